This is an optimization exercise on Yosys and OpenROAD, whose aim is small area and a short achievable clock period, not a production implementation.
At most, simulation tests tie the RTL to the original design; equivalence was not proved.
Order is by start time. A run may have started before the one above it ended, and the first run may already hold edits.
Some runs may be left out. An edit can pass the tests and still lose a function that they never use.
Function not checked in runs 2, 3, 5 to 7, 12, 17, 19, 20 and 22: the RTL went through the layout flow alone.

[design.v]
package pcl_pkg;
    localparam int COUNT_W    = 16;
    localparam int OUT_W      = 33;
    localparam int RANGE_W    = 2;
    localparam int CFG_IDX_W  = 2;
    localparam int CFG_DATA_W = 15;
endpackage
import pcl_pkg::*;
module pressure_count_linearizer (
    input  logic                  clk,
    input  logic                  rst_n,
    input  logic                  cfg_we,
    input  logic [pcl_pkg::CFG_IDX_W-1:0]  cfg_index,
    input  logic [pcl_pkg::CFG_DATA_W-1:0] cfg_data,
    input  logic                  start,
    output logic                  busy,
    input  logic [pcl_pkg::COUNT_W-1:0]    factory_count,
    input  logic [pcl_pkg::COUNT_W-1:0]    raw_count,
    output logic                  done,
    output logic [pcl_pkg::OUT_W-1:0]      pressure_utorr,
    output logic [pcl_pkg::RANGE_W-1:0]    display_range
);
    localparam int TB   = 12;
    localparam int N    = 19;
    localparam int MW   = 38;
    localparam int SUBW = 3;
    localparam int BW   = 16 - TB;
    localparam int IW   = 1 + BW + SUBW;
    localparam int W    = 34 + N;
    assign busy = 1'b0;
    logic               mode_r;
    logic signed [10:0] ot_r;
    logic signed [14:0] om_r;
    logic signed [10:0] ot_raw, ot_cl;
    logic signed [14:0] om_raw, om_cl;
    logic signed [30:0] ofs_c_r;
    logic signed [24:0] ofs_f_r;
    always_comb begin
        ot_raw = $signed(cfg_data[10:0]);
        om_raw = $signed(cfg_data[14:0]);
        if (ot_raw > 11'sd700)       ot_cl = 11'sd700;
        else if (ot_raw < -11'sd700) ot_cl = -11'sd700;
        else                         ot_cl = ot_raw;
        if (om_raw > 15'sd10000)       om_cl = 15'sd10000;
        else if (om_raw < -15'sd10000) om_cl = -15'sd10000;
        else                           om_cl = om_raw;
    end
    always_ff @(posedge clk or negedge rst_n) begin
        if (!rst_n) begin
            mode_r <= 1'b0;
            ot_r   <= '0;
            om_r   <= '0;
        end else if (cfg_we) begin
            case (cfg_index)
                2'd0: mode_r <= cfg_data[0];
                2'd1: ot_r   <= ot_cl;
                2'd2: om_r   <= om_cl;
                default: ;
            endcase
        end
    end
    always_ff @(posedge clk or negedge rst_n) begin
        if (!rst_n) begin
            ofs_c_r <= '0;
            ofs_f_r <= '0;
        end else begin
            ofs_c_r <= 31'(ot_r) * 31'sd1000000;
            ofs_f_r <= 25'(om_r) * 25'sd1000;
        end
    end
    logic [SUBW-1:0] sub_t, sub_f;
    logic            sel_t, sel_f;
    pcl_sub_t u_sub_t (.v(raw_count),     .sub(sub_t), .sel(sel_t));
    pcl_sub_f u_sub_f (.v(factory_count), .sub(sub_f), .sel(sel_f));
    logic          s1_valid;
    logic [IW-1:0] s1_idx;
    logic [TB-1:0] s1_t;
    logic          s1_sel;
    always_ff @(posedge clk or negedge rst_n) begin
        if (!rst_n) s1_valid <= 1'b0;
        else        s1_valid <= start;
    end
    always_ff @(posedge clk) begin
        if (mode_r) begin
            s1_idx <= {1'b1, raw_count[15:TB], sub_t};
            s1_t   <= ~raw_count[TB-1:0];
            s1_sel <= sel_t;
        end else begin
            s1_idx <= {1'b0, factory_count[15:TB], sub_f};
            s1_t   <= factory_count[TB-1:0];
            s1_sel <= sel_f;
        end
    end
    logic [MW-1:0]       m;
    logic signed [W-1:0] k;
    logic signed [30:0]  ofs;
    logic signed [W-1:0] sum;
    pcl_tables u_tab (.idx(s1_idx), .m(m), .k(k));
    always_comb begin
        ofs = s1_sel ? ofs_c_r : {{6{ofs_f_r[24]}}, ofs_f_r};
        sum = k + $signed({{(W-TB){1'b0}}, s1_t}) * $signed({{(W-MW){1'b0}}, m})
                + $signed({{(W-31-N){ofs[30]}}, ofs, {N{1'b0}}});
    end
    logic               s2_valid;
    logic signed [33:0] s2_q;
    always_ff @(posedge clk or negedge rst_n) begin
        if (!rst_n) s2_valid <= 1'b0;
        else        s2_valid <= s1_valid;
    end
    always_ff @(posedge clk) begin
        s2_q <= sum[W-1:N];
    end
    logic        done_r;
    logic [32:0] p_r;
    logic [1:0]  rng_r;
    always_ff @(posedge clk or negedge rst_n) begin
        if (!rst_n) done_r <= 1'b0;
        else        done_r <= s2_valid;
    end
    always_ff @(posedge clk) begin
        p_r <= s2_q[33] ? 33'd0 : s2_q[32:0];
        if (s2_q > 34'sd100000000)     rng_r <= 2'd0;
        else if (s2_q >= 34'sd1000000) rng_r <= 2'd1;
        else                           rng_r <= 2'd2;
    end
    assign done           = done_r;
    assign pressure_utorr = p_r;
    assign display_range  = rng_r;
endmodule
module pcl_tables (input logic [7:0] idx, output logic [37:0] m, output logic signed [52:0] k);
    always_comb begin
        case (idx)
            8'd0: begin m = 38'd524288000; k = 53'sd0; end
            8'd8: begin m = 38'd524288000; k = 53'sd2147483648000; end
            8'd16: begin m = 38'd524288000; k = 53'sd4294967296000; end
            8'd17: begin m = 38'd524288000; k = 53'sd4294967296000; end
            8'd24: begin m = 38'd524288000; k = 53'sd6442450944000; end
            8'd32: begin m = 38'd524288000; k = 53'sd8589934592000; end
            8'd40: begin m = 38'd524288000; k = 53'sd10737418240000; end
            8'd48: begin m = 38'd524288000; k = 53'sd12884901888000; end
            8'd56: begin m = 38'd524288000; k = 53'sd15032385536000; end
            8'd64: begin m = 38'd524288000; k = 53'sd17179869184000; end
            8'd72: begin m = 38'd524288000; k = 53'sd19327352832000; end
            8'd80: begin m = 38'd524288000; k = 53'sd21474836480000; end
            8'd88: begin m = 38'd524288000; k = 53'sd23622320128000; end
            8'd96: begin m = 38'd524288000; k = 53'sd25769803776000; end
            8'd97: begin m = 38'd23959961600; k = 53'sd5896352563200; end
            8'd104: begin m = 38'd23959961600; k = 53'sd104036355276800; end
            8'd112: begin m = 38'd23959961600; k = 53'sd202176357990400; end
            8'd120: begin m = 38'd23959961600; k = 53'sd300316360704000; end
            8'd128: begin m = 38'd176152094116; k = 53'sd2995116899394980; end
            8'd136: begin m = 38'd176152094116; k = 53'sd2273597921889700; end
            8'd144: begin m = 38'd176152094116; k = 53'sd1552078944383396; end
            8'd152: begin m = 38'd176152094116; k = 53'sd830559966878116; end
            8'd160: begin m = 38'd176152094120; k = 53'sd109040989361576; end
            8'd161: begin m = 38'd176152094120; k = 53'sd109040989881768; end
            8'd168: begin m = 38'd176152094112; k = -53'sd612477987600992; end
            8'd169: begin m = 38'd5915638936; k = -53'sd5925497807720; end
            8'd170: begin m = 38'd2150217588; k = 53'sd4086757557620; end
            8'd171: begin m = 38'd2150217472; k = 53'sd4086757610240; end
            8'd172: begin m = 38'd930416640; k = 53'sd4317299937280; end
            8'd176: begin m = 38'd930416624; k = 53'sd506313448432; end
            8'd177: begin m = 38'd620051511; k = 53'sd1376266858551; end
            8'd178: begin m = 38'd407900416; k = 53'sd1648032410880; end
            8'd179: begin m = 38'd351414656; k = 53'sd1665938385280; end
            8'd184: begin m = 38'd351414656; k = 53'sd226543954304; end
            8'd185: begin m = 38'd277815648; k = 53'sd483257295200; end
            8'd186: begin m = 38'd290732720; k = 53'sd447709518512; end
            8'd187: begin m = 38'd260957824; k = 53'sd513541813888; end
            8'd188: begin m = 38'd200223140; k = 53'sd634403835300; end
            8'd192: begin m = 38'd200223140; k = -53'sd185710146140; end
            8'd200: begin m = 38'd200223140; k = -53'sd1005824127580; end
            8'd208: begin m = 38'd200223140; k = -53'sd1825938109532; end
            8'd216: begin m = 38'd200223140; k = -53'sd2646052090972; end
            8'd224: begin m = 38'd200223140; k = -53'sd3466166072412; end
            8'd232: begin m = 38'd200223140; k = -53'sd4286280053852; end
            8'd240: begin m = 38'd200223140; k = -53'sd5106394035804; end
            8'd248: begin m = 38'd200223140; k = -53'sd5926508017244; end
            default: begin m = '0; k = '0; end
        endcase
    end
endmodule
module pcl_sub_t (input logic [15:0] v, output logic [2:0] sub, output logic sel);
    always_comb begin
        sub = '0;
        case (v[15:12])
            4'd4: begin
                if (v[11:0] >= 12'd2452) sub = 3'd1;
            end
            4'd5: begin
                if (v[11:0] >= 12'd532) sub = 3'd1;
                if (v[11:0] >= 12'd1436) sub = 3'd2;
                if (v[11:0] >= 12'd3558) sub = 3'd3;
                if (v[11:0] >= 12'd3906) sub = 3'd4;
            end
            4'd6: begin
                if (v[11:0] >= 12'd1292) sub = 3'd1;
                if (v[11:0] >= 12'd2814) sub = 3'd2;
                if (v[11:0] >= 12'd3778) sub = 3'd3;
            end
            4'd7: begin
                if (v[11:0] >= 12'd607) sub = 3'd1;
                if (v[11:0] >= 12'd1343) sub = 3'd2;
                if (v[11:0] >= 12'd1884) sub = 3'd3;
                if (v[11:0] >= 12'd2105) sub = 3'd4;
            end
            default: ;
        endcase
    end
    assign sel = v < 16'd24038;
endmodule
module pcl_sub_f (input logic [15:0] v, output logic [2:0] sub, output logic sel);
    always_comb begin
        sub = '0;
        case (v[15:12])
            4'd2: begin
                if (v[11:0] >= 12'd1809) sub = 3'd1;
            end
            4'd12: begin
                if (v[11:0] >= 12'd849) sub = 3'd1;
            end
            default: ;
        endcase
    end
    assign sel = v >= 16'd10001;
endmodule
[run.sh]
#!/bin/bash
# synth_recipe.tcl (not shown) runs the flow's synth.tcl, then flattens the netlist and writes it again
# the make line also repeats each setting of config.mk as NAME=value (left out here)
make -C /OpenROAD-flow-scripts/flow DESIGN_CONFIG=/design/flow/config.mk WORK_HOME=/design/flow/orfs CLKGATE_MAP_FILE= SYNTH_SCRIPT=/design/flow/synth_recipe.tcl finish
[config.mk]
export PLATFORM = sky130hd
export DESIGN_NAME = pressure_count_linearizer
export DESIGN_NICKNAME = pressure_count_linearizer
export VERILOG_FILES = /design/flow/design.v
export SDC_FILE = /design/flow/constraint.sdc
export NUM_CORES = 4
export LEC_CHECK = 0
export CAP_MARGIN = 20
export CORE_MARGIN = 2
export CORE_UTILIZATION = 40
export SLEW_MARGIN = 20
[constraint.sdc]
create_clock -name core_clock -period 12.0 [get_ports {clk}]
set_input_delay 2.4000 -clock core_clock [delete_from_list [all_inputs] [get_ports {clk}]]
set_output_delay 2.4000 -clock core_clock [all_outputs]
set_load 0.01 [all_outputs]
==> flow_summary.toml, run 1 <==
[layout]
antennaDiodeCount = 0
layout.filler_cells = 7136
fraction_of_final_layout_cells_sized_beyond_drive_strength_1_pct = 4.53
area_of_all_sequential_standard_cells_um2 = 3740
layout_area_overhead_pct = 9.20
multi_input_comb_area_um2 = 22500
final_net_count = 4121

[placement]
portBuffers = 88
dp.final_hpwl_um = 66300
gp_congestion = 0.991

[grt]
maximum_number_of_pins_on_one_net_before_global_route_repair = 78
first_global_vias = 23800
grt_first_pass_wirelength_um = 130000
track_usage_pct = 22.3
grt.overflow.total = 0
initial_antenna_violation_count = 3

[die]
die_x_um = 272
fp.dieH_um = 272
die_area_um2 = 74200
core_area_um2 = 71400
effective_utilization_at_floorplan_pct = 40.4
placementRows = 98
floorplan.io_pins = 90

[drt]
avgRoutedWirePerCell_um = 18.8
drt_via_density = 5.30
route.final.wire_length_um = 80000
detailedRoute.firstPassIterationCount = 6
antenna_violating_nets_post_route = 0
dr_total_vias = 22600
remaining_drc_errors = 0
drt_iter0_markers = 1553
routed-wl-met2_um = 38400
routed-wl-met3_um = 3410
top_layer = "met4"
wl_met1_um = 35200

[cts]
clock_insertion_delay_worst_skew_ns = 0.46
numCtsBuffers = 17
post_cts_resized = 0
clock-root-buffer = "clkbuf_16"
cts-hold-fix-buffers = 0
htree_num_levels = 4
tritoncts = "built"
clock-sinks = 167
worst_setup_hold_path_clk_slew_ns = 0.07
cts.repair_timing.setup_buffer_count = 0
clock_path_buffers = 2

[sta]
setup-tns-final_ns = 0
final_min_period_over_clock_period_pct = 94.7
max_slew_margin_vs_limit_pct = 36.3
timing.final.crit_period_ns = 11.37
skew_ns = 0.0207
tightest_slew_ns = 0.931
finalHoldViolCount = 0
report.final.setup_viol = 0
rsz0062_at_grt = "false"
fmax_ghz = 0.0880
report.final.slew_viol_count = 0

[outcome]
status = "timing/DRC/antenna clean"

[synth]
syn-mean-instance-area_um2 = 8.81
synthesis.area_um2 = 28800
yosys_warnings = 4
synth_seq_cells = 167
synth_edf_count = 0
netlist.top_cell.by_area = "fa_1"
post_synth_inst_count = 3270
synth-async-reset-ratio_pct = 46.1
synth_seq_area_share_pct = 12.9
synthFlopType = "dfxtp_1"
syn_nets = 4091
synth.area.top_cells = "fa_1 (31%), ha_1 (14%), inv_1 (7.1%)"
synth_cell_type_count = 87
netlist.area_leader.share_pct = 31.4

[job]
max-cap-violations = 0

[setup_path]
crit_fanout = 18
worstPathArrival_ns = 11.75
worstSetupStartpointType = "register"
crit_required_ns = 12.38
criticalPathCategory = "reg2reg"
critical_path.max_stage_delay_ns = 0.72
cp_slowest_cell = "dfxtp_1"
endpoint_kind = "register"
crit_path_frequent_cell = "fa_1"

[worst_hold_path]
hp-class = "reg2reg"
## final cells by class
| cell class | instances | share of cell area, % |
|---|---|---|
| repair buffers | 155 | 4.40 |
| flip-flops and latches | 167 | 11.9 |
| multi-input cells | 2412 | 71.5 |
| clock buffers | 21 | 1.53 |
| clock inverters | 11 | 0.425 |
| inverters | 547 | 6.52 |
| well taps | 950 | 3.78 |
## logic make-up after synthesis
logic type / after synthesis / share of synthesized area (%)
and+or+nand+nor: 1005 / 17.0
adders and majority gates: 768 / 45.1
buffers and inverters: 691 / 9.03
AOI/OAI and AO/OA: 485 / 11.0
DFF: 167 / 12.9
xor gates and xnor gates: 114 / 3.46
muxes: 39 / 1.41
other: 1 / 0.0130
## cell usage in the layout (no fill, tap or decap), types with 7 or more instances in the layout
cell type / count
a211o_1: 7
a211oi_1: 15
a21o_1: 58
a21oi_1: 150
a22oi_1: 8
a31oi_1: 16
and2_1: 129
and3_1: 18
buf_4: 67
clkbuf_16: 18
clkdlybuf4s50_1: 87
dfrtp_1: 77
dfxtp_1: 83
dfxtp_2: 7
fa_1: 452
ha_1: 316
inv_1: 547
mux2_2: 13
mux2i_1: 26
nand2_1: 408
nand2b_1: 34
nand3_1: 58
nand4_1: 26
nor2_1: 133
nor2b_1: 72
nor3_1: 45
nor4_1: 16
o211ai_1: 8
o21a_1: 19
o21ai_0: 86
o21bai_1: 20
o22ai_1: 8
o31ai_1: 9
or2_2: 15
or3_1: 10
or4_1: 10
xnor2_1: 78
xor2_1: 36
## flip-flops by register name (all words and copies together) (netlist names)
register,cells
done_r,1
mode_r,1
ofs_c_r,25
ofs_f_r,22
om_r,15
ot_r,11
p_r,33
rng_r,2
s1_idx,8
s1_sel,1
s1_t,12
s1_valid,1
s2_q,34
s2_valid,1
## metal layers
| metal | track usage, % | vias up |
|---|---|---|
| met1 | 29.4 | 11300 |
| met3 | 2.41 | 142 |
| met2 | 38.1 | 609 |
| met4 | 7.85 | 0 |
| met5 | 0 | - |
| li1 | - | 10600 |
## cell usage after synthesis (7+ instances only)
| master | instances |
|---|---|
| inv_1 | 547 |
| fa_1 | 452 |
| nand2_1 | 408 |
| ha_1 | 316 |
| a21oi_1 | 150 |
| nor2_1 | 133 |
| and2_1 | 129 |
| clkbuf_1 | 126 |
| dfxtp_1 | 90 |
| o21ai_0 | 86 |
| xnor2_1 | 78 |
| dfrtp_1 | 77 |
| nor2b_1 | 72 |
| a21o_1 | 58 |
| nand3_1 | 58 |
| nor3_1 | 45 |
| xor2_1 | 36 |
| nand2b_1 | 34 |
| mux2i_1 | 26 |
| nand4_1 | 26 |
| o21bai_1 | 20 |
| o21a_1 | 19 |
| and3_1 | 18 |
| a31oi_1 | 16 |
| nor4_1 | 16 |
| a211oi_1 | 15 |
| or2_2 | 15 |
| buf_1 | 13 |
| mux2_2 | 13 |
| or3_1 | 10 |
| or4_1 | 10 |
| o31ai_1 | 9 |
| a22oi_1 | 8 |
| o211ai_1 | 8 |
| o22ai_1 | 8 |
| a2111oi_0 | 7 |
| a211o_1 | 7 |
## critical path, delay by kind of cell, from the launching register on
family | cells | cell delay, ns
AO/OA/AOI/OAI | 15 | 3.49
adder cells (fa/ha/maj) | 8 | 3.47
AND/OR/NAND/NOR | 9 | 2.76
flip-flops | 1 | 0.72
XOR/XNOR | 2 | 0.63
buffers and inverters | 4 | 0.20
## per-stage QoR
stage	area [um^2]	std cells	utilization, %	setup slack [ns]	hold slack (ns)
2_1_floorplan	28800	3270	-	2.42	0.331
3_3_place_gp	30800	4231	43.2	0.625	0.333
3_5_place_dp	30800	4231	43.2	0.758	0.341
4_1_cts	31500	4263	44.1	0.704	0.358
5_1_grt	31500	4263	44.1	0.00958	0.366
6_report	31500	4263	44.1	0.635	0.355
## final timing paths
| kind | end | slack, ns | cells after the start | start |
|---|---|---|---|---|
| max | s2_q[33] | 0.63 | 38 | s1_idx[7] |
| min | done_r | 0.36 | 0 | s2_valid |
| max reg2reg | s2_q[33] | 0.63 | 38 | s1_idx[7] |
| min reg2reg | done_r | 0.36 | 0 | s2_valid |
| max in group asynchronous | ofs_c_r[8] | 9.53 | 1 | rst_n |
| min in group asynchronous | ofs_c_r[24] | 1.95 | 1 | rst_n |
Power of run 1 is left out: the tool's default activity adds up to more than one toggle a clock period on the data nets, which glitch-free logic cannot reach.
==> run 2: changes to the inputs <==
==> design.v (replaced) <==
package pcl_pkg;
    localparam int COUNT_W    = 16;
    localparam int OUT_W      = 33;
    localparam int RANGE_W    = 2;
    localparam int CFG_IDX_W  = 2;
    localparam int CFG_DATA_W = 15;
endpackage
import pcl_pkg::*;
module pressure_count_linearizer (
    input  logic                  clk,
    input  logic                  rst_n,
    input  logic                  cfg_we,
    input  logic [pcl_pkg::CFG_IDX_W-1:0]  cfg_index,
    input  logic [pcl_pkg::CFG_DATA_W-1:0] cfg_data,
    input  logic                  start,
    output logic                  busy,
    input  logic [pcl_pkg::COUNT_W-1:0]    factory_count,
    input  logic [pcl_pkg::COUNT_W-1:0]    raw_count,
    output logic                  done,
    output logic [pcl_pkg::OUT_W-1:0]      pressure_utorr,
    output logic [pcl_pkg::RANGE_W-1:0]    display_range
);
    assign busy = 1'b0;
    logic               mode_r;
    logic signed [10:0] ot_r;
    logic signed [14:0] om_r;
    logic signed [10:0] ot_raw, ot_cl;
    logic signed [14:0] om_raw, om_cl;
    always_comb begin
        ot_raw = $signed(cfg_data[10:0]);
        om_raw = $signed(cfg_data[14:0]);
        if (ot_raw > 11'sd700)       ot_cl = 11'sd700;
        else if (ot_raw < -11'sd700) ot_cl = -11'sd700;
        else                         ot_cl = ot_raw;
        if (om_raw > 15'sd10000)       om_cl = 15'sd10000;
        else if (om_raw < -15'sd10000) om_cl = -15'sd10000;
        else                           om_cl = om_raw;
    end
    always_ff @(posedge clk or negedge rst_n) begin
        if (!rst_n) begin
            mode_r <= 1'b0;
            ot_r   <= '0;
            om_r   <= '0;
        end else if (cfg_we) begin
            case (cfg_index)
                2'd0: mode_r <= cfg_data[0];
                2'd1: ot_r   <= ot_cl;
                2'd2: om_r   <= om_cl;
                default: ;
            endcase
        end
    end
    logic [2:0] sub_t, sub_f;
    logic       sel_t, sel_f;
    logic [12:0] g_t, g_f;
    always_comb begin
        sub_t = '0;
        case (raw_count[15:12])
            4'd4: begin
                if (raw_count[11:0] >= 12'd2452) sub_t = 3'd1;
            end
            4'd5: begin
                if (raw_count[11:0] >= 12'd532) sub_t = 3'd1;
                if (raw_count[11:0] >= 12'd1436) sub_t = 3'd2;
                if (raw_count[11:0] >= 12'd3558) sub_t = 3'd3;
                if (raw_count[11:0] >= 12'd3906) sub_t = 3'd4;
            end
            4'd6: begin
                if (raw_count[11:0] >= 12'd1292) sub_t = 3'd1;
                if (raw_count[11:0] >= 12'd2814) sub_t = 3'd2;
                if (raw_count[11:0] >= 12'd3778) sub_t = 3'd3;
            end
            4'd7: begin
                if (raw_count[11:0] >= 12'd607) sub_t = 3'd1;
                if (raw_count[11:0] >= 12'd1343) sub_t = 3'd2;
                if (raw_count[11:0] >= 12'd1884) sub_t = 3'd3;
                if (raw_count[11:0] >= 12'd2105) sub_t = 3'd4;
            end
            default: ;
        endcase
    end
    always_comb begin
        sub_f = '0;
        case (factory_count[15:12])
            4'd2: begin
                if (factory_count[11:0] >= 12'd1809) sub_f = 3'd1;
            end
            4'd12: begin
                if (factory_count[11:0] >= 12'd849) sub_f = 3'd1;
            end
            default: ;
        endcase
    end
    assign sel_t = raw_count < 16'd24038;
    assign sel_f = factory_count > 16'd10000;
    assign g_t[0] = raw_count < 16'd21012;
    assign g_f[0] = 1'b0;
    assign g_t[1] = raw_count >= 16'd21012 && raw_count < 16'd21916;
    assign g_f[1] = 1'b0;
    assign g_t[2] = raw_count >= 16'd21916 && raw_count < 16'd24386;
    assign g_f[2] = 1'b0;
    assign g_t[3] = raw_count >= 16'd24386 && raw_count < 16'd25868;
    assign g_f[3] = 1'b0;
    assign g_t[4] = raw_count >= 16'd25868 && raw_count < 16'd27390;
    assign g_f[4] = 1'b0;
    assign g_t[5] = raw_count >= 16'd27390 && raw_count < 16'd28354;
    assign g_f[5] = 1'b0;
    assign g_t[6] = raw_count >= 16'd28354 && raw_count < 16'd29279;
    assign g_f[6] = 1'b0;
    assign g_t[7] = raw_count >= 16'd29279 && raw_count < 16'd30015;
    assign g_f[7] = 1'b0;
    assign g_t[8] = raw_count >= 16'd30015 && raw_count < 16'd30556;
    assign g_f[8] = 1'b0;
    assign g_t[9] = raw_count >= 16'd30556 && raw_count < 16'd30777;
    assign g_f[9] = 1'b0;
    assign g_t[10] = raw_count >= 16'd30777;
    assign g_f[10] = 1'b0;
    assign g_t[11] = 1'b0;
    assign g_f[11] = factory_count <= 16'd50000;
    assign g_t[12] = 1'b0;
    assign g_f[12] = factory_count > 16'd50000;
    logic            s1_valid;
    logic [7:0] s1_idx;
    logic [11:0] s1_t;
    logic [12:0] s1_g;
    logic            s1_sel;
    always_ff @(posedge clk or negedge rst_n) begin
        if (!rst_n) s1_valid <= 1'b0;
        else        s1_valid <= start;
    end
    logic [11:0] t_in;
    assign t_in = mode_r ? ~raw_count[11:0] : factory_count[11:0];
    logic [6:0] s1_one, s1_two, s1_neg;
    always_ff @(posedge clk) begin
        s1_one[0] <= t_in[0] ^ 1'b0;
        s1_two[0] <= (t_in[1] & ~t_in[0] & ~1'b0) | (~t_in[1] & t_in[0] & 1'b0);
        s1_neg[0] <= t_in[1] & ~(t_in[0] & 1'b0);
        s1_one[1] <= t_in[2] ^ t_in[1];
        s1_two[1] <= (t_in[3] & ~t_in[2] & ~t_in[1]) | (~t_in[3] & t_in[2] & t_in[1]);
        s1_neg[1] <= t_in[3] & ~(t_in[2] & t_in[1]);
        s1_one[2] <= t_in[4] ^ t_in[3];
        s1_two[2] <= (t_in[5] & ~t_in[4] & ~t_in[3]) | (~t_in[5] & t_in[4] & t_in[3]);
        s1_neg[2] <= t_in[5] & ~(t_in[4] & t_in[3]);
        s1_one[3] <= t_in[6] ^ t_in[5];
        s1_two[3] <= (t_in[7] & ~t_in[6] & ~t_in[5]) | (~t_in[7] & t_in[6] & t_in[5]);
        s1_neg[3] <= t_in[7] & ~(t_in[6] & t_in[5]);
        s1_one[4] <= t_in[8] ^ t_in[7];
        s1_two[4] <= (t_in[9] & ~t_in[8] & ~t_in[7]) | (~t_in[9] & t_in[8] & t_in[7]);
        s1_neg[4] <= t_in[9] & ~(t_in[8] & t_in[7]);
        s1_one[5] <= t_in[10] ^ t_in[9];
        s1_two[5] <= (t_in[11] & ~t_in[10] & ~t_in[9]) | (~t_in[11] & t_in[10] & t_in[9]);
        s1_neg[5] <= t_in[11] & ~(t_in[10] & t_in[9]);
        s1_one[6] <= 1'b0 ^ t_in[11];
        s1_two[6] <= 1'b0 & t_in[11];
        s1_neg[6] <= 1'b0;
    end
    always_ff @(posedge clk) begin
        if (mode_r) begin
            s1_idx <= {1'b1, raw_count[15:12], sub_t};
            s1_t   <= ~raw_count[11:0];
            s1_g   <= g_t;
            s1_sel <= sel_t;
        end else begin
            s1_idx <= {1'b0, factory_count[15:12], sub_f};
            s1_t   <= factory_count[11:0];
            s1_g   <= g_f;
            s1_sel <= sel_f;
        end
    end
    logic [52:0] k;
    logic [37:0] m;
    always_comb begin
        case (s1_idx)
            8'd128: k = 53'h5d14afed96800;
            8'd136: k = 53'h34113447f0c00;
            8'd144: k = 53'hb0db8a24b400;
            8'd152: k = 53'h1e20a3cfca5800;
            8'd160: k = 53'h1b906c15700000;
            8'd161: k = 53'h1b906c1577e000;
            8'd168: k = 53'h1900345b1d9000;
            8'd169: k = 53'h1b27dc5ccee000;
            8'd170: k = 53'h1b30f785bb8600;
            8'd171: k = 53'h1d50e786bb8800;
            8'd172: k = 53'h1d511d34212000;
            8'd176: k = 53'h1d4da5e3a21c00;
            8'd177: k = 53'h1d4e7070e5b000;
            8'd178: k = 53'h1d4eafb762ec00;
            8'd179: k = 53'h1d4eb3e2aa8000;
            8'd184: k = 53'h1d4d64c0128000;
            8'd185: k = 53'h1d4da085612000;
            8'd186: k = 53'h1d4d983e911a00;
            8'd187: k = 53'h1d4da7927a3800;
            8'd188: k = 53'h1d4dc3b66a4e00;
            8'd192: k = 53'h1d4d04c3d00e00;
            8'd200: k = 53'h1d4c45d135cc00;
            8'd208: k = 53'h1d4b86de9b8c00;
            8'd216: k = 53'h1d4ac7ec014c00;
            8'd224: k = 53'h1d4a08f9670c00;
            8'd232: k = 53'h1d494a06cccc00;
            8'd240: k = 53'h1d488b14328a00;
            8'd248: k = 53'h1d47cc21984a00;
            8'd0: k = 53'h1d4d3001000000;
            8'd8: k = 53'h1d4f2401000000;
            8'd16: k = 53'h1d511801000000;
            8'd17: k = 53'h1b312800000000;
            8'd24: k = 53'h1b331c00000000;
            8'd32: k = 53'h1b351000000000;
            8'd40: k = 53'h1b370400000000;
            8'd48: k = 53'h1b38f800000000;
            8'd56: k = 53'h1b3aec00000000;
            8'd64: k = 53'h1b3ce000000000;
            8'd72: k = 53'h1b3ed400000000;
            8'd80: k = 53'h1b40c800000000;
            8'd88: k = 53'h1b42bc00000000;
            8'd96: k = 53'h1b44b000000000;
            8'd97: k = 53'h1b329cda000000;
            8'd104: k = 53'h1b8bdeda000000;
            8'd112: k = 53'h1be520da000000;
            8'd120: k = 53'h1c3e62da000000;
            default: k = '0;
        endcase
    end
    assign m[33] = 1'b0;
    assign m[36] = 1'b0;
    logic pp1, pp2, pp3, pp4, pp5, pp6, pp7, pp8, pp9, pp10, pp11, pp12, pp13, pp14, pp15, pp16;
    logic pp17, pp18, pp19, pp20, pp21, pp22, pp23, pp24, pp25, pp26, pp27, pp28, pp29, pp30, pp31, pp32;
    logic pp33, pp34, pp35, pp36, pp37, pp38, pp39, bs40, pp41, pp42, pp43, pp44, pp45, pp46, pp47, pp48;
    logic pp49, pp50, pp51, pp52, pp53, pp54, pp55, pp56, pp57, pp58, pp59, pp60, pp61, pp62, pp63, pp64;
    logic pp65, pp66, pp67, pp68, pp69, pp70, pp71, pp72, pp73, pp74, pp75, pp76, pp77, pp78, pp79, bs80;
    logic pp81, pp82, pp83, pp84, pp85, pp86, pp87, pp88, pp89, pp90, pp91, pp92, pp93, pp94, pp95, pp96;
    logic pp97, pp98, pp99, pp100, pp101, pp102, pp103, pp104, pp105, pp106, pp107, pp108, pp109, pp110, pp111, pp112;
    logic pp113, pp114, pp115, pp116, pp117, pp118, pp119, bs120, pp121, pp122, pp123, pp124, pp125, pp126, pp127, pp128;
    logic pp129, pp130, pp131, pp132, pp133, pp134, pp135, pp136, pp137, pp138, pp139, pp140, pp141, pp142, pp143, pp144;
    logic pp145, pp146, pp147, pp148, pp149, pp150, pp151, pp152, pp153, pp154, pp155, pp156, pp157, pp158, pp159, bs160;
    logic pp161, pp162, pp163, pp164, pp165, pp166, pp167, pp168, pp169, pp170, pp171, pp172, pp173, pp174, pp175, pp176;
    logic pp177, pp178, pp179, pp180, pp181, pp182, pp183, pp184, pp185, pp186, pp187, pp188, pp189, pp190, pp191, pp192;
    logic pp193, pp194, pp195, pp196, pp197, pp198, pp199, bs200, pp201, pp202, pp203, pp204, pp205, pp206, pp207, pp208;
    logic pp209, pp210, pp211, pp212, pp213, pp214, pp215, pp216, pp217, pp218, pp219, pp220, pp221, pp222, pp223, pp224;
    logic pp225, pp226, pp227, pp228, pp229, pp230, pp231, pp232, pp233, pp234, pp235, pp236, pp237, pp238, pp239, bs240;
    logic pp241, pp242, pp243, pp244, pp245, pp246, pp247, pp248, pp249, pp250, pp251, pp252, pp253, pp254, pp255, pp256;
    logic pp257, pp258, pp259, pp260, pp261, pp262, pp263, pp264, pp265, pp266, pp267, pp268, pp269, pp270, pp271, pp272;
    logic pp273, pp274, pp275, pp276, pp277, pp278, pp279, of280, of281, of282, of283, of284, of285, of286, of287, of288;
    logic of289, of290, of291, of292, of293, of294, of295, of296, of297, of298, of299, of300, of301, of302, of303, of304;
    logic of305, of306, of307, of308, of309, of310, of311, of312, of313, of314, of315, of316, of317, of318, of319, of320;
    logic of321, of322, of323, of324, of325, of326, of327, of328, of329, of330, of331, of332, of333, of334, of335, of336;
    logic of337, of338, of339, of340, of341, of342, of343, of344, of345, of346, s347, c348, s349, c350, s351, c352;
    logic s353, c354, s355, c356, s357, c358, s359, c360, s361, c362, s363, c364, s365, c366, s367, c368;
    logic s369, c370, s371, c372, s373, c374, s375, c376, s377, c378, s379, c380, s381, c382, s383, c384;
    logic s385, c386, s387, c388, s389, c390, s391, c392, s393, c394, s395, c396, s397, c398, s399, c400;
    logic s401, c402, s403, c404, s405, c406, s407, c408, s409, c410, s411, c412, s413, c414, s415, c416;
    logic s417, c418, s419, c420, s421, c422, s423, c424, s425, c426, s427, c428, s429, c430, s431, c432;
    logic s433, c434, s435, c436, s437, c438, s439, c440, s441, c442, s443, c444, s445, c446, s447, c448;
    logic s449, c450, s451, c452, s453, c454, s455, c456, s457, c458, s459, c460, s461, c462, s463, c464;
    logic s465, c466, s467, c468, s469, c470, s471, c472, s473, c474, s475, c476, s477, c478, s479, c480;
    logic s481, c482, s483, c484, s485, c486, s487, c488, s489, c490, s491, c492, s493, c494, s495, c496;
    logic s497, c498, s499, c500, s501, c502, s503, c504, s505, c506, s507, c508, s509, c510, s511, c512;
    logic s513, c514, s515, c516, s517, c518, s519, c520, s521, c522, s523, c524, s525, c526, s527, c528;
    logic s529, c530, s531, c532, s533, c534, s535, c536, s537, c538, s539, c540, s541, c542, s543, c544;
    logic s545, c546, s547, c548, s549, c550, s551, c552, s553, c554, s555, c556, s557, c558, s559, c560;
    logic s561, c562, s563, c564, s565, c566, s567, c568, s569, c570, s571, c572, s573, c574, s575, c576;
    logic s577, c578, s579, c580, s581, c582, s583, c584, s585, c586, s587, c588, s589, c590, s591, c592;
    logic s593, c594, s595, c596, s597, c598, s599, c600, s601, c602, s603, c604, s605, c606, s607, c608;
    logic s609, c610, s611, c612, s613, c614, s615, c616, s617, c618, s619, c620, s621, c622, s623, c624;
    logic s625, c626, s627, c628, s629, c630, s631, c632, s633, c634, s635, c636, s637, c638, s639, c640;
    logic s641, c642, s643, c644, s645, c646, s647, c648, s649, c650, s651, c652, s653, c654, s655, c656;
    logic s657, c658, s659, c660, s661, c662, s663, c664, s665, c666, s667, c668, s669, c670, s671, c672;
    logic s673, c674, s675, c676, s677, c678, s679, c680, s681, c682, s683, c684, s685, c686, s687, c688;
    logic s689, c690, s691, c692, s693, c694, s695, c696, s697, c698, s699, c700, s701, c702, s703, c704;
    logic s705, c706, s707, c708, s709, c710, s711, c712, s713, c714, s715, c716, s717, c718, s719, c720;
    logic s721, c722, s723, c724, s725, c726, s727, c728, s729, c730, s731, c732, s733, c734, s735, c736;
    logic s737, c738, s739, c740, s741, c742, s743, c744, s745, c746, s747, c748, s749, c750, s751, c752;
    logic s753, c754, s755, c756, s757, c758, s759, c760, s761, c762, s763, c764, s765, c766, s767, c768;
    logic s769, c770, s771, c772, s773, c774, s775, c776, s777, c778, s779, c780, s781, c782, s783, c784;
    logic s785, c786, s787, c788, s789, c790, s791, c792, s793, c794, s795, c796, s797, c798, s799, c800;
    logic s801, c802, s803, c804, s805, c806, s807, c808, s809, c810, s811, c812, s813, c814, s815, c816;
    logic s817, c818, s819, c820, s821, c822, s823, c824, s825, c826, s827, c828, s829, c830, s831, c832;
    logic s833, c834, s835, c836, s837, c838, s839, c840, s841, c842, s843, c844, s845, c846, s847, c848;
    logic s849, c850, s851, c852, s853, c854, s855, c856, s857, c858, s859, c860, s861, c862, s863, c864;
    logic s865, c866, s867, c868, s869, c870, s871, c872, s873, c874, s875, c876, s877, c878, s879, c880;
    logic s881, c882, s883, c884, s885, c886, s887, c888, s889, c890, s891, c892, s893, c894, s895, c896;
    logic s897, c898, s899, c900, s901, c902, s903, c904, s905, c906, s907, c908, s909, c910, s911, c912;
    logic s913, c914, s915, c916, s917, c918, s919, c920, s921, c922, s923, c924, s925, c926, s927, c928;
    logic s929, c930, s931, c932, s933, c934, s935, c936, s937, c938, s939, c940, s941, c942, s943, c944;
    logic s945, c946, s947, c948, s949, c950, s951, c952, s953, c954, s955, c956, s957, c958, s959, c960;
    logic s961, c962, s963, c964, s965, c966, s967, c968, s969, c970, s971, c972;
    assign m[0] = s1_g[4];
    assign m[1] = s1_g[4];
    assign m[2] = s1_g[0] | s1_g[2] | s1_g[4] | s1_g[10];
    assign m[3] = s1_g[1];
    assign m[4] = s1_g[1] | s1_g[2] | s1_g[3] | s1_g[4] | s1_g[8];
    assign m[5] = s1_g[0] | s1_g[2] | s1_g[3] | s1_g[4] | s1_g[7] | s1_g[8] | s1_g[10];
    assign m[6] = s1_g[2] | s1_g[3] | s1_g[7];
    assign m[7] = s1_g[0] | s1_g[1] | s1_g[3] | s1_g[6] | s1_g[8] | s1_g[9] | s1_g[10];
    assign m[8] = s1_g[0] | s1_g[2] | s1_g[3] | s1_g[5] | s1_g[6] | s1_g[7] | s1_g[10];
    assign m[9] = s1_g[2] | s1_g[3] | s1_g[8] | s1_g[9];
    assign m[10] = s1_g[0] | s1_g[1] | s1_g[2] | s1_g[3] | s1_g[4] | s1_g[9];
    assign m[11] = s1_g[1] | s1_g[4] | s1_g[6] | s1_g[8] | s1_g[10];
    assign m[12] = s1_g[1] | s1_g[2] | s1_g[4] | s1_g[5] | s1_g[8];
    assign m[13] = s1_g[0] | s1_g[1] | s1_g[2] | s1_g[4] | s1_g[6] | s1_g[7] | s1_g[8] | s1_g[9] | s1_g[10];
    assign m[14] = s1_g[1] | s1_g[9];
    assign m[15] = s1_g[0] | s1_g[2] | s1_g[9];
    assign m[16] = s1_g[0] | s1_g[1] | s1_g[2] | s1_g[3] | s1_g[4] | s1_g[7] | s1_g[9] | s1_g[10];
    assign m[17] = s1_g[0] | s1_g[6] | s1_g[7] | s1_g[10];
    assign m[18] = s1_g[3] | s1_g[4] | s1_g[7] | s1_g[8] | s1_g[9] | s1_g[10];
    assign m[19] = s1_g[0] | s1_g[1] | s1_g[2] | s1_g[7] | s1_g[9] | s1_g[10];
    assign m[20] = s1_g[0] | s1_g[1] | s1_g[3] | s1_g[4] | s1_g[5] | s1_g[6] | s1_g[8];
    assign m[21] = s1_g[0] | s1_g[2] | s1_g[3] | s1_g[4] | s1_g[6] | s1_g[10] | s1_g[12];
    assign m[22] = s1_g[0] | s1_g[3] | s1_g[4] | s1_g[5] | s1_g[6] | s1_g[8] | s1_g[10] | s1_g[11];
    assign m[23] = s1_g[1] | s1_g[4] | s1_g[6] | s1_g[7] | s1_g[9] | s1_g[10];
    assign m[24] = s1_g[0] | s1_g[3] | s1_g[8] | s1_g[9] | s1_g[10] | s1_g[11];
    assign m[25] = s1_g[0] | s1_g[3] | s1_g[9] | s1_g[10] | s1_g[11];
    assign m[26] = s1_g[3] | s1_g[4] | s1_g[6] | s1_g[9] | s1_g[11] | s1_g[12];
    assign m[27] = s1_g[5] | s1_g[9] | s1_g[10] | s1_g[11];
    assign m[28] = s1_g[3] | s1_g[5] | s1_g[6] | s1_g[7] | s1_g[8] | s1_g[11] | s1_g[12];
    assign m[29] = s1_g[1] | s1_g[3] | s1_g[4];
    assign m[30] = s1_g[1];
    assign m[31] = s1_g[2] | s1_g[12];
    assign m[32] = s1_g[0] | s1_g[1] | s1_g[12];
    assign m[34] = s1_g[12];
    assign m[35] = s1_g[0];
    assign m[37] = s1_g[0];
    assign pp1 = ((s1_one[0] & m[0])) ^ s1_neg[0];
    assign pp2 = ((s1_one[0] & m[1]) | (s1_two[0] & m[0])) ^ s1_neg[0];
    assign pp3 = ((s1_one[0] & m[2]) | (s1_two[0] & m[1])) ^ s1_neg[0];
    assign pp4 = ((s1_one[0] & m[3]) | (s1_two[0] & m[2])) ^ s1_neg[0];
    assign pp5 = ((s1_one[0] & m[4]) | (s1_two[0] & m[3])) ^ s1_neg[0];
    assign pp6 = ((s1_one[0] & m[5]) | (s1_two[0] & m[4])) ^ s1_neg[0];
    assign pp7 = ((s1_one[0] & m[6]) | (s1_two[0] & m[5])) ^ s1_neg[0];
    assign pp8 = ((s1_one[0] & m[7]) | (s1_two[0] & m[6])) ^ s1_neg[0];
    assign pp9 = ((s1_one[0] & m[8]) | (s1_two[0] & m[7])) ^ s1_neg[0];
    assign pp10 = ((s1_one[0] & m[9]) | (s1_two[0] & m[8])) ^ s1_neg[0];
    assign pp11 = ((s1_one[0] & m[10]) | (s1_two[0] & m[9])) ^ s1_neg[0];
    assign pp12 = ((s1_one[0] & m[11]) | (s1_two[0] & m[10])) ^ s1_neg[0];
    assign pp13 = ((s1_one[0] & m[12]) | (s1_two[0] & m[11])) ^ s1_neg[0];
    assign pp14 = ((s1_one[0] & m[13]) | (s1_two[0] & m[12])) ^ s1_neg[0];
    assign pp15 = ((s1_one[0] & m[14]) | (s1_two[0] & m[13])) ^ s1_neg[0];
    assign pp16 = ((s1_one[0] & m[15]) | (s1_two[0] & m[14])) ^ s1_neg[0];
    assign pp17 = ((s1_one[0] & m[16]) | (s1_two[0] & m[15])) ^ s1_neg[0];
    assign pp18 = ((s1_one[0] & m[17]) | (s1_two[0] & m[16])) ^ s1_neg[0];
    assign pp19 = ((s1_one[0] & m[18]) | (s1_two[0] & m[17])) ^ s1_neg[0];
    assign pp20 = ((s1_one[0] & m[19]) | (s1_two[0] & m[18])) ^ s1_neg[0];
    assign pp21 = ((s1_one[0] & m[20]) | (s1_two[0] & m[19])) ^ s1_neg[0];
    assign pp22 = ((s1_one[0] & m[21]) | (s1_two[0] & m[20])) ^ s1_neg[0];
    assign pp23 = ((s1_one[0] & m[22]) | (s1_two[0] & m[21])) ^ s1_neg[0];
    assign pp24 = ((s1_one[0] & m[23]) | (s1_two[0] & m[22])) ^ s1_neg[0];
    assign pp25 = ((s1_one[0] & m[24]) | (s1_two[0] & m[23])) ^ s1_neg[0];
    assign pp26 = ((s1_one[0] & m[25]) | (s1_two[0] & m[24])) ^ s1_neg[0];
    assign pp27 = ((s1_one[0] & m[26]) | (s1_two[0] & m[25])) ^ s1_neg[0];
    assign pp28 = ((s1_one[0] & m[27]) | (s1_two[0] & m[26])) ^ s1_neg[0];
    assign pp29 = ((s1_one[0] & m[28]) | (s1_two[0] & m[27])) ^ s1_neg[0];
    assign pp30 = ((s1_one[0] & m[29]) | (s1_two[0] & m[28])) ^ s1_neg[0];
    assign pp31 = ((s1_one[0] & m[30]) | (s1_two[0] & m[29])) ^ s1_neg[0];
    assign pp32 = ((s1_one[0] & m[31]) | (s1_two[0] & m[30])) ^ s1_neg[0];
    assign pp33 = ((s1_one[0] & m[32]) | (s1_two[0] & m[31])) ^ s1_neg[0];
    assign pp34 = ((s1_two[0] & m[32])) ^ s1_neg[0];
    assign pp35 = ((s1_one[0] & m[34])) ^ s1_neg[0];
    assign pp36 = ((s1_one[0] & m[35]) | (s1_two[0] & m[34])) ^ s1_neg[0];
    assign pp37 = ((s1_two[0] & m[35])) ^ s1_neg[0];
    assign pp38 = ((s1_one[0] & m[37])) ^ s1_neg[0];
    assign pp39 = ((s1_two[0] & m[37])) ^ s1_neg[0];
    assign bs40 = ~s1_neg[0];
    assign pp41 = ((s1_one[1] & m[0])) ^ s1_neg[1];
    assign pp42 = ((s1_one[1] & m[1]) | (s1_two[1] & m[0])) ^ s1_neg[1];
    assign pp43 = ((s1_one[1] & m[2]) | (s1_two[1] & m[1])) ^ s1_neg[1];
    assign pp44 = ((s1_one[1] & m[3]) | (s1_two[1] & m[2])) ^ s1_neg[1];
    assign pp45 = ((s1_one[1] & m[4]) | (s1_two[1] & m[3])) ^ s1_neg[1];
    assign pp46 = ((s1_one[1] & m[5]) | (s1_two[1] & m[4])) ^ s1_neg[1];
    assign pp47 = ((s1_one[1] & m[6]) | (s1_two[1] & m[5])) ^ s1_neg[1];
    assign pp48 = ((s1_one[1] & m[7]) | (s1_two[1] & m[6])) ^ s1_neg[1];
    assign pp49 = ((s1_one[1] & m[8]) | (s1_two[1] & m[7])) ^ s1_neg[1];
    assign pp50 = ((s1_one[1] & m[9]) | (s1_two[1] & m[8])) ^ s1_neg[1];
    assign pp51 = ((s1_one[1] & m[10]) | (s1_two[1] & m[9])) ^ s1_neg[1];
    assign pp52 = ((s1_one[1] & m[11]) | (s1_two[1] & m[10])) ^ s1_neg[1];
    assign pp53 = ((s1_one[1] & m[12]) | (s1_two[1] & m[11])) ^ s1_neg[1];
    assign pp54 = ((s1_one[1] & m[13]) | (s1_two[1] & m[12])) ^ s1_neg[1];
    assign pp55 = ((s1_one[1] & m[14]) | (s1_two[1] & m[13])) ^ s1_neg[1];
    assign pp56 = ((s1_one[1] & m[15]) | (s1_two[1] & m[14])) ^ s1_neg[1];
    assign pp57 = ((s1_one[1] & m[16]) | (s1_two[1] & m[15])) ^ s1_neg[1];
    assign pp58 = ((s1_one[1] & m[17]) | (s1_two[1] & m[16])) ^ s1_neg[1];
    assign pp59 = ((s1_one[1] & m[18]) | (s1_two[1] & m[17])) ^ s1_neg[1];
    assign pp60 = ((s1_one[1] & m[19]) | (s1_two[1] & m[18])) ^ s1_neg[1];
    assign pp61 = ((s1_one[1] & m[20]) | (s1_two[1] & m[19])) ^ s1_neg[1];
    assign pp62 = ((s1_one[1] & m[21]) | (s1_two[1] & m[20])) ^ s1_neg[1];
    assign pp63 = ((s1_one[1] & m[22]) | (s1_two[1] & m[21])) ^ s1_neg[1];
    assign pp64 = ((s1_one[1] & m[23]) | (s1_two[1] & m[22])) ^ s1_neg[1];
    assign pp65 = ((s1_one[1] & m[24]) | (s1_two[1] & m[23])) ^ s1_neg[1];
    assign pp66 = ((s1_one[1] & m[25]) | (s1_two[1] & m[24])) ^ s1_neg[1];
    assign pp67 = ((s1_one[1] & m[26]) | (s1_two[1] & m[25])) ^ s1_neg[1];
    assign pp68 = ((s1_one[1] & m[27]) | (s1_two[1] & m[26])) ^ s1_neg[1];
    assign pp69 = ((s1_one[1] & m[28]) | (s1_two[1] & m[27])) ^ s1_neg[1];
    assign pp70 = ((s1_one[1] & m[29]) | (s1_two[1] & m[28])) ^ s1_neg[1];
    assign pp71 = ((s1_one[1] & m[30]) | (s1_two[1] & m[29])) ^ s1_neg[1];
    assign pp72 = ((s1_one[1] & m[31]) | (s1_two[1] & m[30])) ^ s1_neg[1];
    assign pp73 = ((s1_one[1] & m[32]) | (s1_two[1] & m[31])) ^ s1_neg[1];
    assign pp74 = ((s1_two[1] & m[32])) ^ s1_neg[1];
    assign pp75 = ((s1_one[1] & m[34])) ^ s1_neg[1];
    assign pp76 = ((s1_one[1] & m[35]) | (s1_two[1] & m[34])) ^ s1_neg[1];
    assign pp77 = ((s1_two[1] & m[35])) ^ s1_neg[1];
    assign pp78 = ((s1_one[1] & m[37])) ^ s1_neg[1];
    assign pp79 = ((s1_two[1] & m[37])) ^ s1_neg[1];
    assign bs80 = ~s1_neg[1];
    assign pp81 = ((s1_one[2] & m[0])) ^ s1_neg[2];
    assign pp82 = ((s1_one[2] & m[1]) | (s1_two[2] & m[0])) ^ s1_neg[2];
    assign pp83 = ((s1_one[2] & m[2]) | (s1_two[2] & m[1])) ^ s1_neg[2];
    assign pp84 = ((s1_one[2] & m[3]) | (s1_two[2] & m[2])) ^ s1_neg[2];
    assign pp85 = ((s1_one[2] & m[4]) | (s1_two[2] & m[3])) ^ s1_neg[2];
    assign pp86 = ((s1_one[2] & m[5]) | (s1_two[2] & m[4])) ^ s1_neg[2];
    assign pp87 = ((s1_one[2] & m[6]) | (s1_two[2] & m[5])) ^ s1_neg[2];
    assign pp88 = ((s1_one[2] & m[7]) | (s1_two[2] & m[6])) ^ s1_neg[2];
    assign pp89 = ((s1_one[2] & m[8]) | (s1_two[2] & m[7])) ^ s1_neg[2];
    assign pp90 = ((s1_one[2] & m[9]) | (s1_two[2] & m[8])) ^ s1_neg[2];
    assign pp91 = ((s1_one[2] & m[10]) | (s1_two[2] & m[9])) ^ s1_neg[2];
    assign pp92 = ((s1_one[2] & m[11]) | (s1_two[2] & m[10])) ^ s1_neg[2];
    assign pp93 = ((s1_one[2] & m[12]) | (s1_two[2] & m[11])) ^ s1_neg[2];
    assign pp94 = ((s1_one[2] & m[13]) | (s1_two[2] & m[12])) ^ s1_neg[2];
    assign pp95 = ((s1_one[2] & m[14]) | (s1_two[2] & m[13])) ^ s1_neg[2];
    assign pp96 = ((s1_one[2] & m[15]) | (s1_two[2] & m[14])) ^ s1_neg[2];
    assign pp97 = ((s1_one[2] & m[16]) | (s1_two[2] & m[15])) ^ s1_neg[2];
    assign pp98 = ((s1_one[2] & m[17]) | (s1_two[2] & m[16])) ^ s1_neg[2];
    assign pp99 = ((s1_one[2] & m[18]) | (s1_two[2] & m[17])) ^ s1_neg[2];
    assign pp100 = ((s1_one[2] & m[19]) | (s1_two[2] & m[18])) ^ s1_neg[2];
    assign pp101 = ((s1_one[2] & m[20]) | (s1_two[2] & m[19])) ^ s1_neg[2];
    assign pp102 = ((s1_one[2] & m[21]) | (s1_two[2] & m[20])) ^ s1_neg[2];
    assign pp103 = ((s1_one[2] & m[22]) | (s1_two[2] & m[21])) ^ s1_neg[2];
    assign pp104 = ((s1_one[2] & m[23]) | (s1_two[2] & m[22])) ^ s1_neg[2];
    assign pp105 = ((s1_one[2] & m[24]) | (s1_two[2] & m[23])) ^ s1_neg[2];
    assign pp106 = ((s1_one[2] & m[25]) | (s1_two[2] & m[24])) ^ s1_neg[2];
    assign pp107 = ((s1_one[2] & m[26]) | (s1_two[2] & m[25])) ^ s1_neg[2];
    assign pp108 = ((s1_one[2] & m[27]) | (s1_two[2] & m[26])) ^ s1_neg[2];
    assign pp109 = ((s1_one[2] & m[28]) | (s1_two[2] & m[27])) ^ s1_neg[2];
    assign pp110 = ((s1_one[2] & m[29]) | (s1_two[2] & m[28])) ^ s1_neg[2];
    assign pp111 = ((s1_one[2] & m[30]) | (s1_two[2] & m[29])) ^ s1_neg[2];
    assign pp112 = ((s1_one[2] & m[31]) | (s1_two[2] & m[30])) ^ s1_neg[2];
    assign pp113 = ((s1_one[2] & m[32]) | (s1_two[2] & m[31])) ^ s1_neg[2];
    assign pp114 = ((s1_two[2] & m[32])) ^ s1_neg[2];
    assign pp115 = ((s1_one[2] & m[34])) ^ s1_neg[2];
    assign pp116 = ((s1_one[2] & m[35]) | (s1_two[2] & m[34])) ^ s1_neg[2];
    assign pp117 = ((s1_two[2] & m[35])) ^ s1_neg[2];
    assign pp118 = ((s1_one[2] & m[37])) ^ s1_neg[2];
    assign pp119 = ((s1_two[2] & m[37])) ^ s1_neg[2];
    assign bs120 = ~s1_neg[2];
    assign pp121 = ((s1_one[3] & m[0])) ^ s1_neg[3];
    assign pp122 = ((s1_one[3] & m[1]) | (s1_two[3] & m[0])) ^ s1_neg[3];
    assign pp123 = ((s1_one[3] & m[2]) | (s1_two[3] & m[1])) ^ s1_neg[3];
    assign pp124 = ((s1_one[3] & m[3]) | (s1_two[3] & m[2])) ^ s1_neg[3];
    assign pp125 = ((s1_one[3] & m[4]) | (s1_two[3] & m[3])) ^ s1_neg[3];
    assign pp126 = ((s1_one[3] & m[5]) | (s1_two[3] & m[4])) ^ s1_neg[3];
    assign pp127 = ((s1_one[3] & m[6]) | (s1_two[3] & m[5])) ^ s1_neg[3];
    assign pp128 = ((s1_one[3] & m[7]) | (s1_two[3] & m[6])) ^ s1_neg[3];
    assign pp129 = ((s1_one[3] & m[8]) | (s1_two[3] & m[7])) ^ s1_neg[3];
    assign pp130 = ((s1_one[3] & m[9]) | (s1_two[3] & m[8])) ^ s1_neg[3];
    assign pp131 = ((s1_one[3] & m[10]) | (s1_two[3] & m[9])) ^ s1_neg[3];
    assign pp132 = ((s1_one[3] & m[11]) | (s1_two[3] & m[10])) ^ s1_neg[3];
    assign pp133 = ((s1_one[3] & m[12]) | (s1_two[3] & m[11])) ^ s1_neg[3];
    assign pp134 = ((s1_one[3] & m[13]) | (s1_two[3] & m[12])) ^ s1_neg[3];
    assign pp135 = ((s1_one[3] & m[14]) | (s1_two[3] & m[13])) ^ s1_neg[3];
    assign pp136 = ((s1_one[3] & m[15]) | (s1_two[3] & m[14])) ^ s1_neg[3];
    assign pp137 = ((s1_one[3] & m[16]) | (s1_two[3] & m[15])) ^ s1_neg[3];
    assign pp138 = ((s1_one[3] & m[17]) | (s1_two[3] & m[16])) ^ s1_neg[3];
    assign pp139 = ((s1_one[3] & m[18]) | (s1_two[3] & m[17])) ^ s1_neg[3];
    assign pp140 = ((s1_one[3] & m[19]) | (s1_two[3] & m[18])) ^ s1_neg[3];
    assign pp141 = ((s1_one[3] & m[20]) | (s1_two[3] & m[19])) ^ s1_neg[3];
    assign pp142 = ((s1_one[3] & m[21]) | (s1_two[3] & m[20])) ^ s1_neg[3];
    assign pp143 = ((s1_one[3] & m[22]) | (s1_two[3] & m[21])) ^ s1_neg[3];
    assign pp144 = ((s1_one[3] & m[23]) | (s1_two[3] & m[22])) ^ s1_neg[3];
    assign pp145 = ((s1_one[3] & m[24]) | (s1_two[3] & m[23])) ^ s1_neg[3];
    assign pp146 = ((s1_one[3] & m[25]) | (s1_two[3] & m[24])) ^ s1_neg[3];
    assign pp147 = ((s1_one[3] & m[26]) | (s1_two[3] & m[25])) ^ s1_neg[3];
    assign pp148 = ((s1_one[3] & m[27]) | (s1_two[3] & m[26])) ^ s1_neg[3];
    assign pp149 = ((s1_one[3] & m[28]) | (s1_two[3] & m[27])) ^ s1_neg[3];
    assign pp150 = ((s1_one[3] & m[29]) | (s1_two[3] & m[28])) ^ s1_neg[3];
    assign pp151 = ((s1_one[3] & m[30]) | (s1_two[3] & m[29])) ^ s1_neg[3];
    assign pp152 = ((s1_one[3] & m[31]) | (s1_two[3] & m[30])) ^ s1_neg[3];
    assign pp153 = ((s1_one[3] & m[32]) | (s1_two[3] & m[31])) ^ s1_neg[3];
    assign pp154 = ((s1_two[3] & m[32])) ^ s1_neg[3];
    assign pp155 = ((s1_one[3] & m[34])) ^ s1_neg[3];
    assign pp156 = ((s1_one[3] & m[35]) | (s1_two[3] & m[34])) ^ s1_neg[3];
    assign pp157 = ((s1_two[3] & m[35])) ^ s1_neg[3];
    assign pp158 = ((s1_one[3] & m[37])) ^ s1_neg[3];
    assign pp159 = ((s1_two[3] & m[37])) ^ s1_neg[3];
    assign bs160 = ~s1_neg[3];
    assign pp161 = ((s1_one[4] & m[0])) ^ s1_neg[4];
    assign pp162 = ((s1_one[4] & m[1]) | (s1_two[4] & m[0])) ^ s1_neg[4];
    assign pp163 = ((s1_one[4] & m[2]) | (s1_two[4] & m[1])) ^ s1_neg[4];
    assign pp164 = ((s1_one[4] & m[3]) | (s1_two[4] & m[2])) ^ s1_neg[4];
    assign pp165 = ((s1_one[4] & m[4]) | (s1_two[4] & m[3])) ^ s1_neg[4];
    assign pp166 = ((s1_one[4] & m[5]) | (s1_two[4] & m[4])) ^ s1_neg[4];
    assign pp167 = ((s1_one[4] & m[6]) | (s1_two[4] & m[5])) ^ s1_neg[4];
    assign pp168 = ((s1_one[4] & m[7]) | (s1_two[4] & m[6])) ^ s1_neg[4];
    assign pp169 = ((s1_one[4] & m[8]) | (s1_two[4] & m[7])) ^ s1_neg[4];
    assign pp170 = ((s1_one[4] & m[9]) | (s1_two[4] & m[8])) ^ s1_neg[4];
    assign pp171 = ((s1_one[4] & m[10]) | (s1_two[4] & m[9])) ^ s1_neg[4];
    assign pp172 = ((s1_one[4] & m[11]) | (s1_two[4] & m[10])) ^ s1_neg[4];
    assign pp173 = ((s1_one[4] & m[12]) | (s1_two[4] & m[11])) ^ s1_neg[4];
    assign pp174 = ((s1_one[4] & m[13]) | (s1_two[4] & m[12])) ^ s1_neg[4];
    assign pp175 = ((s1_one[4] & m[14]) | (s1_two[4] & m[13])) ^ s1_neg[4];
    assign pp176 = ((s1_one[4] & m[15]) | (s1_two[4] & m[14])) ^ s1_neg[4];
    assign pp177 = ((s1_one[4] & m[16]) | (s1_two[4] & m[15])) ^ s1_neg[4];
    assign pp178 = ((s1_one[4] & m[17]) | (s1_two[4] & m[16])) ^ s1_neg[4];
    assign pp179 = ((s1_one[4] & m[18]) | (s1_two[4] & m[17])) ^ s1_neg[4];
    assign pp180 = ((s1_one[4] & m[19]) | (s1_two[4] & m[18])) ^ s1_neg[4];
    assign pp181 = ((s1_one[4] & m[20]) | (s1_two[4] & m[19])) ^ s1_neg[4];
    assign pp182 = ((s1_one[4] & m[21]) | (s1_two[4] & m[20])) ^ s1_neg[4];
    assign pp183 = ((s1_one[4] & m[22]) | (s1_two[4] & m[21])) ^ s1_neg[4];
    assign pp184 = ((s1_one[4] & m[23]) | (s1_two[4] & m[22])) ^ s1_neg[4];
    assign pp185 = ((s1_one[4] & m[24]) | (s1_two[4] & m[23])) ^ s1_neg[4];
    assign pp186 = ((s1_one[4] & m[25]) | (s1_two[4] & m[24])) ^ s1_neg[4];
    assign pp187 = ((s1_one[4] & m[26]) | (s1_two[4] & m[25])) ^ s1_neg[4];
    assign pp188 = ((s1_one[4] & m[27]) | (s1_two[4] & m[26])) ^ s1_neg[4];
    assign pp189 = ((s1_one[4] & m[28]) | (s1_two[4] & m[27])) ^ s1_neg[4];
    assign pp190 = ((s1_one[4] & m[29]) | (s1_two[4] & m[28])) ^ s1_neg[4];
    assign pp191 = ((s1_one[4] & m[30]) | (s1_two[4] & m[29])) ^ s1_neg[4];
    assign pp192 = ((s1_one[4] & m[31]) | (s1_two[4] & m[30])) ^ s1_neg[4];
    assign pp193 = ((s1_one[4] & m[32]) | (s1_two[4] & m[31])) ^ s1_neg[4];
    assign pp194 = ((s1_two[4] & m[32])) ^ s1_neg[4];
    assign pp195 = ((s1_one[4] & m[34])) ^ s1_neg[4];
    assign pp196 = ((s1_one[4] & m[35]) | (s1_two[4] & m[34])) ^ s1_neg[4];
    assign pp197 = ((s1_two[4] & m[35])) ^ s1_neg[4];
    assign pp198 = ((s1_one[4] & m[37])) ^ s1_neg[4];
    assign pp199 = ((s1_two[4] & m[37])) ^ s1_neg[4];
    assign bs200 = ~s1_neg[4];
    assign pp201 = ((s1_one[5] & m[0])) ^ s1_neg[5];
    assign pp202 = ((s1_one[5] & m[1]) | (s1_two[5] & m[0])) ^ s1_neg[5];
    assign pp203 = ((s1_one[5] & m[2]) | (s1_two[5] & m[1])) ^ s1_neg[5];
    assign pp204 = ((s1_one[5] & m[3]) | (s1_two[5] & m[2])) ^ s1_neg[5];
    assign pp205 = ((s1_one[5] & m[4]) | (s1_two[5] & m[3])) ^ s1_neg[5];
    assign pp206 = ((s1_one[5] & m[5]) | (s1_two[5] & m[4])) ^ s1_neg[5];
    assign pp207 = ((s1_one[5] & m[6]) | (s1_two[5] & m[5])) ^ s1_neg[5];
    assign pp208 = ((s1_one[5] & m[7]) | (s1_two[5] & m[6])) ^ s1_neg[5];
    assign pp209 = ((s1_one[5] & m[8]) | (s1_two[5] & m[7])) ^ s1_neg[5];
    assign pp210 = ((s1_one[5] & m[9]) | (s1_two[5] & m[8])) ^ s1_neg[5];
    assign pp211 = ((s1_one[5] & m[10]) | (s1_two[5] & m[9])) ^ s1_neg[5];
    assign pp212 = ((s1_one[5] & m[11]) | (s1_two[5] & m[10])) ^ s1_neg[5];
    assign pp213 = ((s1_one[5] & m[12]) | (s1_two[5] & m[11])) ^ s1_neg[5];
    assign pp214 = ((s1_one[5] & m[13]) | (s1_two[5] & m[12])) ^ s1_neg[5];
    assign pp215 = ((s1_one[5] & m[14]) | (s1_two[5] & m[13])) ^ s1_neg[5];
    assign pp216 = ((s1_one[5] & m[15]) | (s1_two[5] & m[14])) ^ s1_neg[5];
    assign pp217 = ((s1_one[5] & m[16]) | (s1_two[5] & m[15])) ^ s1_neg[5];
    assign pp218 = ((s1_one[5] & m[17]) | (s1_two[5] & m[16])) ^ s1_neg[5];
    assign pp219 = ((s1_one[5] & m[18]) | (s1_two[5] & m[17])) ^ s1_neg[5];
    assign pp220 = ((s1_one[5] & m[19]) | (s1_two[5] & m[18])) ^ s1_neg[5];
    assign pp221 = ((s1_one[5] & m[20]) | (s1_two[5] & m[19])) ^ s1_neg[5];
    assign pp222 = ((s1_one[5] & m[21]) | (s1_two[5] & m[20])) ^ s1_neg[5];
    assign pp223 = ((s1_one[5] & m[22]) | (s1_two[5] & m[21])) ^ s1_neg[5];
    assign pp224 = ((s1_one[5] & m[23]) | (s1_two[5] & m[22])) ^ s1_neg[5];
    assign pp225 = ((s1_one[5] & m[24]) | (s1_two[5] & m[23])) ^ s1_neg[5];
    assign pp226 = ((s1_one[5] & m[25]) | (s1_two[5] & m[24])) ^ s1_neg[5];
    assign pp227 = ((s1_one[5] & m[26]) | (s1_two[5] & m[25])) ^ s1_neg[5];
    assign pp228 = ((s1_one[5] & m[27]) | (s1_two[5] & m[26])) ^ s1_neg[5];
    assign pp229 = ((s1_one[5] & m[28]) | (s1_two[5] & m[27])) ^ s1_neg[5];
    assign pp230 = ((s1_one[5] & m[29]) | (s1_two[5] & m[28])) ^ s1_neg[5];
    assign pp231 = ((s1_one[5] & m[30]) | (s1_two[5] & m[29])) ^ s1_neg[5];
    assign pp232 = ((s1_one[5] & m[31]) | (s1_two[5] & m[30])) ^ s1_neg[5];
    assign pp233 = ((s1_one[5] & m[32]) | (s1_two[5] & m[31])) ^ s1_neg[5];
    assign pp234 = ((s1_two[5] & m[32])) ^ s1_neg[5];
    assign pp235 = ((s1_one[5] & m[34])) ^ s1_neg[5];
    assign pp236 = ((s1_one[5] & m[35]) | (s1_two[5] & m[34])) ^ s1_neg[5];
    assign pp237 = ((s1_two[5] & m[35])) ^ s1_neg[5];
    assign pp238 = ((s1_one[5] & m[37])) ^ s1_neg[5];
    assign pp239 = ((s1_two[5] & m[37])) ^ s1_neg[5];
    assign bs240 = ~s1_neg[5];
    assign pp241 = (s1_one[6] & m[0]);
    assign pp242 = (s1_one[6] & m[1]) | (s1_two[6] & m[0]);
    assign pp243 = (s1_one[6] & m[2]) | (s1_two[6] & m[1]);
    assign pp244 = (s1_one[6] & m[3]) | (s1_two[6] & m[2]);
    assign pp245 = (s1_one[6] & m[4]) | (s1_two[6] & m[3]);
    assign pp246 = (s1_one[6] & m[5]) | (s1_two[6] & m[4]);
    assign pp247 = (s1_one[6] & m[6]) | (s1_two[6] & m[5]);
    assign pp248 = (s1_one[6] & m[7]) | (s1_two[6] & m[6]);
    assign pp249 = (s1_one[6] & m[8]) | (s1_two[6] & m[7]);
    assign pp250 = (s1_one[6] & m[9]) | (s1_two[6] & m[8]);
    assign pp251 = (s1_one[6] & m[10]) | (s1_two[6] & m[9]);
    assign pp252 = (s1_one[6] & m[11]) | (s1_two[6] & m[10]);
    assign pp253 = (s1_one[6] & m[12]) | (s1_two[6] & m[11]);
    assign pp254 = (s1_one[6] & m[13]) | (s1_two[6] & m[12]);
    assign pp255 = (s1_one[6] & m[14]) | (s1_two[6] & m[13]);
    assign pp256 = (s1_one[6] & m[15]) | (s1_two[6] & m[14]);
    assign pp257 = (s1_one[6] & m[16]) | (s1_two[6] & m[15]);
    assign pp258 = (s1_one[6] & m[17]) | (s1_two[6] & m[16]);
    assign pp259 = (s1_one[6] & m[18]) | (s1_two[6] & m[17]);
    assign pp260 = (s1_one[6] & m[19]) | (s1_two[6] & m[18]);
    assign pp261 = (s1_one[6] & m[20]) | (s1_two[6] & m[19]);
    assign pp262 = (s1_one[6] & m[21]) | (s1_two[6] & m[20]);
    assign pp263 = (s1_one[6] & m[22]) | (s1_two[6] & m[21]);
    assign pp264 = (s1_one[6] & m[23]) | (s1_two[6] & m[22]);
    assign pp265 = (s1_one[6] & m[24]) | (s1_two[6] & m[23]);
    assign pp266 = (s1_one[6] & m[25]) | (s1_two[6] & m[24]);
    assign pp267 = (s1_one[6] & m[26]) | (s1_two[6] & m[25]);
    assign pp268 = (s1_one[6] & m[27]) | (s1_two[6] & m[26]);
    assign pp269 = (s1_one[6] & m[28]) | (s1_two[6] & m[27]);
    assign pp270 = (s1_one[6] & m[29]) | (s1_two[6] & m[28]);
    assign pp271 = (s1_one[6] & m[30]) | (s1_two[6] & m[29]);
    assign pp272 = (s1_one[6] & m[31]) | (s1_two[6] & m[30]);
    assign pp273 = (s1_one[6] & m[32]) | (s1_two[6] & m[31]);
    assign pp274 = (s1_two[6] & m[32]);
    assign pp275 = (s1_one[6] & m[34]);
    assign pp276 = (s1_one[6] & m[35]) | (s1_two[6] & m[34]);
    assign pp277 = (s1_two[6] & m[35]);
    assign pp278 = (s1_one[6] & m[37]);
    assign pp279 = (s1_two[6] & m[37]);
    assign of280 = ~s1_sel & om_r[0];
    assign of281 = ~s1_sel & om_r[1];
    assign of282 = ~s1_sel & om_r[2];
    assign of283 = s1_sel ? ot_r[0] : om_r[3];
    assign of284 = s1_sel ? ot_r[1] : om_r[4];
    assign of285 = s1_sel ? ot_r[2] : om_r[5];
    assign of286 = s1_sel ? ot_r[3] : om_r[6];
    assign of287 = s1_sel ? ot_r[4] : om_r[7];
    assign of288 = s1_sel ? ot_r[5] : om_r[8];
    assign of289 = s1_sel ? ot_r[6] : om_r[9];
    assign of290 = s1_sel ? ot_r[7] : om_r[10];
    assign of291 = s1_sel ? ot_r[8] : om_r[11];
    assign of292 = s1_sel ? ot_r[9] : om_r[12];
    assign of293 = s1_sel ? ~ot_r[10] : om_r[13];
    assign of294 = ~s1_sel & ~om_r[14];
    assign of295 = ~s1_sel & ~om_r[0];
    assign of296 = ~s1_sel & ~om_r[1];
    assign of297 = ~s1_sel & ~om_r[2];
    assign of298 = ~s1_sel & ~om_r[3];
    assign of299 = s1_sel ? ot_r[0] : ~om_r[4];
    assign of300 = s1_sel ? ot_r[1] : ~om_r[5];
    assign of301 = s1_sel ? ot_r[2] : ~om_r[6];
    assign of302 = s1_sel ? ot_r[3] : ~om_r[7];
    assign of303 = s1_sel ? ot_r[4] : ~om_r[8];
    assign of304 = s1_sel ? ot_r[5] : ~om_r[9];
    assign of305 = s1_sel ? ot_r[6] : ~om_r[10];
    assign of306 = s1_sel ? ot_r[7] : ~om_r[11];
    assign of307 = s1_sel ? ot_r[8] : ~om_r[12];
    assign of308 = s1_sel ? ot_r[9] : ~om_r[13];
    assign of309 = s1_sel ? ~ot_r[10] : om_r[14];
    assign of310 = ~s1_sel & om_r[0];
    assign of311 = ~s1_sel & om_r[1];
    assign of312 = ~s1_sel & om_r[2];
    assign of313 = ~s1_sel & om_r[3];
    assign of314 = s1_sel ? ot_r[0] : om_r[4];
    assign of315 = s1_sel ? ot_r[1] : om_r[5];
    assign of316 = s1_sel ? ot_r[2] : om_r[6];
    assign of317 = s1_sel ? ot_r[3] : om_r[7];
    assign of318 = s1_sel ? ot_r[4] : om_r[8];
    assign of319 = s1_sel ? ot_r[5] : om_r[9];
    assign of320 = s1_sel ? ot_r[6] : om_r[10];
    assign of321 = s1_sel ? ot_r[7] : om_r[11];
    assign of322 = s1_sel ? ot_r[8] : om_r[12];
    assign of323 = s1_sel ? ot_r[9] : om_r[13];
    assign of324 = s1_sel ? ~ot_r[10] : ~om_r[14];
    assign of325 = s1_sel & ~ot_r[0];
    assign of326 = s1_sel & ~ot_r[1];
    assign of327 = s1_sel & ~ot_r[2];
    assign of328 = s1_sel & ~ot_r[3];
    assign of329 = s1_sel & ~ot_r[4];
    assign of330 = s1_sel & ~ot_r[5];
    assign of331 = s1_sel & ~ot_r[6];
    assign of332 = s1_sel & ~ot_r[7];
    assign of333 = s1_sel & ~ot_r[8];
    assign of334 = s1_sel & ~ot_r[9];
    assign of335 = s1_sel & ot_r[10];
    assign of336 = s1_sel & ot_r[0];
    assign of337 = s1_sel & ot_r[1];
    assign of338 = s1_sel & ot_r[2];
    assign of339 = s1_sel & ot_r[3];
    assign of340 = s1_sel & ot_r[4];
    assign of341 = s1_sel & ot_r[5];
    assign of342 = s1_sel & ot_r[6];
    assign of343 = s1_sel & ot_r[7];
    assign of344 = s1_sel & ot_r[8];
    assign of345 = s1_sel & ot_r[9];
    assign of346 = s1_sel & ~ot_r[10];
    assign s347 = s1_neg[1] ^ pp3 ^ pp41;
    assign c348 = (s1_neg[1] & pp3) | (pp41 & (s1_neg[1] ^ pp3));
    assign s349 = pp4 ^ pp42 ^ c348;
    assign c350 = (pp4 & pp42) | (c348 & (pp4 ^ pp42));
    assign s351 = s1_neg[2] ^ pp5 ^ pp43;
    assign c352 = (s1_neg[2] & pp5) | (pp43 & (s1_neg[2] ^ pp5));
    assign s353 = pp81 ^ s351 ^ c350;
    assign c354 = (pp81 & s351) | (c350 & (pp81 ^ s351));
    assign s355 = pp6 ^ pp44 ^ pp82;
    assign c356 = (pp6 & pp44) | (pp82 & (pp6 ^ pp44));
    assign s357 = c352 ^ s355 ^ c354;
    assign c358 = (c352 & s355) | (c354 & (c352 ^ s355));
    assign s359 = s1_neg[3] ^ pp7 ^ pp45;
    assign c360 = (s1_neg[3] & pp7) | (pp45 & (s1_neg[3] ^ pp7));
    assign s361 = pp83 ^ pp121 ^ c356;
    assign c362 = (pp83 & pp121) | (c356 & (pp83 ^ pp121));
    assign s363 = s359 ^ s361 ^ c358;
    assign c364 = (s359 & s361) | (c358 & (s359 ^ s361));
    assign s365 = pp8 ^ pp46 ^ pp84;
    assign c366 = (pp8 & pp46) | (pp84 & (pp8 ^ pp46));
    assign s367 = pp122 ^ c360 ^ s365;
    assign c368 = (pp122 & c360) | (s365 & (pp122 ^ c360));
    assign s369 = c362 ^ s367 ^ c364;
    assign c370 = (c362 & s367) | (c364 & (c362 ^ s367));
    assign s371 = s1_neg[4] ^ pp9 ^ pp47;
    assign c372 = (s1_neg[4] & pp9) | (pp47 & (s1_neg[4] ^ pp9));
    assign s373 = pp85 ^ pp123 ^ pp161;
    assign c374 = (pp85 & pp123) | (pp161 & (pp85 ^ pp123));
    assign s375 = c366 ^ s371 ^ s373;
    assign c376 = (c366 & s371) | (s373 & (c366 ^ s371));
    assign s377 = c368 ^ s375 ^ c370;
    assign c378 = (c368 & s375) | (c370 & (c368 ^ s375));
    assign s379 = pp10 ^ pp48 ^ pp86;
    assign c380 = (pp10 & pp48) | (pp86 & (pp10 ^ pp48));
    assign s381 = pp124 ^ pp162 ^ c372;
    assign c382 = (pp124 & pp162) | (c372 & (pp124 ^ pp162));
    assign s383 = c374 ^ s379 ^ k[9];
    assign c384 = (c374 & s379) | (k[9] & (c374 ^ s379));
    assign s385 = s381 ^ c376 ^ s383;
    assign c386 = (s381 & c376) | (s383 & (s381 ^ c376));
    assign s387 = s1_neg[5] ^ pp11 ^ pp49;
    assign c388 = (s1_neg[5] & pp11) | (pp49 & (s1_neg[5] ^ pp11));
    assign s389 = pp87 ^ pp125 ^ pp163;
    assign c390 = (pp87 & pp125) | (pp163 & (pp87 ^ pp125));
    assign s391 = pp201 ^ c380 ^ s387;
    assign c392 = (pp201 & c380) | (s387 & (pp201 ^ c380));
    assign s393 = s389 ^ k[10] ^ c382;
    assign c394 = (s389 & k[10]) | (c382 & (s389 ^ k[10]));
    assign s395 = s391 ^ c384 ^ s393;
    assign c396 = (s391 & c384) | (s393 & (s391 ^ c384));
    assign s397 = pp12 ^ pp50 ^ pp88;
    assign c398 = (pp12 & pp50) | (pp88 & (pp12 ^ pp50));
    assign s399 = pp126 ^ pp164 ^ pp202;
    assign c400 = (pp126 & pp164) | (pp202 & (pp126 ^ pp164));
    assign s401 = c388 ^ c390 ^ s397;
    assign c402 = (c388 & c390) | (s397 & (c388 ^ c390));
    assign s403 = s399 ^ k[11] ^ c392;
    assign c404 = (s399 & k[11]) | (c392 & (s399 ^ k[11]));
    assign s405 = s401 ^ c394 ^ s403;
    assign c406 = (s401 & c394) | (s403 & (s401 ^ c394));
    assign s407 = pp13 ^ pp51 ^ pp89;
    assign c408 = (pp13 & pp51) | (pp89 & (pp13 ^ pp51));
    assign s409 = pp127 ^ pp165 ^ pp203;
    assign c410 = (pp127 & pp165) | (pp203 & (pp127 ^ pp165));
    assign s411 = pp241 ^ c398 ^ c400;
    assign c412 = (pp241 & c398) | (c400 & (pp241 ^ c398));
    assign s413 = s407 ^ s409 ^ k[12];
    assign c414 = (s407 & s409) | (k[12] & (s407 ^ s409));
    assign s415 = s411 ^ c402 ^ s413;
    assign c416 = (s411 & c402) | (s413 & (s411 ^ c402));
    assign s417 = c404 ^ s415 ^ c406;
    assign c418 = (c404 & s415) | (c406 & (c404 ^ s415));
    assign s419 = pp14 ^ pp52 ^ pp90;
    assign c420 = (pp14 & pp52) | (pp90 & (pp14 ^ pp52));
    assign s421 = pp128 ^ pp166 ^ pp204;
    assign c422 = (pp128 & pp166) | (pp204 & (pp128 ^ pp166));
    assign s423 = pp242 ^ c408 ^ c410;
    assign c424 = (pp242 & c408) | (c410 & (pp242 ^ c408));
    assign s425 = s419 ^ s421 ^ k[13];
    assign c426 = (s419 & s421) | (k[13] & (s419 ^ s421));
    assign s427 = c412 ^ s423 ^ c414;
    assign c428 = (c412 & s423) | (c414 & (c412 ^ s423));
    assign s429 = s425 ^ c416 ^ s427;
    assign c430 = (s425 & c416) | (s427 & (s425 ^ c416));
    assign s431 = pp15 ^ pp53 ^ pp91;
    assign c432 = (pp15 & pp53) | (pp91 & (pp15 ^ pp53));
    assign s433 = pp129 ^ pp167 ^ pp205;
    assign c434 = (pp129 & pp167) | (pp205 & (pp129 ^ pp167));
    assign s435 = pp243 ^ c420 ^ c422;
    assign c436 = (pp243 & c420) | (c422 & (pp243 ^ c420));
    assign s437 = s431 ^ s433 ^ k[14];
    assign c438 = (s431 & s433) | (k[14] & (s431 ^ s433));
    assign s439 = c424 ^ s435 ^ c426;
    assign c440 = (c424 & s435) | (c426 & (c424 ^ s435));
    assign s441 = s437 ^ c428 ^ s439;
    assign c442 = (s437 & c428) | (s439 & (s437 ^ c428));
    assign s443 = pp16 ^ pp54 ^ pp92;
    assign c444 = (pp16 & pp54) | (pp92 & (pp16 ^ pp54));
    assign s445 = pp130 ^ pp168 ^ pp206;
    assign c446 = (pp130 & pp168) | (pp206 & (pp130 ^ pp168));
    assign s447 = pp244 ^ c432 ^ c434;
    assign c448 = (pp244 & c432) | (c434 & (pp244 ^ c432));
    assign s449 = s443 ^ s445 ^ k[15];
    assign c450 = (s443 & s445) | (k[15] & (s443 ^ s445));
    assign s451 = c436 ^ s447 ^ c438;
    assign c452 = (c436 & s447) | (c438 & (c436 ^ s447));
    assign s453 = s449 ^ c440 ^ s451;
    assign c454 = (s449 & c440) | (s451 & (s449 ^ c440));
    assign s455 = pp17 ^ pp55 ^ pp93;
    assign c456 = (pp17 & pp55) | (pp93 & (pp17 ^ pp55));
    assign s457 = pp131 ^ pp169 ^ pp207;
    assign c458 = (pp131 & pp169) | (pp207 & (pp131 ^ pp169));
    assign s459 = pp245 ^ c444 ^ c446;
    assign c460 = (pp245 & c444) | (c446 & (pp245 ^ c444));
    assign s461 = s455 ^ s457 ^ k[16];
    assign c462 = (s455 & s457) | (k[16] & (s455 ^ s457));
    assign s463 = c448 ^ s459 ^ c450;
    assign c464 = (c448 & s459) | (c450 & (c448 ^ s459));
    assign s465 = s461 ^ c452 ^ s463;
    assign c466 = (s461 & c452) | (s463 & (s461 ^ c452));
    assign s467 = pp18 ^ pp56 ^ pp94;
    assign c468 = (pp18 & pp56) | (pp94 & (pp18 ^ pp56));
    assign s469 = pp132 ^ pp170 ^ pp208;
    assign c470 = (pp132 & pp170) | (pp208 & (pp132 ^ pp170));
    assign s471 = pp246 ^ c456 ^ c458;
    assign c472 = (pp246 & c456) | (c458 & (pp246 ^ c456));
    assign s473 = s467 ^ s469 ^ k[17];
    assign c474 = (s467 & s469) | (k[17] & (s467 ^ s469));
    assign s475 = c460 ^ s471 ^ c462;
    assign c476 = (c460 & s471) | (c462 & (c460 ^ s471));
    assign s477 = s473 ^ c464 ^ s475;
    assign c478 = (s473 & c464) | (s475 & (s473 ^ c464));
    assign s479 = pp19 ^ pp57 ^ pp95;
    assign c480 = (pp19 & pp57) | (pp95 & (pp19 ^ pp57));
    assign s481 = pp133 ^ pp171 ^ pp209;
    assign c482 = (pp133 & pp171) | (pp209 & (pp133 ^ pp171));
    assign s483 = pp247 ^ c468 ^ c470;
    assign c484 = (pp247 & c468) | (c470 & (pp247 ^ c468));
    assign s485 = s479 ^ s481 ^ k[18];
    assign c486 = (s479 & s481) | (k[18] & (s479 ^ s481));
    assign s487 = c472 ^ s483 ^ c474;
    assign c488 = (c472 & s483) | (c474 & (c472 ^ s483));
    assign s489 = s485 ^ c476 ^ s487;
    assign c490 = (s485 & c476) | (s487 & (s485 ^ c476));
    assign s491 = pp20 ^ pp58 ^ pp96;
    assign c492 = (pp20 & pp58) | (pp96 & (pp20 ^ pp58));
    assign s493 = pp134 ^ pp172 ^ pp210;
    assign c494 = (pp134 & pp172) | (pp210 & (pp134 ^ pp172));
    assign s495 = pp248 ^ c480 ^ c482;
    assign c496 = (pp248 & c480) | (c482 & (pp248 ^ c480));
    assign s497 = s491 ^ s493 ^ k[19];
    assign c498 = (s491 & s493) | (k[19] & (s491 ^ s493));
    assign s499 = c484 ^ s495 ^ c486;
    assign c500 = (c484 & s495) | (c486 & (c484 ^ s495));
    assign s501 = s497 ^ c488 ^ s499;
    assign c502 = (s497 & c488) | (s499 & (s497 ^ c488));
    assign s503 = pp21 ^ pp59 ^ pp97;
    assign c504 = (pp21 & pp59) | (pp97 & (pp21 ^ pp59));
    assign s505 = pp135 ^ pp173 ^ pp211;
    assign c506 = (pp135 & pp173) | (pp211 & (pp135 ^ pp173));
    assign s507 = pp249 ^ c492 ^ c494;
    assign c508 = (pp249 & c492) | (c494 & (pp249 ^ c492));
    assign s509 = s503 ^ s505 ^ k[20];
    assign c510 = (s503 & s505) | (k[20] & (s503 ^ s505));
    assign s511 = c496 ^ s507 ^ c498;
    assign c512 = (c496 & s507) | (c498 & (c496 ^ s507));
    assign s513 = s509 ^ c500 ^ s511;
    assign c514 = (s509 & c500) | (s511 & (s509 ^ c500));
    assign s515 = pp22 ^ pp60 ^ pp98;
    assign c516 = (pp22 & pp60) | (pp98 & (pp22 ^ pp60));
    assign s517 = pp136 ^ pp174 ^ pp212;
    assign c518 = (pp136 & pp174) | (pp212 & (pp136 ^ pp174));
    assign s519 = pp250 ^ c504 ^ c506;
    assign c520 = (pp250 & c504) | (c506 & (pp250 ^ c504));
    assign s521 = s515 ^ s517 ^ k[21];
    assign c522 = (s515 & s517) | (k[21] & (s515 ^ s517));
    assign s523 = c508 ^ s519 ^ c510;
    assign c524 = (c508 & s519) | (c510 & (c508 ^ s519));
    assign s525 = s521 ^ c512 ^ s523;
    assign c526 = (s521 & c512) | (s523 & (s521 ^ c512));
    assign s527 = of280 ^ pp23 ^ pp61;
    assign c528 = (of280 & pp23) | (pp61 & (of280 ^ pp23));
    assign s529 = pp99 ^ pp137 ^ pp175;
    assign c530 = (pp99 & pp137) | (pp175 & (pp99 ^ pp137));
    assign s531 = pp213 ^ pp251 ^ c516;
    assign c532 = (pp213 & pp251) | (c516 & (pp213 ^ pp251));
    assign s533 = c518 ^ s527 ^ s529;
    assign c534 = (c518 & s527) | (s529 & (c518 ^ s527));
    assign s535 = k[22] ^ c520 ^ s531;
    assign c536 = (k[22] & c520) | (s531 & (k[22] ^ c520));
    assign s537 = s533 ^ c522 ^ s535;
    assign c538 = (s533 & c522) | (s535 & (s533 ^ c522));
    assign s539 = c524 ^ s537 ^ c526;
    assign c540 = (c524 & s537) | (c526 & (c524 ^ s537));
    assign s541 = of281 ^ pp24 ^ pp62;
    assign c542 = (of281 & pp24) | (pp62 & (of281 ^ pp24));
    assign s543 = pp100 ^ pp138 ^ pp176;
    assign c544 = (pp100 & pp138) | (pp176 & (pp100 ^ pp138));
    assign s545 = pp214 ^ pp252 ^ c528;
    assign c546 = (pp214 & pp252) | (c528 & (pp214 ^ pp252));
    assign s547 = c530 ^ s541 ^ s543;
    assign c548 = (c530 & s541) | (s543 & (c530 ^ s541));
    assign s549 = k[23] ^ c532 ^ s545;
    assign c550 = (k[23] & c532) | (s545 & (k[23] ^ c532));
    assign s551 = c534 ^ s547 ^ c536;
    assign c552 = (c534 & s547) | (c536 & (c534 ^ s547));
    assign s553 = s549 ^ c538 ^ s551;
    assign c554 = (s549 & c538) | (s551 & (s549 ^ c538));
    assign s555 = of282 ^ of295 ^ pp25;
    assign c556 = (of282 & of295) | (pp25 & (of282 ^ of295));
    assign s557 = pp63 ^ pp101 ^ pp139;
    assign c558 = (pp63 & pp101) | (pp139 & (pp63 ^ pp101));
    assign s559 = pp177 ^ pp215 ^ pp253;
    assign c560 = (pp177 & pp215) | (pp253 & (pp177 ^ pp215));
    assign s561 = c542 ^ c544 ^ s555;
    assign c562 = (c542 & c544) | (s555 & (c542 ^ c544));
    assign s563 = s557 ^ s559 ^ k[24];
    assign c564 = (s557 & s559) | (k[24] & (s557 ^ s559));
    assign s565 = c546 ^ c548 ^ s561;
    assign c566 = (c546 & c548) | (s561 & (c546 ^ c548));
    assign s567 = s563 ^ c550 ^ s565;
    assign c568 = (s563 & c550) | (s565 & (s563 ^ c550));
    assign s569 = c552 ^ s567 ^ c554;
    assign c570 = (c552 & s567) | (c554 & (c552 ^ s567));
    assign s571 = of283 ^ of296 ^ pp26;
    assign c572 = (of283 & of296) | (pp26 & (of283 ^ of296));
    assign s573 = pp64 ^ pp102 ^ pp140;
    assign c574 = (pp64 & pp102) | (pp140 & (pp64 ^ pp102));
    assign s575 = pp178 ^ pp216 ^ pp254;
    assign c576 = (pp178 & pp216) | (pp254 & (pp178 ^ pp216));
    assign s577 = c556 ^ c558 ^ c560;
    assign c578 = (c556 & c558) | (c560 & (c556 ^ c558));
    assign s579 = s571 ^ s573 ^ s575;
    assign c580 = (s571 & s573) | (s575 & (s571 ^ s573));
    assign s581 = k[25] ^ s577 ^ c562;
    assign c582 = (k[25] & s577) | (c562 & (k[25] ^ s577));
    assign s583 = s579 ^ c564 ^ c566;
    assign c584 = (s579 & c564) | (c566 & (s579 ^ c564));
    assign s585 = s581 ^ c568 ^ s583;
    assign c586 = (s581 & c568) | (s583 & (s581 ^ c568));
    assign s587 = of284 ^ of297 ^ pp27;
    assign c588 = (of284 & of297) | (pp27 & (of284 ^ of297));
    assign s589 = pp65 ^ pp103 ^ pp141;
    assign c590 = (pp65 & pp103) | (pp141 & (pp65 ^ pp103));
    assign s591 = pp179 ^ pp217 ^ pp255;
    assign c592 = (pp179 & pp217) | (pp255 & (pp179 ^ pp217));
    assign s593 = c572 ^ c574 ^ c576;
    assign c594 = (c572 & c574) | (c576 & (c572 ^ c574));
    assign s595 = s587 ^ s589 ^ s591;
    assign c596 = (s587 & s589) | (s591 & (s587 ^ s589));
    assign s597 = k[26] ^ c578 ^ s593;
    assign c598 = (k[26] & c578) | (s593 & (k[26] ^ c578));
    assign s599 = c580 ^ s595 ^ c582;
    assign c600 = (c580 & s595) | (c582 & (c580 ^ s595));
    assign s601 = s597 ^ c584 ^ s599;
    assign c602 = (s597 & c584) | (s599 & (s597 ^ c584));
    assign s603 = of285 ^ of298 ^ pp28;
    assign c604 = (of285 & of298) | (pp28 & (of285 ^ of298));
    assign s605 = pp66 ^ pp104 ^ pp142;
    assign c606 = (pp66 & pp104) | (pp142 & (pp66 ^ pp104));
    assign s607 = pp180 ^ pp218 ^ pp256;
    assign c608 = (pp180 & pp218) | (pp256 & (pp180 ^ pp218));
    assign s609 = c588 ^ c590 ^ c592;
    assign c610 = (c588 & c590) | (c592 & (c588 ^ c590));
    assign s611 = s603 ^ s605 ^ s607;
    assign c612 = (s603 & s605) | (s607 & (s603 ^ s605));
    assign s613 = k[27] ^ c594 ^ s609;
    assign c614 = (k[27] & c594) | (s609 & (k[27] ^ c594));
    assign s615 = c596 ^ s611 ^ c598;
    assign c616 = (c596 & s611) | (c598 & (c596 ^ s611));
    assign s617 = s613 ^ c600 ^ s615;
    assign c618 = (s613 & c600) | (s615 & (s613 ^ c600));
    assign s619 = of286 ^ of299 ^ pp29;
    assign c620 = (of286 & of299) | (pp29 & (of286 ^ of299));
    assign s621 = pp67 ^ pp105 ^ pp143;
    assign c622 = (pp67 & pp105) | (pp143 & (pp67 ^ pp105));
    assign s623 = pp181 ^ pp219 ^ pp257;
    assign c624 = (pp181 & pp219) | (pp257 & (pp181 ^ pp219));
    assign s625 = c604 ^ c606 ^ c608;
    assign c626 = (c604 & c606) | (c608 & (c604 ^ c606));
    assign s627 = s619 ^ s621 ^ s623;
    assign c628 = (s619 & s621) | (s623 & (s619 ^ s621));
    assign s629 = k[28] ^ c610 ^ s625;
    assign c630 = (k[28] & c610) | (s625 & (k[28] ^ c610));
    assign s631 = c612 ^ s627 ^ c614;
    assign c632 = (c612 & s627) | (c614 & (c612 ^ s627));
    assign s633 = s629 ^ c616 ^ s631;
    assign c634 = (s629 & c616) | (s631 & (s629 ^ c616));
    assign s635 = of287 ^ of300 ^ of310;
    assign c636 = (of287 & of300) | (of310 & (of287 ^ of300));
    assign s637 = s635 ^ pp30 ^ pp68;
    assign c638 = (s635 & pp30) | (pp68 & (s635 ^ pp30));
    assign s639 = pp106 ^ pp144 ^ pp182;
    assign c640 = (pp106 & pp144) | (pp182 & (pp106 ^ pp144));
    assign s641 = pp220 ^ pp258 ^ c620;
    assign c642 = (pp220 & pp258) | (c620 & (pp220 ^ pp258));
    assign s643 = c622 ^ c624 ^ s637;
    assign c644 = (c622 & c624) | (s637 & (c622 ^ c624));
    assign s645 = s639 ^ k[29] ^ c626;
    assign c646 = (s639 & k[29]) | (c626 & (s639 ^ k[29]));
    assign s647 = s641 ^ c628 ^ s643;
    assign c648 = (s641 & c628) | (s643 & (s641 ^ c628));
    assign s649 = c630 ^ s645 ^ s647;
    assign c650 = (c630 & s645) | (s647 & (c630 ^ s645));
    assign s651 = c632 ^ s649 ^ c634;
    assign c652 = (c632 & s649) | (c634 & (c632 ^ s649));
    assign s653 = of288 ^ of301 ^ of311;
    assign c654 = (of288 & of301) | (of311 & (of288 ^ of301));
    assign s655 = c636 ^ s653 ^ pp31;
    assign c656 = (c636 & s653) | (pp31 & (c636 ^ s653));
    assign s657 = pp69 ^ pp107 ^ pp145;
    assign c658 = (pp69 & pp107) | (pp145 & (pp69 ^ pp107));
    assign s659 = pp183 ^ pp221 ^ pp259;
    assign c660 = (pp183 & pp221) | (pp259 & (pp183 ^ pp221));
    assign s661 = c638 ^ c640 ^ s655;
    assign c662 = (c638 & c640) | (s655 & (c638 ^ c640));
    assign s663 = s657 ^ s659 ^ k[30];
    assign c664 = (s657 & s659) | (k[30] & (s657 ^ s659));
    assign s665 = c642 ^ c644 ^ s661;
    assign c666 = (c642 & c644) | (s661 & (c642 ^ c644));
    assign s667 = s663 ^ c646 ^ c648;
    assign c668 = (s663 & c646) | (c648 & (s663 ^ c646));
    assign s669 = s665 ^ c650 ^ s667;
    assign c670 = (s665 & c650) | (s667 & (s665 ^ c650));
    assign s671 = of289 ^ of302 ^ of312;
    assign c672 = (of289 & of302) | (of312 & (of289 ^ of302));
    assign s673 = c654 ^ s671 ^ pp32;
    assign c674 = (c654 & s671) | (pp32 & (c654 ^ s671));
    assign s675 = pp70 ^ pp108 ^ pp146;
    assign c676 = (pp70 & pp108) | (pp146 & (pp70 ^ pp108));
    assign s677 = pp184 ^ pp222 ^ pp260;
    assign c678 = (pp184 & pp222) | (pp260 & (pp184 ^ pp222));
    assign s679 = c656 ^ c658 ^ c660;
    assign c680 = (c656 & c658) | (c660 & (c656 ^ c658));
    assign s681 = s673 ^ s675 ^ s677;
    assign c682 = (s673 & s675) | (s677 & (s673 ^ s675));
    assign s683 = k[31] ^ s679 ^ c662;
    assign c684 = (k[31] & s679) | (c662 & (k[31] ^ s679));
    assign s685 = s681 ^ c664 ^ c666;
    assign c686 = (s681 & c664) | (c666 & (s681 ^ c664));
    assign s687 = s683 ^ c668 ^ s685;
    assign c688 = (s683 & c668) | (s685 & (s683 ^ c668));
    assign s689 = of290 ^ of303 ^ of313;
    assign c690 = (of290 & of303) | (of313 & (of290 ^ of303));
    assign s691 = c672 ^ s689 ^ pp33;
    assign c692 = (c672 & s689) | (pp33 & (c672 ^ s689));
    assign s693 = pp71 ^ pp109 ^ pp147;
    assign c694 = (pp71 & pp109) | (pp147 & (pp71 ^ pp109));
    assign s695 = pp185 ^ pp223 ^ pp261;
    assign c696 = (pp185 & pp223) | (pp261 & (pp185 ^ pp223));
    assign s697 = c674 ^ c676 ^ c678;
    assign c698 = (c674 & c676) | (c678 & (c674 ^ c676));
    assign s699 = s691 ^ s693 ^ s695;
    assign c700 = (s691 & s693) | (s695 & (s691 ^ s693));
    assign s701 = k[32] ^ c680 ^ s697;
    assign c702 = (k[32] & c680) | (s697 & (k[32] ^ c680));
    assign s703 = c682 ^ s699 ^ c684;
    assign c704 = (c682 & s699) | (c684 & (c682 ^ s699));
    assign s705 = s701 ^ c686 ^ s703;
    assign c706 = (s701 & c686) | (s703 & (s701 ^ c686));
    assign s707 = of291 ^ of304 ^ of314;
    assign c708 = (of291 & of304) | (of314 & (of291 ^ of304));
    assign s709 = c690 ^ s707 ^ pp34;
    assign c710 = (c690 & s707) | (pp34 & (c690 ^ s707));
    assign s711 = pp72 ^ pp110 ^ pp148;
    assign c712 = (pp72 & pp110) | (pp148 & (pp72 ^ pp110));
    assign s713 = pp186 ^ pp224 ^ pp262;
    assign c714 = (pp186 & pp224) | (pp262 & (pp186 ^ pp224));
    assign s715 = c692 ^ c694 ^ c696;
    assign c716 = (c692 & c694) | (c696 & (c692 ^ c694));
    assign s717 = s709 ^ s711 ^ s713;
    assign c718 = (s709 & s711) | (s713 & (s709 ^ s711));
    assign s719 = k[33] ^ c698 ^ s715;
    assign c720 = (k[33] & c698) | (s715 & (k[33] ^ c698));
    assign s721 = c700 ^ s717 ^ c702;
    assign c722 = (c700 & s717) | (c702 & (c700 ^ s717));
    assign s723 = s719 ^ c704 ^ s721;
    assign c724 = (s719 & c704) | (s721 & (s719 ^ c704));
    assign s725 = of292 ^ of305 ^ of315;
    assign c726 = (of292 & of305) | (of315 & (of292 ^ of305));
    assign s727 = c708 ^ s725 ^ pp35;
    assign c728 = (c708 & s725) | (pp35 & (c708 ^ s725));
    assign s729 = pp73 ^ pp111 ^ pp149;
    assign c730 = (pp73 & pp111) | (pp149 & (pp73 ^ pp111));
    assign s731 = pp187 ^ pp225 ^ pp263;
    assign c732 = (pp187 & pp225) | (pp263 & (pp187 ^ pp225));
    assign s733 = c710 ^ c712 ^ c714;
    assign c734 = (c710 & c712) | (c714 & (c710 ^ c712));
    assign s735 = s727 ^ s729 ^ s731;
    assign c736 = (s727 & s729) | (s731 & (s727 ^ s729));
    assign s737 = k[34] ^ c716 ^ s733;
    assign c738 = (k[34] & c716) | (s733 & (k[34] ^ c716));
    assign s739 = c718 ^ s735 ^ c720;
    assign c740 = (c718 & s735) | (c720 & (c718 ^ s735));
    assign s741 = s737 ^ c722 ^ s739;
    assign c742 = (s737 & c722) | (s739 & (s737 ^ c722));
    assign s743 = of293 ^ of306 ^ of316;
    assign c744 = (of293 & of306) | (of316 & (of293 ^ of306));
    assign s745 = of325 ^ c726 ^ s743;
    assign c746 = (of325 & c726) | (s743 & (of325 ^ c726));
    assign s747 = pp36 ^ pp74 ^ pp112;
    assign c748 = (pp36 & pp74) | (pp112 & (pp36 ^ pp74));
    assign s749 = pp150 ^ pp188 ^ pp226;
    assign c750 = (pp150 & pp188) | (pp226 & (pp150 ^ pp188));
    assign s751 = pp264 ^ c728 ^ c730;
    assign c752 = (pp264 & c728) | (c730 & (pp264 ^ c728));
    assign s753 = c732 ^ s745 ^ s747;
    assign c754 = (c732 & s745) | (s747 & (c732 ^ s745));
    assign s755 = s749 ^ k[35] ^ c734;
    assign c756 = (s749 & k[35]) | (c734 & (s749 ^ k[35]));
    assign s757 = s751 ^ c736 ^ s753;
    assign c758 = (s751 & c736) | (s753 & (s751 ^ c736));
    assign s759 = c738 ^ s755 ^ s757;
    assign c760 = (c738 & s755) | (s757 & (c738 ^ s755));
    assign s761 = c740 ^ s759 ^ c742;
    assign c762 = (c740 & s759) | (c742 & (c740 ^ s759));
    assign s763 = of294 ^ of307 ^ of317;
    assign c764 = (of294 & of307) | (of317 & (of294 ^ of307));
    assign s765 = of326 ^ c744 ^ s763;
    assign c766 = (of326 & c744) | (s763 & (of326 ^ c744));
    assign s767 = pp37 ^ pp75 ^ pp113;
    assign c768 = (pp37 & pp75) | (pp113 & (pp37 ^ pp75));
    assign s769 = pp151 ^ pp189 ^ pp227;
    assign c770 = (pp151 & pp189) | (pp227 & (pp151 ^ pp189));
    assign s771 = pp265 ^ c746 ^ c748;
    assign c772 = (pp265 & c746) | (c748 & (pp265 ^ c746));
    assign s773 = c750 ^ s765 ^ s767;
    assign c774 = (c750 & s765) | (s767 & (c750 ^ s765));
    assign s775 = s769 ^ k[36] ^ c752;
    assign c776 = (s769 & k[36]) | (c752 & (s769 ^ k[36]));
    assign s777 = s771 ^ c754 ^ s773;
    assign c778 = (s771 & c754) | (s773 & (s771 ^ c754));
    assign s779 = c756 ^ s775 ^ c758;
    assign c780 = (c756 & s775) | (c758 & (c756 ^ s775));
    assign s781 = s777 ^ c760 ^ s779;
    assign c782 = (s777 & c760) | (s779 & (s777 ^ c760));
    assign s783 = of308 ^ of318 ^ of327;
    assign c784 = (of308 & of318) | (of327 & (of308 ^ of318));
    assign s785 = c764 ^ s783 ^ pp38;
    assign c786 = (c764 & s783) | (pp38 & (c764 ^ s783));
    assign s787 = pp76 ^ pp114 ^ pp152;
    assign c788 = (pp76 & pp114) | (pp152 & (pp76 ^ pp114));
    assign s789 = pp190 ^ pp228 ^ pp266;
    assign c790 = (pp190 & pp228) | (pp266 & (pp190 ^ pp228));
    assign s791 = c766 ^ c768 ^ c770;
    assign c792 = (c766 & c768) | (c770 & (c766 ^ c768));
    assign s793 = s785 ^ s787 ^ s789;
    assign c794 = (s785 & s787) | (s789 & (s785 ^ s787));
    assign s795 = k[37] ^ c772 ^ s791;
    assign c796 = (k[37] & c772) | (s791 & (k[37] ^ c772));
    assign s797 = c774 ^ s793 ^ c776;
    assign c798 = (c774 & s793) | (c776 & (c774 ^ s793));
    assign s799 = c778 ^ s795 ^ s797;
    assign c800 = (c778 & s795) | (s797 & (c778 ^ s795));
    assign s801 = c780 ^ s799 ^ c782;
    assign c802 = (c780 & s799) | (c782 & (c780 ^ s799));
    assign s803 = of309 ^ of319 ^ of328;
    assign c804 = (of309 & of319) | (of328 & (of309 ^ of319));
    assign s805 = c784 ^ s803 ^ pp39;
    assign c806 = (c784 & s803) | (pp39 & (c784 ^ s803));
    assign s807 = pp77 ^ pp115 ^ pp153;
    assign c808 = (pp77 & pp115) | (pp153 & (pp77 ^ pp115));
    assign s809 = pp191 ^ pp229 ^ pp267;
    assign c810 = (pp191 & pp229) | (pp267 & (pp191 ^ pp229));
    assign s811 = c786 ^ c788 ^ c790;
    assign c812 = (c786 & c788) | (c790 & (c786 ^ c788));
    assign s813 = s805 ^ s807 ^ s809;
    assign c814 = (s805 & s807) | (s809 & (s805 ^ s807));
    assign s815 = k[38] ^ c792 ^ s811;
    assign c816 = (k[38] & c792) | (s811 & (k[38] ^ c792));
    assign s817 = c794 ^ s813 ^ c796;
    assign c818 = (c794 & s813) | (c796 & (c794 ^ s813));
    assign s819 = s815 ^ c798 ^ s817;
    assign c820 = (s815 & c798) | (s817 & (s815 ^ c798));
    assign s821 = c800 ^ s819 ^ c802;
    assign c822 = (c800 & s819) | (c802 & (c800 ^ s819));
    assign s823 = of320 ^ of329 ^ of336;
    assign c824 = (of320 & of329) | (of336 & (of320 ^ of329));
    assign s825 = bs40 ^ c804 ^ s823;
    assign c826 = (bs40 & c804) | (s823 & (bs40 ^ c804));
    assign s827 = pp78 ^ pp116 ^ pp154;
    assign c828 = (pp78 & pp116) | (pp154 & (pp78 ^ pp116));
    assign s829 = pp192 ^ pp230 ^ pp268;
    assign c830 = (pp192 & pp230) | (pp268 & (pp192 ^ pp230));
    assign s831 = c806 ^ c808 ^ c810;
    assign c832 = (c806 & c808) | (c810 & (c806 ^ c808));
    assign s833 = s825 ^ s827 ^ s829;
    assign c834 = (s825 & s827) | (s829 & (s825 ^ s827));
    assign s835 = k[39] ^ c812 ^ s831;
    assign c836 = (k[39] & c812) | (s831 & (k[39] ^ c812));
    assign s837 = c814 ^ s833 ^ c816;
    assign c838 = (c814 & s833) | (c816 & (c814 ^ s833));
    assign s839 = s835 ^ c818 ^ s837;
    assign c840 = (s835 & c818) | (s837 & (s835 ^ c818));
    assign s841 = c820 ^ s839 ^ c822;
    assign c842 = (c820 & s839) | (c822 & (c820 ^ s839));
    assign s843 = of321 ^ of330 ^ of337;
    assign c844 = (of321 & of330) | (of337 & (of321 ^ of330));
    assign s845 = c824 ^ s843 ^ pp79;
    assign c846 = (c824 & s843) | (pp79 & (c824 ^ s843));
    assign s847 = pp117 ^ pp155 ^ pp193;
    assign c848 = (pp117 & pp155) | (pp193 & (pp117 ^ pp155));
    assign s849 = pp231 ^ pp269 ^ c826;
    assign c850 = (pp231 & pp269) | (c826 & (pp231 ^ pp269));
    assign s851 = c828 ^ c830 ^ s845;
    assign c852 = (c828 & c830) | (s845 & (c828 ^ c830));
    assign s853 = s847 ^ k[40] ^ c832;
    assign c854 = (s847 & k[40]) | (c832 & (s847 ^ k[40]));
    assign s855 = s849 ^ c834 ^ s851;
    assign c856 = (s849 & c834) | (s851 & (s849 ^ c834));
    assign s857 = c836 ^ s853 ^ s855;
    assign c858 = (c836 & s853) | (s855 & (c836 ^ s853));
    assign s859 = c838 ^ s857 ^ c840;
    assign c860 = (c838 & s857) | (c840 & (c838 ^ s857));
    assign s861 = of322 ^ of331 ^ of338;
    assign c862 = (of322 & of331) | (of338 & (of322 ^ of331));
    assign s863 = bs80 ^ c844 ^ s861;
    assign c864 = (bs80 & c844) | (s861 & (bs80 ^ c844));
    assign s865 = pp118 ^ pp156 ^ pp194;
    assign c866 = (pp118 & pp156) | (pp194 & (pp118 ^ pp156));
    assign s867 = pp232 ^ pp270 ^ c846;
    assign c868 = (pp232 & pp270) | (c846 & (pp232 ^ pp270));
    assign s869 = c848 ^ s863 ^ s865;
    assign c870 = (c848 & s863) | (s865 & (c848 ^ s863));
    assign s871 = k[41] ^ c850 ^ s867;
    assign c872 = (k[41] & c850) | (s867 & (k[41] ^ c850));
    assign s873 = c852 ^ s869 ^ c854;
    assign c874 = (c852 & s869) | (c854 & (c852 ^ s869));
    assign s875 = c856 ^ s871 ^ s873;
    assign c876 = (c856 & s871) | (s873 & (c856 ^ s871));
    assign s877 = c858 ^ s875 ^ c860;
    assign c878 = (c858 & s875) | (c860 & (c858 ^ s875));
    assign s879 = of323 ^ of332 ^ of339;
    assign c880 = (of323 & of332) | (of339 & (of323 ^ of332));
    assign s881 = c862 ^ s879 ^ pp119;
    assign c882 = (c862 & s879) | (pp119 & (c862 ^ s879));
    assign s883 = pp157 ^ pp195 ^ pp233;
    assign c884 = (pp157 & pp195) | (pp233 & (pp157 ^ pp195));
    assign s885 = pp271 ^ c864 ^ c866;
    assign c886 = (pp271 & c864) | (c866 & (pp271 ^ c864));
    assign s887 = s881 ^ s883 ^ k[42];
    assign c888 = (s881 & s883) | (k[42] & (s881 ^ s883));
    assign s889 = c868 ^ s885 ^ c870;
    assign c890 = (c868 & s885) | (c870 & (c868 ^ s885));
    assign s891 = s887 ^ c872 ^ s889;
    assign c892 = (s887 & c872) | (s889 & (s887 ^ c872));
    assign s893 = c874 ^ s891 ^ c876;
    assign c894 = (c874 & s891) | (c876 & (c874 ^ s891));
    assign s895 = of324 ^ of333 ^ of340;
    assign c896 = (of324 & of333) | (of340 & (of324 ^ of333));
    assign s897 = bs120 ^ c880 ^ s895;
    assign c898 = (bs120 & c880) | (s895 & (bs120 ^ c880));
    assign s899 = pp158 ^ pp196 ^ pp234;
    assign c900 = (pp158 & pp196) | (pp234 & (pp158 ^ pp196));
    assign s901 = pp272 ^ c882 ^ c884;
    assign c902 = (pp272 & c882) | (c884 & (pp272 ^ c882));
    assign s903 = s897 ^ s899 ^ k[43];
    assign c904 = (s897 & s899) | (k[43] & (s897 ^ s899));
    assign s905 = c886 ^ s901 ^ c888;
    assign c906 = (c886 & s901) | (c888 & (c886 ^ s901));
    assign s907 = s903 ^ c890 ^ s905;
    assign c908 = (s903 & c890) | (s905 & (s903 ^ c890));
    assign s909 = c892 ^ s907 ^ c894;
    assign c910 = (c892 & s907) | (c894 & (c892 ^ s907));
    assign s911 = of334 ^ of341 ^ c896;
    assign c912 = (of334 & of341) | (c896 & (of334 ^ of341));
    assign s913 = pp159 ^ pp197 ^ pp235;
    assign c914 = (pp159 & pp197) | (pp235 & (pp159 ^ pp197));
    assign s915 = pp273 ^ c898 ^ s911;
    assign c916 = (pp273 & c898) | (s911 & (pp273 ^ c898));
    assign s917 = c900 ^ s913 ^ k[44];
    assign c918 = (c900 & s913) | (k[44] & (c900 ^ s913));
    assign s919 = c902 ^ s915 ^ c904;
    assign c920 = (c902 & s915) | (c904 & (c902 ^ s915));
    assign s921 = s917 ^ c906 ^ s919;
    assign c922 = (s917 & c906) | (s919 & (s917 ^ c906));
    assign s923 = c908 ^ s921 ^ c910;
    assign c924 = (c908 & s921) | (c910 & (c908 ^ s921));
    assign s925 = of335 ^ of342 ^ bs160;
    assign c926 = (of335 & of342) | (bs160 & (of335 ^ of342));
    assign s927 = pp198 ^ pp236 ^ pp274;
    assign c928 = (pp198 & pp236) | (pp274 & (pp198 ^ pp236));
    assign s929 = s925 ^ c912 ^ c914;
    assign c930 = (s925 & c912) | (c914 & (s925 ^ c912));
    assign s931 = s927 ^ k[45] ^ c916;
    assign c932 = (s927 & k[45]) | (c916 & (s927 ^ k[45]));
    assign s933 = s929 ^ c918 ^ s931;
    assign c934 = (s929 & c918) | (s931 & (s929 ^ c918));
    assign s935 = c920 ^ s933 ^ c922;
    assign c936 = (c920 & s933) | (c922 & (c920 ^ s933));
    assign s937 = of343 ^ pp199 ^ pp237;
    assign c938 = (of343 & pp199) | (pp237 & (of343 ^ pp199));
    assign s939 = pp275 ^ c926 ^ c928;
    assign c940 = (pp275 & c926) | (c928 & (pp275 ^ c926));
    assign s941 = s937 ^ k[46] ^ c930;
    assign c942 = (s937 & k[46]) | (c930 & (s937 ^ k[46]));
    assign s943 = s939 ^ c932 ^ s941;
    assign c944 = (s939 & c932) | (s941 & (s939 ^ c932));
    assign s945 = c934 ^ s943 ^ c936;
    assign c946 = (c934 & s943) | (c936 & (c934 ^ s943));
    assign s947 = of344 ^ bs200 ^ pp238;
    assign c948 = (of344 & bs200) | (pp238 & (of344 ^ bs200));
    assign s949 = pp276 ^ c938 ^ s947;
    assign c950 = (pp276 & c938) | (s947 & (pp276 ^ c938));
    assign s951 = k[47] ^ c940 ^ s949;
    assign c952 = (k[47] & c940) | (s949 & (k[47] ^ c940));
    assign s953 = c942 ^ s951 ^ c944;
    assign c954 = (c942 & s951) | (c944 & (c942 ^ s951));
    assign s955 = of345 ^ pp239 ^ pp277;
    assign c956 = (of345 & pp239) | (pp277 & (of345 ^ pp239));
    assign s957 = c948 ^ s955 ^ k[48];
    assign c958 = (c948 & s955) | (k[48] & (c948 ^ s955));
    assign s959 = c950 ^ s957 ^ c952;
    assign c960 = (c950 & s957) | (c952 & (c950 ^ s957));
    assign s961 = of346 ^ bs240 ^ pp278;
    assign c962 = (of346 & bs240) | (pp278 & (of346 ^ bs240));
    assign s963 = c956 ^ s961 ^ k[49];
    assign c964 = (c956 & s961) | (k[49] & (c956 ^ s961));
    assign s965 = c958 ^ s963 ^ c960;
    assign c966 = (c958 & s963) | (c960 & (c958 ^ s963));
    assign s967 = pp279 ^ c962 ^ k[50];
    assign c968 = (pp279 & c962) | (k[50] & (pp279 ^ c962));
    assign s969 = c964 ^ s967 ^ c966;
    assign c970 = (c964 & s967) | (c966 & (c964 ^ s967));
    assign s971 = k[51] ^ c968 ^ c970;
    assign c972 = (k[51] & c968) | (c970 & (k[51] ^ c968));
    logic            s2_valid;
    logic [52:19] s2_a, s2_b;
    logic [18:0] s2_la, s2_lb;
    always_ff @(posedge clk or negedge rst_n) begin
        if (!rst_n) s2_valid <= 1'b0;
        else        s2_valid <= s1_valid;
    end
    always_ff @(posedge clk) begin
        s2_a <= {k[52], s971, s969, s965, c954, c946, s945, c924, s923, s909, c878, s877, c842, s841, s821, s801, c762, s761, c724, c706, c688, c670, c652, s651, c618, c602, c586, c570, s569, c540, s539, c514, c502, c490};
        s2_b <= {c972, 1'b0, 1'b0, 1'b0, s959, s953, 1'b0, s935, 1'b0, 1'b0, s893, 1'b0, s859, 1'b0, 1'b0, 1'b0, s781, 1'b0, s741, s723, s705, s687, s669, 1'b0, s633, s617, s601, s585, 1'b0, s553, 1'b0, s525, s513, s501};
        s2_la <= {c478, c466, c454, c442, c430, c418, s417, c396, c386, c378, s377, s369, s363, s357, s353, s349, s347, pp2, pp1};
        s2_lb <= {s489, s477, s465, s453, s441, s429, 1'b0, s405, s395, s385, 1'b0, 1'b0, 1'b0, 1'b0, 1'b0, 1'b0, 1'b0, 1'b0, s1_neg[0]};
    end
    logic signed [33:0] q;
    logic [52:0] full;
    assign full = {s2_a, s2_la} + {s2_b, s2_lb};
    assign q = full[52:19];
    logic        done_r;
    logic [32:0] p_r;
    logic [1:0]  rng_r;
    always_ff @(posedge clk or negedge rst_n) begin
        if (!rst_n) done_r <= 1'b0;
        else        done_r <= s2_valid;
    end
    always_ff @(posedge clk) begin
        p_r <= q[33] ? 33'd0 : q[32:0];
        if (q > 34'sd100000000)     rng_r <= 2'd0;
        else if (q >= 34'sd1000000) rng_r <= 2'd1;
        else                        rng_r <= 2'd2;
    end
    assign done           = done_r;
    assign pressure_utorr = p_r;
    assign display_range  = rng_r;
endmodule
==> flow_summary.toml, run 2 <==
[sta]
fmax_ghz = 0.171
skew_ns = 0.0164
max_slew_margin_vs_limit_pct = 28.3
setup-tns-final_ns = 0
tightest_slew_ns = 1.07
report.final.setup_viol = 0
final_min_period_over_clock_period_pct = 48.8
report.final.slew_viol_count = 0
rsz0062_at_grt = "false"
finalHoldViolCount = 0
timing.final.crit_period_ns = 5.86

[synth]
yosys_warnings = 1
netlist_top_cells_count = "inv_1 (318), fa_1 (309), nor2_1 (210)"
yosys.cell_count.top_type = "inv_1"
synth-async-reset-ratio_pct = 15.9
synth_edf_count = 0
synth_cell_type_count = 103
synthFlopType = "dfxtp_1"
syn_nets = 2939
synth_seq_cells = 189
netlist.area_leader.share_pct = 27.9
synth_seq_area_share_pct = 17.7
synth.area.top_cells = "fa_1 (28%), dfxtp_1 (14%), a22oi_1 (6.0%)"
post_synth_inst_count = 2539
syn-mean-instance-area_um2 = 8.74
netlist.top_cell.by_area = "fa_1"
synthesis.area_um2 = 22200

[die]
fp.dieH_um = 240
effective_utilization_at_floorplan_pct = 40.4
placementRows = 86
die_x_um = 240
die_area_um2 = 57400
core_area_um2 = 55000
floorplan.io_pins = 90

[drt]
drt_via_density = 5.74
dr_total_vias = 18700
remaining_drc_errors = 0
avgRoutedWirePerCell_um = 23.0
antenna_violating_nets_post_route = 0
drt_iter0_markers = 1860
route.final.wire_length_um = 74800
detailedRoute.firstPassIterationCount = 6

[grt]
grt_first_pass_wirelength_um = 115000
first_global_vias = 18600
track_usage_pct = 26.7
grt.overflow.total = 0
initial_antenna_violation_count = 4
maximum_number_of_pins_on_one_net_before_global_route_repair = 42

[cts]
tritoncts = "built"
clock_path_buffers = 2
post_cts_resized = 0
clock-sinks = 189
cts.repair_timing.setup_buffer_count = 0
numCtsBuffers = 17
worst_setup_hold_path_clk_slew_ns = 0.08
htree_num_levels = 4
clock_insertion_delay_worst_skew_ns = 0.49
clock-root-buffer = "clkbuf_16"
cts-hold-fix-buffers = 0

[setup_path]
crit_path_cell_trace = "inv_1 -> nor2_1 -> a21oi_1 -> fa_1 -> fa_1 -> fa_1 -> inv_1 -> fa_1 -> inv_1 -> fa_1 -> inv_1 -> fa_1 -> fa_1 -> inv_1 -> fa_1 -> inv_1 -> fa_1"
crit_fanout = 30
timing.critical_path.to = "s2_a[39]"
worstPathArrival_ns = 6.23
worstSetupStartpointType = "register"
crit_required_ns = 12.37
cpLargestDelayFamily = "adder cells"
r2r_start = "s1_sel"
critical_path_cell_count = 17
reg2reg_to = "s2_a[39]"
crit_buf_inv = 6
critical_path.startpoint = "s1_sel"
critical_path.max_stage_delay_ns = 0.90
criticalPathCategory = "reg2reg"
cp_slowest_cell = "dfxtp_1"
crit_path_frequent_cell = "fa_1"
reg2reg_setup_slack_ns = 6.14
reg2regPathDepth = 17
endpoint_kind = "register"

[layout]
reg.largest.list = "s2_a: 34 flops, p_r: 33 flops, s2_b: 20 flops"
layout.cells.most_common_list = "inv_1 (318), fa_1 (309), nor2_1 (210)"
final_common_cell = "inv_1"
antennaDiodeCount = 0
largest_register = "s2_a"
layout.filler_cells = 5508
number_of_flip_flops_under_the_largest_register_name = 34
fraction_of_final_layout_cells_sized_beyond_drive_strength_1_pct = 5.71
layout_area_overhead_pct = 8.20
post-route-util_pct = 43.7
final_net_count = 2893

[worst_hold_path]
hp-class = "reg2reg"

[outcome]
status = "timing/DRC/antenna clean"

[placement]
dp.final_hpwl_um = 59000
gp_congestion = 1.01
portBuffers = 88

[job]
max-cap-violations = 0
## run 2: cell types whose count changed in the layout (fill, tap and decap cells not counted), sizes merged, moves of 36 or more
cell	delta
a21oi	-51
a22oi	+169
and2	-95
buf	-36
dfrtp	-47
dfxtp	+69
fa	-143
ha	-278
inv	-228
nand2	-225
nor2	+79
nor2b	-45
xnor2	+51
xor2	+87
## run 2: worst min path at each step
| stage | slack [ns] | startpoint | depth (start not counted) | endpoint |
|---|---|---|---|---|
| 4_1_cts | 0.35 | s1_valid | 0 | s2_valid |
| 6_report | 0.35 | s1_valid | 0 | s2_valid |
| 3_3_place_gp | 0.33 | s1_valid | 0 | s2_valid |
| 2_1_floorplan | 0.33 | s2_valid | 0 | done_r |
| 5_1_grt | 0.37 | s1_valid | 0 | s2_valid |
| 3_5_place_dp | 0.33 | s1_valid | 0 | s2_valid |
## run 2: cells by family (layout without fill, tap and decap cells)
kind of cell / Yosys count / after routing / synth area share [%]
muxes: 6 / 6 / 0.304
buffers and inverters: 504 / 469 / 9.03
other: 1 / 1 / 0.0169
AOI/OAI and AO/OA: 502 / 502 / 16.3
and+or+nand+nor: 738 / 738 / 16.6
DFF: 189 / 189 / 17.7
adders and majority gates: 347 / 347 / 30.0
xor gates and xnor gates: 252 / 252 / 10.0
## run 2: cell type report
cell class,instances,area (um^2),share of cell area (%)
repair buffers,120,1120,4.67
multi-input cells,1846,16300,67.7
well taps,748,936,3.90
inverters,319,1200,4.99
clock buffers,19,454,1.89
clock inverters,11,108,0.448
flip-flops and latches,189,3940,16.4
## run 2: metrics by stage
step                      cells  cell area [um^2]  setup WS, ns  hold slack (ns)
after floorplan            2539             22200          6.87            0.331
after global placement     3222             23500          6.24            0.333
after detailed placement   3222             23500          6.15            0.335
after CTS                  3252             24000          6.15            0.353
after global routing       3252             24000          5.72            0.375
final                      3252             24000          6.14            0.350
## run 2: routing by layer
metal	wire [um]	GRT usage [%]	up-vias
met1	32000	36.1	9263
met4	3440	12.6	0
li1	-	-	8316
met2	34300	42.3	922
met3	5020	3.42	152
met5	0	0	-
Power of run 2 is left out for the same reason.
==> run 3: changes to the inputs <==
--- a/config.mk
+++ b/config.mk
@@ -8,4 +8,4 @@
 export CAP_MARGIN = 20
 export CORE_MARGIN = 2
-export CORE_UTILIZATION = 40
+export CORE_UTILIZATION = 65
 export SLEW_MARGIN = 20
==> flow_summary.toml, run 3 <==
[grt]
grt.overflow.total = 0
grtUsageMet1_pct = 49.5
maximum_number_of_pins_on_one_net_before_global_route_repair = 42
grt_busiest_layer = "met2"
initial_antenna_violation_count = 1
grt_first_pass_wirelength_um = 109000
track_usage_pct = 40.1
global_route.usage.met2_pct = 64.8
first_global_vias = 19400
met3_usage_pct = 10.7

[cts]
clock_path_buffers = 2
htree_num_levels = 4
worst_setup_hold_path_clk_slew_ns = 0.07
numCtsBuffers = 17
post_cts_resized = 0
tritoncts = "built"
clock-root-buffer = "clkbuf_16"
clock_insertion_delay_worst_skew_ns = 0.46
cts-hold-fix-buffers = 0
clock-sinks = 189
cts.repair_timing.setup_buffer_count = 0

[layout]
fraction_of_final_layout_cells_sized_beyond_drive_strength_1_pct = 5.59
layout.cells.most_common_list = "inv_1 (318), fa_1 (309), nor2_1 (210)"
post-route-util_pct = 70.3
final_net_count = 2891
number_of_flip_flops_under_the_largest_register_name = 34
reg.largest.list = "s2_a: 34 flops, p_r: 33 flops, s2_b: 20 flops"
fin_cells = 2952
largest_register = "s2_a"
layout_area_overhead_pct = 6.53
layout.filler_cells = 2541
final_common_cell = "inv_1"

[die]
placementRows = 67
fp.dieH_um = 189
die_x_um = 189
core_area_um2 = 33600
floorplan.io_pins = 90
die_area_um2 = 35600
effective_utilization_at_floorplan_pct = 66.0

[placement]
dpl.cell_count = 2920
portBuffers = 88
gp_congestion = 1.05
dp.final_hpwl_um = 54000

[setup_path]
criticalPathCategory = "reg2reg"
crit_path_frequent_cell = "fa_1"
endpoint_kind = "register"
worstSetupStartpointType = "register"
crit_fanout = 30
critical_path.startpoint = "s1_sel"
crit_required_ns = 12.34
cp_slowest_cell = "dfxtp_1"
crit_path_cell_trace = "inv_1 -> nor2_1 -> a21oi_1 -> fa_1 -> fa_1 -> fa_1 -> inv_1 -> fa_1 -> inv_1 -> fa_1 -> inv_1 -> fa_1 -> fa_1 -> inv_1 -> fa_1 -> inv_1 -> fa_1"
critical_path.max_stage_delay_ns = 0.88
r2r_start = "s1_sel"
worstPathArrival_ns = 6.14

[sta]
tightest_slew_ns = 1.08
finalHoldWorstSlack_ns = 0.358
timing.final.crit_period_ns = 5.80
finalHoldViolCount = 0
report.final.setup_viol = 0
report.final.slew_viol_count = 0
max_slew_margin_vs_limit_pct = 27.6
fmax_ghz = 0.172
rsz0062_at_grt = "false"
skew_ns = 0.0123
setup-tns-final_ns = 0
final_min_period_over_clock_period_pct = 48.3

[drt]
remaining_drc_errors = 0
detailedRoute.firstPassIterationCount = 8
route.final.wire_length_um = 69700
dr_total_vias = 19200
antenna_violating_nets_post_route = 0
drt_via_density = 6.50
drt_iter0_markers = 2410
avgRoutedWirePerCell_um = 23.6

[synth]
synth_seq_cells = 189
syn_nets = 2939
netlist_top_cells_count = "inv_1 (318), fa_1 (309), nor2_1 (210)"
syn-mean-instance-area_um2 = 8.74
netlist.area_leader.share_pct = 27.9
synthFlopType = "dfxtp_1"
synth_seq_area_share_pct = 17.7
yosys.cell_count.top_type = "inv_1"
synth-async-reset-ratio_pct = 15.9
synth_edf_count = 0
yosys_warnings = 1
synth_cell_type_count = 103
synth.area.top_cells = "fa_1 (28%), dfxtp_1 (14%), a22oi_1 (6.0%)"
post_synth_inst_count = 2539
netlist.top_cell.by_area = "fa_1"
synthesis.area_um2 = 22200

[outcome]
status = "timing/DRC/antenna clean"

[job]
max-cap-violations = 0

[worst_hold_path]
hold_path.startpoint = "s1_valid"
hp-class = "reg2reg"
-- run 3: cell counts after synthesis --
No cell type changed its count.
-- run 3: stage by stage --
stage	cell area (um^2)	worst slack, ns
floorplan	22200	6.87
global placement	23100	6.35
detailed placement	23100	6.25
CTS	23600	6.23
global route	23600	5.87
finish	23600	6.20
-- run 3: worst max-delay path: cells and delay by family, from the launching register on --
family,cells,cell delay [ns]
AOI/OAI and AO/OA,1,0.11
adders and majority gates,9,3.50
buffers and inverters,6,0.85
DFF,1,0.88
and+or+nand+nor,1,0.33
-- run 3: logic make-up (layout without fill, tap and decap cells) --
group,count (synthesis),count (layout),synth area share [%]
and+or+nand+nor,738,738,16.6
buffers and inverters,504,468,9.03
AOI/OAI and AO/OA,502,502,16.3
adders and majority gates,347,347,30.0
xor gates and xnor gates,252,252,10.0
DFF,189,189,17.7
muxes,6,6,0.304
other,1,2,0.0169
-- run 3: path summary, 6_finish.rpt --
check	end	cells past startpoint	slack (ns)
setup / recovery	s2_a[39]	17	6.20
min in group asynchronous	om_r[12]	2	2.32
hold / removal	s2_valid	0	0.36
hold reg to reg	s2_valid	0	0.36
max in group asynchronous	ot_r[9]	2	9.41
setup reg to reg	s2_a[39]	17	6.20
-- run 3: area by class of cell --
type / count / area [um^2] / share of cell area (%)
flip-flops and latches: 189 / 3940 / 16.7
inverters: 319 / 1200 / 5.06
repair buffers: 118 / 1110 / 4.68
diodes: 1 / 2.50 / 0.0106
multi-input cells: 1846 / 16300 / 68.8
clock buffers: 22 / 464 / 1.96
clock inverters: 9 / 113 / 0.476
well taps: 448 / 561 / 2.37
-- run 3: routing by layer --
| layer | part of all wire (%) | routed length (um) |
|---|---|---|
| met5 | 0.016 | 11 |
| met4 | 6.0 | 4190 |
| met3 | 11 | 8000 |
| met2 | 46 | 32100 |
| met1 | 36 | 25400 |
Power of run 3 is left out for the same reason.
==> run 4: changes to the inputs <==
==> design.v (replaced) <==
package pcl_pkg;
    localparam int COUNT_W    = 16;
    localparam int OUT_W      = 33;
    localparam int RANGE_W    = 2;
    localparam int CFG_IDX_W  = 2;
    localparam int CFG_DATA_W = 15;
endpackage
import pcl_pkg::*;
module pressure_count_linearizer (
    input  logic                  clk,
    input  logic                  rst_n,
    input  logic                  cfg_we,
    input  logic [pcl_pkg::CFG_IDX_W-1:0]  cfg_index,
    input  logic [pcl_pkg::CFG_DATA_W-1:0] cfg_data,
    input  logic                  start,
    output logic                  busy,
    input  logic [pcl_pkg::COUNT_W-1:0]    factory_count,
    input  logic [pcl_pkg::COUNT_W-1:0]    raw_count,
    output logic                  done,
    output logic [pcl_pkg::OUT_W-1:0]      pressure_utorr,
    output logic [pcl_pkg::RANGE_W-1:0]    display_range
);
    assign busy = 1'b0;
    logic               mode_r;
    logic signed [10:0] ot_r;
    logic signed [14:0] om_r;
    logic               we_t, we_m;
    logic [14:0]        cfg_d;
    logic signed [10:0] ot_raw, ot_cl;
    logic signed [14:0] om_raw, om_cl;
    always_ff @(posedge clk or negedge rst_n) begin
        if (!rst_n) begin
            mode_r <= 1'b0;
            we_t   <= 1'b0;
            we_m   <= 1'b0;
        end else begin
            if (cfg_we && cfg_index == 2'd0)
                mode_r <= cfg_data[0];
            we_t <= cfg_we && cfg_index == 2'd1;
            we_m <= cfg_we && cfg_index == 2'd2;
        end
    end
    always_ff @(posedge clk) begin
        cfg_d <= cfg_data;
    end
    always_comb begin
        ot_raw = $signed(cfg_d[10:0]);
        om_raw = $signed(cfg_d[14:0]);
        if (ot_raw > 11'sd700)       ot_cl = 11'sd700;
        else if (ot_raw < -11'sd700) ot_cl = -11'sd700;
        else                         ot_cl = ot_raw;
        if (om_raw > 15'sd10000)       om_cl = 15'sd10000;
        else if (om_raw < -15'sd10000) om_cl = -15'sd10000;
        else                           om_cl = om_raw;
    end
    always_ff @(posedge clk or negedge rst_n) begin
        if (!rst_n) begin
            ot_r <= '0;
            om_r <= '0;
        end else begin
            if (we_t) ot_r <= ot_cl;
            if (we_m) om_r <= om_cl;
        end
    end
    logic        s1_valid;
    logic        s1_mode;
    logic [15:0] s1_v;
    always_ff @(posedge clk or negedge rst_n) begin
        if (!rst_n) s1_valid <= 1'b0;
        else        s1_valid <= start;
    end
    always_ff @(posedge clk) begin
        s1_mode <= mode_r;
        s1_v    <= mode_r ? raw_count : factory_count;
    end
    logic [2:0] sub;
    logic [7:0] idx;
    logic [12:0] grp;
    logic       sel;
    logic [52:0] k;
    logic [37:0] m;
    logic [11:0] t;
    always_comb begin
        sub = '0;
        if (s1_mode) begin
            case (s1_v[15:12])
                4'd4: begin
                    if (s1_v[11:0] >= 12'd2452) sub = 3'd1;
                end
                4'd5: begin
                    if (s1_v[11:0] >= 12'd532) sub = 3'd1;
                    if (s1_v[11:0] >= 12'd1436) sub = 3'd2;
                    if (s1_v[11:0] >= 12'd3558) sub = 3'd3;
                    if (s1_v[11:0] >= 12'd3906) sub = 3'd4;
                end
                4'd6: begin
                    if (s1_v[11:0] >= 12'd1292) sub = 3'd1;
                    if (s1_v[11:0] >= 12'd2814) sub = 3'd2;
                    if (s1_v[11:0] >= 12'd3778) sub = 3'd3;
                end
                4'd7: begin
                    if (s1_v[11:0] >= 12'd607) sub = 3'd1;
                    if (s1_v[11:0] >= 12'd1343) sub = 3'd2;
                    if (s1_v[11:0] >= 12'd1884) sub = 3'd3;
                    if (s1_v[11:0] >= 12'd2105) sub = 3'd4;
                end
                default: ;
            endcase
        end else begin
            case (s1_v[15:12])
                4'd2: begin
                    if (s1_v[11:0] >= 12'd1809) sub = 3'd1;
                end
                4'd12: begin
                    if (s1_v[11:0] >= 12'd849) sub = 3'd1;
                end
                default: ;
            endcase
        end
    end
    assign idx = {s1_mode, s1_v[15:12], sub};
    assign sel = s1_mode ? (s1_v < 16'd24038) : (s1_v > 16'd10000);
    assign grp[0] = s1_mode && s1_v < 16'd21012;
    assign grp[1] = s1_mode && s1_v >= 16'd21012 && s1_v < 16'd21916;
    assign grp[2] = s1_mode && s1_v >= 16'd21916 && s1_v < 16'd24386;
    assign grp[3] = s1_mode && s1_v >= 16'd24386 && s1_v < 16'd25868;
    assign grp[4] = s1_mode && s1_v >= 16'd25868 && s1_v < 16'd27390;
    assign grp[5] = s1_mode && s1_v >= 16'd27390 && s1_v < 16'd28354;
    assign grp[6] = s1_mode && s1_v >= 16'd28354 && s1_v < 16'd29279;
    assign grp[7] = s1_mode && s1_v >= 16'd29279 && s1_v < 16'd30015;
    assign grp[8] = s1_mode && s1_v >= 16'd30015 && s1_v < 16'd30556;
    assign grp[9] = s1_mode && s1_v >= 16'd30556 && s1_v < 16'd30777;
    assign grp[10] = s1_mode && s1_v >= 16'd30777;
    assign grp[11] = !s1_mode && (s1_v <= 16'd50000);
    assign grp[12] = !s1_mode && (s1_v > 16'd50000);
    assign m[0] = grp[4];
    assign m[1] = grp[4];
    assign m[2] = grp[0] | grp[2] | grp[4] | grp[10];
    assign m[3] = grp[1];
    assign m[4] = grp[1] | grp[2] | grp[3] | grp[4] | grp[8];
    assign m[5] = grp[0] | grp[2] | grp[3] | grp[4] | grp[7] | grp[8] | grp[10];
    assign m[6] = grp[2] | grp[3] | grp[7];
    assign m[7] = grp[0] | grp[1] | grp[3] | grp[6] | grp[8] | grp[9] | grp[10];
    assign m[8] = grp[0] | grp[2] | grp[3] | grp[5] | grp[6] | grp[7] | grp[10];
    assign m[9] = grp[2] | grp[3] | grp[8] | grp[9];
    assign m[10] = grp[0] | grp[1] | grp[2] | grp[3] | grp[4] | grp[9];
    assign m[11] = grp[1] | grp[4] | grp[6] | grp[8] | grp[10];
    assign m[12] = grp[1] | grp[2] | grp[4] | grp[5] | grp[8];
    assign m[13] = grp[0] | grp[1] | grp[2] | grp[4] | grp[6] | grp[7] | grp[8] | grp[9] | grp[10];
    assign m[14] = grp[1] | grp[9];
    assign m[15] = grp[0] | grp[2] | grp[9];
    assign m[16] = grp[0] | grp[1] | grp[2] | grp[3] | grp[4] | grp[7] | grp[9] | grp[10];
    assign m[17] = grp[0] | grp[6] | grp[7] | grp[10];
    assign m[18] = grp[3] | grp[4] | grp[7] | grp[8] | grp[9] | grp[10];
    assign m[19] = grp[0] | grp[1] | grp[2] | grp[7] | grp[9] | grp[10];
    assign m[20] = grp[0] | grp[1] | grp[3] | grp[4] | grp[5] | grp[6] | grp[8];
    assign m[21] = grp[0] | grp[2] | grp[3] | grp[4] | grp[6] | grp[10] | grp[12];
    assign m[22] = grp[0] | grp[3] | grp[4] | grp[5] | grp[6] | grp[8] | grp[10] | grp[11];
    assign m[23] = grp[1] | grp[4] | grp[6] | grp[7] | grp[9] | grp[10];
    assign m[24] = grp[0] | grp[3] | grp[8] | grp[9] | grp[10] | grp[11];
    assign m[25] = grp[0] | grp[3] | grp[9] | grp[10] | grp[11];
    assign m[26] = grp[3] | grp[4] | grp[6] | grp[9] | grp[11] | grp[12];
    assign m[27] = grp[5] | grp[9] | grp[10] | grp[11];
    assign m[28] = grp[3] | grp[5] | grp[6] | grp[7] | grp[8] | grp[11] | grp[12];
    assign m[29] = grp[1] | grp[3] | grp[4];
    assign m[30] = grp[1];
    assign m[31] = grp[2] | grp[12];
    assign m[32] = grp[0] | grp[1] | grp[12];
    assign m[33] = 1'b0;
    assign m[34] = grp[12];
    assign m[35] = grp[0];
    assign m[36] = 1'b0;
    assign m[37] = grp[0];
    always_comb begin
        case (idx)
            8'd128: k = 53'h5d14afed96800;
            8'd136: k = 53'h34113447f0c00;
            8'd144: k = 53'hb0db8a24b400;
            8'd152: k = 53'h1e20a3cfca5800;
            8'd160: k = 53'h1b906c15700000;
            8'd161: k = 53'h1b906c1577e000;
            8'd168: k = 53'h1900345b1d9000;
            8'd169: k = 53'h1b27dc5ccee000;
            8'd170: k = 53'h1b30f785bb8600;
            8'd171: k = 53'h1d50e786bb8800;
            8'd172: k = 53'h1d511d34212000;
            8'd176: k = 53'h1d4da5e3a21c00;
            8'd177: k = 53'h1d4e7070e5b000;
            8'd178: k = 53'h1d4eafb762ec00;
            8'd179: k = 53'h1d4eb3e2aa8000;
            8'd184: k = 53'h1d4d64c0128000;
            8'd185: k = 53'h1d4da085612000;
            8'd186: k = 53'h1d4d983e911a00;
            8'd187: k = 53'h1d4da7927a3800;
            8'd188: k = 53'h1d4dc3b66a4e00;
            8'd192: k = 53'h1d4d04c3d00e00;
            8'd200: k = 53'h1d4c45d135cc00;
            8'd208: k = 53'h1d4b86de9b8c00;
            8'd216: k = 53'h1d4ac7ec014c00;
            8'd224: k = 53'h1d4a08f9670c00;
            8'd232: k = 53'h1d494a06cccc00;
            8'd240: k = 53'h1d488b14328a00;
            8'd248: k = 53'h1d47cc21984a00;
            8'd0: k = 53'h1d4d3001000000;
            8'd8: k = 53'h1d4f2401000000;
            8'd16: k = 53'h1d511801000000;
            8'd17: k = 53'h1b312800000000;
            8'd24: k = 53'h1b331c00000000;
            8'd32: k = 53'h1b351000000000;
            8'd40: k = 53'h1b370400000000;
            8'd48: k = 53'h1b38f800000000;
            8'd56: k = 53'h1b3aec00000000;
            8'd64: k = 53'h1b3ce000000000;
            8'd72: k = 53'h1b3ed400000000;
            8'd80: k = 53'h1b40c800000000;
            8'd88: k = 53'h1b42bc00000000;
            8'd96: k = 53'h1b44b000000000;
            8'd97: k = 53'h1b329cda000000;
            8'd104: k = 53'h1b8bdeda000000;
            8'd112: k = 53'h1be520da000000;
            8'd120: k = 53'h1c3e62da000000;
            default: k = '0;
        endcase
    end
    assign t = s1_mode ? ~s1_v[11:0] : s1_v[11:0];
    logic        s2_valid;
    logic        s2_sel;
    logic [52:0] s2_k;
    logic [37:0] s2_m;
    logic [6:0] s2_one, s2_two, s2_neg;
    always_ff @(posedge clk or negedge rst_n) begin
        if (!rst_n) s2_valid <= 1'b0;
        else        s2_valid <= s1_valid;
    end
    always_ff @(posedge clk) begin
        s2_sel <= sel;
        s2_k[9] <= k[9];
        s2_k[10] <= k[10];
        s2_k[11] <= k[11];
        s2_k[12] <= k[12];
        s2_k[13] <= k[13];
        s2_k[14] <= k[14];
        s2_k[15] <= k[15];
        s2_k[16] <= k[16];
        s2_k[17] <= k[17];
        s2_k[18] <= k[18];
        s2_k[19] <= k[19];
        s2_k[20] <= k[20];
        s2_k[21] <= k[21];
        s2_k[22] <= k[22];
        s2_k[23] <= k[23];
        s2_k[24] <= k[24];
        s2_k[25] <= k[25];
        s2_k[26] <= k[26];
        s2_k[27] <= k[27];
        s2_k[28] <= k[28];
        s2_k[29] <= k[29];
        s2_k[30] <= k[30];
        s2_k[31] <= k[31];
        s2_k[32] <= k[32];
        s2_k[33] <= k[33];
        s2_k[34] <= k[34];
        s2_k[35] <= k[35];
        s2_k[36] <= k[36];
        s2_k[37] <= k[37];
        s2_k[38] <= k[38];
        s2_k[39] <= k[39];
        s2_k[40] <= k[40];
        s2_k[41] <= k[41];
        s2_k[42] <= k[42];
        s2_k[43] <= k[43];
        s2_k[44] <= k[44];
        s2_k[45] <= k[45];
        s2_k[46] <= k[46];
        s2_k[47] <= k[47];
        s2_k[48] <= k[48];
        s2_k[49] <= k[49];
        s2_k[50] <= k[50];
        s2_k[51] <= k[51];
        s2_k[52] <= k[52];
        s2_m[0] <= m[0];
        s2_m[1] <= m[1];
        s2_m[2] <= m[2];
        s2_m[3] <= m[3];
        s2_m[4] <= m[4];
        s2_m[5] <= m[5];
        s2_m[6] <= m[6];
        s2_m[7] <= m[7];
        s2_m[8] <= m[8];
        s2_m[9] <= m[9];
        s2_m[10] <= m[10];
        s2_m[11] <= m[11];
        s2_m[12] <= m[12];
        s2_m[13] <= m[13];
        s2_m[14] <= m[14];
        s2_m[15] <= m[15];
        s2_m[16] <= m[16];
        s2_m[17] <= m[17];
        s2_m[18] <= m[18];
        s2_m[19] <= m[19];
        s2_m[20] <= m[20];
        s2_m[21] <= m[21];
        s2_m[22] <= m[22];
        s2_m[23] <= m[23];
        s2_m[24] <= m[24];
        s2_m[25] <= m[25];
        s2_m[26] <= m[26];
        s2_m[27] <= m[27];
        s2_m[28] <= m[28];
        s2_m[29] <= m[29];
        s2_m[30] <= m[30];
        s2_m[31] <= m[31];
        s2_m[32] <= m[32];
        s2_m[34] <= m[34];
        s2_m[35] <= m[35];
        s2_m[37] <= m[37];
        s2_one[0] <= t[0] ^ 1'b0;
        s2_two[0] <= (t[1] & ~t[0] & ~1'b0) | (~t[1] & t[0] & 1'b0);
        s2_neg[0] <= t[1] & ~(t[0] & 1'b0);
        s2_one[1] <= t[2] ^ t[1];
        s2_two[1] <= (t[3] & ~t[2] & ~t[1]) | (~t[3] & t[2] & t[1]);
        s2_neg[1] <= t[3] & ~(t[2] & t[1]);
        s2_one[2] <= t[4] ^ t[3];
        s2_two[2] <= (t[5] & ~t[4] & ~t[3]) | (~t[5] & t[4] & t[3]);
        s2_neg[2] <= t[5] & ~(t[4] & t[3]);
        s2_one[3] <= t[6] ^ t[5];
        s2_two[3] <= (t[7] & ~t[6] & ~t[5]) | (~t[7] & t[6] & t[5]);
        s2_neg[3] <= t[7] & ~(t[6] & t[5]);
        s2_one[4] <= t[8] ^ t[7];
        s2_two[4] <= (t[9] & ~t[8] & ~t[7]) | (~t[9] & t[8] & t[7]);
        s2_neg[4] <= t[9] & ~(t[8] & t[7]);
        s2_one[5] <= t[10] ^ t[9];
        s2_two[5] <= (t[11] & ~t[10] & ~t[9]) | (~t[11] & t[10] & t[9]);
        s2_neg[5] <= t[11] & ~(t[10] & t[9]);
        s2_one[6] <= 1'b0 ^ t[11];
        s2_two[6] <= 1'b0 & t[11];
    end
    logic pp1, pp2, pp3, pp4, pp5, pp6, pp7, pp8, pp9, pp10, pp11, pp12, pp13, pp14, pp15, pp16;
    logic pp17, pp18, pp19, pp20, pp21, pp22, pp23, pp24, pp25, pp26, pp27, pp28, pp29, pp30, pp31, pp32;
    logic pp33, pp34, pp35, pp36, pp37, pp38, pp39, bs40, pp41, pp42, pp43, pp44, pp45, pp46, pp47, pp48;
    logic pp49, pp50, pp51, pp52, pp53, pp54, pp55, pp56, pp57, pp58, pp59, pp60, pp61, pp62, pp63, pp64;
    logic pp65, pp66, pp67, pp68, pp69, pp70, pp71, pp72, pp73, pp74, pp75, pp76, pp77, pp78, pp79, bs80;
    logic pp81, pp82, pp83, pp84, pp85, pp86, pp87, pp88, pp89, pp90, pp91, pp92, pp93, pp94, pp95, pp96;
    logic pp97, pp98, pp99, pp100, pp101, pp102, pp103, pp104, pp105, pp106, pp107, pp108, pp109, pp110, pp111, pp112;
    logic pp113, pp114, pp115, pp116, pp117, pp118, pp119, bs120, pp121, pp122, pp123, pp124, pp125, pp126, pp127, pp128;
    logic pp129, pp130, pp131, pp132, pp133, pp134, pp135, pp136, pp137, pp138, pp139, pp140, pp141, pp142, pp143, pp144;
    logic pp145, pp146, pp147, pp148, pp149, pp150, pp151, pp152, pp153, pp154, pp155, pp156, pp157, pp158, pp159, bs160;
    logic pp161, pp162, pp163, pp164, pp165, pp166, pp167, pp168, pp169, pp170, pp171, pp172, pp173, pp174, pp175, pp176;
    logic pp177, pp178, pp179, pp180, pp181, pp182, pp183, pp184, pp185, pp186, pp187, pp188, pp189, pp190, pp191, pp192;
    logic pp193, pp194, pp195, pp196, pp197, pp198, pp199, bs200, pp201, pp202, pp203, pp204, pp205, pp206, pp207, pp208;
    logic pp209, pp210, pp211, pp212, pp213, pp214, pp215, pp216, pp217, pp218, pp219, pp220, pp221, pp222, pp223, pp224;
    logic pp225, pp226, pp227, pp228, pp229, pp230, pp231, pp232, pp233, pp234, pp235, pp236, pp237, pp238, pp239, bs240;
    logic pp241, pp242, pp243, pp244, pp245, pp246, pp247, pp248, pp249, pp250, pp251, pp252, pp253, pp254, pp255, pp256;
    logic pp257, pp258, pp259, pp260, pp261, pp262, pp263, pp264, pp265, pp266, pp267, pp268, pp269, pp270, pp271, pp272;
    logic pp273, pp274, pp275, pp276, pp277, pp278, pp279, of280, of281, of282, of283, of284, of285, of286, of287, of288;
    logic of289, of290, of291, of292, of293, of294, of295, of296, of297, of298, of299, of300, of301, of302, of303, of304;
    logic of305, of306, of307, of308, of309, of310, of311, of312, of313, of314, of315, of316, of317, of318, of319, of320;
    logic of321, of322, of323, of324, of325, of326, of327, of328, of329, of330, of331, of332, of333, of334, of335, of336;
    logic of337, of338, of339, of340, of341, of342, of343, of344, of345, of346, s347, c348, s349, c350, s351, c352;
    logic s353, c354, s355, c356, s357, c358, s359, c360, s361, c362, s363, c364, s365, c366, s367, c368;
    logic s369, c370, s371, c372, s373, c374, s375, c376, s377, c378, s379, c380, s381, c382, s383, c384;
    logic s385, c386, s387, c388, s389, c390, s391, c392, s393, c394, s395, c396, s397, c398, s399, c400;
    logic s401, c402, s403, c404, s405, c406, s407, c408, s409, c410, s411, c412, s413, c414, s415, c416;
    logic s417, c418, s419, c420, s421, c422, s423, c424, s425, c426, s427, c428, s429, c430, s431, c432;
    logic s433, c434, s435, c436, s437, c438, s439, c440, s441, c442, s443, c444, s445, c446, s447, c448;
    logic s449, c450, s451, c452, s453, c454, s455, c456, s457, c458, s459, c460, s461, c462, s463, c464;
    logic s465, c466, s467, c468, s469, c470, s471, c472, s473, c474, s475, c476, s477, c478, s479, c480;
    logic s481, c482, s483, c484, s485, c486, s487, c488, s489, c490, s491, c492, s493, c494, s495, c496;
    logic s497, c498, s499, c500, s501, c502, s503, c504, s505, c506, s507, c508, s509, c510, s511, c512;
    logic s513, c514, s515, c516, s517, c518, s519, c520, s521, c522, s523, c524, s525, c526, s527, c528;
    logic s529, c530, s531, c532, s533, c534, s535, c536, s537, c538, s539, c540, s541, c542, s543, c544;
    logic s545, c546, s547, c548, s549, c550, s551, c552, s553, c554, s555, c556, s557, c558, s559, c560;
    logic s561, c562, s563, c564, s565, c566, s567, c568, s569, c570, s571, c572, s573, c574, s575, c576;
    logic s577, c578, s579, c580, s581, c582, s583, c584, s585, c586, s587, c588, s589, c590, s591, c592;
    logic s593, c594, s595, c596, s597, c598, s599, c600, s601, c602, s603, c604, s605, c606, s607, c608;
    logic s609, c610, s611, c612, s613, c614, s615, c616, s617, c618, s619, c620, s621, c622, s623, c624;
    logic s625, c626, s627, c628, s629, c630, s631, c632, s633, c634, s635, c636, s637, c638, s639, c640;
    logic s641, c642, s643, c644, s645, c646, s647, c648, s649, c650, s651, c652, s653, c654, s655, c656;
    logic s657, c658, s659, c660, s661, c662, s663, c664, s665, c666, s667, c668, s669, c670, s671, c672;
    logic s673, c674, s675, c676, s677, c678, s679, c680, s681, c682, s683, c684, s685, c686, s687, c688;
    logic s689, c690, s691, c692, s693, c694, s695, c696, s697, c698, s699, c700, s701, c702, s703, c704;
    logic s705, c706, s707, c708, s709, c710, s711, c712, s713, c714, s715, c716, s717, c718, s719, c720;
    logic s721, c722, s723, c724, s725, c726, s727, c728, s729, c730, s731, c732, s733, c734, s735, c736;
    logic s737, c738, s739, c740, s741, c742, s743, c744, s745, c746, s747, c748, s749, c750, s751, c752;
    logic s753, c754, s755, c756, s757, c758, s759, c760, s761, c762, s763, c764, s765, c766, s767, c768;
    logic s769, c770, s771, c772, s773, c774, s775, c776, s777, c778, s779, c780, s781, c782, s783, c784;
    logic s785, c786, s787, c788, s789, c790, s791, c792, s793, c794, s795, c796, s797, c798, s799, c800;
    logic s801, c802, s803, c804, s805, c806, s807, c808, s809, c810, s811, c812, s813, c814, s815, c816;
    logic s817, c818, s819, c820, s821, c822, s823, c824, s825, c826, s827, c828, s829, c830, s831, c832;
    logic s833, c834, s835, c836, s837, c838, s839, c840, s841, c842, s843, c844, s845, c846, s847, c848;
    logic s849, c850, s851, c852, s853, c854, s855, c856, s857, c858, s859, c860, s861, c862, s863, c864;
    logic s865, c866, s867, c868, s869, c870, s871, c872, s873, c874, s875, c876, s877, c878, s879, c880;
    logic s881, c882, s883, c884, s885, c886, s887, c888, s889, c890, s891, c892, s893, c894, s895, c896;
    logic s897, c898, s899, c900, s901, c902, s903, c904, s905, c906, s907, c908, s909, c910, s911, c912;
    logic s913, c914, s915, c916, s917, c918, s919, c920, s921, c922, s923, c924, s925, c926, s927, c928;
    logic s929, c930, s931, c932, s933, c934, s935, c936, s937, c938, s939, c940, s941, c942, s943, c944;
    logic s945, c946, s947, c948, s949, c950, s951, c952, s953, c954, s955, c956, s957, c958, s959, c960;
    logic s961, c962, s963, c964, s965, c966, s967, c968, s969, c970, s971, c972;
    assign pp1 = ((s2_one[0] & s2_m[0])) ^ s2_neg[0];
    assign pp2 = ((s2_one[0] & s2_m[1]) | (s2_two[0] & s2_m[0])) ^ s2_neg[0];
    assign pp3 = ((s2_one[0] & s2_m[2]) | (s2_two[0] & s2_m[1])) ^ s2_neg[0];
    assign pp4 = ((s2_one[0] & s2_m[3]) | (s2_two[0] & s2_m[2])) ^ s2_neg[0];
    assign pp5 = ((s2_one[0] & s2_m[4]) | (s2_two[0] & s2_m[3])) ^ s2_neg[0];
    assign pp6 = ((s2_one[0] & s2_m[5]) | (s2_two[0] & s2_m[4])) ^ s2_neg[0];
    assign pp7 = ((s2_one[0] & s2_m[6]) | (s2_two[0] & s2_m[5])) ^ s2_neg[0];
    assign pp8 = ((s2_one[0] & s2_m[7]) | (s2_two[0] & s2_m[6])) ^ s2_neg[0];
    assign pp9 = ((s2_one[0] & s2_m[8]) | (s2_two[0] & s2_m[7])) ^ s2_neg[0];
    assign pp10 = ((s2_one[0] & s2_m[9]) | (s2_two[0] & s2_m[8])) ^ s2_neg[0];
    assign pp11 = ((s2_one[0] & s2_m[10]) | (s2_two[0] & s2_m[9])) ^ s2_neg[0];
    assign pp12 = ((s2_one[0] & s2_m[11]) | (s2_two[0] & s2_m[10])) ^ s2_neg[0];
    assign pp13 = ((s2_one[0] & s2_m[12]) | (s2_two[0] & s2_m[11])) ^ s2_neg[0];
    assign pp14 = ((s2_one[0] & s2_m[13]) | (s2_two[0] & s2_m[12])) ^ s2_neg[0];
    assign pp15 = ((s2_one[0] & s2_m[14]) | (s2_two[0] & s2_m[13])) ^ s2_neg[0];
    assign pp16 = ((s2_one[0] & s2_m[15]) | (s2_two[0] & s2_m[14])) ^ s2_neg[0];
    assign pp17 = ((s2_one[0] & s2_m[16]) | (s2_two[0] & s2_m[15])) ^ s2_neg[0];
    assign pp18 = ((s2_one[0] & s2_m[17]) | (s2_two[0] & s2_m[16])) ^ s2_neg[0];
    assign pp19 = ((s2_one[0] & s2_m[18]) | (s2_two[0] & s2_m[17])) ^ s2_neg[0];
    assign pp20 = ((s2_one[0] & s2_m[19]) | (s2_two[0] & s2_m[18])) ^ s2_neg[0];
    assign pp21 = ((s2_one[0] & s2_m[20]) | (s2_two[0] & s2_m[19])) ^ s2_neg[0];
    assign pp22 = ((s2_one[0] & s2_m[21]) | (s2_two[0] & s2_m[20])) ^ s2_neg[0];
    assign pp23 = ((s2_one[0] & s2_m[22]) | (s2_two[0] & s2_m[21])) ^ s2_neg[0];
    assign pp24 = ((s2_one[0] & s2_m[23]) | (s2_two[0] & s2_m[22])) ^ s2_neg[0];
    assign pp25 = ((s2_one[0] & s2_m[24]) | (s2_two[0] & s2_m[23])) ^ s2_neg[0];
    assign pp26 = ((s2_one[0] & s2_m[25]) | (s2_two[0] & s2_m[24])) ^ s2_neg[0];
    assign pp27 = ((s2_one[0] & s2_m[26]) | (s2_two[0] & s2_m[25])) ^ s2_neg[0];
    assign pp28 = ((s2_one[0] & s2_m[27]) | (s2_two[0] & s2_m[26])) ^ s2_neg[0];
    assign pp29 = ((s2_one[0] & s2_m[28]) | (s2_two[0] & s2_m[27])) ^ s2_neg[0];
    assign pp30 = ((s2_one[0] & s2_m[29]) | (s2_two[0] & s2_m[28])) ^ s2_neg[0];
    assign pp31 = ((s2_one[0] & s2_m[30]) | (s2_two[0] & s2_m[29])) ^ s2_neg[0];
    assign pp32 = ((s2_one[0] & s2_m[31]) | (s2_two[0] & s2_m[30])) ^ s2_neg[0];
    assign pp33 = ((s2_one[0] & s2_m[32]) | (s2_two[0] & s2_m[31])) ^ s2_neg[0];
    assign pp34 = ((s2_two[0] & s2_m[32])) ^ s2_neg[0];
    assign pp35 = ((s2_one[0] & s2_m[34])) ^ s2_neg[0];
    assign pp36 = ((s2_one[0] & s2_m[35]) | (s2_two[0] & s2_m[34])) ^ s2_neg[0];
    assign pp37 = ((s2_two[0] & s2_m[35])) ^ s2_neg[0];
    assign pp38 = ((s2_one[0] & s2_m[37])) ^ s2_neg[0];
    assign pp39 = ((s2_two[0] & s2_m[37])) ^ s2_neg[0];
    assign bs40 = ~s2_neg[0];
    assign pp41 = ((s2_one[1] & s2_m[0])) ^ s2_neg[1];
    assign pp42 = ((s2_one[1] & s2_m[1]) | (s2_two[1] & s2_m[0])) ^ s2_neg[1];
    assign pp43 = ((s2_one[1] & s2_m[2]) | (s2_two[1] & s2_m[1])) ^ s2_neg[1];
    assign pp44 = ((s2_one[1] & s2_m[3]) | (s2_two[1] & s2_m[2])) ^ s2_neg[1];
    assign pp45 = ((s2_one[1] & s2_m[4]) | (s2_two[1] & s2_m[3])) ^ s2_neg[1];
    assign pp46 = ((s2_one[1] & s2_m[5]) | (s2_two[1] & s2_m[4])) ^ s2_neg[1];
    assign pp47 = ((s2_one[1] & s2_m[6]) | (s2_two[1] & s2_m[5])) ^ s2_neg[1];
    assign pp48 = ((s2_one[1] & s2_m[7]) | (s2_two[1] & s2_m[6])) ^ s2_neg[1];
    assign pp49 = ((s2_one[1] & s2_m[8]) | (s2_two[1] & s2_m[7])) ^ s2_neg[1];
    assign pp50 = ((s2_one[1] & s2_m[9]) | (s2_two[1] & s2_m[8])) ^ s2_neg[1];
    assign pp51 = ((s2_one[1] & s2_m[10]) | (s2_two[1] & s2_m[9])) ^ s2_neg[1];
    assign pp52 = ((s2_one[1] & s2_m[11]) | (s2_two[1] & s2_m[10])) ^ s2_neg[1];
    assign pp53 = ((s2_one[1] & s2_m[12]) | (s2_two[1] & s2_m[11])) ^ s2_neg[1];
    assign pp54 = ((s2_one[1] & s2_m[13]) | (s2_two[1] & s2_m[12])) ^ s2_neg[1];
    assign pp55 = ((s2_one[1] & s2_m[14]) | (s2_two[1] & s2_m[13])) ^ s2_neg[1];
    assign pp56 = ((s2_one[1] & s2_m[15]) | (s2_two[1] & s2_m[14])) ^ s2_neg[1];
    assign pp57 = ((s2_one[1] & s2_m[16]) | (s2_two[1] & s2_m[15])) ^ s2_neg[1];
    assign pp58 = ((s2_one[1] & s2_m[17]) | (s2_two[1] & s2_m[16])) ^ s2_neg[1];
    assign pp59 = ((s2_one[1] & s2_m[18]) | (s2_two[1] & s2_m[17])) ^ s2_neg[1];
    assign pp60 = ((s2_one[1] & s2_m[19]) | (s2_two[1] & s2_m[18])) ^ s2_neg[1];
    assign pp61 = ((s2_one[1] & s2_m[20]) | (s2_two[1] & s2_m[19])) ^ s2_neg[1];
    assign pp62 = ((s2_one[1] & s2_m[21]) | (s2_two[1] & s2_m[20])) ^ s2_neg[1];
    assign pp63 = ((s2_one[1] & s2_m[22]) | (s2_two[1] & s2_m[21])) ^ s2_neg[1];
    assign pp64 = ((s2_one[1] & s2_m[23]) | (s2_two[1] & s2_m[22])) ^ s2_neg[1];
    assign pp65 = ((s2_one[1] & s2_m[24]) | (s2_two[1] & s2_m[23])) ^ s2_neg[1];
    assign pp66 = ((s2_one[1] & s2_m[25]) | (s2_two[1] & s2_m[24])) ^ s2_neg[1];
    assign pp67 = ((s2_one[1] & s2_m[26]) | (s2_two[1] & s2_m[25])) ^ s2_neg[1];
    assign pp68 = ((s2_one[1] & s2_m[27]) | (s2_two[1] & s2_m[26])) ^ s2_neg[1];
    assign pp69 = ((s2_one[1] & s2_m[28]) | (s2_two[1] & s2_m[27])) ^ s2_neg[1];
    assign pp70 = ((s2_one[1] & s2_m[29]) | (s2_two[1] & s2_m[28])) ^ s2_neg[1];
    assign pp71 = ((s2_one[1] & s2_m[30]) | (s2_two[1] & s2_m[29])) ^ s2_neg[1];
    assign pp72 = ((s2_one[1] & s2_m[31]) | (s2_two[1] & s2_m[30])) ^ s2_neg[1];
    assign pp73 = ((s2_one[1] & s2_m[32]) | (s2_two[1] & s2_m[31])) ^ s2_neg[1];
    assign pp74 = ((s2_two[1] & s2_m[32])) ^ s2_neg[1];
    assign pp75 = ((s2_one[1] & s2_m[34])) ^ s2_neg[1];
    assign pp76 = ((s2_one[1] & s2_m[35]) | (s2_two[1] & s2_m[34])) ^ s2_neg[1];
    assign pp77 = ((s2_two[1] & s2_m[35])) ^ s2_neg[1];
    assign pp78 = ((s2_one[1] & s2_m[37])) ^ s2_neg[1];
    assign pp79 = ((s2_two[1] & s2_m[37])) ^ s2_neg[1];
    assign bs80 = ~s2_neg[1];
    assign pp81 = ((s2_one[2] & s2_m[0])) ^ s2_neg[2];
    assign pp82 = ((s2_one[2] & s2_m[1]) | (s2_two[2] & s2_m[0])) ^ s2_neg[2];
    assign pp83 = ((s2_one[2] & s2_m[2]) | (s2_two[2] & s2_m[1])) ^ s2_neg[2];
    assign pp84 = ((s2_one[2] & s2_m[3]) | (s2_two[2] & s2_m[2])) ^ s2_neg[2];
    assign pp85 = ((s2_one[2] & s2_m[4]) | (s2_two[2] & s2_m[3])) ^ s2_neg[2];
    assign pp86 = ((s2_one[2] & s2_m[5]) | (s2_two[2] & s2_m[4])) ^ s2_neg[2];
    assign pp87 = ((s2_one[2] & s2_m[6]) | (s2_two[2] & s2_m[5])) ^ s2_neg[2];
    assign pp88 = ((s2_one[2] & s2_m[7]) | (s2_two[2] & s2_m[6])) ^ s2_neg[2];
    assign pp89 = ((s2_one[2] & s2_m[8]) | (s2_two[2] & s2_m[7])) ^ s2_neg[2];
    assign pp90 = ((s2_one[2] & s2_m[9]) | (s2_two[2] & s2_m[8])) ^ s2_neg[2];
    assign pp91 = ((s2_one[2] & s2_m[10]) | (s2_two[2] & s2_m[9])) ^ s2_neg[2];
    assign pp92 = ((s2_one[2] & s2_m[11]) | (s2_two[2] & s2_m[10])) ^ s2_neg[2];
    assign pp93 = ((s2_one[2] & s2_m[12]) | (s2_two[2] & s2_m[11])) ^ s2_neg[2];
    assign pp94 = ((s2_one[2] & s2_m[13]) | (s2_two[2] & s2_m[12])) ^ s2_neg[2];
    assign pp95 = ((s2_one[2] & s2_m[14]) | (s2_two[2] & s2_m[13])) ^ s2_neg[2];
    assign pp96 = ((s2_one[2] & s2_m[15]) | (s2_two[2] & s2_m[14])) ^ s2_neg[2];
    assign pp97 = ((s2_one[2] & s2_m[16]) | (s2_two[2] & s2_m[15])) ^ s2_neg[2];
    assign pp98 = ((s2_one[2] & s2_m[17]) | (s2_two[2] & s2_m[16])) ^ s2_neg[2];
    assign pp99 = ((s2_one[2] & s2_m[18]) | (s2_two[2] & s2_m[17])) ^ s2_neg[2];
    assign pp100 = ((s2_one[2] & s2_m[19]) | (s2_two[2] & s2_m[18])) ^ s2_neg[2];
    assign pp101 = ((s2_one[2] & s2_m[20]) | (s2_two[2] & s2_m[19])) ^ s2_neg[2];
    assign pp102 = ((s2_one[2] & s2_m[21]) | (s2_two[2] & s2_m[20])) ^ s2_neg[2];
    assign pp103 = ((s2_one[2] & s2_m[22]) | (s2_two[2] & s2_m[21])) ^ s2_neg[2];
    assign pp104 = ((s2_one[2] & s2_m[23]) | (s2_two[2] & s2_m[22])) ^ s2_neg[2];
    assign pp105 = ((s2_one[2] & s2_m[24]) | (s2_two[2] & s2_m[23])) ^ s2_neg[2];
    assign pp106 = ((s2_one[2] & s2_m[25]) | (s2_two[2] & s2_m[24])) ^ s2_neg[2];
    assign pp107 = ((s2_one[2] & s2_m[26]) | (s2_two[2] & s2_m[25])) ^ s2_neg[2];
    assign pp108 = ((s2_one[2] & s2_m[27]) | (s2_two[2] & s2_m[26])) ^ s2_neg[2];
    assign pp109 = ((s2_one[2] & s2_m[28]) | (s2_two[2] & s2_m[27])) ^ s2_neg[2];
    assign pp110 = ((s2_one[2] & s2_m[29]) | (s2_two[2] & s2_m[28])) ^ s2_neg[2];
    assign pp111 = ((s2_one[2] & s2_m[30]) | (s2_two[2] & s2_m[29])) ^ s2_neg[2];
    assign pp112 = ((s2_one[2] & s2_m[31]) | (s2_two[2] & s2_m[30])) ^ s2_neg[2];
    assign pp113 = ((s2_one[2] & s2_m[32]) | (s2_two[2] & s2_m[31])) ^ s2_neg[2];
    assign pp114 = ((s2_two[2] & s2_m[32])) ^ s2_neg[2];
    assign pp115 = ((s2_one[2] & s2_m[34])) ^ s2_neg[2];
    assign pp116 = ((s2_one[2] & s2_m[35]) | (s2_two[2] & s2_m[34])) ^ s2_neg[2];
    assign pp117 = ((s2_two[2] & s2_m[35])) ^ s2_neg[2];
    assign pp118 = ((s2_one[2] & s2_m[37])) ^ s2_neg[2];
    assign pp119 = ((s2_two[2] & s2_m[37])) ^ s2_neg[2];
    assign bs120 = ~s2_neg[2];
    assign pp121 = ((s2_one[3] & s2_m[0])) ^ s2_neg[3];
    assign pp122 = ((s2_one[3] & s2_m[1]) | (s2_two[3] & s2_m[0])) ^ s2_neg[3];
    assign pp123 = ((s2_one[3] & s2_m[2]) | (s2_two[3] & s2_m[1])) ^ s2_neg[3];
    assign pp124 = ((s2_one[3] & s2_m[3]) | (s2_two[3] & s2_m[2])) ^ s2_neg[3];
    assign pp125 = ((s2_one[3] & s2_m[4]) | (s2_two[3] & s2_m[3])) ^ s2_neg[3];
    assign pp126 = ((s2_one[3] & s2_m[5]) | (s2_two[3] & s2_m[4])) ^ s2_neg[3];
    assign pp127 = ((s2_one[3] & s2_m[6]) | (s2_two[3] & s2_m[5])) ^ s2_neg[3];
    assign pp128 = ((s2_one[3] & s2_m[7]) | (s2_two[3] & s2_m[6])) ^ s2_neg[3];
    assign pp129 = ((s2_one[3] & s2_m[8]) | (s2_two[3] & s2_m[7])) ^ s2_neg[3];
    assign pp130 = ((s2_one[3] & s2_m[9]) | (s2_two[3] & s2_m[8])) ^ s2_neg[3];
    assign pp131 = ((s2_one[3] & s2_m[10]) | (s2_two[3] & s2_m[9])) ^ s2_neg[3];
    assign pp132 = ((s2_one[3] & s2_m[11]) | (s2_two[3] & s2_m[10])) ^ s2_neg[3];
    assign pp133 = ((s2_one[3] & s2_m[12]) | (s2_two[3] & s2_m[11])) ^ s2_neg[3];
    assign pp134 = ((s2_one[3] & s2_m[13]) | (s2_two[3] & s2_m[12])) ^ s2_neg[3];
    assign pp135 = ((s2_one[3] & s2_m[14]) | (s2_two[3] & s2_m[13])) ^ s2_neg[3];
    assign pp136 = ((s2_one[3] & s2_m[15]) | (s2_two[3] & s2_m[14])) ^ s2_neg[3];
    assign pp137 = ((s2_one[3] & s2_m[16]) | (s2_two[3] & s2_m[15])) ^ s2_neg[3];
    assign pp138 = ((s2_one[3] & s2_m[17]) | (s2_two[3] & s2_m[16])) ^ s2_neg[3];
    assign pp139 = ((s2_one[3] & s2_m[18]) | (s2_two[3] & s2_m[17])) ^ s2_neg[3];
    assign pp140 = ((s2_one[3] & s2_m[19]) | (s2_two[3] & s2_m[18])) ^ s2_neg[3];
    assign pp141 = ((s2_one[3] & s2_m[20]) | (s2_two[3] & s2_m[19])) ^ s2_neg[3];
    assign pp142 = ((s2_one[3] & s2_m[21]) | (s2_two[3] & s2_m[20])) ^ s2_neg[3];
    assign pp143 = ((s2_one[3] & s2_m[22]) | (s2_two[3] & s2_m[21])) ^ s2_neg[3];
    assign pp144 = ((s2_one[3] & s2_m[23]) | (s2_two[3] & s2_m[22])) ^ s2_neg[3];
    assign pp145 = ((s2_one[3] & s2_m[24]) | (s2_two[3] & s2_m[23])) ^ s2_neg[3];
    assign pp146 = ((s2_one[3] & s2_m[25]) | (s2_two[3] & s2_m[24])) ^ s2_neg[3];
    assign pp147 = ((s2_one[3] & s2_m[26]) | (s2_two[3] & s2_m[25])) ^ s2_neg[3];
    assign pp148 = ((s2_one[3] & s2_m[27]) | (s2_two[3] & s2_m[26])) ^ s2_neg[3];
    assign pp149 = ((s2_one[3] & s2_m[28]) | (s2_two[3] & s2_m[27])) ^ s2_neg[3];
    assign pp150 = ((s2_one[3] & s2_m[29]) | (s2_two[3] & s2_m[28])) ^ s2_neg[3];
    assign pp151 = ((s2_one[3] & s2_m[30]) | (s2_two[3] & s2_m[29])) ^ s2_neg[3];
    assign pp152 = ((s2_one[3] & s2_m[31]) | (s2_two[3] & s2_m[30])) ^ s2_neg[3];
    assign pp153 = ((s2_one[3] & s2_m[32]) | (s2_two[3] & s2_m[31])) ^ s2_neg[3];
    assign pp154 = ((s2_two[3] & s2_m[32])) ^ s2_neg[3];
    assign pp155 = ((s2_one[3] & s2_m[34])) ^ s2_neg[3];
    assign pp156 = ((s2_one[3] & s2_m[35]) | (s2_two[3] & s2_m[34])) ^ s2_neg[3];
    assign pp157 = ((s2_two[3] & s2_m[35])) ^ s2_neg[3];
    assign pp158 = ((s2_one[3] & s2_m[37])) ^ s2_neg[3];
    assign pp159 = ((s2_two[3] & s2_m[37])) ^ s2_neg[3];
    assign bs160 = ~s2_neg[3];
    assign pp161 = ((s2_one[4] & s2_m[0])) ^ s2_neg[4];
    assign pp162 = ((s2_one[4] & s2_m[1]) | (s2_two[4] & s2_m[0])) ^ s2_neg[4];
    assign pp163 = ((s2_one[4] & s2_m[2]) | (s2_two[4] & s2_m[1])) ^ s2_neg[4];
    assign pp164 = ((s2_one[4] & s2_m[3]) | (s2_two[4] & s2_m[2])) ^ s2_neg[4];
    assign pp165 = ((s2_one[4] & s2_m[4]) | (s2_two[4] & s2_m[3])) ^ s2_neg[4];
    assign pp166 = ((s2_one[4] & s2_m[5]) | (s2_two[4] & s2_m[4])) ^ s2_neg[4];
    assign pp167 = ((s2_one[4] & s2_m[6]) | (s2_two[4] & s2_m[5])) ^ s2_neg[4];
    assign pp168 = ((s2_one[4] & s2_m[7]) | (s2_two[4] & s2_m[6])) ^ s2_neg[4];
    assign pp169 = ((s2_one[4] & s2_m[8]) | (s2_two[4] & s2_m[7])) ^ s2_neg[4];
    assign pp170 = ((s2_one[4] & s2_m[9]) | (s2_two[4] & s2_m[8])) ^ s2_neg[4];
    assign pp171 = ((s2_one[4] & s2_m[10]) | (s2_two[4] & s2_m[9])) ^ s2_neg[4];
    assign pp172 = ((s2_one[4] & s2_m[11]) | (s2_two[4] & s2_m[10])) ^ s2_neg[4];
    assign pp173 = ((s2_one[4] & s2_m[12]) | (s2_two[4] & s2_m[11])) ^ s2_neg[4];
    assign pp174 = ((s2_one[4] & s2_m[13]) | (s2_two[4] & s2_m[12])) ^ s2_neg[4];
    assign pp175 = ((s2_one[4] & s2_m[14]) | (s2_two[4] & s2_m[13])) ^ s2_neg[4];
    assign pp176 = ((s2_one[4] & s2_m[15]) | (s2_two[4] & s2_m[14])) ^ s2_neg[4];
    assign pp177 = ((s2_one[4] & s2_m[16]) | (s2_two[4] & s2_m[15])) ^ s2_neg[4];
    assign pp178 = ((s2_one[4] & s2_m[17]) | (s2_two[4] & s2_m[16])) ^ s2_neg[4];
    assign pp179 = ((s2_one[4] & s2_m[18]) | (s2_two[4] & s2_m[17])) ^ s2_neg[4];
    assign pp180 = ((s2_one[4] & s2_m[19]) | (s2_two[4] & s2_m[18])) ^ s2_neg[4];
    assign pp181 = ((s2_one[4] & s2_m[20]) | (s2_two[4] & s2_m[19])) ^ s2_neg[4];
    assign pp182 = ((s2_one[4] & s2_m[21]) | (s2_two[4] & s2_m[20])) ^ s2_neg[4];
    assign pp183 = ((s2_one[4] & s2_m[22]) | (s2_two[4] & s2_m[21])) ^ s2_neg[4];
    assign pp184 = ((s2_one[4] & s2_m[23]) | (s2_two[4] & s2_m[22])) ^ s2_neg[4];
    assign pp185 = ((s2_one[4] & s2_m[24]) | (s2_two[4] & s2_m[23])) ^ s2_neg[4];
    assign pp186 = ((s2_one[4] & s2_m[25]) | (s2_two[4] & s2_m[24])) ^ s2_neg[4];
    assign pp187 = ((s2_one[4] & s2_m[26]) | (s2_two[4] & s2_m[25])) ^ s2_neg[4];
    assign pp188 = ((s2_one[4] & s2_m[27]) | (s2_two[4] & s2_m[26])) ^ s2_neg[4];
    assign pp189 = ((s2_one[4] & s2_m[28]) | (s2_two[4] & s2_m[27])) ^ s2_neg[4];
    assign pp190 = ((s2_one[4] & s2_m[29]) | (s2_two[4] & s2_m[28])) ^ s2_neg[4];
    assign pp191 = ((s2_one[4] & s2_m[30]) | (s2_two[4] & s2_m[29])) ^ s2_neg[4];
    assign pp192 = ((s2_one[4] & s2_m[31]) | (s2_two[4] & s2_m[30])) ^ s2_neg[4];
    assign pp193 = ((s2_one[4] & s2_m[32]) | (s2_two[4] & s2_m[31])) ^ s2_neg[4];
    assign pp194 = ((s2_two[4] & s2_m[32])) ^ s2_neg[4];
    assign pp195 = ((s2_one[4] & s2_m[34])) ^ s2_neg[4];
    assign pp196 = ((s2_one[4] & s2_m[35]) | (s2_two[4] & s2_m[34])) ^ s2_neg[4];
    assign pp197 = ((s2_two[4] & s2_m[35])) ^ s2_neg[4];
    assign pp198 = ((s2_one[4] & s2_m[37])) ^ s2_neg[4];
    assign pp199 = ((s2_two[4] & s2_m[37])) ^ s2_neg[4];
    assign bs200 = ~s2_neg[4];
    assign pp201 = ((s2_one[5] & s2_m[0])) ^ s2_neg[5];
    assign pp202 = ((s2_one[5] & s2_m[1]) | (s2_two[5] & s2_m[0])) ^ s2_neg[5];
    assign pp203 = ((s2_one[5] & s2_m[2]) | (s2_two[5] & s2_m[1])) ^ s2_neg[5];
    assign pp204 = ((s2_one[5] & s2_m[3]) | (s2_two[5] & s2_m[2])) ^ s2_neg[5];
    assign pp205 = ((s2_one[5] & s2_m[4]) | (s2_two[5] & s2_m[3])) ^ s2_neg[5];
    assign pp206 = ((s2_one[5] & s2_m[5]) | (s2_two[5] & s2_m[4])) ^ s2_neg[5];
    assign pp207 = ((s2_one[5] & s2_m[6]) | (s2_two[5] & s2_m[5])) ^ s2_neg[5];
    assign pp208 = ((s2_one[5] & s2_m[7]) | (s2_two[5] & s2_m[6])) ^ s2_neg[5];
    assign pp209 = ((s2_one[5] & s2_m[8]) | (s2_two[5] & s2_m[7])) ^ s2_neg[5];
    assign pp210 = ((s2_one[5] & s2_m[9]) | (s2_two[5] & s2_m[8])) ^ s2_neg[5];
    assign pp211 = ((s2_one[5] & s2_m[10]) | (s2_two[5] & s2_m[9])) ^ s2_neg[5];
    assign pp212 = ((s2_one[5] & s2_m[11]) | (s2_two[5] & s2_m[10])) ^ s2_neg[5];
    assign pp213 = ((s2_one[5] & s2_m[12]) | (s2_two[5] & s2_m[11])) ^ s2_neg[5];
    assign pp214 = ((s2_one[5] & s2_m[13]) | (s2_two[5] & s2_m[12])) ^ s2_neg[5];
    assign pp215 = ((s2_one[5] & s2_m[14]) | (s2_two[5] & s2_m[13])) ^ s2_neg[5];
    assign pp216 = ((s2_one[5] & s2_m[15]) | (s2_two[5] & s2_m[14])) ^ s2_neg[5];
    assign pp217 = ((s2_one[5] & s2_m[16]) | (s2_two[5] & s2_m[15])) ^ s2_neg[5];
    assign pp218 = ((s2_one[5] & s2_m[17]) | (s2_two[5] & s2_m[16])) ^ s2_neg[5];
    assign pp219 = ((s2_one[5] & s2_m[18]) | (s2_two[5] & s2_m[17])) ^ s2_neg[5];
    assign pp220 = ((s2_one[5] & s2_m[19]) | (s2_two[5] & s2_m[18])) ^ s2_neg[5];
    assign pp221 = ((s2_one[5] & s2_m[20]) | (s2_two[5] & s2_m[19])) ^ s2_neg[5];
    assign pp222 = ((s2_one[5] & s2_m[21]) | (s2_two[5] & s2_m[20])) ^ s2_neg[5];
    assign pp223 = ((s2_one[5] & s2_m[22]) | (s2_two[5] & s2_m[21])) ^ s2_neg[5];
    assign pp224 = ((s2_one[5] & s2_m[23]) | (s2_two[5] & s2_m[22])) ^ s2_neg[5];
    assign pp225 = ((s2_one[5] & s2_m[24]) | (s2_two[5] & s2_m[23])) ^ s2_neg[5];
    assign pp226 = ((s2_one[5] & s2_m[25]) | (s2_two[5] & s2_m[24])) ^ s2_neg[5];
    assign pp227 = ((s2_one[5] & s2_m[26]) | (s2_two[5] & s2_m[25])) ^ s2_neg[5];
    assign pp228 = ((s2_one[5] & s2_m[27]) | (s2_two[5] & s2_m[26])) ^ s2_neg[5];
    assign pp229 = ((s2_one[5] & s2_m[28]) | (s2_two[5] & s2_m[27])) ^ s2_neg[5];
    assign pp230 = ((s2_one[5] & s2_m[29]) | (s2_two[5] & s2_m[28])) ^ s2_neg[5];
    assign pp231 = ((s2_one[5] & s2_m[30]) | (s2_two[5] & s2_m[29])) ^ s2_neg[5];
    assign pp232 = ((s2_one[5] & s2_m[31]) | (s2_two[5] & s2_m[30])) ^ s2_neg[5];
    assign pp233 = ((s2_one[5] & s2_m[32]) | (s2_two[5] & s2_m[31])) ^ s2_neg[5];
    assign pp234 = ((s2_two[5] & s2_m[32])) ^ s2_neg[5];
    assign pp235 = ((s2_one[5] & s2_m[34])) ^ s2_neg[5];
    assign pp236 = ((s2_one[5] & s2_m[35]) | (s2_two[5] & s2_m[34])) ^ s2_neg[5];
    assign pp237 = ((s2_two[5] & s2_m[35])) ^ s2_neg[5];
    assign pp238 = ((s2_one[5] & s2_m[37])) ^ s2_neg[5];
    assign pp239 = ((s2_two[5] & s2_m[37])) ^ s2_neg[5];
    assign bs240 = ~s2_neg[5];
    assign pp241 = (s2_one[6] & s2_m[0]);
    assign pp242 = (s2_one[6] & s2_m[1]) | (s2_two[6] & s2_m[0]);
    assign pp243 = (s2_one[6] & s2_m[2]) | (s2_two[6] & s2_m[1]);
    assign pp244 = (s2_one[6] & s2_m[3]) | (s2_two[6] & s2_m[2]);
    assign pp245 = (s2_one[6] & s2_m[4]) | (s2_two[6] & s2_m[3]);
    assign pp246 = (s2_one[6] & s2_m[5]) | (s2_two[6] & s2_m[4]);
    assign pp247 = (s2_one[6] & s2_m[6]) | (s2_two[6] & s2_m[5]);
    assign pp248 = (s2_one[6] & s2_m[7]) | (s2_two[6] & s2_m[6]);
    assign pp249 = (s2_one[6] & s2_m[8]) | (s2_two[6] & s2_m[7]);
    assign pp250 = (s2_one[6] & s2_m[9]) | (s2_two[6] & s2_m[8]);
    assign pp251 = (s2_one[6] & s2_m[10]) | (s2_two[6] & s2_m[9]);
    assign pp252 = (s2_one[6] & s2_m[11]) | (s2_two[6] & s2_m[10]);
    assign pp253 = (s2_one[6] & s2_m[12]) | (s2_two[6] & s2_m[11]);
    assign pp254 = (s2_one[6] & s2_m[13]) | (s2_two[6] & s2_m[12]);
    assign pp255 = (s2_one[6] & s2_m[14]) | (s2_two[6] & s2_m[13]);
    assign pp256 = (s2_one[6] & s2_m[15]) | (s2_two[6] & s2_m[14]);
    assign pp257 = (s2_one[6] & s2_m[16]) | (s2_two[6] & s2_m[15]);
    assign pp258 = (s2_one[6] & s2_m[17]) | (s2_two[6] & s2_m[16]);
    assign pp259 = (s2_one[6] & s2_m[18]) | (s2_two[6] & s2_m[17]);
    assign pp260 = (s2_one[6] & s2_m[19]) | (s2_two[6] & s2_m[18]);
    assign pp261 = (s2_one[6] & s2_m[20]) | (s2_two[6] & s2_m[19]);
    assign pp262 = (s2_one[6] & s2_m[21]) | (s2_two[6] & s2_m[20]);
    assign pp263 = (s2_one[6] & s2_m[22]) | (s2_two[6] & s2_m[21]);
    assign pp264 = (s2_one[6] & s2_m[23]) | (s2_two[6] & s2_m[22]);
    assign pp265 = (s2_one[6] & s2_m[24]) | (s2_two[6] & s2_m[23]);
    assign pp266 = (s2_one[6] & s2_m[25]) | (s2_two[6] & s2_m[24]);
    assign pp267 = (s2_one[6] & s2_m[26]) | (s2_two[6] & s2_m[25]);
    assign pp268 = (s2_one[6] & s2_m[27]) | (s2_two[6] & s2_m[26]);
    assign pp269 = (s2_one[6] & s2_m[28]) | (s2_two[6] & s2_m[27]);
    assign pp270 = (s2_one[6] & s2_m[29]) | (s2_two[6] & s2_m[28]);
    assign pp271 = (s2_one[6] & s2_m[30]) | (s2_two[6] & s2_m[29]);
    assign pp272 = (s2_one[6] & s2_m[31]) | (s2_two[6] & s2_m[30]);
    assign pp273 = (s2_one[6] & s2_m[32]) | (s2_two[6] & s2_m[31]);
    assign pp274 = (s2_two[6] & s2_m[32]);
    assign pp275 = (s2_one[6] & s2_m[34]);
    assign pp276 = (s2_one[6] & s2_m[35]) | (s2_two[6] & s2_m[34]);
    assign pp277 = (s2_two[6] & s2_m[35]);
    assign pp278 = (s2_one[6] & s2_m[37]);
    assign pp279 = (s2_two[6] & s2_m[37]);
    assign of280 = ~s2_sel & om_r[0];
    assign of281 = ~s2_sel & om_r[1];
    assign of282 = ~s2_sel & om_r[2];
    assign of283 = s2_sel ? ot_r[0] : om_r[3];
    assign of284 = s2_sel ? ot_r[1] : om_r[4];
    assign of285 = s2_sel ? ot_r[2] : om_r[5];
    assign of286 = s2_sel ? ot_r[3] : om_r[6];
    assign of287 = s2_sel ? ot_r[4] : om_r[7];
    assign of288 = s2_sel ? ot_r[5] : om_r[8];
    assign of289 = s2_sel ? ot_r[6] : om_r[9];
    assign of290 = s2_sel ? ot_r[7] : om_r[10];
    assign of291 = s2_sel ? ot_r[8] : om_r[11];
    assign of292 = s2_sel ? ot_r[9] : om_r[12];
    assign of293 = s2_sel ? ~ot_r[10] : om_r[13];
    assign of294 = ~s2_sel & ~om_r[14];
    assign of295 = ~s2_sel & ~om_r[0];
    assign of296 = ~s2_sel & ~om_r[1];
    assign of297 = ~s2_sel & ~om_r[2];
    assign of298 = ~s2_sel & ~om_r[3];
    assign of299 = s2_sel ? ot_r[0] : ~om_r[4];
    assign of300 = s2_sel ? ot_r[1] : ~om_r[5];
    assign of301 = s2_sel ? ot_r[2] : ~om_r[6];
    assign of302 = s2_sel ? ot_r[3] : ~om_r[7];
    assign of303 = s2_sel ? ot_r[4] : ~om_r[8];
    assign of304 = s2_sel ? ot_r[5] : ~om_r[9];
    assign of305 = s2_sel ? ot_r[6] : ~om_r[10];
    assign of306 = s2_sel ? ot_r[7] : ~om_r[11];
    assign of307 = s2_sel ? ot_r[8] : ~om_r[12];
    assign of308 = s2_sel ? ot_r[9] : ~om_r[13];
    assign of309 = s2_sel ? ~ot_r[10] : om_r[14];
    assign of310 = ~s2_sel & om_r[0];
    assign of311 = ~s2_sel & om_r[1];
    assign of312 = ~s2_sel & om_r[2];
    assign of313 = ~s2_sel & om_r[3];
    assign of314 = s2_sel ? ot_r[0] : om_r[4];
    assign of315 = s2_sel ? ot_r[1] : om_r[5];
    assign of316 = s2_sel ? ot_r[2] : om_r[6];
    assign of317 = s2_sel ? ot_r[3] : om_r[7];
    assign of318 = s2_sel ? ot_r[4] : om_r[8];
    assign of319 = s2_sel ? ot_r[5] : om_r[9];
    assign of320 = s2_sel ? ot_r[6] : om_r[10];
    assign of321 = s2_sel ? ot_r[7] : om_r[11];
    assign of322 = s2_sel ? ot_r[8] : om_r[12];
    assign of323 = s2_sel ? ot_r[9] : om_r[13];
    assign of324 = s2_sel ? ~ot_r[10] : ~om_r[14];
    assign of325 = s2_sel & ~ot_r[0];
    assign of326 = s2_sel & ~ot_r[1];
    assign of327 = s2_sel & ~ot_r[2];
    assign of328 = s2_sel & ~ot_r[3];
    assign of329 = s2_sel & ~ot_r[4];
    assign of330 = s2_sel & ~ot_r[5];
    assign of331 = s2_sel & ~ot_r[6];
    assign of332 = s2_sel & ~ot_r[7];
    assign of333 = s2_sel & ~ot_r[8];
    assign of334 = s2_sel & ~ot_r[9];
    assign of335 = s2_sel & ot_r[10];
    assign of336 = s2_sel & ot_r[0];
    assign of337 = s2_sel & ot_r[1];
    assign of338 = s2_sel & ot_r[2];
    assign of339 = s2_sel & ot_r[3];
    assign of340 = s2_sel & ot_r[4];
    assign of341 = s2_sel & ot_r[5];
    assign of342 = s2_sel & ot_r[6];
    assign of343 = s2_sel & ot_r[7];
    assign of344 = s2_sel & ot_r[8];
    assign of345 = s2_sel & ot_r[9];
    assign of346 = s2_sel & ~ot_r[10];
    assign s347 = s2_k[24] ^ of282;
    assign c348 = s2_k[24] & of282;
    assign s349 = s2_k[25] ^ of283 ^ of296;
    assign c350 = (s2_k[25] & of283) | (of296 & (s2_k[25] ^ of283));
    assign s351 = s2_k[26] ^ of284 ^ of297;
    assign c352 = (s2_k[26] & of284) | (of297 & (s2_k[26] ^ of284));
    assign s353 = s2_k[27] ^ of285 ^ of298;
    assign c354 = (s2_k[27] & of285) | (of298 & (s2_k[27] ^ of285));
    assign s355 = s2_k[28] ^ of286 ^ of299;
    assign c356 = (s2_k[28] & of286) | (of299 & (s2_k[28] ^ of286));
    assign s357 = s2_k[29] ^ of287 ^ of300;
    assign c358 = (s2_k[29] & of287) | (of300 & (s2_k[29] ^ of287));
    assign s359 = of310 ^ pp30;
    assign c360 = of310 & pp30;
    assign s361 = s2_k[30] ^ of288 ^ of301;
    assign c362 = (s2_k[30] & of288) | (of301 & (s2_k[30] ^ of288));
    assign s363 = of311 ^ pp31 ^ pp69;
    assign c364 = (of311 & pp31) | (pp69 & (of311 ^ pp31));
    assign s365 = s2_k[31] ^ of289 ^ of302;
    assign c366 = (s2_k[31] & of289) | (of302 & (s2_k[31] ^ of289));
    assign s367 = of312 ^ pp32 ^ pp70;
    assign c368 = (of312 & pp32) | (pp70 & (of312 ^ pp32));
    assign s369 = s2_k[32] ^ of290 ^ of303;
    assign c370 = (s2_k[32] & of290) | (of303 & (s2_k[32] ^ of290));
    assign s371 = of313 ^ pp33 ^ pp71;
    assign c372 = (of313 & pp33) | (pp71 & (of313 ^ pp33));
    assign s373 = s2_k[33] ^ of291 ^ of304;
    assign c374 = (s2_k[33] & of291) | (of304 & (s2_k[33] ^ of291));
    assign s375 = of314 ^ pp34 ^ pp72;
    assign c376 = (of314 & pp34) | (pp72 & (of314 ^ pp34));
    assign s377 = s2_k[34] ^ of292 ^ of305;
    assign c378 = (s2_k[34] & of292) | (of305 & (s2_k[34] ^ of292));
    assign s379 = of315 ^ pp35 ^ pp73;
    assign c380 = (of315 & pp35) | (pp73 & (of315 ^ pp35));
    assign s381 = s2_k[35] ^ of293 ^ of306;
    assign c382 = (s2_k[35] & of293) | (of306 & (s2_k[35] ^ of293));
    assign s383 = of316 ^ of325 ^ pp36;
    assign c384 = (of316 & of325) | (pp36 & (of316 ^ of325));
    assign s385 = pp74 ^ pp112;
    assign c386 = pp74 & pp112;
    assign s387 = s2_k[36] ^ of294 ^ of307;
    assign c388 = (s2_k[36] & of294) | (of307 & (s2_k[36] ^ of294));
    assign s389 = of317 ^ of326 ^ pp37;
    assign c390 = (of317 & of326) | (pp37 & (of317 ^ of326));
    assign s391 = pp75 ^ pp113 ^ pp151;
    assign c392 = (pp75 & pp113) | (pp151 & (pp75 ^ pp113));
    assign s393 = s2_k[37] ^ of308 ^ of318;
    assign c394 = (s2_k[37] & of308) | (of318 & (s2_k[37] ^ of308));
    assign s395 = of327 ^ pp38 ^ pp76;
    assign c396 = (of327 & pp38) | (pp76 & (of327 ^ pp38));
    assign s397 = pp114 ^ pp152;
    assign c398 = pp114 & pp152;
    assign s399 = s2_k[38] ^ of309 ^ of319;
    assign c400 = (s2_k[38] & of309) | (of319 & (s2_k[38] ^ of309));
    assign s401 = of328 ^ pp39 ^ pp77;
    assign c402 = (of328 & pp39) | (pp77 & (of328 ^ pp39));
    assign s403 = pp115 ^ pp153;
    assign c404 = pp115 & pp153;
    assign s405 = s2_k[39] ^ bs40 ^ of320;
    assign c406 = (s2_k[39] & bs40) | (of320 & (s2_k[39] ^ bs40));
    assign s407 = of329 ^ of336 ^ pp78;
    assign c408 = (of329 & of336) | (pp78 & (of329 ^ of336));
    assign s409 = pp116 ^ pp154;
    assign c410 = pp116 & pp154;
    assign s411 = s2_k[40] ^ of321 ^ of330;
    assign c412 = (s2_k[40] & of321) | (of330 & (s2_k[40] ^ of321));
    assign s413 = of337 ^ pp79 ^ pp117;
    assign c414 = (of337 & pp79) | (pp117 & (of337 ^ pp79));
    assign s415 = s2_k[41] ^ bs80 ^ of322;
    assign c416 = (s2_k[41] & bs80) | (of322 & (s2_k[41] ^ bs80));
    assign s417 = of331 ^ of338;
    assign c418 = of331 & of338;
    assign s419 = s2_k[42] ^ of323 ^ of332;
    assign c420 = (s2_k[42] & of323) | (of332 & (s2_k[42] ^ of323));
    assign s421 = s2_k[43] ^ bs120;
    assign c422 = s2_k[43] & bs120;
    assign s423 = s2_k[10] ^ s2_neg[5] ^ pp11;
    assign c424 = (s2_k[10] & s2_neg[5]) | (pp11 & (s2_k[10] ^ s2_neg[5]));
    assign s425 = s2_k[11] ^ pp12 ^ pp50;
    assign c426 = (s2_k[11] & pp12) | (pp50 & (s2_k[11] ^ pp12));
    assign s427 = s2_k[12] ^ pp13 ^ pp51;
    assign c428 = (s2_k[12] & pp13) | (pp51 & (s2_k[12] ^ pp13));
    assign s429 = pp89 ^ pp127;
    assign c430 = pp89 & pp127;
    assign s431 = s2_k[13] ^ pp14 ^ pp52;
    assign c432 = (s2_k[13] & pp14) | (pp52 & (s2_k[13] ^ pp14));
    assign s433 = pp90 ^ pp128 ^ pp166;
    assign c434 = (pp90 & pp128) | (pp166 & (pp90 ^ pp128));
    assign s435 = s2_k[14] ^ pp15 ^ pp53;
    assign c436 = (s2_k[14] & pp15) | (pp53 & (s2_k[14] ^ pp15));
    assign s437 = pp91 ^ pp129 ^ pp167;
    assign c438 = (pp91 & pp129) | (pp167 & (pp91 ^ pp129));
    assign s439 = s2_k[15] ^ pp16 ^ pp54;
    assign c440 = (s2_k[15] & pp16) | (pp54 & (s2_k[15] ^ pp16));
    assign s441 = pp92 ^ pp130 ^ pp168;
    assign c442 = (pp92 & pp130) | (pp168 & (pp92 ^ pp130));
    assign s443 = s2_k[16] ^ pp17 ^ pp55;
    assign c444 = (s2_k[16] & pp17) | (pp55 & (s2_k[16] ^ pp17));
    assign s445 = pp93 ^ pp131 ^ pp169;
    assign c446 = (pp93 & pp131) | (pp169 & (pp93 ^ pp131));
    assign s447 = s2_k[17] ^ pp18 ^ pp56;
    assign c448 = (s2_k[17] & pp18) | (pp56 & (s2_k[17] ^ pp18));
    assign s449 = pp94 ^ pp132 ^ pp170;
    assign c450 = (pp94 & pp132) | (pp170 & (pp94 ^ pp132));
    assign s451 = s2_k[18] ^ pp19 ^ pp57;
    assign c452 = (s2_k[18] & pp19) | (pp57 & (s2_k[18] ^ pp19));
    assign s453 = pp95 ^ pp133 ^ pp171;
    assign c454 = (pp95 & pp133) | (pp171 & (pp95 ^ pp133));
    assign s455 = s2_k[19] ^ pp20 ^ pp58;
    assign c456 = (s2_k[19] & pp20) | (pp58 & (s2_k[19] ^ pp20));
    assign s457 = pp96 ^ pp134 ^ pp172;
    assign c458 = (pp96 & pp134) | (pp172 & (pp96 ^ pp134));
    assign s459 = s2_k[20] ^ pp21 ^ pp59;
    assign c460 = (s2_k[20] & pp21) | (pp59 & (s2_k[20] ^ pp21));
    assign s461 = pp97 ^ pp135 ^ pp173;
    assign c462 = (pp97 & pp135) | (pp173 & (pp97 ^ pp135));
    assign s463 = s2_k[21] ^ pp22 ^ pp60;
    assign c464 = (s2_k[21] & pp22) | (pp60 & (s2_k[21] ^ pp22));
    assign s465 = pp98 ^ pp136 ^ pp174;
    assign c466 = (pp98 & pp136) | (pp174 & (pp98 ^ pp136));
    assign s467 = s2_k[22] ^ of280 ^ pp23;
    assign c468 = (s2_k[22] & of280) | (pp23 & (s2_k[22] ^ of280));
    assign s469 = pp61 ^ pp99 ^ pp137;
    assign c470 = (pp61 & pp99) | (pp137 & (pp61 ^ pp99));
    assign s471 = pp175 ^ pp213;
    assign c472 = pp175 & pp213;
    assign s473 = s2_k[23] ^ of281 ^ pp24;
    assign c474 = (s2_k[23] & of281) | (pp24 & (s2_k[23] ^ of281));
    assign s475 = pp62 ^ pp100 ^ pp138;
    assign c476 = (pp62 & pp100) | (pp138 & (pp62 ^ pp100));
    assign s477 = pp176 ^ pp214 ^ pp252;
    assign c478 = (pp176 & pp214) | (pp252 & (pp176 ^ pp214));
    assign s479 = of295 ^ pp25 ^ pp63;
    assign c480 = (of295 & pp25) | (pp63 & (of295 ^ pp25));
    assign s481 = pp101 ^ pp139 ^ pp177;
    assign c482 = (pp101 & pp139) | (pp177 & (pp101 ^ pp139));
    assign s483 = pp215 ^ pp253 ^ s347;
    assign c484 = (pp215 & pp253) | (s347 & (pp215 ^ pp253));
    assign s485 = pp26 ^ pp64 ^ pp102;
    assign c486 = (pp26 & pp64) | (pp102 & (pp26 ^ pp64));
    assign s487 = pp140 ^ pp178 ^ pp216;
    assign c488 = (pp140 & pp178) | (pp216 & (pp140 ^ pp178));
    assign s489 = pp254 ^ c348 ^ s349;
    assign c490 = (pp254 & c348) | (s349 & (pp254 ^ c348));
    assign s491 = pp27 ^ pp65 ^ pp103;
    assign c492 = (pp27 & pp65) | (pp103 & (pp27 ^ pp65));
    assign s493 = pp141 ^ pp179 ^ pp217;
    assign c494 = (pp141 & pp179) | (pp217 & (pp141 ^ pp179));
    assign s495 = pp255 ^ c350 ^ s351;
    assign c496 = (pp255 & c350) | (s351 & (pp255 ^ c350));
    assign s497 = pp28 ^ pp66 ^ pp104;
    assign c498 = (pp28 & pp66) | (pp104 & (pp28 ^ pp66));
    assign s499 = pp142 ^ pp180 ^ pp218;
    assign c500 = (pp142 & pp180) | (pp218 & (pp142 ^ pp180));
    assign s501 = pp256 ^ c352 ^ s353;
    assign c502 = (pp256 & c352) | (s353 & (pp256 ^ c352));
    assign s503 = pp29 ^ pp67 ^ pp105;
    assign c504 = (pp29 & pp67) | (pp105 & (pp29 ^ pp67));
    assign s505 = pp143 ^ pp181 ^ pp219;
    assign c506 = (pp143 & pp181) | (pp219 & (pp143 ^ pp181));
    assign s507 = pp257 ^ c354 ^ s355;
    assign c508 = (pp257 & c354) | (s355 & (pp257 ^ c354));
    assign s509 = pp68 ^ pp106 ^ pp144;
    assign c510 = (pp68 & pp106) | (pp144 & (pp68 ^ pp106));
    assign s511 = pp182 ^ pp220 ^ pp258;
    assign c512 = (pp182 & pp220) | (pp258 & (pp182 ^ pp220));
    assign s513 = c356 ^ s359 ^ s357;
    assign c514 = (c356 & s359) | (s357 & (c356 ^ s359));
    assign s515 = pp107 ^ pp145 ^ pp183;
    assign c516 = (pp107 & pp145) | (pp183 & (pp107 ^ pp145));
    assign s517 = pp221 ^ pp259 ^ c360;
    assign c518 = (pp221 & pp259) | (c360 & (pp221 ^ pp259));
    assign s519 = c358 ^ s361 ^ s363;
    assign c520 = (c358 & s361) | (s363 & (c358 ^ s361));
    assign s521 = pp108 ^ pp146 ^ pp184;
    assign c522 = (pp108 & pp146) | (pp184 & (pp108 ^ pp146));
    assign s523 = pp222 ^ pp260 ^ c362;
    assign c524 = (pp222 & pp260) | (c362 & (pp222 ^ pp260));
    assign s525 = s365 ^ c364 ^ s367;
    assign c526 = (s365 & c364) | (s367 & (s365 ^ c364));
    assign s527 = pp109 ^ pp147 ^ pp185;
    assign c528 = (pp109 & pp147) | (pp185 & (pp109 ^ pp147));
    assign s529 = pp223 ^ pp261 ^ c366;
    assign c530 = (pp223 & pp261) | (c366 & (pp223 ^ pp261));
    assign s531 = s369 ^ c368 ^ s371;
    assign c532 = (s369 & c368) | (s371 & (s369 ^ c368));
    assign s533 = pp110 ^ pp148 ^ pp186;
    assign c534 = (pp110 & pp148) | (pp186 & (pp110 ^ pp148));
    assign s535 = pp224 ^ pp262 ^ c370;
    assign c536 = (pp224 & pp262) | (c370 & (pp224 ^ pp262));
    assign s537 = s373 ^ c372 ^ s375;
    assign c538 = (s373 & c372) | (s375 & (s373 ^ c372));
    assign s539 = pp111 ^ pp149 ^ pp187;
    assign c540 = (pp111 & pp149) | (pp187 & (pp111 ^ pp149));
    assign s541 = pp225 ^ pp263 ^ c374;
    assign c542 = (pp225 & pp263) | (c374 & (pp225 ^ pp263));
    assign s543 = s377 ^ c376 ^ s379;
    assign c544 = (s377 & c376) | (s379 & (s377 ^ c376));
    assign s545 = pp150 ^ pp188 ^ pp226;
    assign c546 = (pp150 & pp188) | (pp226 & (pp150 ^ pp188));
    assign s547 = pp264 ^ c378 ^ s385;
    assign c548 = (pp264 & c378) | (s385 & (pp264 ^ c378));
    assign s549 = s381 ^ c380 ^ s383;
    assign c550 = (s381 & c380) | (s383 & (s381 ^ c380));
    assign s551 = pp189 ^ pp227 ^ pp265;
    assign c552 = (pp189 & pp227) | (pp265 & (pp189 ^ pp227));
    assign s553 = c386 ^ c382 ^ s387;
    assign c554 = (c386 & c382) | (s387 & (c386 ^ c382));
    assign s555 = c384 ^ s389 ^ s391;
    assign c556 = (c384 & s389) | (s391 & (c384 ^ s389));
    assign s557 = pp190 ^ pp228 ^ pp266;
    assign c558 = (pp190 & pp228) | (pp266 & (pp190 ^ pp228));
    assign s559 = c388 ^ s397 ^ s393;
    assign c560 = (c388 & s397) | (s393 & (c388 ^ s397));
    assign s561 = c390 ^ c392 ^ s395;
    assign c562 = (c390 & c392) | (s395 & (c390 ^ c392));
    assign s563 = pp191 ^ pp229 ^ pp267;
    assign c564 = (pp191 & pp229) | (pp267 & (pp191 ^ pp229));
    assign s565 = c398 ^ c394 ^ s403;
    assign c566 = (c398 & c394) | (s403 & (c398 ^ c394));
    assign s567 = s399 ^ c396 ^ s401;
    assign c568 = (s399 & c396) | (s401 & (s399 ^ c396));
    assign s569 = pp192 ^ pp230 ^ pp268;
    assign c570 = (pp192 & pp230) | (pp268 & (pp192 ^ pp230));
    assign s571 = c404 ^ c400 ^ s409;
    assign c572 = (c404 & c400) | (s409 & (c404 ^ c400));
    assign s573 = s405 ^ c402 ^ s407;
    assign c574 = (s405 & c402) | (s407 & (s405 ^ c402));
    assign s575 = pp155 ^ pp193 ^ pp231;
    assign c576 = (pp155 & pp193) | (pp231 & (pp155 ^ pp193));
    assign s577 = pp269 ^ c410 ^ c406;
    assign c578 = (pp269 & c410) | (c406 & (pp269 ^ c410));
    assign s579 = s411 ^ c408 ^ s413;
    assign c580 = (s411 & c408) | (s413 & (s411 ^ c408));
    assign s581 = pp118 ^ pp156 ^ pp194;
    assign c582 = (pp118 & pp156) | (pp194 & (pp118 ^ pp156));
    assign s583 = pp232 ^ pp270 ^ s417;
    assign c584 = (pp232 & pp270) | (s417 & (pp232 ^ pp270));
    assign s585 = c412 ^ s415 ^ c414;
    assign c586 = (c412 & s415) | (c414 & (c412 ^ s415));
    assign s587 = of339 ^ pp119 ^ pp157;
    assign c588 = (of339 & pp119) | (pp157 & (of339 ^ pp119));
    assign s589 = pp195 ^ pp233 ^ pp271;
    assign c590 = (pp195 & pp233) | (pp271 & (pp195 ^ pp233));
    assign s591 = c418 ^ c416 ^ s419;
    assign c592 = (c418 & c416) | (s419 & (c418 ^ c416));
    assign s593 = of324 ^ of333 ^ of340;
    assign c594 = (of324 & of333) | (of340 & (of324 ^ of333));
    assign s595 = s421 ^ pp158 ^ pp196;
    assign c596 = (s421 & pp158) | (pp196 & (s421 ^ pp158));
    assign s597 = pp234 ^ pp272 ^ c420;
    assign c598 = (pp234 & pp272) | (c420 & (pp234 ^ pp272));
    assign s599 = s2_k[44] ^ of334 ^ of341;
    assign c600 = (s2_k[44] & of334) | (of341 & (s2_k[44] ^ of334));
    assign s601 = c422 ^ pp159 ^ pp197;
    assign c602 = (c422 & pp159) | (pp197 & (c422 ^ pp159));
    assign s603 = pp235 ^ pp273;
    assign c604 = pp235 & pp273;
    assign s605 = s2_k[45] ^ bs160 ^ of335;
    assign c606 = (s2_k[45] & bs160) | (of335 & (s2_k[45] ^ bs160));
    assign s607 = of342 ^ pp198 ^ pp236;
    assign c608 = (of342 & pp198) | (pp236 & (of342 ^ pp198));
    assign s609 = s2_k[46] ^ of343;
    assign c610 = s2_k[46] & of343;
    assign s611 = s2_neg[3] ^ pp7;
    assign c612 = s2_neg[3] & pp7;
    assign s613 = pp8 ^ pp46;
    assign c614 = pp8 & pp46;
    assign s615 = s2_neg[4] ^ pp9 ^ pp47;
    assign c616 = (s2_neg[4] & pp9) | (pp47 & (s2_neg[4] ^ pp9));
    assign s617 = pp85 ^ pp123;
    assign c618 = pp85 & pp123;
    assign s619 = s2_k[9] ^ pp10 ^ pp48;
    assign c620 = (s2_k[9] & pp10) | (pp48 & (s2_k[9] ^ pp10));
    assign s621 = pp86 ^ pp124 ^ pp162;
    assign c622 = (pp86 & pp124) | (pp162 & (pp86 ^ pp124));
    assign s623 = pp49 ^ pp87 ^ pp125;
    assign c624 = (pp49 & pp87) | (pp125 & (pp49 ^ pp87));
    assign s625 = pp163 ^ pp201 ^ s423;
    assign c626 = (pp163 & pp201) | (s423 & (pp163 ^ pp201));
    assign s627 = pp88 ^ pp126 ^ pp164;
    assign c628 = (pp88 & pp126) | (pp164 & (pp88 ^ pp126));
    assign s629 = pp202 ^ c424 ^ s425;
    assign c630 = (pp202 & c424) | (s425 & (pp202 ^ c424));
    assign s631 = pp165 ^ pp203 ^ pp241;
    assign c632 = (pp165 & pp203) | (pp241 & (pp165 ^ pp203));
    assign s633 = s429 ^ c426 ^ s427;
    assign c634 = (s429 & c426) | (s427 & (s429 ^ c426));
    assign s635 = pp204 ^ pp242 ^ c430;
    assign c636 = (pp204 & pp242) | (c430 & (pp204 ^ pp242));
    assign s637 = c428 ^ s431 ^ s433;
    assign c638 = (c428 & s431) | (s433 & (c428 ^ s431));
    assign s639 = pp205 ^ pp243 ^ c432;
    assign c640 = (pp205 & pp243) | (c432 & (pp205 ^ pp243));
    assign s641 = c434 ^ s435 ^ s437;
    assign c642 = (c434 & s435) | (s437 & (c434 ^ s435));
    assign s643 = pp206 ^ pp244 ^ c436;
    assign c644 = (pp206 & pp244) | (c436 & (pp206 ^ pp244));
    assign s645 = c438 ^ s439 ^ s441;
    assign c646 = (c438 & s439) | (s441 & (c438 ^ s439));
    assign s647 = pp207 ^ pp245 ^ c440;
    assign c648 = (pp207 & pp245) | (c440 & (pp207 ^ pp245));
    assign s649 = c442 ^ s443 ^ s445;
    assign c650 = (c442 & s443) | (s445 & (c442 ^ s443));
    assign s651 = pp208 ^ pp246 ^ c444;
    assign c652 = (pp208 & pp246) | (c444 & (pp208 ^ pp246));
    assign s653 = c446 ^ s447 ^ s449;
    assign c654 = (c446 & s447) | (s449 & (c446 ^ s447));
    assign s655 = pp209 ^ pp247 ^ c448;
    assign c656 = (pp209 & pp247) | (c448 & (pp209 ^ pp247));
    assign s657 = c450 ^ s451 ^ s453;
    assign c658 = (c450 & s451) | (s453 & (c450 ^ s451));
    assign s659 = pp210 ^ pp248 ^ c452;
    assign c660 = (pp210 & pp248) | (c452 & (pp210 ^ pp248));
    assign s661 = c454 ^ s455 ^ s457;
    assign c662 = (c454 & s455) | (s457 & (c454 ^ s455));
    assign s663 = pp211 ^ pp249 ^ c456;
    assign c664 = (pp211 & pp249) | (c456 & (pp211 ^ pp249));
    assign s665 = c458 ^ s459 ^ s461;
    assign c666 = (c458 & s459) | (s461 & (c458 ^ s459));
    assign s667 = pp212 ^ pp250 ^ c460;
    assign c668 = (pp212 & pp250) | (c460 & (pp212 ^ pp250));
    assign s669 = c462 ^ s463 ^ s465;
    assign c670 = (c462 & s463) | (s465 & (c462 ^ s463));
    assign s671 = pp251 ^ s471 ^ c464;
    assign c672 = (pp251 & s471) | (c464 & (pp251 ^ s471));
    assign s673 = c466 ^ s467 ^ s469;
    assign c674 = (c466 & s467) | (s469 & (c466 ^ s467));
    assign s675 = c472 ^ c468 ^ c470;
    assign c676 = (c472 & c468) | (c470 & (c472 ^ c468));
    assign s677 = s473 ^ s475 ^ s477;
    assign c678 = (s473 & s475) | (s477 & (s473 ^ s475));
    assign s679 = c474 ^ c476 ^ c478;
    assign c680 = (c474 & c476) | (c478 & (c474 ^ c476));
    assign s681 = s479 ^ s481 ^ s483;
    assign c682 = (s479 & s481) | (s483 & (s479 ^ s481));
    assign s683 = c480 ^ c482 ^ s485;
    assign c684 = (c480 & c482) | (s485 & (c480 ^ c482));
    assign s685 = s487 ^ c484 ^ s489;
    assign c686 = (s487 & c484) | (s489 & (s487 ^ c484));
    assign s687 = c486 ^ c488 ^ s491;
    assign c688 = (c486 & c488) | (s491 & (c486 ^ c488));
    assign s689 = s493 ^ c490 ^ s495;
    assign c690 = (s493 & c490) | (s495 & (s493 ^ c490));
    assign s691 = c492 ^ c494 ^ s497;
    assign c692 = (c492 & c494) | (s497 & (c492 ^ c494));
    assign s693 = s499 ^ c496 ^ s501;
    assign c694 = (s499 & c496) | (s501 & (s499 ^ c496));
    assign s695 = c498 ^ c500 ^ s503;
    assign c696 = (c498 & c500) | (s503 & (c498 ^ c500));
    assign s697 = s505 ^ c502 ^ s507;
    assign c698 = (s505 & c502) | (s507 & (s505 ^ c502));
    assign s699 = c504 ^ c506 ^ s509;
    assign c700 = (c504 & c506) | (s509 & (c504 ^ c506));
    assign s701 = s511 ^ c508 ^ s513;
    assign c702 = (s511 & c508) | (s513 & (s511 ^ c508));
    assign s703 = c510 ^ c512 ^ s515;
    assign c704 = (c510 & c512) | (s515 & (c510 ^ c512));
    assign s705 = s517 ^ c514 ^ s519;
    assign c706 = (s517 & c514) | (s519 & (s517 ^ c514));
    assign s707 = c516 ^ s521 ^ c518;
    assign c708 = (c516 & s521) | (c518 & (c516 ^ s521));
    assign s709 = s523 ^ c520 ^ s525;
    assign c710 = (s523 & c520) | (s525 & (s523 ^ c520));
    assign s711 = c522 ^ s527 ^ c524;
    assign c712 = (c522 & s527) | (c524 & (c522 ^ s527));
    assign s713 = s529 ^ c526 ^ s531;
    assign c714 = (s529 & c526) | (s531 & (s529 ^ c526));
    assign s715 = c528 ^ s533 ^ c530;
    assign c716 = (c528 & s533) | (c530 & (c528 ^ s533));
    assign s717 = s535 ^ c532 ^ s537;
    assign c718 = (s535 & c532) | (s537 & (s535 ^ c532));
    assign s719 = c534 ^ s539 ^ c536;
    assign c720 = (c534 & s539) | (c536 & (c534 ^ s539));
    assign s721 = s541 ^ c538 ^ s543;
    assign c722 = (s541 & c538) | (s543 & (s541 ^ c538));
    assign s723 = c540 ^ s545 ^ c542;
    assign c724 = (c540 & s545) | (c542 & (c540 ^ s545));
    assign s725 = s547 ^ c544 ^ s549;
    assign c726 = (s547 & c544) | (s549 & (s547 ^ c544));
    assign s727 = c546 ^ s551 ^ c548;
    assign c728 = (c546 & s551) | (c548 & (c546 ^ s551));
    assign s729 = s553 ^ c550 ^ s555;
    assign c730 = (s553 & c550) | (s555 & (s553 ^ c550));
    assign s731 = c552 ^ s557 ^ c554;
    assign c732 = (c552 & s557) | (c554 & (c552 ^ s557));
    assign s733 = s559 ^ c556 ^ s561;
    assign c734 = (s559 & c556) | (s561 & (s559 ^ c556));
    assign s735 = c558 ^ s563 ^ c560;
    assign c736 = (c558 & s563) | (c560 & (c558 ^ s563));
    assign s737 = s565 ^ c562 ^ s567;
    assign c738 = (s565 & c562) | (s567 & (s565 ^ c562));
    assign s739 = c564 ^ s569 ^ c566;
    assign c740 = (c564 & s569) | (c566 & (c564 ^ s569));
    assign s741 = s571 ^ c568 ^ s573;
    assign c742 = (s571 & c568) | (s573 & (s571 ^ c568));
    assign s743 = c570 ^ s575 ^ c572;
    assign c744 = (c570 & s575) | (c572 & (c570 ^ s575));
    assign s745 = s577 ^ c574 ^ s579;
    assign c746 = (s577 & c574) | (s579 & (s577 ^ c574));
    assign s747 = c576 ^ s581 ^ s583;
    assign c748 = (c576 & s581) | (s583 & (c576 ^ s581));
    assign s749 = c578 ^ s585 ^ c580;
    assign c750 = (c578 & s585) | (c580 & (c578 ^ s585));
    assign s751 = c582 ^ s587 ^ s589;
    assign c752 = (c582 & s587) | (s589 & (c582 ^ s587));
    assign s753 = c584 ^ c586 ^ s591;
    assign c754 = (c584 & c586) | (s591 & (c584 ^ c586));
    assign s755 = s593 ^ c588 ^ c590;
    assign c756 = (s593 & c588) | (c590 & (s593 ^ c588));
    assign s757 = s595 ^ c592 ^ s597;
    assign c758 = (s595 & c592) | (s597 & (s595 ^ c592));
    assign s759 = c594 ^ s603 ^ s599;
    assign c760 = (c594 & s603) | (s599 & (c594 ^ s603));
    assign s761 = c596 ^ s601 ^ c598;
    assign c762 = (c596 & s601) | (c598 & (c596 ^ s601));
    assign s763 = pp274 ^ c604 ^ c600;
    assign c764 = (pp274 & c604) | (c600 & (pp274 ^ c604));
    assign s765 = s605 ^ c602 ^ s607;
    assign c766 = (s605 & c602) | (s607 & (s605 ^ c602));
    assign s767 = pp199 ^ pp237 ^ pp275;
    assign c768 = (pp199 & pp237) | (pp275 & (pp199 ^ pp237));
    assign s769 = s609 ^ c606 ^ c608;
    assign c770 = (s609 & c606) | (c608 & (s609 ^ c606));
    assign s771 = s2_k[47] ^ bs200 ^ of344;
    assign c772 = (s2_k[47] & bs200) | (of344 & (s2_k[47] ^ bs200));
    assign s773 = pp238 ^ pp276 ^ c610;
    assign c774 = (pp238 & pp276) | (c610 & (pp238 ^ pp276));
    assign s775 = s2_k[48] ^ of345 ^ pp239;
    assign c776 = (s2_k[48] & of345) | (pp239 & (s2_k[48] ^ of345));
    assign s777 = s2_k[49] ^ bs240;
    assign c778 = s2_k[49] & bs240;
    assign s779 = s2_neg[2] ^ pp5;
    assign c780 = s2_neg[2] & pp5;
    assign s781 = pp6 ^ pp44;
    assign c782 = pp6 & pp44;
    assign s783 = pp45 ^ pp83 ^ pp121;
    assign c784 = (pp45 & pp83) | (pp121 & (pp45 ^ pp83));
    assign s785 = pp84 ^ pp122 ^ c612;
    assign c786 = (pp84 & pp122) | (c612 & (pp84 ^ pp122));
    assign s787 = pp161 ^ c614 ^ s617;
    assign c788 = (pp161 & c614) | (s617 & (pp161 ^ c614));
    assign s789 = c618 ^ c616 ^ s619;
    assign c790 = (c618 & c616) | (s619 & (c618 ^ c616));
    assign s791 = c620 ^ c622 ^ s623;
    assign c792 = (c620 & c622) | (s623 & (c620 ^ c622));
    assign s793 = c624 ^ s627 ^ c626;
    assign c794 = (c624 & s627) | (c626 & (c624 ^ s627));
    assign s795 = c628 ^ s631 ^ c630;
    assign c796 = (c628 & s631) | (c630 & (c628 ^ s631));
    assign s797 = c632 ^ s635 ^ c634;
    assign c798 = (c632 & s635) | (c634 & (c632 ^ s635));
    assign s799 = c636 ^ s639 ^ c638;
    assign c800 = (c636 & s639) | (c638 & (c636 ^ s639));
    assign s801 = c640 ^ s643 ^ c642;
    assign c802 = (c640 & s643) | (c642 & (c640 ^ s643));
    assign s803 = c644 ^ s647 ^ c646;
    assign c804 = (c644 & s647) | (c646 & (c644 ^ s647));
    assign s805 = c648 ^ s651 ^ c650;
    assign c806 = (c648 & s651) | (c650 & (c648 ^ s651));
    assign s807 = c652 ^ s655 ^ c654;
    assign c808 = (c652 & s655) | (c654 & (c652 ^ s655));
    assign s809 = c656 ^ s659 ^ c658;
    assign c810 = (c656 & s659) | (c658 & (c656 ^ s659));
    assign s811 = c660 ^ s663 ^ c662;
    assign c812 = (c660 & s663) | (c662 & (c660 ^ s663));
    assign s813 = c664 ^ s667 ^ c666;
    assign c814 = (c664 & s667) | (c666 & (c664 ^ s667));
    assign s815 = c668 ^ s671 ^ c670;
    assign c816 = (c668 & s671) | (c670 & (c668 ^ s671));
    assign s817 = c672 ^ s675 ^ c674;
    assign c818 = (c672 & s675) | (c674 & (c672 ^ s675));
    assign s819 = c676 ^ s679 ^ c678;
    assign c820 = (c676 & s679) | (c678 & (c676 ^ s679));
    assign s821 = c680 ^ s683 ^ c682;
    assign c822 = (c680 & s683) | (c682 & (c680 ^ s683));
    assign s823 = c684 ^ s687 ^ c686;
    assign c824 = (c684 & s687) | (c686 & (c684 ^ s687));
    assign s825 = c688 ^ s691 ^ c690;
    assign c826 = (c688 & s691) | (c690 & (c688 ^ s691));
    assign s827 = c692 ^ s695 ^ c694;
    assign c828 = (c692 & s695) | (c694 & (c692 ^ s695));
    assign s829 = c696 ^ s699 ^ c698;
    assign c830 = (c696 & s699) | (c698 & (c696 ^ s699));
    assign s831 = c700 ^ s703 ^ c702;
    assign c832 = (c700 & s703) | (c702 & (c700 ^ s703));
    assign s833 = c704 ^ s707 ^ c706;
    assign c834 = (c704 & s707) | (c706 & (c704 ^ s707));
    assign s835 = c708 ^ s711 ^ c710;
    assign c836 = (c708 & s711) | (c710 & (c708 ^ s711));
    assign s837 = c712 ^ s715 ^ c714;
    assign c838 = (c712 & s715) | (c714 & (c712 ^ s715));
    assign s839 = c716 ^ s719 ^ c718;
    assign c840 = (c716 & s719) | (c718 & (c716 ^ s719));
    assign s841 = c720 ^ s723 ^ c722;
    assign c842 = (c720 & s723) | (c722 & (c720 ^ s723));
    assign s843 = c724 ^ s727 ^ c726;
    assign c844 = (c724 & s727) | (c726 & (c724 ^ s727));
    assign s845 = c728 ^ s731 ^ c730;
    assign c846 = (c728 & s731) | (c730 & (c728 ^ s731));
    assign s847 = c732 ^ s735 ^ c734;
    assign c848 = (c732 & s735) | (c734 & (c732 ^ s735));
    assign s849 = c736 ^ s739 ^ c738;
    assign c850 = (c736 & s739) | (c738 & (c736 ^ s739));
    assign s851 = c740 ^ s743 ^ c742;
    assign c852 = (c740 & s743) | (c742 & (c740 ^ s743));
    assign s853 = c744 ^ s747 ^ c746;
    assign c854 = (c744 & s747) | (c746 & (c744 ^ s747));
    assign s855 = s751 ^ c748 ^ c750;
    assign c856 = (s751 & c748) | (c750 & (s751 ^ c748));
    assign s857 = s755 ^ c752 ^ c754;
    assign c858 = (s755 & c752) | (c754 & (s755 ^ c752));
    assign s859 = c756 ^ s759 ^ c758;
    assign c860 = (c756 & s759) | (c758 & (c756 ^ s759));
    assign s861 = c760 ^ s763 ^ s765;
    assign c862 = (c760 & s763) | (s765 & (c760 ^ s763));
    assign s863 = s767 ^ c764 ^ s769;
    assign c864 = (s767 & c764) | (s769 & (s767 ^ c764));
    assign s865 = s771 ^ c768 ^ s773;
    assign c866 = (s771 & c768) | (s773 & (s771 ^ c768));
    assign s867 = pp277 ^ c772 ^ s775;
    assign c868 = (pp277 & c772) | (s775 & (pp277 ^ c772));
    assign s869 = of346 ^ s777 ^ pp278;
    assign c870 = (of346 & s777) | (pp278 & (of346 ^ s777));
    assign s871 = s2_k[50] ^ c778;
    assign c872 = s2_k[50] & c778;
    assign s873 = s2_neg[1] ^ pp3;
    assign c874 = s2_neg[1] & pp3;
    assign s875 = pp4 ^ pp42;
    assign c876 = pp4 & pp42;
    assign s877 = pp43 ^ pp81 ^ s779;
    assign c878 = (pp43 & pp81) | (s779 & (pp43 ^ pp81));
    assign s879 = pp82 ^ c780 ^ s781;
    assign c880 = (pp82 & c780) | (s781 & (pp82 ^ c780));
    assign s881 = c782 ^ s611 ^ s783;
    assign c882 = (c782 & s611) | (s783 & (c782 ^ s611));
    assign s883 = s613 ^ c784 ^ s785;
    assign c884 = (s613 & c784) | (s785 & (s613 ^ c784));
    assign s885 = s615 ^ c786 ^ s787;
    assign c886 = (s615 & c786) | (s787 & (s615 ^ c786));
    assign s887 = s621 ^ c788 ^ s789;
    assign c888 = (s621 & c788) | (s789 & (s621 ^ c788));
    assign s889 = c790 ^ s791 ^ s625;
    assign c890 = (c790 & s791) | (s625 & (c790 ^ s791));
    assign s891 = c792 ^ s629 ^ s793;
    assign c892 = (c792 & s629) | (s793 & (c792 ^ s629));
    assign s893 = s633 ^ c794 ^ s795;
    assign c894 = (s633 & c794) | (s795 & (s633 ^ c794));
    assign s895 = s637 ^ c796 ^ s797;
    assign c896 = (s637 & c796) | (s797 & (s637 ^ c796));
    assign s897 = s641 ^ c798 ^ s799;
    assign c898 = (s641 & c798) | (s799 & (s641 ^ c798));
    assign s899 = s645 ^ c800 ^ s801;
    assign c900 = (s645 & c800) | (s801 & (s645 ^ c800));
    assign s901 = s649 ^ c802 ^ s803;
    assign c902 = (s649 & c802) | (s803 & (s649 ^ c802));
    assign s903 = s653 ^ c804 ^ s805;
    assign c904 = (s653 & c804) | (s805 & (s653 ^ c804));
    assign s905 = s657 ^ c806 ^ s807;
    assign c906 = (s657 & c806) | (s807 & (s657 ^ c806));
    assign s907 = s661 ^ c808 ^ s809;
    assign c908 = (s661 & c808) | (s809 & (s661 ^ c808));
    assign s909 = s665 ^ c810 ^ s811;
    assign c910 = (s665 & c810) | (s811 & (s665 ^ c810));
    assign s911 = s669 ^ c812 ^ s813;
    assign c912 = (s669 & c812) | (s813 & (s669 ^ c812));
    assign s913 = s673 ^ c814 ^ s815;
    assign c914 = (s673 & c814) | (s815 & (s673 ^ c814));
    assign s915 = s677 ^ c816 ^ s817;
    assign c916 = (s677 & c816) | (s817 & (s677 ^ c816));
    assign s917 = s681 ^ c818 ^ s819;
    assign c918 = (s681 & c818) | (s819 & (s681 ^ c818));
    assign s919 = c820 ^ s685 ^ s821;
    assign c920 = (c820 & s685) | (s821 & (c820 ^ s685));
    assign s921 = s689 ^ c822 ^ s823;
    assign c922 = (s689 & c822) | (s823 & (s689 ^ c822));
    assign s923 = s693 ^ c824 ^ s825;
    assign c924 = (s693 & c824) | (s825 & (s693 ^ c824));
    assign s925 = s697 ^ c826 ^ s827;
    assign c926 = (s697 & c826) | (s827 & (s697 ^ c826));
    assign s927 = s701 ^ c828 ^ s829;
    assign c928 = (s701 & c828) | (s829 & (s701 ^ c828));
    assign s929 = s705 ^ c830 ^ s831;
    assign c930 = (s705 & c830) | (s831 & (s705 ^ c830));
    assign s931 = s709 ^ c832 ^ s833;
    assign c932 = (s709 & c832) | (s833 & (s709 ^ c832));
    assign s933 = s713 ^ c834 ^ s835;
    assign c934 = (s713 & c834) | (s835 & (s713 ^ c834));
    assign s935 = s717 ^ c836 ^ s837;
    assign c936 = (s717 & c836) | (s837 & (s717 ^ c836));
    assign s937 = s721 ^ c838 ^ s839;
    assign c938 = (s721 & c838) | (s839 & (s721 ^ c838));
    assign s939 = s725 ^ c840 ^ s841;
    assign c940 = (s725 & c840) | (s841 & (s725 ^ c840));
    assign s941 = s729 ^ c842 ^ s843;
    assign c942 = (s729 & c842) | (s843 & (s729 ^ c842));
    assign s943 = s733 ^ c844 ^ s845;
    assign c944 = (s733 & c844) | (s845 & (s733 ^ c844));
    assign s945 = s737 ^ c846 ^ s847;
    assign c946 = (s737 & c846) | (s847 & (s737 ^ c846));
    assign s947 = s741 ^ c848 ^ s849;
    assign c948 = (s741 & c848) | (s849 & (s741 ^ c848));
    assign s949 = s745 ^ c850 ^ s851;
    assign c950 = (s745 & c850) | (s851 & (s745 ^ c850));
    assign s951 = s749 ^ c852 ^ s853;
    assign c952 = (s749 & c852) | (s853 & (s749 ^ c852));
    assign s953 = s753 ^ c854 ^ s855;
    assign c954 = (s753 & c854) | (s855 & (s753 ^ c854));
    assign s955 = s757 ^ c856 ^ s857;
    assign c956 = (s757 & c856) | (s857 & (s757 ^ c856));
    assign s957 = s761 ^ c858 ^ s859;
    assign c958 = (s761 & c858) | (s859 & (s761 ^ c858));
    assign s959 = c762 ^ s861 ^ c860;
    assign c960 = (c762 & s861) | (c860 & (c762 ^ s861));
    assign s961 = c766 ^ c862 ^ s863;
    assign c962 = (c766 & c862) | (s863 & (c766 ^ c862));
    assign s963 = c770 ^ s865 ^ c864;
    assign c964 = (c770 & s865) | (c864 & (c770 ^ s865));
    assign s965 = c774 ^ s867 ^ c866;
    assign c966 = (c774 & s867) | (c866 & (c774 ^ s867));
    assign s967 = c776 ^ s869 ^ c868;
    assign c968 = (c776 & s869) | (c868 & (c776 ^ s869));
    assign s969 = pp279 ^ s871 ^ c870;
    assign c970 = (pp279 & s871) | (c870 & (pp279 ^ s871));
    assign s971 = s2_k[51] ^ c872;
    assign c972 = s2_k[51] & c872;
    logic            s3_valid;
    logic [52:0] s3_a, s3_b;
    always_ff @(posedge clk or negedge rst_n) begin
        if (!rst_n) s3_valid <= 1'b0;
        else        s3_valid <= s2_valid;
    end
    always_ff @(posedge clk) begin
        s3_a <= {c972, c970, c968, c966, c964, c962, c960, c958, c956, c954, c952, c950, c948, c946, c944, c942, c940, c938, c936, c934, c932, c930, c928, c926, c924, c922, c920, c918, c916, c914, c912, c910, c908, c906, c904, c902, c900, c898, c896, c894, c892, c890, c888, c886, c884, c882, c880, c878, c876, c874, s873, pp2, s2_neg[0]};
        s3_b <= {s2_k[52], s971, s969, s967, s965, s963, s961, s959, s957, s955, s953, s951, s949, s947, s945, s943, s941, s939, s937, s935, s933, s931, s929, s927, s925, s923, s921, s919, s917, s915, s913, s911, s909, s907, s905, s903, s901, s899, s897, s895, s893, s891, s889, s887, s885, s883, s881, s879, s877, s875, pp41, 1'b0, pp1};
    end
    logic [52:0] total;
    logic signed [33:0] q;
    assign total = s3_a + s3_b;
    assign q = total[52:19];
    logic        done_r;
    logic [32:0] p_r;
    logic [1:0]  rng_r;
    always_ff @(posedge clk or negedge rst_n) begin
        if (!rst_n) done_r <= 1'b0;
        else        done_r <= s3_valid;
    end
    always_ff @(posedge clk) begin
        p_r <= q[33] ? 33'd0 : q[32:0];
        if (q > 34'sd100000000)     rng_r <= 2'd0;
        else if (q >= 34'sd1000000) rng_r <= 2'd1;
        else                        rng_r <= 2'd2;
    end
    assign done           = done_r;
    assign pressure_utorr = p_r;
    assign display_range  = rng_r;
endmodule
--- a/config.mk
+++ b/config.mk
@@ -8,4 +8,4 @@
 export CAP_MARGIN = 20
 export CORE_MARGIN = 2
-export CORE_UTILIZATION = 65
+export CORE_UTILIZATION = 40
 export SLEW_MARGIN = 20
==> flow_summary.toml, run 4 <==
[outcome]
status = "timing/DRC/antenna clean"

[sta]
max_slew_margin_vs_limit_pct = 26.6
timing.final.crit_period_ns = 4.39
final_min_period_over_clock_period_pct = 36.6
skew_ns = 0.0461
finalHoldViolCount = 0
fmax_ghz = 0.228
tightest_slew_ns = 1.07
report.final.setup_viol = 0
rsz0062_at_grt = "false"
setup-tns-final_ns = 0
report.final.slew_viol_count = 0

[setup_path]
critical_path.max_stage_delay_ns = 0.57
criticalPathCategory = "reg2reg"
worstPathArrival_ns = 4.81
crit_required_ns = 12.42
worstSetupStartpointType = "register"
cpLargestDelayFamily = "adder cells"
crit_path_cell_trace = "buf_4 -> clkinv_1 -> nor2_1 -> nor2_1 -> fa_1 -> fa_1 -> inv_1 -> fa_1 -> inv_1 -> fa_1 -> inv_1 -> fa_1"
cp_slowest_cell = "fa_1"
crit_path_frequent_cell = "fa_1"
reg2reg_setup_slack_ns = 7.61
crit_fanout = 37
crit_buf_inv = 5
endpoint_kind = "register"

[layout]
layout.cells.most_common_list = "inv_1 (347), fa_1 (288), dfxtp_1 (261)"
layout_area_overhead_pct = 10.6
final_net_count = 3146
post-route-util_pct = 44.7
final_common_cell = "inv_1"
antennaDiodeCount = 0
largest_register = "s3_a"
fraction_of_final_layout_cells_sized_beyond_drive_strength_1_pct = 5.79
fin_cells = 3534
layout.filler_cells = 5968
stdcell_area_um2 = 27500
reg.largest.list = "s3_a: 53 flops, s3_b: 52 flops, s2_k: 43 flops"
number_of_flip_flops_under_the_largest_register_name = 53

[job]
max-cap-violations = 0

[cts]
tritoncts = "built"
cts-hold-fix-buffers = 0
clock_insertion_delay_worst_skew_ns = 0.59
clock-root-buffer = "clkbuf_16"
post_cts_resized = 0
clock-sinks = 301
numCtsBuffers = 38
clock_path_buffers = 3
cts.repair_timing.setup_buffer_count = 0
htree_num_levels = 2
worst_setup_hold_path_clk_slew_ns = 0.06

[worst_hold_path]
hp-class = "reg2reg"

[grt]
first_global_vias = 20800
met3_usage_pct = 4.48
maximum_number_of_pins_on_one_net_before_global_route_repair = 46
track_usage_pct = 25.8
grt.overflow.total = 0
grtUsageMet1_pct = 35.6
grt_busiest_layer = "met2"
initial_antenna_violation_count = 0
grt_first_pass_wirelength_um = 126000
global_route.usage.met2_pct = 40.4

[die]
floorplan.io_pins = 90
die_area_um2 = 64100
core_area_um2 = 61500
effective_utilization_at_floorplan_pct = 40.4
fp.dieH_um = 253
placementRows = 91
die_x_um = 253

[synth]
netlist.area_leader.share_pct = 23.2
syn-mean-instance-area_um2 = 9.08
yosys_warnings = 1
synthesis.area_um2 = 24800
syn_nets = 3163
netlist.top_cell.by_area = "fa_1"
synth_edf_count = 0
post_synth_inst_count = 2734
synth_cell_type_count = 100
netlist_top_cells_count = "inv_1 (347), fa_1 (288), dfxtp_1 (268)"
synth.area.top_cells = "fa_1 (23%), dfxtp_1 (22%), xnor2_1 (6.7%)"
yosys.cell_count.top_type = "inv_1"
synthFlopType = "dfxtp_1"
synth_seq_area_share_pct = 24.9
synth-async-reset-ratio_pct = 11.0
synth_seq_cells = 301

[drt]
antenna_violating_nets_post_route = 0
drt_via_density = 5.71
avgRoutedWirePerCell_um = 23.2
route.final.wire_length_um = 82000
remaining_drc_errors = 0
dr_total_vias = 20200
detailedRoute.firstPassIterationCount = 8
drt_iter0_markers = 1976

[placement]
dp.final_hpwl_um = 61900
portBuffers = 88
dpl.cell_count = 3467
post_dp_cell_area_um2 = 26200
gp_congestion = 0.995
==> run 4: cells by family after synthesis <==
kind of cell / synth area share (%)
adder cells (fa/ha/maj): 27.7
XOR/XNOR: 9.80
AO/OA/AOI/OAI: 15.9
other: 0.0151
multiplexers: 0.902
flip-flops: 24.9
buffers and inverters: 8.31
AND/OR/NAND/NOR: 12.4
==> run 4: per-layer routing <==
metal,up-vias,share of wire (%)
met5,-,0
met4,0,3.9
met3,203,8.3
met2,1057,44
met1,9904,43
li1,9031,-
==> run 4: cell type report <==
type	instances	area, um^2	share of cell area, %
sequential	301	6200	22.6
inverter	353	1330	4.82
multi-input combinational	1899	16600	60.3
clock buffer	53	1080	3.92
clock inverter	14	149	0.542
timing repair buffer	124	1150	4.19
tap	790	988	3.60
==> run 4: path summary, 6_finish.rpt <==
path	startpoint	end	cells past startpoint
hold / removal	s3_valid	done_r	0
min in group asynchronous	rst_n	om_r[8]	2
max in group asynchronous	rst_n	we_m	2
setup / recovery	s2_sel	s3_b[34]	12
setup reg to reg	s2_sel	s3_b[34]	12
hold reg to reg	s3_valid	done_r	0
==> run 4: through the flow <==
step                hold WS, ns  setup slack (ns)
finish                    0.351              7.61
global route              0.369              7.45
CTS                       0.354              7.66
detailed placement        0.336              7.70
global placement          0.343              7.43
floorplan                 0.331              8.13
Power of run 4 is left out for the same reason.
==> run 5: changes to the inputs <==
--- a/design.v
+++ b/design.v
@@ -225,5 +225,5 @@
     assign t = s1_mode ? ~s1_v[11:0] : s1_v[11:0];
     logic        s2_valid;
-    logic        s2_sel;
+    logic        s2_sel, s2_seln;    
     logic [52:0] s2_k;
     logic [37:0] s2_m;
@@ -235,4 +235,5 @@
     always_ff @(posedge clk) begin
         s2_sel <= sel;
+        s2_seln <= ~sel;
         s2_k[9] <= k[9];
         s2_k[10] <= k[10];
@@ -691,19 +692,19 @@
     assign of293 = s2_sel ? ~ot_r[10] : om_r[13];
     assign of294 = ~s2_sel & ~om_r[14];
-    assign of295 = ~s2_sel & ~om_r[0];
-    assign of296 = ~s2_sel & ~om_r[1];
-    assign of297 = ~s2_sel & ~om_r[2];
-    assign of298 = ~s2_sel & ~om_r[3];
-    assign of299 = s2_sel ? ot_r[0] : ~om_r[4];
-    assign of300 = s2_sel ? ot_r[1] : ~om_r[5];
-    assign of301 = s2_sel ? ot_r[2] : ~om_r[6];
-    assign of302 = s2_sel ? ot_r[3] : ~om_r[7];
-    assign of303 = s2_sel ? ot_r[4] : ~om_r[8];
-    assign of304 = s2_sel ? ot_r[5] : ~om_r[9];
-    assign of305 = s2_sel ? ot_r[6] : ~om_r[10];
-    assign of306 = s2_sel ? ot_r[7] : ~om_r[11];
-    assign of307 = s2_sel ? ot_r[8] : ~om_r[12];
-    assign of308 = s2_sel ? ot_r[9] : ~om_r[13];
-    assign of309 = s2_sel ? ~ot_r[10] : om_r[14];
+    assign of295 = s2_seln & ~om_r[0];
+    assign of296 = s2_seln & ~om_r[1];
+    assign of297 = s2_seln & ~om_r[2];
+    assign of298 = s2_seln & ~om_r[3];
+    assign of299 = s2_seln ? ~om_r[4] : ot_r[0];
+    assign of300 = s2_seln ? ~om_r[5] : ot_r[1];
+    assign of301 = s2_seln ? ~om_r[6] : ot_r[2];
+    assign of302 = s2_seln ? ~om_r[7] : ot_r[3];
+    assign of303 = s2_seln ? ~om_r[8] : ot_r[4];
+    assign of304 = s2_seln ? ~om_r[9] : ot_r[5];
+    assign of305 = s2_seln ? ~om_r[10] : ot_r[6];
+    assign of306 = s2_seln ? ~om_r[11] : ot_r[7];
+    assign of307 = s2_seln ? ~om_r[12] : ot_r[8];
+    assign of308 = s2_seln ? ~om_r[13] : ot_r[9];
+    assign of309 = s2_seln ? om_r[14] : ~ot_r[10];
     assign of310 = ~s2_sel & om_r[0];
     assign of311 = ~s2_sel & om_r[1];
@@ -721,15 +722,15 @@
     assign of323 = s2_sel ? ot_r[9] : om_r[13];
     assign of324 = s2_sel ? ~ot_r[10] : ~om_r[14];
-    assign of325 = s2_sel & ~ot_r[0];
-    assign of326 = s2_sel & ~ot_r[1];
-    assign of327 = s2_sel & ~ot_r[2];
-    assign of328 = s2_sel & ~ot_r[3];
-    assign of329 = s2_sel & ~ot_r[4];
-    assign of330 = s2_sel & ~ot_r[5];
-    assign of331 = s2_sel & ~ot_r[6];
-    assign of332 = s2_sel & ~ot_r[7];
-    assign of333 = s2_sel & ~ot_r[8];
-    assign of334 = s2_sel & ~ot_r[9];
-    assign of335 = s2_sel & ot_r[10];
+    assign of325 = ~s2_seln & ~ot_r[0];
+    assign of326 = ~s2_seln & ~ot_r[1];
+    assign of327 = ~s2_seln & ~ot_r[2];
+    assign of328 = ~s2_seln & ~ot_r[3];
+    assign of329 = ~s2_seln & ~ot_r[4];
+    assign of330 = ~s2_seln & ~ot_r[5];
+    assign of331 = ~s2_seln & ~ot_r[6];
+    assign of332 = ~s2_seln & ~ot_r[7];
+    assign of333 = ~s2_seln & ~ot_r[8];
+    assign of334 = ~s2_seln & ~ot_r[9];
+    assign of335 = ~s2_seln & ot_r[10];
     assign of336 = s2_sel & ot_r[0];
     assign of337 = s2_sel & ot_r[1];
@@ -1370,5 +1371,8 @@
     assign c972 = s2_k[51] & c872;
     logic            s3_valid;
-    logic [52:0] s3_a, s3_b;
+    logic [52:11] s3_a, s3_b;
+    logic            s3_c;
+    logic [11:0]   low_sum;
+    assign low_sum = {1'b0, c888, c886, c884, c882, c880, c878, c876, c874, s873, pp2, s2_neg[0]} + {1'b0, s889, s887, s885, s883, s881, s879, s877, s875, pp41, 1'b0, pp1};
     always_ff @(posedge clk or negedge rst_n) begin
         if (!rst_n) s3_valid <= 1'b0;
@@ -1376,10 +1380,11 @@
     end
     always_ff @(posedge clk) begin
-        s3_a <= {c972, c970, c968, c966, c964, c962, c960, c958, c956, c954, c952, c950, c948, c946, c944, c942, c940, c938, c936, c934, c932, c930, c928, c926, c924, c922, c920, c918, c916, c914, c912, c910, c908, c906, c904, c902, c900, c898, c896, c894, c892, c890, c888, c886, c884, c882, c880, c878, c876, c874, s873, pp2, s2_neg[0]};
-        s3_b <= {s2_k[52], s971, s969, s967, s965, s963, s961, s959, s957, s955, s953, s951, s949, s947, s945, s943, s941, s939, s937, s935, s933, s931, s929, s927, s925, s923, s921, s919, s917, s915, s913, s911, s909, s907, s905, s903, s901, s899, s897, s895, s893, s891, s889, s887, s885, s883, s881, s879, s877, s875, pp41, 1'b0, pp1};
+        s3_a <= {c972, c970, c968, c966, c964, c962, c960, c958, c956, c954, c952, c950, c948, c946, c944, c942, c940, c938, c936, c934, c932, c930, c928, c926, c924, c922, c920, c918, c916, c914, c912, c910, c908, c906, c904, c902, c900, c898, c896, c894, c892, c890};
+        s3_b <= {s2_k[52], s971, s969, s967, s965, s963, s961, s959, s957, s955, s953, s951, s949, s947, s945, s943, s941, s939, s937, s935, s933, s931, s929, s927, s925, s923, s921, s919, s917, s915, s913, s911, s909, s907, s905, s903, s901, s899, s897, s895, s893, s891};
+        s3_c <= low_sum[11];
     end
-    logic [52:0] total;
+    logic [52:11] total;
     logic signed [33:0] q;
-    assign total = s3_a + s3_b;
+    assign total = s3_a + s3_b + {41'd0, s3_c};
     assign q = total[52:19];
     logic        done_r;
--- a/config.mk
+++ b/config.mk
@@ -6,6 +6,6 @@
 export NUM_CORES = 4
 export LEC_CHECK = 0
-export CAP_MARGIN = 20
+export CAP_MARGIN = 50
 export CORE_MARGIN = 2
 export CORE_UTILIZATION = 40
-export SLEW_MARGIN = 20
+export SLEW_MARGIN = 75
==> flow_summary.toml, run 5 <==
[cts]
tritoncts = "built"
cts-hold-fix-buffers = 0
clock-sinks = 282
clock_path_buffers = 3
clock_insertion_delay_worst_skew_ns = 0.58
numCtsBuffers = 36
post_cts_resized = 0
cts.repair_timing.setup_buffer_count = 0
clock-root-buffer = "clkbuf_16"
htree_num_levels = 2
worst_setup_hold_path_clk_slew_ns = 0.06

[setup_path]
cpLargestDelayFamily = "simple AND/OR/NAND/NOR gates"
crit_required_ns = 12.45
r2r_start = "s1_v[2]"
critical_path.max_stage_delay_ns = 0.55
reg2regPathDepth = 12
reg2reg_setup_slack_ns = 7.73
crit_path_cell_trace = "or4_4 -> o211ai_2 -> a2111oi_4 -> clkdlybuf4s50_1 -> a21oi_2 -> o21ai_2 -> a221o_4 -> o211ai_4 -> buf_2 -> nor2b_4 -> nand3_1 -> or4b_1"
criticalPathCategory = "reg2reg"
endpoint_kind = "register"
reg2reg_to = "s2_k[42]"
worstPathArrival_ns = 4.71
crit_fanout = 13
worstSetupStartpointType = "register"
cp_slowest_cell = "or4_4"
crit_buf_inv = 2
critical_path.startpoint = "s1_v[2]"

[drt]
drt_iter0_markers = 2106
remaining_drc_errors = 0
dr_total_vias = 20100
drt_via_density = 5.72
detailedRoute.firstPassIterationCount = 6
avgRoutedWirePerCell_um = 23.2
antenna_violating_nets_post_route = 0
route.final.wire_length_um = 81800

[grt]
maximum_number_of_pins_on_one_net_before_global_route_repair = 42
first_global_vias = 20900
grt_first_pass_wirelength_um = 127000
initial_antenna_violation_count = 0
track_usage_pct = 26.1
grt.overflow.total = 0

[worst_hold_path]
whs_path_depth = 0
hp-class = "reg2reg"
hold_path.startpoint = "s1_valid"
min_delay_worst_endpoint = "s2_valid"

[layout]
layout_area_overhead_pct = 16.6
final_net_count = 3141
final_common_cell = "inv_1"
antennaDiodeCount = 0
layout.cells.most_common_list = "inv_1 (351), fa_1 (288), a22oi_1 (196)"
largest_register = "s2_k"
fraction_of_final_layout_cells_sized_beyond_drive_strength_1_pct = 13.6
reg.largest.list = "s2_k: 43 flops, s3_a: 42 flops, s3_b: 42 flops"
number_of_flip_flops_under_the_largest_register_name = 43

[sta]
report.final.slew_viol_count = 0
final_min_period_over_clock_period_pct = 35.5
finalHoldViolCount = 0
fmax_ghz = 0.234
report.final.setup_viol = 0
skew_ns = 0.0354
rsz0062_at_grt = "false"
timing.final.crit_period_ns = 4.27
setup-tns-final_ns = 0

[synth]
synth_edf_count = 0
synth_cell_type_count = 93
syn_nets = 3123
synthesis.area_um2 = 24500
yosys.cell_count.top_type = "inv_1"
post_synth_inst_count = 2694
synth_seq_area_share_pct = 23.7
netlist_top_cells_count = "inv_1 (355), fa_1 (288), dfxtp_1 (249)"
synth.area.top_cells = "fa_1 (24%), dfxtp_1 (20%), xnor2_1 (6.6%)"
synthFlopType = "dfxtp_1"
synth_seq_cells = 282
yosys_warnings = 1
syn-mean-instance-area_um2 = 9.10
synth-async-reset-ratio_pct = 11.7
netlist.area_leader.share_pct = 23.5
netlist.top_cell.by_area = "fa_1"

[placement]
dp.final_hpwl_um = 62700
gp_congestion = 0.998
portBuffers = 88

[die]
die_x_um = 252
effective_utilization_at_floorplan_pct = 40.5
core_area_um2 = 60500
placementRows = 90
fp.dieH_um = 252
die_area_um2 = 63300
floorplan.io_pins = 90

[outcome]
status = "timing/DRC/antenna clean"

[job]
max-cap-violations = 0
## run 5: cell count changes in the layout (fill, tap and decap cells not counted), sizes merged, moves of 15 or more
cell,previous run,this run
and3,8,23
nor2,177,138
buf,36,63
o21ai,111,88
nand2,205,180
dfxtp,268,249
## run 5: final cells by class
cell class	instances	area, um^2
Fill cell	5797	31900
Multi-Input combinational cell	1872	17500
Sequential cell	282	5920
Timing Repair Buffer	162	1620
Inverter	358	1350
Clock buffer	50	1060
Tap cell	782	978
Clock inverter	14	194
## run 5: per-layer routing
metal  GRT usage, %  part of all wire [%]  vias to the layer above
met5              0                     0                        -
met4           9.64                   3.8                        0
met3           4.00                   7.7                      186
met2           41.6                    45                     1003
met1           35.8                    43                     9927
li1               -                     -                     9032
## run 5: kinds of logic (layout without fill, tap and decap cells)
group	after synthesis	after routing	share of synthesized area [%]
muxes	22	22	0.995
DFF	282	282	23.7
AOI/OAI and AO/OA	575	575	16.6
other	1	1	0.0153
xor gates and xnor gates	264	264	9.46
and+or+nand+nor	634	634	12.8
adders and majority gates	376	376	28.0
buffers and inverters	540	584	8.41
## run 5: through the flow
step	util (%)	instance area (um^2)	setup WS, ns	hold WS (ns)	cells
2_1_floorplan	-	24500	8.03	0.331	2694
3_3_place_gp	42.7	25800	7.51	0.334	3407
3_5_place_dp	44.7	27100	7.83	0.335	3451
4_1_cts	46.8	28300	7.80	0.348	3515
5_1_grt	47.3	28600	7.56	0.360	3520
6_report	47.3	28600	7.73	0.347	3520
## run 5: worst max-delay path by stage
stage / end / slack, ns / cells past startpoint
after floorplan: s3_b[41] / 8.03 / 12
after global placement: s2_k[42] / 7.51 / 10
after detailed placement: s2_k[42] / 7.83 / 12
after CTS: s2_k[42] / 7.80 / 12
after global routing: rng_r[0] / 7.56 / 13
final: s2_k[42] / 7.73 / 12
## run 5: worst reg2reg max path, cell delays in order, from the launching register on
cell and delay [ns]:
dfxtp_2 0.40, or4_4 0.55, o211ai_2 0.23, a2111oi_4 0.11, clkdlybuf4s50_1 0.46, a21oi_2 0.18
o21ai_2 0.12, a221o_4 0.50, o211ai_4 0.26, buf_2 0.26, nor2b_4 0.38, nand3_1 0.15
or4b_1 0.54
Power of run 5 is left out for the same reason.
==> run 6: changes to the inputs <==
==> flow/run.sh (new file) <==
#!/bin/bash
# Standard layout, with one netlist step between synthesis and floorplan:
# polfix.py picks the polarity of each full adder so that fewer inverters are
# needed (a full adder with all inputs inverted gives both outputs inverted).
# Registers, their names and cell types are those of the standard synthesis.
set -e
cd "$(dirname "$0")/.."
bash standard.sh synth > synth.log 2>&1
R=orfs/results/sky130hd/pressure_count_linearizer/base
cp $R/1_2_yosys.v 1_2_yosys.standard.v
python3 flow/polfix.py 1_2_yosys.standard.v $R/1_2_yosys.v > polfix.log 2>&1
touch $R/1_2_yosys.v
bash standard.sh finish > layout.log 2>&1
==> flow/polfix.py (new file) <==
#!/usr/bin/env python3
"""Remove inverters around full adders in a flat Yosys netlist.

A full adder is self-dual: FA(~a,~b,~c) = (~sum, ~cout). So each full adder
may be used in either polarity, and an inverter is only needed where a
signal reaches a pin in the other polarity. This script removes the
inverters between cells, picks a polarity for every full adder by simulated
annealing to need as few inverters as possible, and puts back one inverter
per net that some pin needs inverted. Registers and other cells are kept as
they are.  usage: polfix.py IN.v OUT.v"""
import re, sys, random, math
from collections import defaultdict

src = open(sys.argv[1]).read()
src = re.sub(r'\(\*.*?\*\)', '', src)
src = re.sub(r'/\*.*?\*/', '', src, flags=re.S)
mod = re.search(r'module\s+(\S+)\s*\((.*?)\);(.*)endmodule', src, re.S)
top, portlist, body = mod.group(1), mod.group(2), mod.group(3)

decls, assigns, order = [], [], []
cells = {}
ports = set()
inst_re = re.compile(r'^(\S+)\s+(\S+)\s*\((.*)\)$', re.S)
for s in (x.strip() for x in body.split(';')):
    if not s:
        continue
    if s.startswith(('input', 'output', 'inout', 'wire', 'reg')):
        decls.append(s)
        if s.startswith(('input', 'output', 'inout')):
            for n in re.sub(r'\[.*?\]', '', s.split(None, 1)[1]).replace(',', ' ').split():
                ports.add(n)
        continue
    if s.startswith('assign'):
        assigns.append(s)
        continue
    m = inst_re.match(s)
    if not m:
        raise SystemExit('polfix: cannot parse: ' + s[:200])
    typ, name, conns = m.groups()
    pins = {}
    for pm in re.finditer(r'\.(\w+)\s*\(\s*(.*?)\s*\)\s*(?:,|$)', conns.strip(), re.S):
        pins[pm.group(1)] = pm.group(2)
    cells[name] = [typ, pins]
    order.append(name)

fixed = set()
for a in assigns:
    for tok in re.findall(r"[\\\w$.]+(?:\s*\[\d+\])?", a):
        fixed.add(tok.replace(' ', ''))
def isfixed(n):
    b = re.sub(r'\s*\[\d+\]$', '', n)
    return n in fixed or n in ports or b in ports or n.startswith("1'")

OUTP = {'X', 'Y', 'SUM', 'COUT', 'Q', 'Q_N', 'HI', 'LO'}
INV = re.compile(r'sky130_fd_sc_hd__(inv|clkinv)_\d+$')
FA = re.compile(r'sky130_fd_sc_hd__fa_\d+$')

drv = {}
for nm, (typ, pins) in cells.items():
    for p, n in pins.items():
        if p in OUTP:
            drv[n] = nm

# inverters whose output is not a port or an assign operand can go
removable = [c for c in order if INV.match(cells[c][0]) and not isfixed(cells[c][1]['Y'])]
def resolve(n):
    par = 0
    seen = 0
    while n in drv and drv[n] in rm_set and seen < 100:
        n = cells[drv[n]][1]['A']
        par ^= 1
        seen += 1
    return n, par
rm_set = set(removable)

# requirements: for every input pin of a kept cell, (net, parity)
req = {}
for nm in order:
    if nm in rm_set:
        continue
    typ, pins = cells[nm]
    for p, n in pins.items():
        if p in OUTP:
            continue
        req[(nm, p)] = resolve(n)
ninv0 = sum(1 for c in order if INV.match(cells[c][0]))

# cells whose output polarity can be swapped for a sibling cell type, with
# the area change in units of an inverter (3.75 um2)
SWAP = {
    'xor2_1': ('xnor2_1', 'X', 'Y', 0.0), 'xnor2_1': ('xor2_1', 'Y', 'X', 0.0),
    'nand2_1': ('and2_1', 'Y', 'X', 0.67), 'and2_1': ('nand2_1', 'X', 'Y', -0.67),
    'nor2_1': ('or2_1', 'Y', 'X', 0.67), 'or2_1': ('nor2_1', 'X', 'Y', -0.67),
    'a22oi_1': ('a22o_1', 'Y', 'X', 0.34), 'a22o_1': ('a22oi_1', 'X', 'Y', -0.34),
    'a21oi_1': ('a21o_1', 'Y', 'X', 0.67), 'a21o_1': ('a21oi_1', 'X', 'Y', -0.67),
    'o21ai_0': ('o21a_1', 'Y', 'X', 0.67), 'o21a_1': ('o21ai_0', 'X', 'Y', -0.67),
    'nand3_1': ('and3_1', 'Y', 'X', 0.34), 'and3_1': ('nand3_1', 'X', 'Y', -0.34),
    'nor3_1': ('or3_1', 'Y', 'X', 0.34), 'or3_1': ('nor3_1', 'X', 'Y', -0.34),
}
def swappable(c):
    t = cells[c][0]
    return t.startswith('sky130_fd_sc_hd__') and t[17:] in SWAP
fas = [c for c in order if FA.match(cells[c][0])]
gs = [c for c in order if c not in rm_set and swappable(c)]
gcost = {}
for c in gs:
    gcost[c] = SWAP[cells[c][0][17:]][3]
isfa = set(fas)
fas = fas + gs
fidx = {c: i for i, c in enumerate(fas)}
# terms: (a, b, p) with a, b FA indices or -1; inverter needed iff p ^ s[a] ^ s[b]
# group loads by (net, parity) since one inverter per net serves all its loads
terms = []
for (nm, p), (n, par) in req.items():
    a = fidx.get(drv.get(n), -1)
    b = fidx.get(nm, -1) if (p in ('A', 'B', 'CIN') and nm in isfa) else -1
    terms.append((a, b, par))
nf = len(fas)
inc = defaultdict(list)
for t, (a, b, p) in enumerate(terms):
    if a >= 0: inc[a].append(t)
    if b >= 0 and b != a: inc[b].append(t)
s = [0] * nf
def tcost(t):
    a, b, p = terms[t]
    return p ^ (s[a] if a >= 0 else 0) ^ (s[b] if b >= 0 else 0)
vcost = [gcost.get(c, 0.0) for c in fas]
def delta(i):
    d = vcost[i] * (1 - 2 * s[i])
    for t in inc[i]:
        d += 1 - 2 * tcost(t)
    return d
cost = sum(tcost(t) for t in range(len(terms))) + sum(vcost[i] * s[i] for i in range(nf))
best = cost; bests = s[:]
random.seed(1)
T = 2.0
iters = 400 * max(nf, 1)
for it in range(iters):
    T = 2.0 * (1 - it / iters) + 0.01
    i = random.randrange(nf) if nf else 0
    if not nf:
        break
    d = delta(i)
    if d <= 0 or random.random() < math.exp(-d / T):
        s[i] ^= 1
        cost += d
        if cost < best:
            best = cost; bests = s[:]
s = bests
# greedy clean-up
improved = True
while improved:
    improved = False
    for i in range(nf):
        if delta(i) < -1e-9:
            s[i] ^= 1; improved = True

# rebuild
for c in removable:
    order.remove(c)
    del cells[c]
flipped = {fas[i] for i in range(nf) if s[i]}
for c in flipped:
    if c in isfa:
        continue
    t = cells[c][0][17:]
    nt, op, np_, _ = SWAP[t]
    pins = cells[c][1]
    pins[np_] = pins.pop(op)
    cells[c][0] = 'sky130_fd_sc_hd__' + nt
invnet = {}
newwires = []
cnt = [0]
def inv_for(n):
    if n not in invnet:
        cnt[0] += 1
        y = f'_pf{cnt[0]}_'
        nm = f'_pfi{cnt[0]}_'
        cells[nm] = ['sky130_fd_sc_hd__inv_1', {'A': n, 'Y': y}]
        order.append(nm)
        newwires.append(y)
        invnet[n] = y
    return invnet[n]
for (nm, p), (n, par) in req.items():
    if nm not in cells:
        continue
    if n in drv and drv[n] in flipped:
        par ^= 1
    if nm in flipped and nm in isfa and p in ('A', 'B', 'CIN'):
        par ^= 1
    cells[nm][1][p] = inv_for(n) if par else n
ninv1 = sum(1 for c in order if INV.match(cells[c][0]))

def esc(n):
    return n + ' ' if n.startswith('\\') else n
out = [f'module {top}({portlist});']
for d in decls:
    out.append(f'  {d} ;')
for w in newwires:
    out.append(f'  wire {w};')
for a in assigns:
    out.append(f'  {a} ;')
for nm in order:
    typ, pins = cells[nm]
    out.append(f'  {typ} {nm} (' + ', '.join(f'.{p}({esc(n)})' for p, n in pins.items()) + ');')
out.append('endmodule')
open(sys.argv[2], 'w').write('\n'.join(out) + '\n')
print(f'polfix: {len(isfa)} full adders, {len(gs)} swappable gates, {len(flipped)} flipped, inverters {ninv0} -> {ninv1}', file=sys.stderr)
==> standard.sh (new file) <==
#!/bin/bash
# synth_recipe.tcl (not shown) runs the flow's synth.tcl, then flattens the netlist and writes it again
# the make line also repeats each setting of config.mk as NAME=value (left out here)
make -C /OpenROAD-flow-scripts/flow DESIGN_CONFIG=/design/flow/config.mk WORK_HOME=/design/flow/orfs CLKGATE_MAP_FILE= SYNTH_SCRIPT=/design/flow/synth_recipe.tcl "${@:-finish}"
--- a/config.mk
+++ b/config.mk
@@ -6,6 +6,6 @@
 export NUM_CORES = 4
 export LEC_CHECK = 0
-export CAP_MARGIN = 50
+export CAP_MARGIN = 20
 export CORE_MARGIN = 2
 export CORE_UTILIZATION = 40
-export SLEW_MARGIN = 75
+export SLEW_MARGIN = 20
removed: run.sh
==> flow_summary.toml, run 6 <==
[outcome]
status = "timing/DRC/antenna clean"

[die]
fp.dieH_um = 246
floorplan.io_pins = 90
placementRows = 88
die_area_um2 = 60700
die_x_um = 246
effective_utilization_at_floorplan_pct = 40.6
core_area_um2 = 57900

[setup_path]
critical_path.startpoint = "s1_v[7]"
cp_slowest_cell = "nor2b_1"
crit_path_cell_trace = "nand2_1 -> o21ai_0 -> a21oi_1 -> a221oi_1 -> o41ai_4 -> a221o_4 -> o211ai_2 -> nor2b_1 -> nand3_1 -> or4b_1"
reg2reg_setup_slack_ns = 7.40
endpoint_kind = "register"
crit_buf_inv = 0
reg2regPathDepth = 10
reg2reg_to = "s2_k[42]"
criticalPathCategory = "reg2reg"
cpLargestDelayFamily = "compound AO/OA/AOI/OAI gates"
worstSetupStartpointType = "register"
worstPathArrival_ns = 5.04
critical_path.max_stage_delay_ns = 0.75
critical_path_cell_count = 10
crit_fanout = 18
crit_required_ns = 12.43
timing.critical_path.to = "s2_k[42]"
r2r_start = "s1_v[7]"

[cts]
clock_insertion_delay_worst_skew_ns = 0.57
numCtsBuffers = 35
clock-sinks = 282
tritoncts = "built"
htree_num_levels = 2
cts.repair_timing.setup_buffer_count = 0
cts-hold-fix-buffers = 0
clock-root-buffer = "clkbuf_16"
worst_setup_hold_path_clk_slew_ns = 0.06
post_cts_resized = 0
clock_path_buffers = 3

[sta]
max_slew_margin_vs_limit_pct = 22.3
setup-tns-final_ns = 0
skew_ns = 0.0251
fmax_ghz = 0.217
timing.final.ws_setup_ns = 7.40
tightest_slew_ns = 1.16
rsz0062_at_grt = "false"
report.final.slew_viol_count = 0
finalHoldViolCount = 0
timing.final.crit_period_ns = 4.60
final_min_period_over_clock_period_pct = 38.4
report.final.setup_viol = 0
finalHoldWorstSlack_ns = 0.350

[grt]
first_global_vias = 19200
maximum_number_of_pins_on_one_net_before_global_route_repair = 41
track_usage_pct = 25.7
grt.overflow.total = 0
initial_antenna_violation_count = 1
grt_first_pass_wirelength_um = 120000

[synth]
yosys_warnings = 1
synthesis.area_um2 = 23500
syn-mean-instance-area_um2 = 9.76
post_synth_inst_count = 2406
syn_nets = 2835

[drt]
dr_total_vias = 18900
remaining_drc_errors = 0
drt_via_density = 5.96
avgRoutedWirePerCell_um = 24.3
route.final.wire_length_um = 77100
detailedRoute.firstPassIterationCount = 6
antenna_violating_nets_post_route = 0
drt_iter0_markers = 2115

[placement]
dp_slack_ns = 7.47
gp_congestion = 0.976
portBuffers = 88
dp.final_hpwl_um = 58300

[layout]
layout.filler_cells = 5654
reg.largest.list = "s2_k: 43 flops, s3_a: 42 flops, s3_b: 42 flops"
final_net_count = 2806
largest_register = "s2_k"
fraction_of_final_layout_cells_sized_beyond_drive_strength_1_pct = 6.04
layout_area_overhead_pct = 10.8
layout.cells.most_common_list = "fa_1 (288), dfxtp_1 (244), a22oi_1 (196)"
final_common_cell = "fa_1"
number_of_flip_flops_under_the_largest_register_name = 43
antennaDiodeCount = 0

[job]
max-cap-violations = 0

[worst_hold_path]
hp-class = "reg2reg"
[run 6: final cells by class]
type / instances / area (um^2) / area share, %
sequential: 282 / 5820 / 22.4
inverter: 70 / 263 / 1.01
clock buffer: 46 / 968 / 3.72
tap: 765 / 957 / 3.68
multi-input combinational: 1872 / 16700 / 64.2
timing repair buffer: 116 / 1090 / 4.17
clock inverter: 16 / 230 / 0.885
[run 6: how the worst min path moves through the flow]
stage	slack, ns	from	cells after the start	to
2_1_floorplan	0.33	s3_valid	0	done_r
3_3_place_gp	0.33	s3_valid	0	done_r
5_1_grt	0.36	s3_valid	0	done_r
4_1_cts	0.35	s3_valid	0	done_r
6_report	0.35	s2_valid	0	s3_valid
3_5_place_dp	0.34	s3_valid	0	done_r
[run 6: through the flow]
stage	std cells	utilization, %	area [um^2]
3_5_place_dp	3105	42.9	24800
4_1_cts	3167	44.9	26000
3_3_place_gp	3105	42.9	24800
2_1_floorplan	2406	-	23500
6_report	3167	44.9	26000
5_1_grt	3167	44.9	26000
[run 6: worst register-to-register path: stages (launching register included)]
cell,delay (ns)
dfxtp_1,0.73
nand2_1,0.24
o21ai_0,0.23
a21oi_1,0.15
a221oi_1,0.44
o41ai_4,0.16
a221o_4,0.48
o211ai_2,0.55
nor2b_1,0.75
nand3_1,0.21
or4b_1,0.54
[run 6: layer usage]
layer	track usage [%]	share of wire, %	wire, um
met5	0	0.013	10
met4	8.11	3.1	2420
met3	4.29	8.4	6440
met2	40.2	45	34600
met1	36.2	44	33600
Power of run 6 is left out for the same reason.
==> run 7: changes to the inputs <==
==> run.sh (new file) <==
#!/bin/bash
# synth_recipe.tcl (not shown) runs the flow's synth.tcl, then flattens the netlist and writes it again
# the make line also repeats each setting of config.mk as NAME=value (left out here)
make -C /OpenROAD-flow-scripts/flow DESIGN_CONFIG=/design/flow/config.mk WORK_HOME=/design/flow/orfs CLKGATE_MAP_FILE= SYNTH_SCRIPT=/design/flow/synth_recipe.tcl finish
removed: flow/run.sh
removed: flow/polfix.py
removed: standard.sh
==> flow_summary.toml, run 7 <==
[layout]
layout.cells.most_common_list = "inv_1 (355), fa_1 (288), dfxtp_1 (242)"
fraction_of_final_layout_cells_sized_beyond_drive_strength_1_pct = 5.57
layout.filler_cells = 5897
reg.largest.list = "s2_k: 43 flops, s3_a: 42 flops, s3_b: 42 flops"
layout_area_overhead_pct = 10.5
final_common_cell = "inv_1"
multi_input_comb_area_um2 = 16600
area_of_all_sequential_standard_cells_um2 = 5820
number_of_flip_flops_under_the_largest_register_name = 43
largest_register = "s2_k"
final_net_count = 3092
antennaDiodeCount = 0

[worst_hold_path]
hp-class = "reg2reg"
min_delay_worst_endpoint = "s2_valid"
whs_path_depth = 0
hold_path.startpoint = "s1_valid"

[setup_path]
crit_fanout = 18
endpoint_kind = "register"
reg2reg_to = "s2_k[42]"
worstSetupStartpointType = "register"
reg2reg_setup_slack_ns = 7.30
worstPathArrival_ns = 5.13
reg2regPathDepth = 10
criticalPathCategory = "reg2reg"
crit_required_ns = 12.43
r2r_start = "s1_v[7]"

[drt]
avgRoutedWirePerCell_um = 23.4
drt_iter0_markers = 2099
dr_total_vias = 19900
detailedRoute.firstPassIterationCount = 6
drt_via_density = 5.73
antenna_violating_nets_post_route = 0
route.final.wire_length_um = 81100
remaining_drc_errors = 0

[placement]
gp_congestion = 0.998
dp.final_hpwl_um = 61300
portBuffers = 88

[synth]
synth.area.top_cells = "fa_1 (24%), dfxtp_1 (20%), xnor2_1 (6.6%)"
netlist.area_leader.share_pct = 23.5
synth_seq_area_share_pct = 23.7
synth_edf_count = 0
synth_seq_cells = 282
netlist.top_cell.by_area = "fa_1"
synthFlopType = "dfxtp_1"
yosys_warnings = 1
synth-async-reset-ratio_pct = 11.7
post_synth_inst_count = 2694
netlist_top_cells_count = "inv_1 (355), fa_1 (288), dfxtp_1 (249)"
synth_cell_type_count = 93
syn_nets = 3123
synthesis.area_um2 = 24500
syn-mean-instance-area_um2 = 9.10
yosys.cell_count.top_type = "inv_1"

[grt]
track_usage_pct = 26.0
grt_first_pass_wirelength_um = 127000
initial_antenna_violation_count = 0
first_global_vias = 20700
maximum_number_of_pins_on_one_net_before_global_route_repair = 42
grt.overflow.total = 0

[sta]
skew_ns = 0.0261
report.final.slew_viol_count = 0
setup-tns-final_ns = 0
timing.final.crit_period_ns = 4.70
fmax_ghz = 0.213
final_min_period_over_clock_period_pct = 39.2
tightest_slew_ns = 1.19
finalHoldViolCount = 0
report.final.setup_viol = 0
max_slew_margin_vs_limit_pct = 20.3
rsz0062_at_grt = "false"

[die]
die_x_um = 252
effective_utilization_at_floorplan_pct = 40.5
die_area_um2 = 63300
core_area_um2 = 60500
floorplan.io_pins = 90
fp.dieH_um = 252
placementRows = 90

[cts]
cts.repair_timing.setup_buffer_count = 0
clock-root-buffer = "clkbuf_16"
htree_num_levels = 2
tritoncts = "built"
clock-sinks = 282
clock_path_buffers = 3
worst_setup_hold_path_clk_slew_ns = 0.05
cts-hold-fix-buffers = 0
numCtsBuffers = 36
post_cts_resized = 0
clock_insertion_delay_worst_skew_ns = 0.58

[job]
max-cap-violations = 0

[outcome]
status = "timing/DRC/antenna clean"
## run 7: changes by cell type in the layout (fill, tap and decap cells not counted), moves of 3 or more
cell and delta:
inv_1 +285, and2_1 -16, nand2_1 +16, xnor2_1 +10, xor2_1 -10, inv_6 +4, nor2_1 +4, or2_1 -4
a21o_1 -3, a21oi_1 +3, buf_4 -3
## run 7: metal layers
| metal | GRT usage, % | wire, um | part of all wire (%) | vias to the layer above |
|---|---|---|---|---|
| met1 | 36.1 | 35300 | 43 | 9793 |
| met5 | 0 | 0 | 0 | - |
| met3 | 4.02 | 6350 | 7.8 | 176 |
| met2 | 41.2 | 36700 | 45 | 1027 |
| li1 | - | - | - | 8912 |
| met4 | 9.20 | 2800 | 3.5 | 0 |
## run 7: metrics by stage
stage	hold WS (ns)	util (%)	area (um^2)	setup slack, ns	instances
4_1_cts	0.348	44.8	27100	7.49	3473
3_5_place_dp	0.335	42.8	25900	7.51	3407
6_report	0.347	44.8	27100	7.30	3473
5_1_grt	0.360	44.8	27100	7.01	3473
3_3_place_gp	0.334	42.7	25800	7.51	3407
2_1_floorplan	0.331	-	24500	8.03	2694
## run 7: worst max-delay path by stage
stage / startpoint / end / slack, ns / depth (start not counted)
floorplan: s2_neg[2] / s3_b[41] / 8.03 / 12
global placement: s1_v[7] / s2_k[42] / 7.51 / 10
detailed placement: s1_v[7] / s2_k[42] / 7.51 / 10
CTS: s1_v[9] / s2_k[42] / 7.49 / 10
global route: s1_v[7] / s2_k[42] / 7.01 / 10
finish: s1_v[7] / s2_k[42] / 7.30 / 10
## run 7: final cells by class
| type | count | share of cell area, % |
|---|---|---|
| sequential | 282 | 21.5 |
| clock buffer | 47 | 3.59 |
| clock inverter | 19 | 0.910 |
| timing repair buffer | 113 | 3.93 |
| multi-input combinational | 1872 | 61.5 |
| tap | 782 | 3.61 |
| inverter | 358 | 4.96 |
## run 7: worst max-delay path, cell delays in order (launching register included)
cell,delay [ns]
dfxtp_1,0.74
nand2_1,0.24
o21ai_0,0.22
a21oi_1,0.15
a221oi_1,0.47
o41ai_4,0.16
a221o_4,0.48
o211ai_2,0.50
nor2b_1,0.84
nand3_1,0.19
or4b_1,0.56
## run 7: logic make-up after synthesis
kind of cell               share of synthesized area, %
and+or+nand+nor                                    12.8
AOI/OAI and AO/OA                                  16.6
buffers and inverters                              8.41
adders and majority gates                          28.0
DFF                                                23.7
xor gates and xnor gates                           9.46
muxes                                             0.995
other                                            0.0153
Power of run 7 is left out for the same reason.
--- run 8: outline of the changes from run 7 ---
design.v: 1406 -> 1473 lines; modules unchanged: 0
  pressure_count_linearizer: edited, 1398 -> 1465 lines, shown in part
==> module pressure_count_linearizer, changes in run 8, first 48 of 1819 lines <==
@@ -58,4 +58,9 @@
     logic        s1_mode;
     logic [15:0] s1_v;
+    logic [2:0] sub;
+    logic [12:0] grp;
+    logic       sel;
+    logic [11:0] s1_ct;
+    logic [1:0] s1_cf;
     always_ff @(posedge clk or negedge rst_n) begin
         if (!rst_n) s1_valid <= 1'b0;
@@ -65,9 +70,20 @@
         s1_mode <= mode_r;
         s1_v    <= mode_r ? raw_count : factory_count;
+        s1_ct[0] <= raw_count >= 16'd18836;
+        s1_ct[1] <= raw_count >= 16'd21012;
+        s1_ct[2] <= raw_count >= 16'd21916;
+        s1_ct[3] <= raw_count >= 16'd24038;
+        s1_ct[4] <= raw_count >= 16'd24386;
+        s1_ct[5] <= raw_count >= 16'd25868;
+        s1_ct[6] <= raw_count >= 16'd27390;
+        s1_ct[7] <= raw_count >= 16'd28354;
+        s1_ct[8] <= raw_count >= 16'd29279;
+        s1_ct[9] <= raw_count >= 16'd30015;
+        s1_ct[10] <= raw_count >= 16'd30556;
+        s1_ct[11] <= raw_count >= 16'd30777;
+        s1_cf[0] <= factory_count >= 16'd10001;
+        s1_cf[1] <= factory_count >= 16'd50001;
     end
-    logic [2:0] sub;
     logic [7:0] idx;
-    logic [12:0] grp;
-    logic       sel;
     logic [52:0] k;
     logic [37:0] m;
@@ -78,22 +94,22 @@
             case (s1_v[15:12])
                 4'd4: begin
-                    if (s1_v[11:0] >= 12'd2452) sub = 3'd1;
+                    if (s1_ct[0]) sub = 3'd1;
                 end
                 4'd5: begin
-                    if (s1_v[11:0] >= 12'd532) sub = 3'd1;
-                    if (s1_v[11:0] >= 12'd1436) sub = 3'd2;
-                    if (s1_v[11:0] >= 12'd3558) sub = 3'd3;
-                    if (s1_v[11:0] >= 12'd3906) sub = 3'd4;
+                    if (s1_ct[1]) sub = 3'd1;
+                    if (s1_ct[2]) sub = 3'd2;
+                    if (s1_ct[3]) sub = 3'd3;
removed: run.sh
==> flow/run.sh (new file) <==
#!/bin/bash
# Standard layout, with one netlist step between synthesis and floorplan:
# polfix.py picks the polarity of each full adder so that fewer inverters are
# needed (a full adder with all inputs inverted gives both outputs inverted).
# Registers, their names and cell types are those of the standard synthesis.
set -e
cd "$(dirname "$0")/.."
bash standard.sh synth > synth.log 2>&1
R=orfs/results/sky130hd/pressure_count_linearizer/base
cp $R/1_2_yosys.v 1_2_yosys.standard.v
python3 flow/polfix.py 1_2_yosys.standard.v $R/1_2_yosys.v > polfix.log 2>&1
touch $R/1_2_yosys.v
bash standard.sh finish > layout.log 2>&1
==> flow/polfix.py: back to that of run 6 <==
==> standard.sh (new file) <==
#!/bin/bash
# synth_recipe.tcl (not shown) runs the flow's synth.tcl, then flattens the netlist and writes it again
# the make line also repeats each setting of config.mk as NAME=value (left out here)
make -C /OpenROAD-flow-scripts/flow DESIGN_CONFIG=/design/flow/config.mk WORK_HOME=/design/flow/orfs CLKGATE_MAP_FILE= SYNTH_SCRIPT=/design/flow/synth_recipe.tcl "${@:-finish}"
==> flow_summary.toml, run 8 <==
[grt]
grt_first_pass_wirelength_um = 115000
first_global_vias = 19200
track_usage_pct = 23.6
maximum_number_of_pins_on_one_net_before_global_route_repair = 60
grt.overflow.total = 0
initial_antenna_violation_count = 2

[drt]
antenna_violating_nets_post_route = 0
drt_via_density = 5.81
dr_total_vias = 18600
avgRoutedWirePerCell_um = 23.0
remaining_drc_errors = 0
route.final.wire_length_um = 73800
drt_iter0_markers = 1813
detailedRoute.firstPassIterationCount = 8

[cts]
cts.repair_timing.setup_buffer_count = 0
tritoncts = "built"
clock_insertion_delay_worst_skew_ns = 0.58
post_cts_resized = 0
clock_path_buffers = 3
clock-sinks = 323
cts-hold-fix-buffers = 0
numCtsBuffers = 40
htree_num_levels = 2
clock-root-buffer = "clkbuf_16"
worst_setup_hold_path_clk_slew_ns = 0.06

[synth]
synthesis.area_um2 = 24000
syn_nets = 2863
post_synth_inst_count = 2432
yosys_warnings = 1
syn-mean-instance-area_um2 = 9.89

[placement]
dpl.cell_count = 3133
dp.final_hpwl_um = 55400
post_dp_cell_area_um2 = 25300
gp_congestion = 0.991
portBuffers = 88

[die]
effective_utilization_at_floorplan_pct = 40.6
placementRows = 89
core_area_um2 = 59200
die_x_um = 249
die_area_um2 = 62100
fp.dieH_um = 249
floorplan.io_pins = 90

[setup_path]
crit_fanout = 20
crit_required_ns = 12.45
worstSetupStartpointType = "register"
worstPathArrival_ns = 5.05
criticalPathCategory = "reg2reg"
endpoint_kind = "register"

[layout]
multi_input_comb_area_um2 = 16500
largest_register = "s2_ka"
antennaDiodeCount = 0
fin_cells = 3205
layout.filler_cells = 5647
stdcell_area_um2 = 26700
fraction_of_final_layout_cells_sized_beyond_drive_strength_1_pct = 5.96
reg.largest.list = "s2_ka: 43 flops, s3_a: 42 flops, s3_b: 42 flops"
layout_area_overhead_pct = 11.2
area_of_all_sequential_standard_cells_um2 = 6640
layout.cells.most_common_list = "fa_1 (288), dfxtp_1 (280), a22oi_1 (193)"
final_common_cell = "fa_1"
final_net_count = 2833
number_of_flip_flops_under_the_largest_register_name = 43

[sta]
max_slew_margin_vs_limit_pct = 24.7
report.final.slew_viol_count = 0
tightest_slew_ns = 1.13
setup-tns-final_ns = 0
fmax_ghz = 0.217
finalHoldViolCount = 0
skew_ns = 0.0323
rsz0062_at_grt = "false"
timing.final.crit_period_ns = 4.60
final_min_period_over_clock_period_pct = 38.3
report.final.setup_viol = 0

[outcome]
status = "timing/DRC/antenna clean"

[job]
max-cap-violations = 0

[worst_hold_path]
hp-class = "reg2reg"
## run 8: metrics by stage
stage / util [%] / setup WS (ns) / hold WS (ns)
global route: 45.1 / 7.10 / 0.363
detailed placement: 42.8 / 7.58 / 0.337
floorplan: - / 8.34 / 0.331
CTS: 45.1 / 7.55 / 0.355
global placement: 42.8 / 7.56 / 0.334
finish: 45.1 / 7.40 / 0.353
## run 8: layout make-up
class                      instances  share of cell area (%)
clock inverter                    19                   0.955
timing repair buffer             109                    3.87
clock buffer                      53                    4.23
tap                              773                    3.62
inverter                          67                   0.941
multi-input combinational       1861                    61.5
sequential                       323                    24.9
## run 8: critical path, cell delays in order (launching register included)
cell and delay, ns:
dfxtp_1 0.76, nor3b_1 0.50, o21ai_1 0.15, a311oi_2 0.41
a2111o_1 0.62, nor2_1 0.19, nor2_1 0.35, nand4_1 0.14
nor2_1 0.12, o2111ai_1 0.22, fa_1 0.59, fa_1 0.43
## run 8: path summary, 6_finish.rpt
kind                       startpoint        end  slack (ns)  depth (start not counted)
max                          s1_v[12]  s2_kb[36]        7.40                         11
max reg2reg                  s1_v[12]  s2_kb[36]        7.40                         11
min reg2reg                  s3_valid     done_r        0.35                          0
min                          s3_valid     done_r        0.35                          0
min in group asynchronous       rst_n   s1_valid        1.88                          1
max in group asynchronous       rst_n       we_m        9.65                          1
## run 8: routing by layer
metal / part of all wire, % / GRT usage, % / vias to the layer above
met5: 0.030 / 0 / -
li1: - / - / 8363
met3: 8.0 / 4.60 / 175
met4: 4.1 / 9.45 / 4
met2: 44 / 36.6 / 904
met1: 43 / 32.4 / 9191
Power of run 8 is left out for the same reason.
==> run 9: changes to the inputs <==
--- a/flow/run.sh
+++ b/flow/run.sh
@@ -11,3 +11,3 @@
 python3 flow/polfix.py 1_2_yosys.standard.v $R/1_2_yosys.v > polfix.log 2>&1
 touch $R/1_2_yosys.v
-bash standard.sh finish > layout.log 2>&1
+bash standard.sh SETUP_SLACK_MARGIN=8 finish > layout.log 2>&1
==> flow_summary.toml, run 9 <==
[grt]
grt_first_pass_wirelength_um = 115000
initial_antenna_violation_count = 2
first_global_vias = 19200
grt.overflow.total = 0
maximum_number_of_pins_on_one_net_before_global_route_repair = 60
track_usage_pct = 23.6

[cts]
numCtsBuffers = 40
clock-sinks = 323
cts-hold-fix-buffers = 0
clock_insertion_delay_worst_skew_ns = 0.59
tritoncts = "built"
worst_setup_hold_path_clk_slew_ns = 0.06
clock-root-buffer = "clkbuf_16"
htree_num_levels = 2
clock_path_buffers = 3

[layout]
layout_area_overhead_pct = 12.2
number_of_flip_flops_under_the_largest_register_name = 43
antennaDiodeCount = 0
largest_register = "s2_ka"
layout.cells.most_common_list = "fa_1 (288), dfxtp_1 (276), a22oi_1 (193)"
reg.largest.list = "s2_ka: 43 flops, s3_a: 42 flops, s3_b: 42 flops"
fraction_of_final_layout_cells_sized_beyond_drive_strength_1_pct = 7.24
final_common_cell = "fa_1"
final_net_count = 2846
stdcell_area_um2 = 27000

[worst_hold_path]
whs_path_depth = 0
hold_path.startpoint = "s3_valid"
hp-class = "reg2reg"

[placement]
gp_congestion = 0.991
dp_slack_ns = 7.58
post_dp_cell_area_um2 = 25300
dp.final_hpwl_um = 55400
portBuffers = 88

[setup_path]
cpLargestDelayFamily = "simple AND/OR/NAND/NOR gates"
crit_fanout = 34
crit_path_cell_trace = "buf_4 -> clkinvlp_4 -> nor2_1 -> buf_4 -> nand2_1 -> nor2_1 -> a21oi_1 -> nand4_1 -> nor2_1 -> o2111ai_1 -> fa_1 -> fa_1"
critical_path.max_stage_delay_ns = 0.66
worstSetupStartpointType = "register"
reg2regPathDepth = 12
r2r_start = "s1_v[14]"
cp_slowest_cell = "nor2_1"
critical_path_cell_count = 12
crit_buf_inv = 3
critical_path.startpoint = "s1_v[14]"
worstPathArrival_ns = 4.50
crit_required_ns = 12.46
crit_path_frequent_cell = "nor2_1"
endpoint_kind = "register"
criticalPathCategory = "reg2reg"

[sta]
timing.final.ws_setup_ns = 7.95
skew_ns = 0.0332
report.final.setup_viol = 0
rsz0062_at_grt = "true"
setup-tns-final_ns = 0
timing.final.crit_period_ns = 4.05
final_min_period_over_clock_period_pct = 33.7
fmax_ghz = 0.247
report.final.slew_viol_count = 0
max_slew_margin_vs_limit_pct = 25.9
tightest_slew_ns = 1.11
finalHoldViolCount = 0

[die]
die_x_um = 249
die_area_um2 = 62100
floorplan.io_pins = 90
core_area_um2 = 59200
effective_utilization_at_floorplan_pct = 40.6
fp.dieH_um = 249
placementRows = 89

[synth]
yosys_warnings = 1
syn-mean-instance-area_um2 = 9.89
synthesis.area_um2 = 24000
post_synth_inst_count = 2432
syn_nets = 2863

[drt]
dr_total_vias = 18600
remaining_drc_errors = 0
avgRoutedWirePerCell_um = 23.0
detailedRoute.firstPassIterationCount = 6
route.final.wire_length_um = 74100
antenna_violating_nets_post_route = 0
drt_via_density = 5.79
drt_iter0_markers = 1862

[job]
max-cap-violations = 0

[outcome]
status = "timing/DRC/antenna clean"
-- run 9: worst register-to-register path: cells and delay by family (launching register included) --
family | cells | cell delay (ns)
buffers and inverters | 3 | 0.87
DFF | 1 | 0.31
AOI/OAI and AO/OA | 2 | 0.51
adders and majority gates | 2 | 0.98
and+or+nand+nor | 5 | 1.26
-- run 9: path summary, 6_finish.rpt --
kind                              to  slack [ns]
max in group asynchronous       we_m        9.65
setup reg to reg           s2_kb[36]        7.95
hold / removal                done_r        0.35
min in group asynchronous   s1_valid        1.88
hold reg to reg               done_r        0.35
setup / recovery           s2_kb[36]        7.95
-- run 9: routing by layer --
metal  share of wire (%)  track usage [%]  routed length [um]  up-vias
met4                 4.1             8.97                3030        4
met1                  44             32.4               32600     9175
met2                  44             36.8               32900      864
met5               0.030                0                  22        -
li1                    -                -                   -     8394
met3                 7.6             4.59                5620      188
-- run 9: what timing repair did --
item / 4_1_cts / 5_1_grt
setup buffers: 1 / 10
endpoints found under the hold margin: 0 / 0
gates cloned: 0 / 2
pin swaps: 0 / 5
setup endpoints to repair: 70 / 27
gates resized for setup: 8 / 19
-- run 9: final cells by class --
| cell class | count | area (um^2) |
|---|---|---|
| fill | 5619 | 32300 |
| multi-input combinational | 1861 | 16500 |
| sequential | 323 | 6650 |
| timing repair buffer | 122 | 1190 |
| clock buffer | 53 | 1130 |
| tap | 773 | 967 |
| inverter | 67 | 263 |
| clock inverter | 19 | 255 |
-- run 9: metrics by stage --
| stage | util [%] | std cells | hold WS, ns |
|---|---|---|---|
| 2_1_floorplan | - | 2432 | 0.331 |
| 3_5_place_dp | 42.8 | 3133 | 0.337 |
| 4_1_cts | 45.2 | 3206 | 0.355 |
| 6_report | 45.5 | 3218 | 0.352 |
| 3_3_place_gp | 42.8 | 3133 | 0.334 |
| 5_1_grt | 45.5 | 3218 | 0.363 |
Power of run 9 is left out for the same reason.
==> run 10: changes to the inputs <==
--- a/flow/run.sh
+++ b/flow/run.sh
@@ -11,3 +11,3 @@
 python3 flow/polfix.py 1_2_yosys.standard.v $R/1_2_yosys.v > polfix.log 2>&1
 touch $R/1_2_yosys.v
-bash standard.sh SETUP_SLACK_MARGIN=8 finish > layout.log 2>&1
+bash standard.sh SETUP_SLACK_MARGIN=8.3 finish > layout.log 2>&1
==> flow_summary.toml, run 10 <==
[sta]
timing.final.crit_period_ns = 3.70
skew_ns = 0.0328
finalHoldViolCount = 0
fmax_ghz = 0.270
report.final.slew_viol_count = 0
report.final.setup_viol = 0
tightest_slew_ns = 1.02
rsz0062_at_grt = "true"
setup-tns-final_ns = 0
max_slew_margin_vs_limit_pct = 31.8
final_min_period_over_clock_period_pct = 30.9

[layout]
layout_area_overhead_pct = 13.2
layout.filler_cells = 5633
final_net_count = 2860
multi_input_comb_area_um2 = 16600
reg.largest.list = "s2_ka: 43 flops, s3_a: 42 flops, s3_b: 42 flops"
final_common_cell = "fa_1"
area_of_all_sequential_standard_cells_um2 = 6660
antennaDiodeCount = 0
stdcell_area_um2 = 27200
largest_register = "s2_ka"
fraction_of_final_layout_cells_sized_beyond_drive_strength_1_pct = 8.91
number_of_flip_flops_under_the_largest_register_name = 43
post-route-util_pct = 45.9
layout.cells.most_common_list = "fa_1 (288), dfxtp_1 (273), a22oi_1 (193)"

[synth]
syn-mean-instance-area_um2 = 9.89
synthesis.area_um2 = 24000
yosys_warnings = 1
post_synth_inst_count = 2432
syn_nets = 2863

[worst_hold_path]
whs_path_depth = 0
hp-class = "reg2reg"
hold_path.startpoint = "s3_valid"
min_delay_worst_endpoint = "done_r"

[setup_path]
r2r_start = "s1_v[13]"
critical_path.max_stage_delay_ns = 0.67
crit_required_ns = 12.46
reg2reg_to = "s2_kb[30]"
crit_buf_inv = 3
worstPathArrival_ns = 4.16
crit_fanout = 13
reg2regPathDepth = 11
criticalPathCategory = "reg2reg"
worstSetupStartpointType = "register"
endpoint_kind = "register"
reg2reg_setup_slack_ns = 8.30
cp_slowest_cell = "a211oi_1"
cpLargestDelayFamily = "compound AO/OA/AOI/OAI gates"
crit_path_cell_trace = "buf_12 -> nor2_1 -> a311o_1 -> a311oi_2 -> mux2_4 -> nor2_2 -> buf_4 -> a211oi_1 -> nor4bb_1 -> inv_1 -> fa_1"

[cts]
htree_num_levels = 2
numCtsBuffers = 40
clock_insertion_delay_worst_skew_ns = 0.59
tritoncts = "built"
worst_setup_hold_path_clk_slew_ns = 0.06
clock-sinks = 323
clock-root-buffer = "clkbuf_16"
clock_path_buffers = 3

[grt]
initial_antenna_violation_count = 2
maximum_number_of_pins_on_one_net_before_global_route_repair = 41
grt_first_pass_wirelength_um = 116000
grt.overflow.total = 0
track_usage_pct = 23.8
first_global_vias = 19300

[placement]
portBuffers = 88
dp.final_hpwl_um = 55400
post_dp_cell_area_um2 = 25300
gp_congestion = 0.991

[job]
max-cap-violations = 0

[drt]
route.final.wire_length_um = 74700
drt_iter0_markers = 1828
remaining_drc_errors = 0
detailedRoute.firstPassIterationCount = 6
drt_via_density = 5.83
avgRoutedWirePerCell_um = 23.1
antenna_violating_nets_post_route = 0
dr_total_vias = 18800

[die]
placementRows = 89
fp.dieH_um = 249
floorplan.io_pins = 90
die_area_um2 = 62100
die_x_um = 249
effective_utilization_at_floorplan_pct = 40.6
core_area_um2 = 59200

[outcome]
status = "timing/DRC/antenna clean"
run 10: cell types whose count changed in the layout (fill, tap and decap cells not counted), moves of 4 or more:
| cell | before | now |
|---|---|---|
| o21ai_0 | 96 | 92 |
| buf_4 | 30 | 41 |
| dlymetal6s2s_1 | 0 | 6 |
| clkdlybuf4s50_1 | 87 | 44 |
| o21ai_1 | 9 | 13 |
| dlygate4sd2_1 | 0 | 37 |
run 10: through the flow:
stage               setup WS [ns]  std cells  hold WS (ns)
floorplan                    8.34       2432         0.331
global placement             7.56       3133         0.334
detailed placement           7.58       3133         0.337
CTS                          8.30       3222         0.355
global route                 8.21       3232         0.363
finish                       8.30       3232         0.353
run 10: what timing repair did:
| item | in CTS | in global routing |
|---|---|---|
| pin swaps | 6 | 9 |
| setup buffers | 15 | 9 |
| cloned | 2 | 1 |
| setup endpoints to repair | 144 | 64 |
| gates resized for setup | 66 | 43 |
| hold buffers | 0 | 0 |
run 10: metal layers:
metal | up-vias | global-route usage (%) | wire [um]
li1 | 8415 | - | -
met1 | 9251 | 32.7 | 32000
met2 | 972 | 36.9 | 33100
met3 | 192 | 4.67 | 6370
met4 | 4 | 9.78 | 3130
met5 | - | 0 | 22
run 10: worst max-delay path by stage:
stage,startpoint,endpoint,slack [ns],depth (start not counted)
2_1_floorplan,s2_neg[0],s3_c,8.34,10
3_3_place_gp,s1_mode,s2_kb[36],7.56,12
3_5_place_dp,s2_neg[0],s3_b[39],7.58,6
4_1_cts,s1_v[15],s2_kb[36],8.30,12
5_1_grt,s1_v[15],s2_kb[36],8.21,13
6_report,s1_v[13],s2_kb[30],8.30,11
run 10: cell type report:
cell class | count | area share [%]
sequential | 323 | 24.5
timing repair buffer | 136 | 4.80
inverter | 67 | 0.979
tap | 773 | 3.55
clock inverter | 19 | 0.938
multi-input combinational | 1861 | 61.1
clock buffer | 53 | 4.15
Power of run 10 is left out for the same reason.
==> run 11: changes to the inputs <==
--- a/flow/run.sh
+++ b/flow/run.sh
@@ -11,3 +11,3 @@
 python3 flow/polfix.py 1_2_yosys.standard.v $R/1_2_yosys.v > polfix.log 2>&1
 touch $R/1_2_yosys.v
-bash standard.sh SETUP_SLACK_MARGIN=8.3 finish > layout.log 2>&1
+bash standard.sh SETUP_SLACK_MARGIN=8.8 finish > layout.log 2>&1
==> flow_summary.toml, run 11 <==
[outcome]
status = "timing/DRC/antenna clean"

[worst_hold_path]
hold_path.startpoint = "s2_valid"
hp-class = "reg2reg"

[setup_path]
crit_path_frequent_cell = "buf_4"
cp_slowest_cell = "or4_4"
crit_required_ns = 12.53
critical_path.max_stage_delay_ns = 0.57
criticalPathCategory = "reg2reg"
worstSetupStartpointType = "register"
crit_path_cell_trace = "buf_12 -> a311o_1 -> a311oi_2 -> buf_4 -> mux2_4 -> nor2_4 -> buf_4 -> o31ai_4 -> and2b_2 -> nand3_2 -> or4_4 -> fa_2"
critical_path.startpoint = "s1_v[13]"
r2r_start = "s1_v[13]"
worstPathArrival_ns = 4.11
crit_fanout = 6
endpoint_kind = "register"

[die]
die_area_um2 = 62100
die_x_um = 249
placementRows = 89
effective_utilization_at_floorplan_pct = 40.6
fp.dieH_um = 249
core_area_um2 = 59200
floorplan.io_pins = 90

[synth]
syn-mean-instance-area_um2 = 9.89
post_synth_inst_count = 2432
yosys_warnings = 1
syn_nets = 2863
synthesis.area_um2 = 24000

[cts]
worst_setup_hold_path_clk_slew_ns = 0.06
htree_num_levels = 2
clock_path_buffers = 3
cts-hold-fix-buffers = 0
clock_insertion_delay_worst_skew_ns = 0.59
clock-sinks = 323
tritoncts = "built"
clock-root-buffer = "clkbuf_16"
numCtsBuffers = 39

[drt]
drt_via_density = 5.89
route.final.wire_length_um = 80400
detailedRoute.firstPassIterationCount = 6
antenna_violating_nets_post_route = 0
avgRoutedWirePerCell_um = 24.0
drt_iter0_markers = 1844
remaining_drc_errors = 0
dr_total_vias = 19700

[sta]
timing.final.crit_period_ns = 3.57
report.final.slew_viol_count = 0
tightest_slew_ns = 0.946
report.final.setup_viol = 0
fmax_ghz = 0.280
skew_ns = 0.0265
final_min_period_over_clock_period_pct = 29.8
rsz0062_at_grt = "true"
max_slew_margin_vs_limit_pct = 36.5
finalHoldViolCount = 0
setup-tns-final_ns = 0

[layout]
antennaDiodeCount = 0
reg.largest.list = "s2_ka: 43 flops, s3_a: 42 flops, s3_b: 42 flops"
layout.cells.most_common_list = "fa_1 (269), dfxtp_1 (226), a22oi_1 (184)"
layout_area_overhead_pct = 23.2
fraction_of_final_layout_cells_sized_beyond_drive_strength_1_pct = 23.2
number_of_flip_flops_under_the_largest_register_name = 43
largest_register = "s2_ka"
layout.filler_cells = 5358
final_net_count = 2975
final_common_cell = "fa_1"

[grt]
grt_first_pass_wirelength_um = 118000
grt.overflow.total = 0
maximum_number_of_pins_on_one_net_before_global_route_repair = 41
initial_antenna_violation_count = 1
track_usage_pct = 24.4
first_global_vias = 19700

[placement]
portBuffers = 88
dp.final_hpwl_um = 55500
gp_congestion = 0.969

[job]
max-cap-violations = 0
==> run 11: changes by cell type in the layout (fill, tap and decap cells not counted), sizes merged, moves of 2 or more <==
cell and change:
buf +150, dlygate4sd2 -35, clkdlybuf4s50 -13, clkbuf +8, clkinvlp +6, dlymetal6s2s -5, clkdlybuf4s15 +4, bufbuf +2
inv -2
==> run 11: worst max-delay path, delay by kind of cell, from the launching register on <==
family	cells	cell delay, ns
flip-flops	1	0.35
multiplexers	1	0.20
AND/OR/NAND/NOR	4	0.96
AO/OA/AOI/OAI	3	1.02
buffers and inverters	3	0.46
adder cells (fa/ha/maj)	1	0.53
==> run 11: area by class of cell <==
type                       count  area, um^2  share of cell area [%]
multi-input combinational   1861       17700                    59.9
tap                          773         967                    3.27
sequential                   323        6760                    22.8
clock inverter                22         239                   0.807
inverter                      67         270                   0.913
clock buffer                  48        1090                    3.68
timing repair buffer         252        2550                    8.61
==> run 11: final timing paths <==
kind                        endpoint  cells past startpoint  slack (ns)
max                        s2_kb[31]                     12        8.43
min                         s3_valid                      0        0.35
max reg2reg                s2_kb[31]                     12        8.43
min reg2reg                 s3_valid                      0        0.35
max in group asynchronous    ot_r[3]                      1        9.69
min in group asynchronous   ot_r[10]                      1        1.86
==> run 11: metrics by stage <==
stage	util (%)	cell area [um^2]	setup WS (ns)	std cells	hold slack [ns]
floorplan	-	24100	8.49	2432	0.331
global placement	42.8	25400	7.29	3133	0.332
detailed placement	42.8	25400	7.41	3133	0.338
CTS	47.3	28000	8.49	3277	0.352
global route	50.0	29600	8.40	3346	0.357
finish	50.0	29600	8.43	3346	0.349
==> run 11: layer usage <==
| layer | routed length [um] | share of wire, % | GRT usage [%] |
|---|---|---|---|
| met4 | 4630 | 5.8 | 9.91 |
| met2 | 35600 | 44 | 38.1 |
| met5 | 0 | 0 | 0 |
| met3 | 6940 | 8.6 | 5.13 |
| met1 | 33200 | 41 | 32.9 |
==> run 11: what timing repair did <==
action                                  4_1_cts  5_1_grt
resized for setup                           399      244
pin swaps                                    63       83
setup buffers                                69       63
endpoints found under the setup margin      225      138
gates cloned                                  5        6
Power of run 11 is left out for the same reason.
==> run 12: changes to the inputs <==
--- a/design.v
+++ b/design.v
@@ -1435,5 +1435,74 @@
     logic            s3_c;
     logic [11:0]   low_sum;
-    assign low_sum = {1'b0, c904, c902, c900, c898, c896, c894, c892, c890, s889, pp2, s2_neg[0]} + {1'b0, s905, s903, s901, s899, s897, s895, s893, s891, pp41, 1'b0, pp1};
+    logic lc_g0, lc_g1, lc_g2, lc_g3, lc_g4, lc_g5, lc_g6, lc_g7, lc_g8, lc_g9, lc_g10, lc_p0, lc_p1, lc_p2, lc_p3, lc_p4, lc_p5, lc_p6, lc_p7, lc_p8, lc_p9, lc_p10;
+    assign lc_g0 = s2_neg[0] & pp1;
+    assign lc_p0 = s2_neg[0] ^ pp1;
+    assign lc_g1 = pp2 & 1'b0;
+    assign lc_p1 = pp2 ^ 1'b0;
+    assign lc_g2 = s889 & pp41;
+    assign lc_p2 = s889 ^ pp41;
+    assign lc_g3 = c890 & s891;
+    assign lc_p3 = c890 ^ s891;
+    assign lc_g4 = c892 & s893;
+    assign lc_p4 = c892 ^ s893;
+    assign lc_g5 = c894 & s895;
+    assign lc_p5 = c894 ^ s895;
+    assign lc_g6 = c896 & s897;
+    assign lc_p6 = c896 ^ s897;
+    assign lc_g7 = c898 & s899;
+    assign lc_p7 = c898 ^ s899;
+    assign lc_g8 = c900 & s901;
+    assign lc_p8 = c900 ^ s901;
+    assign lc_g9 = c902 & s903;
+    assign lc_p9 = c902 ^ s903;
+    assign lc_g10 = c904 & s905;
+    assign lc_p10 = c904 ^ s905;
+    logic lc_G1, lc_P1;
+    assign lc_G1 = lc_g1 | (lc_p1 & lc_g0);
+    assign lc_P1 = lc_p1 & lc_p0;
+    logic lc_G2, lc_P2;
+    assign lc_G2 = lc_g3 | (lc_p3 & lc_g2);
+    assign lc_P2 = lc_p3 & lc_p2;
+    logic lc_G3, lc_P3;
+    assign lc_G3 = lc_g5 | (lc_p5 & lc_g4);
+    assign lc_P3 = lc_p5 & lc_p4;
+    logic lc_G4, lc_P4;
+    assign lc_G4 = lc_g7 | (lc_p7 & lc_g6);
+    assign lc_P4 = lc_p7 & lc_p6;
+    logic lc_G5, lc_P5;
+    assign lc_G5 = lc_g9 | (lc_p9 & lc_g8);
+    assign lc_P5 = lc_p9 & lc_p8;
+    logic lc_G6, lc_P6;
+    assign lc_G6 = lc_G2 | (lc_P2 & lc_G1);
+    assign lc_P6 = lc_P2 & lc_P1;
+    logic lc_G7, lc_P7;
+    assign lc_G7 = lc_G4 | (lc_P4 & lc_G3);
+    assign lc_P7 = lc_P4 & lc_P3;
+    logic lc_G8, lc_P8;
+    assign lc_G8 = lc_G7 | (lc_P7 & lc_G6);
+    assign lc_P8 = lc_P7 & lc_P6;
+    logic lc_G9, lc_P9;
+    assign lc_G9 = lc_G3 | (lc_P3 & lc_G6);
+    assign lc_P9 = lc_P3 & lc_P6;
+    logic lc_G10, lc_P10;
+    assign lc_G10 = lc_G5 | (lc_P5 & lc_G8);
+    assign lc_P10 = lc_P5 & lc_P8;
+    logic lc_G11, lc_P11;
+    assign lc_G11 = lc_g2 | (lc_p2 & lc_G1);
+    assign lc_P11 = lc_p2 & lc_P1;
+    logic lc_G12, lc_P12;
+    assign lc_G12 = lc_g4 | (lc_p4 & lc_G6);
+    assign lc_P12 = lc_p4 & lc_P6;
+    logic lc_G13, lc_P13;
+    assign lc_G13 = lc_g6 | (lc_p6 & lc_G9);
+    assign lc_P13 = lc_p6 & lc_P9;
+    logic lc_G14, lc_P14;
+    assign lc_G14 = lc_g8 | (lc_p8 & lc_G8);
+    assign lc_P14 = lc_p8 & lc_P8;
+    logic lc_G15, lc_P15;
+    assign lc_G15 = lc_g10 | (lc_p10 & lc_G10);
+    assign lc_P15 = lc_p10 & lc_P10;
+    assign low_sum[11] = lc_G15;
+    assign low_sum[10:0] = '0;
     always_ff @(posedge clk or negedge rst_n) begin
         if (!rst_n) s3_valid <= 1'b0;
@@ -1447,12 +1516,318 @@
     logic [52:11] total;
     logic signed [33:0] q;
-    assign total = s3_a + s3_b + {41'd0, s3_c};
+    logic fa4_g0, fa4_g1, fa4_g2, fa4_g3, fa4_g4, fa4_g5, fa4_g6, fa4_g7, fa4_g8, fa4_g9, fa4_g10, fa4_g11, fa4_g12, fa4_g13, fa4_g14, fa4_g15, fa4_g16, fa4_g17, fa4_g18, fa4_g19, fa4_g20, fa4_g21, fa4_g22, fa4_g23, fa4_g24, fa4_g25, fa4_g26, fa4_g27, fa4_g28, fa4_g29, fa4_g30, fa4_g31, fa4_g32, fa4_g33, fa4_g34, fa4_g35, fa4_g36, fa4_g37, fa4_g38, fa4_g39, fa4_g40, fa4_g41, fa4_p0, fa4_p1, fa4_p2, fa4_p3, fa4_p4, fa4_p5, fa4_p6, fa4_p7, fa4_p8, fa4_p9, fa4_p10, fa4_p11, fa4_p12, fa4_p13, fa4_p14, fa4_p15, fa4_p16, fa4_p17, fa4_p18, fa4_p19, fa4_p20, fa4_p21, fa4_p22, fa4_p23, fa4_p24, fa4_p25, fa4_p26, fa4_p27, fa4_p28, fa4_p29, fa4_p30, fa4_p31, fa4_p32, fa4_p33, fa4_p34, fa4_p35, fa4_p36, fa4_p37, fa4_p38, fa4_p39, fa4_p40, fa4_p41;
+    assign fa4_g0 = s3_a[11] & s3_b[11];
+    assign fa4_p0 = s3_a[11] ^ s3_b[11];
+    assign fa4_g1 = s3_a[12] & s3_b[12];
+    assign fa4_p1 = s3_a[12] ^ s3_b[12];
+    assign fa4_g2 = s3_a[13] & s3_b[13];
+    assign fa4_p2 = s3_a[13] ^ s3_b[13];
+    assign fa4_g3 = s3_a[14] & s3_b[14];
+    assign fa4_p3 = s3_a[14] ^ s3_b[14];
+    assign fa4_g4 = s3_a[15] & s3_b[15];
+    assign fa4_p4 = s3_a[15] ^ s3_b[15];
+    assign fa4_g5 = s3_a[16] & s3_b[16];
+    assign fa4_p5 = s3_a[16] ^ s3_b[16];
+    assign fa4_g6 = s3_a[17] & s3_b[17];
+    assign fa4_p6 = s3_a[17] ^ s3_b[17];
+    assign fa4_g7 = s3_a[18] & s3_b[18];
+    assign fa4_p7 = s3_a[18] ^ s3_b[18];
+    assign fa4_g8 = s3_a[19] & s3_b[19];
+    assign fa4_p8 = s3_a[19] ^ s3_b[19];
+    assign fa4_g9 = s3_a[20] & s3_b[20];
+    assign fa4_p9 = s3_a[20] ^ s3_b[20];
+    assign fa4_g10 = s3_a[21] & s3_b[21];
+    assign fa4_p10 = s3_a[21] ^ s3_b[21];
+    assign fa4_g11 = s3_a[22] & s3_b[22];
+    assign fa4_p11 = s3_a[22] ^ s3_b[22];
+    assign fa4_g12 = s3_a[23] & s3_b[23];
+    assign fa4_p12 = s3_a[23] ^ s3_b[23];
+    assign fa4_g13 = s3_a[24] & s3_b[24];
+    assign fa4_p13 = s3_a[24] ^ s3_b[24];
+    assign fa4_g14 = s3_a[25] & s3_b[25];
+    assign fa4_p14 = s3_a[25] ^ s3_b[25];
+    assign fa4_g15 = s3_a[26] & s3_b[26];
+    assign fa4_p15 = s3_a[26] ^ s3_b[26];
+    assign fa4_g16 = s3_a[27] & s3_b[27];
+    assign fa4_p16 = s3_a[27] ^ s3_b[27];
+    assign fa4_g17 = s3_a[28] & s3_b[28];
+    assign fa4_p17 = s3_a[28] ^ s3_b[28];
+    assign fa4_g18 = s3_a[29] & s3_b[29];
+    assign fa4_p18 = s3_a[29] ^ s3_b[29];
+    assign fa4_g19 = s3_a[30] & s3_b[30];
+    assign fa4_p19 = s3_a[30] ^ s3_b[30];
+    assign fa4_g20 = s3_a[31] & s3_b[31];
+    assign fa4_p20 = s3_a[31] ^ s3_b[31];
+    assign fa4_g21 = s3_a[32] & s3_b[32];
+    assign fa4_p21 = s3_a[32] ^ s3_b[32];
+    assign fa4_g22 = s3_a[33] & s3_b[33];
+    assign fa4_p22 = s3_a[33] ^ s3_b[33];
+    assign fa4_g23 = s3_a[34] & s3_b[34];
+    assign fa4_p23 = s3_a[34] ^ s3_b[34];
+    assign fa4_g24 = s3_a[35] & s3_b[35];
+    assign fa4_p24 = s3_a[35] ^ s3_b[35];
+    assign fa4_g25 = s3_a[36] & s3_b[36];
+    assign fa4_p25 = s3_a[36] ^ s3_b[36];
+    assign fa4_g26 = s3_a[37] & s3_b[37];
+    assign fa4_p26 = s3_a[37] ^ s3_b[37];
+    assign fa4_g27 = s3_a[38] & s3_b[38];
+    assign fa4_p27 = s3_a[38] ^ s3_b[38];
+    assign fa4_g28 = s3_a[39] & s3_b[39];
+    assign fa4_p28 = s3_a[39] ^ s3_b[39];
+    assign fa4_g29 = s3_a[40] & s3_b[40];
+    assign fa4_p29 = s3_a[40] ^ s3_b[40];
+    assign fa4_g30 = s3_a[41] & s3_b[41];
+    assign fa4_p30 = s3_a[41] ^ s3_b[41];
+    assign fa4_g31 = s3_a[42] & s3_b[42];
+    assign fa4_p31 = s3_a[42] ^ s3_b[42];
+    assign fa4_g32 = s3_a[43] & s3_b[43];
+    assign fa4_p32 = s3_a[43] ^ s3_b[43];
+    assign fa4_g33 = s3_a[44] & s3_b[44];
+    assign fa4_p33 = s3_a[44] ^ s3_b[44];
+    assign fa4_g34 = s3_a[45] & s3_b[45];
+    assign fa4_p34 = s3_a[45] ^ s3_b[45];
+    assign fa4_g35 = s3_a[46] & s3_b[46];
+    assign fa4_p35 = s3_a[46] ^ s3_b[46];
+    assign fa4_g36 = s3_a[47] & s3_b[47];
+    assign fa4_p36 = s3_a[47] ^ s3_b[47];
+    assign fa4_g37 = s3_a[48] & s3_b[48];
+    assign fa4_p37 = s3_a[48] ^ s3_b[48];
+    assign fa4_g38 = s3_a[49] & s3_b[49];
+    assign fa4_p38 = s3_a[49] ^ s3_b[49];
+    assign fa4_g39 = s3_a[50] & s3_b[50];
+    assign fa4_p39 = s3_a[50] ^ s3_b[50];
+    assign fa4_g40 = s3_a[51] & s3_b[51];
+    assign fa4_p40 = s3_a[51] ^ s3_b[51];
+    assign fa4_g41 = s3_a[52] & s3_b[52];
+    assign fa4_p41 = s3_a[52] ^ s3_b[52];
+    logic fa4_gc;
+    assign fa4_gc = fa4_g0 | (fa4_p0 & s3_c);
+    logic fa4_G1, fa4_P1;
+    assign fa4_G1 = fa4_g1 | (fa4_p1 & fa4_gc);
+    assign fa4_P1 = fa4_p1 & fa4_p0;
+    logic fa4_G2, fa4_P2;
+    assign fa4_G2 = fa4_g3 | (fa4_p3 & fa4_g2);
+    assign fa4_P2 = fa4_p3 & fa4_p2;
+    logic fa4_G3, fa4_P3;
+    assign fa4_G3 = fa4_g5 | (fa4_p5 & fa4_g4);
+    assign fa4_P3 = fa4_p5 & fa4_p4;
+    logic fa4_G4, fa4_P4;
+    assign fa4_G4 = fa4_g7 | (fa4_p7 & fa4_g6);
+    assign fa4_P4 = fa4_p7 & fa4_p6;
+    logic fa4_G5, fa4_P5;
+    assign fa4_G5 = fa4_g9 | (fa4_p9 & fa4_g8);
+    assign fa4_P5 = fa4_p9 & fa4_p8;
+    logic fa4_G6, fa4_P6;
+    assign fa4_G6 = fa4_g11 | (fa4_p11 & fa4_g10);
+    assign fa4_P6 = fa4_p11 & fa4_p10;
+    logic fa4_G7, fa4_P7;
+    assign fa4_G7 = fa4_g13 | (fa4_p13 & fa4_g12);
+    assign fa4_P7 = fa4_p13 & fa4_p12;
+    logic fa4_G8, fa4_P8;
+    assign fa4_G8 = fa4_g15 | (fa4_p15 & fa4_g14);
+    assign fa4_P8 = fa4_p15 & fa4_p14;
+    logic fa4_G9, fa4_P9;
+    assign fa4_G9 = fa4_g17 | (fa4_p17 & fa4_g16);
+    assign fa4_P9 = fa4_p17 & fa4_p16;
+    logic fa4_G10, fa4_P10;
+    assign fa4_G10 = fa4_g19 | (fa4_p19 & fa4_g18);
+    assign fa4_P10 = fa4_p19 & fa4_p18;
+    logic fa4_G11, fa4_P11;
+    assign fa4_G11 = fa4_g21 | (fa4_p21 & fa4_g20);
+    assign fa4_P11 = fa4_p21 & fa4_p20;
+    logic fa4_G12, fa4_P12;
+    assign fa4_G12 = fa4_g23 | (fa4_p23 & fa4_g22);
+    assign fa4_P12 = fa4_p23 & fa4_p22;
+    logic fa4_G13, fa4_P13;
+    assign fa4_G13 = fa4_g25 | (fa4_p25 & fa4_g24);
+    assign fa4_P13 = fa4_p25 & fa4_p24;
+    logic fa4_G14, fa4_P14;
+    assign fa4_G14 = fa4_g27 | (fa4_p27 & fa4_g26);
+    assign fa4_P14 = fa4_p27 & fa4_p26;
+    logic fa4_G15, fa4_P15;
+    assign fa4_G15 = fa4_g29 | (fa4_p29 & fa4_g28);
+    assign fa4_P15 = fa4_p29 & fa4_p28;
+    logic fa4_G16, fa4_P16;
+    assign fa4_G16 = fa4_g31 | (fa4_p31 & fa4_g30);
+    assign fa4_P16 = fa4_p31 & fa4_p30;
+    logic fa4_G17, fa4_P17;
+    assign fa4_G17 = fa4_g33 | (fa4_p33 & fa4_g32);
+    assign fa4_P17 = fa4_p33 & fa4_p32;
+    logic fa4_G18, fa4_P18;
+    assign fa4_G18 = fa4_g35 | (fa4_p35 & fa4_g34);
+    assign fa4_P18 = fa4_p35 & fa4_p34;
+    logic fa4_G19, fa4_P19;
+    assign fa4_G19 = fa4_g37 | (fa4_p37 & fa4_g36);
+    assign fa4_P19 = fa4_p37 & fa4_p36;
+    logic fa4_G20, fa4_P20;
+    assign fa4_G20 = fa4_g39 | (fa4_p39 & fa4_g38);
+    assign fa4_P20 = fa4_p39 & fa4_p38;
+    logic fa4_G21, fa4_P21;
+    assign fa4_G21 = fa4_g41 | (fa4_p41 & fa4_g40);
+    assign fa4_P21 = fa4_p41 & fa4_p40;
+    logic fa4_G22, fa4_P22;
+    assign fa4_G22 = fa4_G2 | (fa4_P2 & fa4_G1);
+    assign fa4_P22 = fa4_P2 & fa4_P1;
+    logic fa4_G23, fa4_P23;
+    assign fa4_G23 = fa4_G4 | (fa4_P4 & fa4_G3);
+    assign fa4_P23 = fa4_P4 & fa4_P3;
+    logic fa4_G24, fa4_P24;
+    assign fa4_G24 = fa4_G6 | (fa4_P6 & fa4_G5);
+    assign fa4_P24 = fa4_P6 & fa4_P5;
+    logic fa4_G25, fa4_P25;
+    assign fa4_G25 = fa4_G8 | (fa4_P8 & fa4_G7);
+    assign fa4_P25 = fa4_P8 & fa4_P7;
+    logic fa4_G26, fa4_P26;
+    assign fa4_G26 = fa4_G10 | (fa4_P10 & fa4_G9);
+    assign fa4_P26 = fa4_P10 & fa4_P9;
+    logic fa4_G27, fa4_P27;
+    assign fa4_G27 = fa4_G12 | (fa4_P12 & fa4_G11);
+    assign fa4_P27 = fa4_P12 & fa4_P11;
+    logic fa4_G28, fa4_P28;
+    assign fa4_G28 = fa4_G14 | (fa4_P14 & fa4_G13);
+    assign fa4_P28 = fa4_P14 & fa4_P13;
+    logic fa4_G29, fa4_P29;
+    assign fa4_G29 = fa4_G16 | (fa4_P16 & fa4_G15);
+    assign fa4_P29 = fa4_P16 & fa4_P15;
+    logic fa4_G30, fa4_P30;
+    assign fa4_G30 = fa4_G18 | (fa4_P18 & fa4_G17);
+    assign fa4_P30 = fa4_P18 & fa4_P17;
+    logic fa4_G31, fa4_P31;
+    assign fa4_G31 = fa4_G20 | (fa4_P20 & fa4_G19);
+    assign fa4_P31 = fa4_P20 & fa4_P19;
+    logic fa4_G32, fa4_P32;
+    assign fa4_G32 = fa4_G23 | (fa4_P23 & fa4_G22);
+    assign fa4_P32 = fa4_P23 & fa4_P22;
+    logic fa4_G33, fa4_P33;
+    assign fa4_G33 = fa4_G25 | (fa4_P25 & fa4_G24);
+    assign fa4_P33 = fa4_P25 & fa4_P24;
+    logic fa4_G34, fa4_P34;
+    assign fa4_G34 = fa4_G27 | (fa4_P27 & fa4_G26);
+    assign fa4_P34 = fa4_P27 & fa4_P26;
+    logic fa4_G35, fa4_P35;
+    assign fa4_G35 = fa4_G29 | (fa4_P29 & fa4_G28);
+    assign fa4_P35 = fa4_P29 & fa4_P28;
+    logic fa4_G36, fa4_P36;
+    assign fa4_G36 = fa4_G31 | (fa4_P31 & fa4_G30);
+    assign fa4_P36 = fa4_P31 & fa4_P30;
+    logic fa4_G37, fa4_P37;
+    assign fa4_G37 = fa4_G33 | (fa4_P33 & fa4_G32);
+    assign fa4_P37 = fa4_P33 & fa4_P32;
+    logic fa4_G38, fa4_P38;
+    assign fa4_G38 = fa4_G35 | (fa4_P35 & fa4_G34);
+    assign fa4_P38 = fa4_P35 & fa4_P34;
+    logic fa4_G39, fa4_P39;
+    assign fa4_G39 = fa4_G38 | (fa4_P38 & fa4_G37);
+    assign fa4_P39 = fa4_P38 & fa4_P37;
+    logic fa4_G40, fa4_P40;
+    assign fa4_G40 = fa4_G34 | (fa4_P34 & fa4_G37);
+    assign fa4_P40 = fa4_P34 & fa4_P37;
+    logic fa4_G41, fa4_P41;
+    assign fa4_G41 = fa4_G36 | (fa4_P36 & fa4_G39);
+    assign fa4_P41 = fa4_P36 & fa4_P39;
+    logic fa4_G42, fa4_P42;
+    assign fa4_G42 = fa4_G24 | (fa4_P24 & fa4_G32);
+    assign fa4_P42 = fa4_P24 & fa4_P32;
+    logic fa4_G43, fa4_P43;
+    assign fa4_G43 = fa4_G26 | (fa4_P26 & fa4_G37);
+    assign fa4_P43 = fa4_P26 & fa4_P37;
+    logic fa4_G44, fa4_P44;
+    assign fa4_G44 = fa4_G28 | (fa4_P28 & fa4_G40);
+    assign fa4_P44 = fa4_P28 & fa4_P40;
+    logic fa4_G45, fa4_P45;
+    assign fa4_G45 = fa4_G30 | (fa4_P30 & fa4_G39);
+    assign fa4_P45 = fa4_P30 & fa4_P39;
+    logic fa4_G46, fa4_P46;
+    assign fa4_G46 = fa4_G3 | (fa4_P3 & fa4_G22);
+    assign fa4_P46 = fa4_P3 & fa4_P22;
+    logic fa4_G47, fa4_P47;
+    assign fa4_G47 = fa4_G5 | (fa4_P5 & fa4_G32);
+    assign fa4_P47 = fa4_P5 & fa4_P32;
+    logic fa4_G48, fa4_P48;
+    assign fa4_G48 = fa4_G7 | (fa4_P7 & fa4_G42);
+    assign fa4_P48 = fa4_P7 & fa4_P42;
+    logic fa4_G49, fa4_P49;
+    assign fa4_G49 = fa4_G9 | (fa4_P9 & fa4_G37);
+    assign fa4_P49 = fa4_P9 & fa4_P37;
+    logic fa4_G50, fa4_P50;
+    assign fa4_G50 = fa4_G11 | (fa4_P11 & fa4_G43);
+    assign fa4_P50 = fa4_P11 & fa4_P43;
+    logic fa4_G51, fa4_P51;
+    assign fa4_G51 = fa4_G13 | (fa4_P13 & fa4_G40);
+    assign fa4_P51 = fa4_P13 & fa4_P40;
+    logic fa4_G52, fa4_P52;
+    assign fa4_G52 = fa4_G15 | (fa4_P15 & fa4_G44);
+    assign fa4_P52 = fa4_P15 & fa4_P44;
+    logic fa4_G53, fa4_P53;
+    assign fa4_G53 = fa4_G17 | (fa4_P17 & fa4_G39);
+    assign fa4_P53 = fa4_P17 & fa4_P39;
+    logic fa4_G54, fa4_P54;
+    assign fa4_G54 = fa4_G19 | (fa4_P19 & fa4_G45);
+    assign fa4_P54 = fa4_P19 & fa4_P45;
+    logic fa4_G55, fa4_P55;
+    assign fa4_G55 = fa4_G21 | (fa4_P21 & fa4_G41);
+    assign fa4_P55 = fa4_P21 & fa4_P41;
+    logic fa4_G56, fa4_P56;
+    assign fa4_G56 = fa4_g2 | (fa4_p2 & fa4_G1);
+    assign fa4_P56 = fa4_p2 & fa4_P1;
+    logic fa4_G57, fa4_P57;
+    assign fa4_G57 = fa4_g4 | (fa4_p4 & fa4_G22);
+    assign fa4_P57 = fa4_p4 & fa4_P22;
+    logic fa4_G58, fa4_P58;
+    assign fa4_G58 = fa4_g6 | (fa4_p6 & fa4_G46);
+    assign fa4_P58 = fa4_p6 & fa4_P46;
+    logic fa4_G59, fa4_P59;
+    assign fa4_G59 = fa4_g8 | (fa4_p8 & fa4_G32);
+    assign fa4_P59 = fa4_p8 & fa4_P32;
+    logic fa4_G60, fa4_P60;
+    assign fa4_G60 = fa4_g10 | (fa4_p10 & fa4_G47);
+    assign fa4_P60 = fa4_p10 & fa4_P47;
+    logic fa4_G61, fa4_P61;
+    assign fa4_G61 = fa4_g12 | (fa4_p12 & fa4_G42);
+    assign fa4_P61 = fa4_p12 & fa4_P42;
+    logic fa4_G62, fa4_P62;
+    assign fa4_G62 = fa4_g14 | (fa4_p14 & fa4_G48);
+    assign fa4_P62 = fa4_p14 & fa4_P48;
+    logic fa4_G63, fa4_P63;
+    assign fa4_G63 = fa4_g16 | (fa4_p16 & fa4_G37);
+    assign fa4_P63 = fa4_p16 & fa4_P37;
+    logic fa4_G64, fa4_P64;
+    assign fa4_G64 = fa4_g18 | (fa4_p18 & fa4_G49);
+    assign fa4_P64 = fa4_p18 & fa4_P49;
+    logic fa4_G65, fa4_P65;
+    assign fa4_G65 = fa4_g20 | (fa4_p20 & fa4_G43);
+    assign fa4_P65 = fa4_p20 & fa4_P43;
+    logic fa4_G66, fa4_P66;
+    assign fa4_G66 = fa4_g22 | (fa4_p22 & fa4_G50);
+    assign fa4_P66 = fa4_p22 & fa4_P50;
+    logic fa4_G67, fa4_P67;
+    assign fa4_G67 = fa4_g24 | (fa4_p24 & fa4_G40);
+    assign fa4_P67 = fa4_p24 & fa4_P40;
+    logic fa4_G68, fa4_P68;
+    assign fa4_G68 = fa4_g26 | (fa4_p26 & fa4_G51);
+    assign fa4_P68 = fa4_p26 & fa4_P51;
+    logic fa4_G69, fa4_P69;
+    assign fa4_G69 = fa4_g28 | (fa4_p28 & fa4_G44);
+    assign fa4_P69 = fa4_p28 & fa4_P44;
+    logic fa4_G70, fa4_P70;
+    assign fa4_G70 = fa4_g30 | (fa4_p30 & fa4_G52);
+    assign fa4_P70 = fa4_p30 & fa4_P52;
+    logic fa4_G71, fa4_P71;
+    assign fa4_G71 = fa4_g32 | (fa4_p32 & fa4_G39);
+    assign fa4_P71 = fa4_p32 & fa4_P39;
+    logic fa4_G72, fa4_P72;
+    assign fa4_G72 = fa4_g34 | (fa4_p34 & fa4_G53);
+    assign fa4_P72 = fa4_p34 & fa4_P53;
+    logic fa4_G73, fa4_P73;
+    assign fa4_G73 = fa4_g36 | (fa4_p36 & fa4_G45);
+    assign fa4_P73 = fa4_p36 & fa4_P45;
+    logic fa4_G74, fa4_P74;
+    assign fa4_G74 = fa4_g38 | (fa4_p38 & fa4_G54);
+    assign fa4_P74 = fa4_p38 & fa4_P54;
+    logic fa4_G75, fa4_P75;
+    assign fa4_G75 = fa4_g40 | (fa4_p40 & fa4_G41);
+    assign fa4_P75 = fa4_p40 & fa4_P41;
+    assign total = {(fa4_p41 ^ fa4_G75), (fa4_p40 ^ fa4_G41), (fa4_p39 ^ fa4_G74), (fa4_p38 ^ fa4_G54), (fa4_p37 ^ fa4_G73), (fa4_p36 ^ fa4_G45), (fa4_p35 ^ fa4_G72), (fa4_p34 ^ fa4_G53), (fa4_p33 ^ fa4_G71), (fa4_p32 ^ fa4_G39), (fa4_p31 ^ fa4_G70), (fa4_p30 ^ fa4_G52), (fa4_p29 ^ fa4_G69), (fa4_p28 ^ fa4_G44), (fa4_p27 ^ fa4_G68), (fa4_p26 ^ fa4_G51), (fa4_p25 ^ fa4_G67), (fa4_p24 ^ fa4_G40), (fa4_p23 ^ fa4_G66), (fa4_p22 ^ fa4_G50), (fa4_p21 ^ fa4_G65), (fa4_p20 ^ fa4_G43), (fa4_p19 ^ fa4_G64), (fa4_p18 ^ fa4_G49), (fa4_p17 ^ fa4_G63), (fa4_p16 ^ fa4_G37), (fa4_p15 ^ fa4_G62), (fa4_p14 ^ fa4_G48), (fa4_p13 ^ fa4_G61), (fa4_p12 ^ fa4_G42), (fa4_p11 ^ fa4_G60), (fa4_p10 ^ fa4_G47), (fa4_p9 ^ fa4_G59), (fa4_p8 ^ fa4_G32), (fa4_p7 ^ fa4_G58), (fa4_p6 ^ fa4_G46), (fa4_p5 ^ fa4_G57), (fa4_p4 ^ fa4_G22), (fa4_p3 ^ fa4_G56), (fa4_p2 ^ fa4_G1), (fa4_p1 ^ fa4_gc), (fa4_p0 ^ s3_c)};
     assign q = total[52:19];
-    logic [41:0] d_hi, d_mid;
-    logic lt_hi, lt_mid;
-    assign d_hi = s3_a + s3_b + {41'd0, s3_c} + 42'h3fa0a1eff00;
-    assign d_mid = s3_a + s3_b + {41'd0, s3_c} + 42'h3fff0bdc000;
-    assign lt_hi  = d_hi[41];
-    assign lt_mid = d_mid[41];
     logic        done_r;
     logic [32:0] p_r;
@@ -1464,7 +1839,7 @@
     always_ff @(posedge clk) begin
         p_r <= q[33] ? 33'd0 : q[32:0];
-        if (!lt_hi)      rng_r <= 2'd0;
-        else if (!lt_mid) rng_r <= 2'd1;
-        else             rng_r <= 2'd2;
+        if (q > 34'sd100000000)     rng_r <= 2'd0;
+        else if (q >= 34'sd1000000) rng_r <= 2'd1;
+        else                        rng_r <= 2'd2;
     end
     assign done           = done_r;
--- a/flow/run.sh
+++ b/flow/run.sh
@@ -11,3 +11,3 @@
 python3 flow/polfix.py 1_2_yosys.standard.v $R/1_2_yosys.v > polfix.log 2>&1
 touch $R/1_2_yosys.v
-bash standard.sh SETUP_SLACK_MARGIN=8.8 finish > layout.log 2>&1
+bash standard.sh SETUP_SLACK_MARGIN=8.3 finish > layout.log 2>&1
==> flow_summary.toml, run 12 <==
[sta]
rsz0062_at_grt = "true"
tightest_slew_ns = 1.14
report.final.setup_viol = 0
max_slew_margin_vs_limit_pct = 23.1
timing.final.crit_period_ns = 3.75
final_min_period_over_clock_period_pct = 31.3
finalHoldViolCount = 0
fmax_ghz = 0.266
report.final.slew_viol_count = 0
setup-tns-final_ns = 0
skew_ns = 0.0245

[die]
die_area_um2 = 60900
fp.dieH_um = 247
core_area_um2 = 58700
floorplan.io_pins = 90
placementRows = 89
die_x_um = 247
effective_utilization_at_floorplan_pct = 40.2

[setup_path]
critical_path.max_stage_delay_ns = 0.58
crit_required_ns = 12.48
worstSetupStartpointType = "register"
crit_buf_inv = 1
cp_slowest_cell = "or4_1"
worstPathArrival_ns = 4.24
crit_path_frequent_cell = "a21o_1"
cpLargestDelayFamily = "compound AO/OA/AOI/OAI gates"
crit_path_cell_trace = "ha_4 -> a21o_1 -> a21o_1 -> a221oi_2 -> nand3_1 -> buf_6 -> a2111oi_4 -> o21a_1 -> fa_1 -> or4_1 -> a21oi_2 -> o31ai_4 -> a211oi_2"
crit_fanout = 4
endpoint_kind = "register"
criticalPathCategory = "reg2reg"

[layout]
number_of_flip_flops_under_the_largest_register_name = 43
final_common_cell = "fa_1"
largest_register = "s2_ka"
fraction_of_final_layout_cells_sized_beyond_drive_strength_1_pct = 10.9
layout.cells.most_common_list = "fa_1 (303), dfxtp_1 (273), a22oi_1 (192)"
reg.largest.list = "s2_ka: 43 flops, s3_a: 42 flops, s3_b: 42 flops"
layout.filler_cells = 5395
final_net_count = 2766
layout_area_overhead_pct = 14.6

[grt]
track_usage_pct = 24.9
maximum_number_of_pins_on_one_net_before_global_route_repair = 55
initial_antenna_violation_count = 0
grt.overflow.total = 0
first_global_vias = 18800
grt_first_pass_wirelength_um = 116000

[cts]
clock_path_buffers = 3
clock_insertion_delay_worst_skew_ns = 0.58
tritoncts = "built"
clock-sinks = 323
worst_setup_hold_path_clk_slew_ns = 0.07
clock-root-buffer = "clkbuf_16"
htree_num_levels = 2
numCtsBuffers = 37

[placement]
dp.final_hpwl_um = 54600
gp_congestion = 0.928
portBuffers = 88

[synth]
syn_nets = 2740
post_synth_inst_count = 2293
syn-mean-instance-area_um2 = 10.3
synthesis.area_um2 = 23600
yosys_warnings = 1

[job]
max-cap-violations = 0

[drt]
route.final.wire_length_um = 74500
avgRoutedWirePerCell_um = 23.9
drt_via_density = 5.72
detailedRoute.firstPassIterationCount = 6
antenna_violating_nets_post_route = 0
dr_total_vias = 17900
drt_iter0_markers = 1547
remaining_drc_errors = 0

[worst_hold_path]
hp-class = "reg2reg"

[outcome]
status = "timing/DRC/antenna clean"
run 12: what timing repair did:
item / in CTS / in global routing
gates cloned: 1 / 1
setup buffers: 23 / 19
endpoints found under the setup margin: 164 / 63
gates resized for setup: 106 / 52
pin swaps: 18 / 26
hold buffers: 0 / 0
run 12: path summary, 6_finish.rpt:
path,startpoint,to,slack (ns),cells past startpoint
worst max-delay path,s3_b[24],rng_r[0],8.25,13
worst min-delay path,s1_valid,s2_valid,0.35,0
worst max register to register,s3_b[24],rng_r[0],8.25,13
worst min register to register,s1_valid,s2_valid,0.35,0
max in group asynchronous,rst_n,om_r[5],9.64,1
min in group asynchronous,rst_n,om_r[13],1.88,1
run 12: final cells by class:
cell class,count,area (um^2),area share (%)
clock inverter,17,186,0.689
inverter,83,334,1.23
multi-input combinational,1716,16400,60.6
timing repair buffer,156,1430,5.27
clock buffer,51,1080,4.00
sequential,323,6660,24.6
tap,773,967,3.58
antenna,1,2.50,0.00925
timing repair inverter,2,15.0,0.0555
run 12: per-stage QoR:
stage                     hold WS [ns]  area (um^2)  std cells  utilization (%)  worst slack, ns
final                            0.349        27100       3122             46.1             8.25
after global routing             0.367        27000       3121             46.1             8.09
after CTS                        0.351        26700       3101             45.5             8.29
after detailed placement         0.337        25000       3009             42.5             7.49
after global placement           0.333        25000       3009             42.5             7.37
after floorplan                  0.331        23600       2293                -             8.42
run 12: worst reg2reg max path, cell delays in order (launching register included):
cell and delay, ns:
dfxtp_2 0.33, ha_4 0.25, a21o_1 0.20, a21o_1 0.17, a221oi_2 0.26, nand3_1 0.14, buf_6 0.17, a2111oi_4 0.36
o21a_1 0.19, fa_1 0.49, or4_1 0.58, a21oi_2 0.22, o31ai_4 0.11, a211oi_2 0.21
run 12: metal layers:
metal | GRT usage [%] | vias to the layer above | wire (um)
li1 | - | 7923 | -
met1 | 34.2 | 8949 | 31800
met2 | 38.6 | 815 | 34100
met3 | 3.98 | 164 | 5400
met4 | 11.2 | 0 | 3250
met5 | 0 | - | 0
Power of run 12 is left out for the same reason.
==> run 13: changes to the inputs <==
--- a/design.v
+++ b/design.v
@@ -25,26 +25,9 @@
     logic signed [10:0] ot_r;
     logic signed [14:0] om_r;
-    logic               we_t, we_m;
-    logic [14:0]        cfg_d;
     logic signed [10:0] ot_raw, ot_cl;
     logic signed [14:0] om_raw, om_cl;
-    always_ff @(posedge clk or negedge rst_n) begin
-        if (!rst_n) begin
-            mode_r <= 1'b0;
-            we_t   <= 1'b0;
-            we_m   <= 1'b0;
-        end else begin
-            if (cfg_we && cfg_index == 2'd0)
-                mode_r <= cfg_data[0];
-            we_t <= cfg_we && cfg_index == 2'd1;
-            we_m <= cfg_we && cfg_index == 2'd2;
-        end
-    end
-    always_ff @(posedge clk) begin
-        cfg_d <= cfg_data;
-    end
     always_comb begin
-        ot_raw = $signed(cfg_d[10:0]);
-        om_raw = $signed(cfg_d[14:0]);
+        ot_raw = $signed(cfg_data[10:0]);
+        om_raw = $signed(cfg_data[14:0]);
         if (ot_raw > 11'sd700)       ot_cl = 11'sd700;
         else if (ot_raw < -11'sd700) ot_cl = -11'sd700;
@@ -56,9 +39,14 @@
     always_ff @(posedge clk or negedge rst_n) begin
         if (!rst_n) begin
-            ot_r <= '0;
-            om_r <= '0;
-        end else begin
-            if (we_t) ot_r <= ot_cl;
-            if (we_m) om_r <= om_cl;
+            mode_r <= 1'b0;
+            ot_r   <= '0;
+            om_r   <= '0;
+        end else if (cfg_we) begin
+            case (cfg_index)
+                2'd0: mode_r <= cfg_data[0];
+                2'd1: ot_r   <= ot_cl;
+                2'd2: om_r   <= om_cl;
+                default: ;
+            endcase
         end
     end
==> flow_summary.toml, run 13 <==
[outcome]
status = "timing/DRC/antenna clean"

[grt]
grt_first_pass_wirelength_um = 113000
grt.overflow.total = 0
initial_antenna_violation_count = 1
track_usage_pct = 24.4
maximum_number_of_pins_on_one_net_before_global_route_repair = 52
first_global_vias = 18700

[setup_path]
reg2regPathDepth = 14
critical_path.max_stage_delay_ns = 0.43
cp_slowest_cell = "fa_2"
worstSetupStartpointType = "register"
criticalPathCategory = "reg2reg"
crit_fanout = 5
endpoint_kind = "register"
crit_path_cell_trace = "ha_4 -> nand4_1 -> or3_4 -> o21ai_4 -> a31oi_4 -> o21ai_4 -> o22a_1 -> a31o_4 -> fa_2 -> nor3_2 -> nand4_1 -> a211oi_2 -> or2_4 -> a311oi_2"
worstPathArrival_ns = 4.14
crit_required_ns = 12.43

[cts]
clock-sinks = 306
numCtsBuffers = 37
tritoncts = "built"
cts-hold-fix-buffers = 0
clock_insertion_delay_worst_skew_ns = 0.57
clock-root-buffer = "clkbuf_16"
worst_setup_hold_path_clk_slew_ns = 0.06
htree_num_levels = 2
clock_path_buffers = 3

[die]
floorplan.io_pins = 90
core_area_um2 = 57600
die_area_um2 = 60200
placementRows = 88
effective_utilization_at_floorplan_pct = 40.4
die_x_um = 245
fp.dieH_um = 245

[drt]
detailedRoute.firstPassIterationCount = 8
route.final.wire_length_um = 72600
remaining_drc_errors = 0
antenna_violating_nets_post_route = 0
drt_via_density = 5.76
avgRoutedWirePerCell_um = 23.4
drt_iter0_markers = 1646
dr_total_vias = 17900

[layout]
reg.largest.list = "s2_ka: 43 flops, s3_a: 42 flops, s3_b: 42 flops"
largest_register = "s2_ka"
layout.filler_cells = 5357
number_of_flip_flops_under_the_largest_register_name = 43
final_net_count = 2757
layout_area_overhead_pct = 14.5
fraction_of_final_layout_cells_sized_beyond_drive_strength_1_pct = 10.5
antennaDiodeCount = 0
layout.cells.most_common_list = "fa_1 (303), dfxtp_1 (258), a22oi_1 (193)"
post-route-util_pct = 46.3
final_common_cell = "fa_1"

[placement]
portBuffers = 88
gp_congestion = 0.936
dp.final_hpwl_um = 53700

[job]
max-cap-violations = 0

[sta]
max_slew_margin_vs_limit_pct = 30.1
finalHoldViolCount = 0
skew_ns = 0.0257
tightest_slew_ns = 1.05
final_min_period_over_clock_period_pct = 30.9
report.final.slew_viol_count = 0
report.final.setup_viol = 0
setup-tns-final_ns = 0
timing.final.crit_period_ns = 3.71
rsz0062_at_grt = "true"
fmax_ghz = 0.269

[synth]
post_synth_inst_count = 2297
synthesis.area_um2 = 23300
syn-mean-instance-area_um2 = 10.1
syn_nets = 2744
yosys_warnings = 1

[worst_hold_path]
whs_path_depth = 0
hp-class = "reg2reg"
[run 13: area by class of cell]
| class | instances | area (um^2) | area share, % |
|---|---|---|---|
| multi-input combinational | 1744 | 16400 | 61.7 |
| sequential | 306 | 6320 | 23.7 |
| timing repair buffer | 149 | 1380 | 5.17 |
| clock buffer | 50 | 1040 | 3.89 |
| tap | 765 | 957 | 3.59 |
| inverter | 72 | 282 | 1.06 |
| clock inverter | 17 | 241 | 0.905 |
[run 13: through the flow]
step,std cells,instance area (um^2),hold slack [ns],setup slack [ns]
3_5_place_dp,3006,24700,0.337,7.37
6_report,3103,26700,0.347,8.29
5_1_grt,3103,26700,0.356,8.17
3_3_place_gp,3006,24700,0.333,7.43
2_1_floorplan,2297,23300,0.331,8.28
4_1_cts,3090,26200,0.351,8.08
[run 13: metal layers]
| metal | vias to the layer above | wire, um | global-route usage, % | share of wire [%] |
|---|---|---|---|---|
| li1 | 7929 | - | - | - |
| met1 | 9005 | 30800 | 32.6 | 43 |
| met2 | 810 | 33300 | 38.7 | 46 |
| met3 | 142 | 5830 | 5.16 | 8.0 |
| met4 | 0 | 2600 | 9.16 | 3.6 |
| met5 | - | 0 | 0 | 0 |
[run 13: final timing paths]
check / slack, ns / from / end
setup / recovery: 8.29 / s3_a[26] / rng_r[0]
hold / removal: 0.35 / s3_valid / done_r
setup reg to reg: 8.29 / s3_a[26] / rng_r[0]
hold reg to reg: 0.35 / s3_valid / done_r
max in group asynchronous: 9.50 / rst_n / om_r[4]
min in group asynchronous: 2.22 / rst_n / ot_r[6]
[run 13: what timing repair did]
item,CTS,global route
pin swaps,6,28
resized for setup,74,83
setup buffers,17,12
cloned,0,1
endpoints found under the setup margin,163,76
[run 13: critical path, delay by kind of cell, from the launching register on]
kind                     cells  cell delay, ns
AND/OR/NAND/NOR              5            1.16
flip-flops                   1            0.32
AO/OA/AOI/OAI                7            1.34
adder cells (fa/ha/maj)      2            0.73
Power of run 13 is left out for the same reason.
==> run 14: changes to the inputs <==
--- a/config.mk
+++ b/config.mk
@@ -8,4 +8,6 @@
 export CAP_MARGIN = 20
 export CORE_MARGIN = 2
-export CORE_UTILIZATION = 40
+export CORE_UTILIZATION = 60
+export CTS_BUF_LIST = sky130_fd_sc_hd__clkbuf_4 sky130_fd_sc_hd__clkbuf_8
+export CTS_CLUSTER_SIZE = 50
 export SLEW_MARGIN = 20
==> flow_summary.toml, run 14 <==
[setup_path]
crit_required_ns = 12.57
worstSetupStartpointType = "register"
worstPathArrival_ns = 4.30
crit_fanout = 5
criticalPathCategory = "reg2reg"
endpoint_kind = "register"

[worst_hold_path]
hp-class = "reg2reg"

[drt]
drt_via_density = 6.31
remaining_drc_errors = 0
route.final.wire_length_um = 68400
detailedRoute.firstPassIterationCount = 7
antenna_violating_nets_post_route = 0
dr_total_vias = 18100
drt_iter0_markers = 2207
avgRoutedWirePerCell_um = 23.9

[sta]
final_min_period_over_clock_period_pct = 31.1
rsz0062_at_grt = "true"
tightest_slew_ns = 0.972
max_slew_margin_vs_limit_pct = 35.2
timing.final.crit_period_ns = 3.73
fmax_ghz = 0.268
finalHoldViolCount = 0
setup-tns-final_ns = 0
report.final.setup_viol = 0
report.final.slew_viol_count = 0
skew_ns = 0.0548

[grt]
maximum_number_of_pins_on_one_net_before_global_route_repair = 47
grt_first_pass_wirelength_um = 108000
initial_antenna_violation_count = 2
grt.overflow.total = 0
track_usage_pct = 34.4
first_global_vias = 18600

[layout]
antennaDiodeCount = 0
number_of_flip_flops_under_the_largest_register_name = 43
final_common_cell = "fa_1"
fraction_of_final_layout_cells_sized_beyond_drive_strength_1_pct = 10.4
post-route-util_pct = 67.2
final_net_count = 2758
reg.largest.list = "s2_ka: 43 flops, s3_a: 42 flops, s3_b: 42 flops"
layout.filler_cells = 3019
largest_register = "s2_ka"
layout.cells.most_common_list = "fa_1 (303), dfxtp_1 (264), a22oi_1 (193)"
layout_area_overhead_pct = 11.1

[die]
core_area_um2 = 38500
placementRows = 72
die_area_um2 = 40400
die_x_um = 201
floorplan.io_pins = 90
fp.dieH_um = 201
effective_utilization_at_floorplan_pct = 60.5

[synth]
syn_nets = 2744
post_synth_inst_count = 2297
syn-mean-instance-area_um2 = 10.1
yosys_warnings = 1
synthesis.area_um2 = 23300

[job]
max-cap-violations = 0

[placement]
dp.final_hpwl_um = 50500
portBuffers = 88
gp_congestion = 0.983

[cts]
clock-root-buffer = "clkbuf_8"
htree_num_levels = 2
clock_path_buffers = 3
tritoncts = "built"
worst_setup_hold_path_clk_slew_ns = 0.07
clock-sinks = 306
numCtsBuffers = 49
clock_insertion_delay_worst_skew_ns = 0.67

[outcome]
status = "timing/DRC/antenna clean"
run 14: changes by cell type in the layout (fill, tap and decap cells not counted), sizes merged:
cell	before	now
clkdlybuf4s50	39	47
dlygate4sd2	39	34
buf	59	51
clkinv	5	10
clkdlybuf4s15	1	3
clkbuf	52	73
bufinv	4	1
dlymetal6s2s	9	3
inv	74	71
run 14: metal layers:
metal,vias to the layer above,track usage [%],part of all wire (%)
li1,7929,-,-
met1,8874,47.3,41
met2,1067,52.8,44
met3,231,7.91,9.9
met4,4,14.2,4.4
met5,-,0,0.022
run 14: metrics by stage:
| stage | setup slack [ns] | hold WS, ns | cell area [um^2] | cells |
|---|---|---|---|---|
| after global placement | 7.36 | 0.335 | 24300 | 2755 |
| final | 8.27 | 0.349 | 25900 | 2867 |
| after detailed placement | 7.36 | 0.335 | 24300 | 2755 |
| after global routing | 8.10 | 0.373 | 25900 | 2867 |
| after CTS | 8.14 | 0.350 | 25600 | 2859 |
| after floorplan | 8.28 | 0.331 | 23300 | 2297 |
run 14: area by class of cell:
| cell class | instances | area (um^2) | area share, % |
|---|---|---|---|
| Tap cell | 518 | 648 | 2.51 |
| Inverter | 72 | 285 | 1.10 |
| Multi-Input combinational cell | 1744 | 16300 | 63.0 |
| Sequential cell | 306 | 6310 | 24.4 |
| Clock inverter | 16 | 143 | 0.552 |
| Timing Repair Buffer | 138 | 1260 | 4.89 |
| Clock buffer | 73 | 917 | 3.55 |
run 14: path summary, 6_finish.rpt:
kind	startpoint	slack, ns	endpoint	depth (start not counted)
max reg2reg	s3_a[26]	8.27	rng_r[0]	14
max	s3_a[26]	8.27	rng_r[0]	14
min reg2reg	s2_valid	0.35	s3_valid	0
min	s2_valid	0.35	s3_valid	0
min in group asynchronous	rst_n	2.12	ot_r[8]	2
max in group asynchronous	rst_n	9.59	mode_r	2
run 14: critical path, cell delays in order, from the launching register on:
cell      delay (ns)
dfxtp_1         0.31
ha_2            0.37
nand4_1         0.13
or3_1           0.41
o21ai_4         0.33
a31oi_4         0.15
o21ai_4         0.21
o22a_1          0.20
a31o_2          0.17
fa_2            0.46
nor3_2          0.18
nand4_1         0.22
buf_4           0.21
buf_4           0.12
a311oi_2        0.18
run 14: timing repair:
item	4_1_cts	5_1_grt
setup buffers	15	8
hold buffers	0	0
gates resized for setup	71	52
pin swaps	4	25
gates cloned	0	0
endpoints found under the setup margin	130	76
Power of run 14 is left out for the same reason.
==> run 15: changes to the inputs <==
--- a/config.mk
+++ b/config.mk
@@ -9,5 +9,3 @@
 export CORE_MARGIN = 2
 export CORE_UTILIZATION = 60
-export CTS_BUF_LIST = sky130_fd_sc_hd__clkbuf_4 sky130_fd_sc_hd__clkbuf_8
-export CTS_CLUSTER_SIZE = 50
 export SLEW_MARGIN = 20
==> flow_summary.toml, run 15 <==
[layout]
layout_area_overhead_pct = 11.8
antennaDiodeCount = 0
largest_register = "s2_ka"
final_net_count = 2745
reg.largest.list = "s2_ka: 43 flops, s3_a: 42 flops, s3_b: 42 flops"
number_of_flip_flops_under_the_largest_register_name = 43
fraction_of_final_layout_cells_sized_beyond_drive_strength_1_pct = 9.30
layout.filler_cells = 2976
final_common_cell = "fa_1"
layout.cells.most_common_list = "fa_1 (303), dfxtp_1 (263), a22oi_1 (193)"

[setup_path]
worstPathArrival_ns = 4.15
reg2regPathDepth = 15
reg2reg_setup_slack_ns = 8.32
crit_fanout = 34
crit_path_cell_trace = "ha_1 -> a21oi_1 -> o21ai_0 -> a221oi_2 -> o21ai_4 -> a31oi_4 -> o21ai_4 -> o22a_1 -> a31o_2 -> fa_2 -> xnor2_2 -> xnor2_2 -> buf_6 -> or2_4 -> a311oi_2"
cpLargestDelayFamily = "compound AO/OA/AOI/OAI gates"
r2r_start = "s3_a[22]"
endpoint_kind = "register"
critical_path.max_stage_delay_ns = 0.37
worstSetupStartpointType = "register"
crit_required_ns = 12.47
reg2reg_to = "rng_r[0]"
cp_slowest_cell = "ha_1"
crit_buf_inv = 1
criticalPathCategory = "reg2reg"

[sta]
rsz0062_at_grt = "true"
setup-tns-final_ns = 0
report.final.slew_viol_count = 0
finalHoldViolCount = 0
tightest_slew_ns = 0.950
final_min_period_over_clock_period_pct = 30.7
fmax_ghz = 0.272
skew_ns = 0.0330
timing.final.crit_period_ns = 3.68
report.final.setup_viol = 0
max_slew_margin_vs_limit_pct = 36.6

[grt]
grt_first_pass_wirelength_um = 107000
initial_antenna_violation_count = 2
grt.overflow.total = 0
maximum_number_of_pins_on_one_net_before_global_route_repair = 47
track_usage_pct = 34.3
first_global_vias = 18500

[cts]
numCtsBuffers = 34
tritoncts = "built"
cts-hold-fix-buffers = 0
htree_num_levels = 2
clock-sinks = 306
clock_insertion_delay_worst_skew_ns = 0.56
clock-root-buffer = "clkbuf_16"
clock_path_buffers = 3
worst_setup_hold_path_clk_slew_ns = 0.06

[synth]
syn_nets = 2744
yosys_warnings = 1
syn-mean-instance-area_um2 = 10.1
post_synth_inst_count = 2297
synthesis.area_um2 = 23300

[die]
core_area_um2 = 38500
floorplan.io_pins = 90
effective_utilization_at_floorplan_pct = 60.5
placementRows = 72
die_x_um = 201
die_area_um2 = 40400
fp.dieH_um = 201

[worst_hold_path]
whs_path_depth = 0
hold_path.startpoint = "s2_valid"
min_delay_worst_endpoint = "s3_valid"
hp-class = "reg2reg"

[outcome]
status = "timing/DRC/antenna clean"

[placement]
dp.final_hpwl_um = 50500
portBuffers = 88
gp_congestion = 0.983

[drt]
drt_via_density = 6.35
route.final.wire_length_um = 68300
avgRoutedWirePerCell_um = 24.0
remaining_drc_errors = 0
detailedRoute.firstPassIterationCount = 7
drt_iter0_markers = 1998
antenna_violating_nets_post_route = 0
dr_total_vias = 18000

[job]
max-cap-violations = 0
run 15: worst max-delay path by stage:
stage | startpoint | to | slack, ns | cells after the start
2_1_floorplan | cfg_data[4] | ot_r[2] | 8.28 | 6
3_3_place_gp | cfg_data[0] | om_r[0] | 7.36 | 7
3_5_place_dp | cfg_data[0] | om_r[1] | 7.36 | 7
4_1_cts | s3_a[13] | rng_r[0] | 8.15 | 18
5_1_grt | s3_a[11] | rng_r[0] | 8.09 | 18
6_report | s3_a[22] | rng_r[0] | 8.32 | 15
run 15: layout make-up:
cell class | instances | area [um^2] | share of cell area, %
multi-input cells | 1744 | 16300 | 62.7
flip-flops and latches | 306 | 6310 | 24.3
repair buffers | 140 | 1260 | 4.85
clock buffers | 46 | 977 | 3.76
well taps | 518 | 648 | 2.49
inverters | 72 | 285 | 1.10
clock inverters | 14 | 230 | 0.885
run 15: per-stage QoR:
step	instance area [um^2]	cells	setup slack [ns]	utilization (%)	hold slack (ns)
after floorplan	23300	2297	8.28	-	0.331
after global placement	24300	2755	7.36	63.3	0.335
after detailed placement	24300	2755	7.36	63.3	0.335
after CTS	25800	2831	8.15	67.0	0.348
after global routing	26000	2840	8.09	67.6	0.367
final	26000	2840	8.32	67.6	0.347
run 15: repair_timing:
| item | CTS | global route |
|---|---|---|
| setup buffers | 16 | 9 |
| setup endpoints to repair | 137 | 75 |
| resized for setup | 76 | 60 |
| pin swaps | 6 | 20 |
run 15: worst reg2reg max path: cells and delay by family, from the launching register on:
| family | cells | cell delay, ns |
|---|---|---|
| simple gates | 1 | 0.28 |
| compound gates | 9 | 1.82 |
| flops | 1 | 0.30 |
| fa+ha+maj | 2 | 0.73 |
| buf+inv | 1 | 0.19 |
| xor+xnor | 2 | 0.30 |
run 15: metal layers:
metal,vias to the layer above,global-route usage (%),part of all wire [%]
met5,-,0,0.019
met4,2,12.0,3.8
met3,191,7.55,10
met2,1087,53.4,45
met1,8853,47.5,41
li1,7889,-,-
Power of run 15 is left out for the same reason.
==> run 16: changes to the inputs <==
--- a/config.mk
+++ b/config.mk
@@ -8,4 +8,4 @@
 export CAP_MARGIN = 20
 export CORE_MARGIN = 2
-export CORE_UTILIZATION = 60
+export CORE_UTILIZATION = 75
 export SLEW_MARGIN = 20
==> flow_summary.toml, run 16 <==
[die]
effective_utilization_at_floorplan_pct = 76.1
placementRows = 64
fp.dieH_um = 180
floorplan.io_pins = 90
die_x_um = 180

[grt]
track_usage_pct = 79.4
maximum_number_of_pins_on_one_net_before_global_route_repair = 68
grt.overflow.total = 7

[synth]
syn_nets = 2744
synthesis.area_um2 = 23300
yosys_warnings = 1
syn-mean-instance-area_um2 = 10.1
post_synth_inst_count = 2297

[placement]
dp.final_hpwl_um = 53900
dp_slack_ns = 7.06
gp_congestion = 1.04
portBuffers = 88

[outcome]
error = "[ERROR GRT-0232] Routing congestion too high. Check the congestion heatmap in the GUI."
stop_stage = "global routing (5_1_grt)"
status = "stopped before the end"

[cts]
clock_path_buffers = 3
numCtsBuffers = 30
htree_num_levels = 1
clock-root-buffer = "clkbuf_16"
## run 16: what timing repair did
item | 4_1_cts
cloned | 1
setup buffers | 29
pin swaps | 17
hold buffers | 0
endpoints found under the setup margin | 198
resized for setup | 104
## run 16: per-stage QoR
step           hold WS (ns)  utilization (%)  cells  cell area (um^2)
2_1_floorplan         0.331                -   2297             23300
3_3_place_gp          0.332             79.1   2635             24200
3_5_place_dp          0.336             79.1   2635             24200
4_1_cts               0.353             83.8   2719             25600
## run 16: routing by layer
metal / GRT overflow / track usage, %
met1: 0 / 79.5
met5: 0 / 58.1
met2: 1 / 90.1
met3: 2 / 71.1
met4: 4 / 74.5
## run 16: worst min path at each step
| stage | start | end | slack, ns | cells after the start |
|---|---|---|---|---|
| after floorplan | s3_valid | done_r | 0.33 | 0 |
| after global placement | s3_valid | done_r | 0.33 | 0 |
| after detailed placement | s2_valid | s3_valid | 0.34 | 0 |
| after CTS | s2_valid | s3_valid | 0.35 | 0 |
==> run 17: too many edits to list; what changed since run 16 <==
design.v: 1836 -> 1790 lines; modules unchanged: 0
  pressure_count_linearizer: edited, 1828 -> 1782 lines, shown in part
==> module pressure_count_linearizer, changes in run 17, first 49 of 2669 lines <==
@@ -49,5 +49,5 @@
     logic [12:0] grp;
     logic       sel;
-    logic [11:0] s1_ct;
+    logic [12:0] s1_ct;
     logic [1:0] s1_cf;
     always_ff @(posedge clk or negedge rst_n) begin
@@ -64,16 +64,17 @@
         s1_ct[4] <= raw_count >= 16'd24386;
         s1_ct[5] <= raw_count >= 16'd25868;
-        s1_ct[6] <= raw_count >= 16'd27390;
-        s1_ct[7] <= raw_count >= 16'd28354;
-        s1_ct[8] <= raw_count >= 16'd29279;
-        s1_ct[9] <= raw_count >= 16'd30015;
-        s1_ct[10] <= raw_count >= 16'd30556;
-        s1_ct[11] <= raw_count >= 16'd30777;
+        s1_ct[6] <= raw_count >= 16'd26624;
+        s1_ct[7] <= raw_count >= 16'd27390;
+        s1_ct[8] <= raw_count >= 16'd28354;
+        s1_ct[9] <= raw_count >= 16'd29279;
+        s1_ct[10] <= raw_count >= 16'd30015;
+        s1_ct[11] <= raw_count >= 16'd30556;
+        s1_ct[12] <= raw_count >= 16'd30777;
         s1_cf[0] <= factory_count >= 16'd10001;
         s1_cf[1] <= factory_count >= 16'd50001;
     end
     logic [7:0] idx;
-    logic [52:0] k;
-    logic [37:0] m;
+    logic [50:0] k;
+    logic [35:0] m;
     logic [11:0] t;
     always_comb begin
@@ -94,10 +95,11 @@
                     if (s1_ct[6]) sub = 3'd2;
                     if (s1_ct[7]) sub = 3'd3;
+                    if (s1_ct[8]) sub = 3'd4;
                 end
                 4'd7: begin
-                    if (s1_ct[8]) sub = 3'd1;
-                    if (s1_ct[9]) sub = 3'd2;
-                    if (s1_ct[10]) sub = 3'd3;
-                    if (s1_ct[11]) sub = 3'd4;
+                    if (s1_ct[9]) sub = 3'd1;
+                    if (s1_ct[10]) sub = 3'd2;
+                    if (s1_ct[11]) sub = 3'd3;
+                    if (s1_ct[12]) sub = 3'd4;
                 end
                 default: ;
--- a/config.mk
+++ b/config.mk
@@ -8,4 +8,4 @@
 export CAP_MARGIN = 20
 export CORE_MARGIN = 2
-export CORE_UTILIZATION = 75
+export CORE_UTILIZATION = 60
 export SLEW_MARGIN = 20
==> flow_summary.toml, run 17 <==
[sta]
timing.final.ws_setup_ns = 8.22
max_slew_margin_vs_limit_pct = 23.8
report.final.slew_viol_count = 0
rsz0062_at_grt = "true"
skew_ns = 0.0214
final_min_period_over_clock_period_pct = 31.5
setup-tns-final_ns = 0
tightest_slew_ns = 1.13
report.final.setup_viol = 0
fmax_ghz = 0.264
finalHoldViolCount = 0
timing.final.crit_period_ns = 3.78

[cts]
clock_path_buffers = 3
tritoncts = "built"
clock-sinks = 303
cts-hold-fix-buffers = 0
htree_num_levels = 1
numCtsBuffers = 31
worst_setup_hold_path_clk_slew_ns = 0.06
clock-root-buffer = "clkbuf_16"
clock_insertion_delay_worst_skew_ns = 0.60

[die]
die_area_um2 = 39600
floorplan.io_pins = 90
fp.dieH_um = 199
placementRows = 71
core_area_um2 = 37600
die_x_um = 199
effective_utilization_at_floorplan_pct = 60.7

[layout]
largest_register = "s2_ka"
fraction_of_final_layout_cells_sized_beyond_drive_strength_1_pct = 9.53
final_common_cell = "fa_1"
layout_area_overhead_pct = 12.4
final_net_count = 2711
reg.largest.list = "s2_ka: 43 flops, s3_a: 40 flops, s3_b: 40 flops"
layout.filler_cells = 2864
number_of_flip_flops_under_the_largest_register_name = 43
antennaDiodeCount = 0
layout.cells.most_common_list = "fa_1 (293), dfxtp_1 (258), a22oi_1 (188)"

[grt]
global_route.usage.met2_pct = 56.5
met3_usage_pct = 8.00
maximum_number_of_pins_on_one_net_before_global_route_repair = 53
grt_first_pass_wirelength_um = 107000
track_usage_pct = 35.7
first_global_vias = 18700
initial_antenna_violation_count = 0
grtUsageMet1_pct = 47.3
grt_busiest_layer = "met2"
grt.overflow.total = 0

[worst_hold_path]
hp-class = "reg2reg"

[drt]
route.final.wire_length_um = 69800
remaining_drc_errors = 0
avgRoutedWirePerCell_um = 24.9
dr_total_vias = 18100
detailedRoute.firstPassIterationCount = 6
antenna_violating_nets_post_route = 0
drt_iter0_markers = 1998
drt_via_density = 6.43

[placement]
dp.final_hpwl_um = 50000
gp_congestion = 0.984
dp_slack_ns = 7.25
portBuffers = 88

[setup_path]
worstPathArrival_ns = 4.31
worstSetupStartpointType = "register"
crit_buf_inv = 2
criticalPathCategory = "reg2reg"
critical_path.max_stage_delay_ns = 0.58
cp_slowest_cell = "fa_2"
cpLargestDelayFamily = "compound AO/OA/AOI/OAI gates"
crit_required_ns = 12.53
endpoint_kind = "register"
crit_path_cell_trace = "ha_1 -> a21oi_1 -> o211ai_1 -> buf_4 -> a211o_1 -> a21oi_2 -> inv_1 -> a21oi_1 -> o21ai_0 -> o211ai_1 -> fa_2 -> nor4b_2 -> nand4_1 -> nor4_2 -> o311a_1"
crit_fanout = 4

[synth]
synthesis.area_um2 = 22800
yosys_warnings = 1
post_synth_inst_count = 2263
syn-mean-instance-area_um2 = 10.1
syn_nets = 2700

[outcome]
status = "timing/DRC/antenna clean"

[job]
max-cap-violations = 0
-- run 17: what timing repair did --
action | 4_1_cts | 5_1_grt
setup endpoints to repair | 163 | 64
pin swaps | 7 | 21
cloned | 2 | 1
resized for setup | 79 | 59
setup buffers | 13 | 13
-- run 17: area by class of cell --
type	count	area [um^2]	area share, %
Clock inverter	21	244	0.951
Tap cell	511	639	2.49
Clock buffer	36	836	3.26
Multi-Input combinational cell	1721	16000	62.5
Timing Repair inverter	1	7.51	0.0293
Sequential cell	303	6250	24.3
Inverter	70	278	1.08
Timing Repair Buffer	146	1370	5.35
-- run 17: path summary, 6_finish.rpt --
check,slack [ns],depth (start not counted),to,from
worst max-delay path,8.22,15,rng_r[0],s3_a[16]
worst min-delay path,0.36,0,s2_valid,s1_valid
worst max register to register,8.22,15,rng_r[0],s3_a[16]
worst min register to register,0.36,0,s2_valid,s1_valid
max in group asynchronous,9.51,2,ot_r[6],rst_n
min in group asynchronous,2.20,2,ot_r[2],rst_n
-- run 17: layer usage --
layer	up-vias	wire length (um)
met5	-	0
met1	8883	28000
met4	0	3100
li1	7796	-
met2	1136	31800
met3	238	6920
-- run 17: through the flow --
step,hold slack (ns),instances,cell area (um^2),util [%]
2_1_floorplan,0.331,2263,22800,-
3_3_place_gp,0.333,2723,23900,63.6
3_5_place_dp,0.354,2723,23900,63.6
4_1_cts,0.368,2795,25200,67.2
5_1_grt,0.375,2809,25700,68.3
6_report,0.361,2809,25700,68.3
Power of run 17 is left out for the same reason.
==> run 18: changes to the inputs <==
==> design.v: back to that of run 13 <==
--- a/flow/run.sh
+++ b/flow/run.sh
@@ -11,3 +11,3 @@
 python3 flow/polfix.py 1_2_yosys.standard.v $R/1_2_yosys.v > polfix.log 2>&1
 touch $R/1_2_yosys.v
-bash standard.sh SETUP_SLACK_MARGIN=8.3 finish > layout.log 2>&1
+bash standard.sh SETUP_SLACK_MARGIN=8.5 finish > layout.log 2>&1
==> flow_summary.toml, run 18 <==
[grt]
grt_first_pass_wirelength_um = 109000
initial_antenna_violation_count = 0
maximum_number_of_pins_on_one_net_before_global_route_repair = 47
first_global_vias = 18900
track_usage_pct = 34.8
grt.overflow.total = 0

[layout]
final_common_cell = "fa_1"
layout.cells.most_common_list = "fa_1 (302), dfxtp_1 (257), a22oi_1 (193)"
post-route-util_pct = 68.7
layout_area_overhead_pct = 13.4
number_of_flip_flops_under_the_largest_register_name = 43
antennaDiodeCount = 0
largest_register = "s2_ka"
fraction_of_final_layout_cells_sized_beyond_drive_strength_1_pct = 13.6
final_net_count = 2761
reg.largest.list = "s2_ka: 43 flops, s3_a: 42 flops, s3_b: 42 flops"

[setup_path]
critical_path.max_stage_delay_ns = 0.50
crit_required_ns = 12.52
endpoint_kind = "register"
cp_slowest_cell = "fa_1"
crit_fanout = 4
criticalPathCategory = "reg2reg"
crit_path_cell_trace = "ha_1 -> nand4_1 -> or3_1 -> o21ai_4 -> buf_4 -> inv_1 -> o21ba_2 -> o21bai_1 -> a21oi_1 -> fa_1 -> nor3_1 -> nand4_1 -> nor3_1 -> nand2_1 -> a311oi_2"
worstSetupStartpointType = "register"
worstPathArrival_ns = 4.31

[sta]
timing.final.crit_period_ns = 3.79
report.final.slew_viol_count = 0
max_slew_margin_vs_limit_pct = 33.2
fmax_ghz = 0.264
final_min_period_over_clock_period_pct = 31.6
tightest_slew_ns = 0.994
rsz0062_at_grt = "true"
report.final.setup_viol = 0
finalHoldViolCount = 0
setup-tns-final_ns = 0
skew_ns = 0.0351

[cts]
tritoncts = "built"
worst_setup_hold_path_clk_slew_ns = 0.06
clock-sinks = 306
clock-root-buffer = "clkbuf_16"
numCtsBuffers = 31
clock_insertion_delay_worst_skew_ns = 0.61
htree_num_levels = 1
cts-hold-fix-buffers = 0
clock_path_buffers = 3

[drt]
dr_total_vias = 18500
avgRoutedWirePerCell_um = 24.8
route.final.wire_length_um = 70700
routed-wl-met2_um = 32300
remaining_drc_errors = 0
wl_met1_um = 27800
detailedRoute.firstPassIterationCount = 8
drt_via_density = 6.47
drt_iter0_markers = 2304
routed-wl-met3_um = 7510
top_layer = "met4"
antenna_violating_nets_post_route = 0

[job]
max-cap-violations = 0

[synth]
syn_nets = 2744
post_synth_inst_count = 2297
yosys_warnings = 1
synthesis.area_um2 = 23300
syn-mean-instance-area_um2 = 10.1

[outcome]
status = "timing/DRC/antenna clean"

[placement]
portBuffers = 88
gp_congestion = 1.00
dp.final_hpwl_um = 50200

[die]
effective_utilization_at_floorplan_pct = 60.5
die_x_um = 201
die_area_um2 = 40400
core_area_um2 = 38500
floorplan.io_pins = 90
fp.dieH_um = 201
placementRows = 72

[worst_hold_path]
hp-class = "reg2reg"
## run 18: per-stage QoR
stage               worst slack [ns]  instances  cell area [um^2]  hold WS, ns
floorplan                       8.28       2297             23400        0.331
global placement                7.46       2748             24300        0.332
detailed placement              7.48       2748             24300        0.339
CTS                             8.30       2844             26000        0.354
global route                    7.96       2857             26400        0.365
finish                          8.21       2857             26400        0.353
## run 18: critical path: cells and delay by family (launching register included)
family	cells	cell delay, ns
AND/OR/NAND/NOR	6	1.31
AO/OA/AOI/OAI	5	0.99
adder cells (fa/ha/maj)	2	0.85
flip-flops	1	0.30
buffers and inverters	2	0.25
## run 18: final timing paths
check                         start        to  slack, ns  depth (start not counted)
hold reg to reg            s1_valid  s2_valid       0.35                          0
setup reg to reg           s3_a[24]  rng_r[0]       8.21                         15
hold / removal             s1_valid  s2_valid       0.35                          0
max in group asynchronous     rst_n   ot_r[6]       9.53                          2
setup / recovery           s3_a[24]  rng_r[0]       8.21                         15
min in group asynchronous     rst_n   om_r[4]       2.19                          2
## run 18: layout make-up
class,count,area (um^2)
Timing Repair Buffer,157,1390
Clock inverter,23,312
Tap cell,518,648
Inverter,72,302
Sequential cell,306,6330
Multi-Input combinational cell,1746,16600
Clock buffer,35,853
Fill cell,2921,12100
## run 18: per-layer routing
layer  track usage (%)  vias up
met5                 0        -
met4              13.2        0
met3              6.51      222
met2              55.6     1177
met1              47.3     9148
li1                  -     7931
## run 18: what timing repair did
| item | CTS | global route |
|---|---|---|
| setup buffers | 36 | 8 |
| gates cloned | 2 | 5 |
| endpoints found under the setup margin | 212 | 113 |
| pin swaps | 31 | 26 |
| gates resized for setup | 248 | 85 |
Power of run 18 is left out for the same reason.
==> run 19: too many edits to list; what changed since run 18 <==
design.v: 1836 -> 1796 lines; modules unchanged: 0
  pressure_count_linearizer: edited, 1828 -> 1788 lines, shown in part
==> module pressure_count_linearizer, changes in run 19, first 49 of 2686 lines <==
@@ -49,5 +49,5 @@
     logic [12:0] grp;
     logic       sel;
-    logic [11:0] s1_ct;
+    logic [12:0] s1_ct;
     logic [1:0] s1_cf;
     always_ff @(posedge clk or negedge rst_n) begin
@@ -64,16 +64,17 @@
         s1_ct[4] <= raw_count >= 16'd24386;
         s1_ct[5] <= raw_count >= 16'd25868;
-        s1_ct[6] <= raw_count >= 16'd27390;
-        s1_ct[7] <= raw_count >= 16'd28354;
-        s1_ct[8] <= raw_count >= 16'd29279;
-        s1_ct[9] <= raw_count >= 16'd30015;
-        s1_ct[10] <= raw_count >= 16'd30556;
-        s1_ct[11] <= raw_count >= 16'd30777;
+        s1_ct[6] <= raw_count >= 16'd26624;
+        s1_ct[7] <= raw_count >= 16'd27390;
+        s1_ct[8] <= raw_count >= 16'd28354;
+        s1_ct[9] <= raw_count >= 16'd29279;
+        s1_ct[10] <= raw_count >= 16'd30015;
+        s1_ct[11] <= raw_count >= 16'd30556;
+        s1_ct[12] <= raw_count >= 16'd30777;
         s1_cf[0] <= factory_count >= 16'd10001;
         s1_cf[1] <= factory_count >= 16'd50001;
     end
     logic [7:0] idx;
-    logic [52:0] k;
-    logic [37:0] m;
+    logic [50:0] k;
+    logic [35:0] m;
     logic [11:0] t;
     always_comb begin
@@ -94,10 +95,11 @@
                     if (s1_ct[6]) sub = 3'd2;
                     if (s1_ct[7]) sub = 3'd3;
+                    if (s1_ct[8]) sub = 3'd4;
                 end
                 4'd7: begin
-                    if (s1_ct[8]) sub = 3'd1;
-                    if (s1_ct[9]) sub = 3'd2;
-                    if (s1_ct[10]) sub = 3'd3;
-                    if (s1_ct[11]) sub = 3'd4;
+                    if (s1_ct[9]) sub = 3'd1;
+                    if (s1_ct[10]) sub = 3'd2;
+                    if (s1_ct[11]) sub = 3'd3;
+                    if (s1_ct[12]) sub = 3'd4;
                 end
                 default: ;
--- a/flow/run.sh
+++ b/flow/run.sh
@@ -11,3 +11,3 @@
 python3 flow/polfix.py 1_2_yosys.standard.v $R/1_2_yosys.v > polfix.log 2>&1
 touch $R/1_2_yosys.v
-bash standard.sh SETUP_SLACK_MARGIN=8.5 finish > layout.log 2>&1
+bash standard.sh SETUP_SLACK_MARGIN=8.3 finish > layout.log 2>&1
==> flow_summary.toml, run 19 <==
[outcome]
status = "timing/DRC/antenna clean"

[sta]
report.final.slew_viol_count = 0
finalHoldViolCount = 0
setup-tns-final_ns = 0
rsz0062_at_grt = "true"
report.final.setup_viol = 0
fmax_ghz = 0.268
skew_ns = 0.0198
timing.final.crit_period_ns = 3.73
final_min_period_over_clock_period_pct = 31.1
max_slew_margin_vs_limit_pct = 31.4
tightest_slew_ns = 1.03

[setup_path]
worstSetupStartpointType = "register"
worstPathArrival_ns = 4.20
crit_path_cell_trace = "ha_1 -> nand4_1 -> nor3_1 -> nand2_1 -> o211ai_2 -> a32oi_2 -> and2b_4 -> fa_2 -> nor3b_1 -> nand3_1 -> nor4_4 -> nand2_1 -> mux2i_1"
reg2reg_to = "rng_r[1]"
crit_required_ns = 12.47
critical_path.max_stage_delay_ns = 0.63
reg2regPathDepth = 13
cp_slowest_cell = "fa_2"
r2r_start = "s3_a[22]"
crit_path_frequent_cell = "nand2_1"
endpoint_kind = "register"
reg2reg_setup_slack_ns = 8.27
crit_fanout = 8
criticalPathCategory = "reg2reg"

[layout]
fraction_of_final_layout_cells_sized_beyond_drive_strength_1_pct = 9.76
largest_register = "s2_ka"
layout.filler_cells = 2986
final_net_count = 2858
number_of_flip_flops_under_the_largest_register_name = 43
final_common_cell = "fa_1"
layout.cells.most_common_list = "fa_1 (293), dfxtp_1 (258), a22oi_1 (188)"
antennaDiodeCount = 0
reg.largest.list = "s2_ka: 43 flops, s3_a: 40 flops, s3_b: 40 flops"
layout_area_overhead_pct = 12.0

[cts]
tritoncts = "built"
worst_setup_hold_path_clk_slew_ns = 0.06
htree_num_levels = 2
cts-hold-fix-buffers = 0
clock-sinks = 303
clock_path_buffers = 3
clock_insertion_delay_worst_skew_ns = 0.55
numCtsBuffers = 34
clock-root-buffer = "clkbuf_16"

[die]
placementRows = 72
die_area_um2 = 41300
core_area_um2 = 38900
floorplan.io_pins = 90
fp.dieH_um = 203
die_x_um = 203
effective_utilization_at_floorplan_pct = 61.1

[synth]
syn_nets = 2851
syn-mean-instance-area_um2 = 9.86
synthesis.area_um2 = 23800
post_synth_inst_count = 2413
yosys_warnings = 1

[worst_hold_path]
min_delay_worst_endpoint = "s3_valid"
hold_path.startpoint = "s2_valid"
hp-class = "reg2reg"
whs_path_depth = 0

[drt]
antenna_violating_nets_post_route = 0
drt_via_density = 6.50
detailedRoute.firstPassIterationCount = 6
route.final.wire_length_um = 72500
dr_total_vias = 19200
drt_iter0_markers = 2324
remaining_drc_errors = 0
avgRoutedWirePerCell_um = 24.5

[placement]
portBuffers = 88
dp.final_hpwl_um = 53100
gp_congestion = 0.980

[grt]
initial_antenna_violation_count = 0
maximum_number_of_pins_on_one_net_before_global_route_repair = 74
first_global_vias = 19400
grt.overflow.total = 0
track_usage_pct = 35.3
grt_first_pass_wirelength_um = 112000

[job]
max-cap-violations = 0
==> run 19: per-stage QoR <==
step / setup WS (ns) / hold slack (ns) / cell area, um^2 / instances / util (%)
2_1_floorplan: 8.28 / 0.331 / 23800 / 2413 / -
3_3_place_gp: 7.38 / 0.337 / 24900 / 2865 / 63.9
3_5_place_dp: 7.32 / 0.342 / 24900 / 2865 / 63.9
4_1_cts: 8.27 / 0.354 / 26300 / 2938 / 67.6
5_1_grt: 8.18 / 0.359 / 26600 / 2956 / 68.5
6_report: 8.27 / 0.352 / 26600 / 2956 / 68.5
==> run 19: repair_timing <==
item | CTS | global route
resized for setup | 96 | 66
gates cloned | 1 | 1
pin swaps | 6 | 15
endpoints found under the setup margin | 198 | 92
setup buffers | 18 | 17
==> run 19: cell type report <==
class / instances / area, um^2 / share of cell area (%)
multi-input combinational: 1883 / 17000 / 64.0
clock buffer: 45 / 973 / 3.65
timing repair buffer: 152 / 1450 / 5.42
tap: 518 / 648 / 2.43
inverter: 46 / 180 / 0.676
sequential: 303 / 6240 / 23.4
clock inverter: 9 / 113 / 0.423
==> run 19: metal layers <==
| metal | up-vias | global-route usage, % | wire length [um] |
|---|---|---|---|
| met2 | 1226 | 57.4 | 33300 |
| met4 | 0 | 13.1 | 3310 |
| met5 | - | 0 | 0 |
| met1 | 9368 | 46.8 | 28700 |
| met3 | 256 | 7.30 | 7200 |
| li1 | 8375 | - | - |
==> run 19: how the worst max path moves through the flow <==
stage                     slack (ns)         from         to  cells after the start
after floorplan                 8.28  cfg_data[5]    ot_r[2]                      6
after global placement          7.38     s1_v[14]  s2_kb[34]                     13
after detailed placement        7.32     s1_v[14]  s2_kb[34]                     13
after CTS                       8.27     s1_v[13]  s2_kb[34]                     13
after global routing            8.18     s1_v[13]  s2_kb[35]                     12
final                           8.27     s3_a[22]   rng_r[1]                     13
==> run 19: worst max-delay path, delay by kind of cell, from the launching register on <==
family / cells / cell delay [ns]
AND/OR/NAND/NOR: 8 / 1.70
adder cells (fa/ha/maj): 2 / 1.12
AO/OA/AOI/OAI: 2 / 0.41
flip-flops: 1 / 0.30
multiplexers: 1 / 0.12
Power of run 19 is left out for the same reason.
==> run 20: changes to the inputs <==
--- a/design.v
+++ b/design.v
@@ -25,9 +25,26 @@
     logic signed [10:0] ot_r;
     logic signed [14:0] om_r;
+    logic               we_t, we_m;
+    logic [14:0]        cfg_d;
     logic signed [10:0] ot_raw, ot_cl;
     logic signed [14:0] om_raw, om_cl;
+    always_ff @(posedge clk or negedge rst_n) begin
+        if (!rst_n) begin
+            mode_r <= 1'b0;
+            we_t   <= 1'b0;
+            we_m   <= 1'b0;
+        end else begin
+            if (cfg_we && cfg_index == 2'd0)
+                mode_r <= cfg_data[0];
+            we_t <= cfg_we && cfg_index == 2'd1;
+            we_m <= cfg_we && cfg_index == 2'd2;
+        end
+    end
+    always_ff @(posedge clk) begin
+        cfg_d <= cfg_data;
+    end
     always_comb begin
-        ot_raw = $signed(cfg_data[10:0]);
-        om_raw = $signed(cfg_data[14:0]);
+        ot_raw = $signed(cfg_d[10:0]);
+        om_raw = $signed(cfg_d[14:0]);
         if (ot_raw > 11'sd700)       ot_cl = 11'sd700;
         else if (ot_raw < -11'sd700) ot_cl = -11'sd700;
@@ -39,14 +56,9 @@
     always_ff @(posedge clk or negedge rst_n) begin
         if (!rst_n) begin
-            mode_r <= 1'b0;
-            ot_r   <= '0;
-            om_r   <= '0;
-        end else if (cfg_we) begin
-            case (cfg_index)
-                2'd0: mode_r <= cfg_data[0];
-                2'd1: ot_r   <= ot_cl;
-                2'd2: om_r   <= om_cl;
-                default: ;
-            endcase
+            ot_r <= '0;
+            om_r <= '0;
+        end else begin
+            if (we_t) ot_r <= ot_cl;
+            if (we_m) om_r <= om_cl;
         end
     end
@@ -1772,10 +1784,4 @@
     assign total = {(fa4_p39 ^ fa4_G72), (fa4_p38 ^ fa4_G53), (fa4_p37 ^ fa4_G71), (fa4_p36 ^ fa4_G44), (fa4_p35 ^ fa4_G70), (fa4_p34 ^ fa4_G52), (fa4_p33 ^ fa4_G69), (fa4_p32 ^ fa4_G38), (fa4_p31 ^ fa4_G68), (fa4_p30 ^ fa4_G51), (fa4_p29 ^ fa4_G67), (fa4_p28 ^ fa4_G43), (fa4_p27 ^ fa4_G66), (fa4_p26 ^ fa4_G50), (fa4_p25 ^ fa4_G65), (fa4_p24 ^ fa4_G39), (fa4_p23 ^ fa4_G64), (fa4_p22 ^ fa4_G49), (fa4_p21 ^ fa4_G63), (fa4_p20 ^ fa4_G42), (fa4_p19 ^ fa4_G62), (fa4_p18 ^ fa4_G48), (fa4_p17 ^ fa4_G61), (fa4_p16 ^ fa4_G36), (fa4_p15 ^ fa4_G60), (fa4_p14 ^ fa4_G47), (fa4_p13 ^ fa4_G59), (fa4_p12 ^ fa4_G41), (fa4_p11 ^ fa4_G58), (fa4_p10 ^ fa4_G46), (fa4_p9 ^ fa4_G57), (fa4_p8 ^ fa4_G31), (fa4_p7 ^ fa4_G56), (fa4_p6 ^ fa4_G45), (fa4_p5 ^ fa4_G55), (fa4_p4 ^ fa4_G21), (fa4_p3 ^ fa4_G54), (fa4_p2 ^ fa4_G1), (fa4_p1 ^ fa4_gc), (fa4_p0 ^ s3_c)};
     assign q = total[50:17];
-    logic [39:0] d_hi, d_mid;
-    logic lt_hi, lt_mid;
-    assign d_hi = s3_a + s3_b + {39'd0, s3_c} + 40'hfe8287bfc0;
-    assign d_mid = s3_a + s3_b + {39'd0, s3_c} + 40'hfffc2f7000;
-    assign lt_hi  = d_hi[39];
-    assign lt_mid = d_mid[39];
     logic        done_r;
     logic [32:0] p_r;
@@ -1787,7 +1793,7 @@
     always_ff @(posedge clk) begin
         p_r <= q[33] ? 33'd0 : q[32:0];
-        if (!lt_hi)      rng_r <= 2'd0;
-        else if (!lt_mid) rng_r <= 2'd1;
-        else             rng_r <= 2'd2;
+        if (q > 34'sd100000000)     rng_r <= 2'd0;
+        else if (q >= 34'sd1000000) rng_r <= 2'd1;
+        else                        rng_r <= 2'd2;
     end
     assign done           = done_r;
==> flow_summary.toml, run 20 <==
[die]
placementRows = 72
floorplan.io_pins = 90
fp.dieH_um = 201
core_area_um2 = 38500
effective_utilization_at_floorplan_pct = 60.5
die_x_um = 201
die_area_um2 = 40400

[drt]
antenna_violating_nets_post_route = 0
route.final.wire_length_um = 70600
drt_iter0_markers = 2506
avgRoutedWirePerCell_um = 24.6
drt_via_density = 6.43
remaining_drc_errors = 0
dr_total_vias = 18400
detailedRoute.firstPassIterationCount = 9

[synth]
syn-mean-instance-area_um2 = 10.2
yosys_warnings = 1
post_synth_inst_count = 2283
syn_nets = 2720
synthesis.area_um2 = 23300

[setup_path]
criticalPathCategory = "reg2reg"
worstPathArrival_ns = 4.26
crit_required_ns = 12.44
crit_fanout = 2
endpoint_kind = "register"
worstSetupStartpointType = "register"

[placement]
gp_congestion = 0.965
dp.final_hpwl_um = 50300
portBuffers = 88

[layout]
final_common_cell = "fa_1"
final_net_count = 2761
number_of_flip_flops_under_the_largest_register_name = 43
fraction_of_final_layout_cells_sized_beyond_drive_strength_1_pct = 11.2
reg.largest.list = "s2_ka: 43 flops, s3_a: 40 flops, s3_b: 40 flops"
layout.filler_cells = 2908
layout_area_overhead_pct = 13.7
antennaDiodeCount = 0
largest_register = "s2_ka"
layout.cells.most_common_list = "fa_1 (292), dfxtp_1 (270), a22oi_1 (186)"

[sta]
tightest_slew_ns = 0.938
finalHoldViolCount = 0
skew_ns = 0.0291
final_min_period_over_clock_period_pct = 31.8
fmax_ghz = 0.262
finalHoldWorstSlack_ns = 0.352
setup-tns-final_ns = 0
rsz0062_at_grt = "true"
max_slew_margin_vs_limit_pct = 37.5
report.final.setup_viol = 0
timing.final.crit_period_ns = 3.82
report.final.slew_viol_count = 0

[grt]
grt.overflow.total = 0
initial_antenna_violation_count = 2
grt_first_pass_wirelength_um = 108000
maximum_number_of_pins_on_one_net_before_global_route_repair = 54
first_global_vias = 18500
track_usage_pct = 34.4

[cts]
clock-sinks = 320
clock_insertion_delay_worst_skew_ns = 0.56
clock_path_buffers = 3
worst_setup_hold_path_clk_slew_ns = 0.06
cts-hold-fix-buffers = 0
clock-root-buffer = "clkbuf_16"
tritoncts = "built"
htree_num_levels = 2
numCtsBuffers = 35

[outcome]
status = "timing/DRC/antenna clean"

[worst_hold_path]
hp-class = "reg2reg"

[job]
max-cap-violations = 0
-- run 20: cell count changes in the layout (fill, tap and decap cells not counted), moves of 13 or more --
cell / delta
inv_1: +41
a21oi_1: -13
xnor2_1: -16
nand2_1: -31
buf_4: +21
nor2_1: -24
-- run 20: final timing paths --
kind	startpoint	endpoint	slack, ns	cells past startpoint
min	s1_valid	s2_valid	0.35	0
min reg2reg	s1_valid	s2_valid	0.35	0
max	s3_b[12]	rng_r[0]	8.18	14
max reg2reg	s3_b[12]	rng_r[0]	8.18	14
min in group asynchronous	rst_n	s1_valid	2.24	2
max in group asynchronous	rst_n	om_r[3]	9.47	2
-- run 20: area by class of cell --
cell class                 instances  area (um^2)  area share, %
clock buffer                      48          986           3.73
clock inverter                    14          150          0.568
inverter                          88          349           1.32
multi-input combinational       1709        16200           61.1
sequential                       320         6610           25.0
tap                              518          648           2.45
timing repair buffer             169         1550           5.85
timing repair inverter             1         7.51         0.0284
-- run 20: critical path, cell delays in order (launching register included) --
cell and delay (ns):
dfxtp_1 0.32, ha_1 0.31, o211ai_1 0.13, o211ai_1 0.33
a21oi_2 0.17, buf_4 0.18, o22ai_4 0.25, o221ai_4 0.16
a211o_1 0.32, o21a_1 0.20, fa_2 0.58, nand2_2 0.09
nor4_4 0.41, a31oi_4 0.13, o311a_1 0.13
-- run 20: metal layers --
metal / vias up / wire length (um) / GRT usage (%)
met4: 2 / 3070 / 11.7
met2: 1142 / 31900 / 54.0
met3: 248 / 7540 / 8.38
li1: 7944 / - / -
met1: 9104 / 28200 / 47.0
met5: - / 8 / 0
-- run 20: what timing repair did --
action | in CTS | in global routing
endpoints found under the hold margin | 0 | 0
gates cloned | 3 | 3
setup endpoints to repair | 171 | 56
setup buffers | 33 | 20
pin swaps | 13 | 26
resized for setup | 94 | 60
-- run 20: metrics by stage --
stage / area [um^2] / std cells / util (%) / setup slack (ns)
after floorplan: 23300 / 2283 / - / 8.35
after global placement: 24300 / 2746 / 63.2 / 7.39
after detailed placement: 24300 / 2746 / 63.2 / 7.35
after CTS: 25900 / 2844 / 67.5 / 8.28
after global routing: 26500 / 2867 / 68.8 / 8.03
final: 26500 / 2867 / 68.8 / 8.18
Power of run 20 is left out for the same reason.
==> run 21: changes to the inputs <==
==> design.v: back to that of run 13 <==
--- a/config.mk
+++ b/config.mk
@@ -8,4 +8,4 @@
 export CAP_MARGIN = 20
 export CORE_MARGIN = 2
-export CORE_UTILIZATION = 60
+export CORE_UTILIZATION = 66
 export SLEW_MARGIN = 20
==> flow_summary.toml, run 21 <==
[placement]
portBuffers = 88
gp_congestion = 1.00
dp.final_hpwl_um = 50500

[grt]
initial_antenna_violation_count = 0
grt.overflow.total = 0
grt_first_pass_wirelength_um = 108000
first_global_vias = 18800
track_usage_pct = 38.6
maximum_number_of_pins_on_one_net_before_global_route_repair = 68

[sta]
fmax_ghz = 0.255
tightest_slew_ns = 1.01
report.final.slew_viol_count = 0
final_min_period_over_clock_period_pct = 32.7
skew_ns = 0.0404
rsz0062_at_grt = "true"
finalHoldViolCount = 0
max_slew_margin_vs_limit_pct = 32.8
setup-tns-final_ns = 0
timing.final.crit_period_ns = 3.92
report.final.setup_viol = 0

[drt]
remaining_drc_errors = 0
antenna_violating_nets_post_route = 0
dr_total_vias = 18700
avgRoutedWirePerCell_um = 26.0
drt_iter0_markers = 2734
drt_via_density = 6.74
detailedRoute.firstPassIterationCount = 7
route.final.wire_length_um = 72300

[synth]
post_synth_inst_count = 2297
syn-mean-instance-area_um2 = 10.1
syn_nets = 2744
yosys_warnings = 1
synthesis.area_um2 = 23300

[cts]
htree_num_levels = 1
clock_path_buffers = 3
clock-root-buffer = "clkbuf_16"
clock-sinks = 306
clock_insertion_delay_worst_skew_ns = 0.60
numCtsBuffers = 31
tritoncts = "built"
worst_setup_hold_path_clk_slew_ns = 0.06
cts-hold-fix-buffers = 0

[worst_hold_path]
hp-class = "reg2reg"

[setup_path]
worstSetupStartpointType = "register"
crit_fanout = 5
criticalPathCategory = "reg2reg"
endpoint_kind = "register"
worstPathArrival_ns = 4.43
crit_required_ns = 12.51

[layout]
fraction_of_final_layout_cells_sized_beyond_drive_strength_1_pct = 9.60
post-route-util_pct = 74.7
number_of_flip_flops_under_the_largest_register_name = 43
final_net_count = 2750
final_common_cell = "fa_1"
largest_register = "s2_ka"
antennaDiodeCount = 0
layout_area_overhead_pct = 11.1
layout.cells.most_common_list = "fa_1 (302), dfxtp_1 (263), a22oi_1 (193)"
reg.largest.list = "s2_ka: 43 flops, s3_a: 42 flops, s3_b: 42 flops"

[die]
die_x_um = 192
floorplan.io_pins = 90
effective_utilization_at_floorplan_pct = 67.2
die_area_um2 = 36800
placementRows = 68
fp.dieH_um = 192
core_area_um2 = 34600

[job]
max-cap-violations = 0

[outcome]
status = "timing/DRC/antenna clean"
-- run 21: changes by cell type in the layout (fill, tap and decap cells not counted), moves of 10 or more --
| cell | before | now |
|---|---|---|
| nand4_1 | 17 | 27 |
| fa_1 | 292 | 302 |
| o211ai_1 | 21 | 10 |
| inv_1 | 82 | 66 |
| nor2b_1 | 31 | 18 |
| buf_4 | 73 | 54 |
| a21o_1 | 21 | 31 |
| nor2_1 | 123 | 136 |
-- run 21: stage by stage --
stage / hold slack (ns) / setup WS, ns / std cells / cell area [um^2]
6_report: 0.348 / 8.08 / 2778 / 25900
5_1_grt: 0.351 / 7.91 / 2778 / 25900
4_1_cts: 0.350 / 8.14 / 2769 / 25500
3_5_place_dp: 0.336 / 7.35 / 2694 / 24300
3_3_place_gp: 0.332 / 7.38 / 2693 / 24300
2_1_floorplan: 0.331 / 8.28 / 2297 / 23300
-- run 21: final timing paths --
check,from,to,slack (ns),depth (start not counted)
worst max-delay path,s3_b[22],rng_r[0],8.08,14
min in group asynchronous,rst_n,s1_valid,2.19,2
worst min-delay path,s1_valid,s2_valid,0.35,0
worst max register to register,s3_b[22],rng_r[0],8.08,14
worst min register to register,s1_valid,s2_valid,0.35,0
max in group asynchronous,rst_n,om_r[9],9.52,2
-- run 21: timing repair --
action / CTS / global route
setup endpoints to repair: 198 / 72
setup buffers: 22 / 9
resized for setup: 82 / 58
pin swaps: 12 / 28
-- run 21: area by class of cell --
type                       count  area, um^2
clock buffer                  47         876
sequential                   306        6300
timing repair buffer         148        1340
tap                          455         569
inverter                      72         289
fill                        2261        8770
clock inverter                 6        70.1
multi-input combinational   1744       16400
-- run 21: metal layers --
layer | GRT usage [%] | up-vias | wire length (um)
met5 | 0 | - | 0
met4 | 15.4 | 0 | 3500
met3 | 8.73 | 329 | 8520
met2 | 61.1 | 1401 | 32900
met1 | 51.8 | 9095 | 27300
li1 | - | 7905 | -
-- run 21: worst max-delay path: stages, from the launching register on --
cell	delay [ns]
dfxtp_1	0.31
ha_2	0.40
nand3_1	0.12
or3_4	0.40
o21ai_4	0.39
buf_4	0.19
a21boi_2	0.08
o21bai_1	0.20
a21oi_1	0.13
fa_1	0.40
xor2_1	0.34
o21ai_0	0.21
a31oi_1	0.23
o21ai_0	0.17
a311oi_2	0.29
Power of run 21 is left out for the same reason.
==> run 22: changes to the inputs <==
==> design.v: back to that of run 17 <==
--- a/config.mk
+++ b/config.mk
@@ -8,4 +8,6 @@
 export CAP_MARGIN = 20
 export CORE_MARGIN = 2
-export CORE_UTILIZATION = 66
+export CORE_UTILIZATION = 60
+export CTS_BUF_LIST = sky130_fd_sc_hd__clkbuf_4 sky130_fd_sc_hd__clkbuf_8
+export CTS_CLUSTER_SIZE = 50
 export SLEW_MARGIN = 20
==> flow_summary.toml, run 22 <==
[drt]
detailedRoute.firstPassIterationCount = 6
drt_iter0_markers = 1922
remaining_drc_errors = 0
dr_total_vias = 18200
route.final.wire_length_um = 70100
antenna_violating_nets_post_route = 0
avgRoutedWirePerCell_um = 24.6
drt_via_density = 6.38

[cts]
cts-hold-fix-buffers = 0
clock_path_buffers = 3
worst_setup_hold_path_clk_slew_ns = 0.06
clock-sinks = 303
clock-root-buffer = "clkbuf_8"
numCtsBuffers = 50
clock_insertion_delay_worst_skew_ns = 0.68
tritoncts = "built"
htree_num_levels = 2

[placement]
gp_congestion = 0.984
portBuffers = 88
dp.final_hpwl_um = 50000

[grt]
maximum_number_of_pins_on_one_net_before_global_route_repair = 53
track_usage_pct = 35.6
first_global_vias = 18700
grt_first_pass_wirelength_um = 107000
initial_antenna_violation_count = 1
grt.overflow.total = 0

[sta]
report.final.setup_viol = 0
max_slew_margin_vs_limit_pct = 22.1
skew_ns = 0.0638
timing.final.crit_period_ns = 3.79
fmax_ghz = 0.264
tightest_slew_ns = 1.15
rsz0062_at_grt = "true"
final_min_period_over_clock_period_pct = 31.5
report.final.slew_viol_count = 0
setup-tns-final_ns = 0
finalHoldViolCount = 0

[die]
die_x_um = 199
die_area_um2 = 39600
placementRows = 71
core_area_um2 = 37600
effective_utilization_at_floorplan_pct = 60.7
fp.dieH_um = 199
floorplan.io_pins = 90

[synth]
post_synth_inst_count = 2263
yosys_warnings = 1
syn-mean-instance-area_um2 = 10.1
synthesis.area_um2 = 22800
syn_nets = 2700

[layout]
number_of_flip_flops_under_the_largest_register_name = 43
reg.largest.list = "s2_ka: 43 flops, s3_a: 40 flops, s3_b: 40 flops"
final_common_cell = "fa_1"
largest_register = "s2_ka"
final_net_count = 2738
layout.filler_cells = 2826
fraction_of_final_layout_cells_sized_beyond_drive_strength_1_pct = 11.3
layout.cells.most_common_list = "fa_1 (292), dfxtp_1 (261), a22oi_1 (188)"
layout_area_overhead_pct = 13.6

[setup_path]
crit_required_ns = 12.52
criticalPathCategory = "reg2reg"
worstPathArrival_ns = 4.31
endpoint_kind = "register"
reg2reg_setup_slack_ns = 8.21
worstSetupStartpointType = "register"
crit_fanout = 3

[worst_hold_path]
hp-class = "reg2reg"

[job]
max-cap-violations = 0

[outcome]
status = "timing/DRC/antenna clean"
-- run 22: through the flow --
| stage | worst slack, ns | utilization, % | cell area, um^2 | cells | hold slack, ns |
|---|---|---|---|---|---|
| floorplan | 8.19 | - | 22800 | 2263 | 0.331 |
| global placement | 7.35 | 63.6 | 23900 | 2723 | 0.333 |
| detailed placement | 7.25 | 63.6 | 23900 | 2723 | 0.354 |
| CTS | 8.09 | 67.4 | 25300 | 2827 | 0.365 |
| global route | 8.06 | 69.0 | 25900 | 2848 | 0.376 |
| finish | 8.21 | 69.0 | 25900 | 2849 | 0.360 |
-- run 22: worst max-delay path, stage by stage (launching register included) --
cell and delay, ns:
dfxtp_1 0.30, ha_1 0.38, and4_1 0.28, nand4_1 0.19
nand3b_1 0.24, o22ai_4 0.26, o221ai_2 0.17, a211o_1 0.35
o21a_1 0.22, fa_2 0.60, nand2_1 0.12, nor4_4 0.26
a31oi_2 0.16, o311a_1 0.13
-- run 22: layer usage --
layer  share of wire, %  wire length [um]  vias up  global-route usage [%]
met2                 45             31800     1151                    55.8
met1                 40             27700     8909                    46.9
met3                 10              7280      243                    8.59
met5                  0                 0        -                       0
li1                   -                 -     7862                       -
met4                4.6              3250        0                    16.6
-- run 22: layout make-up --
type / instances / area, um^2 / share of cell area (%)
Multi-Input combinational cell: 1721 / 16100 / 61.9
Sequential cell: 303 / 6240 / 24.1
Timing Repair Buffer: 154 / 1520 / 5.86
Clock buffer: 65 / 863 / 3.33
Tap cell: 511 / 639 / 2.47
Clock inverter: 23 / 329 / 1.27
Inverter: 70 / 278 / 1.07
Timing Repair inverter: 1 / 7.51 / 0.0289
Antenna cell: 1 / 2.50 / 0.00965
-- run 22: final timing paths --
| check | depth (start not counted) | end | startpoint |
|---|---|---|---|
| min in group asynchronous | 2 | mode_r | rst_n |
| max in group asynchronous | 2 | om_r[1] | rst_n |
| hold reg to reg | 0 | done_r | s3_valid |
| setup / recovery | 13 | rng_r[0] | s3_a[26] |
| hold / removal | 0 | done_r | s3_valid |
| setup reg to reg | 13 | rng_r[0] | s3_a[26] |
-- run 22: timing repair --
item                                    in CTS  in global routing
setup buffers                               15                 15
pin swaps                                    5                 21
endpoints found under the setup margin     162                 81
gates cloned                                 1                  6
resized for setup                           70                 78
Power of run 22 is left out for the same reason.
==> run 23: changes to the inputs <==
==> design.v: back to that of run 13 <==
--- a/flow/run.sh
+++ b/flow/run.sh
@@ -11,3 +11,3 @@
 python3 flow/polfix.py 1_2_yosys.standard.v $R/1_2_yosys.v > polfix.log 2>&1
 touch $R/1_2_yosys.v
-bash standard.sh SETUP_SLACK_MARGIN=8.3 finish > layout.log 2>&1
+bash standard.sh SETUP_SLACK_MARGIN=8.2 finish > layout.log 2>&1
==> flow_summary.toml, run 23 <==
[setup_path]
reg2reg_setup_slack_ns = 8.26
worstSetupStartpointType = "register"
worstPathArrival_ns = 4.29
reg2reg_to = "rng_r[0]"
endpoint_kind = "register"
crit_fanout = 5
crit_required_ns = 12.55
reg2regPathDepth = 16
criticalPathCategory = "reg2reg"
r2r_start = "s3_b[13]"

[grt]
initial_antenna_violation_count = 0
grt_first_pass_wirelength_um = 107000
maximum_number_of_pins_on_one_net_before_global_route_repair = 68
first_global_vias = 18600
track_usage_pct = 34.0
grt.overflow.total = 0

[drt]
remaining_drc_errors = 0
drt_iter0_markers = 2022
avgRoutedWirePerCell_um = 23.7
route.final.wire_length_um = 68300
antenna_violating_nets_post_route = 0
detailedRoute.firstPassIterationCount = 6
drt_via_density = 6.33
dr_total_vias = 18200

[cts]
cts-hold-fix-buffers = 0
clock-root-buffer = "clkbuf_8"
tritoncts = "built"
clock-sinks = 306
worst_setup_hold_path_clk_slew_ns = 0.07
htree_num_levels = 2
clock_insertion_delay_worst_skew_ns = 0.66
numCtsBuffers = 51
clock_path_buffers = 3

[synth]
synthesis.area_um2 = 23300
syn-mean-instance-area_um2 = 10.1
yosys_warnings = 1
syn_nets = 2744
post_synth_inst_count = 2297

[layout]
final_common_cell = "fa_1"
layout_area_overhead_pct = 11.8
final_net_count = 2770
number_of_flip_flops_under_the_largest_register_name = 43
reg.largest.list = "s2_ka: 43 flops, s3_a: 42 flops, s3_b: 42 flops"
layout.cells.most_common_list = "fa_1 (302), dfxtp_1 (262), a22oi_1 (193)"
largest_register = "s2_ka"
fraction_of_final_layout_cells_sized_beyond_drive_strength_1_pct = 10.7
post-route-util_pct = 67.6
antennaDiodeCount = 0

[placement]
gp_congestion = 0.970
dp.final_hpwl_um = 50400
portBuffers = 88

[sta]
report.final.slew_viol_count = 0
final_min_period_over_clock_period_pct = 31.2
report.final.setup_viol = 0
timing.final.crit_period_ns = 3.74
skew_ns = 0.0492
setup-tns-final_ns = 0
finalHoldViolCount = 0
rsz0062_at_grt = "true"
max_slew_margin_vs_limit_pct = 33.3
tightest_slew_ns = 1.00
fmax_ghz = 0.267

[outcome]
status = "timing/DRC/antenna clean"

[die]
placementRows = 72
core_area_um2 = 38500
fp.dieH_um = 201
floorplan.io_pins = 90
die_area_um2 = 40400
die_x_um = 201
effective_utilization_at_floorplan_pct = 60.5

[worst_hold_path]
whs_path_depth = 0
min_delay_worst_endpoint = "s3_valid"
hold_path.startpoint = "s2_valid"
hp-class = "reg2reg"

[job]
max-cap-violations = 0
[run 23: changes by cell type in the layout (fill, tap and decap cells not counted), moves of 6 or more]
cell and change:
nor2_1 +24, bufinv_16 -6, a21oi_1 -12, clkbuf_4 +8
nand4_1 +6, fa_1 +10, xnor2_1 +8, xor2_1 +7
clkbuf_8 +7, nor2b_1 -15, a21o_1 +18, nand2b_1 -13
nand2_1 +6
[run 23: worst max path at each step]
stage,to,startpoint,slack [ns],cells after the start
after floorplan,ot_r[4],cfg_data[4],8.23,7
after CTS,rng_r[0],s3_a[30],8.06,15
after detailed placement,om_r[1],cfg_data[0],7.29,7
after global placement,om_r[0],cfg_data[0],7.36,7
final,rng_r[0],s3_b[13],8.26,16
after global routing,rng_r[0],s3_b[13],8.08,16
[run 23: repair_timing]
action / CTS / global route
setup buffers: 14 / 19
resized for setup: 57 / 44
cloned: 0 / 1
pin swaps: 5 / 26
setup endpoints to repair: 150 / 57
[run 23: layer usage]
layer  share of wire (%)  global-route usage (%)  wire length (um)  vias up
li1                    -                       -                 -     7964
met1                  40                    45.8             27700     8957
met2                  46                    54.0             31400     1107
met3                  10                    7.89              6910      188
met4                 3.4                    12.1              2340        0
met5                   0                       0                 0        -
[run 23: stage by stage]
stage / hold slack (ns) / cells / worst slack, ns / instance area (um^2)
floorplan: 0.331 / 2297 / 8.23 / 23300
global placement: 0.335 / 2753 / 7.36 / 24300
detailed placement: 0.339 / 2754 / 7.29 / 24300
CTS: 0.341 / 2860 / 8.06 / 25600
global route: 0.342 / 2880 / 8.08 / 26000
finish: 0.336 / 2880 / 8.26 / 26000
[run 23: area by class of cell]
class                           count  area, um^2
Timing Repair Buffer              148        1370
Multi-Input combinational cell   1744       16300
Inverter                           72         289
Clock inverter                     12         116
Tap cell                          518         648
Clock buffer                       80        1020
Sequential cell                   306        6300
Fill cell                        3033       12400
[run 23: worst max-delay path: stages (launching register included)]
cell      delay, ns
dfxtp_1        0.30
ha_1           0.32
a211oi_2       0.22
o21ai_2        0.11
a221oi_2       0.26
buf_4          0.18
o21ai_4        0.10
a31oi_4        0.23
o21ai_4        0.09
buf_4          0.15
fa_1           0.39
xnor2_2        0.21
nand3b_1       0.10
or4_1          0.47
nor3_2         0.18
nand2_1        0.08
a311oi_2       0.25
Power of run 23 is left out for the same reason.

==> separate check: timing with driven ports <==
How much do the figures lean on ideal ports? The routed layouts below were timed once more, with nothing changed but the port constraints.
Step 1: set_driving_cell puts a clkbuf_16 on clk and a buf_2 on each other input, an assumption about the parent block.
Step 2 times the ports against the registers' clock, not the clock port: input delays grow and output delays shrink by t, the midpoint of the rising clock arrivals with the driver on.
Slacks: ideal ports / drivers / drivers and shift; pairs: ideal ports / drivers.
| run | shift t [ns] | setup slack, ns | hold slack, ns | worst data-port slew with drivers (ns) |
|---|---|---|---|---|
| run 1 | 0.509 | 0.635 / 0.635 / 0.635 | 0.355 / 0.355 / 0.355 | 0.04 |
| run 2 | 0.536 | 6.143 / 6.143 / 6.143 | 0.350 / 0.350 / 0.350 | 0.04 |
| run 3 | 0.510 | 6.199 / 6.199 / 6.199 | 0.358 / 0.358 / 0.358 | 0.03 |
| run 4 | 0.623 | 7.610 / 7.610 / 7.610 | 0.351 / 0.351 / 0.351 | 0.04 |
| run 5 | 0.622 | 7.735 / 7.735 / 7.735 | 0.347 / 0.347 / 0.347 | 0.04 |
| run 6 | 0.615 | 7.398 / 7.398 / 7.398 | 0.350 / 0.350 / 0.350 | 0.04 |
| run 7 | 0.624 | 7.300 / 7.300 / 7.300 | 0.347 / 0.347 / 0.347 | 0.04 |
| run 8 | 0.629 | 7.400 / 7.400 / 7.400 | 0.353 / 0.353 / 0.353 | 0.04 |
| run 9 | 0.631 | 7.954 / 7.954 / 7.567 | 0.352 / 0.352 / 0.352 | 0.04 |
| run 10 | 0.631 | 8.297 / 8.297 / 7.761 | 0.353 / 0.353 / 0.353 | 0.04 |
| run 11 | 0.637 | 8.428 / 8.428 / 8.235 | 0.349 / 0.349 / 0.349 | 0.04 |
| run 12 | 0.621 | 8.246 / 8.246 / 7.846 | 0.349 / 0.349 / 0.349 | 0.04 |
| run 13 | 0.621 | 8.288 / 8.288 / 7.741 | 0.347 / 0.347 / 0.347 | 0.05 |
| run 14 | 0.693 | 8.267 / 8.267 / 7.658 | 0.349 / 0.349 / 0.349 | 0.05 |
| run 15 | 0.603 | 8.320 / 8.320 / 7.765 | 0.347 / 0.347 / 0.347 | 0.05 |
| run 17 | 0.643 | 8.216 / 8.216 / 7.683 | 0.361 / 0.361 / 0.361 | 0.04 |
| run 18 | 0.645 | 8.209 / 8.209 / 7.914 | 0.353 / 0.353 / 0.353 | 0.05 |
| run 19 | 0.603 | 8.270 / 8.270 / 7.783 | 0.352 / 0.352 / 0.352 | 0.05 |
| run 20 | 0.601 | 8.183 / 8.183 / 7.800 | 0.352 / 0.352 / 0.352 | 0.04 |
| run 21 | 0.639 | 8.080 / 8.080 / 7.693 | 0.348 / 0.348 / 0.348 | 0.04 |
| run 22 | 0.699 | 8.214 / 8.214 / 7.645 | 0.360 / 0.360 / 0.360 | 0.04 |
| run 23 | 0.682 | 8.255 / 8.255 / 7.622 | 0.336 / 0.336 / 0.336 | 0.04 |
After both steps every run listed still meets setup and hold. The setup slack of run 23, which loses most, moves by 0.000 ns with the drivers and by -0.633 ns with both steps.
